This is an optimization exercise on Yosys and OpenROAD, whose aim is small area and few clock cycles per item, not a production implementation.
RTL that was checked went through simulation tests only; none was proved equivalent to the original.
The runs stand in the order in which they began. Some may have run side by side, so a run need not build on the results above it, and the first need not be the original design.
The series may have gaps, and a smaller design here may also do less where the tests do not look.
For runs 1, 15, 16 and 22, only the layout was checked, not whether the RTL still works. The flow treats the clock pin as an ideal source, which a real chip does not have.

File: run.sh
#!/bin/bash
# synth_recipe.tcl (not shown) runs the flow's synth.tcl, then flattens the netlist and writes it again
# the make line also repeats each setting of config.mk as NAME=value (left out here)
make -C /OpenROAD-flow-scripts/flow DESIGN_CONFIG=/design/flow/config.mk WORK_HOME=/design/flow/orfs CLKGATE_MAP_FILE= SYNTH_SCRIPT=/design/flow/synth_recipe.tcl finish
File: config.mk
export PLATFORM = sky130hd
export DESIGN_NAME = delta_top
export DESIGN_NICKNAME = delta_top
export VERILOG_FILES = /design/flow/design.v
export SDC_FILE = /design/flow/constraint.sdc
export NUM_CORES = 4
export LEC_CHECK = 0
export CAP_MARGIN = 20
export CORE_MARGIN = 2
export CORE_UTILIZATION = 40
export SLEW_MARGIN = 20
File: constraint.sdc
create_clock -name core_clock -period 7.0 [get_ports {clk}]
set_input_delay 1.4000 -clock core_clock [delete_from_list [all_inputs] [get_ports {clk}]]
set_output_delay 1.4000 -clock core_clock [all_outputs]
set_load 0.01 [all_outputs]
File: design.v
`timescale 1ns/1ps
package delta_pkg;
    localparam int NUM_COEFFS  = 13;      
    localparam int WINDOW_LEN  = 5;       
    localparam int HIST_FRAMES = 4;       
    localparam int RING_LEN    = HIST_FRAMES * NUM_COEFFS;
    localparam int TENTH_RECIP = 6554;    
    localparam int TENTH_SHIFT = 16;
    localparam int COEFF_W = 16;
    typedef logic signed [15:0] coeff_t;    
    typedef logic signed [18:0] num_t;      
    typedef logic signed [34:0] prod_t;     
    typedef logic signed [17:0] delta_t;    
endpackage
`timescale 1ns/1ps
module delta_datapath (
    input  logic signed [15:0] p0,      
    input  logic signed [15:0] p1,      
    input  logic signed [15:0] p3,      
    input  logic signed [15:0] p4,      
    output logic signed [15:0] delta    
);
    logic signed [18:0] num;
    logic signed [34:0] prod;
    assign num   = (19'(p1) - 19'(p3)) + ((19'(p0) - 19'(p4)) <<< 1);
    assign prod  = 35'(num) * 35'sd6554;
    assign delta = prod[16 +: 16];
endmodule
`timescale 1ns/1ps
module delta_top (
    input  logic   clk,
    input  logic   rst,
    input  logic   in_valid,
    input  delta_pkg::coeff_t in_coeff,
    output logic   in_ready,
    output logic   out_valid,
    output delta_pkg::delta_t out_delta,
    input  logic   out_ready
);
    localparam int NC = delta_pkg::NUM_COEFFS;
    localparam int RL = delta_pkg::RING_LEN;
    localparam int CW = delta_pkg::COEFF_W;
    logic [RL*CW-1:0] ring;          
    logic [5:0]       phase;         
    logic [3:0]       coeff_idx;     
    logic [1:0]       frame_cnt;     
    logic             take;
    logic signed [15:0] delta_d;
    logic signed [15:0] delta_q;
    assign in_ready = (phase == 6'd0) && (!out_valid || out_ready);
    assign take     = in_valid && in_ready;
    delta_datapath delta_datapath_inst (
        .p0    (in_coeff),
        .p1    (ring[12*CW +: CW]),
        .p3    (ring[38*CW +: CW]),
        .p4    (ring[51*CW +: CW]),
        .delta (delta_d)
    );
    always_ff @(posedge clk) begin
        ring[CW +: (RL-1)*CW] <= ring[0 +: (RL-1)*CW];
        ring[0 +: CW]         <= take ? in_coeff : ring[(RL-1)*CW +: CW];
        if (take && frame_cnt == 2'd0) begin
            ring[1*NC*CW +: CW] <= in_coeff;
            ring[2*NC*CW +: CW] <= in_coeff;
        end
    end
    always_ff @(posedge clk) begin
        if (rst) begin
            phase     <= '0;
            coeff_idx <= '0;
            frame_cnt <= '0;
            out_valid <= 1'b0;
        end else begin
            if (!take) begin
                phase <= (phase == 6'(RL-1)) ? 6'd0 : phase + 6'd1;
            end
            if (take) begin
                if (coeff_idx == 4'(NC-1)) begin
                    coeff_idx <= '0;
                    if (frame_cnt != 2'd2) frame_cnt <= frame_cnt + 2'd1;
                end else begin
                    coeff_idx <= coeff_idx + 4'd1;
                end
                out_valid <= (frame_cnt == 2'd2);
            end else if (out_ready) begin
                out_valid <= 1'b0;
            end
        end
    end
    always_ff @(posedge clk) begin
        if (take) delta_q <= delta_d;
    end
    assign out_delta = {{2{delta_q[15]}}, delta_q};
endmodule
==> results of run 1 <==
## through the flow
stage	util, %	hold slack [ns]	instance area [um2]
final	51.46	0.2999	30890
after global routing	51.46	0.3056	30890
after CTS	51.09	0.2967	30660
after detailed placement	45.99	0.3121	27600
after global placement	45.99	0.3098	27600
after floorplan	-	0.3096	24450
## cell families (layout without fill, tap and decap cells)
| group | after synthesis | count (layout) |
|---|---|---|
| compound gates | 146 | 146 |
| mux | 6 | 6 |
| flops | 861 | 861 |
| simple gates | 250 | 250 |
| xor+xnor | 56 | 56 |
| fa+ha+maj | 211 | 211 |
| buf+inv | 205 | 637 |
## cells in the mapped netlist, drive strengths merged, types with 9 or more instances
| cell | n | area share, % |
|---|---|---|
| nand2 | 127 | 2.0 |
| inv | 192 | 3.0 |
| xor2 | 19 | 0.69 |
| edfxtp | 16 | 2.0 |
| nand2b | 10 | 0.26 |
| nor2 | 35 | 0.54 |
| a21oi | 43 | 0.89 |
| and3 | 9 | 0.23 |
| xnor2 | 37 | 1.3 |
| a211oi | 9 | 0.28 |
| nor3 | 18 | 0.37 |
| fa | 92 | 7.6 |
| nand3 | 18 | 0.37 |
| ha | 119 | 6.2 |
| dfxtp | 845 | 70 |
| o21ai | 43 | 0.89 |
## final cells by class
class	count	share of cell area, %
sequential	861	56.32
multi-input combinational	669	21.41
timing repair buffer	304	7.770
clock buffer	108	7.478
tap	782	3.168
inverter	192	2.398
clock inverter	33	1.454
## worst paths after layout
kind,cells past startpoint,slack (ns),end
max,44,-1.74,delta_q[14]$_DFFE_PP_
min,0,0.30,ring[326]$_DFF_P_
max reg2reg,42,-1.26,delta_q[14]$_DFFE_PP_
min reg2reg,0,0.30,ring[326]$_DFF_P_
## metal layers
layer / vias to the layer above / GRT usage, %
met4: 0 / 5.232
met1: 5806 / 17.08
met2: 153 / 20.63
li1: 6259 / -
met3: 84 / 2.785
met5: - / 0
## worst max-delay path, delay by kind of cell
family | cells | cell delay (ns)
buffers and inverters | 11 | 0.94
adders and majority gates | 10 | 3.54
and+or+nand+nor | 8 | 0.93
xor gates and xnor gates | 3 | 0.34
AOI/OAI and AO/OA | 12 | 1.94
## state kept, by name, summed over array words and instances (netlist names)
signal,flops
coeff_idx,4
delta_q,16
frame_cnt,2
out_valid,1
phase,6
ring,832
## what timing repair did
item                                    CTS  global route
endpoints found under the setup margin   16            16
endpoints found under the hold margin     0             0
gates resized for setup                  45            43
setup buffers                            15             6
pin swaps                                34            43
==> implementation parameters, run 1 <==
Parameter                              Value

Final layout
  Number of non-filler instances in the completed layout    2949
  Most used cells in the layout excluding fill and tap cells    845 x sky130_fd_sc_hd__dfxtp_1, 260 x sky130_fd_sc_hd__buf_4, 177 x sky130_fd_sc_hd__inv_1
  Number of diodes added for antenna fixing    0
  Multi-input gate area in the final layout    6613 um2
  Proportion of layout cells with a drive suffix above 1    23.35%
  Synthesis-to-finish area growth    27.83%
  Storage element area    17400 um2
  Leading cell type in the layout, fill and taps excluded    sky130_fd_sc_hd__dfxtp_1
  Number of nets in the finished design    2338
  Fillcell total    5011

STA
  Setup TNS    -22.07 ns
  Count of endpoints failing hold in the final timing report    0
  Max-slew violation count    0
  Minimum clock period after layout    8.742 ns
  Max frequency    0.1144 GHz
  RSZ-0062 raised after global routing    yes
  Clock Skews    0.03019 ns
  Slew headroom    45.95%
  Number of endpoints failing setup at the final stage    16
  Period utilisation layout    124.9%
  Slew at the pin with the worst max-slew slack    0.8080 ns
  Final worst slack    -1.742 ns

Worst setup path
  Critical Path Max Stage Delay    0.54 ns
  Reg2reg start    ring[816]$_DFF_P_
  Critical path endpoint category    flop
  Type of the worst setup path    in -> reg
  Worst endpoint required time    7.35 ns
  CP Max Fanout    3
  Most used cell, CP    sky130_fd_sc_hd__ha_4
  Cell with the largest stage delay on the worst path    sky130_fd_sc_hd__fa_1
  Signal arrival time at the worst endpoint    9.09 ns
  Crit path launch type    primary input
  Source of the critical timing path    in_coeff[0]

Clock network
  Clock tree from TritonCTS    done
  Number of clock sinks    861
  Clock insertion delay at the later pin of the skew report    0.61 ns
  Buffers from clock root to sink, at most    3
  Clock transition at the register clock pins on the worst setup and hold paths after CTS    0.06 ns
  Total CTS buffers    79
  Cell at the root of the clock tree    sky130_fd_sc_hd__clkbuf_16
  Number of hold buffers added after cts    0
  Maximum level of the CTS H-tree    3

Placement
  Post-DP HPWL    27.51 mm
  Count of buffers inserted at the top-level ports    39
  Worst setup slack after placement    -2.874 ns
  Post-placement cell count    2789
  Routability-driven placement congestion ratio    0.8331

Synth
  Nets in the synthesized netlist    1966
  Multiplexer area fraction after synthesis    0.2589%
  Average size of a mapped cell    13.93 um2
  Fraction of the mapped netlist area in compound gates    3.894%
  Share of synthesized flip-flops with an asynchronous set or reset    0%
  Combined area of all synthesized cells    24160 um2
  Post-synthesis share of cell area spent on and, or, nand and nor gates    4.754%
  Register area share after synthesis    72.00%
  Number of synthesized flops with an enable pin    16
  Number of library cell types mapped by synthesis    67
  Most common flop cell mapped by yosys    sky130_fd_sc_hd__dfxtp_1
  Number of cells produced by synthesis    1735
  Fraction of synthesized cell area in xor and xnor cells    2.030%
  Post-synthesis adder-cell area fraction    13.78%
  Number of warnings printed during yosys synthesis    1
  Synthesis-stage register bit count    861
  Dominant combinational cell family by area after synthesis    adder cells

Route
  DRC Markers    0
  Post-detailed-route via-to-cell ratio    4.172
  DR iter-0 viols    503
  Met2 routed wirelength    17.94 mm
  Routed WL per cell    13.38 um
  Length of routed met3 wiring    1.273 mm
  Sum of routed wire length over all layers    39.44 mm
  Number of nets with antenna violations after routing    0
  Max layer used    met4
  DRT met1 WL    19.03 mm
  First-pass detailed-route iteration total    4
  Via count of the routed design    12300

Floorplan
  Number of I/O pins    40
  Initial Utilization    40.26%
  Row count    90
  Horizontal extent of the die    249.8 um
  Die Area    62390 um2
  Core ar.    60020 um2
  Die H    249.8 um

Global routing
  Antenna violations before repair    1
  Via count of the first global-routing pass    12700
  Overflow left after global routing    0
  Global-route wire length before repair    63.74 mm
  Largest net degree at the start of global routing    52
  Total global-route track usage    12.91%

Status
  Causes of the layout check failure    setup timing
  Status    finished with violations

Min path
  Origin of the worst min-delay path    ring[310]$_DFF_P_
  Worst min-delay path category    reg -> reg

Job
  Max-cap violations    0
Power of run 1 is not shown: default switching activity piles up to over one toggle a cycle in this logic, so the estimate is an artifact.
==> run 2: changes to the inputs <==
--- a/design.v
+++ b/design.v
@@ -15,15 +15,12 @@
 `timescale 1ns/1ps
 module delta_datapath (
-    input  logic signed [15:0] p0,      
-    input  logic signed [15:0] p1,      
-    input  logic signed [15:0] p3,      
-    input  logic signed [15:0] p4,      
+    input  logic signed [18:0] num,
     output logic signed [15:0] delta    
 );
-    logic signed [18:0] num;
-    logic signed [34:0] prod;
-    assign num   = (19'(p1) - 19'(p3)) + ((19'(p0) - 19'(p4)) <<< 1);
-    assign prod  = 35'(num) * 35'sd6554;
-    assign delta = prod[16 +: 16];
+    logic signed [20:0] num3;
+    logic signed [31:0] prod;
+    assign num3  = 21'(num) + (21'(num) <<< 1);
+    assign prod  = (32'(num3) <<< 2) + (32'(num3) <<< 6) + (32'(num3) <<< 10) + 32'(num);
+    assign delta = prod[15 +: 16];
 endmodule
 `timescale 1ns/1ps
@@ -45,14 +42,21 @@
     logic [3:0]       coeff_idx;     
     logic [1:0]       frame_cnt;     
+    logic             stall;
     logic             take;
+    logic signed [15:0] c_f1, c_f3, c_f4;
+    logic signed [18:0] num_d;
+    logic signed [18:0] num_q;
+    logic               num_valid;
     logic signed [15:0] delta_d;
     logic signed [15:0] delta_q;
-    assign in_ready = (phase == 6'd0) && (!out_valid || out_ready);
+    assign stall    = out_valid && !out_ready;
+    assign in_ready = (phase == 6'd0) && !stall;
     assign take     = in_valid && in_ready;
+    assign c_f1  = ring[12*CW +: CW];
+    assign c_f3  = ring[38*CW +: CW];
+    assign c_f4  = ring[51*CW +: CW];
+    assign num_d = (19'(c_f1) - 19'(c_f3)) + ((19'(in_coeff) - 19'(c_f4)) <<< 1);
     delta_datapath delta_datapath_inst (
-        .p0    (in_coeff),
-        .p1    (ring[12*CW +: CW]),
-        .p3    (ring[38*CW +: CW]),
-        .p4    (ring[51*CW +: CW]),
+        .num   (num_q),
         .delta (delta_d)
     );
@@ -70,4 +74,5 @@
             coeff_idx <= '0;
             frame_cnt <= '0;
+            num_valid <= 1'b0;
             out_valid <= 1'b0;
         end else begin
@@ -82,12 +87,14 @@
                     coeff_idx <= coeff_idx + 4'd1;
                 end
-                out_valid <= (frame_cnt == 2'd2);
-            end else if (out_ready) begin
-                out_valid <= 1'b0;
+            end
+            if (!stall) begin
+                num_valid <= take && (frame_cnt == 2'd2);
+                out_valid <= num_valid;
             end
         end
     end
     always_ff @(posedge clk) begin
-        if (take) delta_q <= delta_d;
+        if (take)   num_q   <= num_d;
+        if (!stall) delta_q <= delta_d;
     end
     assign out_delta = {{2{delta_q[15]}}, delta_q};
==> implementation parameters, run 2 <==
Parameter                              Value

Global routing
  Global-route wire length before repair    56.61 mm (was 63.74 mm)
  Largest net degree at the start of global routing    33 (was 52)
  Total global-route track usage    11.69% (was 12.91%)
  Overflow left after global routing    0 (unchanged)
  Antenna violations before repair    0 (was 1)
  Via count of the first global-routing pass    11250 (was 12700)

Final layout
  Largest register by flop count    ring (unchanged)
  Fillcell total    5138 (was 5011)
  Largest registers ranked by flip-flop count    ring: 832 flops, num_q: 19 flops, delta_q: 16 flops (was ring: 832 flops, delta_q: 16 flops, phase: 6 flops)
  Number of diodes added for antenna fixing    0 (unchanged)
  Synthesis-to-finish area growth    16.85% (was 27.83%)
  Number of flip-flops in the largest register    832 (unchanged)
  Number of nets in the finished design    1946 (was 2338)
  Leading cell type in the layout, fill and taps excluded    sky130_fd_sc_hd__dfxtp_1 (unchanged)
  Most used cells in the layout excluding fill and tap cells    846 x sky130_fd_sc_hd__dfxtp_1, 122 x sky130_fd_sc_hd__nand2_1, 121 x sky130_fd_sc_hd__inv_1 (was 845 x sky130_fd_sc_hd__dfxtp_1, 260 x sky130_fd_sc_hd__buf_4, 177 x sky130_fd_sc_hd__inv_1)
  Proportion of layout cells with a drive suffix above 1    7.634% (was 23.35%)

Floorplan
  Number of I/O pins    40 (unchanged)
  Core ar.    58800 um2 (was 60020 um2)
  Die H    247.5 um (was 249.8 um)
  Initial Utilization    40.33% (was 40.26%)
  Row count    89 (was 90)
  Horizontal extent of the die    247.5 um (was 249.8 um)
  Die Area    61240 um2 (was 62390 um2)

STA
  Slew headroom    53.96% (was 45.95%)
  Count of endpoints failing hold in the final timing report    0 (unchanged)
  Period utilisation layout    84.05% (was 124.9%)
  Slew at the pin with the worst max-slew slack    0.6906 ns (was 0.8080 ns)
  Setup TNS    0 ns (was -22.07 ns)
  Minimum clock period after layout    5.884 ns (was 8.742 ns)
  RSZ-0062 raised after global routing    no (was yes)
  Max-slew violation count    0 (unchanged)
  Clock Skews    0.01887 ns (was 0.03019 ns)
  Max frequency    0.1700 GHz (was 0.1144 GHz)
  Number of endpoints failing setup at the final stage    0 (was 16)

Min path
  Worst min-delay path category    reg -> reg (unchanged)
  Number of instances on the worst hold path    0 (unchanged)

Synth
  Nets in the synthesized netlist    1837 (was 1966)
  Leading cell types by count after synthesis    846 x sky130_fd_sc_hd__dfxtp_1, 122 x sky130_fd_sc_hd__nand2_1, 121 x sky130_fd_sc_hd__inv_1 (was 845 x sky130_fd_sc_hd__dfxtp_1, 190 x sky130_fd_sc_hd__inv_1, 127 x sky130_fd_sc_hd__nand2_1)
  Number of library cell types mapped by synthesis    65 (was 67)
  Synthesis-stage register bit count    881 (was 861)
  Number of warnings printed during yosys synthesis    1 (unchanged)
  Average size of a mapped cell    14.25 um2 (was 13.93 um2)
  Share of synthesized flip-flops with an asynchronous set or reset    0% (unchanged)
  Most area-consuming cells after synthesis    sky130_fd_sc_hd__dfxtp_1 71%, sky130_fd_sc_hd__ha_1 5.4%, sky130_fd_sc_hd__edfxtp_1 4.4%, sky130_fd_sc_hd__fa_1 4.2%, sky130_fd_sc_hd__nand2_1 1.9% (was sky130_fd_sc_hd__dfxtp_1 70%, sky130_fd_sc_hd__fa_1 7.6%, sky130_fd_sc_hd__ha_1 6.2%, sky130_fd_sc_hd__inv_1 3.0%, sky130_fd_sc_hd__edfxtp_1 2.0%)
  Largest area contributor in the synthesized netlist    sky130_fd_sc_hd__dfxtp_1 (unchanged)
  Number of synthesized flops with an enable pin    35 (was 16)
  Most common flop cell mapped by yosys    sky130_fd_sc_hd__dfxtp_1 (unchanged)
  Combined area of all synthesized cells    23710 um2 (was 24160 um2)
  Most common cell in the synthesized netlist    sky130_fd_sc_hd__dfxtp_1 (unchanged)
  Register area share after synthesis    75.86% (was 72.00%)
  Share of Yosys cell area claimed by the top area cell type    71.43% (was 70.01%)
  Number of cells produced by synthesis    1664 (was 1735)

Clock network
  Post-cts repair resize count    0 (was 45)
  Maximum level of the CTS H-tree    3 (unchanged)
  Number of clock sinks    881 (was 861)
  Post-CTS Repair Setup Buffers    0 (was 15)
  Clock tree from TritonCTS    done (unchanged)
  Cell at the root of the clock tree    sky130_fd_sc_hd__clkbuf_16 (unchanged)
  Clock insertion delay at the later pin of the skew report    0.60 ns (was 0.61 ns)
  Total CTS buffers    80 (was 79)
  Clock transition at the register clock pins on the worst setup and hold paths after CTS    0.06 ns (about the same)
  Buffers from clock root to sink, at most    3 (unchanged)
  Number of hold buffers added after cts    0 (unchanged)

Placement
  Routability-driven placement congestion ratio    0.7911 (was 0.8331)
  Post-DP HPWL    22.85 mm (was 27.51 mm)
  Count of buffers inserted at the top-level ports    39 (unchanged)

Route
  Routed WL per cell    13.10 um (was 13.38 um)
  Via count of the routed design    11010 (was 12300)
  Sum of routed wire length over all layers    34.16 mm (was 39.44 mm)
  First-pass detailed-route iteration total    5 (was 4)
  Number of nets with antenna violations after routing    0 (unchanged)
  DRC Markers    0 (unchanged)
  DR iter-0 viols    397 (was 503)
  Post-detailed-route via-to-cell ratio    4.223 (was 4.172)

Worst setup path
  Reg2reg start    num_q[1]$_DFFE_PP_ (was ring[816]$_DFF_P_)
  Source of the critical timing path    num_q[1]$_DFFE_PP_ (was in_coeff[0])
  CP Max Fanout    6 (was 3)
  Reg2reg path depth    22 (was 42)
  Worst endpoint required time    7.34 ns (was 7.35 ns)
  FF-to-FF setup slack    1.12 ns (was -1.26 ns)
  Critical Path Sink    delta_q[15]$_DFFE_PN_ (was delta_q[14]$_DFFE_PP_)
  RR Endpoint    delta_q[15]$_DFFE_PN_ (was delta_q[14]$_DFFE_PP_)
  Signal arrival time at the worst endpoint    6.23 ns (was 9.09 ns)
  Crit path launch type    flop (was primary input)
  Critical path endpoint category    flop (unchanged)
  Type of the worst setup path    reg -> reg (was in -> reg)

Job
  Max-cap violations    0 (unchanged)

Status
  Status    finished clean (was finished with violations)
## run 2: changes by cell type in the layout (fill, tap and decap cells not counted), moves of 7 or more
| cell | before | now |
|---|---|---|
| sky130_fd_sc_hd__a21oi_2 | 10 | 2 |
| sky130_fd_sc_hd__inv_2 | 12 | 2 |
| sky130_fd_sc_hd__edfxtp_1 | 16 | 35 |
| sky130_fd_sc_hd__buf_4 | 260 | 3 |
| sky130_fd_sc_hd__a21o_1 | 6 | 26 |
| sky130_fd_sc_hd__clkbuf_1 | 10 | 19 |
| sky130_fd_sc_hd__clkinv_2 | 14 | 7 |
| sky130_fd_sc_hd__a21oi_1 | 30 | 55 |
| sky130_fd_sc_hd__ha_4 | 19 | 0 |
| sky130_fd_sc_hd__fa_1 | 90 | 50 |
| sky130_fd_sc_hd__inv_1 | 177 | 121 |
| sky130_fd_sc_hd__xnor2_1 | 30 | 52 |
| sky130_fd_sc_hd__clkbuf_8 | 16 | 9 |
| sky130_fd_sc_hd__nor2_1 | 30 | 44 |
## run 2: cell type report
class / instances / area [um2] / area share, %
sequential: 881 / 17990 / 64.92
clock inverter: 32 / 409.1 / 1.477
timing repair buffer: 42 / 412.9 / 1.490
clock buffer: 111 / 2272 / 8.201
tap: 773 / 967.2 / 3.491
multi-input combinational: 645 / 5196 / 18.75
inverter: 123 / 461.7 / 1.666
## run 2: critical path: stages (launching register included)
cell,delay (ns)
sky130_fd_sc_hd__edfxtp_1,0.44
sky130_fd_sc_hd__ha_1,0.24
sky130_fd_sc_hd__fa_1,0.41
sky130_fd_sc_hd__a21o_1,0.19
sky130_fd_sc_hd__a21oi_1,0.29
sky130_fd_sc_hd__o21bai_2,0.08
sky130_fd_sc_hd__a31oi_1,0.37
sky130_fd_sc_hd__o41a_1,0.28
sky130_fd_sc_hd__o21bai_1,0.11
sky130_fd_sc_hd__a21oi_2,0.24
sky130_fd_sc_hd__xnor2_1,0.12
sky130_fd_sc_hd__fa_1,0.50
sky130_fd_sc_hd__inv_1,0.05
sky130_fd_sc_hd__fa_1,0.49
sky130_fd_sc_hd__inv_1,0.04
sky130_fd_sc_hd__ha_1,0.35
sky130_fd_sc_hd__a21o_1,0.18
sky130_fd_sc_hd__a21o_1,0.20
sky130_fd_sc_hd__nor3_1,0.22
sky130_fd_sc_hd__a311oi_1,0.12
sky130_fd_sc_hd__a2111o_1,0.44
sky130_fd_sc_hd__a21oi_1,0.18
sky130_fd_sc_hd__xnor2_1,0.07
## run 2: kinds of logic (layout without fill, tap and decap cells)
group           Yosys count  count (layout)  synth area share (%)
compound gates          192             192                 5.377
xor+xnor                 70              70                 2.586
fa+ha+maj               153             153                 9.656
buf+inv                 138             308                 2.227
flops                   881             881                 75.86
mux                       1               1               0.04222
simple gates            229             229                 4.253
## run 2: worst min path at each step
stage | from | end | slack (ns)
2_1_floorplan | ring[84]$_DFF_P_ | ring[100]$_DFF_P_ | 0.31
4_1_cts | ring[556]$_DFF_P_ | ring[572]$_DFF_P_ | 0.32
5_1_grt | ring[50]$_DFF_P_ | ring[66]$_DFF_P_ | 0.32
6_report | ring[32]$_DFF_P_ | ring[48]$_DFF_P_ | 0.32
3_3_place_gp | ring[595]$_DFF_P_ | ring[611]$_DFF_P_ | 0.31
3_5_place_dp | ring[300]$_DFF_P_ | ring[316]$_DFF_P_ | 0.31
## run 2: stage by stage
step	instance area (um2)	setup WS [ns]	instances	util [%]	hold WS, ns
after floorplan	23710	1.615	1664	-	0.3096
after global placement	25030	0.8885	2464	42.56	0.3099
after detailed placement	25030	0.8401	2464	42.56	0.3121
after CTS	27710	1.104	2607	47.12	0.3208
after global routing	27710	0.7627	2607	47.12	0.3185
final	27710	1.116	2607	47.12	0.3179
## run 2: metal layers
layer / routed length (um) / share of wire, % / global-route usage [%]
met1: 16990 / 50 / 15.73
met5: 0 / 0 / 0
met2: 14960 / 44 / 18.17
met3: 1299 / 3.8 / 2.909
met4: 914 / 2.7 / 4.526
Testbench counts for the RTL of run 2, summed over its fixed seeds: cycles 5,008, deltas 4,784.
Power of run 2 is left out for the same reason.
==> run 3: changes to the inputs <==
--- a/config.mk
+++ b/config.mk
@@ -8,4 +8,8 @@
 export CAP_MARGIN = 20
 export CORE_MARGIN = 2
-export CORE_UTILIZATION = 40
+export CORE_UTILIZATION = 65
+export CTS_BUF_LIST = sky130_fd_sc_hd__clkbuf_8
+export CTS_CLUSTER_DIAMETER = 50
+export CTS_CLUSTER_SIZE = 16
+export PLACE_DENSITY = 0.75
 export SLEW_MARGIN = 20
==> implementation parameters, run 3 <==
Parameter                              Value

Worst setup path
  Critical path endpoint category    flop (unchanged)
  Crit path launch type    flop (unchanged)
  Signal arrival time at the worst endpoint    6.32 ns (was 6.23 ns)
  Critical Path Max Stage Delay    0.51 ns (was 0.50 ns)
  CP Max Fanout    6 (unchanged)
  Cell with the largest stage delay on the worst path    sky130_fd_sc_hd__fa_1 (unchanged)
  Buffer and inverter count on the worst path    2 (unchanged)
  Worst endpoint required time    7.38 ns (was 7.34 ns)
  Source of the critical timing path    num_q[1]$_DFFE_PP_ (unchanged)
  Reg2reg path depth    22 (unchanged)
  Top Family by Delay on Critical Path    compound AO/OA/AOI/OAI gates (unchanged)
  Total number of cells along the worst setup path    22 (unchanged)
  Type of the worst setup path    reg -> reg (unchanged)
  Sequence of cells on the critical path    ha_1, fa_1, a21o_1, a21oi_1, o21bai_2, a31oi_1, o41a_1, o21bai_1, a21oi_2, xnor2_1, fa_1, inv_1, fa_1, inv_1, ha_1, a21o_1, a21o_1, nor3_1, a311oi_1, a2111o_1, a21oi_1, xnor2_1 (unchanged)
  Reg2reg start    num_q[1]$_DFFE_PP_ (unchanged)

Clock network
  Post-CTS Repair Setup Buffers    0 (unchanged)
  Maximum level of the CTS H-tree    3 (unchanged)
  Number of clock sinks    881 (unchanged)
  Number of hold buffers added after cts    0 (unchanged)
  Total CTS buffers    69 (was 80)
  Post-cts repair resize count    0 (unchanged)
  Clock transition at the register clock pins on the worst setup and hold paths after CTS    0.10 ns (was 0.06 ns)
  Buffers from clock root to sink, at most    3 (unchanged)
  Cell at the root of the clock tree    sky130_fd_sc_hd__clkbuf_8 (was sky130_fd_sc_hd__clkbuf_16)
  Clock insertion delay at the later pin of the skew report    0.64 ns (was 0.60 ns)
  Clock tree from TritonCTS    done (unchanged)

Final layout
  Synthesis-to-finish area growth    8.796% (was 16.85%)
  Number of flip-flops in the largest register    832 (unchanged)
  Proportion of layout cells with a drive suffix above 1    5.727% (was 7.634%)
  Fraction of the core area covered by cells at the end of the flow    72.18% (was 47.12%)
  Number of nets in the finished design    1934 (was 1946)
  Largest register by flop count    ring (unchanged)
  Number of diodes added for antenna fixing    0 (unchanged)
  Leading cell type in the layout, fill and taps excluded    sky130_fd_sc_hd__dfxtp_1 (unchanged)
  Multi-input gate area in the final layout    5199 um2 (was 5196 um2)
  Fillcell total    2359 (was 5138)
  Most used cells in the layout excluding fill and tap cells    846 x sky130_fd_sc_hd__dfxtp_1, 126 x sky130_fd_sc_hd__inv_1, 121 x sky130_fd_sc_hd__nand2_1 (was 846 x sky130_fd_sc_hd__dfxtp_1, 122 x sky130_fd_sc_hd__nand2_1, 121 x sky130_fd_sc_hd__inv_1)
  Storage element area    17990 um2 (unchanged)
  Largest registers ranked by flip-flop count    ring: 832 flops, num_q: 19 flops, delta_q: 16 flops (unchanged)

Synth
  Largest area contributor in the synthesized netlist    sky130_fd_sc_hd__dfxtp_1 (unchanged)
  Number of library cell types mapped by synthesis    65 (unchanged)
  Leading cell types by count after synthesis    846 x sky130_fd_sc_hd__dfxtp_1, 122 x sky130_fd_sc_hd__nand2_1, 121 x sky130_fd_sc_hd__inv_1 (unchanged)
  Number of synthesized flops with an enable pin    35 (unchanged)
  Most common cell in the synthesized netlist    sky130_fd_sc_hd__dfxtp_1 (unchanged)
  Most area-consuming cells after synthesis    sky130_fd_sc_hd__dfxtp_1 71%, sky130_fd_sc_hd__ha_1 5.4%, sky130_fd_sc_hd__edfxtp_1 4.4%, sky130_fd_sc_hd__fa_1 4.2%, sky130_fd_sc_hd__nand2_1 1.9% (unchanged)
  Share of Yosys cell area claimed by the top area cell type    71.43% (unchanged)
  Register area share after synthesis    75.86% (unchanged)
  Average size of a mapped cell    14.25 um2 (unchanged)
  Most common flop cell mapped by yosys    sky130_fd_sc_hd__dfxtp_1 (unchanged)
  Number of warnings printed during yosys synthesis    1 (unchanged)
  Number of cells produced by synthesis    1664 (unchanged)
  Combined area of all synthesized cells    23710 um2 (unchanged)
  Synthesis-stage register bit count    881 (unchanged)
  Share of synthesized flip-flops with an asynchronous set or reset    0% (unchanged)
  Nets in the synthesized netlist    1837 (unchanged)

Floorplan
  Core ar.    35740 um2 (was 58800 um2)
  Die H    195.0 um (was 247.5 um)
  Number of I/O pins    40 (unchanged)
  Initial Utilization    66.34% (was 40.33%)
  Die Area    38020 um2 (was 61240 um2)
  Row count    69 (was 89)
  Horizontal extent of the die    195.0 um (was 247.5 um)

Route
  Sum of routed wire length over all layers    34.38 mm (was 34.16 mm)
  Via count of the routed design    10990 (was 11010)
  Post-detailed-route via-to-cell ratio    4.901 (was 4.223)
  Routed WL per cell    15.33 um (was 13.10 um)
  First-pass detailed-route iteration total    4 (was 5)
  DR iter-0 viols    377 (was 397)
  Number of nets with antenna violations after routing    0 (unchanged)
  DRC Markers    0 (unchanged)

STA
  RSZ-0062 raised after global routing    no (unchanged)
  Slew at the pin with the worst max-slew slack    0.8669 ns (was 0.6906 ns)
  Max frequency    0.1681 GHz (was 0.1700 GHz)
  Max-slew violation count    0 (unchanged)
  Clock Skews    0.02785 ns (was 0.01887 ns)
  Period utilisation layout    84.97% (was 84.05%)
  Setup TNS    0 ns (unchanged)
  Minimum clock period after layout    5.948 ns (was 5.884 ns)
  Slew headroom    42.00% (was 53.96%)
  Number of endpoints failing setup at the final stage    0 (unchanged)
  Count of endpoints failing hold in the final timing report    0 (unchanged)

Global routing
  Overflow left after global routing    0 (unchanged)
  Via count of the first global-routing pass    11080 (was 11250)
  Total global-route track usage    18.72% (was 11.69%)
  Global-route wire length before repair    55.56 mm (was 56.61 mm)
  Largest net degree at the start of global routing    57 (was 33)
  Antenna violations before repair    0 (unchanged)

Min path
  Worst min-delay path category    reg -> reg (unchanged)
  Origin of the worst min-delay path    ring[476]$_DFF_P_ (was ring[32]$_DFF_P_)
  Number of instances on the worst hold path    0 (unchanged)

Placement
  Post-DP HPWL    23.36 mm (was 22.85 mm)
  Count of buffers inserted at the top-level ports    39 (unchanged)
  Routability-driven placement congestion ratio    0.8533 (was 0.7911)

Status
  Status    finished clean (unchanged)

Job
  Max-cap violations    0 (unchanged)
-- run 3: cell types whose count changed in the layout (fill, tap and decap cells not counted), sizes merged --
cell and change:
buf -1, bufinv -5, clkbuf -41, clkinv -8
clkinvlp -3, inv +5
-- run 3: metrics by stage --
stage / setup WS [ns] / std cells / hold WS, ns / instance area (um2)
after floorplan: 1.615 / 1664 / 0.3096 / 23710
after global placement: 0.9341 / 2151 / 0.3100 / 24630
after detailed placement: 0.8006 / 2151 / 0.3121 / 24630
after CTS: 1.082 / 2242 / 0.3208 / 25800
after global routing: 0.7330 / 2242 / 0.3260 / 25800
final: 1.052 / 2242 / 0.3229 / 25800
-- run 3: kinds of logic after synthesis --
kind of cell	count (synthesis)	share of synthesized area [%]
xor+xnor	70	2.586
compound gates	192	5.377
simple gates	229	4.253
mux	1	0.04222
buf+inv	138	2.227
flops	881	75.86
fa+ha+maj	153	9.656
-- run 3: final timing paths --
path                                               to  slack [ns]
worst max register to register  delta_q[15]$_DFFE_PN_        1.05
worst max-delay path            delta_q[15]$_DFFE_PN_        1.05
worst min-delay path                ring[492]$_DFF_P_        0.32
worst min register to register      ring[492]$_DFF_P_        0.32
-- run 3: cell type report --
class	count	area share [%]
inverters	123	1.790
clock inverters	21	0.7906
repair buffers	41	1.571
flip-flops and latches	881	69.73
clock buffers	70	3.735
multi-input cells	645	20.15
well taps	461	2.236
-- run 3: layer usage --
layer	GRT usage, %	vias up	share of wire (%)	routed length [um]
li1	-	5542	-	-
met1	24.88	5224	47	16310
met4	6.757	0	2.5	876
met5	0	-	0	0
met2	30.74	155	47	16130
met3	3.869	67	3.1	1069
-- run 3: worst reg2reg max path: cells and delay by family, from the launching register on --
| family | cells | cell delay [ns] |
|---|---|---|
| compound gates | 12 | 2.74 |
| fa+ha+maj | 5 | 2.01 |
| flops | 1 | 0.46 |
| xor+xnor | 2 | 0.20 |
| simple gates | 1 | 0.20 |
| buf+inv | 2 | 0.09 |
Power of run 3 is left out for the same reason.
==> run 4: changes to the inputs <==
--- a/config.mk
+++ b/config.mk
@@ -9,7 +9,7 @@
 export CORE_MARGIN = 2
 export CORE_UTILIZATION = 65
-export CTS_BUF_LIST = sky130_fd_sc_hd__clkbuf_8
-export CTS_CLUSTER_DIAMETER = 50
-export CTS_CLUSTER_SIZE = 16
+export CTS_BUF_LIST = sky130_fd_sc_hd__clkbuf_8 sky130_fd_sc_hd__clkbuf_16
+export CTS_CLUSTER_DIAMETER = 60
+export CTS_CLUSTER_SIZE = 20
 export PLACE_DENSITY = 0.75
 export SLEW_MARGIN = 20
==> implementation parameters, run 4 <==
Parameter                              Value

Status
  Status    finished clean (unchanged)

Synth
  Most common flop cell mapped by yosys    sky130_fd_sc_hd__dfxtp_1 (unchanged)
  Share of Yosys cell area claimed by the top area cell type    71.43% (unchanged)
  Share of synthesized flip-flops with an asynchronous set or reset    0% (unchanged)
  Number of warnings printed during yosys synthesis    1 (unchanged)
  Number of synthesized flops with an enable pin    35 (unchanged)
  Average size of a mapped cell    14.25 um2 (unchanged)
  Leading cell types by count after synthesis    846 x sky130_fd_sc_hd__dfxtp_1, 122 x sky130_fd_sc_hd__nand2_1, 121 x sky130_fd_sc_hd__inv_1 (unchanged)
  Number of cells produced by synthesis    1664 (unchanged)
  Nets in the synthesized netlist    1837 (unchanged)
  Number of library cell types mapped by synthesis    65 (unchanged)
  Fraction of synthesized cell area in xor and xnor cells    2.586% (unchanged)
  Post-synthesis adder-cell area fraction    9.656% (unchanged)
  Post-synthesis share of cell area spent on and, or, nand and nor gates    4.253% (unchanged)
  Multiplexer area fraction after synthesis    0.04221% (unchanged)
  Synthesis-stage register bit count    881 (unchanged)
  Combined area of all synthesized cells    23710 um2 (unchanged)
  Dominant combinational cell family by area after synthesis    adder cells (unchanged)
  Largest area contributor in the synthesized netlist    sky130_fd_sc_hd__dfxtp_1 (unchanged)
  Fraction of the mapped netlist area in compound gates    5.377% (unchanged)
  Most area-consuming cells after synthesis    sky130_fd_sc_hd__dfxtp_1 71%, sky130_fd_sc_hd__ha_1 5.4%, sky130_fd_sc_hd__edfxtp_1 4.4%, sky130_fd_sc_hd__fa_1 4.2%, sky130_fd_sc_hd__nand2_1 1.9% (unchanged)
  Most common cell in the synthesized netlist    sky130_fd_sc_hd__dfxtp_1 (unchanged)
  Register area share after synthesis    75.86% (unchanged)

Floorplan
  Row count    69 (unchanged)
  Number of I/O pins    40 (unchanged)
  Die Area    38020 um2 (unchanged)
  Core ar.    35740 um2 (unchanged)
  Initial Utilization    66.34% (unchanged)
  Horizontal extent of the die    195.0 um (unchanged)
  Die H    195.0 um (unchanged)

Clock network
  Number of clock sinks    881 (unchanged)
  Buffers from clock root to sink, at most    3 (unchanged)
  Post-cts repair resize count    0 (unchanged)
  Cell at the root of the clock tree    sky130_fd_sc_hd__clkbuf_16 (was sky130_fd_sc_hd__clkbuf_8)
  Number of hold buffers added after cts    0 (unchanged)
  Post-CTS Repair Setup Buffers    0 (unchanged)
  Maximum level of the CTS H-tree    2 (was 3)
  Clock tree from TritonCTS    done (unchanged)
  Clock insertion delay at the later pin of the skew report    0.62 ns (was 0.64 ns)
  Clock transition at the register clock pins on the worst setup and hold paths after CTS    0.08 ns (was 0.10 ns)
  Total CTS buffers    53 (was 69)

Worst setup path
  Buffer and inverter count on the worst path    2 (unchanged)
  CP Max Fanout    6 (unchanged)
  Top Family by Delay on Critical Path    compound AO/OA/AOI/OAI gates (unchanged)
  FF-to-FF setup slack    1.02 ns (was 1.05 ns)
  Crit path launch type    flop (unchanged)
  Worst endpoint required time    7.35 ns (was 7.38 ns)
  Type of the worst setup path    reg -> reg (unchanged)
  Sequence of cells on the critical path    ha_1, fa_1, a21o_1, a21oi_1, o21bai_2, a31oi_1, o41a_1, o21bai_1, a21oi_2, xnor2_1, fa_1, inv_1, fa_1, inv_1, ha_1, a21o_1, a21o_1, nor3_1, a311oi_1, a2111o_1, a21oi_1, xnor2_1 (unchanged)
  Reg2reg path depth    22 (unchanged)
  RR Endpoint    delta_q[15]$_DFFE_PN_ (unchanged)
  Reg2reg start    num_q[1]$_DFFE_PP_ (unchanged)
  Signal arrival time at the worst endpoint    6.33 ns (was 6.32 ns)
  Critical Path Max Stage Delay    0.51 ns (about the same)
  Critical path endpoint category    flop (unchanged)
  Cell with the largest stage delay on the worst path    sky130_fd_sc_hd__fa_1 (unchanged)

STA
  Period utilisation layout    85.45% (was 84.97%)
  Setup TNS    0 ns (unchanged)
  Minimum clock period after layout    5.981 ns (was 5.948 ns)
  Max-slew violation count    0 (unchanged)
  Slew at the pin with the worst max-slew slack    0.8778 ns (was 0.8669 ns)
  Final-layout worst hold slack    0.3083 ns (was 0.3229 ns)
  RSZ-0062 raised after global routing    no (unchanged)
  Max frequency    0.1672 GHz (was 0.1681 GHz)
  Clock Skews    0.04046 ns (was 0.02785 ns)
  Count of endpoints failing hold in the final timing report    0 (unchanged)
  Number of endpoints failing setup at the final stage    0 (unchanged)
  Slew headroom    41.27% (was 42.00%)

Route
  First-pass detailed-route iteration total    4 (unchanged)
  Routed WL per cell    16.29 um (was 15.33 um)
  Sum of routed wire length over all layers    36.17 mm (was 34.38 mm)
  Via count of the routed design    11010 (was 10990)
  Post-detailed-route via-to-cell ratio    4.959 (was 4.901)
  DRC Markers    0 (unchanged)
  Number of nets with antenna violations after routing    0 (unchanged)
  DR iter-0 viols    365 (was 377)

Final layout
  Largest registers ranked by flip-flop count    ring: 832 flops, num_q: 19 flops, delta_q: 16 flops (unchanged)
  Finished Cell Area    26160 um2 (was 25800 um2)
  Number of flip-flops in the largest register    832 (unchanged)
  Largest register by flop count    ring (unchanged)
  Fillcell total    2263 (was 2359)
  Synthesis-to-finish area growth    10.31% (was 8.796%)
  Leading cell type in the layout, fill and taps excluded    sky130_fd_sc_hd__dfxtp_1 (unchanged)
  Fraction of the core area covered by cells at the end of the flow    73.18% (was 72.18%)
  Proportion of layout cells with a drive suffix above 1    4.551% (was 5.727%)
  Number of nets in the finished design    1918 (was 1934)
  Most used cells in the layout excluding fill and tap cells    846 x sky130_fd_sc_hd__dfxtp_1, 125 x sky130_fd_sc_hd__inv_1, 121 x sky130_fd_sc_hd__nand2_1 (was 846 x sky130_fd_sc_hd__dfxtp_1, 126 x sky130_fd_sc_hd__inv_1, 121 x sky130_fd_sc_hd__nand2_1)

Global routing
  Global-route wire length before repair    58.36 mm (was 55.56 mm)
  Total global-route track usage    19.77% (was 18.72%)
  Largest net degree at the start of global routing    57 (unchanged)
  Via count of the first global-routing pass    11390 (was 11080)
  Antenna violations before repair    0 (unchanged)
  Overflow left after global routing    0 (unchanged)

Placement
  Count of buffers inserted at the top-level ports    39 (unchanged)
  Routability-driven placement congestion ratio    0.8533 (unchanged)
  Area post-placement    24630 um2 (unchanged)
  Post-DP HPWL    23.36 mm (unchanged)

Min path
  Number of instances on the worst hold path    0 (unchanged)
  Sink of the worst hold path    ring[150]$_DFF_P_ (was ring[492]$_DFF_P_)
  Worst min-delay path category    reg -> reg (unchanged)
  Origin of the worst min-delay path    ring[134]$_DFF_P_ (was ring[476]$_DFF_P_)

Job
  Max-cap violations    0 (unchanged)
-- run 4: worst max-delay path by stage --
stage	slack [ns]	cells past startpoint	from	to
2_1_floorplan	1.62	22	num_q[1]$_DFFE_PP_	delta_q[15]$_DFFE_PN_
3_3_place_gp	0.93	20	in_coeff[0]	num_q[18]$_DFFE_PP_
3_5_place_dp	0.80	20	in_coeff[0]	num_q[18]$_DFFE_PP_
4_1_cts	1.10	22	num_q[1]$_DFFE_PP_	delta_q[15]$_DFFE_PN_
5_1_grt	0.75	22	num_q[1]$_DFFE_PP_	delta_q[15]$_DFFE_PN_
6_report	1.02	22	num_q[1]$_DFFE_PP_	delta_q[15]$_DFFE_PN_
-- run 4: worst register-to-register path, stage by stage (launching register included) --
cell,delay (ns)
sky130_fd_sc_hd__edfxtp_1,0.45
sky130_fd_sc_hd__ha_1,0.25
sky130_fd_sc_hd__fa_1,0.40
sky130_fd_sc_hd__a21o_1,0.19
sky130_fd_sc_hd__a21oi_1,0.33
sky130_fd_sc_hd__o21bai_2,0.09
sky130_fd_sc_hd__a31oi_1,0.42
sky130_fd_sc_hd__o41a_1,0.26
sky130_fd_sc_hd__o21bai_1,0.09
sky130_fd_sc_hd__a21oi_2,0.23
sky130_fd_sc_hd__xnor2_1,0.12
sky130_fd_sc_hd__fa_1,0.51
sky130_fd_sc_hd__inv_1,0.05
sky130_fd_sc_hd__fa_1,0.50
sky130_fd_sc_hd__inv_1,0.04
sky130_fd_sc_hd__ha_1,0.35
sky130_fd_sc_hd__a21o_1,0.20
sky130_fd_sc_hd__a21o_1,0.20
sky130_fd_sc_hd__nor3_1,0.22
sky130_fd_sc_hd__a311oi_1,0.14
sky130_fd_sc_hd__a2111o_1,0.44
sky130_fd_sc_hd__a21oi_1,0.18
sky130_fd_sc_hd__xnor2_1,0.08
-- run 4: layout make-up --
cell class	instances	area [um2]	share of cell area, %
Clock buffer	55	1354	5.176
Inverter	123	461.7	1.765
Timing Repair Buffer	41	405.4	1.550
Clock inverter	13	168.9	0.6458
Tap cell	461	576.8	2.205
Antenna cell	1	2.502	0.009568
Multi-Input combinational cell	645	5199	19.88
Sequential cell	881	17990	68.77
-- run 4: per-layer routing --
| metal | global-route usage (%) | wire (um) | vias up |
|---|---|---|---|
| met4 | 6.672 | 861 | 0 |
| met2 | 34.11 | 17690 | 150 |
| met3 | 3.282 | 1231 | 62 |
| met5 | 0 | 0 | - |
| met1 | 25.55 | 16400 | 5280 |
| li1 | - | - | 5518 |
-- run 4: cells by family after synthesis --
family / Yosys count
flip-flops: 881
adder cells (fa/ha/maj): 153
buffers and inverters: 138
AO/OA/AOI/OAI: 192
multiplexers: 1
XOR/XNOR: 70
AND/OR/NAND/NOR: 229
-- run 4: through the flow --
| stage | std cells | worst slack [ns] |
|---|---|---|
| after global placement | 2151 | 0.9341 |
| after global routing | 2219 | 0.7480 |
| final | 2220 | 1.019 |
| after floorplan | 1664 | 1.615 |
| after detailed placement | 2151 | 0.8006 |
| after CTS | 2219 | 1.095 |
Power of run 4 is left out for the same reason.
==> run 5: changes to the inputs <==
==> config.mk (replaced) <==
export PLATFORM = sky130hd
export DESIGN_NAME = delta_top
export DESIGN_NICKNAME = delta_top
export VERILOG_FILES = /design/flow/design.v
export SDC_FILE = /design/flow/constraint.sdc
export NUM_CORES = 4
export LEC_CHECK = 0
export CAP_MARGIN = 20
export CORE_MARGIN = 2
export CORE_UTILIZATION = 80
export CTS_BUF_LIST = sky130_fd_sc_hd__clkbuf_8
export CTS_CLUSTER_DIAMETER = 50
export CTS_CLUSTER_SIZE = 16
export PLACE_DENSITY = 0.9
export SLEW_MARGIN = 20
==> implementation parameters, run 5 <==
Parameter                              Value

Status
  Status    finished clean (unchanged)

Floorplan
  Die H    176.2 um (was 195.0 um)
  Die Area    31030 um2 (was 38020 um2)
  Initial Utilization    80.65% (was 66.34%)
  Row count    63 (was 69)
  Core ar.    29400 um2 (was 35740 um2)
  Number of I/O pins    40 (unchanged)
  Horizontal extent of the die    176.2 um (was 195.0 um)

Final layout
  Fillcell total    1065 (was 2263)
  Number of diodes added for antenna fixing    0 (was 1)
  Most used cells in the layout excluding fill and tap cells    846 x sky130_fd_sc_hd__dfxtp_1, 127 x sky130_fd_sc_hd__inv_1, 121 x sky130_fd_sc_hd__nand2_1 (was 846 x sky130_fd_sc_hd__dfxtp_1, 125 x sky130_fd_sc_hd__inv_1, 121 x sky130_fd_sc_hd__nand2_1)
  Proportion of layout cells with a drive suffix above 1    5.459% (was 4.551%)
  Fraction of the core area covered by cells at the end of the flow    87.28% (was 73.18%)
  Leading cell type in the layout, fill and taps excluded    sky130_fd_sc_hd__dfxtp_1 (unchanged)
  Largest register by flop count    ring (unchanged)
  Number of nets in the finished design    1933 (was 1918)
  Synthesis-to-finish area growth    8.221% (was 10.31%)
  Number of flip-flops in the largest register    832 (unchanged)
  Largest registers ranked by flip-flop count    ring: 832 flops, num_q: 19 flops, delta_q: 16 flops (unchanged)

Worst setup path
  Crit path launch type    primary input (was flop)
  Reg2reg path depth    22 (unchanged)
  Cell with the largest stage delay on the worst path    sky130_fd_sc_hd__a31oi_1 (was sky130_fd_sc_hd__fa_1)
  Critical path endpoint category    flop (unchanged)
  Sequence of cells on the critical path    clkdlybuf4s50_1, inv_1, ha_1, fa_1, nor2b_1, o21ai_1, a21boi_1, o21ai_1, nand2b_1, a21o_1, a21oi_1, xnor2_1, fa_1, ha_1, and3_1, o221ai_1, a31oi_1, o21ai_1, o21ai_1, xor2_1 (was ha_1, fa_1, a21o_1, a21oi_1, o21bai_2, a31oi_1, o41a_1, o21bai_1, a21oi_2, xnor2_1, fa_1, inv_1, fa_1, inv_1, ha_1, a21o_1, a21o_1, nor3_1, a311oi_1, a2111o_1, a21oi_1, xnor2_1)
  Worst endpoint required time    7.48 ns (was 7.35 ns)
  Reg2reg start    num_q[1]$_DFFE_PP_ (unchanged)
  FF-to-FF setup slack    0.95 ns (was 1.02 ns)
  RR Endpoint    delta_q[15]$_DFFE_PN_ (unchanged)
  Signal arrival time at the worst endpoint    6.66 ns (was 6.33 ns)
  Most used cell, CP    sky130_fd_sc_hd__o21ai_1
  CP Max Fanout    4 (was 6)
  Type of the worst setup path    in -> reg (was reg -> reg)
  Source of the critical timing path    in_coeff[0] (was num_q[1]$_DFFE_PP_)
  Critical Path Max Stage Delay    0.55 ns (was 0.51 ns)

Synth
  Most common cell in the synthesized netlist    sky130_fd_sc_hd__dfxtp_1 (unchanged)
  Most common flop cell mapped by yosys    sky130_fd_sc_hd__dfxtp_1 (unchanged)
  Largest area contributor in the synthesized netlist    sky130_fd_sc_hd__dfxtp_1 (unchanged)
  Number of warnings printed during yosys synthesis    1 (unchanged)
  Number of synthesized flops with an enable pin    35 (unchanged)
  Leading cell types by count after synthesis    846 x sky130_fd_sc_hd__dfxtp_1, 122 x sky130_fd_sc_hd__nand2_1, 121 x sky130_fd_sc_hd__inv_1 (unchanged)
  Synthesis-stage register bit count    881 (unchanged)
  Share of Yosys cell area claimed by the top area cell type    71.43% (unchanged)
  Average size of a mapped cell    14.25 um2 (unchanged)
  Nets in the synthesized netlist    1837 (unchanged)
  Share of synthesized flip-flops with an asynchronous set or reset    0% (unchanged)
  Most area-consuming cells after synthesis    sky130_fd_sc_hd__dfxtp_1 71%, sky130_fd_sc_hd__ha_1 5.4%, sky130_fd_sc_hd__edfxtp_1 4.4%, sky130_fd_sc_hd__fa_1 4.2%, sky130_fd_sc_hd__nand2_1 1.9% (unchanged)
  Register area share after synthesis    75.86% (unchanged)
  Number of library cell types mapped by synthesis    65 (unchanged)
  Number of cells produced by synthesis    1664 (unchanged)
  Combined area of all synthesized cells    23710 um2 (unchanged)

Route
  First-pass detailed-route iteration total    6 (was 4)
  DRC Markers    0 (unchanged)
  DR iter-0 viols    1099 (was 365)
  Via count of the routed design    12330 (was 11010)
  Number of nets with antenna violations after routing    0 (unchanged)
  Routed WL per cell    23.21 um (was 16.29 um)
  Post-detailed-route via-to-cell ratio    5.688 (was 4.959)
  Sum of routed wire length over all layers    50.29 mm (was 36.17 mm)

STA
  Max frequency    0.1619 GHz (was 0.1672 GHz)
  Clock Skews    0.04387 ns (was 0.04046 ns)
  Final worst slack    0.8229 ns (was 1.019 ns)
  Max-slew violation count    0 (unchanged)
  Setup TNS    0 ns (unchanged)
  Slew headroom    34.08% (was 41.27%)
  Number of endpoints failing setup at the final stage    0 (unchanged)
  Minimum clock period after layout    6.177 ns (was 5.981 ns)
  Count of endpoints failing hold in the final timing report    0 (unchanged)
  Slew at the pin with the worst max-slew slack    0.9852 ns (was 0.8778 ns)
  RSZ-0062 raised after global routing    no (unchanged)
  Period utilisation layout    88.24% (was 85.45%)

Job
  Max-cap violations    0 (unchanged)

Clock network
  Maximum level of the CTS H-tree    3 (was 2)
  Clock insertion delay at the later pin of the skew report    0.64 ns (was 0.62 ns)
  Clock tree from TritonCTS    done (unchanged)
  Post-cts repair resize count    0 (unchanged)
  Buffers from clock root to sink, at most    3 (unchanged)
  Number of hold buffers added after cts    0 (unchanged)
  Number of clock sinks    881 (unchanged)
  Clock transition at the register clock pins on the worst setup and hold paths after CTS    0.12 ns (was 0.08 ns)
  Total CTS buffers    68 (was 53)
  Post-CTS Repair Setup Buffers    0 (unchanged)
  Cell at the root of the clock tree    sky130_fd_sc_hd__clkbuf_8 (was sky130_fd_sc_hd__clkbuf_16)

Global routing
  Global-route wire length before repair    76.63 mm (was 58.36 mm)
  Overflow left after global routing    0 (unchanged)
  Total global-route track usage    33.48% (was 19.77%)
  Largest net degree at the start of global routing    56 (was 57)
  Antenna violations before repair    3 (was 0)
  Via count of the first global-routing pass    13550 (was 11390)

Placement
  Count of buffers inserted at the top-level ports    39 (unchanged)
  Routability-driven placement congestion ratio    0.8658 (was 0.8533)
  Worst setup slack after placement    0.5774 ns (was 0.8006 ns)
  Post-DP HPWL    30.63 mm (was 23.36 mm)

Min path
  Number of instances on the worst hold path    0 (unchanged)
  Sink of the worst hold path    ring[64]$_DFF_P_ (was ring[150]$_DFF_P_)
  Worst min-delay path category    reg -> reg (unchanged)
  Origin of the worst min-delay path    ring[48]$_DFF_P_ (was ring[134]$_DFF_P_)
## run 5: cell types whose count changed in the layout (fill, tap and decap cells not counted), sizes merged
| cell | delta |
|---|---|
| clkbuf | +15 |
| diode | -1 |
| bufinv | -1 |
| clkinvlp | +2 |
| inv | +3 |
## run 5: cell families after synthesis
family | synth area share (%)
flops | 75.86
simple gates | 4.253
xor+xnor | 2.586
compound gates | 5.377
fa+ha+maj | 9.656
buf+inv | 2.227
mux | 0.04222
## run 5: how the worst max path moves through the flow
| stage | slack, ns | endpoint |
|---|---|---|
| after floorplan | 1.62 | delta_q[15]$_DFFE_PN_ |
| after global placement | 1.01 | num_q[18]$_DFFE_PP_ |
| after detailed placement | 0.58 | num_q[18]$_DFFE_PP_ |
| after CTS | 0.99 | num_q[18]$_DFFE_PP_ |
| after global routing | 0.71 | delta_q[15]$_DFFE_PN_ |
| final | 0.82 | num_q[17]$_DFFE_PP_ |
## run 5: layout make-up
type / count / area, um2 / area share [%]
Inverter: 123 / 461.7 / 1.799
Multi-Input combinational cell: 645 / 5199 / 20.26
Timing Repair Buffer: 41 / 405.4 / 1.580
Clock buffer: 70 / 963.4 / 3.754
Clock inverter: 17 / 156.4 / 0.6095
Tap cell: 390 / 488.0 / 1.902
Sequential cell: 881 / 17990 / 70.10
## run 5: layer usage
metal | part of all wire [%] | GRT usage [%] | vias to the layer above
met5 | 0.038 | 0 | -
met4 | 6.5 | 19.25 | 4
met3 | 5.4 | 6.395 | 233
met2 | 50 | 58.68 | 570
met1 | 38 | 38.56 | 5980
li1 | - | - | 5538
## run 5: per-stage QoR
step	area, um2	std cells	hold WS (ns)
after floorplan	23710	1664	0.3096
after global placement	24540	2080	0.3096
after detailed placement	24540	2080	0.3121
after CTS	25660	2167	0.3130
after global routing	25660	2167	0.3202
final	25660	2167	0.3080
## run 5: worst max-delay path, delay by kind of cell
family | cells | cell delay [ns]
buffers and inverters | 2 | 0.55
adders and majority gates | 4 | 1.53
and+or+nand+nor | 3 | 0.61
xor gates and xnor gates | 2 | 0.58
AOI/OAI and AO/OA | 9 | 1.98
Power of run 5 is left out for the same reason.
==> run 6: changes to the inputs <==
--- a/design.v
+++ b/design.v
@@ -56,5 +56,9 @@
     assign c_f3  = ring[38*CW +: CW];
     assign c_f4  = ring[51*CW +: CW];
-    assign num_d = (19'(c_f1) - 19'(c_f3)) + ((19'(in_coeff) - 19'(c_f4)) <<< 1);
+    assign num_d = 19'({~in_coeff[15], in_coeff[14:0]}) * 19'd2
+                 + 19'({~c_f1[15], c_f1[14:0]})
+                 + 19'({c_f3[15], ~c_f3[14:0]})
+                 + 19'({c_f4[15], ~c_f4[14:0]}) * 19'd2
+                 + 19'd327683;
     delta_datapath delta_datapath_inst (
         .num   (num_q),
==> flow/run.sh (new file) <==
#!/bin/bash
# The standard layout (standard.sh, standard synthesis unchanged) with
# three make variables changed:
#  - port buffers use buf_2 instead of the cell buffer_ports picks by itself
#  - the clock tree is built without dummy loads
#  - power recovery after global routing (downsizes cells that have slack)
set -euo pipefail
bash standard.sh \
  BUFFER_PORTS_ARGS="-buffer_cell sky130_fd_sc_hd__buf_2" \
  CTS_ARGS="-sink_clustering_enable -repair_clock_nets -sink_clustering_size 16 -sink_clustering_max_diameter 50 -buf_list sky130_fd_sc_hd__clkbuf_8 -dont_use_dummy_load" \
  RECOVER_POWER=100 \
  finish > standard.log 2>&1
==> standard.sh (new file) <==
#!/bin/bash
# synth_recipe.tcl (not shown) runs the flow's synth.tcl, then flattens the netlist and writes it again
# the make line also repeats each setting of config.mk as NAME=value (left out here)
make -C /OpenROAD-flow-scripts/flow DESIGN_CONFIG=/design/flow/config.mk WORK_HOME=/design/flow/orfs CLKGATE_MAP_FILE= SYNTH_SCRIPT=/design/flow/synth_recipe.tcl "${@:-finish}"
--- a/config.mk
+++ b/config.mk
@@ -8,8 +8,8 @@
 export CAP_MARGIN = 20
 export CORE_MARGIN = 2
-export CORE_UTILIZATION = 80
+export CORE_UTILIZATION = 65
 export CTS_BUF_LIST = sky130_fd_sc_hd__clkbuf_8
 export CTS_CLUSTER_DIAMETER = 50
 export CTS_CLUSTER_SIZE = 16
-export PLACE_DENSITY = 0.9
+export PLACE_DENSITY = 0.75
 export SLEW_MARGIN = 20
removed: run.sh
==> implementation parameters, run 6 <==
Parameter                              Value

Global routing
  Via count of the first global-routing pass    10350 (was 13550)
  Overflow left after global routing    0 (unchanged)
  Global-route wire length before repair    49.96 mm (was 76.63 mm)
  Antenna violations before repair    0 (was 3)
  Total global-route track usage    17.36% (was 33.48%)
  Largest net degree at the start of global routing    38 (was 56)

Final layout
  Number of diodes added for antenna fixing    0 (unchanged)
  Most used cells in the layout excluding fill and tap cells    846 x sky130_fd_sc_hd__dfxtp_1, 158 x sky130_fd_sc_hd__inv_1, 93 x sky130_fd_sc_hd__ha_1 (was 846 x sky130_fd_sc_hd__dfxtp_1, 127 x sky130_fd_sc_hd__inv_1, 121 x sky130_fd_sc_hd__nand2_1)
  Number of nets in the finished design    1859 (was 1933)
  Largest registers ranked by flip-flop count    ring: 832 flops, num_q: 19 flops, delta_q: 16 flops (unchanged)
  Fraction of the core area covered by cells at the end of the flow    70.22% (was 87.28%)
  Synthesis-to-finish area growth    6.847% (was 8.221%)
  Largest register by flop count    ring (unchanged)
  Leading cell type in the layout, fill and taps excluded    sky130_fd_sc_hd__dfxtp_1 (unchanged)
  Proportion of layout cells with a drive suffix above 1    5.344% (was 5.459%)
  Number of flip-flops in the largest register    832 (unchanged)
  Finished Cell Area    24850 um2 (was 25660 um2)

Synth
  Number of synthesized flops with an enable pin    35 (unchanged)
  Average size of a mapped cell    14.67 um2 (was 14.25 um2)
  Most area-consuming cells after synthesis    sky130_fd_sc_hd__dfxtp_1 73%, sky130_fd_sc_hd__fa_1 5.2%, sky130_fd_sc_hd__ha_1 5.0%, sky130_fd_sc_hd__edfxtp_1 4.5%, sky130_fd_sc_hd__inv_1 2.5% (was sky130_fd_sc_hd__dfxtp_1 71%, sky130_fd_sc_hd__ha_1 5.4%, sky130_fd_sc_hd__edfxtp_1 4.4%, sky130_fd_sc_hd__fa_1 4.2%, sky130_fd_sc_hd__nand2_1 1.9%)
  Combined area of all synthesized cells    23260 um2 (was 23710 um2)
  Number of warnings printed during yosys synthesis    1 (unchanged)
  Share of synthesized flip-flops with an asynchronous set or reset    0% (unchanged)
  Most common flop cell mapped by yosys    sky130_fd_sc_hd__dfxtp_1 (unchanged)
  Nets in the synthesized netlist    1759 (was 1837)
  Leading cell types by count after synthesis    846 x sky130_fd_sc_hd__dfxtp_1, 157 x sky130_fd_sc_hd__inv_1, 93 x sky130_fd_sc_hd__ha_1 (was 846 x sky130_fd_sc_hd__dfxtp_1, 122 x sky130_fd_sc_hd__nand2_1, 121 x sky130_fd_sc_hd__inv_1)
  Most common cell in the synthesized netlist    sky130_fd_sc_hd__dfxtp_1 (unchanged)
  Register area share after synthesis    77.33% (was 75.86%)
  Number of cells produced by synthesis    1586 (was 1664)
  Number of library cell types mapped by synthesis    59 (was 65)
  Synthesis-stage register bit count    881 (unchanged)
  Largest area contributor in the synthesized netlist    sky130_fd_sc_hd__dfxtp_1 (unchanged)
  Share of Yosys cell area claimed by the top area cell type    72.81% (was 71.43%)

Clock network
  Post-CTS Repair Setup Buffers    0 (unchanged)
  Clock insertion delay at the later pin of the skew report    0.64 ns (about the same)
  Maximum level of the CTS H-tree    3 (unchanged)
  Buffers from clock root to sink, at most    3 (unchanged)
  Cell at the root of the clock tree    sky130_fd_sc_hd__clkbuf_8 (unchanged)
  Number of hold buffers added after cts    0 (unchanged)
  Clock transition at the register clock pins on the worst setup and hold paths after CTS    0.09 ns (was 0.12 ns)
  Clock tree from TritonCTS    done (unchanged)
  Total CTS buffers    67 (was 68)
  Post-cts repair resize count    0 (unchanged)
  Number of clock sinks    881 (unchanged)

Status
  Causes of the layout check failure    capacitance limit, slew limit
  Status    finished with violations (was finished clean)

STA
  Slew headroom    -22.21% (was 34.08%)
  Max frequency    0.1668 GHz (was 0.1619 GHz)
  Max-slew violation count    70 (was 0)
  Final-layout worst hold slack    0.2707 ns (was 0.3080 ns)
  RSZ-0062 raised after global routing    no (unchanged)
  Setup TNS    0 ns (unchanged)
  Count of endpoints failing hold in the final timing report    0 (unchanged)
  Minimum clock period after layout    5.996 ns (was 6.177 ns)
  Slew at the pin with the worst max-slew slack    1.833 ns (was 0.9852 ns)
  Number of endpoints failing setup at the final stage    0 (unchanged)
  Period utilisation layout    85.66% (was 88.24%)
  Clock Skews    0.07144 ns (was 0.04387 ns)

Floorplan
  Die H    193.2 um (was 176.2 um)
  Horizontal extent of the die    193.2 um (was 176.2 um)
  Row count    69 (was 63)
  Core ar.    35400 um2 (was 29400 um2)
  Die Area    37310 um2 (was 31030 um2)
  Initial Utilization    65.72% (was 80.65%)
  Number of I/O pins    40 (unchanged)

Worst setup path
  Total number of cells along the worst setup path    23 (was 20)
  Type of the worst setup path    reg -> reg (was in -> reg)
  Signal arrival time at the worst endpoint    6.32 ns (was 6.66 ns)
  Worst endpoint required time    7.33 ns (was 7.48 ns)
  Buffer and inverter count on the worst path    3 (was 2)
  Critical path endpoint category    flop (unchanged)
  Critical Path Max Stage Delay    0.51 ns (was 0.55 ns)
  Cell with the largest stage delay on the worst path    sky130_fd_sc_hd__fa_1 (was sky130_fd_sc_hd__a31oi_1)
  Crit path launch type    flop (was primary input)
  Top Family by Delay on Critical Path    compound AO/OA/AOI/OAI gates (unchanged)
  Reg2reg path depth    23 (was 22)
  CP Max Fanout    5 (was 4)
  Sequence of cells on the critical path    ha_1, fa_1, a21o_1, a21oi_1, o21bai_1, a21o_1, a21oi_4, inv_1, a21oi_1, xnor2_1, inv_1, fa_1, fa_1, inv_1, ha_1, a21o_1, a21oi_1, o21ai_0, o2bb2ai_1, o221a_4, a311o_1, a31oi_1, xnor2_1 (was clkdlybuf4s50_1, inv_1, ha_1, fa_1, nor2b_1, o21ai_1, a21boi_1, o21ai_1, nand2b_1, a21o_1, a21oi_1, xnor2_1, fa_1, ha_1, and3_1, o221ai_1, a31oi_1, o21ai_1, o21ai_1, xor2_1)

Min path
  Number of instances on the worst hold path    0 (unchanged)
  Worst min-delay path category    reg -> reg (unchanged)

Route
  Routed WL per cell    14.18 um (was 23.21 um)
  First-pass detailed-route iteration total    5 (was 6)
  Post-detailed-route via-to-cell ratio    4.720 (was 5.688)
  Number of nets with antenna violations after routing    0 (unchanged)
  DRC Markers    0 (unchanged)
  Via count of the routed design    10130 (was 12330)
  DR iter-0 viols    370 (was 1099)
  Sum of routed wire length over all layers    30.43 mm (was 50.29 mm)

Placement
  Post-DP HPWL    20.04 mm (was 30.63 mm)
  Routability-driven placement congestion ratio    0.7948 (was 0.8658)
  Area post-placement    24010 um2 (was 24540 um2)
  Count of buffers inserted at the top-level ports    39 (unchanged)

Job
  Max-cap violations    2 (was 0)
[run 6: changes by cell type after synthesis, moves of 4 or more]
cell / before / now
sky130_fd_sc_hd__a21o_1: 26 / 16
sky130_fd_sc_hd__o21a_1: 10 / 6
sky130_fd_sc_hd__inv_1: 121 / 157
sky130_fd_sc_hd__fa_1: 50 / 60
sky130_fd_sc_hd__a21oi_1: 55 / 40
sky130_fd_sc_hd__xnor2_1: 52 / 40
sky130_fd_sc_hd__and2_1: 5 / 1
sky130_fd_sc_hd__o21ai_0: 36 / 47
sky130_fd_sc_hd__nand3_1: 11 / 6
sky130_fd_sc_hd__ha_1: 103 / 93
sky130_fd_sc_hd__o21ai_1: 11 / 4
sky130_fd_sc_hd__o21bai_1: 8 / 2
sky130_fd_sc_hd__nand2_1: 122 / 87
sky130_fd_sc_hd__and3_1: 9 / 3
[run 6: kinds of logic after synthesis]
group                    Yosys count  synth area share, %
multiplexers                       1              0.04303
flip-flops                       881                77.33
AO/OA/AOI/OAI                    151                4.314
AND/OR/NAND/NOR                  176                3.319
adder cells (fa/ha/maj)          153                10.17
XOR/XNOR                          55                2.071
buffers and inverters            169                2.759
[run 6: layout make-up]
cell class,count,area (um2)
inverters,158,593.1
well taps,461,576.8
flip-flops and latches,881,17990
clock buffers,67,922.1
fillers,2394,10540
repair buffers,42,177.7
multi-input cells,536,4597
[run 6: per-stage QoR]
step                      setup slack [ns]  instances
after global placement               1.300       2078
after floorplan                      1.472       1586
after global routing                0.5068       2145
after CTS                            1.147       2145
after detailed placement             1.189       2078
final                                1.004       2145
[run 6: worst reg2reg max path, stage by stage (launching register included)]
cell                        delay (ns)
sky130_fd_sc_hd__edfxtp_1         0.45
sky130_fd_sc_hd__ha_1             0.25
sky130_fd_sc_hd__fa_1             0.40
sky130_fd_sc_hd__a21o_1           0.19
sky130_fd_sc_hd__a21oi_1          0.23
sky130_fd_sc_hd__o21bai_1         0.10
sky130_fd_sc_hd__a21o_1           0.23
sky130_fd_sc_hd__a21oi_4          0.21
sky130_fd_sc_hd__inv_1            0.06
sky130_fd_sc_hd__a21oi_1          0.17
sky130_fd_sc_hd__xnor2_1          0.25
sky130_fd_sc_hd__inv_1            0.13
sky130_fd_sc_hd__fa_1             0.51
sky130_fd_sc_hd__fa_1             0.51
sky130_fd_sc_hd__inv_1            0.04
sky130_fd_sc_hd__ha_1             0.33
sky130_fd_sc_hd__a21o_1           0.17
sky130_fd_sc_hd__a21oi_1          0.13
sky130_fd_sc_hd__o21ai_0          0.19
sky130_fd_sc_hd__o2bb2ai_1        0.25
sky130_fd_sc_hd__o221a_4          0.27
sky130_fd_sc_hd__a311o_1          0.37
sky130_fd_sc_hd__a31oi_1          0.20
sky130_fd_sc_hd__xnor2_1          0.09
[run 6: path summary, 6_finish.rpt]
| path | startpoint | to | slack [ns] |
|---|---|---|---|
| setup / recovery | num_q[1]$_DFFE_PP_ | delta_q[15]$_DFFE_PN_ | 1.00 |
| setup reg to reg | num_q[1]$_DFFE_PP_ | delta_q[15]$_DFFE_PN_ | 1.00 |
| hold reg to reg | ring[425]$_DFF_P_ | ring[441]$_DFF_P_ | 0.27 |
| hold / removal | ring[425]$_DFF_P_ | ring[441]$_DFF_P_ | 0.27 |
[run 6: routing by layer]
metal  routed length [um]  vias up  global-route usage [%]  share of wire (%)
li1                     -     5170                       -                  -
met3                 1148       48                   3.964                3.8
met2                13740      130                   27.45                 45
met1                14990     4777                   23.90                 49
met4                  554        0                   5.915                1.8
met5                    0        -                       0                  0
Testbench counts for the RTL of run 6, summed over its fixed seeds: cycles 5,008, deltas 4,784.
Power of run 6 is left out for the same reason.
==> run 7: changes to the inputs <==
==> run.sh (new file) <==
#!/bin/bash
# synth_recipe.tcl (not shown) runs the flow's synth.tcl, then flattens the netlist and writes it again
# the make line also repeats each setting of config.mk as NAME=value (left out here)
make -C /OpenROAD-flow-scripts/flow DESIGN_CONFIG=/design/flow/config.mk WORK_HOME=/design/flow/orfs CLKGATE_MAP_FILE= SYNTH_SCRIPT=/design/flow/synth_recipe.tcl finish
removed: flow/run.sh
removed: standard.sh
==> implementation parameters, run 7 <==
Parameter                              Value

Clock network
  Clock transition at the register clock pins on the worst setup and hold paths after CTS    0.10 ns (was 0.09 ns)
  Cell at the root of the clock tree    sky130_fd_sc_hd__clkbuf_8 (unchanged)
  Total CTS buffers    67 (unchanged)
  Clock tree from TritonCTS    done (unchanged)
  Post-CTS Repair Setup Buffers    0 (unchanged)
  Clock insertion delay at the later pin of the skew report    0.62 ns (was 0.64 ns)
  Post-cts repair resize count    0 (unchanged)
  Maximum level of the CTS H-tree    3 (unchanged)
  Buffers from clock root to sink, at most    3 (unchanged)
  Number of hold buffers added after cts    0 (unchanged)
  Number of clock sinks    881 (unchanged)

Synth
  Most common cell in the synthesized netlist    sky130_fd_sc_hd__dfxtp_1 (unchanged)
  Synthesis-stage register bit count    881 (unchanged)
  Most area-consuming cells after synthesis    sky130_fd_sc_hd__dfxtp_1 73%, sky130_fd_sc_hd__fa_1 5.2%, sky130_fd_sc_hd__ha_1 5.0%, sky130_fd_sc_hd__edfxtp_1 4.5%, sky130_fd_sc_hd__inv_1 2.5% (unchanged)
  Average size of a mapped cell    14.67 um2 (unchanged)
  Most common flop cell mapped by yosys    sky130_fd_sc_hd__dfxtp_1 (unchanged)
  Leading cell types by count after synthesis    846 x sky130_fd_sc_hd__dfxtp_1, 157 x sky130_fd_sc_hd__inv_1, 93 x sky130_fd_sc_hd__ha_1 (unchanged)
  Number of cells produced by synthesis    1586 (unchanged)
  Combined area of all synthesized cells    23260 um2 (unchanged)
  Largest area contributor in the synthesized netlist    sky130_fd_sc_hd__dfxtp_1 (unchanged)
  Number of synthesized flops with an enable pin    35 (unchanged)
  Number of library cell types mapped by synthesis    59 (unchanged)
  Share of Yosys cell area claimed by the top area cell type    72.81% (unchanged)
  Share of synthesized flip-flops with an asynchronous set or reset    0% (unchanged)
  Register area share after synthesis    77.33% (unchanged)
  Number of warnings printed during yosys synthesis    1 (unchanged)
  Nets in the synthesized netlist    1759 (unchanged)

Min path
  Sink of the worst hold path    ring[580]$_DFF_P_ (was ring[441]$_DFF_P_)
  Origin of the worst min-delay path    ring[564]$_DFF_P_ (was ring[425]$_DFF_P_)
  Number of instances on the worst hold path    0 (unchanged)
  Worst min-delay path category    reg -> reg (unchanged)

STA
  Max frequency    0.1708 GHz (was 0.1668 GHz)
  RSZ-0062 raised after global routing    no (unchanged)
  Clock Skews    0.02048 ns (was 0.07144 ns)
  Count of endpoints failing hold in the final timing report    0 (unchanged)
  Slew at the pin with the worst max-slew slack    0.6764 ns (was 1.833 ns)
  Setup TNS    0 ns (unchanged)
  Slew headroom    54.90% (was -22.21%)
  Period utilisation layout    83.65% (was 85.66%)
  Number of endpoints failing setup at the final stage    0 (unchanged)
  Max-slew violation count    0 (was 70)
  Minimum clock period after layout    5.855 ns (was 5.996 ns)

Worst setup path
  Signal arrival time at the worst endpoint    6.23 ns (was 6.32 ns)
  Most used cell, CP    sky130_fd_sc_hd__fa_1
  Total number of cells along the worst setup path    21 (was 23)
  Worst endpoint required time    7.37 ns (was 7.33 ns)
  CP Max Fanout    5 (unchanged)
  Critical path endpoint category    flop (unchanged)
  RR Endpoint    delta_q[15]$_DFFE_PN_ (unchanged)
  Top Family by Delay on Critical Path    compound AO/OA/AOI/OAI gates (unchanged)
  Sequence of cells on the critical path    ha_1, fa_1, a21o_1, a21oi_2, o21bai_1, a21o_1, a21oi_4, o21ai_2, or4b_4, a31oi_4, xnor2_1, fa_1, inv_1, fa_1, inv_1, ha_1, or3_1, o221a_4, a311o_1, a31oi_1, xnor2_1 (was ha_1, fa_1, a21o_1, a21oi_1, o21bai_1, a21o_1, a21oi_4, inv_1, a21oi_1, xnor2_1, inv_1, fa_1, fa_1, inv_1, ha_1, a21o_1, a21oi_1, o21ai_0, o2bb2ai_1, o221a_4, a311o_1, a31oi_1, xnor2_1)
  Reg2reg path depth    21 (was 23)
  Type of the worst setup path    reg -> reg (unchanged)
  Buffer and inverter count on the worst path    2 (was 3)
  Critical Path Max Stage Delay    0.51 ns (about the same)
  Crit path launch type    flop (unchanged)
  FF-to-FF setup slack    1.14 ns (was 1.00 ns)
  Reg2reg start    num_q[1]$_DFFE_PP_ (unchanged)
  Cell with the largest stage delay on the worst path    sky130_fd_sc_hd__or4b_4 (was sky130_fd_sc_hd__fa_1)

Global routing
  Total global-route track usage    17.49% (was 17.36%)
  Global-route wire length before repair    50.46 mm (was 49.96 mm)
  Largest net degree at the start of global routing    38 (unchanged)
  Antenna violations before repair    0 (unchanged)
  Overflow left after global routing    0 (unchanged)
  Via count of the first global-routing pass    10510 (was 10350)

Placement
  Routability-driven placement congestion ratio    0.7976 (was 0.7948)
  Post-DP HPWL    20.20 mm (was 20.04 mm)
  Count of buffers inserted at the top-level ports    39 (unchanged)

Route
  First-pass detailed-route iteration total    4 (was 5)
  DR iter-0 viols    372 (was 370)
  Sum of routed wire length over all layers    30.87 mm (was 30.43 mm)
  Via count of the routed design    10250 (was 10130)
  Number of nets with antenna violations after routing    0 (unchanged)
  Post-detailed-route via-to-cell ratio    4.741 (was 4.720)
  DRC Markers    0 (unchanged)
  Routed WL per cell    14.27 um (was 14.18 um)

Job
  Max-cap violations    0 (was 2)

Final layout
  Synthesis-to-finish area growth    8.881% (was 6.847%)
  Number of flip-flops in the largest register    832 (unchanged)
  Largest register by flop count    ring (unchanged)
  Number of diodes added for antenna fixing    0 (unchanged)
  Leading cell type in the layout, fill and taps excluded    sky130_fd_sc_hd__dfxtp_1 (unchanged)
  Most used cells in the layout excluding fill and tap cells    846 x sky130_fd_sc_hd__dfxtp_1, 161 x sky130_fd_sc_hd__inv_1, 93 x sky130_fd_sc_hd__ha_1 (was 846 x sky130_fd_sc_hd__dfxtp_1, 158 x sky130_fd_sc_hd__inv_1, 93 x sky130_fd_sc_hd__ha_1)
  Storage element area    17990 um2 (unchanged)
  Number of nets in the finished design    1859 (unchanged)
  Proportion of layout cells with a drive suffix above 1    5.817% (was 5.344%)
  Multi-input gate area in the final layout    4632 um2 (was 4597 um2)
  Largest registers ranked by flip-flop count    ring: 832 flops, num_q: 19 flops, delta_q: 16 flops (unchanged)
  Fillcell total    2314 (was 2394)

Floorplan
  Number of I/O pins    40 (unchanged)
  Row count    69 (unchanged)
  Core ar.    35400 um2 (unchanged)
  Initial Utilization    65.72% (unchanged)
  Die H    193.2 um (unchanged)
  Die Area    37310 um2 (unchanged)
  Horizontal extent of the die    193.2 um (unchanged)

Status
  Status    finished clean (was finished with violations)
-- run 7: cell counts after synthesis --
Identical to the previous run, type by type.
-- run 7: worst max path at each step --
stage | from | to | slack [ns]
2_1_floorplan | num_q[1]$_DFFE_PP_ | delta_q[15]$_DFFE_PN_ | 1.47
3_3_place_gp | num_q[1]$_DFFE_PP_ | delta_q[15]$_DFFE_PN_ | 1.30
3_5_place_dp | num_q[1]$_DFFE_PP_ | delta_q[15]$_DFFE_PN_ | 1.18
4_1_cts | num_q[1]$_DFFE_PP_ | delta_q[15]$_DFFE_PN_ | 1.14
5_1_grt | num_q[1]$_DFFE_PP_ | delta_q[14]$_DFFE_PN_ | 0.94
6_report | num_q[1]$_DFFE_PP_ | delta_q[15]$_DFFE_PN_ | 1.14
-- run 7: layout make-up --
cell class,count,share of cell area [%]
clock buffer,70,3.804
multi-input combinational,536,18.29
timing repair buffer,42,1.630
sequential,881,71.02
tap,461,2.277
clock inverter,15,0.6373
inverter,158,2.342
-- run 7: stage by stage --
step | instances | hold slack (ns) | setup slack, ns | area (um2) | utilization (%)
after floorplan | 1586 | 0.3096 | 1.472 | 23260 | -
after global placement | 2078 | 0.3096 | 1.300 | 24200 | 68.37
after detailed placement | 2078 | 0.3121 | 1.177 | 24200 | 68.37
after CTS | 2163 | 0.3140 | 1.137 | 25330 | 71.55
after global routing | 2163 | 0.3223 | 0.9377 | 25330 | 71.55
final | 2163 | 0.3213 | 1.145 | 25330 | 71.55
-- run 7: kinds of logic (layout without fill, tap and decap cells) --
kind of cell / after synthesis / in the layout / synth area share [%]
compound gates: 151 / 151 / 4.314
xor+xnor: 55 / 55 / 2.071
fa+ha+maj: 153 / 153 / 10.17
buf+inv: 169 / 285 / 2.759
flops: 881 / 881 / 77.33
mux: 1 / 1 / 0.04303
simple gates: 176 / 176 / 3.319
-- run 7: metal layers --
| layer | up-vias | global-route usage (%) | wire length [um] |
|---|---|---|---|
| met3 | 71 | 3.928 | 1008 |
| met2 | 145 | 27.75 | 14000 |
| met5 | - | 0 | 0 |
| met1 | 4840 | 24.02 | 15160 |
| met4 | 0 | 6.031 | 712 |
| li1 | 5198 | - | - |
Power of run 7 is left out for the same reason.
==> run 8: changes to the inputs <==
==> flow/run.sh (new file) <==
#!/bin/bash
# The standard layout (standard.sh, standard synthesis unchanged) with
# three make variables changed:
#  - port buffers use buf_1 instead of the cell buffer_ports picks by itself
#  - the clock tree is built without dummy loads

set -euo pipefail
bash standard.sh \
  BUFFER_PORTS_ARGS="-buffer_cell sky130_fd_sc_hd__buf_1" \
  CTS_ARGS="-sink_clustering_enable -repair_clock_nets -sink_clustering_size 16 -sink_clustering_max_diameter 50 -buf_list sky130_fd_sc_hd__clkbuf_8 -dont_use_dummy_load" \
  finish > standard.log 2>&1
==> standard.sh (new file) <==
#!/bin/bash
# synth_recipe.tcl (not shown) runs the flow's synth.tcl, then flattens the netlist and writes it again
# the make line also repeats each setting of config.mk as NAME=value (left out here)
make -C /OpenROAD-flow-scripts/flow DESIGN_CONFIG=/design/flow/config.mk WORK_HOME=/design/flow/orfs CLKGATE_MAP_FILE= SYNTH_SCRIPT=/design/flow/synth_recipe.tcl "${@:-finish}"
removed: run.sh
==> implementation parameters, run 8 <==
Parameter                              Value

Floorplan
  Number of I/O pins    40 (unchanged)
  Horizontal extent of the die    193.2 um (unchanged)
  Initial Utilization    65.72% (unchanged)
  Row count    69 (unchanged)
  Core ar.    35400 um2 (unchanged)
  Die Area    37310 um2 (unchanged)
  Die H    193.2 um (unchanged)

Synth
  Number of cells produced by synthesis    1586 (unchanged)
  Share of synthesized flip-flops with an asynchronous set or reset    0% (unchanged)
  Most common flop cell mapped by yosys    sky130_fd_sc_hd__dfxtp_1 (unchanged)
  Number of library cell types mapped by synthesis    59 (unchanged)
  Largest area contributor in the synthesized netlist    sky130_fd_sc_hd__dfxtp_1 (unchanged)
  Average size of a mapped cell    14.67 um2 (unchanged)
  Share of Yosys cell area claimed by the top area cell type    72.81% (unchanged)
  Most common cell in the synthesized netlist    sky130_fd_sc_hd__dfxtp_1 (unchanged)
  Leading cell types by count after synthesis    846 x sky130_fd_sc_hd__dfxtp_1, 157 x sky130_fd_sc_hd__inv_1, 93 x sky130_fd_sc_hd__ha_1 (unchanged)
  Register area share after synthesis    77.33% (unchanged)
  Number of warnings printed during yosys synthesis    1 (unchanged)
  Number of synthesized flops with an enable pin    35 (unchanged)
  Synthesis-stage register bit count    881 (unchanged)
  Combined area of all synthesized cells    23260 um2 (unchanged)
  Nets in the synthesized netlist    1759 (unchanged)
  Most area-consuming cells after synthesis    sky130_fd_sc_hd__dfxtp_1 73%, sky130_fd_sc_hd__fa_1 5.2%, sky130_fd_sc_hd__ha_1 5.0%, sky130_fd_sc_hd__edfxtp_1 4.5%, sky130_fd_sc_hd__inv_1 2.5% (unchanged)

Final layout
  Number of nets in the finished design    1858 (was 1859)
  Largest registers ranked by flip-flop count    ring: 832 flops, num_q: 19 flops, delta_q: 16 flops (unchanged)
  Proportion of layout cells with a drive suffix above 1    4.991% (was 5.817%)
  Leading cell type in the layout, fill and taps excluded    sky130_fd_sc_hd__dfxtp_1 (unchanged)
  Fillcell total    2392 (was 2314)
  Largest register by flop count    ring (unchanged)
  Synthesis-to-finish area growth    6.912% (was 8.881%)
  Number of flip-flops in the largest register    832 (unchanged)
  Most used cells in the layout excluding fill and tap cells    846 x sky130_fd_sc_hd__dfxtp_1, 157 x sky130_fd_sc_hd__inv_1, 93 x sky130_fd_sc_hd__ha_1 (was 846 x sky130_fd_sc_hd__dfxtp_1, 161 x sky130_fd_sc_hd__inv_1, 93 x sky130_fd_sc_hd__ha_1)

Route
  Via count of the routed design    10120 (was 10250)
  Post-detailed-route via-to-cell ratio    4.718 (was 4.741)
  DR iter-0 viols    408 (was 372)
  DRC Markers    0 (unchanged)
  Number of nets with antenna violations after routing    0 (unchanged)
  First-pass detailed-route iteration total    4 (unchanged)
  Sum of routed wire length over all layers    30.47 mm (was 30.87 mm)
  Routed WL per cell    14.20 um (was 14.27 um)

Min path
  Origin of the worst min-delay path    ring[153]$_DFF_P_ (was ring[564]$_DFF_P_)
  Worst min-delay path category    reg -> reg (unchanged)
  Number of instances on the worst hold path    0 (unchanged)
  Sink of the worst hold path    ring[169]$_DFF_P_ (was ring[580]$_DFF_P_)

Worst setup path
  Cell with the largest stage delay on the worst path    sky130_fd_sc_hd__fa_1 (was sky130_fd_sc_hd__or4b_4)
  Worst endpoint required time    7.35 ns (was 7.37 ns)
  Reg2reg path depth    21 (unchanged)
  Critical path endpoint category    flop (unchanged)
  Most used cell, CP    sky130_fd_sc_hd__fa_1 (unchanged)
  Type of the worst setup path    reg -> reg (unchanged)
  Crit path launch type    flop (unchanged)
  Critical Path Max Stage Delay    0.51 ns (about the same)
  FF-to-FF setup slack    1.18 ns (was 1.14 ns)
  Signal arrival time at the worst endpoint    6.16 ns (was 6.23 ns)
  Sequence of cells on the critical path    ha_1, fa_1, a21o_1, a21oi_2, o21bai_1, a21o_1, a21oi_4, o21ai_2, or4b_4, a31oi_4, xnor2_1, fa_1, inv_1, fa_1, inv_1, ha_1, or3_1, o221a_4, a311o_1, a31oi_1, xnor2_1 (unchanged)
  CP Max Fanout    5 (unchanged)
  Reg2reg start    num_q[1]$_DFFE_PP_ (unchanged)
  RR Endpoint    delta_q[15]$_DFFE_PN_ (unchanged)

STA
  Max frequency    0.1719 GHz (was 0.1708 GHz)
  Number of endpoints failing setup at the final stage    0 (unchanged)
  Clock Skews    0.04738 ns (was 0.02048 ns)
  Slew at the pin with the worst max-slew slack    0.6413 ns (was 0.6764 ns)
  Period utilisation layout    83.09% (was 83.65%)
  RSZ-0062 raised after global routing    no (unchanged)
  Setup TNS    0 ns (unchanged)
  Slew headroom    57.20% (was 54.90%)
  Max-slew violation count    0 (unchanged)
  Count of endpoints failing hold in the final timing report    0 (unchanged)
  Minimum clock period after layout    5.816 ns (was 5.855 ns)

Clock network
  Maximum level of the CTS H-tree    3 (unchanged)
  Post-CTS Repair Setup Buffers    0 (unchanged)
  Total CTS buffers    66 (was 67)
  Clock transition at the register clock pins on the worst setup and hold paths after CTS    0.09 ns (was 0.10 ns)
  Number of clock sinks    881 (unchanged)
  Clock insertion delay at the later pin of the skew report    0.63 ns (was 0.62 ns)
  Cell at the root of the clock tree    sky130_fd_sc_hd__clkbuf_8 (unchanged)
  Number of hold buffers added after cts    0 (unchanged)
  Post-cts repair resize count    0 (unchanged)
  Buffers from clock root to sink, at most    3 (unchanged)
  Clock tree from TritonCTS    done (unchanged)

Global routing
  GR Util met2    27.39% (was 27.75%)
  Global-route wire length before repair    50.46 mm (unchanged)
  M3 GR Usage    3.584% (was 3.928%)
  Via count of the first global-routing pass    10410 (was 10510)
  Overflow left after global routing    0 (unchanged)
  Antenna violations before repair    1 (was 0)
  Largest net degree at the start of global routing    38 (unchanged)
  Met1 Resource Use GR    24.22% (was 24.02%)
  Total global-route track usage    17.51% (was 17.49%)
  Most utilized layer in the global route result    met2 (unchanged)

Placement
  Post-DP HPWL    20.13 mm (was 20.20 mm)
  Routability-driven placement congestion ratio    0.8201 (was 0.7976)
  Count of buffers inserted at the top-level ports    39 (unchanged)

Status
  Status    finished clean (unchanged)

Job
  Max-cap violations    0 (unchanged)
## run 8: cell types whose count changed in the layout (fill, tap and decap cells not counted), moves of 2 or more
cell,change
sky130_fd_sc_hd__clkdlybuf4s50_1,-39
sky130_fd_sc_hd__inv_6,-2
sky130_fd_sc_hd__inv_1,-4
sky130_fd_sc_hd__bufinv_16,-2
sky130_fd_sc_hd__buf_1,+39
sky130_fd_sc_hd__clkinvlp_4,-4
sky130_fd_sc_hd__clkbuf_8,-4
## run 8: final cells by class
| type | count | area, um2 | share of cell area, % |
|---|---|---|---|
| flip-flops and latches | 881 | 17990 | 72.33 |
| multi-input cells | 536 | 4632 | 18.63 |
| clock buffers | 66 | 908.4 | 3.653 |
| inverters | 158 | 593.1 | 2.385 |
| well taps | 461 | 576.8 | 2.319 |
| repair buffers | 42 | 168.9 | 0.6792 |
| diodes | 1 | 2.502 | 0.01006 |
## run 8: logic make-up (layout without fill, tap and decap cells)
kind of cell             after synthesis  in the layout  synth area share (%)
flip-flops                           881            881                 77.33
AND/OR/NAND/NOR                      176            176                 3.319
buffers and inverters                169            266                 2.759
adder cells (fa/ha/maj)              153            153                 10.17
AO/OA/AOI/OAI                        151            151                 4.314
XOR/XNOR                              55             55                 2.071
multiplexers                           1              1               0.04303
other                                  0              1                     0
## run 8: worst max-delay path by stage
stage	start	cells past startpoint	end
final	num_q[1]$_DFFE_PP_	21	delta_q[15]$_DFFE_PN_
after global routing	num_q[1]$_DFFE_PP_	21	delta_q[15]$_DFFE_PN_
after CTS	num_q[1]$_DFFE_PP_	21	delta_q[15]$_DFFE_PN_
after detailed placement	num_q[1]$_DFFE_PP_	21	delta_q[15]$_DFFE_PN_
after global placement	num_q[1]$_DFFE_PP_	21	delta_q[15]$_DFFE_PN_
after floorplan	num_q[1]$_DFFE_PP_	21	delta_q[15]$_DFFE_PN_
## run 8: per-stage QoR
stage | setup slack (ns) | util [%] | cell area, um2 | hold slack, ns | cells
floorplan | 1.472 | - | 23260 | 0.3096 | 1586
global placement | 1.300 | 67.68 | 23960 | 0.3101 | 2078
detailed placement | 1.181 | 67.68 | 23960 | 0.3121 | 2078
CTS | 1.180 | 70.25 | 24870 | 0.3001 | 2144
global route | 0.8993 | 70.26 | 24870 | 0.3025 | 2145
finish | 1.184 | 70.26 | 24870 | 0.2976 | 2145
## run 8: critical path, delay by kind of cell (launching register included)
kind	cells	cell delay, ns
buffers and inverters	2	0.09
and+or+nand+nor	2	0.87
AOI/OAI and AO/OA	10	2.05
DFF	1	0.47
xor gates and xnor gates	2	0.21
adders and majority gates	5	1.87
## run 8: routing by layer
metal,wire (um),vias up
met5,0,-
met4,631,0
met3,1021,47
met2,13680,121
met1,15130,4779
li1,-,5173
Power of run 8 is left out for the same reason.
==> run 9: changes to the inputs <==
--- a/design.v
+++ b/design.v
@@ -23,4 +23,29 @@
     assign prod  = (32'(num3) <<< 2) + (32'(num3) <<< 6) + (32'(num3) <<< 10) + 32'(num);
     assign delta = prod[15 +: 16];
+endmodule
+module delta_num (
+    input  logic [15:0] c0,
+    input  logic [15:0] c1,
+    input  logic [15:0] c3n,
+    input  logic [15:0] c4n,
+    output logic [18:0] num
+);
+    localparam int LO = 8;    
+    logic [18:0] x, y, z, w, s1, k1, s2, k2;
+    logic [LO:0] cy;
+    assign x = {2'b0, c0, 1'b1};        
+    assign y = {3'b0, c1};
+    assign z = {3'b0, c3n};
+    assign w = {2'b0, c4n, 1'b1};       
+    assign s1 = x ^ y ^ z;
+    assign k1 = {((x & y) | (x & z) | (y & z)), 1'b0};
+    assign s2 = s1 ^ k1 ^ w;
+    assign k2 = {((s1 & k1) | (s1 & w) | (k1 & w)), 1'b0};
+    assign cy[0] = 1'b1;
+    for (genvar i = 0; i < LO; i++) begin : g_lo
+        assign num[i]  = s2[i] ^ k2[i] ^ cy[i];
+        assign cy[i+1] = (s2[i] & k2[i]) | (s2[i] & cy[i]) | (k2[i] & cy[i]);
+    end
+    assign num[18:LO] = s2[18:LO] + k2[18:LO] + (19'd327680 >> LO) + (19-LO)'(cy[LO]);
 endmodule
 `timescale 1ns/1ps
@@ -56,9 +81,11 @@
     assign c_f3  = ring[38*CW +: CW];
     assign c_f4  = ring[51*CW +: CW];
-    assign num_d = 19'({~in_coeff[15], in_coeff[14:0]}) * 19'd2
-                 + 19'({~c_f1[15], c_f1[14:0]})
-                 + 19'({c_f3[15], ~c_f3[14:0]})
-                 + 19'({c_f4[15], ~c_f4[14:0]}) * 19'd2
-                 + 19'd327683;
+    delta_num delta_num_inst (
+        .c0  ({~in_coeff[15], in_coeff[14:0]}),
+        .c1  ({~c_f1[15], c_f1[14:0]}),
+        .c3n ({c_f3[15], ~c_f3[14:0]}),
+        .c4n ({c_f4[15], ~c_f4[14:0]}),
+        .num (num_d)
+    );
     delta_datapath delta_datapath_inst (
         .num   (num_q),
--- a/flow/run.sh
+++ b/flow/run.sh
@@ -1,8 +1,7 @@
 #!/bin/bash
 # The standard layout (standard.sh, standard synthesis unchanged) with
-# three make variables changed:
+# two make variables changed:
 #  - port buffers use buf_1 instead of the cell buffer_ports picks by itself
 #  - the clock tree is built without dummy loads
-
 set -euo pipefail
 bash standard.sh \
==> implementation parameters, run 9 <==
Parameter                              Value

Status
  Status    finished clean (unchanged)

Clock network
  Buffers from clock root to sink, at most    3 (unchanged)
  Number of clock sinks    881 (unchanged)
  Clock transition at the register clock pins on the worst setup and hold paths after CTS    0.10 ns (was 0.09 ns)
  Maximum level of the CTS H-tree    3 (unchanged)
  Post-CTS Repair Setup Buffers    0 (unchanged)
  Clock insertion delay at the later pin of the skew report    0.64 ns (was 0.63 ns)
  Clock tree from TritonCTS    done (unchanged)
  Cell at the root of the clock tree    sky130_fd_sc_hd__clkbuf_8 (unchanged)
  Total CTS buffers    67 (was 66)

Floorplan
  Core ar.    34710 um2 (was 35400 um2)
  Initial Utilization    66.41% (was 65.72%)
  Die Area    36990 um2 (was 37310 um2)
  Row count    68 (was 69)
  Horizontal extent of the die    192.3 um (was 193.2 um)
  Number of I/O pins    40 (unchanged)
  Die H    192.3 um (was 193.2 um)

Worst setup path
  CP Max Fanout    2 (was 5)
  Signal arrival time at the worst endpoint    7.00 ns (was 6.16 ns)
  Source of the critical timing path    in_coeff[0] (was num_q[1]$_DFFE_PP_)
  FF-to-FF setup slack    0.70 ns (was 1.18 ns)
  Crit path launch type    primary input (was flop)
  Reg2reg start    num_q[0]$_DFFE_PP_ (was num_q[1]$_DFFE_PP_)
  Worst endpoint required time    7.37 ns (was 7.35 ns)
  Critical Path Sink    num_q[17]$_DFFE_PP_ (was delta_q[15]$_DFFE_PN_)
  Type of the worst setup path    in -> reg (was reg -> reg)
  Reg2reg path depth    21 (unchanged)
  Critical path endpoint category    flop (unchanged)
  RR Endpoint    delta_q[14]$_DFFE_PN_ (was delta_q[15]$_DFFE_PN_)

Route
  Routed WL per cell    14.71 um (was 14.20 um)
  First-pass detailed-route iteration total    4 (unchanged)
  DRC Markers    0 (unchanged)
  DR iter-0 viols    373 (was 408)
  Post-detailed-route via-to-cell ratio    4.770 (was 4.718)
  Number of nets with antenna violations after routing    0 (unchanged)
  Via count of the routed design    9975 (was 10120)
  Sum of routed wire length over all layers    30.76 mm (was 30.47 mm)

Global routing
  Overflow left after global routing    0 (unchanged)
  Via count of the first global-routing pass    10200 (was 10410)
  Antenna violations before repair    0 (was 1)
  Global-route wire length before repair    50.00 mm (was 50.46 mm)
  Largest net degree at the start of global routing    52 (was 38)
  Total global-route track usage    17.71% (was 17.51%)

Synth
  Synthesis-stage register bit count    881 (unchanged)
  Most common flop cell mapped by yosys    sky130_fd_sc_hd__dfxtp_1 (unchanged)
  Share of Yosys cell area claimed by the top area cell type    73.47% (was 72.81%)
  Leading cell types by count after synthesis    846 x sky130_fd_sc_hd__dfxtp_1, 125 x sky130_fd_sc_hd__inv_1, 91 x sky130_fd_sc_hd__nand2_1 (was 846 x sky130_fd_sc_hd__dfxtp_1, 157 x sky130_fd_sc_hd__inv_1, 93 x sky130_fd_sc_hd__ha_1)
  Most common cell in the synthesized netlist    sky130_fd_sc_hd__dfxtp_1 (unchanged)
  Number of synthesized flops with an enable pin    35 (unchanged)
  Number of warnings printed during yosys synthesis    1 (unchanged)
  Most area-consuming cells after synthesis    sky130_fd_sc_hd__dfxtp_1 73%, sky130_fd_sc_hd__fa_1 6.6%, sky130_fd_sc_hd__edfxtp_1 4.6%, sky130_fd_sc_hd__ha_1 4.4%, sky130_fd_sc_hd__inv_1 2.0% (was sky130_fd_sc_hd__dfxtp_1 73%, sky130_fd_sc_hd__fa_1 5.2%, sky130_fd_sc_hd__ha_1 5.0%, sky130_fd_sc_hd__edfxtp_1 4.5%, sky130_fd_sc_hd__inv_1 2.5%)
  Number of cells produced by synthesis    1534 (was 1586)
  Register area share after synthesis    78.02% (was 77.33%)
  Combined area of all synthesized cells    23050 um2 (was 23260 um2)
  Nets in the synthesized netlist    1711 (was 1759)
  Share of synthesized flip-flops with an asynchronous set or reset    0% (unchanged)
  Number of library cell types mapped by synthesis    50 (was 59)
  Average size of a mapped cell    15.03 um2 (was 14.67 um2)
  Largest area contributor in the synthesized netlist    sky130_fd_sc_hd__dfxtp_1 (unchanged)

Placement
  Count of buffers inserted at the top-level ports    39 (unchanged)
  Area post-placement    23780 um2 (was 23960 um2)
  Post-DP HPWL    20.51 mm (was 20.13 mm)
  Routability-driven placement congestion ratio    0.8220 (was 0.8201)
  Worst setup slack after placement    -0.3881 ns (was 1.181 ns)

Final layout
  Leading cell type in the layout, fill and taps excluded    sky130_fd_sc_hd__dfxtp_1 (unchanged)
  Number of flip-flops in the largest register    832 (unchanged)
  Number of nets in the finished design    1815 (was 1858)
  Number of diodes added for antenna fixing    0 (was 1)
  Most used cells in the layout excluding fill and tap cells    846 x sky130_fd_sc_hd__dfxtp_1, 125 x sky130_fd_sc_hd__inv_1, 91 x sky130_fd_sc_hd__nand2_1 (was 846 x sky130_fd_sc_hd__dfxtp_1, 157 x sky130_fd_sc_hd__inv_1, 93 x sky130_fd_sc_hd__ha_1)
  Proportion of layout cells with a drive suffix above 1    5.012% (was 4.991%)
  Finished Cell Area    24740 um2 (was 24870 um2)
  Largest registers ranked by flip-flop count    ring: 832 flops, num_q: 19 flops, delta_q: 16 flops (unchanged)
  Synthesis-to-finish area growth    7.295% (was 6.912%)
  Largest register by flop count    ring (unchanged)

STA
  Slew headroom    45.67% (was 57.20%)
  Count of endpoints failing hold in the final timing report    0 (unchanged)
  Period utilisation layout    94.71% (was 83.09%)
  Final worst slack    0.3701 ns (was 1.184 ns)
  Minimum clock period after layout    6.630 ns (was 5.816 ns)
  Final-layout worst hold slack    0.2906 ns (was 0.2976 ns)
  Max frequency    0.1508 GHz (was 0.1719 GHz)
  Clock Skews    0.07142 ns (was 0.04738 ns)
  Number of endpoints failing setup at the final stage    0 (unchanged)
  Slew at the pin with the worst max-slew slack    0.8149 ns (was 0.6413 ns)
  Max-slew violation count    0 (unchanged)
  RSZ-0062 raised after global routing    no (unchanged)

Min path
  Number of instances on the worst hold path    0 (unchanged)
  Worst min-delay path category    reg -> reg (unchanged)

Job
  Max-cap violations    0 (unchanged)
## run 9: cell count changes in the layout (fill, tap and decap cells not counted), sizes merged, moves of 7 or more
cell,change
ha,-12
buf,+8
xnor2,-14
nand3,+7
fa,+16
inv,-33
a21oi,-10
## run 9: worst min-delay path by stage
stage,from,end,slack [ns]
floorplan,ring[84]$_DFF_P_,ring[100]$_DFF_P_,0.31
global placement,ring[132]$_DFF_P_,ring[148]$_DFF_P_,0.31
detailed placement,ring[211]$_DFF_P_,ring[227]$_DFF_P_,0.31
CTS,ring[602]$_DFF_P_,ring[618]$_DFF_P_,0.29
global route,ring[592]$_DFF_P_,ring[608]$_DFF_P_,0.31
finish,ring[602]$_DFF_P_,ring[618]$_DFF_P_,0.29
## run 9: what timing repair did
item | 4_1_cts | 5_1_grt
resized for setup | 0 | 1
hold buffers | 0 | 0
endpoints found under the setup margin | 0 | 1
## run 9: logic make-up (layout without fill, tap and decap cells)
kind of cell / after synthesis / count (layout) / synth area share [%]
AO/OA/AOI/OAI: 135 / 135 / 3.647
XOR/XNOR: 46 / 46 / 1.748
adder cells (fa/ha/maj): 157 / 157 / 11.00
buffers and inverters: 142 / 244 / 2.345
flip-flops: 881 / 881 / 78.02
multiplexers: 1 / 1 / 0.04342
AND/OR/NAND/NOR: 172 / 172 / 3.197
## run 9: layout make-up
class	count	area (um2)
fill	2258	9978
multi-input combinational	511	4526
tap	455	569.3
inverter	126	473.0
timing repair buffer	51	257.7
clock buffer	67	922.1
sequential	881	17990
## run 9: worst max-delay path: stages
cell	delay, ns
sky130_fd_sc_hd__clkbuf_2	0.14
sky130_fd_sc_hd__inv_1	0.09
sky130_fd_sc_hd__fa_1	0.51
sky130_fd_sc_hd__fa_1	0.57
sky130_fd_sc_hd__inv_1	0.06
sky130_fd_sc_hd__fa_1	0.43
sky130_fd_sc_hd__fa_1	0.40
sky130_fd_sc_hd__fa_1	0.39
sky130_fd_sc_hd__fa_1	0.44
sky130_fd_sc_hd__fa_1	0.40
sky130_fd_sc_hd__fa_1	0.37
sky130_fd_sc_hd__inv_1	0.09
sky130_fd_sc_hd__fa_1	0.19
sky130_fd_sc_hd__inv_1	0.05
sky130_fd_sc_hd__ha_1	0.19
sky130_fd_sc_hd__inv_1	0.07
sky130_fd_sc_hd__fa_1	0.18
sky130_fd_sc_hd__nor2b_1	0.05
sky130_fd_sc_hd__o21ai_0	0.18
sky130_fd_sc_hd__a21boi_0	0.14
sky130_fd_sc_hd__o21ai_0	0.16
sky130_fd_sc_hd__nand2b_1	0.09
sky130_fd_sc_hd__a21o_1	0.18
sky130_fd_sc_hd__a21oi_1	0.16
sky130_fd_sc_hd__xnor2_1	0.09
## run 9: metrics by stage
stage | setup TNS [ns] | cells | utilization (%)
global placement | -0.8685 | 2023 | 68.52
global route | 0 | 2091 | 71.26
finish | 0 | 2091 | 71.26
detailed placement | -1.312 | 2023 | 68.52
CTS | 0 | 2090 | 71.17
floorplan | 0 | 1534 | -
## run 9: per-layer routing
layer	GRT usage (%)	share of wire [%]	routed length, um	up-vias
li1	-	-	-	5016
met1	24.60	49	15090	4758
met2	27.71	45	13690	139
met3	4.073	3.7	1145	62
met4	6.107	2.7	829	0
met5	0	0	0	-
Testbench counts for the RTL of run 9, summed over its fixed seeds: cycles 5,008, deltas 4,784.
Power of run 9 is left out for the same reason.
==> run 10: changes to the inputs <==
--- a/flow/run.sh
+++ b/flow/run.sh
@@ -7,4 +7,4 @@
 bash standard.sh \
   BUFFER_PORTS_ARGS="-buffer_cell sky130_fd_sc_hd__buf_1" \
-  CTS_ARGS="-sink_clustering_enable -repair_clock_nets -sink_clustering_size 16 -sink_clustering_max_diameter 50 -buf_list sky130_fd_sc_hd__clkbuf_8 -dont_use_dummy_load" \
+  CTS_ARGS="-sink_clustering_enable -repair_clock_nets -sink_clustering_size 18 -sink_clustering_max_diameter 55 -buf_list sky130_fd_sc_hd__clkbuf_8 -dont_use_dummy_load" \
   finish > standard.log 2>&1
==> implementation parameters, run 10 <==
Parameter                              Value

Global routing
  Overflow left after global routing    0 (unchanged)
  Largest net degree at the start of global routing    52 (unchanged)
  Antenna violations before repair    1 (was 0)
  Global-route wire length before repair    49.28 mm (was 50.00 mm)
  Via count of the first global-routing pass    10020 (was 10200)
  Total global-route track usage    17.29% (was 17.71%)

Synth
  Largest area contributor in the synthesized netlist    sky130_fd_sc_hd__dfxtp_1 (unchanged)
  Leading cell types by count after synthesis    846 x sky130_fd_sc_hd__dfxtp_1, 125 x sky130_fd_sc_hd__inv_1, 91 x sky130_fd_sc_hd__nand2_1 (unchanged)
  Combined area of all synthesized cells    23050 um2 (unchanged)
  Share of synthesized flip-flops with an asynchronous set or reset    0% (unchanged)
  Most area-consuming cells after synthesis    sky130_fd_sc_hd__dfxtp_1 73%, sky130_fd_sc_hd__fa_1 6.6%, sky130_fd_sc_hd__edfxtp_1 4.6%, sky130_fd_sc_hd__ha_1 4.4%, sky130_fd_sc_hd__inv_1 2.0% (unchanged)
  Most common flop cell mapped by yosys    sky130_fd_sc_hd__dfxtp_1 (unchanged)
  Nets in the synthesized netlist    1711 (unchanged)
  Number of library cell types mapped by synthesis    50 (unchanged)
  Synthesis-stage register bit count    881 (unchanged)
  Most common cell in the synthesized netlist    sky130_fd_sc_hd__dfxtp_1 (unchanged)
  Average size of a mapped cell    15.03 um2 (unchanged)
  Register area share after synthesis    78.02% (unchanged)
  Share of Yosys cell area claimed by the top area cell type    73.47% (unchanged)
  Number of warnings printed during yosys synthesis    1 (unchanged)
  Number of synthesized flops with an enable pin    35 (unchanged)
  Number of cells produced by synthesis    1534 (unchanged)

STA
  Max-slew violation count    0 (unchanged)
  Period utilisation layout    94.79% (was 94.71%)
  Max frequency    0.1507 GHz (was 0.1508 GHz)
  Slew at the pin with the worst max-slew slack    1.061 ns (was 0.8149 ns)
  Number of endpoints failing setup at the final stage    0 (unchanged)
  RSZ-0062 raised after global routing    no (unchanged)
  Minimum clock period after layout    6.635 ns (was 6.630 ns)
  Count of endpoints failing hold in the final timing report    0 (unchanged)
  Slew headroom    29.10% (was 45.67%)
  Clock Skews    0.08914 ns (was 0.07142 ns)

Final layout
  Proportion of layout cells with a drive suffix above 1    4.369% (was 5.012%)
  Largest register by flop count    ring (unchanged)
  Largest registers ranked by flip-flop count    ring: 832 flops, num_q: 19 flops, delta_q: 16 flops (unchanged)
  Number of flip-flops in the largest register    832 (unchanged)
  Fillcell total    2287 (was 2258)
  Number of nets in the finished design    1804 (was 1815)
  Most used cells in the layout excluding fill and tap cells    846 x sky130_fd_sc_hd__dfxtp_1, 125 x sky130_fd_sc_hd__inv_1, 91 x sky130_fd_sc_hd__nand2_1 (unchanged)
  Finished Cell Area    24570 um2 (was 24740 um2)
  Leading cell type in the layout, fill and taps excluded    sky130_fd_sc_hd__dfxtp_1 (unchanged)
  Synthesis-to-finish area growth    6.589% (was 7.295%)

Floorplan
  Horizontal extent of the die    192.3 um (unchanged)
  Die Area    36990 um2 (unchanged)
  Row count    68 (unchanged)
  Die H    192.3 um (unchanged)
  Core ar.    34710 um2 (unchanged)
  Initial Utilization    66.41% (unchanged)
  Number of I/O pins    40 (unchanged)

Worst setup path
  Worst endpoint required time    7.37 ns (about the same)
  Critical path endpoint category    flop (unchanged)
  Signal arrival time at the worst endpoint    7.01 ns (was 7.00 ns)
  Type of the worst setup path    in -> reg (unchanged)
  Crit path launch type    primary input (unchanged)
  CP Max Fanout    2 (unchanged)

Status
  Status    finished clean (unchanged)

Clock network
  Clock insertion delay at the later pin of the skew report    0.66 ns (was 0.64 ns)
  Clock tree from TritonCTS    done (unchanged)
  Number of hold buffers added after cts    0 (unchanged)
  Total CTS buffers    57 (was 67)
  Cell at the root of the clock tree    sky130_fd_sc_hd__clkbuf_8 (unchanged)
  Post-CTS Repair Setup Buffers    0 (unchanged)
  Maximum level of the CTS H-tree    2 (was 3)
  Number of clock sinks    881 (unchanged)
  Buffers from clock root to sink, at most    3 (unchanged)
  Clock transition at the register clock pins on the worst setup and hold paths after CTS    0.10 ns (about the same)

Route
  DRC Markers    0 (unchanged)
  First-pass detailed-route iteration total    4 (unchanged)
  Post-detailed-route via-to-cell ratio    4.735 (was 4.770)
  Routed WL per cell    14.55 um (was 14.71 um)
  Number of nets with antenna violations after routing    0 (unchanged)
  DR iter-0 viols    342 (was 373)
  Sum of routed wire length over all layers    30.27 mm (was 30.76 mm)
  Via count of the routed design    9854 (was 9975)

Placement
  Post-DP HPWL    20.51 mm (unchanged)
  Count of buffers inserted at the top-level ports    39 (unchanged)
  Area post-placement    23780 um2 (unchanged)
  Routability-driven placement congestion ratio    0.8220 (unchanged)

Job
  Max-cap violations    0 (unchanged)

Min path
  Worst min-delay path category    reg -> reg (unchanged)
[run 10: cell count changes in the layout (fill, tap and decap cells not counted)]
cell,before,now
sky130_fd_sc_hd__clkbuf_8,67,57
sky130_fd_sc_hd__buf_16,1,0
sky130_fd_sc_hd__diode_2,0,1
[run 10: per-stage QoR]
stage	worst slack (ns)	hold slack, ns	util (%)	instances	setup TNS, ns
floorplan	0.2335	0.3096	-	1534	0
global placement	-0.2943	0.3095	68.52	2023	-0.8685
detailed placement	-0.3881	0.3121	68.52	2023	-1.312
CTS	0.3094	0.2531	70.78	2080	0
global route	0.09108	0.2481	70.79	2081	0
finish	0.3649	0.2577	70.79	2081	0
[run 10: layout make-up]
cell class / instances / area [um2] / area share (%)
Antenna cell: 1 / 2.502 / 0.01018
Clock buffer: 57 / 784.5 / 3.193
Sequential cell: 881 / 17990 / 73.20
Timing Repair Buffer: 50 / 230.2 / 0.9369
Tap cell: 455 / 569.3 / 2.317
Multi-Input combinational cell: 511 / 4526 / 18.42
Inverter: 126 / 473.0 / 1.925
[run 10: per-layer routing]
| metal | global-route usage (%) | vias to the layer above | part of all wire (%) |
|---|---|---|---|
| li1 | - | 4991 | - |
| met1 | 24.51 | 4673 | 50 |
| met2 | 26.90 | 128 | 44 |
| met3 | 3.819 | 62 | 3.9 |
| met4 | 5.432 | 0 | 2.5 |
| met5 | 0 | - | 0 |
[run 10: worst paths after layout]
kind	startpoint	endpoint	slack [ns]	cells after the start
min	ring[88]$_DFF_P_	ring[104]$_DFF_P_	0.26	0
max	in_coeff[0]	num_q[17]$_DFFE_PP_	0.36	25
min reg2reg	ring[88]$_DFF_P_	ring[104]$_DFF_P_	0.26	0
max reg2reg	num_q[0]$_DFFE_PP_	delta_q[14]$_DFFE_PN_	0.74	21
[run 10: worst max-delay path, cell delays in order]
cell and delay (ns):
sky130_fd_sc_hd__clkbuf_2 0.14, sky130_fd_sc_hd__inv_1 0.09, sky130_fd_sc_hd__fa_1 0.51, sky130_fd_sc_hd__fa_1 0.57, sky130_fd_sc_hd__inv_1 0.06, sky130_fd_sc_hd__fa_1 0.43, sky130_fd_sc_hd__fa_1 0.40, sky130_fd_sc_hd__fa_1 0.39
sky130_fd_sc_hd__fa_1 0.44, sky130_fd_sc_hd__fa_1 0.40, sky130_fd_sc_hd__fa_1 0.37, sky130_fd_sc_hd__inv_1 0.09, sky130_fd_sc_hd__fa_1 0.20, sky130_fd_sc_hd__inv_1 0.05, sky130_fd_sc_hd__ha_1 0.19, sky130_fd_sc_hd__inv_1 0.07
sky130_fd_sc_hd__fa_1 0.18, sky130_fd_sc_hd__nor2b_1 0.05, sky130_fd_sc_hd__o21ai_0 0.18, sky130_fd_sc_hd__a21boi_0 0.14, sky130_fd_sc_hd__o21ai_0 0.16, sky130_fd_sc_hd__nand2b_1 0.09, sky130_fd_sc_hd__a21o_1 0.17, sky130_fd_sc_hd__a21oi_1 0.16
sky130_fd_sc_hd__xnor2_1 0.09
[run 10: logic make-up after synthesis]
group / after synthesis / share of synthesized area [%]
adder cells (fa/ha/maj): 157 / 11.00
AO/OA/AOI/OAI: 135 / 3.647
buffers and inverters: 142 / 2.345
flip-flops: 881 / 78.02
AND/OR/NAND/NOR: 172 / 3.197
XOR/XNOR: 46 / 1.748
multiplexers: 1 / 0.04342
[run 10: repair_timing]
item	in CTS	in global routing
endpoints found under the hold margin	0	0
setup endpoints to repair	0	2
gates resized for setup	0	1
Power of run 10 is left out for the same reason.
==> run 11: changes to the inputs <==
--- a/flow/run.sh
+++ b/flow/run.sh
@@ -7,4 +7,4 @@
 bash standard.sh \
   BUFFER_PORTS_ARGS="-buffer_cell sky130_fd_sc_hd__buf_1" \
-  CTS_ARGS="-sink_clustering_enable -repair_clock_nets -sink_clustering_size 18 -sink_clustering_max_diameter 55 -buf_list sky130_fd_sc_hd__clkbuf_8 -dont_use_dummy_load" \
+  CTS_ARGS="-sink_clustering_enable -repair_clock_nets -sink_clustering_size 20 -sink_clustering_max_diameter 55 -buf_list sky130_fd_sc_hd__clkbuf_8 -dont_use_dummy_load" \
   finish > standard.log 2>&1
==> implementation parameters, run 11 <==
Parameter                              Value

Route
  DRC Markers    0 (unchanged)
  Routed WL per cell    14.57 um (was 14.55 um)
  Post-detailed-route via-to-cell ratio    4.723 (was 4.735)
  Via count of the routed design    9801 (was 9854)
  Number of nets with antenna violations after routing    0 (unchanged)
  First-pass detailed-route iteration total    4 (unchanged)
  Sum of routed wire length over all layers    30.23 mm (was 30.27 mm)
  DR iter-0 viols    359 (was 342)

Global routing
  Global-route wire length before repair    49.27 mm (was 49.28 mm)
  Largest net degree at the start of global routing    52 (unchanged)
  Antenna violations before repair    0 (was 1)
  Total global-route track usage    17.33% (was 17.29%)
  Via count of the first global-routing pass    9957 (was 10020)
  Overflow left after global routing    0 (unchanged)

Synth
  Largest area contributor in the synthesized netlist    sky130_fd_sc_hd__dfxtp_1 (unchanged)
  Number of library cell types mapped by synthesis    50 (unchanged)
  Most common cell in the synthesized netlist    sky130_fd_sc_hd__dfxtp_1 (unchanged)
  Fraction of the mapped netlist area in compound gates    3.647% (unchanged)
  Combined area of all synthesized cells    23050 um2 (unchanged)
  Most common flop cell mapped by yosys    sky130_fd_sc_hd__dfxtp_1 (unchanged)
  Share of Yosys cell area claimed by the top area cell type    73.47% (unchanged)
  Post-synthesis share of cell area spent on and, or, nand and nor gates    3.197% (unchanged)
  Number of synthesized flops with an enable pin    35 (unchanged)
  Most area-consuming cells after synthesis    sky130_fd_sc_hd__dfxtp_1 73%, sky130_fd_sc_hd__fa_1 6.6%, sky130_fd_sc_hd__edfxtp_1 4.6%, sky130_fd_sc_hd__ha_1 4.4%, sky130_fd_sc_hd__inv_1 2.0% (unchanged)
  Fraction of synthesized cell area in xor and xnor cells    1.748% (unchanged)
  Nets in the synthesized netlist    1711 (unchanged)
  Dominant combinational cell family by area after synthesis    adder cells (unchanged)
  Share of synthesized flip-flops with an asynchronous set or reset    0% (unchanged)
  Leading cell types by count after synthesis    846 x sky130_fd_sc_hd__dfxtp_1, 125 x sky130_fd_sc_hd__inv_1, 91 x sky130_fd_sc_hd__nand2_1 (unchanged)
  Number of warnings printed during yosys synthesis    1 (unchanged)
  Register area share after synthesis    78.02% (unchanged)
  Number of cells produced by synthesis    1534 (unchanged)
  Synthesis-stage register bit count    881 (unchanged)
  Multiplexer area fraction after synthesis    0.04342% (unchanged)
  Post-synthesis adder-cell area fraction    11.00% (unchanged)
  Average size of a mapped cell    15.03 um2 (unchanged)

Min path
  Worst min-delay path category    reg -> reg (unchanged)

STA
  RSZ-0062 raised after global routing    no (unchanged)
  Number of endpoints failing setup at the final stage    0 (unchanged)
  Max frequency    0.1499 GHz (was 0.1507 GHz)
  Max-slew violation count    0 (unchanged)
  Minimum clock period after layout    6.672 ns (was 6.635 ns)
  Period utilisation layout    95.32% (was 94.79%)
  Slew headroom    25.79% (was 29.10%)
  Clock Skews    0.1315 ns (was 0.08914 ns)
  Count of endpoints failing hold in the final timing report    0 (unchanged)
  Slew at the pin with the worst max-slew slack    1.111 ns (was 1.061 ns)

Final layout
  Proportion of layout cells with a drive suffix above 1    4.074% (was 4.369%)
  Number of flip-flops in the largest register    832 (unchanged)
  Number of diodes added for antenna fixing    0 (was 1)
  Storage element area    17990 um2 (unchanged)
  Synthesis-to-finish area growth    6.280% (was 6.589%)
  Multi-input gate area in the final layout    4526 um2 (unchanged)
  Largest register by flop count    ring (unchanged)
  Most used cells in the layout excluding fill and tap cells    846 x sky130_fd_sc_hd__dfxtp_1, 125 x sky130_fd_sc_hd__inv_1, 91 x sky130_fd_sc_hd__nand2_1 (unchanged)
  Finished Cell Area    24500 um2 (was 24570 um2)
  Largest registers ranked by flip-flop count    ring: 832 flops, num_q: 19 flops, delta_q: 16 flops (unchanged)
  Number of nets in the finished design    1799 (was 1804)
  Fillcell total    2288 (was 2287)
  Leading cell type in the layout, fill and taps excluded    sky130_fd_sc_hd__dfxtp_1 (unchanged)

Worst setup path
  CP Max Fanout    2 (unchanged)
  Worst endpoint required time    7.35 ns (was 7.37 ns)
  Type of the worst setup path    in -> reg (unchanged)
  Signal arrival time at the worst endpoint    7.02 ns (was 7.01 ns)
  Critical path endpoint category    flop (unchanged)
  Crit path launch type    primary input (unchanged)

Floorplan
  Die Area    36990 um2 (unchanged)
  Horizontal extent of the die    192.3 um (unchanged)
  Number of I/O pins    40 (unchanged)
  Die H    192.3 um (unchanged)
  Core ar.    34710 um2 (unchanged)
  Initial Utilization    66.41% (unchanged)
  Row count    68 (unchanged)

Placement
  Count of buffers inserted at the top-level ports    39 (unchanged)
  Routability-driven placement congestion ratio    0.8220 (unchanged)
  Area post-placement    23780 um2 (unchanged)
  Post-DP HPWL    20.51 mm (unchanged)

Clock network
  Buffers from clock root to sink, at most    3 (unchanged)
  Post-CTS Repair Setup Buffers    0 (unchanged)
  Number of clock sinks    881 (unchanged)
  Maximum level of the CTS H-tree    2 (unchanged)
  Cell at the root of the clock tree    sky130_fd_sc_hd__clkbuf_8 (unchanged)
  Clock transition at the register clock pins on the worst setup and hold paths after CTS    0.11 ns (was 0.10 ns)
  Clock tree from TritonCTS    done (unchanged)
  Total CTS buffers    52 (was 57)
  Clock insertion delay at the later pin of the skew report    0.67 ns (was 0.66 ns)

Job
  Max-cap violations    0 (unchanged)

Status
  Status    finished clean (unchanged)
## run 11: worst max-delay path, stage by stage
cell	delay (ns)
sky130_fd_sc_hd__clkbuf_2	0.14
sky130_fd_sc_hd__inv_1	0.09
sky130_fd_sc_hd__fa_1	0.51
sky130_fd_sc_hd__fa_1	0.57
sky130_fd_sc_hd__inv_1	0.06
sky130_fd_sc_hd__fa_1	0.43
sky130_fd_sc_hd__fa_1	0.40
sky130_fd_sc_hd__fa_1	0.39
sky130_fd_sc_hd__fa_1	0.45
sky130_fd_sc_hd__fa_1	0.41
sky130_fd_sc_hd__fa_1	0.37
sky130_fd_sc_hd__inv_1	0.09
sky130_fd_sc_hd__fa_1	0.20
sky130_fd_sc_hd__inv_1	0.05
sky130_fd_sc_hd__ha_1	0.19
sky130_fd_sc_hd__inv_1	0.07
sky130_fd_sc_hd__fa_1	0.18
sky130_fd_sc_hd__nor2b_1	0.05
sky130_fd_sc_hd__o21ai_0	0.18
sky130_fd_sc_hd__a21boi_0	0.14
sky130_fd_sc_hd__o21ai_0	0.16
sky130_fd_sc_hd__nand2b_1	0.09
sky130_fd_sc_hd__a21o_1	0.17
sky130_fd_sc_hd__a21oi_1	0.16
sky130_fd_sc_hd__xnor2_1	0.09
## run 11: per-layer routing
layer	vias to the layer above	share of wire (%)	routed length [um]	track usage [%]
met4	0	2.2	654	5.226
li1	4979	-	-	-
met2	118	44	13280	26.98
met1	4643	50	15140	24.60
met3	61	3.8	1147	3.873
met5	-	0	0	0
## run 11: worst paths after layout
path                                         start                    end  slack, ns  cells after the start
worst max-delay path                   in_coeff[0]    num_q[17]$_DFFE_PP_       0.33                     25
worst min-delay path             ring[376]$_DFF_P_      ring[392]$_DFF_P_       0.24                      0
worst max register to register  num_q[0]$_DFFE_PP_  delta_q[14]$_DFFE_PN_       0.65                     21
worst min register to register   ring[376]$_DFF_P_      ring[392]$_DFF_P_       0.24                      0
## run 11: layout make-up
class                      count  area share [%]
clock buffer                  52           2.921
inverter                     126           1.930
multi-input combinational    511           18.47
sequential                   881           73.41
tap                          455           2.324
timing repair buffer          50          0.9396
## run 11: timing repair
action / in CTS / in global routing
gates resized for setup: 0 / 1
endpoints found under the setup margin: 0 / 1
hold buffers: 0 / 0
## run 11: through the flow
step	hold slack [ns]	setup WS, ns	setup TNS [ns]	util (%)	std cells
finish	0.2428	0.3279	0	70.58	2075
global route	0.2283	0.06496	0	70.58	2075
CTS	0.2404	0.2801	0	70.58	2075
detailed placement	0.3121	-0.3881	-1.312	68.52	2023
global placement	0.3095	-0.2943	-0.8685	68.52	2023
floorplan	0.3096	0.2335	0	-	1534
## run 11: logic make-up after synthesis
group | after synthesis
flops | 881
xor+xnor | 46
buf+inv | 142
compound gates | 135
simple gates | 172
mux | 1
fa+ha+maj | 157
Power of run 11 is left out for the same reason.
==> run 12: changes to the inputs <==
==> flow/run.sh (replaced) <==
#!/bin/bash
# The standard layout (standard.sh, standard synthesis unchanged) with
# two make variables changed and one netlist step added:
#  - port buffers use buf_1 instead of the cell buffer_ports picks by itself
#  - the clock tree is built without dummy loads, in clusters of up to 20 sinks
#  - after synthesis, flow/polarity.py flips some full-adder cells (a full adder
#    is self-dual) so that fewer inverters are needed; registers, ports and
#    all other cells stay as synthesis made them
set -euo pipefail
ARGS=(
  BUFFER_PORTS_ARGS="-buffer_cell sky130_fd_sc_hd__buf_1"
  CTS_ARGS="-sink_clustering_enable -repair_clock_nets -sink_clustering_size 20 -sink_clustering_max_diameter 55 -buf_list sky130_fd_sc_hd__clkbuf_8 -dont_use_dummy_load"
)
RES="$PWD/orfs/results/${FLOW_PLATFORM}/delta_top/base"
bash standard.sh "${ARGS[@]}" "$RES/1_2_yosys.v" > synth.log 2>&1
cp "$RES/1_2_yosys.v" "$RES/1_2_yosys.std.v"
python3 flow/polarity.py "$RES/1_2_yosys.std.v" "$RES/1_2_yosys.v" > polarity.log 2>&1
bash standard.sh "${ARGS[@]}" finish > standard.log 2>&1
==> flow/polarity.py (new file) <==
#!/usr/bin/env python3
"""Re-polarise full-adder cells in a Yosys gate netlist to save inverters.

A full adder is self-dual: FA(~a, ~b, ~c) = (~sum, ~cout). So any fa cell may
be "flipped": it is fed the complements of its inputs and then puts out the
complements of its outputs. This script chooses, greedily, which fa cells to
flip so that fewer inverters are needed, removes every inverter of the netlist
and puts back one inverter per signal and polarity that some pin still needs.
Registers, ports and all other cells are left as they are.

usage: polarity.py IN.v OUT.v
"""
import re
import sys

OUT_PINS = {"X", "Y", "Q", "Q_N", "SUM", "COUT", "HI", "LO"}
CELL_RE = re.compile(r"^(\s*)(sky130_fd_sc_hd__\w+)\s+(\S+)\s*\((.*?)\);\s*$", re.S | re.M)
PIN_RE = re.compile(r"\.(\w+)\(\s*((?:\\\S+\s)|[^)\s]+)\s*\)")


def main(src, dst):
    text = open(src).read()
    cells = []
    for m in CELL_RE.finditer(text):
        pins = [(p, n.strip()) for p, n in PIN_RE.findall(m.group(4))]
        cells.append({"type": m.group(2), "name": m.group(3), "pins": pins, "span": m.span()})
    is_inv = lambda c: re.match(r"sky130_fd_sc_hd__inv_\d+$", c["type"]) is not None
    is_fa = lambda c: c["type"] == "sky130_fd_sc_hd__fa_1"

    mod = re.search(r"module\s+(\w+)\s*\((.*?)\);", text, re.S)
    ports = set()
    for m in re.finditer(r"^\s*(input|output|inout)\s+(\[(\d+):(\d+)\]\s*)?(\S+);", text, re.M):
        if m.group(2):
            hi, lo = int(m.group(3)), int(m.group(4))
            for i in range(min(hi, lo), max(hi, lo) + 1):
                ports.add(f"{m.group(5)}[{i}]")
        else:
            ports.add(m.group(5))

    driver = {}
    for ci, c in enumerate(cells):
        for p, n in c["pins"]:
            if p in OUT_PINS:
                driver[n] = (ci, p)

    # root signal and parity of each net
    memo = {}

    def root(n):
        if n in memo:
            return memo[n]
        d = driver.get(n)
        if d is not None and is_inv(cells[d[0]]):
            a = dict(cells[d[0]]["pins"])["A"]
            r, par = root(a)
            res = (r, par ^ 1)
        else:
            res = (n, 0)
        memo[n] = res
        return res

    # loads: (cell index, pin) -> (root, parity wanted relative to root)
    loads = []  # list of [ci, pin, root, parity]
    for ci, c in enumerate(cells):
        if is_inv(c):
            continue
        for p, n in c["pins"]:
            if p in OUT_PINS:
                continue
            if n.startswith("1'") or n in ("1'h0", "1'h1"):
                continue
            r, par = root(n)
            loads.append([ci, p, r, par])
    out_fixed = set()
    for n in ports:
        d = driver.get(n)
        if d is not None:
            out_fixed.add(n)
            r, par = root(n)
            loads.append([-1, n, r, par])

    fa_idx = [ci for ci, c in enumerate(cells) if is_fa(c)]
    flip = {ci: 0 for ci in fa_idx}
    # root signals produced by a fa output
    prod_by = {}
    for ci in fa_idx:
        for p, n in cells[ci]["pins"]:
            if p in OUT_PINS:
                prod_by[n] = ci
    # a fa output that is itself a port keeps its polarity
    for n in ports:
        if n in prod_by:
            flip.pop(prod_by[n], None)
    sig_loads = {}
    for li, (ci, p, r, par) in enumerate(loads):
        sig_loads.setdefault(r, []).append(li)

    def produced(r):
        ci = prod_by.get(r)
        return flip.get(ci, 0) if ci is not None else 0

    def wanted(li):
        ci, p, r, par = loads[li]
        return par ^ (flip.get(ci, 0) if ci in flip else 0)

    def sig_cost(r):
        pr = produced(r)
        return 1 if any(wanted(li) != pr for li in sig_loads.get(r, [])) else 0

    def cell_sigs(ci):
        s = set()
        for p, n in cells[ci]["pins"]:
            if p in OUT_PINS:
                s.add(n)
            else:
                s.add(root(n)[0])
        return s

    before = sum(sig_cost(r) for r in sig_loads)
    changed = True
    rounds = 0
    while changed and rounds < 50:
        changed = False
        rounds += 1
        for ci in list(flip):
            sigs = cell_sigs(ci)
            c0 = sum(sig_cost(r) for r in sigs)
            flip[ci] ^= 1
            c1 = sum(sig_cost(r) for r in sigs)
            if c1 < c0:
                changed = True
            else:
                flip[ci] ^= 1
    after = sum(sig_cost(r) for r in sig_loads)
    n_inv = sum(1 for c in cells if is_inv(c))
    n_flip = sum(flip.values())
    sys.stderr.write(f"polarity: {n_inv} inverters before, {after} after ({before} if no fa flipped); {n_flip} of {len(fa_idx)} fa cells flipped\n")

    # rebuild
    new_wires = []
    netname = {}  # (root, pol) -> net
    extra_cells = []
    k = [0]

    def fresh(base):
        k[0] += 1
        nm = f"_pol{k[0]}_"
        new_wires.append(nm)
        return nm

    for r in sig_loads:
        pr = produced(r)
        need = {wanted(li) for li in sig_loads[r]}
        if pr == 0:
            netname[(r, 0)] = r
            if 1 in need:
                nn = fresh(r)
                netname[(r, 1)] = nn
                extra_cells.append(("sky130_fd_sc_hd__inv_1", r, nn))
        else:
            nn = fresh(r)
            netname[(r, 1)] = nn
            if 0 in need:
                netname[(r, 0)] = r
                extra_cells.append(("sky130_fd_sc_hd__inv_1", nn, r))
    # fa outputs of flipped cells drive the complement net
    for n, ci in prod_by.items():
        if flip.get(ci, 0) and (n, 1) not in netname:
            netname[(n, 1)] = fresh(n)

    newpins = {ci: dict(c["pins"]) for ci, c in enumerate(cells)}
    for li, (ci, p, r, par) in enumerate(loads):
        if ci < 0:
            continue
        newpins[ci][p] = netname[(r, wanted(li))]
    for n, ci in prod_by.items():
        if flip.get(ci, 0):
            for p, nn in cells[ci]["pins"]:
                if nn == n:
                    newpins[ci][p] = netname[(n, 1)]
    # port nets that were driven by an inverter: now driven by a new inverter (made above)
    out = []
    pos = 0
    for ci, c in enumerate(cells):
        a, b = c["span"]
        out.append(text[pos:a])
        pos = b
        if is_inv(c):
            continue
        body = ",\n".join(f"    .{p}({n}{' ' if n.startswith(chr(92)) else ''})" for p, n in newpins[ci].items())
        out.append(f"  {c['type']} {c['name']} (\n{body}\n  );")
    tail = text[pos:]
    extra = []
    for i, (t, a, y) in enumerate(extra_cells):
        sa = a + (" " if a.startswith("\\") else "")
        sy = y + (" " if y.startswith("\\") else "")
        extra.append(f"  {t} _polinv{i}_ (\n    .A({sa}),\n    .Y({sy})\n  );")
    tail = tail.replace("endmodule", "\n".join(extra) + "\nendmodule", 1)
    res = "".join(out) + tail
    decl = "".join(f"  wire {w};\n" for w in new_wires)
    res = re.sub(r"(module\s+\w+\s*\(.*?\);\n)", lambda m: m.group(1) + decl, res, count=1, flags=re.S)
    open(dst, "w").write(res)


if __name__ == "__main__":
    main(sys.argv[1], sys.argv[2])
==> implementation parameters, run 12 <==
Parameter                              Value

Clock network
  Clock transition at the register clock pins on the worst setup and hold paths after CTS    0.10 ns (was 0.11 ns)
  Cell at the root of the clock tree    sky130_fd_sc_hd__clkbuf_8 (unchanged)
  Maximum level of the CTS H-tree    2 (unchanged)
  Post-CTS Repair Setup Buffers    0 (unchanged)
  Number of clock sinks    881 (unchanged)
  Clock tree from TritonCTS    done (unchanged)
  Buffers from clock root to sink, at most    3 (unchanged)
  Total CTS buffers    53 (was 52)
  Post-cts repair resize count    0 (unchanged)
  Number of hold buffers added after cts    0 (unchanged)
  Clock insertion delay at the later pin of the skew report    0.63 ns (was 0.67 ns)

Global routing
  Largest net degree at the start of global routing    51 (was 52)
  Total global-route track usage    17.72% (was 17.33%)
  Antenna violations before repair    0 (unchanged)
  Via count of the first global-routing pass    9996 (was 9957)
  Overflow left after global routing    0 (unchanged)
  Global-route wire length before repair    50.11 mm (was 49.27 mm)

STA
  Clock Skews    0.06808 ns (was 0.1315 ns)
  RSZ-0062 raised after global routing    no (unchanged)
  Final worst slack    0.2662 ns (was 0.3279 ns)
  Slew headroom    37.96% (was 25.79%)
  Max-slew violation count    0 (unchanged)
  Final-layout worst hold slack    0.2884 ns (was 0.2428 ns)
  Period utilisation layout    96.20% (was 95.32%)
  Count of endpoints failing hold in the final timing report    0 (unchanged)
  Max frequency    0.1485 GHz (was 0.1499 GHz)
  Number of endpoints failing setup at the final stage    0 (unchanged)
  Slew at the pin with the worst max-slew slack    0.9306 ns (was 1.111 ns)
  Minimum clock period after layout    6.734 ns (was 6.672 ns)

Min path
  Worst min-delay path category    reg -> reg (unchanged)
  Sink of the worst hold path    ring[690]$_DFF_P_ (was ring[392]$_DFF_P_)
  Origin of the worst min-delay path    ring[674]$_DFF_P_ (was ring[376]$_DFF_P_)
  Number of instances on the worst hold path    0 (unchanged)

Floorplan
  Die Area    36680 um2 (was 36990 um2)
  Horizontal extent of the die    191.5 um (was 192.3 um)
  Initial Utilization    66.16% (was 66.41%)
  Die H    191.5 um (was 192.3 um)
  Number of I/O pins    40 (unchanged)
  Core ar.    34540 um2 (was 34710 um2)
  Row count    68 (unchanged)

Synth
  Number of cells produced by synthesis    1481 (was 1534)
  Number of warnings printed during yosys synthesis    1 (unchanged)
  Nets in the synthesized netlist    1658 (was 1711)
  Average size of a mapped cell    15.43 um2 (was 15.03 um2)
  Combined area of all synthesized cells    22850 um2 (was 23050 um2)

Final layout
  Synthesis-to-finish area growth    6.290% (was 6.280%)
  Largest register by flop count    ring (unchanged)
  Number of flip-flops in the largest register    832 (unchanged)
  Most used cells in the layout excluding fill and tap cells    846 x sky130_fd_sc_hd__dfxtp_1, 91 x sky130_fd_sc_hd__nand2_1, 81 x sky130_fd_sc_hd__ha_1 (was 846 x sky130_fd_sc_hd__dfxtp_1, 125 x sky130_fd_sc_hd__inv_1, 91 x sky130_fd_sc_hd__nand2_1)
  Leading cell type in the layout, fill and taps excluded    sky130_fd_sc_hd__dfxtp_1 (unchanged)
  Fraction of the core area covered by cells at the end of the flow    70.32% (was 70.58%)
  Proportion of layout cells with a drive suffix above 1    4.026% (was 4.074%)
  Number of nets in the finished design    1744 (was 1799)
  Largest registers ranked by flip-flop count    ring: 832 flops, num_q: 19 flops, delta_q: 16 flops (unchanged)
  Number of diodes added for antenna fixing    0 (unchanged)

Worst setup path
  Critical path endpoint category    flop (unchanged)
  Most used cell, CP    sky130_fd_sc_hd__fa_1 (unchanged)
  Signal arrival time at the worst endpoint    7.12 ns (was 7.02 ns)
  RR Endpoint    delta_q[14]$_DFFE_PN_ (unchanged)
  Cell with the largest stage delay on the worst path    sky130_fd_sc_hd__fa_1 (unchanged)
  Sequence of cells on the critical path    buf_1, inv_1, fa_1, fa_1, fa_1, inv_1, fa_1, fa_1, fa_1, fa_1, fa_1, fa_1, ha_1, fa_1, inv_1, nor2b_1, o21ai_0, a21boi_0, o21ai_0, nand2b_1, a21o_1, a21oi_1, xnor2_1
  Crit path launch type    primary input (unchanged)
  Critical Path Max Stage Delay    0.61 ns (was 0.57 ns)
  Reg2reg start    num_q[0]$_DFFE_PP_ (unchanged)
  Worst endpoint required time    7.38 ns (was 7.35 ns)
  Reg2reg path depth    21 (unchanged)
  CP Max Fanout    2 (unchanged)
  FF-to-FF setup slack    0.67 ns (was 0.65 ns)
  Type of the worst setup path    in -> reg (unchanged)

Job
  Max-cap violations    0 (unchanged)

Route
  DR iter-0 viols    365 (was 359)
  Via count of the routed design    9684 (was 9801)
  DRC Markers    0 (unchanged)
  Post-detailed-route via-to-cell ratio    4.794 (was 4.723)
  Number of nets with antenna violations after routing    0 (unchanged)
  Sum of routed wire length over all layers    30.86 mm (was 30.23 mm)
  Routed WL per cell    15.28 um (was 14.57 um)
  First-pass detailed-route iteration total    6 (was 4)

Placement
  Worst setup slack after placement    -0.4001 ns (was -0.3881 ns)
  Post-DP HPWL    20.84 mm (was 20.51 mm)
  Count of buffers inserted at the top-level ports    39 (unchanged)
  Routability-driven placement congestion ratio    0.8024 (was 0.8220)

Status
  Status    finished clean (unchanged)
==> run 12: worst max-delay path by stage <==
stage	slack [ns]	depth (start not counted)	endpoint	from
6_report	0.27	23	num_q[17]$_DFFE_PP_	in_coeff[0]
5_1_grt	0.05	23	num_q[17]$_DFFE_PP_	in_coeff[0]
4_1_cts	0.29	23	num_q[17]$_DFFE_PP_	in_coeff[0]
3_5_place_dp	-0.40	23	num_q[17]$_DFFE_PP_	in_coeff[0]
3_3_place_gp	-0.27	23	num_q[17]$_DFFE_PP_	in_coeff[0]
2_1_floorplan	0.08	22	num_q[17]$_DFFE_PP_	in_coeff[0]
==> run 12: cell type report <==
type	count	area (um2)
clock buffers	53	729.5
fillers	2255	10250
inverters	73	274.0
multi-input cells	511	4526
flip-flops and latches	881	17990
well taps	455	569.3
repair buffers	47	206.4
==> run 12: metal layers <==
layer	GRT usage (%)	share of wire (%)	vias up
li1	-	-	4870
met1	24.67	49	4616
met2	28.45	45	133
met3	3.323	3.7	65
met4	5.562	2.5	0
met5	0	0	-
==> run 12: metrics by stage <==
stage | setup TNS [ns] | instance area, um2 | instances
6_report | 0 | 24290 | 2020
5_1_grt | 0 | 24290 | 2020
4_1_cts | 0 | 24290 | 2020
3_5_place_dp | -0.6220 | 23560 | 1967
3_3_place_gp | -0.3938 | 23560 | 1967
2_1_floorplan | 0 | 22850 | 1481
==> run 12: critical path, delay by kind of cell <==
family,cells,cell delay [ns]
AO/OA/AOI/OAI,5,0.85
XOR/XNOR,1,0.09
adder cells (fa/ha/maj),11,4.31
buffers and inverters,4,0.34
AND/OR/NAND/NOR,2,0.14
Power of run 12 is left out for the same reason.
==> run 13: changes to the inputs <==
--- a/flow/run.sh
+++ b/flow/run.sh
@@ -5,5 +5,6 @@
 #  - the clock tree is built without dummy loads, in clusters of up to 20 sinks
 #  - after synthesis, flow/polarity.py flips some full-adder cells (a full adder
-#    is self-dual) so that fewer inverters are needed; registers, ports and
+#    is self-dual) and rebuilds some half adders so that fewer inverters are
+#    needed; registers, ports and
 #    all other cells stay as synthesis made them
 set -euo pipefail
==> flow/polarity.py (replaced) <==
#!/usr/bin/env python3
"""Re-polarise the adder cells of a Yosys gate netlist to save inverters.

A full adder is self-dual: FA(~a, ~b, ~c) = (~sum, ~cout). So any fa cell may
be "flipped": fed the complements of its inputs, it puts out the complements
of its outputs. A half adder may likewise be fed complemented inputs, or give
a complemented carry, if it is rebuilt from a 2-input xor/xnor and a 2-input
nand/nor (the same area as the ha cell). This script chooses greedily how to
set each adder so that fewer inverters are needed, removes every inverter of
the netlist and puts back one inverter per signal and polarity that some pin
still needs. Registers, ports and all other cells are left as they are.

usage: polarity.py IN.v OUT.v
"""
import random
import re
import sys

OUT_PINS = {"X", "Y", "Q", "Q_N", "SUM", "COUT", "HI", "LO"}
CELL_RE = re.compile(r"^(\s*)(sky130_fd_sc_hd__\w+)\s+(\S+)\s*\((.*?)\);\s*$", re.S | re.M)
PIN_RE = re.compile(r"\.(\w+)\(\s*((?:\\\S+\s)|[^)\s]+)\s*\)")
INV_AREA = 3.7536
RESTARTS = 200
# half adder settings (in_flip, sum_neg, cout_neg) -> (extra area, sum cell, cout cell)
HA_CFG = {
    (0, 0, 0): (0.0, None, None),
    (0, 0, 1): (0.0, "xor2", "nand2"),
    (0, 1, 1): (0.0, "xnor2", "nand2"),
    (1, 0, 0): (0.0, "xor2", "nor2"),
    (1, 1, 0): (0.0, "xnor2", "nor2"),
    (0, 1, 0): (2.5024, "xnor2", "and2"),
    (1, 0, 1): (2.5024, "xor2", "or2"),
    (1, 1, 1): (2.5024, "xnor2", "or2"),
}
OUTPIN = {"xor2": "X", "xnor2": "Y", "nand2": "Y", "nor2": "Y", "and2": "X", "or2": "X"}


def esc(n):
    return n + " " if n.startswith("\\") else n


def main(src, dst):
    text = open(src).read()
    cells = []
    for m in CELL_RE.finditer(text):
        pins = [(p, n.strip()) for p, n in PIN_RE.findall(m.group(4))]
        cells.append({"type": m.group(2), "name": m.group(3), "pins": pins, "span": m.span()})
    is_inv = lambda c: re.match(r"sky130_fd_sc_hd__inv_\d+$", c["type"]) is not None
    kind = {}
    for ci, c in enumerate(cells):
        if c["type"] == "sky130_fd_sc_hd__fa_1":
            kind[ci] = "fa"
        elif c["type"] == "sky130_fd_sc_hd__ha_1":
            kind[ci] = "ha"

    ports = set()
    for m in re.finditer(r"^\s*(input|output|inout)\s+(\[(\d+):(\d+)\]\s*)?(\S+);", text, re.M):
        if m.group(2):
            hi, lo = int(m.group(3)), int(m.group(4))
            for i in range(min(hi, lo), max(hi, lo) + 1):
                ports.add(f"{m.group(5)}[{i}]")
        else:
            ports.add(m.group(5))

    driver = {}
    for ci, c in enumerate(cells):
        for p, n in c["pins"]:
            if p in OUT_PINS:
                driver[n] = (ci, p)

    memo = {}

    def root(n):
        if n in memo:
            return memo[n]
        d = driver.get(n)
        if d is not None and is_inv(cells[d[0]]):
            r, par = root(dict(cells[d[0]]["pins"])["A"])
            res = (r, par ^ 1)
        else:
            res = (n, 0)
        memo[n] = res
        return res

    loads = []  # [cell index or -1 for a port, pin, root, parity]
    for ci, c in enumerate(cells):
        if is_inv(c):
            continue
        for p, n in c["pins"]:
            if p in OUT_PINS or n.startswith("1'"):
                continue
            r, par = root(n)
            loads.append([ci, p, r, par])
    for n in ports:
        if n in driver:
            r, par = root(n)
            loads.append([-1, n, r, par])

    # adjustable cells: state = fa: (flip,), ha: (in_flip, sum_neg, cout_neg)
    state = {ci: ((0,) if k == "fa" else (0, 0, 0)) for ci, k in kind.items()}
    out_of = {}  # root net driven by an adder -> (cell, pin)
    for ci in kind:
        for p, n in cells[ci]["pins"]:
            if p in OUT_PINS:
                out_of[n] = (ci, p)
    for n in ports:  # an adder output that is a port keeps its polarity
        if n in out_of:
            state.pop(out_of[n][0], None)
    sig_loads = {}
    for li, l in enumerate(loads):
        sig_loads.setdefault(l[2], []).append(li)

    def in_flip(ci):
        s = state.get(ci)
        return s[0] if s else 0

    def produced(r):
        o = out_of.get(r)
        if o is None or o[0] not in state:
            return 0
        s = state[o[0]]
        if kind[o[0]] == "fa":
            return s[0]
        return s[1] if o[1] == "SUM" else s[2]

    def wanted(li):
        ci, p, r, par = loads[li]
        return par ^ in_flip(ci)

    def sig_cost(r):
        pr = produced(r)
        return INV_AREA if any(wanted(li) != pr for li in sig_loads.get(r, [])) else 0.0

    def cell_cost(ci):
        s = state.get(ci)
        return HA_CFG[s][0] if s and kind[ci] == "ha" else 0.0

    def near(ci):
        s = set()
        for p, n in cells[ci]["pins"]:
            s.add(n if p in OUT_PINS else root(n)[0])
        return s

    def local(ci, sigs):
        return cell_cost(ci) + sum(sig_cost(r) for r in sigs)

    total = lambda: sum(sig_cost(r) for r in sig_loads) + sum(cell_cost(ci) for ci in state)
    order = list(state)
    nearby = {ci: near(ci) for ci in order}

    def descend():
        while True:
            changed = False
            for ci in order:
                sigs = nearby[ci]
                best, bestc = state[ci], local(ci, sigs)
                for o in ([(0,), (1,)] if kind[ci] == "fa" else list(HA_CFG)):
                    state[ci] = o
                    c = local(ci, sigs)
                    if c < bestc - 1e-9:
                        best, bestc, changed = o, c, True
                state[ci] = best
            if not changed:
                return total()

    rng = random.Random(1)
    best_cost = descend()
    best_state = dict(state)
    for _ in range(RESTARTS):
        state.update(best_state)
        for ci in rng.sample(order, max(1, len(order) // 10)):
            state[ci] = ((rng.randint(0, 1),) if kind[ci] == "fa" else rng.choice(list(HA_CFG)))
        c = descend()
        if c < best_cost - 1e-9:
            best_cost, best_state = c, dict(state)
    state.update(best_state)
    n_inv = sum(1 for c in cells if is_inv(c))
    new_inv = sum(1 for r in sig_loads if sig_cost(r) > 0)
    n_fa = sum(1 for ci, s in state.items() if kind[ci] == "fa" and s[0])
    n_ha = sum(1 for ci, s in state.items() if kind[ci] == "ha" and s != (0, 0, 0))
    sys.stderr.write(f"polarity: {n_inv} inverters before, {new_inv} after; "
                     f"{n_fa} fa cells flipped, {n_ha} ha cells rebuilt; "
                     f"area change {new_inv * INV_AREA + sum(cell_cost(ci) for ci in state) - n_inv * INV_AREA:.1f} um2\n")

    # rebuild
    new_wires = []
    netname = {}
    extra = []
    cnt = [0]

    def fresh():
        cnt[0] += 1
        nm = f"_pol{cnt[0]}_"
        new_wires.append(nm)
        return nm

    for r in sig_loads:
        pr = produced(r)
        need = {wanted(li) for li in sig_loads[r]}
        if pr == 0:
            netname[(r, 0)] = r
            if 1 in need:
                netname[(r, 1)] = fresh()
                extra.append(("sky130_fd_sc_hd__inv_1", f"_polinv{len(extra)}_", [("A", r), ("Y", netname[(r, 1)])]))
        else:
            netname[(r, 1)] = fresh()
            if 0 in need:
                netname[(r, 0)] = r
                extra.append(("sky130_fd_sc_hd__inv_1", f"_polinv{len(extra)}_", [("A", netname[(r, 1)]), ("Y", r)]))
    for n, (ci, p) in out_of.items():
        if produced(n) == 1 and (n, 1) not in netname:
            netname[(n, 1)] = fresh()

    newpins = {ci: dict(c["pins"]) for ci, c in enumerate(cells)}
    for li, (ci, p, r, par) in enumerate(loads):
        if ci >= 0:
            newpins[ci][p] = netname[(r, wanted(li))]
    for n, (ci, p) in out_of.items():
        if produced(n) == 1:
            newpins[ci][p] = netname[(n, 1)]

    out = []
    pos = 0
    for ci, c in enumerate(cells):
        a, b = c["span"]
        out.append(text[pos:a])
        pos = b
        if is_inv(c):
            continue
        pins = newpins[ci]
        s = state.get(ci)
        if kind.get(ci) == "ha" and s is not None and s != (0, 0, 0):
            _, scell, ccell = HA_CFG[s]
            body = []
            if "SUM" in pins:
                body.append((f"sky130_fd_sc_hd__{scell}_1", c["name"] + "_s",
                             [("A", pins["A"]), ("B", pins["B"]), (OUTPIN[scell], pins["SUM"])]))
            if "COUT" in pins:
                body.append((f"sky130_fd_sc_hd__{ccell}_1", c["name"] + "_c",
                             [("A", pins["A"]), ("B", pins["B"]), (OUTPIN[ccell], pins["COUT"])]))
            out.append("\n".join(
                f"  {t} {esc(nm)}(\n" + ",\n".join(f"    .{p}({esc(n)})" for p, n in pl) + "\n  );"
                for t, nm, pl in body))
            continue
        body = ",\n".join(f"    .{p}({esc(n)})" for p, n in pins.items())
        out.append(f"  {c['type']} {c['name']} (\n{body}\n  );")
    tail = text[pos:]
    ex = "\n".join(f"  {t} {nm} (\n" + ",\n".join(f"    .{p}({esc(n)})" for p, n in pl) + "\n  );"
                   for t, nm, pl in extra)
    tail = tail.replace("endmodule", ex + "\nendmodule", 1)
    res = "".join(out) + tail
    decl = "".join(f"  wire {w};\n" for w in new_wires)
    res = re.sub(r"(module\s+\w+\s*\(.*?\);\n)", lambda m: m.group(1) + decl, res, count=1, flags=re.S)
    open(dst, "w").write(res)


if __name__ == "__main__":
    main(sys.argv[1], sys.argv[2])
==> implementation parameters, run 13 <==
Parameter                              Value

Worst setup path
  FF-to-FF setup slack    0.72 ns (was 0.67 ns)
  Buffer and inverter count on the worst path    4 (unchanged)
  Signal arrival time at the worst endpoint    7.16 ns (was 7.12 ns)
  Reg2reg start    num_q[0]$_DFFE_PP_ (unchanged)
  Worst endpoint required time    7.41 ns (was 7.38 ns)
  CP Max Fanout    2 (unchanged)
  Top Family by Delay on Critical Path    adder cells (unchanged)
  Sequence of cells on the critical path    buf_1, inv_1, fa_1, fa_1, fa_1, inv_1, fa_1, fa_1, fa_1, fa_1, fa_1, fa_1, ha_1, fa_1, inv_1, nor2b_1, o21ai_0, a21boi_0, o21ai_0, nand2b_1, a21o_1, a21oi_1, xnor2_1 (unchanged)
  Critical Path Max Stage Delay    0.60 ns (was 0.61 ns)
  Critical path endpoint category    flop (unchanged)
  Crit path launch type    primary input (unchanged)
  Reg2reg path depth    21 (unchanged)
  Most used cell, CP    sky130_fd_sc_hd__fa_1 (unchanged)
  RR Endpoint    delta_q[14]$_DFFE_PN_ (unchanged)
  Cell with the largest stage delay on the worst path    sky130_fd_sc_hd__fa_1 (unchanged)
  Type of the worst setup path    in -> reg (unchanged)

STA
  Max frequency    0.1482 GHz (was 0.1485 GHz)
  Number of endpoints failing setup at the final stage    0 (unchanged)
  Minimum clock period after layout    6.748 ns (was 6.734 ns)
  Clock Skews    0.1032 ns (was 0.06808 ns)
  Count of endpoints failing hold in the final timing report    0 (unchanged)
  Slew headroom    43.72% (was 37.96%)
  Period utilisation layout    96.41% (was 96.20%)
  Max-slew violation count    0 (unchanged)
  RSZ-0062 raised after global routing    no (unchanged)
  Slew at the pin with the worst max-slew slack    0.8441 ns (was 0.9306 ns)

Route
  DRC Markers    0 (unchanged)
  Number of nets with antenna violations after routing    0 (unchanged)
  First-pass detailed-route iteration total    4 (was 6)
  Routed WL per cell    15.07 um (was 15.28 um)
  Post-detailed-route via-to-cell ratio    4.818 (was 4.794)
  Via count of the routed design    9733 (was 9684)
  Sum of routed wire length over all layers    30.44 mm (was 30.86 mm)
  DR iter-0 viols    438 (was 365)

Final layout
  Synthesis-to-finish area growth    6.402% (was 6.290%)
  Number of nets in the finished design    1738 (was 1744)
  Number of diodes added for antenna fixing    0 (unchanged)
  Number of flip-flops in the largest register    832 (unchanged)
  Finished Cell Area    24290 um2 (about the same)
  Proportion of layout cells with a drive suffix above 1    4.281% (was 4.026%)
  Leading cell type in the layout, fill and taps excluded    sky130_fd_sc_hd__dfxtp_1 (unchanged)
  Storage element area    17990 um2 (unchanged)
  Multi-input gate area in the final layout    4531 um2 (was 4526 um2)
  Largest register by flop count    ring (unchanged)
  Largest registers ranked by flip-flop count    ring: 832 flops, num_q: 19 flops, delta_q: 16 flops (unchanged)
  Fillcell total    2327 (was 2255)
  Most used cells in the layout excluding fill and tap cells    846 x sky130_fd_sc_hd__dfxtp_1, 92 x sky130_fd_sc_hd__nand2_1, 76 x sky130_fd_sc_hd__fa_1 (was 846 x sky130_fd_sc_hd__dfxtp_1, 91 x sky130_fd_sc_hd__nand2_1, 81 x sky130_fd_sc_hd__ha_1)

Placement
  Routability-driven placement congestion ratio    0.7984 (was 0.8024)
  Post-DP HPWL    20.53 mm (was 20.84 mm)
  Area post-placement    23560 um2 (about the same)
  Count of buffers inserted at the top-level ports    39 (unchanged)

Global routing
  Most utilized layer in the global route result    met2 (unchanged)
  GR Util met2    27.03% (was 28.45%)
  Total global-route track usage    17.55% (was 17.72%)
  Antenna violations before repair    0 (unchanged)
  M3 GR Usage    3.727% (was 3.323%)
  Global-route wire length before repair    49.33 mm (was 50.11 mm)
  Met1 Resource Use GR    25.22% (was 24.67%)
  Via count of the first global-routing pass    9756 (was 9996)
  Overflow left after global routing    0 (unchanged)
  Largest net degree at the start of global routing    51 (unchanged)

Clock network
  Number of clock sinks    881 (unchanged)
  Buffers from clock root to sink, at most    3 (unchanged)
  Clock insertion delay at the later pin of the skew report    0.66 ns (was 0.63 ns)
  Maximum level of the CTS H-tree    2 (unchanged)
  Clock transition at the register clock pins on the worst setup and hold paths after CTS    0.10 ns (about the same)
  Cell at the root of the clock tree    sky130_fd_sc_hd__clkbuf_8 (unchanged)
  Clock tree from TritonCTS    done (unchanged)
  Number of hold buffers added after cts    0 (unchanged)
  Total CTS buffers    53 (unchanged)

Floorplan
  Die Area    36630 um2 (was 36680 um2)
  Number of I/O pins    40 (unchanged)
  Horizontal extent of the die    191.4 um (was 191.5 um)
  Row count    68 (unchanged)
  Initial Utilization    66.08% (was 66.16%)
  Die H    191.4 um (was 191.5 um)
  Core ar.    34540 um2 (unchanged)

Job
  Max-cap violations    0 (unchanged)

Synth
  Number of cells produced by synthesis    1478 (was 1481)
  Average size of a mapped cell    15.44 um2 (was 15.43 um2)
  Number of warnings printed during yosys synthesis    1 (unchanged)
  Combined area of all synthesized cells    22830 um2 (was 22850 um2)
  Nets in the synthesized netlist    1649 (was 1658)

Min path
  Worst min-delay path category    reg -> reg (unchanged)
  Origin of the worst min-delay path    ring[657]$_DFF_P_ (was ring[674]$_DFF_P_)
  Sink of the worst hold path    ring[673]$_DFF_P_ (was ring[690]$_DFF_P_)
  Number of instances on the worst hold path    0 (unchanged)

Status
  Status    finished clean (unchanged)
==> run 13: metrics by stage <==
stage,std cells,util [%],setup slack (ns),hold WS [ns],TNS (ns)
2_1_floorplan,1478,-,0.08149,0.3096,0
3_3_place_gp,1967,68.19,-0.3534,0.3097,-0.5605
3_5_place_dp,1967,68.19,-0.4990,0.3121,-1.089
4_1_cts,2020,70.31,0.2398,0.2631,0
5_1_grt,2020,70.31,0.02390,0.2688,0
6_report,2020,70.31,0.2516,0.2673,0
==> run 13: repair_timing <==
action	in CTS	in global routing
hold endpoints to repair	0	0
setup buffers	0	0
resized for setup	0	1
setup endpoints to repair	0	1
==> run 13: worst max path at each step <==
| stage | end | from | cells past startpoint | slack [ns] |
|---|---|---|---|---|
| after floorplan | num_q[17]$_DFFE_PP_ | in_coeff[0] | 22 | 0.08 |
| after global placement | num_q[17]$_DFFE_PP_ | in_coeff[1] | 23 | -0.35 |
| after detailed placement | num_q[17]$_DFFE_PP_ | in_coeff[1] | 23 | -0.50 |
| after CTS | num_q[17]$_DFFE_PP_ | in_coeff[1] | 23 | 0.24 |
| after global routing | num_q[17]$_DFFE_PP_ | in_coeff[0] | 23 | 0.02 |
| final | num_q[17]$_DFFE_PP_ | in_coeff[0] | 23 | 0.25 |
==> run 13: cell type report <==
type	instances	share of cell area, %
Sequential cell	881	74.06
Multi-Input combinational cell	517	18.65
Clock buffer	53	3.003
Tap cell	455	2.344
Inverter	64	0.9891
Timing Repair Buffer	50	0.9479
==> run 13: routing by layer <==
layer | part of all wire (%) | wire (um) | vias up
met5 | 0 | 0 | -
met3 | 3.8 | 1147 | 47
li1 | - | - | 4868
met1 | 50 | 15320 | 4686
met4 | 2.3 | 699 | 0
met2 | 44 | 13270 | 132
Power of run 13 is left out for the same reason.
==> run 14: changes to the inputs <==
--- a/design.v
+++ b/design.v
@@ -18,8 +18,7 @@
     output logic signed [15:0] delta    
 );
-    logic signed [20:0] num3;
     logic signed [31:0] prod;
-    assign num3  = 21'(num) + (21'(num) <<< 1);
-    assign prod  = (32'(num3) <<< 2) + (32'(num3) <<< 6) + (32'(num3) <<< 10) + 32'(num);
+    assign prod  = (32'(num) <<< 11) + (32'(num) <<< 10) + (32'(num) <<< 7) + (32'(num) <<< 6)
+                 + (32'(num) <<< 3) + (32'(num) <<< 2) + 32'(num);
     assign delta = prod[15 +: 16];
 endmodule
@@ -72,7 +71,5 @@
     logic signed [18:0] num_d;
     logic signed [18:0] num_q;
-    logic               num_valid;
     logic signed [15:0] delta_d;
-    logic signed [15:0] delta_q;
     assign stall    = out_valid && !out_ready;
     assign in_ready = (phase == 6'd0) && !stall;
@@ -105,5 +102,4 @@
             coeff_idx <= '0;
             frame_cnt <= '0;
-            num_valid <= 1'b0;
             out_valid <= 1'b0;
         end else begin
@@ -119,14 +115,14 @@
                 end
             end
-            if (!stall) begin
-                num_valid <= take && (frame_cnt == 2'd2);
-                out_valid <= num_valid;
+            if (take) begin
+                out_valid <= (frame_cnt == 2'd2);
+            end else if (out_ready) begin
+                out_valid <= 1'b0;
             end
         end
     end
     always_ff @(posedge clk) begin
-        if (take)   num_q   <= num_d;
-        if (!stall) delta_q <= delta_d;
+        if (take) num_q <= num_d;
     end
-    assign out_delta = {{2{delta_q[15]}}, delta_q};
+    assign out_delta = {{2{delta_d[15]}}, delta_d};
 endmodule
==> implementation parameters, run 14 <==
Parameter                              Value

Clock network
  Buffers from clock root to sink, at most    3 (unchanged)
  Number of hold buffers added after cts    0 (unchanged)
  Post-CTS Repair Setup Buffers    0 (unchanged)
  Number of clock sinks    864 (was 881)
  Total CTS buffers    50 (was 53)
  Post-cts repair resize count    0 (unchanged)
  Maximum level of the CTS H-tree    2 (unchanged)
  Clock transition at the register clock pins on the worst setup and hold paths after CTS    0.11 ns (was 0.10 ns)
  Clock tree from TritonCTS    done (unchanged)
  Cell at the root of the clock tree    sky130_fd_sc_hd__clkbuf_8 (unchanged)
  Clock insertion delay at the later pin of the skew report    0.61 ns (was 0.66 ns)

Worst setup path
  Reg2reg start    ring[193]$_DFF_P_ (was num_q[0]$_DFFE_PP_)
  Worst endpoint required time    7.37 ns (was 7.41 ns)
  FF-to-FF setup slack    0.98 ns (was 0.72 ns)
  RR Endpoint    num_q[17]$_DFFE_PP_ (was delta_q[14]$_DFFE_PN_)
  Crit path launch type    primary input (unchanged)
  CP Max Fanout    2 (unchanged)
  Critical path endpoint category    flop (unchanged)
  Type of the worst setup path    in -> reg (unchanged)
  Signal arrival time at the worst endpoint    7.02 ns (was 7.16 ns)
  Reg2reg path depth    19 (was 21)

Status
  Status    finished clean (unchanged)

Min path
  Origin of the worst min-delay path    ring[777]$_DFF_P_ (was ring[657]$_DFF_P_)
  Number of instances on the worst hold path    0 (unchanged)
  Sink of the worst hold path    ring[793]$_DFF_P_ (was ring[673]$_DFF_P_)
  Worst min-delay path category    reg -> reg (unchanged)

Placement
  Routability-driven placement congestion ratio    0.7837 (was 0.7984)
  Post-placement cell count    1899 (was 1967)
  Count of buffers inserted at the top-level ports    39 (unchanged)
  Post-DP HPWL    19.58 mm (was 20.53 mm)

STA
  Max frequency    0.1503 GHz (was 0.1482 GHz)
  Period utilisation layout    95.02% (was 96.41%)
  Slew headroom    30.89% (was 43.72%)
  Number of endpoints failing setup at the final stage    0 (unchanged)
  Minimum clock period after layout    6.652 ns (was 6.748 ns)
  Slew at the pin with the worst max-slew slack    1.034 ns (was 0.8441 ns)
  RSZ-0062 raised after global routing    no (unchanged)
  Count of endpoints failing hold in the final timing report    0 (unchanged)
  Max-slew violation count    0 (unchanged)
  Clock Skews    0.05649 ns (was 0.1032 ns)

Floorplan
  Die Area    36310 um2 (was 36630 um2)
  Number of I/O pins    40 (unchanged)
  Die H    190.6 um (was 191.4 um)
  Initial Utilization    65.81% (was 66.08%)
  Row count    68 (unchanged)
  Core ar.    34370 um2 (was 34540 um2)
  Horizontal extent of the die    190.6 um (was 191.4 um)

Route
  Post-detailed-route via-to-cell ratio    4.714 (was 4.818)
  First-pass detailed-route iteration total    5 (was 4)
  Sum of routed wire length over all layers    28.79 mm (was 30.44 mm)
  DR iter-0 viols    403 (was 438)
  Via count of the routed design    9201 (was 9733)
  Number of nets with antenna violations after routing    0 (unchanged)
  DRC Markers    0 (unchanged)
  Routed WL per cell    14.75 um (was 15.07 um)

Synth
  Nets in the synthesized netlist    1621 (was 1649)
  Number of warnings printed during yosys synthesis    1 (unchanged)
  Number of cells produced by synthesis    1409 (was 1478)
  Average size of a mapped cell    16.06 um2 (was 15.44 um2)
  Combined area of all synthesized cells    22620 um2 (was 22830 um2)

Global routing
  Global-route wire length before repair    47.49 mm (was 49.33 mm)
  Antenna violations before repair    1 (was 0)
  Overflow left after global routing    0 (unchanged)
  Largest net degree at the start of global routing    48 (was 51)
  Total global-route track usage    16.82% (was 17.55%)
  Via count of the first global-routing pass    9386 (was 9756)

Final layout
  Number of flip-flops in the largest register    832 (unchanged)
  Number of non-filler instances in the completed layout    1952 (was 2020)
  Largest register by flop count    ring (unchanged)
  Most used cells in the layout excluding fill and tap cells    845 x sky130_fd_sc_hd__dfxtp_1, 113 x sky130_fd_sc_hd__fa_1, 88 x sky130_fd_sc_hd__nand2_1 (was 846 x sky130_fd_sc_hd__dfxtp_1, 92 x sky130_fd_sc_hd__nand2_1, 76 x sky130_fd_sc_hd__fa_1)
  Leading cell type in the layout, fill and taps excluded    sky130_fd_sc_hd__dfxtp_1 (unchanged)
  Number of nets in the finished design    1710 (was 1738)
  Largest registers ranked by flip-flop count    ring: 832 flops, num_q: 19 flops, phase: 6 flops (was ring: 832 flops, num_q: 19 flops, delta_q: 16 flops)
  Synthesis-to-finish area growth    6.300% (was 6.402%)
  Proportion of layout cells with a drive suffix above 1    5.147% (was 4.281%)

Job
  Max-cap violations    0 (unchanged)
run 14: cell type report:
class	count	area (um2)
antenna	1	2.502
clock buffer	50	688.2
fill	2280	10330
inverter	56	210.2
multi-input combinational	476	4861
sequential	864	17490
tap	455	569.3
timing repair buffer	50	229.0
run 14: worst max-delay path, stage by stage:
cell	delay, ns
sky130_fd_sc_hd__buf_1	0.09
sky130_fd_sc_hd__inv_1	0.08
sky130_fd_sc_hd__fa_1	0.51
sky130_fd_sc_hd__fa_1	0.59
sky130_fd_sc_hd__fa_1	0.17
sky130_fd_sc_hd__inv_1	0.05
sky130_fd_sc_hd__fa_1	0.37
sky130_fd_sc_hd__fa_1	0.40
sky130_fd_sc_hd__fa_1	0.48
sky130_fd_sc_hd__fa_1	0.47
sky130_fd_sc_hd__fa_1	0.47
sky130_fd_sc_hd__fa_1	0.45
sky130_fd_sc_hd__ha_1	0.24
sky130_fd_sc_hd__fa_1	0.39
sky130_fd_sc_hd__a21oi_1	0.15
sky130_fd_sc_hd__o21bai_1	0.09
sky130_fd_sc_hd__a21o_1	0.19
sky130_fd_sc_hd__a21oi_1	0.16
sky130_fd_sc_hd__o21ai_0	0.13
sky130_fd_sc_hd__xor2_1	0.15
run 14: worst max path at each step:
stage	to	slack, ns	startpoint
finish	num_q[17]$_DFFE_PP_	0.35	in_coeff[0]
global route	out_delta[16]	0.01	num_q[2]$_DFFE_PP_
floorplan	num_q[17]$_DFFE_PP_	0.04	in_coeff[0]
detailed placement	num_q[17]$_DFFE_PP_	-0.36	in_coeff[0]
global placement	num_q[17]$_DFFE_PP_	-0.29	in_coeff[0]
CTS	out_delta[16]	0.29	num_q[11]$_DFFE_PP_
run 14: metrics by stage:
| stage | util [%] | setup TNS, ns | instance area [um2] | hold WS, ns | setup slack, ns |
|---|---|---|---|---|---|
| floorplan | - | 0 | 22620 | 0.3096 | 0.03875 |
| global placement | 67.91 | -0.4888 | 23340 | 0.3095 | -0.2925 |
| detailed placement | 67.91 | -0.6493 | 23340 | 0.3121 | -0.3567 |
| CTS | 69.91 | 0 | 24030 | 0.2708 | 0.2906 |
| global route | 69.96 | 0 | 24050 | 0.2654 | 0.01480 |
| finish | 69.96 | 0 | 24050 | 0.2649 | 0.3484 |
run 14: layer usage:
layer / up-vias / track usage [%] / share of wire [%]
met1: 4428 / 25.52 / 52
met3: 50 / 2.963 / 3.2
li1: 4605 / - / -
met2: 118 / 24.94 / 43
met5: - / 0 / 0
met4: 0 / 5.307 / 2.2
Testbench counts for the RTL of run 14, summed over its fixed seeds: cycles 5,000, deltas 4,784.
Power of run 14 is left out for the same reason.
==> run 15: changes to the inputs <==
--- a/design.v
+++ b/design.v
@@ -21,5 +21,5 @@
     assign prod  = (32'(num) <<< 11) + (32'(num) <<< 10) + (32'(num) <<< 7) + (32'(num) <<< 6)
                  + (32'(num) <<< 3) + (32'(num) <<< 2) + 32'(num);
-    assign delta = prod[15 +: 16];
+    assign delta = {num[18], prod[15 +: 15]};
 endmodule
 module delta_num (
==> implementation parameters, run 15 <==
Parameter                              Value

Status
  Status    finished clean (unchanged)

STA
  Final-layout worst hold slack    0.2749 ns (was 0.2649 ns)
  Clock Skews    0.05261 ns (was 0.05649 ns)
  Setup TNS    0 ns (unchanged)
  Slew at the pin with the worst max-slew slack    0.6332 ns (was 1.034 ns)
  Slew headroom    57.64% (was 30.89%)
  Number of endpoints failing setup at the final stage    0 (unchanged)
  RSZ-0062 raised after global routing    yes (was no)
  Count of endpoints failing hold in the final timing report    0 (unchanged)
  Max-slew violation count    0 (unchanged)
  Minimum clock period after layout    6.867 ns (was 6.652 ns)
  Period utilisation layout    98.10% (was 95.02%)
  Max frequency    0.1456 GHz (was 0.1503 GHz)

Final layout
  Largest register by flop count    ring (unchanged)
  Synthesis-to-finish area growth    8.381% (was 6.300%)
  Leading cell type in the layout, fill and taps excluded    sky130_fd_sc_hd__dfxtp_1 (unchanged)
  Number of nets in the finished design    1724 (was 1710)
  Most used cells in the layout excluding fill and tap cells    845 x sky130_fd_sc_hd__dfxtp_1, 105 x sky130_fd_sc_hd__fa_1, 87 x sky130_fd_sc_hd__nand2_1 (was 845 x sky130_fd_sc_hd__dfxtp_1, 113 x sky130_fd_sc_hd__fa_1, 88 x sky130_fd_sc_hd__nand2_1)
  Storage element area    17490 um2 (unchanged)
  Largest registers ranked by flip-flop count    ring: 832 flops, num_q: 19 flops, phase: 6 flops (unchanged)
  Multi-input gate area in the final layout    4797 um2 (was 4861 um2)
  Number of flip-flops in the largest register    832 (unchanged)
  Fillcell total    2192 (was 2280)
  Proportion of layout cells with a drive suffix above 1    8.383% (was 5.147%)
  Number of diodes added for antenna fixing    0 (was 1)

Route
  First-pass detailed-route iteration total    4 (was 5)
  Post-detailed-route via-to-cell ratio    4.720 (was 4.714)
  Number of nets with antenna violations after routing    0 (unchanged)
  Routed WL per cell    15.52 um (was 14.75 um)
  Sum of routed wire length over all layers    30.57 mm (was 28.79 mm)
  DR iter-0 viols    365 (was 403)
  DRC Markers    0 (unchanged)
  Via count of the routed design    9299 (was 9201)

Worst setup path
  Reg2reg path depth    22 (was 19)
  RR Endpoint    num_q[17]$_DFFE_PP_ (unchanged)
  Most used cell, CP    sky130_fd_sc_hd__fa_1 (unchanged)
  Cell with the largest stage delay on the worst path    sky130_fd_sc_hd__fa_1 (unchanged)
  Crit path launch type    flop (was primary input)
  Critical Path Max Stage Delay    0.62 ns (was 0.59 ns)
  Signal arrival time at the worst endpoint    5.47 ns (was 7.02 ns)
  Critical path endpoint category    output port (was flop)
  Sequence of cells on the critical path    buf_4, fa_1, fa_1, fa_1, fa_1, ha_4, nand2_1, o21ai_0, o2bb2ai_2, or3_4, o31a_1, a21o_1, a21oi_2, xnor2_1, buf_2 (was buf_1, inv_1, fa_1, fa_1, fa_1, inv_1, fa_1, fa_1, fa_1, fa_1, fa_1, fa_1, ha_1, fa_1, a21oi_1, o21bai_1, a21o_1, a21oi_1, o21ai_0, xor2_1)
  Worst endpoint required time    5.60 ns (was 7.37 ns)
  FF-to-FF setup slack    1.00 ns (was 0.98 ns)
  CP Max Fanout    6 (was 2)
  Type of the worst setup path    reg -> out (was in -> reg)
  Reg2reg start    ring[193]$_DFF_P_ (unchanged)

Job
  Max-cap violations    0 (unchanged)

Floorplan
  Die Area    36000 um2 (was 36310 um2)
  Initial Utilization    65.40% (was 65.81%)
  Die H    189.7 um (was 190.6 um)
  Horizontal extent of the die    189.7 um (was 190.6 um)
  Number of I/O pins    40 (unchanged)
  Core ar.    34290 um2 (was 34370 um2)
  Row count    68 (unchanged)

Synth
  Average size of a mapped cell    16.15 um2 (was 16.06 um2)
  Number of warnings printed during yosys synthesis    1 (unchanged)
  Combined area of all synthesized cells    22420 um2 (was 22620 um2)
  Number of cells produced by synthesis    1388 (was 1409)
  Nets in the synthesized netlist    1595 (was 1621)

Min path
  Worst min-delay path category    reg -> reg (unchanged)
  Sink of the worst hold path    ring[525]$_DFF_P_ (was ring[793]$_DFF_P_)
  Origin of the worst min-delay path    ring[509]$_DFF_P_ (was ring[777]$_DFF_P_)
  Number of instances on the worst hold path    0 (unchanged)

Placement
  Count of buffers inserted at the top-level ports    39 (unchanged)
  Post-DP HPWL    19.77 mm (was 19.58 mm)
  Routability-driven placement congestion ratio    0.8344 (was 0.7837)

Global routing
  Largest net degree at the start of global routing    50 (was 48)
  Overflow left after global routing    0 (unchanged)
  Global-route wire length before repair    49.55 mm (was 47.49 mm)
  Total global-route track usage    17.89% (was 16.82%)
  Via count of the first global-routing pass    9664 (was 9386)
  Antenna violations before repair    0 (was 1)

Clock network
  Buffers from clock root to sink, at most    3 (unchanged)
  Clock transition at the register clock pins on the worst setup and hold paths after CTS    0.11 ns (about the same)
  Clock insertion delay at the later pin of the skew report    0.65 ns (was 0.61 ns)
  Maximum level of the CTS H-tree    2 (unchanged)
  Number of clock sinks    864 (unchanged)
  Clock tree from TritonCTS    done (unchanged)
  Total CTS buffers    51 (was 50)
  Cell at the root of the clock tree    sky130_fd_sc_hd__clkbuf_8 (unchanged)
-- run 15: per-layer routing --
layer  track usage [%]  part of all wire (%)
met1             25.63                    48
met2             27.85                    45
met3             3.468                   4.3
met4             5.963                   2.4
met5                 0                     0
-- run 15: cell type report --
type	instances	area share, %
sequential	864	71.96
multi-input combinational	454	19.74
clock buffer	51	2.888
tap	455	2.343
timing repair buffer	88	2.178
inverter	58	0.8958
-- run 15: through the flow --
step / instance area (um2) / worst slack (ns) / utilization, % / std cells
2_1_floorplan: 22420 / 0.1793 / - / 1388
3_5_place_dp: 23160 / -0.3189 / 67.54 / 1880
4_1_cts: 24090 / 0.002879 / 70.25 / 1957
5_1_grt: 24300 / -0.06047 / 70.88 / 1970
3_3_place_gp: 23160 / -0.2218 / 67.54 / 1880
6_report: 24300 / 0.1329 / 70.88 / 1970
-- run 15: what timing repair did --
action,CTS,global route
setup buffers,26,13
hold buffers,0,0
pin swaps,2,29
gates resized for setup,6,21
setup endpoints to repair,4,6
-- run 15: worst max-delay path: cells and delay by family, from the launching register on --
kind | cells | cell delay, ns
simple gates | 2 | 0.50
fa+ha+maj | 5 | 2.37
xor+xnor | 1 | 0.15
compound gates | 5 | 0.91
flops | 1 | 0.54
buf+inv | 2 | 0.37
-- run 15: worst max path at each step --
| stage | start | to | slack, ns | cells after the start |
|---|---|---|---|---|
| floorplan | in_coeff[0] | num_q[17]$_DFFE_PP_ | 0.18 | 22 |
| global placement | in_coeff[0] | num_q[17]$_DFFE_PP_ | -0.22 | 23 |
| detailed placement | in_coeff[0] | num_q[17]$_DFFE_PP_ | -0.32 | 23 |
| CTS | num_q[3]$_DFFE_PP_ | out_delta[12] | 0.003 | 14 |
| global route | num_q[10]$_DFFE_PP_ | out_delta[12] | -0.06 | 15 |
| finish | num_q[10]$_DFFE_PP_ | out_delta[12] | 0.13 | 15 |
Power of run 15 is left out for the same reason.
==> run 16: changes to the inputs <==
--- a/design.v
+++ b/design.v
@@ -21,5 +21,5 @@
     assign prod  = (32'(num) <<< 11) + (32'(num) <<< 10) + (32'(num) <<< 7) + (32'(num) <<< 6)
                  + (32'(num) <<< 3) + (32'(num) <<< 2) + 32'(num);
-    assign delta = {num[18], prod[15 +: 15]};
+    assign delta = prod[15 +: 16];
 endmodule
 module delta_num (
@@ -33,8 +33,8 @@
     logic [18:0] x, y, z, w, s1, k1, s2, k2;
     logic [LO:0] cy;
-    assign x = {2'b0, c0, 1'b1};        
+    assign x = {2'b0, c4n, 1'b1};       
     assign y = {3'b0, c1};
     assign z = {3'b0, c3n};
-    assign w = {2'b0, c4n, 1'b1};       
+    assign w = {2'b0, c0, 1'b1};        
     assign s1 = x ^ y ^ z;
     assign k1 = {((x & y) | (x & z) | (y & z)), 1'b0};
==> implementation parameters, run 16 <==
Parameter                              Value

Status
  Status    finished clean (unchanged)

STA
  Slew at the pin with the worst max-slew slack    0.8203 ns (was 0.6332 ns)
  Clock Skews    0.06815 ns (was 0.05261 ns)
  Count of endpoints failing hold in the final timing report    0 (unchanged)
  Period utilisation layout    96.96% (was 98.10%)
  Final worst slack    0.2126 ns (was 0.1329 ns)
  Max frequency    0.1473 GHz (was 0.1456 GHz)
  Slew headroom    45.12% (was 57.64%)
  Final-layout worst hold slack    0.2591 ns (was 0.2749 ns)
  Max-slew violation count    0 (unchanged)
  Number of endpoints failing setup at the final stage    0 (unchanged)
  Minimum clock period after layout    6.787 ns (was 6.867 ns)

Route
  Met2 routed wirelength    13.90 mm (was 13.74 mm)
  Number of nets with antenna violations after routing    0 (unchanged)
  Routed WL per cell    15.49 um (was 15.52 um)
  Sum of routed wire length over all layers    30.35 mm (was 30.57 mm)
  First-pass detailed-route iteration total    4 (unchanged)
  Post-detailed-route via-to-cell ratio    4.720 (about the same)
  Via count of the routed design    9251 (was 9299)
  DRC Markers    0 (unchanged)
  DR iter-0 viols    328 (was 365)
  Length of routed met3 wiring    1.054 mm (was 1.312 mm)
  DRT met1 WL    14.66 mm (was 14.79 mm)
  Max layer used    met4 (unchanged)

Placement
  Count of buffers inserted at the top-level ports    39 (unchanged)
  Post-DP HPWL    19.82 mm (was 19.77 mm)
  Post-placement cell count    1866 (was 1880)
  Worst setup slack after placement    0.008298 ns (was -0.3189 ns)
  Routability-driven placement congestion ratio    0.8100 (was 0.8344)

Clock network
  Clock tree from TritonCTS    done (unchanged)
  Clock transition at the register clock pins on the worst setup and hold paths after CTS    0.10 ns (was 0.11 ns)
  Total CTS buffers    52 (was 51)
  Buffers from clock root to sink, at most    3 (unchanged)
  Cell at the root of the clock tree    sky130_fd_sc_hd__clkbuf_8 (unchanged)
  Number of clock sinks    864 (unchanged)
  Clock insertion delay at the later pin of the skew report    0.64 ns (was 0.65 ns)
  Maximum level of the CTS H-tree    2 (unchanged)

Worst setup path
  Crit path launch type    flop (unchanged)
  Critical path endpoint category    output port (unchanged)
  Worst endpoint required time    5.60 ns (about the same)
  Signal arrival time at the worst endpoint    5.39 ns (was 5.47 ns)
  Critical Path Max Stage Delay    0.56 ns (was 0.62 ns)
  Reg2reg path depth    18 (was 22)
  Type of the worst setup path    reg -> out (unchanged)
  CP Max Fanout    5 (was 6)
  Cell with the largest stage delay on the worst path    sky130_fd_sc_hd__fa_1 (unchanged)
  Most used cell, CP    sky130_fd_sc_hd__fa_1 (unchanged)
  Sequence of cells on the critical path    buf_4, fa_1, fa_1, fa_1, fa_1, ha_4, a21o_1, a211oi_1, o22a_1, o21ai_4, o41a_1, nor4_2, a311oi_2, buf_2 (was buf_4, fa_1, fa_1, fa_1, fa_1, ha_4, nand2_1, o21ai_0, o2bb2ai_2, or3_4, o31a_1, a21o_1, a21oi_2, xnor2_1, buf_2)
  Reg2reg start    ring[610]$_DFF_P_ (was ring[193]$_DFF_P_)
  Source of the critical timing path    num_q[6]$_DFFE_PP_ (was num_q[10]$_DFFE_PP_)
  Total number of cells along the worst setup path    14 (was 15)
  Buffer and inverter count on the worst path    2 (unchanged)
  Top Family by Delay on Critical Path    adder cells (unchanged)

Min path
  Origin of the worst min-delay path    ring[150]$_DFF_P_ (was ring[509]$_DFF_P_)
  Worst min-delay path category    reg -> reg (unchanged)
  Number of instances on the worst hold path    0 (unchanged)

Synth
  Number of warnings printed during yosys synthesis    1 (unchanged)
  Average size of a mapped cell    16.26 um2 (was 16.15 um2)
  Combined area of all synthesized cells    22420 um2 (about the same)
  Number of cells produced by synthesis    1379 (was 1388)
  Nets in the synthesized netlist    1591 (was 1595)

Floorplan
  Number of I/O pins    40 (unchanged)
  Die Area    35990 um2 (was 36000 um2)
  Initial Utilization    65.38% (was 65.40%)
  Die H    189.7 um (about the same)
  Horizontal extent of the die    189.7 um (about the same)
  Row count    68 (unchanged)
  Core ar.    34290 um2 (unchanged)

Global routing
  Antenna violations before repair    0 (unchanged)
  Global-route wire length before repair    49.23 mm (was 49.55 mm)
  Total global-route track usage    17.78% (was 17.89%)
  Via count of the first global-routing pass    9642 (was 9664)
  Largest net degree at the start of global routing    54 (was 50)
  Overflow left after global routing    0 (unchanged)

Final layout
  Fraction of the core area covered by cells at the end of the flow    70.66% (was 70.88%)
  Most used cells in the layout excluding fill and tap cells    845 x sky130_fd_sc_hd__dfxtp_1, 112 x sky130_fd_sc_hd__fa_1, 106 x sky130_fd_sc_hd__nand2_1 (was 845 x sky130_fd_sc_hd__dfxtp_1, 105 x sky130_fd_sc_hd__fa_1, 87 x sky130_fd_sc_hd__nand2_1)
  Largest registers ranked by flip-flop count    ring: 832 flops, num_q: 19 flops, phase: 6 flops (unchanged)
  Number of diodes added for antenna fixing    0 (unchanged)
  Number of flip-flops in the largest register    832 (unchanged)
  Number of non-filler instances in the completed layout    1960 (was 1970)
  Leading cell type in the layout, fill and taps excluded    sky130_fd_sc_hd__dfxtp_1 (unchanged)
  Largest register by flop count    ring (unchanged)
  Synthesis-to-finish area growth    8.088% (was 8.381%)
  Number of nets in the finished design    1719 (was 1724)
  Proportion of layout cells with a drive suffix above 1    7.774% (was 8.383%)

Job
  Max-cap violations    0 (unchanged)
[run 16: cell types whose count changed in the layout (fill, tap and decap cells not counted), sizes merged, moves of 3 or more]
cell	change
nand2	+19
inv	-16
o21ai	-11
ha	+5
o21bai	-4
nor2	+3
[run 16: timing repair]
action / CTS / global route
pin swaps: 0 / 11
setup endpoints to repair: 3 / 8
resized for setup: 1 / 12
hold buffers: 0 / 0
setup buffers: 14 / 28
gates cloned: 0 / 0
[run 16: worst reg2reg max path, delay by kind of cell (launching register included)]
family | cells | cell delay, ns
buffers and inverters | 1 | 0.06
flip-flops | 1 | 0.35
AO/OA/AOI/OAI | 5 | 0.82
XOR/XNOR | 1 | 0.15
adder cells (fa/ha/maj) | 11 | 4.70
[run 16: path summary, 6_finish.rpt]
kind | endpoint | slack, ns
worst max-delay path | out_delta[16] | 0.21
worst min-delay path | ring[166]$_DFF_P_ | 0.26
worst max register to register | num_q[17]$_DFFE_PP_ | 0.62
worst min register to register | ring[166]$_DFF_P_ | 0.26
[run 16: cell type report]
cell class,instances,area [um2]
flip-flops and latches,864,17490
fillers,2228,10060
multi-input cells,462,4807
clock buffers,52,715.7
well taps,455,569.3
repair buffers,85,493.0
inverters,42,157.7
[run 16: routing by layer]
layer  global-route usage, %  up-vias
li1                        -     4587
met1                   25.12     4506
met2                   27.78      112
met3                   3.302       46
met4                   6.768        0
met5                       0        -
[run 16: stage by stage]
step | cell area, um2 | TNS, ns
floorplan | 22420 | 0
global placement | 23110 | 0
detailed placement | 23110 | 0
CTS | 23940 | 0
global route | 24230 | -0.06157
finish | 24230 | 0
Power of run 16 is left out for the same reason.
==> run 17: changes to the inputs <==
--- a/design.v
+++ b/design.v
@@ -21,5 +21,5 @@
     assign prod  = (32'(num) <<< 11) + (32'(num) <<< 10) + (32'(num) <<< 7) + (32'(num) <<< 6)
                  + (32'(num) <<< 3) + (32'(num) <<< 2) + 32'(num);
-    assign delta = prod[15 +: 16];
+    assign delta = {num[18], prod[15 +: 15]};
 endmodule
 module delta_num (
==> implementation parameters, run 17 <==
Parameter                              Value

STA
  Final-layout worst hold slack    0.2698 ns (was 0.2591 ns)
  Number of endpoints failing setup at the final stage    0 (unchanged)
  Setup TNS    0 ns (unchanged)
  Clock Skews    0.07653 ns (was 0.06815 ns)
  Minimum clock period after layout    6.644 ns (was 6.787 ns)
  Period utilisation layout    94.91% (was 96.96%)
  Slew headroom    47.62% (was 45.12%)
  Count of endpoints failing hold in the final timing report    0 (unchanged)
  Max-slew violation count    0 (unchanged)
  Max frequency    0.1505 GHz (was 0.1473 GHz)
  Slew at the pin with the worst max-slew slack    0.7830 ns (was 0.8203 ns)
  RSZ-0062 raised after global routing    no

Final layout
  Number of nets in the finished design    1693 (was 1719)
  Largest register by flop count    ring (unchanged)
  Largest registers ranked by flip-flop count    ring: 832 flops, num_q: 19 flops, phase: 6 flops (unchanged)
  Number of diodes added for antenna fixing    0 (unchanged)
  Synthesis-to-finish area growth    6.238% (was 8.088%)
  Number of flip-flops in the largest register    832 (unchanged)
  Proportion of layout cells with a drive suffix above 1    5.121% (was 7.774%)
  Leading cell type in the layout, fill and taps excluded    sky130_fd_sc_hd__dfxtp_1 (unchanged)
  Most used cells in the layout excluding fill and tap cells    845 x sky130_fd_sc_hd__dfxtp_1, 113 x sky130_fd_sc_hd__fa_1, 109 x sky130_fd_sc_hd__nand2_1 (was 845 x sky130_fd_sc_hd__dfxtp_1, 112 x sky130_fd_sc_hd__fa_1, 106 x sky130_fd_sc_hd__nand2_1)

Placement
  Post-DP HPWL    19.52 mm (was 19.82 mm)
  Count of buffers inserted at the top-level ports    39 (unchanged)
  Routability-driven placement congestion ratio    0.8052 (was 0.8100)

Worst setup path
  Critical Path Max Stage Delay    0.60 ns (was 0.56 ns)
  Most used cell, CP    sky130_fd_sc_hd__fa_1 (unchanged)
  Buffer and inverter count on the worst path    1 (was 2)
  Crit path launch type    flop (unchanged)
  Critical path endpoint category    output port (unchanged)
  Cell with the largest stage delay on the worst path    sky130_fd_sc_hd__fa_1 (unchanged)
  CP Max Fanout    6 (was 5)
  Signal arrival time at the worst endpoint    5.24 ns (was 5.39 ns)
  Type of the worst setup path    reg -> out (unchanged)
  Worst endpoint required time    5.60 ns (about the same)
  Top Family by Delay on Critical Path    adder cells (unchanged)
  Sequence of cells on the critical path    fa_1, fa_1, fa_1, fa_1, ha_1, nand4_1, o21bai_1, a211oi_2, o21bai_1, a31oi_1, a31o_1, buf_1 (was buf_4, fa_1, fa_1, fa_1, fa_1, ha_4, a21o_1, a211oi_1, o22a_1, o21ai_4, o41a_1, nor4_2, a311oi_2, buf_2)

Route
  Sum of routed wire length over all layers    29.07 mm (was 30.35 mm)
  Routed WL per cell    14.99 um (was 15.49 um)
  Via count of the routed design    9177 (was 9251)
  Post-detailed-route via-to-cell ratio    4.733 (was 4.720)
  First-pass detailed-route iteration total    4 (unchanged)
  DRC Markers    0 (unchanged)
  DR iter-0 viols    313 (was 328)
  Number of nets with antenna violations after routing    0 (unchanged)

Synth
  Number of cells produced by synthesis    1401 (was 1379)
  Average size of a mapped cell    16.09 um2 (was 16.26 um2)
  Nets in the synthesized netlist    1608 (was 1591)
  Combined area of all synthesized cells    22540 um2 (was 22420 um2)
  Number of warnings printed during yosys synthesis    1 (unchanged)

Floorplan
  Die Area    36190 um2 (was 35990 um2)
  Core ar.    34370 um2 (was 34290 um2)
  Horizontal extent of the die    190.2 um (was 189.7 um)
  Initial Utilization    65.59% (was 65.38%)
  Die H    190.2 um (was 189.7 um)
  Row count    68 (unchanged)
  Number of I/O pins    40 (unchanged)

Clock network
  Clock tree from TritonCTS    done (unchanged)
  Maximum level of the CTS H-tree    2 (unchanged)
  Cell at the root of the clock tree    sky130_fd_sc_hd__clkbuf_8 (unchanged)
  Total CTS buffers    51 (was 52)
  Number of clock sinks    864 (unchanged)
  Clock insertion delay at the later pin of the skew report    0.65 ns (was 0.64 ns)
  Buffers from clock root to sink, at most    3 (unchanged)
  Clock transition at the register clock pins on the worst setup and hold paths after CTS    0.11 ns (was 0.10 ns)

Job
  Max-cap violations    0 (unchanged)

Global routing
  Via count of the first global-routing pass    9469 (was 9642)
  Antenna violations before repair    0 (unchanged)
  Largest net degree at the start of global routing    57 (was 54)
  Global-route wire length before repair    47.30 mm (was 49.23 mm)
  Total global-route track usage    16.99% (was 17.78%)
  Overflow left after global routing    0 (unchanged)

Status
  Status    finished clean (unchanged)

Min path
  Worst min-delay path category    reg -> reg (unchanged)
run 17: changes by cell type in the layout (fill, tap and decap cells not counted), sizes merged, moves of 4 or more:
cell	previous run	this run
buf	85	47
ha	79	74
nor2b	0	4
nand4	3	7
nor3	0	4
a31oi	2	6
o21ai	28	32
a21oi	23	19
nand2	107	111
run 17: per-layer routing:
metal  GRT usage, %  share of wire [%]
met1          24.95                 51
met2          25.65                 43
met3          3.294                3.3
met4          5.903                2.1
met5              0                  0
run 17: area by class of cell:
type	count	area (um2)
Timing Repair Buffer	47	206.4
Tap cell	455	569.3
Multi-Input combinational cell	481	4832
Inverter	41	153.9
Fill cell	2269	10420
Sequential cell	864	17490
Clock buffer	51	701.9
run 17: timing repair:
item,4_1_cts,5_1_grt
hold buffers,0,0
setup endpoints to repair,0,5
setup buffers,0,6
gates resized for setup,0,2
endpoints found under the hold margin,0,0
run 17: worst paths after layout:
kind                            slack (ns)                   to               start  cells past startpoint
worst max register to register        0.92  num_q[15]$_DFFE_PP_   ring[609]$_DFF_P_                     19
worst min-delay path                  0.27    ring[169]$_DFF_P_   ring[153]$_DFF_P_                      0
worst min register to register        0.27    ring[169]$_DFF_P_   ring[153]$_DFF_P_                      0
worst max-delay path                  0.36        out_delta[11]  num_q[3]$_DFFE_PP_                     12
run 17: metrics by stage:
stage / std cells / utilization, % / instance area [um2] / setup slack [ns]
2_1_floorplan: 1401 / - / 22540 / 0.6757
3_3_place_gp: 1882 / 67.48 / 23190 / 0.2956
3_5_place_dp: 1882 / 67.48 / 23190 / 0.2344
4_1_cts: 1933 / 69.52 / 23900 / 0.1832
5_1_grt: 1939 / 69.68 / 23950 / 0.001040
6_report: 1939 / 69.68 / 23950 / 0.3560
Testbench counts for the RTL of run 17, summed over its fixed seeds: cycles 5,000, deltas 4,784.
Power of run 17 is left out for the same reason.
==> run 18: changes to the inputs <==
--- a/design.v
+++ b/design.v
@@ -76,6 +76,6 @@
     assign take     = in_valid && in_ready;
     assign c_f1  = ring[12*CW +: CW];
-    assign c_f3  = ring[38*CW +: CW];
-    assign c_f4  = ring[51*CW +: CW];
+    assign c_f3  = ~ring[38*CW +: CW];
+    assign c_f4  = ~ring[51*CW +: CW];
     delta_num delta_num_inst (
         .c0  ({~in_coeff[15], in_coeff[14:0]}),
@@ -91,8 +91,9 @@
     always_ff @(posedge clk) begin
         ring[CW +: (RL-1)*CW] <= ring[0 +: (RL-1)*CW];
-        ring[0 +: CW]         <= take ? in_coeff : ring[(RL-1)*CW +: CW];
+        ring[1*NC*CW +: CW]   <= ~ring[(NC-1)*CW +: CW];
+        ring[0 +: CW]         <= take ? in_coeff : ~ring[(RL-1)*CW +: CW];
         if (take && frame_cnt == 2'd0) begin
-            ring[1*NC*CW +: CW] <= in_coeff;
-            ring[2*NC*CW +: CW] <= in_coeff;
+            ring[1*NC*CW +: CW] <= ~in_coeff;
+            ring[2*NC*CW +: CW] <= ~in_coeff;
         end
     end
==> implementation parameters, run 18 <==
Parameter                              Value

STA
  Slew at the pin with the worst max-slew slack    1.027 ns (was 0.7830 ns)
  Max frequency    0.1511 GHz (was 0.1505 GHz)
  Clock Skews    0.07151 ns (was 0.07653 ns)
  Max-slew violation count    0 (unchanged)
  Minimum clock period after layout    6.616 ns (was 6.644 ns)
  RSZ-0062 raised after global routing    no (unchanged)
  Count of endpoints failing hold in the final timing report    0 (unchanged)
  Final worst slack    0.3840 ns (was 0.3560 ns)
  Period utilisation layout    94.51% (was 94.91%)
  Slew headroom    31.46% (was 47.62%)
  Setup TNS    0 ns (unchanged)
  Number of endpoints failing setup at the final stage    0 (unchanged)

Worst setup path
  FF-to-FF setup slack    0.97 ns (was 0.92 ns)
  Worst endpoint required time    5.60 ns (about the same)
  Signal arrival time at the worst endpoint    5.22 ns (was 5.24 ns)
  CP Max Fanout    7 (was 6)
  Critical path endpoint category    output port (unchanged)
  Sequence of cells on the critical path    fa_1, fa_1, fa_1, fa_1, ha_1, a21o_1, a21o_1, a221oi_1, o21ai_1, a41oi_1, xnor2_1, buf_1 (was fa_1, fa_1, fa_1, fa_1, ha_1, nand4_1, o21bai_1, a211oi_2, o21bai_1, a31oi_1, a31o_1, buf_1)
  Most used cell, CP    sky130_fd_sc_hd__fa_1 (unchanged)
  Crit path launch type    flop (unchanged)
  Buffer and inverter count on the worst path    1 (unchanged)
  Reg2reg start    ring[193]$_DFF_P_ (was ring[609]$_DFF_P_)
  Critical Path Max Stage Delay    0.69 ns (was 0.60 ns)
  Type of the worst setup path    reg -> out (unchanged)
  Source of the critical timing path    num_q[16]$_DFFE_PP_ (was num_q[3]$_DFFE_PP_)
  Cell with the largest stage delay on the worst path    sky130_fd_sc_hd__edfxtp_1 (was sky130_fd_sc_hd__fa_1)
  Top Family by Delay on Critical Path    adder cells (unchanged)

Placement
  Post-DP HPWL    19.22 mm (was 19.52 mm)
  Count of buffers inserted at the top-level ports    39 (unchanged)
  Routability-driven placement congestion ratio    0.8174 (was 0.8052)
  Worst setup slack after placement    0.1506 ns (was 0.2344 ns)
  Area post-placement    23080 um2 (was 23190 um2)

Synth
  Number of cells produced by synthesis    1342 (was 1401)
  Average size of a mapped cell    16.71 um2 (was 16.09 um2)
  Nets in the synthesized netlist    1549 (was 1608)
  Number of warnings printed during yosys synthesis    1 (unchanged)
  Combined area of all synthesized cells    22420 um2 (was 22540 um2)

Status
  Status    finished clean (unchanged)

Final layout
  Most used cells in the layout excluding fill and tap cells    845 x sky130_fd_sc_hd__dfxtp_1, 113 x sky130_fd_sc_hd__fa_1, 74 x sky130_fd_sc_hd__ha_1 (was 845 x sky130_fd_sc_hd__dfxtp_1, 113 x sky130_fd_sc_hd__fa_1, 109 x sky130_fd_sc_hd__nand2_1)
  Finished Cell Area    23780 um2 (was 23950 um2)
  Fillcell total    2255 (was 2269)
  Proportion of layout cells with a drive suffix above 1    4.718% (was 5.121%)
  Number of diodes added for antenna fixing    0 (unchanged)
  Synthesis-to-finish area growth    6.060% (was 6.238%)
  Number of flip-flops in the largest register    832 (unchanged)
  Largest register by flop count    ring (unchanged)
  Largest registers ranked by flip-flop count    ring: 832 flops, num_q: 19 flops, phase: 6 flops (unchanged)
  Number of nets in the finished design    1629 (was 1693)
  Fraction of the core area covered by cells at the end of the flow    69.36% (was 69.68%)
  Leading cell type in the layout, fill and taps excluded    sky130_fd_sc_hd__dfxtp_1 (unchanged)

Route
  Sum of routed wire length over all layers    28.88 mm (was 29.07 mm)
  DRC Markers    0 (unchanged)
  Via count of the routed design    8927 (was 9177)
  Routed WL per cell    15.40 um (was 14.99 um)
  DR iter-0 viols    274 (was 313)
  First-pass detailed-route iteration total    4 (unchanged)
  Post-detailed-route via-to-cell ratio    4.761 (was 4.733)
  Number of nets with antenna violations after routing    0 (unchanged)

Clock network
  Cell at the root of the clock tree    sky130_fd_sc_hd__clkbuf_8 (unchanged)
  Post-cts repair resize count    0 (unchanged)
  Total CTS buffers    51 (unchanged)
  Number of clock sinks    864 (unchanged)
  Buffers from clock root to sink, at most    3 (unchanged)
  Clock tree from TritonCTS    done (unchanged)
  Post-CTS Repair Setup Buffers    0 (unchanged)
  Maximum level of the CTS H-tree    2 (unchanged)
  Clock insertion delay at the later pin of the skew report    0.65 ns (about the same)
  Number of hold buffers added after cts    0 (unchanged)
  Clock transition at the register clock pins on the worst setup and hold paths after CTS    0.11 ns (about the same)

Floorplan
  Horizontal extent of the die    189.7 um (was 190.2 um)
  Initial Utilization    65.40% (was 65.59%)
  Die H    189.7 um (was 190.2 um)
  Core ar.    34290 um2 (was 34370 um2)
  Number of I/O pins    40 (unchanged)
  Row count    68 (unchanged)
  Die Area    36000 um2 (was 36190 um2)

Global routing
  Total global-route track usage    17.23% (was 16.99%)
  Overflow left after global routing    0 (unchanged)
  Largest net degree at the start of global routing    40 (was 57)
  Global-route wire length before repair    48.13 mm (was 47.30 mm)
  Via count of the first global-routing pass    9490 (was 9469)
  Antenna violations before repair    0 (unchanged)

Min path
  Origin of the worst min-delay path    ring[351]$_DFF_P_ (was ring[153]$_DFF_P_)
  Worst min-delay path category    reg -> reg (unchanged)

Job
  Max-cap violations    0 (unchanged)
## run 18: routing by layer
layer	GRT usage, %	vias up	part of all wire [%]
met3	3.136	42	3.1
met2	26.99	94	45
met1	24.60	4351	50
met5	0	-	0
met4	5.933	0	1.9
li1	-	4440	-
## run 18: cell type report
class	count	area [um2]	share of cell area [%]
clock buffers	51	701.9	2.951
inverters	14	52.55	0.2210
multi-input cells	450	4811	20.23
flip-flops and latches	864	17490	73.53
well taps	455	569.3	2.394
repair buffers	41	161.4	0.6787
## run 18: metrics by stage
step	std cells	hold WS, ns
floorplan	1342	0.3096
global placement	1824	0.3103
detailed placement	1824	0.3121
CTS	1875	0.2565
global route	1875	0.2510
finish	1875	0.2537
## run 18: final timing paths
kind | endpoint | cells past startpoint
worst max-delay path | out_delta[14] | 12
worst min-delay path | ring[367]$_DFF_P_ | 0
worst max register to register | num_q[17]$_DFFE_PP_ | 18
worst min register to register | ring[367]$_DFF_P_ | 0
Testbench counts for the RTL of run 18, summed over its fixed seeds: cycles 5,000, deltas 4,784.
Power of run 18 is left out for the same reason.
==> run 19: changes to the inputs <==
--- a/flow/run.sh
+++ b/flow/run.sh
@@ -3,5 +3,5 @@
 # two make variables changed and one netlist step added:
 #  - port buffers use buf_1 instead of the cell buffer_ports picks by itself
-#  - the clock tree is built without dummy loads, in clusters of up to 20 sinks
+#  - the clock tree is built without dummy loads, in clusters of up to 10 sinks
 #  - after synthesis, flow/polarity.py flips some full-adder cells (a full adder
 #    is self-dual) and rebuilds some half adders so that fewer inverters are
@@ -11,5 +11,5 @@
 ARGS=(
   BUFFER_PORTS_ARGS="-buffer_cell sky130_fd_sc_hd__buf_1"
-  CTS_ARGS="-sink_clustering_enable -repair_clock_nets -sink_clustering_size 20 -sink_clustering_max_diameter 55 -buf_list sky130_fd_sc_hd__clkbuf_8 -dont_use_dummy_load"
+  CTS_ARGS="-sink_clustering_enable -repair_clock_nets -sink_clustering_size 10 -sink_clustering_max_diameter 40 -buf_list sky130_fd_sc_hd__clkbuf_4 -dont_use_dummy_load"
 )
 RES="$PWD/orfs/results/${FLOW_PLATFORM}/delta_top/base"
==> implementation parameters, run 19 <==
Parameter                              Value

Global routing
  M3 GR Usage    3.597% (was 3.136%)
  Most utilized layer in the global route result    met2 (unchanged)
  Via count of the first global-routing pass    9884 (was 9490)
  Met1 Resource Use GR    24.13% (was 24.60%)
  Antenna violations before repair    1 (was 0)
  Total global-route track usage    17.33% (was 17.23%)
  GR Util met2    26.87% (was 26.99%)
  Overflow left after global routing    0 (unchanged)
  Largest net degree at the start of global routing    40 (unchanged)
  Global-route wire length before repair    48.58 mm (was 48.13 mm)

Final layout
  Largest registers ranked by flip-flop count    ring: 832 flops, num_q: 19 flops, phase: 6 flops (unchanged)
  Number of flip-flops in the largest register    832 (unchanged)
  Number of nets in the finished design    1683 (was 1629)
  Number of non-filler instances in the completed layout    1930 (was 1875)
  Largest register by flop count    ring (unchanged)
  Proportion of layout cells with a drive suffix above 1    8.209% (was 4.718%)
  Synthesis-to-finish area growth    6.456% (was 6.060%)
  Most used cells in the layout excluding fill and tap cells    845 x sky130_fd_sc_hd__dfxtp_1, 113 x sky130_fd_sc_hd__fa_1, 98 x sky130_fd_sc_hd__clkbuf_4 (was 845 x sky130_fd_sc_hd__dfxtp_1, 113 x sky130_fd_sc_hd__fa_1, 74 x sky130_fd_sc_hd__ha_1)
  Leading cell type in the layout, fill and taps excluded    sky130_fd_sc_hd__dfxtp_1 (unchanged)

Worst setup path
  Worst endpoint required time    5.60 ns (about the same)
  Cell with the largest stage delay on the worst path    sky130_fd_sc_hd__fa_1 (was sky130_fd_sc_hd__edfxtp_1)
  Sequence of cells on the critical path    fa_1, fa_1, fa_1, fa_1, ha_1, a21o_1, o2bb2ai_1, a21oi_1, nand2_2, a41o_1, a311oi_2, xnor2_1, buf_1 (was fa_1, fa_1, fa_1, fa_1, ha_1, a21o_1, a21o_1, a221oi_1, o21ai_1, a41oi_1, xnor2_1, buf_1)
  Critical Path Max Stage Delay    0.59 ns (was 0.69 ns)
  Most used cell, CP    sky130_fd_sc_hd__fa_1 (unchanged)
  Signal arrival time at the worst endpoint    5.32 ns (was 5.22 ns)
  Critical path endpoint category    output port (unchanged)
  FF-to-FF setup slack    0.88 ns (was 0.97 ns)
  CP Max Fanout    6 (was 7)
  Type of the worst setup path    reg -> out (unchanged)
  Buffer and inverter count on the worst path    1 (unchanged)
  Top Family by Delay on Critical Path    adder cells (unchanged)
  Crit path launch type    flop (unchanged)

Placement
  Post-DP HPWL    19.22 mm (unchanged)
  Routability-driven placement congestion ratio    0.8174 (unchanged)
  Count of buffers inserted at the top-level ports    39 (unchanged)
  Post-placement cell count    1824 (unchanged)

Clock network
  Clock transition at the register clock pins on the worst setup and hold paths after CTS    0.10 ns (was 0.11 ns)
  Total CTS buffers    98 (was 51)
  Buffers from clock root to sink, at most    3 (unchanged)
  Cell at the root of the clock tree    sky130_fd_sc_hd__clkbuf_4 (was sky130_fd_sc_hd__clkbuf_8)
  Number of clock sinks    864 (unchanged)
  Clock insertion delay at the later pin of the skew report    0.77 ns (was 0.65 ns)
  Number of hold buffers added after cts    0 (unchanged)
  Maximum level of the CTS H-tree    3 (was 2)
  Clock tree from TritonCTS    done (unchanged)

Route
  Via count of the routed design    9256 (was 8927)
  DRC Markers    0 (unchanged)
  First-pass detailed-route iteration total    4 (unchanged)
  DR iter-0 viols    317 (was 274)
  Routed WL per cell    15.02 um (was 15.40 um)
  Post-detailed-route via-to-cell ratio    4.796 (was 4.761)
  Number of nets with antenna violations after routing    0 (unchanged)
  Sum of routed wire length over all layers    28.98 mm (was 28.88 mm)

Synth
  Average size of a mapped cell    16.71 um2 (unchanged)
  Combined area of all synthesized cells    22420 um2 (unchanged)
  Number of cells produced by synthesis    1342 (unchanged)
  Number of warnings printed during yosys synthesis    1 (unchanged)
  Nets in the synthesized netlist    1549 (unchanged)

STA
  Max frequency    0.1489 GHz (was 0.1511 GHz)
  Setup TNS    0 ns (unchanged)
  Count of endpoints failing hold in the final timing report    0 (unchanged)
  RSZ-0062 raised after global routing    no (unchanged)
  Number of endpoints failing setup at the final stage    0 (unchanged)
  Minimum clock period after layout    6.718 ns (was 6.616 ns)
  Slew at the pin with the worst max-slew slack    1.028 ns (was 1.027 ns)
  Clock Skews    0.09080 ns (was 0.07151 ns)
  Max-slew violation count    0 (unchanged)
  Period utilisation layout    95.97% (was 94.51%)
  Slew headroom    31.40% (was 31.46%)

Floorplan
  Core ar.    34290 um2 (unchanged)
  Die Area    36000 um2 (unchanged)
  Number of I/O pins    40 (unchanged)
  Die H    189.7 um (unchanged)
  Initial Utilization    65.40% (unchanged)
  Horizontal extent of the die    189.7 um (unchanged)
  Row count    68 (unchanged)

Min path
  Worst min-delay path category    reg -> reg (unchanged)

Status
  Status    finished clean (unchanged)

Job
  Max-cap violations    0 (unchanged)
==> run 19: stage by stage <==
stage               instance area [um2]  hold WS [ns]  utilization [%]  setup slack, ns
floorplan                         22420        0.3096                -           0.5979
global placement                  23080        0.3103            67.32           0.2162
detailed placement                23080        0.3121            67.32           0.1506
CTS                               23820        0.2665            69.46           0.1057
global route                      23870        0.2721            69.62        0.0001390
finish                            23870        0.2704            69.62           0.2822
==> run 19: path summary, 6_finish.rpt <==
path | from | cells after the start | to
max reg2reg | ring[193]$_DFF_P_ | 18 | num_q[17]$_DFFE_PP_
min | ring[670]$_DFF_P_ | 0 | ring[686]$_DFF_P_
min reg2reg | ring[670]$_DFF_P_ | 0 | ring[686]$_DFF_P_
max | num_q[6]$_DFFE_PP_ | 13 | out_delta[13]
==> run 19: worst reg2reg max path: stages (launching register included) <==
cell	delay, ns
sky130_fd_sc_hd__dfxtp_1	0.34
sky130_fd_sc_hd__fa_1	0.56
sky130_fd_sc_hd__fa_1	0.46
sky130_fd_sc_hd__fa_1	0.44
sky130_fd_sc_hd__fa_1	0.43
sky130_fd_sc_hd__fa_1	0.40
sky130_fd_sc_hd__fa_1	0.40
sky130_fd_sc_hd__fa_1	0.39
sky130_fd_sc_hd__fa_1	0.40
sky130_fd_sc_hd__fa_1	0.43
sky130_fd_sc_hd__ha_1	0.22
sky130_fd_sc_hd__fa_1	0.41
sky130_fd_sc_hd__a21oi_1	0.17
sky130_fd_sc_hd__nor2_1	0.05
sky130_fd_sc_hd__nor2_1	0.15
sky130_fd_sc_hd__o21bai_1	0.08
sky130_fd_sc_hd__a21oi_1	0.22
sky130_fd_sc_hd__o21ai_0	0.15
sky130_fd_sc_hd__xor2_1	0.15
==> run 19: metal layers <==
layer	up-vias	part of all wire (%)	routed length (um)
met3	36	3.8	1098
met4	0	1.8	517
met5	-	0	0
li1	4596	-	-
met2	145	45	13170
met1	4479	49	14200
==> run 19: final cells by class <==
cell class / instances / area, um2
Sequential cell: 864 / 17490
Fill cell: 2258 / 10420
Multi-Input combinational cell: 450 / 4811
Clock buffer: 98 / 735.7
Tap cell: 455 / 569.3
Timing Repair Buffer: 48 / 214.0
Inverter: 14 / 52.55
Antenna cell: 1 / 2.502
==> run 19: what timing repair did <==
action,in CTS,in global routing
endpoints found under the hold margin,0,0
setup buffers,0,7
endpoints found under the setup margin,0,1
resized for setup,0,0
Power of run 19 is left out for the same reason.
==> run 20: changes to the inputs <==
--- a/flow/run.sh
+++ b/flow/run.sh
@@ -3,5 +3,5 @@
 # two make variables changed and one netlist step added:
 #  - port buffers use buf_1 instead of the cell buffer_ports picks by itself
-#  - the clock tree is built without dummy loads, in clusters of up to 10 sinks
+#  - the clock tree is built without dummy loads, in clusters of up to 20 sinks
 #  - after synthesis, flow/polarity.py flips some full-adder cells (a full adder
 #    is self-dual) and rebuilds some half adders so that fewer inverters are
@@ -11,5 +11,5 @@
 ARGS=(
   BUFFER_PORTS_ARGS="-buffer_cell sky130_fd_sc_hd__buf_1"
-  CTS_ARGS="-sink_clustering_enable -repair_clock_nets -sink_clustering_size 10 -sink_clustering_max_diameter 40 -buf_list sky130_fd_sc_hd__clkbuf_4 -dont_use_dummy_load"
+  CTS_ARGS="-sink_clustering_enable -repair_clock_nets -sink_clustering_size 20 -sink_clustering_max_diameter 55 -buf_list sky130_fd_sc_hd__clkbuf_8 -dont_use_dummy_load"
 )
 RES="$PWD/orfs/results/${FLOW_PLATFORM}/delta_top/base"
--- a/config.mk
+++ b/config.mk
@@ -8,8 +8,5 @@
 export CAP_MARGIN = 20
 export CORE_MARGIN = 2
-export CORE_UTILIZATION = 65
-export CTS_BUF_LIST = sky130_fd_sc_hd__clkbuf_8
-export CTS_CLUSTER_DIAMETER = 50
-export CTS_CLUSTER_SIZE = 16
-export PLACE_DENSITY = 0.75
+export CORE_UTILIZATION = 72
+export PLACE_DENSITY = 0.85
 export SLEW_MARGIN = 20
==> implementation parameters, run 20 <==
Parameter                              Value

Min path
  Origin of the worst min-delay path    ring[599]$_DFF_P_ (was ring[670]$_DFF_P_)
  Worst min-delay path category    reg -> reg (unchanged)

Global routing
  Total global-route track usage    20.26% (was 17.33%)
  Antenna violations before repair    1 (unchanged)
  Largest net degree at the start of global routing    39 (was 40)
  Global-route wire length before repair    51.25 mm (was 48.58 mm)
  Via count of the first global-routing pass    9665 (was 9884)
  Overflow left after global routing    0 (unchanged)

Worst setup path
  Reg2reg start    ring[193]$_DFF_P_ (unchanged)
  Critical path endpoint category    output port (unchanged)
  Worst endpoint required time    5.60 ns (about the same)
  Crit path launch type    flop (unchanged)
  CP Max Fanout    6 (unchanged)
  RR Endpoint    num_q[17]$_DFFE_PP_ (unchanged)
  Type of the worst setup path    reg -> out (unchanged)
  Signal arrival time at the worst endpoint    5.17 ns (was 5.32 ns)
  Reg2reg path depth    18 (unchanged)
  Source of the critical timing path    num_q[6]$_DFFE_PP_ (unchanged)
  Critical Path Sink    out_delta[13] (unchanged)
  FF-to-FF setup slack    0.71 ns (was 0.88 ns)

Clock network
  Clock tree from TritonCTS    done (unchanged)
  Number of clock sinks    864 (unchanged)
  Total CTS buffers    50 (was 98)
  Number of hold buffers added after cts    0 (unchanged)
  Cell at the root of the clock tree    sky130_fd_sc_hd__clkbuf_8 (was sky130_fd_sc_hd__clkbuf_4)
  Post-cts repair resize count    0 (unchanged)
  Post-CTS Repair Setup Buffers    0 (unchanged)
  Maximum level of the CTS H-tree    2 (was 3)
  Buffers from clock root to sink, at most    3 (unchanged)
  Clock transition at the register clock pins on the worst setup and hold paths after CTS    0.11 ns (was 0.10 ns)
  Clock insertion delay at the later pin of the skew report    0.62 ns (was 0.77 ns)

Placement
  Routability-driven placement congestion ratio    0.8432 (was 0.8174)
  Post-DP HPWL    21.32 mm (was 19.22 mm)
  Count of buffers inserted at the top-level ports    39 (unchanged)

Floorplan
  Die Area    32570 um2 (was 36000 um2)
  Row count    64 (was 68)
  Horizontal extent of the die    180.5 um (was 189.7 um)
  Core ar.    30590 um2 (was 34290 um2)
  Die H    180.5 um (was 189.7 um)
  Number of I/O pins    40 (unchanged)
  Initial Utilization    73.31% (was 65.40%)

Final layout
  Leading cell type in the layout, fill and taps excluded    sky130_fd_sc_hd__dfxtp_1 (unchanged)
  Largest register by flop count    ring (unchanged)
  Most used cells in the layout excluding fill and tap cells    845 x sky130_fd_sc_hd__dfxtp_1, 113 x sky130_fd_sc_hd__fa_1, 74 x sky130_fd_sc_hd__ha_1 (was 845 x sky130_fd_sc_hd__dfxtp_1, 113 x sky130_fd_sc_hd__fa_1, 98 x sky130_fd_sc_hd__clkbuf_4)
  Number of flip-flops in the largest register    832 (unchanged)
  Proportion of layout cells with a drive suffix above 1    4.651% (was 8.209%)
  Number of nets in the finished design    1628 (was 1683)
  Synthesis-to-finish area growth    5.680% (was 6.456%)
  Largest registers ranked by flip-flop count    ring: 832 flops, num_q: 19 flops, phase: 6 flops (unchanged)

Job
  Max-cap violations    0 (unchanged)

STA
  Max-slew violation count    0 (unchanged)
  Slew headroom    35.83% (was 31.40%)
  Number of endpoints failing setup at the final stage    0 (unchanged)
  Count of endpoints failing hold in the final timing report    0 (unchanged)
  Slew at the pin with the worst max-slew slack    0.9616 ns (was 1.028 ns)
  RSZ-0062 raised after global routing    no (unchanged)
  Clock Skews    0.1263 ns (was 0.09080 ns)
  Period utilisation layout    93.93% (was 95.97%)
  Setup TNS    0 ns (unchanged)
  Max frequency    0.1521 GHz (was 0.1489 GHz)
  Minimum clock period after layout    6.575 ns (was 6.718 ns)

Synth
  Nets in the synthesized netlist    1549 (unchanged)
  Number of cells produced by synthesis    1342 (unchanged)
  Average size of a mapped cell    16.71 um2 (unchanged)
  Number of warnings printed during yosys synthesis    1 (unchanged)
  Combined area of all synthesized cells    22420 um2 (unchanged)

Route
  Post-detailed-route via-to-cell ratio    5.022 (was 4.796)
  Sum of routed wire length over all layers    31.97 mm (was 28.98 mm)
  DR iter-0 viols    490 (was 317)
  Via count of the routed design    9120 (was 9256)
  Number of nets with antenna violations after routing    0 (unchanged)
  First-pass detailed-route iteration total    4 (unchanged)
  Routed WL per cell    17.61 um (was 15.02 um)
  DRC Markers    0 (unchanged)

Status
  Status    finished clean (unchanged)
==> run 20: per-stage QoR <==
stage	utilization, %	worst slack, ns	cell area (um2)	hold WS, ns	cells
2_1_floorplan	-	0.5979	22420	0.3096	1342
3_3_place_gp	75.21	0.2282	23010	0.3097	1765
3_5_place_dp	75.21	0.1699	23010	0.3121	1765
4_1_cts	77.46	0.3693	23700	0.2665	1815
5_1_grt	77.46	0.1415	23700	0.2785	1815
6_report	77.47	0.4251	23700	0.2658	1816
==> run 20: area by class of cell <==
type	instances	area [um2]
diodes	1	2.502
clock buffers	50	688.2
fillers	1622	6892
inverters	14	52.55
multi-input cells	450	4811
flip-flops and latches	864	17490
well taps	396	495.5
repair buffers	41	161.4
==> run 20: critical path, cell delays in order (launching register included) <==
cell                        delay, ns
sky130_fd_sc_hd__edfxtp_1        0.57
sky130_fd_sc_hd__fa_1            0.60
sky130_fd_sc_hd__fa_1            0.55
sky130_fd_sc_hd__fa_1            0.52
sky130_fd_sc_hd__fa_1            0.51
sky130_fd_sc_hd__ha_1            0.34
sky130_fd_sc_hd__a21o_1          0.18
sky130_fd_sc_hd__o2bb2ai_1       0.12
sky130_fd_sc_hd__a21oi_1         0.17
sky130_fd_sc_hd__nand2_2         0.12
sky130_fd_sc_hd__a41o_1          0.30
sky130_fd_sc_hd__a311oi_2        0.28
sky130_fd_sc_hd__xnor2_1         0.14
sky130_fd_sc_hd__buf_1           0.17
==> run 20: worst min-delay path by stage <==
| stage | to | slack, ns | depth (start not counted) |
|---|---|---|---|
| after detailed placement | ring[358]$_DFF_P_ | 0.31 | 0 |
| after CTS | ring[278]$_DFF_P_ | 0.27 | 0 |
| after global routing | ring[292]$_DFF_P_ | 0.28 | 0 |
| after floorplan | ring[100]$_DFF_P_ | 0.31 | 0 |
| final | ring[615]$_DFF_P_ | 0.27 | 0 |
| after global placement | ring[129]$_DFF_P_ | 0.31 | 0 |
==> run 20: routing by layer <==
| metal | routed length (um) | share of wire [%] | track usage [%] |
|---|---|---|---|
| met1 | 14810 | 46 | 28.41 |
| met2 | 15370 | 48 | 33.33 |
| met3 | 1225 | 3.8 | 3.597 |
| met4 | 571 | 1.8 | 5.194 |
| met5 | 0 | 0 | 0 |
Power of run 20 is left out for the same reason.
==> run 21: changes to the inputs <==
--- a/config.mk
+++ b/config.mk
@@ -8,5 +8,5 @@
 export CAP_MARGIN = 20
 export CORE_MARGIN = 2
-export CORE_UTILIZATION = 72
-export PLACE_DENSITY = 0.85
+export CORE_UTILIZATION = 55
+export PLACE_DENSITY = 0.65
 export SLEW_MARGIN = 20
==> implementation parameters, run 21 <==
Parameter                              Value

Final layout
  Number of flip-flops in the largest register    832 (unchanged)
  Multi-input gate area in the final layout    4811 um2 (unchanged)
  Fillcell total    3078 (was 1622)
  Proportion of layout cells with a drive suffix above 1    4.785% (was 4.651%)
  Number of diodes added for antenna fixing    0 (was 1)
  Leading cell type in the layout, fill and taps excluded    sky130_fd_sc_hd__dfxtp_1 (unchanged)
  Largest register by flop count    ring (unchanged)
  Storage element area    17490 um2 (unchanged)
  Number of nets in the finished design    1630 (was 1628)
  Number of non-filler instances in the completed layout    1946 (was 1816)
  Most used cells in the layout excluding fill and tap cells    845 x sky130_fd_sc_hd__dfxtp_1, 113 x sky130_fd_sc_hd__fa_1, 74 x sky130_fd_sc_hd__ha_1 (unchanged)
  Synthesis-to-finish area growth    6.456% (was 5.680%)
  Largest registers ranked by flip-flop count    ring: 832 flops, num_q: 19 flops, phase: 6 flops (unchanged)

Synth
  Nets in the synthesized netlist    1549 (unchanged)
  Average size of a mapped cell    16.71 um2 (unchanged)
  Number of warnings printed during yosys synthesis    1 (unchanged)
  Number of cells produced by synthesis    1342 (unchanged)
  Combined area of all synthesized cells    22420 um2 (unchanged)

Route
  Post-detailed-route via-to-cell ratio    4.557 (was 5.022)
  Routed WL per cell    14.75 um (was 17.61 um)
  Via count of the routed design    8868 (was 9120)
  Number of nets with antenna violations after routing    0 (unchanged)
  DR iter-0 viols    340 (was 490)
  First-pass detailed-route iteration total    4 (unchanged)
  DRC Markers    0 (unchanged)
  Sum of routed wire length over all layers    28.71 mm (was 31.97 mm)

Global routing
  Antenna violations before repair    0 (was 1)
  Overflow left after global routing    0 (unchanged)
  Largest net degree at the start of global routing    40 (was 39)
  Global-route wire length before repair    47.21 mm (was 51.25 mm)
  Via count of the first global-routing pass    9215 (was 9665)
  Total global-route track usage    14.43% (was 20.26%)

Floorplan
  Number of I/O pins    40 (unchanged)
  Row count    73 (was 64)
  Core ar.    40010 um2 (was 30590 um2)
  Initial Utilization    56.05% (was 73.31%)
  Horizontal extent of the die    205.9 um (was 180.5 um)
  Die H    205.9 um (was 180.5 um)
  Die Area    42400 um2 (was 32570 um2)

Worst setup path
  FF-to-FF setup slack    0.88 ns (was 0.71 ns)
  Most used cell, CP    sky130_fd_sc_hd__fa_1 (unchanged)
  Type of the worst setup path    reg -> out (unchanged)
  Source of the critical timing path    num_q[2]$_DFFE_PP_ (was num_q[6]$_DFFE_PP_)
  Critical Path Sink    out_delta[13] (unchanged)
  Worst endpoint required time    5.60 ns (about the same)
  RR Endpoint    num_q[17]$_DFFE_PP_ (unchanged)
  Sequence of cells on the critical path    fa_1, fa_1, fa_1, fa_1, ha_1, a21o_1, o2bb2ai_1, a21oi_1, nand2_2, a41o_1, a311oi_2, xnor2_1, buf_1 (unchanged)
  Reg2reg start    ring[193]$_DFF_P_ (unchanged)
  Critical Path Max Stage Delay    0.62 ns (was 0.60 ns)
  Cell with the largest stage delay on the worst path    sky130_fd_sc_hd__fa_1 (unchanged)
  Critical path endpoint category    output port (unchanged)
  Reg2reg path depth    18 (unchanged)
  CP Max Fanout    5 (was 6)
  Signal arrival time at the worst endpoint    5.20 ns (was 5.17 ns)
  Crit path launch type    flop (unchanged)

STA
  Max-slew violation count    0 (unchanged)
  Max frequency    0.1514 GHz (was 0.1521 GHz)
  Slew at the pin with the worst max-slew slack    0.5529 ns (was 0.9616 ns)
  Period utilisation layout    94.35% (was 93.93%)
  Number of endpoints failing setup at the final stage    0 (unchanged)
  Clock Skews    0.06567 ns (was 0.1263 ns)
  Count of endpoints failing hold in the final timing report    0 (unchanged)
  Setup TNS    0 ns (unchanged)
  Minimum clock period after layout    6.604 ns (was 6.575 ns)
  Slew headroom    63.14% (was 35.83%)
  RSZ-0062 raised after global routing    no (unchanged)

Status
  Status    finished clean (unchanged)

Clock network
  Clock transition at the register clock pins on the worst setup and hold paths after CTS    0.11 ns (about the same)
  Number of clock sinks    864 (unchanged)
  Post-cts repair resize count    0 (unchanged)
  Post-CTS Repair Setup Buffers    0 (unchanged)
  Number of hold buffers added after cts    0 (unchanged)
  Buffers from clock root to sink, at most    3 (unchanged)
  Cell at the root of the clock tree    sky130_fd_sc_hd__clkbuf_8 (unchanged)
  Clock tree from TritonCTS    done (unchanged)
  Maximum level of the CTS H-tree    2 (unchanged)
  Clock insertion delay at the later pin of the skew report    0.64 ns (was 0.62 ns)
  Total CTS buffers    50 (unchanged)

Placement
  Post-placement cell count    1896 (was 1765)
  Routability-driven placement congestion ratio    0.7894 (was 0.8432)
  Count of buffers inserted at the top-level ports    39 (unchanged)
  Post-DP HPWL    19.04 mm (was 21.32 mm)

Min path
  Worst min-delay path category    reg -> reg (unchanged)

Job
  Max-cap violations    0 (unchanged)
-- run 21: changes by cell type in the layout (fill, tap and decap cells not counted) --
cell / change
sky130_fd_sc_hd__diode_2: -1
sky130_fd_sc_hd__buf_4: +2
-- run 21: worst min path at each step --
stage / from / endpoint / slack [ns] / cells after the start
after global placement: ring[306]$_DFF_P_ / ring[322]$_DFF_P_ / 0.31 / 0
final: ring[630]$_DFF_P_ / ring[646]$_DFF_P_ / 0.28 / 0
after floorplan: ring[84]$_DFF_P_ / ring[100]$_DFF_P_ / 0.31 / 0
after CTS: ring[630]$_DFF_P_ / ring[646]$_DFF_P_ / 0.27 / 0
after global routing: ring[630]$_DFF_P_ / ring[646]$_DFF_P_ / 0.27 / 0
after detailed placement: ring[174]$_DFF_P_ / ring[190]$_DFF_P_ / 0.31 / 0
-- run 21: area by class of cell --
type | instances | share of cell area [%]
repair buffers | 43 | 0.7390
well taps | 525 | 2.752
inverters | 14 | 0.2201
flip-flops and latches | 864 | 73.25
clock buffers | 50 | 2.883
multi-input cells | 450 | 20.15
-- run 21: worst max-delay path, delay by kind of cell, from the launching register on --
family / cells / cell delay [ns]
xor gates and xnor gates: 1 / 0.15
AOI/OAI and AO/OA: 5 / 1.06
buffers and inverters: 1 / 0.17
and+or+nand+nor: 1 / 0.12
adders and majority gates: 5 / 2.52
DFF: 1 / 0.55
-- run 21: stage by stage --
stage          hold slack (ns)  util, %  instance area, um2  worst slack, ns
6_report                0.2807    59.67               23870           0.3956
5_1_grt                 0.2672    59.67               23870          0.09333
4_1_cts                 0.2717    59.67               23870           0.2825
3_5_place_dp            0.3121    57.95               23180           0.1274
3_3_place_gp            0.3100    57.95               23180           0.2010
2_1_floorplan           0.3096        -               22420           0.5979
-- run 21: layer usage --
| layer | global-route usage, % | part of all wire [%] | vias to the layer above |
|---|---|---|---|
| met1 | 21.30 | 52 | 4274 |
| met4 | 5.179 | 2.7 | 0 |
| met5 | 0 | 0 | - |
| li1 | - | - | 4442 |
| met3 | 2.949 | 3.4 | 51 |
| met2 | 21.25 | 42 | 101 |
Power of run 21 is left out for the same reason.
==> run 22: changes to the inputs <==
--- a/design.v
+++ b/design.v
@@ -18,8 +18,202 @@
     output logic signed [15:0] delta    
 );
-    logic signed [31:0] prod;
-    assign prod  = (32'(num) <<< 11) + (32'(num) <<< 10) + (32'(num) <<< 7) + (32'(num) <<< 6)
-                 + (32'(num) <<< 3) + (32'(num) <<< 2) + 32'(num);
-    assign delta = {num[18], prod[15 +: 15]};
+    logic [18:0] n;
+    logic [29:0] ra, rb;
+    logic [10:0] cy;
+    logic [19:0] hi;
+    logic s1, k2, s3, k4, s5, k6, s7, k8, s9, k10, s11, k12, s13, k14, s15, k16, s17, k18, s19, k20, s21, k22, s23, k24, s25, k26, s27, k28, s29, k30, s31, k32, s33, k34, s35, k36, s37, k38, s39, k40, s41, k42, s43, k44, s45, k46, s47, k48, s49, k50, s51, k52, s53, k54, s55, k56, s57, k58, s59, k60, s61, k62, s63, k64, s65, k66, s67, k68, s69, k70, s71, k72, s73, k74, s75, k76, s77, k78, s79, k80, s81, k82, s83, k84, s85, k86, s87, k88, s89, k90, s91, k92, s93, k94, s95, k96, s97, k98, s99, k100, s101, k102, s103, k104, s105, k106, s107, k108, s109, k110, s111, k112, s113, k114, s115, k116, s117, k118, s119, k120, s121, k122, s123, k124, s125, k126, s127, k128, s129, k130, s131, k132, s133, k134, s135, k136, s137, k138, s139, k140, s141, k142, s143, k144, s145, k146, s147, k148, s149, k150, s151, k152, s153, k154, s155, k156, s157, k158, s159, k160, s161, k162, s163, k164, s165, k166, s167, k168, s169, k170, s171, k172, s173, k174, s175, k176, s177, k178, s179, k180, s181, k182, s183, k184;
+    assign n = {~num[18], num[17:0]};
+    assign s1 = n[11] ^ n[9];
+    assign k2 = n[11] & n[9];
+    assign s3 = n[12] ^ n[10] ^ n[9];
+    assign k4 = (n[12] & n[10]) | (n[12] & n[9]) | (n[10] & n[9]);
+    assign s5 = n[13] ^ n[11] ^ n[10];
+    assign k6 = (n[13] & n[11]) | (n[13] & n[10]) | (n[11] & n[10]);
+    assign s7 = n[14] ^ n[12] ^ n[11];
+    assign k8 = (n[14] & n[12]) | (n[14] & n[11]) | (n[12] & n[11]);
+    assign s9 = n[15] ^ n[13] ^ n[12];
+    assign k10 = (n[15] & n[13]) | (n[15] & n[12]) | (n[13] & n[12]);
+    assign s11 = n[16] ^ n[14] ^ n[13];
+    assign k12 = (n[16] & n[14]) | (n[16] & n[13]) | (n[14] & n[13]);
+    assign s13 = n[17] ^ n[15] ^ n[14];
+    assign k14 = (n[17] & n[15]) | (n[17] & n[14]) | (n[15] & n[14]);
+    assign s15 = n[18] ^ n[16] ^ n[15];
+    assign k16 = (n[18] & n[16]) | (n[18] & n[15]) | (n[16] & n[15]);
+    assign s17 = n[12] ^ n[11];
+    assign k18 = n[12] & n[11];
+    assign s19 = n[17] ^ n[16] ^ n[13];
+    assign k20 = (n[17] & n[16]) | (n[17] & n[13]) | (n[16] & n[13]);
+    assign s21 = n[12] ^ n[9];
+    assign k22 = n[12] & n[9];
+    assign s23 = n[18] ^ n[17] ^ n[14];
+    assign k24 = (n[18] & n[17]) | (n[18] & n[14]) | (n[17] & n[14]);
+    assign s25 = n[7] ^ n[5];
+    assign k26 = n[7] & n[5];
+    assign s27 = n[8] ^ n[6] ^ n[5];
+    assign k28 = (n[8] & n[6]) | (n[8] & n[5]) | (n[6] & n[5]);
+    assign s29 = n[9] ^ n[7] ^ n[6];
+    assign k30 = (n[9] & n[7]) | (n[9] & n[6]) | (n[7] & n[6]);
+    assign s31 = n[10] ^ n[8] ^ n[7];
+    assign k32 = (n[10] & n[8]) | (n[10] & n[7]) | (n[8] & n[7]);
+    assign s33 = n[4] ^ n[3];
+    assign k34 = n[4] & n[3];
+    assign s35 = s1 ^ n[8] ^ n[5];
+    assign k36 = (s1 & n[8]) | (s1 & n[5]) | (n[8] & n[5]);
+    assign s37 = n[4] ^ n[1] ^ n[0];
+    assign k38 = (n[4] & n[1]) | (n[4] & n[0]) | (n[1] & n[0]);
+    assign s39 = s3 ^ n[6] ^ n[5];
+    assign k40 = (s3 & n[6]) | (s3 & n[5]) | (n[6] & n[5]);
+    assign s41 = n[2] ^ n[1] ^ k2;
+    assign k42 = (n[2] & n[1]) | (n[2] & k2) | (n[1] & k2);
+    assign s43 = s5 ^ n[7] ^ n[6];
+    assign k44 = (s5 & n[7]) | (s5 & n[6]) | (n[7] & n[6]);
+    assign s45 = n[3] ^ n[2] ^ k4;
+    assign k46 = (n[3] & n[2]) | (n[3] & k4) | (n[2] & k4);
+    assign s47 = s7 ^ n[8] ^ n[7];
+    assign k48 = (s7 & n[8]) | (s7 & n[7]) | (n[8] & n[7]);
+    assign s49 = n[4] ^ n[3] ^ k6;
+    assign k50 = (n[4] & n[3]) | (n[4] & k6) | (n[3] & k6);
+    assign s51 = s9 ^ n[9] ^ n[8];
+    assign k52 = (s9 & n[9]) | (s9 & n[8]) | (n[9] & n[8]);
+    assign s53 = n[5] ^ n[4] ^ k8;
+    assign k54 = (n[5] & n[4]) | (n[5] & k8) | (n[4] & k8);
+    assign s55 = s11 ^ n[10] ^ n[9];
+    assign k56 = (s11 & n[10]) | (s11 & n[9]) | (n[10] & n[9]);
+    assign s57 = n[6] ^ n[5] ^ k10;
+    assign k58 = (n[6] & n[5]) | (n[6] & k10) | (n[5] & k10);
+    assign s59 = s13 ^ n[11] ^ n[10];
+    assign k60 = (s13 & n[11]) | (s13 & n[10]) | (n[11] & n[10]);
+    assign s61 = n[7] ^ n[6] ^ k12;
+    assign k62 = (n[7] & n[6]) | (n[7] & k12) | (n[6] & k12);
+    assign s63 = s15 ^ s17 ^ n[8];
+    assign k64 = (s15 & s17) | (s15 & n[8]) | (s17 & n[8]);
+    assign s65 = n[7] ^ 1'b1 ^ k14;
+    assign k66 = (n[7] & 1'b1) | (n[7] & k14) | (1'b1 & k14);
+    assign s67 = s19 ^ s21 ^ n[8];
+    assign k68 = (s19 & s21) | (s19 & n[8]) | (s21 & n[8]);
+    assign s69 = 1'b1 ^ k16 ^ k18;
+    assign k70 = (1'b1 & k16) | (1'b1 & k18) | (k16 & k18);
+    assign s71 = s23 ^ n[13] ^ n[10];
+    assign k72 = (s23 & n[13]) | (s23 & n[10]) | (n[13] & n[10]);
+    assign s73 = n[9] ^ k20 ^ k22;
+    assign k74 = (n[9] & k20) | (n[9] & k22) | (k20 & k22);
+    assign s75 = n[18] ^ n[15] ^ n[14];
+    assign k76 = (n[18] & n[15]) | (n[18] & n[14]) | (n[15] & n[14]);
+    assign s77 = n[11] ^ n[10] ^ k24;
+    assign k78 = (n[11] & n[10]) | (n[11] & k24) | (n[10] & k24);
+    assign s79 = n[16] ^ n[15] ^ n[12];
+    assign k80 = (n[16] & n[15]) | (n[16] & n[12]) | (n[15] & n[12]);
+    assign s81 = n[11] ^ 1'b1;
+    assign k82 = n[11] & 1'b1;
+    assign s83 = n[17] ^ n[16] ^ n[13];
+    assign k84 = (n[17] & n[16]) | (n[17] & n[13]) | (n[16] & n[13]);
+    assign s85 = n[12] ^ 1'b1;
+    assign k86 = n[12] & 1'b1;
+    assign s87 = n[18] ^ n[17] ^ n[14];
+    assign k88 = (n[18] & n[17]) | (n[18] & n[14]) | (n[17] & n[14]);
+    assign s89 = n[6] ^ n[4];
+    assign k90 = n[6] & n[4];
+    assign s91 = s25 ^ n[4] ^ n[1];
+    assign k92 = (s25 & n[4]) | (s25 & n[1]) | (n[4] & n[1]);
+    assign s93 = s27 ^ n[2] ^ n[1];
+    assign k94 = (s27 & n[2]) | (s27 & n[1]) | (n[2] & n[1]);
+    assign s95 = s29 ^ n[3] ^ n[2];
+    assign k96 = (s29 & n[3]) | (s29 & n[2]) | (n[3] & n[2]);
+    assign s97 = s31 ^ s33 ^ n[0];
+    assign k98 = (s31 & s33) | (s31 & n[0]) | (s33 & n[0]);
+    assign s99 = s35 ^ s37 ^ k32;
+    assign k100 = (s35 & s37) | (s35 & k32) | (s37 & k32);
+    assign s101 = s39 ^ s41 ^ k36;
+    assign k102 = (s39 & s41) | (s39 & k36) | (s41 & k36);
+    assign s103 = s43 ^ s45 ^ k40;
+    assign k104 = (s43 & s45) | (s43 & k40) | (s45 & k40);
+    assign s105 = s47 ^ s49 ^ k44;
+    assign k106 = (s47 & s49) | (s47 & k44) | (s49 & k44);
+    assign s107 = s51 ^ s53 ^ k48;
+    assign k108 = (s51 & s53) | (s51 & k48) | (s53 & k48);
+    assign s109 = s55 ^ s57 ^ k52;
+    assign k110 = (s55 & s57) | (s55 & k52) | (s57 & k52);
+    assign s111 = s59 ^ s61 ^ k56;
+    assign k112 = (s59 & s61) | (s59 & k56) | (s61 & k56);
+    assign s113 = s63 ^ s65 ^ k60;
+    assign k114 = (s63 & s65) | (s63 & k60) | (s65 & k60);
+    assign s115 = s67 ^ s69 ^ k64;
+    assign k116 = (s67 & s69) | (s67 & k64) | (s69 & k64);
+    assign s117 = s71 ^ s73 ^ k68;
+    assign k118 = (s71 & s73) | (s71 & k68) | (s73 & k68);
+    assign s119 = s75 ^ s77 ^ k72;
+    assign k120 = (s75 & s77) | (s75 & k72) | (s77 & k72);
+    assign s121 = s79 ^ s81 ^ k76;
+    assign k122 = (s79 & s81) | (s79 & k76) | (s81 & k76);
+    assign s123 = s83 ^ s85 ^ k80;
+    assign k124 = (s83 & s85) | (s83 & k80) | (s85 & k80);
+    assign s125 = s87 ^ n[13] ^ k84;
+    assign k126 = (s87 & n[13]) | (s87 & k84) | (n[13] & k84);
+    assign s127 = n[18] ^ n[15] ^ n[14];
+    assign k128 = (n[18] & n[15]) | (n[18] & n[14]) | (n[15] & n[14]);
+    assign s129 = n[16] ^ n[15];
+    assign k130 = n[16] & n[15];
+    assign s131 = n[17] ^ n[16];
+    assign k132 = n[17] & n[16];
+    assign s133 = n[3] ^ n[1];
+    assign k134 = n[3] & n[1];
+    assign s135 = n[4] ^ n[2] ^ n[1];
+    assign k136 = (n[4] & n[2]) | (n[4] & n[1]) | (n[2] & n[1]);
+    assign s137 = n[5] ^ n[3] ^ n[2];
+    assign k138 = (n[5] & n[3]) | (n[5] & n[2]) | (n[3] & n[2]);
+    assign s139 = s89 ^ n[3] ^ n[0];
+    assign k140 = (s89 & n[3]) | (s89 & n[0]) | (n[3] & n[0]);
+    assign s141 = s91 ^ n[0] ^ k90;
+    assign k142 = (s91 & n[0]) | (s91 & k90) | (n[0] & k90);
+    assign s143 = s93 ^ k26 ^ k92;
+    assign k144 = (s93 & k26) | (s93 & k92) | (k26 & k92);
+    assign s145 = s95 ^ k28 ^ k94;
+    assign k146 = (s95 & k28) | (s95 & k94) | (k28 & k94);
+    assign s147 = s97 ^ k30 ^ k96;
+    assign k148 = (s97 & k30) | (s97 & k96) | (k30 & k96);
+    assign s149 = s99 ^ k34 ^ k98;
+    assign k150 = (s99 & k34) | (s99 & k98) | (k34 & k98);
+    assign s151 = s101 ^ k38 ^ k100;
+    assign k152 = (s101 & k38) | (s101 & k100) | (k38 & k100);
+    assign s153 = s103 ^ k42 ^ k102;
+    assign k154 = (s103 & k42) | (s103 & k102) | (k42 & k102);
+    assign s155 = s105 ^ k46 ^ k104;
+    assign k156 = (s105 & k46) | (s105 & k104) | (k46 & k104);
+    assign s157 = s107 ^ k50 ^ k106;
+    assign k158 = (s107 & k50) | (s107 & k106) | (k50 & k106);
+    assign s159 = s109 ^ k54 ^ k108;
+    assign k160 = (s109 & k54) | (s109 & k108) | (k54 & k108);
+    assign s161 = s111 ^ k58 ^ k110;
+    assign k162 = (s111 & k58) | (s111 & k110) | (k58 & k110);
+    assign s163 = s113 ^ k62 ^ k112;
+    assign k164 = (s113 & k62) | (s113 & k112) | (k62 & k112);
+    assign s165 = s115 ^ k66 ^ k114;
+    assign k166 = (s115 & k66) | (s115 & k114) | (k66 & k114);
+    assign s167 = s117 ^ k70 ^ k116;
+    assign k168 = (s117 & k70) | (s117 & k116) | (k70 & k116);
+    assign s169 = s119 ^ k74 ^ k118;
+    assign k170 = (s119 & k74) | (s119 & k118) | (k74 & k118);
+    assign s171 = s121 ^ k78 ^ k120;
+    assign k172 = (s121 & k78) | (s121 & k120) | (k78 & k120);
+    assign s173 = s123 ^ k82 ^ k122;
+    assign k174 = (s123 & k82) | (s123 & k122) | (k82 & k122);
+    assign s175 = s125 ^ k86 ^ k124;
+    assign k176 = (s125 & k86) | (s125 & k124) | (k86 & k124);
+    assign s177 = s127 ^ k88 ^ k126;
+    assign k178 = (s127 & k88) | (s127 & k126) | (k88 & k126);
+    assign s179 = s129 ^ 1'b1 ^ k128;
+    assign k180 = (s129 & 1'b1) | (s129 & k128) | (1'b1 & k128);
+    assign s181 = s131 ^ 1'b1 ^ k130;
+    assign k182 = (s131 & 1'b1) | (s131 & k130) | (1'b1 & k130);
+    assign s183 = n[18] ^ n[17] ^ k132;
+    assign k184 = (n[18] & n[17]) | (n[18] & k132) | (n[17] & k132);
+    assign ra = {n[18], s183, s181, s179, s177, s175, s173, s171, s169, s167, s165, s163, s161, s159, s157, s155, s153, s151, s149, s147, s145, s143, s141, s139, s137, s135, s133, n[2], n[1], n[0]};
+    assign rb = {k184, k182, k180, k178, k176, k174, k172, k170, k168, k166, k164, k162, k160, k158, k156, k154, k152, k150, k148, k146, k144, k142, k140, k138, k136, k134, n[0], n[0], 1'b0, 1'b0};
+    assign cy[0] = 1'b0;
+    for (genvar i = 0; i < 10; i++) begin : g_lo
+        assign cy[i+1] = (ra[i] & rb[i]) | (ra[i] & cy[i]) | (rb[i] & cy[i]);
+    end
+    assign hi = ra[29:10] + rb[29:10] + 20'(cy[10]);
+    assign delta = {num[18], hi[19:5]};
 endmodule
 module delta_num (
@@ -30,5 +224,5 @@
     output logic [18:0] num
 );
-    localparam int LO = 8;    
+    localparam int LO = 10;    
     logic [18:0] x, y, z, w, s1, k1, s2, k2;
     logic [LO:0] cy;
--- a/config.mk
+++ b/config.mk
@@ -8,5 +8,8 @@
 export CAP_MARGIN = 20
 export CORE_MARGIN = 2
-export CORE_UTILIZATION = 55
-export PLACE_DENSITY = 0.65
+export CORE_UTILIZATION = 65
+export CTS_BUF_LIST = sky130_fd_sc_hd__clkbuf_8
+export CTS_CLUSTER_DIAMETER = 50
+export CTS_CLUSTER_SIZE = 16
+export PLACE_DENSITY = 0.75
 export SLEW_MARGIN = 20
==> implementation parameters, run 22 <==
Parameter                              Value

Worst setup path
  Reg2reg path depth    19 (was 18)
  CP Max Fanout    5 (unchanged)
  Reg2reg start    ring[194]$_DFF_P_ (was ring[193]$_DFF_P_)
  Worst endpoint required time    5.60 ns (about the same)
  FF-to-FF setup slack    0.47 ns (was 0.88 ns)
  Crit path launch type    flop (unchanged)
  RR Endpoint    num_q[17]$_DFFE_PP_ (unchanged)
  Signal arrival time at the worst endpoint    5.34 ns (was 5.20 ns)
  Critical path endpoint category    output port (unchanged)
  Type of the worst setup path    reg -> out (unchanged)

Global routing
  Global-route wire length before repair    47.09 mm (was 47.21 mm)
  Total global-route track usage    17.19% (was 14.43%)
  Largest net degree at the start of global routing    51 (was 40)
  Overflow left after global routing    0 (unchanged)
  Antenna violations before repair    0 (unchanged)
  Via count of the first global-routing pass    9261 (was 9215)

Floorplan
  Initial Utilization    65.86% (was 56.05%)
  Die Area    35380 um2 (was 42400 um2)
  Core ar.    33450 um2 (was 40010 um2)
  Number of I/O pins    40 (unchanged)
  Row count    67 (was 73)
  Die H    188.1 um (was 205.9 um)
  Horizontal extent of the die    188.1 um (was 205.9 um)

STA
  Period utilisation layout    96.23% (was 94.35%)
  Clock Skews    0.1016 ns (was 0.06567 ns)
  Number of endpoints failing setup at the final stage    0 (unchanged)
  Slew headroom    35.43% (was 63.14%)
  Count of endpoints failing hold in the final timing report    0 (unchanged)
  Max frequency    0.1485 GHz (was 0.1514 GHz)
  Slew at the pin with the worst max-slew slack    0.9627 ns (was 0.5529 ns)
  Max-slew violation count    0 (unchanged)
  Minimum clock period after layout    6.736 ns (was 6.604 ns)
  Final-layout worst hold slack    0.2947 ns (was 0.2807 ns)

Placement
  Routability-driven placement congestion ratio    0.8116 (was 0.7894)
  Area post-placement    22750 um2 (was 23180 um2)
  Count of buffers inserted at the top-level ports    39 (unchanged)
  Post-DP HPWL    18.72 mm (was 19.04 mm)

Route
  First-pass detailed-route iteration total    5 (was 4)
  DRC Markers    0 (unchanged)
  Number of nets with antenna violations after routing    0 (unchanged)
  DRT met1 WL    14.36 mm (was 14.87 mm)
  Met2 routed wirelength    12.33 mm (was 12.08 mm)
  Sum of routed wire length over all layers    28.57 mm (was 28.71 mm)
  DR iter-0 viols    358 (was 340)
  Max layer used    met4 (unchanged)
  Length of routed met3 wiring    1.212 mm (was 979 um)
  Via count of the routed design    8870 (was 8868)
  Routed WL per cell    15.07 um (was 14.75 um)
  Post-detailed-route via-to-cell ratio    4.678 (was 4.557)

Synth
  Number of cells produced by synthesis    1347 (was 1342)
  Nets in the synthesized netlist    1504 (was 1549)
  Average size of a mapped cell    16.35 um2 (was 16.71 um2)
  Number of warnings printed during yosys synthesis    1 (unchanged)
  Combined area of all synthesized cells    22030 um2 (was 22420 um2)

Min path
  Sink of the worst hold path    ring[616]$_DFF_P_ (was ring[646]$_DFF_P_)
  Number of instances on the worst hold path    0 (unchanged)
  Origin of the worst min-delay path    ring[600]$_DFF_P_ (was ring[630]$_DFF_P_)
  Worst min-delay path category    reg -> reg (unchanged)

Final layout
  Number of diodes added for antenna fixing    0 (unchanged)
  Largest register by flop count    ring (unchanged)
  Synthesis-to-finish area growth    7.282% (was 6.456%)
  Number of flip-flops in the largest register    832 (unchanged)
  Most used cells in the layout excluding fill and tap cells    845 x sky130_fd_sc_hd__dfxtp_1, 111 x sky130_fd_sc_hd__fa_1, 61 x sky130_fd_sc_hd__nor2_1 (was 845 x sky130_fd_sc_hd__dfxtp_1, 113 x sky130_fd_sc_hd__fa_1, 74 x sky130_fd_sc_hd__ha_1)
  Number of nets in the finished design    1607 (was 1630)
  Leading cell type in the layout, fill and taps excluded    sky130_fd_sc_hd__dfxtp_1 (unchanged)
  Largest registers ranked by flip-flop count    ring: 832 flops, num_q: 19 flops, phase: 6 flops (unchanged)
  Finished Cell Area    23630 um2 (was 23870 um2)
  Proportion of layout cells with a drive suffix above 1    6.906% (was 4.785%)

Status
  Status    finished clean (unchanged)

Job
  Max-cap violations    0 (unchanged)

Clock network
  Number of clock sinks    864 (unchanged)
  Clock tree from TritonCTS    done (unchanged)
  Maximum level of the CTS H-tree    2 (unchanged)
  Clock insertion delay at the later pin of the skew report    0.64 ns (about the same)
  Number of hold buffers added after cts    0 (unchanged)
  Total CTS buffers    52 (was 50)
  Clock transition at the register clock pins on the worst setup and hold paths after CTS    0.11 ns (about the same)
  Cell at the root of the clock tree    sky130_fd_sc_hd__clkbuf_8 (unchanged)
  Buffers from clock root to sink, at most    3 (unchanged)
-- run 22: critical path: stages, from the launching register on --
cell and delay, ns:
sky130_fd_sc_hd__edfxtp_1 0.47, sky130_fd_sc_hd__inv_4 0.12, sky130_fd_sc_hd__fa_2 0.49, sky130_fd_sc_hd__fa_1 0.52, sky130_fd_sc_hd__fa_1 0.46, sky130_fd_sc_hd__fa_1 0.61
sky130_fd_sc_hd__xor2_2 0.22, sky130_fd_sc_hd__a21oi_1 0.09, sky130_fd_sc_hd__o21bai_1 0.12, sky130_fd_sc_hd__a21oi_1 0.11, sky130_fd_sc_hd__and3_4 0.21, sky130_fd_sc_hd__a311oi_4 0.36
sky130_fd_sc_hd__a311oi_2 0.18, sky130_fd_sc_hd__o31a_1 0.38, sky130_fd_sc_hd__xnor2_2 0.19, sky130_fd_sc_hd__clkbuf_2 0.16
-- run 22: worst max path at each step --
stage,start,endpoint,depth (start not counted)
6_report,num_q[16]$_DFFE_PP_,out_delta[14],15
5_1_grt,num_q[13]$_DFFE_PP_,out_delta[14],17
3_5_place_dp,in_coeff[1],num_q[17]$_DFFE_PP_,19
2_1_floorplan,in_coeff[1],num_q[17]$_DFFE_PP_,18
4_1_cts,num_q[9]$_DFFE_PP_,out_delta[14],16
3_3_place_gp,in_coeff[1],num_q[17]$_DFFE_PP_,19
-- run 22: timing repair --
action | in CTS | in global routing
gates resized for setup | 7 | 16
pin swaps | 1 | 7
setup endpoints to repair | 3 | 5
setup buffers | 5 | 9
-- run 22: per-stage QoR --
step                      worst slack (ns)  utilization [%]  instances   TNS, ns
after floorplan                    0.09223                -       1347         0
after global placement             -0.2338            68.01       1830   -0.3132
after detailed placement           -0.3207            68.01       1830   -0.5690
after CTS                          0.02630            70.31       1887         0
after global routing              -0.02395            70.65       1896  -0.04196
final                               0.2640            70.65       1896         0
-- run 22: layout make-up --
class                           count  area [um2]
Sequential cell                   864       17490
Fill cell                        2142        9816
Multi-Input combinational cell    429        4384
Tap cell                          448       560.5
Timing Repair Buffer               61       315.3
Clock buffer                       52       715.7
Inverter                           42       170.2
-- run 22: layer usage --
layer / GRT usage [%] / vias to the layer above
li1: - / 4390
met1: 25.07 / 4297
met2: 26.11 / 131
met3: 3.388 / 52
met4: 5.936 / 0
met5: 0 / -
Power of run 22 is left out for the same reason.
==> run 23: changes to the inputs <==
--- a/design.v
+++ b/design.v
@@ -224,5 +224,5 @@
     output logic [18:0] num
 );
-    localparam int LO = 10;    
+    localparam int LO = 8;    
     logic [18:0] x, y, z, w, s1, k1, s2, k2;
     logic [LO:0] cy;
==> implementation parameters, run 23 <==
Parameter                              Value

STA
  Max-slew violation count    0 (unchanged)
  Setup TNS    0 ns (unchanged)
  Slew at the pin with the worst max-slew slack    0.9657 ns (was 0.9627 ns)
  Period utilisation layout    96.29% (was 96.23%)
  Slew headroom    35.22% (was 35.43%)
  Number of endpoints failing setup at the final stage    0 (unchanged)
  Count of endpoints failing hold in the final timing report    0 (unchanged)
  Max frequency    0.1484 GHz (was 0.1485 GHz)
  Final-layout worst hold slack    0.2237 ns (was 0.2947 ns)
  Clock Skews    0.09572 ns (was 0.1016 ns)
  Minimum clock period after layout    6.740 ns (was 6.736 ns)

Clock network
  Clock tree from TritonCTS    done (unchanged)
  Number of clock sinks    864 (unchanged)
  Maximum level of the CTS H-tree    2 (unchanged)
  Total CTS buffers    51 (was 52)
  Cell at the root of the clock tree    sky130_fd_sc_hd__clkbuf_8 (unchanged)
  Buffers from clock root to sink, at most    3 (unchanged)
  Clock transition at the register clock pins on the worst setup and hold paths after CTS    0.10 ns (was 0.11 ns)
  Clock insertion delay at the later pin of the skew report    0.62 ns (was 0.64 ns)

Floorplan
  Horizontal extent of the die    188.5 um (was 188.1 um)
  Core ar.    33530 um2 (was 33450 um2)
  Row count    67 (unchanged)
  Die H    188.5 um (was 188.1 um)
  Initial Utilization    66.01% (was 65.86%)
  Die Area    35550 um2 (was 35380 um2)
  Number of I/O pins    40 (unchanged)

Synth
  Nets in the synthesized netlist    1514 (was 1504)
  Average size of a mapped cell    16.34 um2 (was 16.35 um2)
  Number of warnings printed during yosys synthesis    1 (unchanged)
  Number of cells produced by synthesis    1355 (was 1347)
  Combined area of all synthesized cells    22140 um2 (was 22030 um2)

Worst setup path
  Signal arrival time at the worst endpoint    5.34 ns (about the same)
  RR Endpoint    num_q[17]$_DFFE_PP_ (unchanged)
  FF-to-FF setup slack    0.94 ns (was 0.47 ns)
  Worst endpoint required time    5.60 ns (about the same)
  CP Max Fanout    6 (was 5)
  Critical Path Max Stage Delay    0.58 ns (was 0.61 ns)
  Type of the worst setup path    reg -> out (unchanged)
  Reg2reg start    ring[194]$_DFF_P_ (unchanged)
  Reg2reg path depth    18 (was 19)
  Sequence of cells on the critical path    clkinvlp_4, fa_1, fa_1, fa_1, fa_1, xor2_1, a21oi_2, or4_4, a21oi_4, o211ai_1, nand2b_2, a21oi_2, xnor2_1, clkbuf_2 (was inv_4, fa_2, fa_1, fa_1, fa_1, xor2_2, a21oi_1, o21bai_1, a21oi_1, and3_4, a311oi_4, a311oi_2, o31a_1, xnor2_2, clkbuf_2)
  Critical Path Sink    out_delta[11] (was out_delta[14])
  Cell with the largest stage delay on the worst path    sky130_fd_sc_hd__fa_1 (unchanged)
  Most used cell, CP    sky130_fd_sc_hd__fa_1 (unchanged)
  Critical path endpoint category    output port (unchanged)
  Crit path launch type    flop (unchanged)
  Source of the critical timing path    num_q[12]$_DFFE_PP_ (was num_q[16]$_DFFE_PP_)

Route
  Routed WL per cell    15.12 um (was 15.07 um)
  First-pass detailed-route iteration total    4 (was 5)
  Number of nets with antenna violations after routing    0 (unchanged)
  Post-detailed-route via-to-cell ratio    4.668 (was 4.678)
  DRC Markers    0 (unchanged)
  Sum of routed wire length over all layers    28.64 mm (was 28.57 mm)
  DR iter-0 viols    390 (was 358)
  Via count of the routed design    8842 (was 8870)

Global routing
  M3 GR Usage    3.185% (was 3.388%)
  Via count of the first global-routing pass    9119 (was 9261)
  GR Util met2    25.42% (was 26.11%)
  Most utilized layer in the global route result    met2 (unchanged)
  Met1 Resource Use GR    25.23% (was 25.07%)
  Global-route wire length before repair    46.84 mm (was 47.09 mm)
  Antenna violations before repair    0 (unchanged)
  Largest net degree at the start of global routing    51 (unchanged)
  Total global-route track usage    16.89% (was 17.19%)
  Overflow left after global routing    0 (unchanged)

Final layout
  Leading cell type in the layout, fill and taps excluded    sky130_fd_sc_hd__dfxtp_1 (unchanged)
  Synthesis-to-finish area growth    6.749% (was 7.282%)
  Number of diodes added for antenna fixing    0 (unchanged)
  Most used cells in the layout excluding fill and tap cells    845 x sky130_fd_sc_hd__dfxtp_1, 111 x sky130_fd_sc_hd__fa_1, 57 x sky130_fd_sc_hd__nor2_1 (was 845 x sky130_fd_sc_hd__dfxtp_1, 111 x sky130_fd_sc_hd__fa_1, 61 x sky130_fd_sc_hd__nor2_1)
  Fraction of the core area covered by cells at the end of the flow    70.47% (was 70.65%)
  Proportion of layout cells with a drive suffix above 1    6.708% (was 6.906%)
  Largest register by flop count    ring (unchanged)
  Number of flip-flops in the largest register    832 (unchanged)
  Finished Cell Area    23630 um2 (about the same)
  Number of nets in the finished design    1607 (unchanged)
  Fillcell total    2203 (was 2142)
  Largest registers ranked by flip-flop count    ring: 832 flops, num_q: 19 flops, phase: 6 flops (unchanged)

Placement
  Count of buffers inserted at the top-level ports    39 (unchanged)
  Area post-placement    22810 um2 (was 22750 um2)
  Post-DP HPWL    18.97 mm (was 18.72 mm)
  Routability-driven placement congestion ratio    0.8283 (was 0.8116)

Status
  Status    finished clean (unchanged)

Job
  Max-cap violations    0 (unchanged)

Min path
  Worst min-delay path category    reg -> reg (unchanged)
[run 23: changes by cell type in the layout (fill, tap and decap cells not counted), moves of 3 or more]
cell,previous run,this run
sky130_fd_sc_hd__buf_4,22,13
sky130_fd_sc_hd__a21oi_2,0,3
sky130_fd_sc_hd__o21ai_1,1,4
sky130_fd_sc_hd__ha_1,24,28
sky130_fd_sc_hd__inv_1,33,37
sky130_fd_sc_hd__xor2_1,22,27
sky130_fd_sc_hd__nor2_1,61,57
sky130_fd_sc_hd__nor2_2,0,3
sky130_fd_sc_hd__nor2b_1,7,2
[run 23: worst min-delay path by stage]
stage	slack, ns	cells after the start	to	startpoint
floorplan	0.31	0	ring[100]$_DFF_P_	ring[84]$_DFF_P_
global placement	0.31	0	ring[141]$_DFF_P_	ring[125]$_DFF_P_
detailed placement	0.31	0	ring[452]$_DFF_P_	ring[436]$_DFF_P_
CTS	0.23	0	ring[577]$_DFF_P_	ring[561]$_DFF_P_
global route	0.22	0	ring[577]$_DFF_P_	ring[561]$_DFF_P_
finish	0.22	0	ring[577]$_DFF_P_	ring[561]$_DFF_P_
[run 23: area by class of cell]
| class | instances | area [um2] | area share [%] |
|---|---|---|---|
| Tap cell | 448 | 560.5 | 2.372 |
| Timing Repair Buffer | 52 | 247.7 | 1.048 |
| Multi-Input combinational cell | 437 | 4472 | 18.92 |
| Clock buffer | 51 | 701.9 | 2.970 |
| Inverter | 42 | 161.4 | 0.6830 |
| Sequential cell | 864 | 17490 | 74.00 |
[run 23: timing repair]
| action | CTS | global route |
|---|---|---|
| setup buffers | 1 | 10 |
| pin swaps | 0 | 3 |
| endpoints found under the hold margin | 0 | 0 |
| gates resized for setup | 0 | 12 |
| hold buffers | 0 | 0 |
| endpoints found under the setup margin | 1 | 11 |
[run 23: per-layer routing]
metal | part of all wire (%) | up-vias
li1 | - | 4418
met3 | 3.6 | 52
met1 | 51 | 4264
met5 | 0 | -
met2 | 43 | 108
met4 | 2.3 | 0
[run 23: critical path, delay by kind of cell (launching register included)]
family                   cells  cell delay (ns)
AND/OR/NAND/NOR              2             0.68
buffers and inverters        2             0.42
XOR/XNOR                     2             0.39
adder cells (fa/ha/maj)      4             2.20
flip-flops                   1             0.46
AO/OA/AOI/OAI                4             0.57
[run 23: through the flow]
step / instances / setup WS (ns)
5_1_grt: 1894 / -0.01195
6_report: 1894 / 0.2596
3_3_place_gp: 1832 / 0.2134
3_5_place_dp: 1832 / 0.1300
2_1_floorplan: 1355 / 0.6212
4_1_cts: 1884 / 0.01481
Testbench counts for the RTL of run 23, summed over its fixed seeds: cycles 5,000, deltas 4,784.
Power of run 23 is left out for the same reason.
==> run 24: changes to the inputs <==
--- a/flow/polarity.py
+++ b/flow/polarity.py
@@ -6,5 +6,5 @@
 of its outputs. A half adder may likewise be fed complemented inputs, or give
 a complemented carry, if it is rebuilt from a 2-input xor/xnor and a 2-input
-nand/nor (the same area as the ha cell). This script chooses greedily how to
+nand/nor (the same area as the ha cell). This script chooses (greedy descent and simulated annealing) how to
 set each adder so that fewer inverters are needed, removes every inverter of
 the netlist and puts back one inverter per signal and polarity that some pin
@@ -13,4 +13,5 @@
 usage: polarity.py IN.v OUT.v
 """
+import math
 import random
 import re
@@ -21,5 +22,5 @@
 PIN_RE = re.compile(r"\.(\w+)\(\s*((?:\\\S+\s)|[^)\s]+)\s*\)")
 INV_AREA = 3.7536
-RESTARTS = 200
+ANNEAL_STEPS = 400000
 # half adder settings (in_flip, sum_neg, cout_neg) -> (extra area, sum cell, cout cell)
 HA_CFG = {
@@ -167,11 +168,26 @@
     best_cost = descend()
     best_state = dict(state)
-    for _ in range(RESTARTS):
-        state.update(best_state)
-        for ci in rng.sample(order, max(1, len(order) // 10)):
-            state[ci] = ((rng.randint(0, 1),) if kind[ci] == "fa" else rng.choice(list(HA_CFG)))
-        c = descend()
-        if c < best_cost - 1e-9:
-            best_cost, best_state = c, dict(state)
+    # simulated annealing over single-cell settings, then a final descent
+    cur = best_cost
+    steps = ANNEAL_STEPS
+    for it in range(steps):
+        t = 3.0 * (1.0 - it / steps) + 0.05
+        ci = rng.choice(order)
+        sigs = nearby[ci]
+        old_s = state[ci]
+        c0 = local(ci, sigs)
+        state[ci] = ((1 - old_s[0],) if kind[ci] == "fa" else rng.choice(list(HA_CFG)))
+        c1 = local(ci, sigs)
+        dlt = c1 - c0
+        if dlt <= 0 or rng.random() < math.exp(-dlt / t):
+            cur += dlt
+            if cur < best_cost - 1e-9:
+                best_cost, best_state = cur, dict(state)
+        else:
+            state[ci] = old_s
+    state.update(best_state)
+    c = descend()
+    if c < best_cost - 1e-9:
+        best_cost, best_state = c, dict(state)
     state.update(best_state)
     n_inv = sum(1 for c in cells if is_inv(c))
==> implementation parameters, run 24 <==
Parameter                              Value

Worst setup path
  Critical path endpoint category    output port (unchanged)
  Sequence of cells on the critical path    clkinvlp_4, fa_1, fa_1, fa_1, fa_1, xor2_1, o21ai_1, nand2b_1, a21oi_2, or4_4, a21oi_4, o211ai_2, nand3b_2, a21oi_2, xnor2_1, buf_1 (was clkinvlp_4, fa_1, fa_1, fa_1, fa_1, xor2_1, a21oi_2, or4_4, a21oi_4, o211ai_1, nand2b_2, a21oi_2, xnor2_1, clkbuf_2)
  Cell with the largest stage delay on the worst path    sky130_fd_sc_hd__fa_1 (unchanged)
  Critical Path Max Stage Delay    0.58 ns (about the same)
  CP Max Fanout    6 (unchanged)
  Crit path launch type    flop (unchanged)
  Worst endpoint required time    5.60 ns (about the same)
  Type of the worst setup path    reg -> out (unchanged)
  Signal arrival time at the worst endpoint    5.33 ns (was 5.34 ns)
  Most used cell, CP    sky130_fd_sc_hd__fa_1 (unchanged)

Global routing
  Overflow left after global routing    0 (unchanged)
  Global-route wire length before repair    45.68 mm (was 46.84 mm)
  Via count of the first global-routing pass    9045 (was 9119)
  Total global-route track usage    16.41% (was 16.89%)
  Antenna violations before repair    0 (unchanged)
  Largest net degree at the start of global routing    40 (was 51)

Final layout
  Fraction of the core area covered by cells at the end of the flow    70.48% (was 70.47%)
  Largest registers ranked by flip-flop count    ring: 832 flops, num_q: 19 flops, phase: 6 flops (unchanged)
  Number of non-filler instances in the completed layout    1905 (was 1894)
  Synthesis-to-finish area growth    6.833% (was 6.749%)
  Most used cells in the layout excluding fill and tap cells    845 x sky130_fd_sc_hd__dfxtp_1, 111 x sky130_fd_sc_hd__fa_1, 67 x sky130_fd_sc_hd__nor2_1 (was 845 x sky130_fd_sc_hd__dfxtp_1, 111 x sky130_fd_sc_hd__fa_1, 57 x sky130_fd_sc_hd__nor2_1)
  Storage element area    17490 um2 (unchanged)
  Number of nets in the finished design    1606 (was 1607)
  Fillcell total    2205 (was 2203)
  Number of diodes added for antenna fixing    0 (unchanged)
  Finished Cell Area    23630 um2 (about the same)
  Number of flip-flops in the largest register    832 (unchanged)
  Leading cell type in the layout, fill and taps excluded    sky130_fd_sc_hd__dfxtp_1 (unchanged)
  Largest register by flop count    ring (unchanged)
  Proportion of layout cells with a drive suffix above 1    6.795% (was 6.708%)
  Multi-input gate area in the final layout    4462 um2 (was 4472 um2)

Clock network
  Buffers from clock root to sink, at most    3 (unchanged)
  Clock transition at the register clock pins on the worst setup and hold paths after CTS    0.11 ns (was 0.10 ns)
  Maximum level of the CTS H-tree    2 (unchanged)
  Number of clock sinks    864 (unchanged)
  Cell at the root of the clock tree    sky130_fd_sc_hd__clkbuf_8 (unchanged)
  Clock insertion delay at the later pin of the skew report    0.61 ns (was 0.62 ns)
  Total CTS buffers    50 (was 51)
  Clock tree from TritonCTS    done (unchanged)

Route
  Number of nets with antenna violations after routing    0 (unchanged)
  Length of routed met3 wiring    1.016 mm (was 1.021 mm)
  Max layer used    met4 (unchanged)
  DRT met1 WL    14.10 mm (was 14.73 mm)
  DRC Markers    0 (unchanged)
  Met2 routed wirelength    12.32 mm (was 12.23 mm)
  Via count of the routed design    8792 (was 8842)
  Post-detailed-route via-to-cell ratio    4.615 (was 4.668)
  DR iter-0 viols    343 (was 390)
  Sum of routed wire length over all layers    28.12 mm (was 28.64 mm)
  First-pass detailed-route iteration total    4 (unchanged)
  Routed WL per cell    14.76 um (was 15.12 um)

Synth
  Number of cells produced by synthesis    1363 (was 1355)
  Nets in the synthesized netlist    1510 (was 1514)
  Average size of a mapped cell    16.23 um2 (was 16.34 um2)
  Combined area of all synthesized cells    22120 um2 (was 22140 um2)
  Number of warnings printed during yosys synthesis    1 (unchanged)

Min path
  Worst min-delay path category    reg -> reg (unchanged)

Floorplan
  Die Area    35520 um2 (was 35550 um2)
  Horizontal extent of the die    188.5 um (about the same)
  Number of I/O pins    40 (unchanged)
  Core ar.    33530 um2 (unchanged)
  Initial Utilization    65.97% (was 66.01%)
  Die H    188.5 um (about the same)
  Row count    67 (unchanged)

Placement
  Post-DP HPWL    18.43 mm (was 18.97 mm)
  Area post-placement    22810 um2 (about the same)
  Count of buffers inserted at the top-level ports    39 (unchanged)
  Routability-driven placement congestion ratio    0.7964 (was 0.8283)
  Post-placement cell count    1842 (was 1832)

STA
  Clock Skews    0.05330 ns (was 0.09572 ns)
  Max frequency    0.1485 GHz (was 0.1484 GHz)
  Count of endpoints failing hold in the final timing report    0 (unchanged)
  Period utilisation layout    96.19% (was 96.29%)
  Max-slew violation count    0 (unchanged)
  Setup TNS    0 ns (unchanged)
  Slew headroom    53.72% (was 35.22%)
  Number of endpoints failing setup at the final stage    0 (unchanged)
  Slew at the pin with the worst max-slew slack    0.6918 ns (was 0.9657 ns)
  Minimum clock period after layout    6.733 ns (was 6.740 ns)

Status
  Status    finished clean (unchanged)

Job
  Max-cap violations    0 (unchanged)
==> run 24: worst max-delay path, delay by kind of cell (launching register included) <==
family,cells,cell delay [ns]
AO/OA/AOI/OAI,5,0.59
buffers and inverters,2,0.41
flip-flops,1,0.46
AND/OR/NAND/NOR,3,0.77
XOR/XNOR,2,0.32
adder cells (fa/ha/maj),4,2.15
==> run 24: final timing paths <==
path         slack [ns]                 from                   to  cells past startpoint
max reg2reg        0.99    ring[194]$_DFF_P_  num_q[17]$_DFFE_PP_                     18
max                0.27  num_q[12]$_DFFE_PP_        out_delta[13]                     16
min                0.26    ring[461]$_DFF_P_    ring[477]$_DFF_P_                      0
min reg2reg        0.26    ring[461]$_DFF_P_    ring[477]$_DFF_P_                      0
==> run 24: layout make-up <==
cell class | count | share of cell area (%)
inverter | 38 | 0.6830
multi-input combinational | 449 | 18.88
tap | 448 | 2.372
sequential | 864 | 73.99
timing repair buffer | 56 | 1.159
clock buffer | 50 | 2.912
==> run 24: through the flow <==
stage          hold WS [ns]  setup slack [ns]
6_report             0.2640            0.2667
5_1_grt              0.2665          -0.02097
4_1_cts              0.2628           0.03386
3_5_place_dp         0.3121            0.2194
3_3_place_gp         0.3096            0.2233
2_1_floorplan        0.3096            0.6177
==> run 24: per-layer routing <==
layer / vias to the layer above / GRT usage (%)
li1: 4435 / -
met2: 104 / 24.84
met1: 4208 / 24.28
met4: 0 / 5.559
met3: 45 / 2.943
met5: - / 0
==> run 24: timing repair <==
item	in CTS	in global routing
hold buffers	0	0
setup endpoints to repair	0	10
setup buffers	0	13
resized for setup	0	10
Power of run 24 is left out for the same reason.
==> run 25: changes to the inputs <==
--- a/design.v
+++ b/design.v
@@ -264,5 +264,5 @@
     logic signed [15:0] c_f1, c_f3, c_f4;
     logic signed [18:0] num_d;
-    logic signed [18:0] num_q;
+    logic signed [18:0] num_qn;        
     logic signed [15:0] delta_d;
     assign stall    = out_valid && !out_ready;
@@ -280,5 +280,5 @@
     );
     delta_datapath delta_datapath_inst (
-        .num   (num_q),
+        .num   (~num_qn),
         .delta (delta_d)
     );
@@ -318,5 +318,5 @@
     end
     always_ff @(posedge clk) begin
-        if (take) num_q <= num_d;
+        if (take) num_qn <= ~num_d;
     end
     assign out_delta = {{2{delta_d[15]}}, delta_d};
--- a/flow/polarity.py
+++ b/flow/polarity.py
@@ -6,5 +6,5 @@
 of its outputs. A half adder may likewise be fed complemented inputs, or give
 a complemented carry, if it is rebuilt from a 2-input xor/xnor and a 2-input
-nand/nor (the same area as the ha cell). This script chooses (greedy descent and simulated annealing) how to
+nand/nor (the same area as the ha cell). This script chooses greedily how to
 set each adder so that fewer inverters are needed, removes every inverter of
 the netlist and puts back one inverter per signal and polarity that some pin
@@ -13,5 +13,4 @@
 usage: polarity.py IN.v OUT.v
 """
-import math
 import random
 import re
@@ -22,5 +21,5 @@
 PIN_RE = re.compile(r"\.(\w+)\(\s*((?:\\\S+\s)|[^)\s]+)\s*\)")
 INV_AREA = 3.7536
-ANNEAL_STEPS = 400000
+RESTARTS = 200
 # half adder settings (in_flip, sum_neg, cout_neg) -> (extra area, sum cell, cout cell)
 HA_CFG = {
@@ -168,26 +167,11 @@
     best_cost = descend()
     best_state = dict(state)
-    # simulated annealing over single-cell settings, then a final descent
-    cur = best_cost
-    steps = ANNEAL_STEPS
-    for it in range(steps):
-        t = 3.0 * (1.0 - it / steps) + 0.05
-        ci = rng.choice(order)
-        sigs = nearby[ci]
-        old_s = state[ci]
-        c0 = local(ci, sigs)
-        state[ci] = ((1 - old_s[0],) if kind[ci] == "fa" else rng.choice(list(HA_CFG)))
-        c1 = local(ci, sigs)
-        dlt = c1 - c0
-        if dlt <= 0 or rng.random() < math.exp(-dlt / t):
-            cur += dlt
-            if cur < best_cost - 1e-9:
-                best_cost, best_state = cur, dict(state)
-        else:
-            state[ci] = old_s
-    state.update(best_state)
-    c = descend()
-    if c < best_cost - 1e-9:
-        best_cost, best_state = c, dict(state)
+    for _ in range(RESTARTS):
+        state.update(best_state)
+        for ci in rng.sample(order, max(1, len(order) // 10)):
+            state[ci] = ((rng.randint(0, 1),) if kind[ci] == "fa" else rng.choice(list(HA_CFG)))
+        c = descend()
+        if c < best_cost - 1e-9:
+            best_cost, best_state = c, dict(state)
     state.update(best_state)
     n_inv = sum(1 for c in cells if is_inv(c))
@@ -211,4 +195,16 @@
         return nm
 
+    # an output port that wants a signal in the polarity it does not have
+    # gives its own name to the net of that polarity (ports keep their names)
+    port_net = {}
+    for ci, p, r, par in loads:
+        if ci < 0 and p != r:
+            port_net[(r, par)] = p
+
+    def fresh_for(r, pol):
+        if (r, pol) in port_net:
+            return port_net[(r, pol)]
+        return fresh()
+
     for r in sig_loads:
         pr = produced(r)
@@ -217,8 +213,8 @@
             netname[(r, 0)] = r
             if 1 in need:
-                netname[(r, 1)] = fresh()
+                netname[(r, 1)] = fresh_for(r, 1)
                 extra.append(("sky130_fd_sc_hd__inv_1", f"_polinv{len(extra)}_", [("A", r), ("Y", netname[(r, 1)])]))
         else:
-            netname[(r, 1)] = fresh()
+            netname[(r, 1)] = fresh_for(r, 1)
             if 0 in need:
                 netname[(r, 0)] = r
==> implementation parameters, run 25 <==
Parameter                              Value

Status
  Status    finished clean (unchanged)

Worst setup path
  Most used cell, CP    sky130_fd_sc_hd__fa_1 (unchanged)
  Buffer and inverter count on the worst path    1 (was 2)
  Reg2reg start    ring[194]$_DFF_P_ (unchanged)
  Critical Path Max Stage Delay    0.64 ns (was 0.58 ns)
  CP Max Fanout    8 (was 6)
  Type of the worst setup path    reg -> out (unchanged)
  RR Endpoint    num_qn[17]$_DFFE_PP_ (was num_q[17]$_DFFE_PP_)
  Signal arrival time at the worst endpoint    5.33 ns (about the same)
  Cell with the largest stage delay on the worst path    sky130_fd_sc_hd__edfxtp_1 (was sky130_fd_sc_hd__fa_1)
  FF-to-FF setup slack    1.04 ns (was 0.99 ns)
  Sequence of cells on the critical path    fa_1, fa_1, fa_1, fa_1, xor2_1, a21oi_1, nor2_1, a2111oi_4, nand3b_1, a21oi_2, o21bai_1, a21oi_1, xnor2_1, buf_1 (was clkinvlp_4, fa_1, fa_1, fa_1, fa_1, xor2_1, o21ai_1, nand2b_1, a21oi_2, or4_4, a21oi_4, o211ai_2, nand3b_2, a21oi_2, xnor2_1, buf_1)
  Reg2reg path depth    19 (was 18)
  Critical path endpoint category    output port (unchanged)
  Crit path launch type    flop (unchanged)
  Worst endpoint required time    5.60 ns (about the same)
  Top Family by Delay on Critical Path    adder cells (unchanged)

Synth
  Combined area of all synthesized cells    22140 um2 (was 22120 um2)
  Number of cells produced by synthesis    1361 (was 1363)
  Nets in the synthesized netlist    1507 (was 1510)
  Average size of a mapped cell    16.27 um2 (was 16.23 um2)
  Number of warnings printed during yosys synthesis    1 (unchanged)

Floorplan
  Core ar.    33530 um2 (unchanged)
  Initial Utilization    66.02% (was 65.97%)
  Number of I/O pins    40 (unchanged)
  Die H    188.6 um (was 188.5 um)
  Horizontal extent of the die    188.6 um (was 188.5 um)
  Die Area    35550 um2 (was 35520 um2)
  Row count    67 (unchanged)

Final layout
  Proportion of layout cells with a drive suffix above 1    5.433% (was 6.795%)
  Synthesis-to-finish area growth    6.663% (was 6.833%)
  Number of diodes added for antenna fixing    0 (unchanged)
  Largest registers ranked by flip-flop count    ring: 832 flops, num_qn: 19 flops, phase: 6 flops (was ring: 832 flops, num_q: 19 flops, phase: 6 flops)
  Fillcell total    2207 (was 2205)
  Number of flip-flops in the largest register    832 (unchanged)
  Number of non-filler instances in the completed layout    1902 (was 1905)
  Most used cells in the layout excluding fill and tap cells    845 x sky130_fd_sc_hd__dfxtp_1, 111 x sky130_fd_sc_hd__fa_1, 72 x sky130_fd_sc_hd__nor2_1 (was 845 x sky130_fd_sc_hd__dfxtp_1, 111 x sky130_fd_sc_hd__fa_1, 67 x sky130_fd_sc_hd__nor2_1)
  Number of nets in the finished design    1602 (was 1606)
  Largest register by flop count    ring (unchanged)
  Leading cell type in the layout, fill and taps excluded    sky130_fd_sc_hd__dfxtp_1 (unchanged)

Global routing
  Total global-route track usage    17.38% (was 16.41%)
  Global-route wire length before repair    48.26 mm (was 45.68 mm)
  Antenna violations before repair    0 (unchanged)
  Largest net degree at the start of global routing    40 (unchanged)
  Via count of the first global-routing pass    9482 (was 9045)
  Overflow left after global routing    0 (unchanged)

Route
  Sum of routed wire length over all layers    29.11 mm (was 28.12 mm)
  First-pass detailed-route iteration total    4 (unchanged)
  Via count of the routed design    8925 (was 8792)
  Post-detailed-route via-to-cell ratio    4.692 (was 4.615)
  Routed WL per cell    15.31 um (was 14.76 um)
  DRC Markers    0 (unchanged)
  DR iter-0 viols    320 (was 343)
  Number of nets with antenna violations after routing    0 (unchanged)

Clock network
  Clock tree from TritonCTS    done (unchanged)
  Clock insertion delay at the later pin of the skew report    0.64 ns (was 0.61 ns)
  Total CTS buffers    51 (was 50)
  Number of clock sinks    864 (unchanged)
  Buffers from clock root to sink, at most    3 (unchanged)
  Cell at the root of the clock tree    sky130_fd_sc_hd__clkbuf_8 (unchanged)
  Maximum level of the CTS H-tree    2 (unchanged)
  Clock transition at the register clock pins on the worst setup and hold paths after CTS    0.11 ns (about the same)

Min path
  Origin of the worst min-delay path    ring[715]$_DFF_P_ (was ring[461]$_DFF_P_)
  Worst min-delay path category    reg -> reg (unchanged)
  Number of instances on the worst hold path    0 (unchanged)
  Sink of the worst hold path    ring[731]$_DFF_P_ (was ring[477]$_DFF_P_)

STA
  Max-slew violation count    0 (unchanged)
  Slew headroom    37.07% (was 53.72%)
  Number of endpoints failing setup at the final stage    0 (unchanged)
  Setup TNS    0 ns (unchanged)
  Final-layout worst hold slack    0.2746 ns (was 0.2640 ns)
  Minimum clock period after layout    6.732 ns (was 6.733 ns)
  Clock Skews    0.07732 ns (was 0.05330 ns)
  Count of endpoints failing hold in the final timing report    0 (unchanged)
  Slew at the pin with the worst max-slew slack    0.9440 ns (was 0.6918 ns)
  Max frequency    0.1485 GHz (about the same)
  Period utilisation layout    96.17% (was 96.19%)

Job
  Max-cap violations    0 (unchanged)

Placement
  Count of buffers inserted at the top-level ports    39 (unchanged)
  Post-placement cell count    1839 (was 1842)
  Routability-driven placement congestion ratio    0.7653 (was 0.7964)
  Post-DP HPWL    19.23 mm (was 18.43 mm)
-- run 25: changes by cell type in the layout (fill, tap and decap cells not counted), sizes merged, moves of 3 or more --
cell | previous run | this run
inv | 33 | 29
nor2 | 68 | 72
xnor2 | 32 | 28
or2 | 1 | 7
nand2 | 44 | 34
a21oi | 41 | 50
o211ai | 4 | 1
clkinvlp | 5 | 0
-- run 25: stage by stage --
stage | setup WS (ns) | area (um2) | util, %
3_5_place_dp | 0.3377 | 22810 | 68.04
2_1_floorplan | 0.7813 | 22140 | -
4_1_cts | 0.06275 | 23520 | 70.13
3_3_place_gp | 0.3843 | 22810 | 68.04
6_report | 0.2682 | 23610 | 70.42
5_1_grt | -0.0002824 | 23610 | 70.42
-- run 25: worst max path at each step --
| stage | startpoint | to | slack [ns] | cells past startpoint |
|---|---|---|---|---|
| after global routing | num_qn[12]$_DFFE_PP_ | out_delta[7] | -0.0003 | 14 |
| after detailed placement | in_coeff[1] | num_qn[17]$_DFFE_PP_ | 0.34 | 19 |
| final | num_qn[12]$_DFFE_PP_ | out_delta[7] | 0.27 | 14 |
| after floorplan | in_coeff[1] | num_qn[17]$_DFFE_PP_ | 0.78 | 18 |
| after CTS | num_qn[13]$_DFFE_PP_ | out_delta[14] | 0.06 | 14 |
| after global placement | in_coeff[1] | num_qn[17]$_DFFE_PP_ | 0.38 | 19 |
-- run 25: area by class of cell --
| cell class | instances | area, um2 | area share [%] |
|---|---|---|---|
| Clock buffer | 51 | 701.9 | 2.972 |
| Sequential cell | 864 | 17490 | 74.05 |
| Multi-Input combinational cell | 455 | 4493 | 19.03 |
| Tap cell | 448 | 560.5 | 2.374 |
| Inverter | 30 | 112.6 | 0.4769 |
| Timing Repair Buffer | 54 | 259.0 | 1.097 |
-- run 25: routing by layer --
metal	global-route usage (%)	part of all wire, %	vias up
li1	-	-	4450
met1	25.37	50	4314
met2	26.77	44	105
met3	3.427	3.6	56
met4	5.198	2.3	0
met5	0	0	-
-- run 25: timing repair --
| item | CTS | global route |
|---|---|---|
| hold buffers | 0 | 0 |
| gates resized for setup | 0 | 1 |
| setup buffers | 0 | 12 |
| hold endpoints to repair | 0 | 0 |
| setup endpoints to repair | 0 | 6 |
Testbench counts for the RTL of run 25, summed over its fixed seeds: cycles 5,000, deltas 4,784.
Power of run 25 is left out for the same reason.
==> run 26: changes to the inputs <==
--- a/flow/run.sh
+++ b/flow/run.sh
@@ -3,5 +3,5 @@
 # two make variables changed and one netlist step added:
 #  - port buffers use buf_1 instead of the cell buffer_ports picks by itself
-#  - the clock tree is built without dummy loads, in clusters of up to 20 sinks
+#  - the clock tree is built without dummy loads, in clusters of up to 36 sinks with clkbuf_16
 #  - after synthesis, flow/polarity.py flips some full-adder cells (a full adder
 #    is self-dual) and rebuilds some half adders so that fewer inverters are
@@ -11,5 +11,5 @@
 ARGS=(
   BUFFER_PORTS_ARGS="-buffer_cell sky130_fd_sc_hd__buf_1"
-  CTS_ARGS="-sink_clustering_enable -repair_clock_nets -sink_clustering_size 20 -sink_clustering_max_diameter 55 -buf_list sky130_fd_sc_hd__clkbuf_8 -dont_use_dummy_load"
+  CTS_ARGS="-sink_clustering_enable -repair_clock_nets -sink_clustering_size 36 -sink_clustering_max_diameter 70 -buf_list sky130_fd_sc_hd__clkbuf_16 -dont_use_dummy_load"
 )
 RES="$PWD/orfs/results/${FLOW_PLATFORM}/delta_top/base"
==> implementation parameters, run 26 <==
Parameter                              Value

Status
  Status    finished clean (unchanged)

Worst setup path
  Critical path endpoint category    output port (unchanged)
  Crit path launch type    flop (unchanged)
  CP Max Fanout    10 (was 8)
  Worst endpoint required time    5.60 ns (about the same)
  RR Endpoint    num_qn[17]$_DFFE_PP_ (unchanged)
  FF-to-FF setup slack    0.89 ns (was 1.04 ns)
  Signal arrival time at the worst endpoint    5.33 ns (about the same)
  Reg2reg path depth    19 (unchanged)
  Reg2reg start    ring[194]$_DFF_P_ (unchanged)
  Type of the worst setup path    reg -> out (unchanged)

Placement
  Count of buffers inserted at the top-level ports    39 (unchanged)
  Post-DP HPWL    19.23 mm (unchanged)
  Routability-driven placement congestion ratio    0.7653 (unchanged)

Route
  Via count of the routed design    8789 (was 8925)
  Sum of routed wire length over all layers    29.64 mm (was 29.11 mm)
  Routed WL per cell    15.80 um (was 15.31 um)
  Post-detailed-route via-to-cell ratio    4.685 (was 4.692)
  DR iter-0 viols    389 (was 320)
  DRC Markers    0 (unchanged)
  Number of nets with antenna violations after routing    0 (unchanged)
  First-pass detailed-route iteration total    4 (unchanged)

Global routing
  Global-route wire length before repair    48.75 mm (was 48.26 mm)
  Largest net degree at the start of global routing    40 (unchanged)
  Overflow left after global routing    0 (unchanged)
  Total global-route track usage    17.58% (was 17.38%)
  Antenna violations before repair    0 (unchanged)
  Via count of the first global-routing pass    9344 (was 9482)

Min path
  Origin of the worst min-delay path    ring[310]$_DFF_P_ (was ring[715]$_DFF_P_)
  Worst min-delay path category    reg -> reg (unchanged)
  Sink of the worst hold path    ring[326]$_DFF_P_ (was ring[731]$_DFF_P_)
  Number of instances on the worst hold path    0 (unchanged)

STA
  Setup TNS    0 ns (unchanged)
  RSZ-0062 raised after global routing    no
  Slew headroom    37.12% (was 37.07%)
  Number of endpoints failing setup at the final stage    0 (unchanged)
  Slew at the pin with the worst max-slew slack    0.9433 ns (was 0.9440 ns)
  Clock Skews    0.08028 ns (was 0.07732 ns)
  Period utilisation layout    96.11% (was 96.17%)
  Minimum clock period after layout    6.728 ns (was 6.732 ns)
  Max frequency    0.1486 GHz (was 0.1485 GHz)
  Count of endpoints failing hold in the final timing report    0 (unchanged)
  Max-slew violation count    0 (unchanged)

Job
  Max-cap violations    0 (unchanged)

Floorplan
  Horizontal extent of the die    188.6 um (unchanged)
  Die Area    35550 um2 (unchanged)
  Core ar.    33530 um2 (unchanged)
  Row count    67 (unchanged)
  Number of I/O pins    40 (unchanged)
  Die H    188.6 um (unchanged)
  Initial Utilization    66.02% (unchanged)

Clock network
  Clock tree from TritonCTS    done (unchanged)
  Total CTS buffers    34 (was 51)
  Clock transition at the register clock pins on the worst setup and hold paths after CTS    0.11 ns (about the same)
  Buffers from clock root to sink, at most    3 (unchanged)
  Maximum level of the CTS H-tree    2 (unchanged)
  Number of hold buffers added after cts    0 (unchanged)
  Clock insertion delay at the later pin of the skew report    0.55 ns (was 0.64 ns)
  Cell at the root of the clock tree    sky130_fd_sc_hd__clkbuf_16 (was sky130_fd_sc_hd__clkbuf_8)
  Number of clock sinks    864 (unchanged)

Synth
  Nets in the synthesized netlist    1507 (unchanged)
  Number of cells produced by synthesis    1361 (unchanged)
  Number of warnings printed during yosys synthesis    1 (unchanged)
  Average size of a mapped cell    16.27 um2 (unchanged)
  Combined area of all synthesized cells    22140 um2 (unchanged)

Final layout
  Fillcell total    2203 (was 2207)
  Leading cell type in the layout, fill and taps excluded    sky130_fd_sc_hd__dfxtp_1 (unchanged)
  Number of diodes added for antenna fixing    0 (unchanged)
  Proportion of layout cells with a drive suffix above 1    3.711% (was 5.433%)
  Synthesis-to-finish area growth    7.031% (was 6.663%)
  Largest registers ranked by flip-flop count    ring: 832 flops, num_qn: 19 flops, phase: 6 flops (unchanged)
  Number of nets in the finished design    1576 (was 1602)
  Number of flip-flops in the largest register    832 (unchanged)
  Largest register by flop count    ring (unchanged)
  Most used cells in the layout excluding fill and tap cells    845 x sky130_fd_sc_hd__dfxtp_1, 111 x sky130_fd_sc_hd__fa_1, 72 x sky130_fd_sc_hd__nor2_1 (unchanged)
## run 26: cell types whose count changed in the layout (fill, tap and decap cells not counted), sizes merged
cell | before | now
clkbuf | 51 | 34
buf | 54 | 45
## run 26: how the worst max path moves through the flow
stage	from	endpoint	slack [ns]	cells past startpoint
after global placement	in_coeff[1]	num_qn[17]$_DFFE_PP_	0.38	19
after floorplan	in_coeff[1]	num_qn[17]$_DFFE_PP_	0.78	18
after detailed placement	in_coeff[1]	num_qn[17]$_DFFE_PP_	0.34	19
final	num_qn[9]$_DFFE_PP_	out_delta[7]	0.27	14
after global routing	num_qn[13]$_DFFE_PP_	out_delta[7]	0.02	14
after CTS	num_qn[13]$_DFFE_PP_	out_delta[14]	0.14	14
## run 26: final cells by class
type	instances	area (um2)	area share, %
Sequential cell	864	17490	73.80
Multi-Input combinational cell	455	4493	18.96
Clock buffer	34	850.8	3.591
Tap cell	448	560.5	2.366
Timing Repair Buffer	45	191.4	0.8079
Inverter	30	112.6	0.4752
## run 26: critical path, stage by stage, from the launching register on
cell	delay (ns)
sky130_fd_sc_hd__edfxtp_1	0.62
sky130_fd_sc_hd__fa_1	0.65
sky130_fd_sc_hd__fa_1	0.45
sky130_fd_sc_hd__fa_1	0.53
sky130_fd_sc_hd__fa_1	0.46
sky130_fd_sc_hd__xor2_1	0.19
sky130_fd_sc_hd__a21oi_1	0.19
sky130_fd_sc_hd__nor2_1	0.08
sky130_fd_sc_hd__a2111oi_4	0.45
sky130_fd_sc_hd__nand3b_1	0.22
sky130_fd_sc_hd__a21oi_2	0.21
sky130_fd_sc_hd__o21bai_1	0.14
sky130_fd_sc_hd__a21oi_1	0.21
sky130_fd_sc_hd__xnor2_1	0.21
sky130_fd_sc_hd__buf_1	0.20
## run 26: layer usage
| layer | wire length, um | track usage [%] | share of wire (%) | vias up |
|---|---|---|---|---|
| li1 | - | - | - | 4398 |
| met1 | 14970 | 26.15 | 51 | 4259 |
| met2 | 13150 | 27.53 | 44 | 84 |
| met3 | 913 | 2.812 | 3.1 | 48 |
| met4 | 607 | 4.237 | 2.0 | 0 |
| met5 | 0 | 0 | 0 | - |
## run 26: metrics by stage
stage	worst slack, ns	util (%)	hold WS [ns]	instances	instance area [um2]
final	0.2723	70.66	0.2546	1876	23700
after global routing	0.02491	70.66	0.2428	1876	23700
after CTS	0.1382	70.57	0.2530	1873	23670
after detailed placement	0.3377	68.04	0.3121	1839	22810
after global placement	0.3843	68.04	0.3099	1839	22810
after floorplan	0.7813	-	0.3096	1361	22140
## run 26: what timing repair did
item                                    4_1_cts  5_1_grt
hold endpoints to repair                      0        0
resized for setup                             0        1
endpoints found under the setup margin        0        3
setup buffers                                 0        3
Power of run 26 is left out for the same reason.

==> static timing again, ports no longer ideal <==
How much do the figures lean on ideal ports? The routed layouts below were timed once more, with nothing changed but the port constraints.
Step 1: set_driving_cell puts a clkbuf_16 on clk and a buf_2 on each other input, an assumption about the parent block.
Step 2 adds t to the input delays and takes it off the output delays; t is the mean of the earliest and latest rising clock arrival at the registers after step 1. Input paths then give back, and output paths get back, about the clock's delay inside the block.
Three values: ideal ports, drivers, drivers and shift; two values: the first two.
run	t, ns	setup WS [ns]	latest minus earliest clock arrival (ns)
run 1	0.656	-1.742 / -1.745 / -2.401	0.032 / 0.032
run 2	0.648	1.116 / 1.116 / 0.808	0.022 / 0.022
run 3	0.669	1.052 / 1.052 / 0.735	0.029 / 0.029
run 4	0.649	1.019 / 1.019 / 0.714	0.040 / 0.041
run 5	0.675	0.823 / 0.845 / 0.169	0.062 / 0.061
run 6	0.641	1.004 / 1.004 / 0.397	0.093 / 0.093
run 7	0.655	1.145 / 1.145 / 1.145	0.027 / 0.027
run 8	0.651	1.184 / 1.184 / 1.184	0.057 / 0.056
run 9	0.643	0.370 / 0.395 / -0.249	0.097 / 0.097
run 10	0.659	0.365 / 0.386 / -0.273	0.092 / 0.092
run 11	0.652	0.328 / 0.351 / -0.301	0.133 / 0.134
run 12	0.643	0.266 / 0.283 / -0.360	0.069 / 0.070
run 13	0.656	0.252 / 0.272 / -0.384	0.110 / 0.110
run 14	0.643	0.348 / 0.350 / -0.274	0.077 / 0.077
run 15	0.662	0.133 / 0.086 / -0.254	0.074 / 0.074
run 16	0.657	0.213 / 0.165 / -0.010	0.068 / 0.068
run 17	0.656	0.356 / 0.309 / 0.271	0.080 / 0.080
run 18	0.662	0.384 / 0.337 / 0.247	0.080 / 0.080
run 19	0.766	0.282 / 0.239 / 0.205	0.095 / 0.095
run 20	0.607	0.425 / 0.377 / 0.034	0.128 / 0.128
run 21	0.656	0.396 / 0.347 / 0.205	0.076 / 0.076
run 22	0.645	0.264 / 0.214 / -0.248	0.119 / 0.119
run 23	0.626	0.260 / 0.212 / 0.191	0.107 / 0.108
run 24	0.635	0.267 / 0.220 / 0.306	0.059 / 0.059
run 25	0.651	0.268 / 0.219 / 0.349	0.078 / 0.078
run 26	0.559	0.272 / 0.219 / 0.219	0.097 / 0.097
With both steps, setup timing fails in 9 of these runs, where it was met with ideal ports. The setup slack of run 1, which loses most, moves by -0.003 ns with the drivers and by -0.659 ns with both steps.
